From an optimization exercise on the open Yosys and OpenROAD flow, aimed at small area, a short achievable clock period and few clock cycles per item; shortcuts taken in it are not production practice. RTL that was checked went through simulation tests only; none was proved equivalent to the original. Runs are listed by start time; runs that overlapped did not see each other's results, and the first one shown may already differ from the original design. The series may have gaps, and a smaller design here may also do less where the tests do not look. Only the layout flow was run in runs 5, 6, 8, 9, 20, 21, 23 and 24; the RTL was not checked for function there. Power is estimated from default activity; no workload was simulated.

==> design.v <==
`default_nettype none
package mulPkg;
	localparam int groupCount = 18 / 3;
	typedef struct packed {
		logic signed [18-1:0] multiplicand;
		logic signed [18-1:0] multiplier;
	} operandPairT;
	typedef logic signed [2*18-1:0] productT;
	typedef struct packed {
		logic [groupCount-1:0][18+2:0] rowSum;
	} groupSumsT;
	typedef struct packed {
		logic [2*18-1:0] sumRow;
		logic [2*18-1:0] carryRow;
	} carrySaveT;
	localparam int groupSumsWidth = groupCount * (18 + 3);
	localparam int carrySaveWidth = 4 * 18;
	localparam int productWidth = 2 * 18;
endpackage
`default_nettype wire
`default_nettype none
module pipeReg #(
	parameter int payloadWidth = 2 * 18
) (
	input logic clk,
	input logic reset,
	input logic inValid,
	output logic inReady,
	input logic [payloadWidth-1:0] inData,
	output logic outValid,
	input logic outReady,
	output logic [payloadWidth-1:0] outData
);
	logic loadEn;
	assign inReady = !outValid || outReady;
	assign loadEn = inValid && inReady;
	always_ff @(posedge clk) begin
		if (reset) begin
			outValid <= 1'b0;
		end else if (inReady) begin
			outValid <= inValid;
		end
	end
	always_ff @(posedge clk) begin
		if (loadEn) begin
			outData <= inData;
		end
	end
endmodule
`default_nettype wire
`default_nettype none
module ppCompress (
	input mulPkg::operandPairT operands,
	output mulPkg::groupSumsT groupSums
);
	localparam int width = 18;
	logic [width-1:0] ppRows [width];
	always_comb begin
		for (int r = 0; r < width; r++) begin
			ppRows[r][width-2:0] = {(width-1){operands.multiplicand[r]}}
				& operands.multiplier[width-2:0];
			ppRows[r][width-1] = ~(operands.multiplicand[r] & operands.multiplier[width-1]);
		end
		ppRows[width-1][width-1] = operands.multiplicand[width-1] & operands.multiplier[width-1];
		ppRows[width-1][width-2:0] = ~ppRows[width-1][width-2:0];
	end
	for (genvar g = 0; g < mulPkg::groupCount; g++) begin : rowGroup
		localparam int base = 3 * g;
		localparam logic leadOne = (g == 0);
		logic [width-1:0] a;
		logic [width-1:0] b;
		logic [width-1:0] c;
		logic [width+1:0] partSum;
		logic [width-1:0] partCarry;
		assign a = {leadOne, ppRows[base][width-1:1]};
		assign b = ppRows[base+1];
		assign c = {ppRows[base+2][width-2:0], 1'b0};
		assign partSum[0] = ppRows[base][0];
		assign partSum[width:1] = a ^ b ^ c;
		assign partSum[width+1] = ppRows[base+2][width-1];
		assign partCarry = (a & b) | (a & c) | (b & c);
		assign groupSums.rowSum[g] = {
			{1'b0, partSum[width+1:2]} + {1'b0, partCarry},
			partSum[1:0]
		};
	end
endmodule
`default_nettype wire
`default_nettype none
module rowMerge (
	input mulPkg::groupSumsT groupSums,
	output mulPkg::carrySaveT merged
);
	localparam int prodWidth = 2 * 18;
	localparam int tripleCount = mulPkg::groupCount / 3;
	localparam logic [prodWidth-1:0] correction = {1'b1, {(prodWidth-1){1'b0}}};
	logic [prodWidth-1:0] placed [mulPkg::groupCount];
	function automatic logic [2*prodWidth-1:0] csa(
		input logic [prodWidth-1:0] a,
		input logic [prodWidth-1:0] b,
		input logic [prodWidth-1:0] c
	);
		logic [prodWidth-1:0] sumRow;
		logic [prodWidth-1:0] carryRow;
		sumRow = a ^ b ^ c;
		carryRow = ((a & b) | (a & c) | (b & c)) << 1;
		csa = {sumRow, carryRow};
	endfunction
	always_comb begin
		for (int g = 0; g < mulPkg::groupCount; g++) begin
			placed[g] = prodWidth'(groupSums.rowSum[g]) << (3 * g);
		end
	end
	logic [2*prodWidth-1:0] acc [2*tripleCount-1];
	logic [2*prodWidth-1:0] part [tripleCount];
	assign acc[0] = csa(placed[0], placed[1], placed[2]);
	for (genvar t = 1; t < tripleCount; t++) begin : tripleFold
		assign part[t] = csa(placed[3*t], placed[3*t+1], placed[3*t+2]);
		assign acc[2*t-1] = csa(acc[2*t-2][2*prodWidth-1:prodWidth], acc[2*t-2][prodWidth-1:0],
			part[t][2*prodWidth-1:prodWidth]);
		assign acc[2*t] = csa(acc[2*t-1][2*prodWidth-1:prodWidth], acc[2*t-1][prodWidth-1:0],
			part[t][prodWidth-1:0]);
	end
	assign merged.sumRow = acc[2*tripleCount-2][2*prodWidth-1:prodWidth];
	assign merged.carryRow = acc[2*tripleCount-2][prodWidth-1:0] ^ correction;
endmodule
`default_nettype wire
`default_nettype none
module mulPipeline (
	input logic clk,
	input logic reset,
	input logic inValid,
	output logic inReady,
	input mulPkg::operandPairT inOperands,
	output logic outValid,
	input logic outReady,
	output mulPkg::productT outProduct
);
	mulPkg::groupSumsT groupSumsIn;
	mulPkg::groupSumsT groupSumsReg;
	mulPkg::carrySaveT mergedIn;
	mulPkg::carrySaveT mergedReg;
	mulPkg::productT finalSum;
	logic groupValid;
	logic groupReady;
	logic mergeValid;
	logic mergeReady;
	ppCompress ppCompress_inst (
		.operands(inOperands),
		.groupSums(groupSumsIn)
	);
	pipeReg #(.payloadWidth(mulPkg::groupSumsWidth)) groupReg_inst (
		.clk(clk),
		.reset(reset),
		.inValid(inValid),
		.inReady(inReady),
		.inData(groupSumsIn),
		.outValid(groupValid),
		.outReady(groupReady),
		.outData(groupSumsReg)
	);
	rowMerge rowMerge_inst (
		.groupSums(groupSumsReg),
		.merged(mergedIn)
	);
	pipeReg #(.payloadWidth(mulPkg::carrySaveWidth)) mergeReg_inst (
		.clk(clk),
		.reset(reset),
		.inValid(groupValid),
		.inReady(groupReady),
		.inData(mergedIn),
		.outValid(mergeValid),
		.outReady(mergeReady),
		.outData(mergedReg)
	);
	assign finalSum = mergedReg.sumRow + mergedReg.carryRow;
	pipeReg #(.payloadWidth(mulPkg::productWidth)) productReg_inst (
		.clk(clk),
		.reset(reset),
		.inValid(mergeValid),
		.inReady(mergeReady),
		.inData(finalSum),
		.outValid(outValid),
		.outReady(outReady),
		.outData(outProduct)
	);
endmodule
`default_nettype wire
`default_nettype none
module resultFifo #(
	parameter int payloadWidth = 2 * 18
) (
	input logic clk,
	input logic reset,
	input logic inValid,
	output logic inReady,
	input logic [payloadWidth-1:0] inData,
	output logic outValid,
	input logic outReady,
	output logic [payloadWidth-1:0] outData
);
	localparam int depth = 4;
	localparam int ptrWidth = (depth > 1) ? $clog2(depth) : 1;
	localparam int countWidth = $clog2(depth + 1);
	logic [payloadWidth-1:0] mem [depth];
	logic [ptrWidth-1:0] wrPtr;
	logic [ptrWidth-1:0] rdPtr;
	logic [ptrWidth-1:0] loadAddr;
	logic [countWidth-1:0] count;
	logic push;
	logic pop;
	logic loadOut;
	function automatic logic [ptrWidth-1:0] nextPtr(input logic [ptrWidth-1:0] ptr);
		nextPtr = (ptr == ptrWidth'(depth - 1)) ? '0 : ptr + 1'b1;
	endfunction
	assign pop = outValid && outReady;
	assign inReady = (count != countWidth'(depth)) || pop;
	assign push = inValid && inReady;
	assign loadAddr = pop ? nextPtr(rdPtr) : rdPtr;
	assign loadOut = pop ? (count > countWidth'(1)) : (!outValid && count != '0);
	always_ff @(posedge clk) begin
		if (push) begin
			mem[wrPtr] <= inData;
		end
		if (loadOut) begin
			outData <= mem[loadAddr];
		end
	end
	always_ff @(posedge clk) begin
		if (reset) begin
			wrPtr <= '0;
			rdPtr <= '0;
			count <= '0;
			outValid <= 1'b0;
		end else begin
			if (push) begin
				wrPtr <= nextPtr(wrPtr);
			end
			if (pop) begin
				rdPtr <= nextPtr(rdPtr);
			end
			case ({push, pop})
				2'b10: count <= count + 1'b1;
				2'b01: count <= count - 1'b1;
				default: count <= count;
			endcase
			if (!outValid || pop) begin
				outValid <= loadOut;
			end
		end
	end
endmodule
`default_nettype wire
`default_nettype none
module multiplierTop (
	input logic clk,
	input logic reset,
	input logic inValid,
	output logic inReady,
	input logic [35:0] inOperands,
	output logic outValid,
	input logic outReady,
	output logic [35:0] outProduct
);
	mulPkg::productT pipeProduct;
	logic pipeValid;
	logic pipeReady;
	mulPipeline mulPipeline_inst (
		.clk(clk),
		.reset(reset),
		.inValid(inValid),
		.inReady(inReady),
		.inOperands(inOperands),
		.outValid(pipeValid),
		.outReady(pipeReady),
		.outProduct(pipeProduct)
	);
	resultFifo #(.payloadWidth(mulPkg::productWidth)) resultFifo_inst (
		.clk(clk),
		.reset(reset),
		.inValid(pipeValid),
		.inReady(pipeReady),
		.inData(pipeProduct),
		.outValid(outValid),
		.outReady(outReady),
		.outData(outProduct)
	);
endmodule
`default_nettype wire
==> run.sh <==
#!/bin/bash
# synth_recipe.tcl (not shown) runs the flow's synth.tcl, then flattens the netlist and writes it again
# the make line also repeats each setting of config.mk as NAME=value (left out here)
make -C /OpenROAD-flow-scripts/flow DESIGN_CONFIG=/design/flow/config.mk WORK_HOME=/design/flow/orfs CLKGATE_MAP_FILE= SYNTH_SCRIPT=/design/flow/synth_recipe.tcl finish
==> config.mk <==
export PLATFORM = sky130hd
export DESIGN_NAME = multiplierTop
export DESIGN_NICKNAME = multiplierTop
export VERILOG_FILES = /design/flow/design.v
export SDC_FILE = /design/flow/constraint.sdc
export NUM_CORES = 4
export LEC_CHECK = 0
export CAP_MARGIN = 20
export CORE_MARGIN = 2
export CORE_UTILIZATION = 40
export SLEW_MARGIN = 20
==> constraint.sdc <==
create_clock -name core_clock -period 5.0 [get_ports {clk}]
set_input_delay 1.0000 -clock core_clock [delete_from_list [all_inputs] [get_ports {clk}]]
set_output_delay 1.0000 -clock core_clock [all_outputs]
set_load 0.01 [all_outputs]
==> key figures, run 1 <==
Setup path
  • CP Max Fanout: 9
  • CP Class: in -> reg
  • Cell repeated most along the worst path: fa_1
  • Worst r2r path cells: 10
  • Critical Path Source Type: input pin
  • Crit path arrival time: 4680 ps
  • CP cell instances: clkdlybuf4s50_1 > buf_4 > and2_1 > fa_1 > ha_1 > inv_1 > fa_1 > nor2b_1 > o31a_1 > o2111ai_1 > nand2b_1 > a211oi_2 > xnor2_1
  • Crit-path max cell delay: 710 ps
  • R2R Setup Slk: 2140 ps
  • CP required: 5320 ps
  • Reg-to-reg endpoint: mulPipeline_inst.productReg_inst.outData[32]
  • Critical path depth: 13
  • Nature of the critical path endpoint: flip-flop
  • CP Buf/Inv Count: 3
  • CP max-delay cell: clkdlybuf4s50_1
  • CP top delay family: adder cells
  • Worst R2R Start: mulPipeline_inst.mergeReg_inst.outData[6]

Run
  • Max Cap Viol: 0

Timing
  • Tmin final: 4360 ps
  • Setup_tns: 0 ps
  • RSZ-0062 raised after global routing: no
  • Relative slew slack: 0.358
  • Max-slew violations: 0
  • Least-Margin Pin Slew: 961 ps
  • Final setup fails: 0
  • Highest Clock Rate: 229 MHz
  • Final Hold Viols: 0
  • Worst clock skew: 20.4 ps
  • Final period utilization: 0.872

Clock tree
  • Resize count post-CTS: 0
  • CTS tree: done
  • Clk Latency, worst-skew pair: 570 ps
  • Clock root cell: clkbuf_16
  • Postcts setup bufs: 0
  • Clock Sink Count: 418
  • # H-tree levels: 2
  • Post-CTS Hold Fix Bufs: 0
  • TritonCTS Buffers: 46
  • Clk buf depth: 3
  • CTS clk-pin slew, worst paths: 60 ps

Global routing
  • Largest net degree at the start of global routing: 88
  • Initial antenna violation count: 2
  • Global-route wire length before repair: 91700 um
  • Vias in the first global route: 16700
  • GRT Util Overall: 0.173
  • Remaining global-route overflow: 0

Hold path
  • Hold path cells: 0
  • Hold_sp: mulPipeline_inst.mergeReg_inst.outData[36]
  • Worst Hold Path EP: mulPipeline_inst.productReg_inst.outData[0]
  • Type of the tightest min-delay check: reg -> reg

Cells and area
  • Diode count: 0
  • Proportion of layout cells with a drive suffix above 1: 0.0736
  • Final Non-Filler Cells: 3201
  • P&R area growth vs syn: 13.5%
  • Nets: 2696
  • Final core occ: 0.457

Synthesis
  • Synth area leaders: edfxtp_1 46%, fa_1 12%, ha_1 9.1%
  • Synth Register Bits: 418
  • Syn Inst Count: 2194
  • Cell Area, Synth: 26400 um^2
  • Most numerous cell in the Yosys netlist: edfxtp_1
  • Synth unique cells: 78
  • Commonest cells in the netlist: 407 x edfxtp_1, 322 x and2_1, 192 x ha_1
  • Area leader, netlist: edfxtp_1
  • Sequential cell area fraction in the yosys report: 0.472
  • Post-synth EDFFs: 407
  • Ys Warns: 10
  • Syn Area/Cell: 12.0 um^2
  • Main synth FF type: edfxtp_1
  • Post-synth top area share: 0.464
  • FFs w/ async S/R, synth: 0
  • Mapped Nets: 2590

Power
  • Reg power frac: 0.392
  • Int Power: 8.82 mW
  • Maximum VDD drop: 0.225 mV
  • Pleak: 11.7 nW
  • Pwr Total: 13.2 mW
  • Logic pwr share: 0.356
  • Sw Ratio: 0.331
  • Power Dens Cells: 440 nW/um^2
  • Clk network pwr share: 0.253
  • NetSw: 4.36 mW

Placement
  • DP HPWL: 43700 um
  • Final RePlAce weighted congestion: 0.901
  • PortBufs: 77
  • Number of placed instances, taps included: 3116

Drt
  • Iteration-0 DRC count of the detailed router: 850
  • Avg WL per Cell: 18.2 um
  • Post-route ant nets: 0
  • Remaining DRCs: 0
  • Drt pass-1 iters: 5
  • Vias post-DR: 16600
  • Final WL: 58100 um
  • Vias/cell: 5.20

Run status
  • Status: no timing/DRC/antenna violations

Floorplan
  • Core area: 65500 um^2
  • Die width: 261 um
  • I/O pin count: 78
  • Die area: 68000 um^2
  • Row count: 94
  • Starting Density: 0.402
  • Die H: 261 um
==> per-stage QoR <==
step           cell area (um^2)  setup slack, ps  hold slack (ps)
3_3_place_gp              28400              191              403
5_1_grt                   29900              498              430
4_1_cts                   29900              692              429
6_report                  29900              639              421
3_5_place_dp              28400             82.2              411
2_1_floorplan             26400              914              400
==> state kept, by name (all words and copies together), names as in the netlist <==
signal                                     cells
resultFifo_inst.mem                          144
mulPipeline_inst.groupReg_inst.outData       126
mulPipeline_inst.mergeReg_inst.outData        65
mulPipeline_inst.productReg_inst.outData      36
resultFifo_inst.outData                       36
resultFifo_inst.count                          3
resultFifo_inst.rdPtr                          2
resultFifo_inst.wrPtr                          2
mulPipeline_inst.groupReg_inst.outValid        1
mulPipeline_inst.mergeReg_inst.outValid        1
mulPipeline_inst.productReg_inst.outValid      1
resultFifo_inst.outValid                       1
==> logic make-up (layout without fill, tap and decap cells) <==
| family | count (synthesis) | after routing | synth area share |
|---|---|---|---|
| compound gates | 418 | 418 | 0.106 |
| flops | 418 | 418 | 0.472 |
| mux | 4 | 4 | 0.00157 |
| simple gates | 698 | 698 | 0.141 |
| buf+inv | 189 | 332 | 0.0271 |
| fa+ha+maj | 356 | 356 | 0.216 |
| xor+xnor | 111 | 111 | 0.0369 |
==> power by group through the flow <==
stage	Combinational (mW)	Sequential, mW	Clock, mW
after CTS	4.73	5.18	3.42
after global placement	4.54	5.23	0
after detailed placement	4.70	5.25	0
after global routing	5.30	5.23	3.55
final	4.69	5.16	3.33
after floorplan	3.10	5.23	0
==> layout make-up <==
class                   count  area (um^2)
fillers                  5843        35600
multi-input cells        1587        13300
flip-flops and latches    418        12400
repair buffers            131         1200
clock buffers              49         1180
well taps                 864         1080
inverters                 116          435
clock inverters            36          314
==> placed cells by master, fill, tap and decap left out, types with 18 or more instances in the layout <==
| master | instances |
|---|---|
| edfxtp_1 | 407 |
| inv_1 | 116 |
| xor2_1 | 38 |
| a211oi_1 | 49 |
| nor3_1 | 23 |
| fa_1 | 164 |
| nor2_1 | 86 |
| a21oi_1 | 103 |
| clkdlybuf4s50_1 | 77 |
| nand3_1 | 18 |
| xnor2_1 | 73 |
| and2_1 | 322 |
| nand2_1 | 174 |
| a31oi_1 | 42 |
| o21a_1 | 28 |
| o21ai_0 | 61 |
| buf_4 | 52 |
| ha_1 | 192 |
| clkbuf_16 | 47 |
| a21o_1 | 38 |
==> worst max-delay path by stage <==
stage | from | endpoint | slack, ps
floorplan | outReady | mulPipeline_inst.groupReg_inst.outData[0] | 910
global placement | inOperands[1] | mulPipeline_inst.groupReg_inst.outData[37] | 190
detailed placement | inOperands[1] | mulPipeline_inst.groupReg_inst.outData[102] | 80
CTS | inOperands[1] | mulPipeline_inst.groupReg_inst.outData[37] | 690
global route | inOperands[1] | mulPipeline_inst.groupReg_inst.outData[102] | 500
finish | inOperands[1] | mulPipeline_inst.groupReg_inst.outData[37] | 640
==> worst register-to-register path, delay by kind of cell, from the launching register on <==
kind / cells / cell delay, ps
compound gates: 4 / 750
xor+xnor: 1 / 170
fa+ha+maj: 2 / 590
buf+inv: 1 / 60
flops: 1 / 330
simple gates: 2 / 710
==> metal layers <==
| layer | global-route usage | vias to the layer above | part of all wire |
|---|---|---|---|
| met1 | 0.241 | 8234 | 0.48 |
| met2 | 0.287 | 313 | 0.47 |
| met5 | 0 | - | 0.00022 |
| li1 | - | 8003 | - |
| met4 | 0.0384 | 2 | 0.018 |
| met3 | 0.0230 | 82 | 0.037 |
Testbench counts, summed over its fixed seeds: cycles 32,040, items 32,000.
==> inputs of run 2 (changes only) <==
==> design.v (replaced) <==
`default_nettype none
package mulPkg;
	localparam int productWidth = 2 * 18;
	localparam int capacity = 7;
endpackage
`default_nettype wire
`default_nettype none
module mulCore (
	input wire clk,
	input wire [2:0] en,
	input wire [35:0] ops,
	output wire [35:0] prod
);
	localparam int stages = 3;
	wire w1;
	wire w2;
	wire w3;
	wire w4;
	wire w5;
	wire w6;
	wire w7;
	wire w8;
	wire w9;
	wire w10;
	wire w11;
	wire w12;
	wire w13;
	wire w14;
	wire w15;
	wire w16;
	wire w17;
	wire w18;
	wire w64;
	wire w65;
	wire w66;
	wire w67;
	wire w68;
	wire w69;
	wire w70;
	wire w71;
	wire w72;
	wire w73;
	wire w74;
	wire w75;
	wire w76;
	wire w77;
	wire w78;
	wire w79;
	wire w80;
	wire w81;
	wire w82;
	wire w83;
	wire w84;
	wire w85;
	wire w86;
	wire w87;
	wire w88;
	wire w89;
	wire w90;
	wire w91;
	wire w92;
	wire w93;
	wire w94;
	wire w95;
	wire w96;
	wire w97;
	wire w98;
	wire w99;
	wire w100;
	wire w101;
	wire w102;
	wire w103;
	wire w104;
	wire w105;
	wire w106;
	wire w107;
	wire w108;
	wire w109;
	wire w110;
	wire w111;
	wire w112;
	wire w113;
	wire w114;
	wire w115;
	wire w116;
	wire w117;
	wire w118;
	wire w119;
	wire w120;
	wire w121;
	wire w122;
	wire w123;
	wire w124;
	wire w125;
	wire w126;
	wire w127;
	wire w128;
	wire w129;
	wire w130;
	wire w131;
	wire w132;
	wire w133;
	wire w134;
	wire w135;
	wire w136;
	wire w137;
	wire w138;
	wire w139;
	wire w140;
	wire w141;
	wire w142;
	wire w143;
	wire w144;
	wire w145;
	wire w146;
	wire w147;
	wire w148;
	wire w149;
	wire w150;
	wire w151;
	wire w152;
	wire w153;
	wire w154;
	wire w155;
	wire w156;
	wire w157;
	wire w158;
	wire w159;
	wire w160;
	wire w161;
	wire w162;
	wire w163;
	wire w164;
	wire w165;
	wire w166;
	wire w167;
	wire w168;
	wire w169;
	wire w170;
	wire w171;
	wire w172;
	wire w173;
	wire w174;
	wire w175;
	wire w176;
	wire w177;
	wire w178;
	wire w179;
	wire w180;
	wire w181;
	wire w182;
	wire w183;
	wire w184;
	wire w185;
	wire w186;
	wire w187;
	wire w188;
	wire w189;
	wire w190;
	wire w191;
	wire w192;
	wire w193;
	wire w194;
	wire w195;
	wire w196;
	wire w197;
	wire w198;
	wire w199;
	wire w200;
	wire w201;
	wire w202;
	wire w203;
	wire w204;
	wire w205;
	wire w206;
	wire w207;
	wire w208;
	wire w209;
	wire w210;
	wire w211;
	wire w212;
	wire w213;
	wire w214;
	wire w215;
	wire w216;
	wire w217;
	wire w218;
	wire w219;
	wire w220;
	wire w221;
	wire w222;
	wire w223;
	wire w224;
	wire w225;
	wire w226;
	wire w227;
	wire w228;
	wire w229;
	wire w230;
	wire w231;
	wire w232;
	wire w233;
	wire w234;
	wire w235;
	wire w236;
	wire w237;
	wire w238;
	wire w239;
	wire w240;
	wire w241;
	wire w242;
	wire w243;
	wire w244;
	wire w245;
	wire w246;
	wire w247;
	wire w248;
	wire w249;
	wire w250;
	wire w251;
	wire w252;
	wire w253;
	wire w254;
	wire w255;
	wire w256;
	wire w257;
	wire w258;
	wire w259;
	wire w260;
	wire w261;
	wire w262;
	wire w263;
	wire w264;
	wire w265;
	wire w266;
	wire w267;
	wire w268;
	wire w269;
	wire w270;
	wire w271;
	wire w272;
	wire w273;
	wire w274;
	wire w275;
	wire w276;
	wire w277;
	wire w278;
	wire w279;
	wire w280;
	wire w281;
	wire w282;
	wire w283;
	wire w284;
	wire w285;
	wire w286;
	wire w287;
	wire w288;
	wire w289;
	wire w290;
	wire w291;
	wire w292;
	wire w293;
	wire w294;
	wire w295;
	wire w296;
	wire w297;
	wire w298;
	wire w299;
	wire w300;
	wire w301;
	wire w302;
	wire w303;
	wire w304;
	wire w305;
	wire w306;
	wire w307;
	wire w308;
	wire w309;
	wire w310;
	wire w311;
	wire w312;
	wire w313;
	wire w314;
	wire w315;
	wire w316;
	wire w317;
	wire w318;
	wire w319;
	wire w320;
	wire w321;
	wire w322;
	wire w323;
	wire w324;
	wire w325;
	wire w326;
	wire w327;
	wire w328;
	wire w329;
	wire w330;
	wire w331;
	wire w332;
	wire w333;
	wire w334;
	wire w335;
	wire w336;
	wire w337;
	wire w338;
	wire w339;
	wire w340;
	wire w341;
	wire w342;
	wire w343;
	wire w344;
	wire w345;
	wire w346;
	wire w347;
	wire w348;
	wire w349;
	wire w350;
	wire w351;
	wire w352;
	wire w353;
	wire w354;
	wire w494;
	wire w495;
	wire w496;
	wire w497;
	wire w498;
	wire w499;
	wire w500;
	wire w501;
	wire w502;
	wire w503;
	wire w504;
	wire w505;
	wire w506;
	wire w507;
	wire w508;
	wire w509;
	wire w510;
	wire w511;
	wire w512;
	wire w513;
	wire w514;
	wire w515;
	wire w516;
	wire w517;
	wire w518;
	wire w519;
	wire w520;
	wire w521;
	wire w522;
	wire w523;
	wire w524;
	wire w525;
	wire w526;
	wire w527;
	wire w528;
	wire w529;
	wire w530;
	wire w531;
	wire w532;
	wire w533;
	wire w534;
	wire w535;
	wire w536;
	wire w537;
	wire w538;
	wire w539;
	wire w540;
	wire w541;
	wire w542;
	wire w543;
	wire w544;
	wire w545;
	wire w546;
	wire w547;
	wire w548;
	wire w549;
	wire w550;
	wire w551;
	wire w552;
	wire w553;
	wire w554;
	wire w555;
	wire w556;
	wire w557;
	wire w558;
	wire w559;
	wire w560;
	wire w561;
	wire w562;
	wire w563;
	wire w564;
	wire w565;
	wire w566;
	wire w567;
	wire w568;
	wire w569;
	wire w570;
	wire w571;
	wire w572;
	wire w573;
	wire w574;
	wire w575;
	wire w576;
	wire w577;
	wire w578;
	wire w579;
	wire w580;
	wire w581;
	wire w582;
	wire w583;
	wire w584;
	wire w585;
	wire w586;
	wire w587;
	wire w588;
	wire w589;
	wire w590;
	wire w591;
	wire w592;
	wire w593;
	wire w594;
	wire w595;
	wire w596;
	wire w597;
	wire w598;
	wire w599;
	wire w600;
	wire w601;
	wire w602;
	wire w603;
	wire w604;
	wire w605;
	wire w606;
	wire w607;
	wire w608;
	wire w609;
	wire w610;
	wire w611;
	wire w612;
	wire w613;
	wire w614;
	wire w615;
	wire w616;
	wire w617;
	wire w618;
	wire w619;
	wire w620;
	wire w621;
	wire w622;
	wire w623;
	wire w624;
	wire w625;
	wire w626;
	wire w627;
	wire w628;
	wire w629;
	wire w630;
	wire w631;
	wire w632;
	wire w633;
	wire w634;
	wire w635;
	wire w636;
	wire w637;
	wire w638;
	wire w639;
	wire w640;
	wire w641;
	wire w642;
	wire w643;
	wire w644;
	wire w645;
	wire w646;
	wire w647;
	wire w648;
	wire w649;
	wire w650;
	wire w651;
	wire w652;
	wire w653;
	wire w654;
	wire w655;
	wire w656;
	wire w657;
	wire w658;
	wire w659;
	wire w660;
	wire w661;
	reg r0_19;
	reg r0_20;
	reg r0_21;
	reg r0_22;
	reg r0_23;
	reg r0_24;
	reg r0_25;
	reg r0_26;
	reg r0_27;
	reg r0_28;
	reg r0_29;
	reg r0_30;
	reg r0_31;
	reg r0_32;
	reg r0_33;
	reg r0_34;
	reg r0_35;
	reg r0_36;
	reg r0_37;
	reg r0_38;
	reg r0_39;
	reg r0_40;
	reg r0_41;
	reg r0_42;
	reg r0_43;
	reg r0_44;
	reg r0_45;
	reg r0_46;
	reg r0_47;
	reg r0_48;
	reg r0_49;
	reg r0_50;
	reg r0_51;
	reg r0_52;
	reg r0_53;
	reg r0_54;
	reg r0_55;
	reg r0_56;
	reg r0_57;
	reg r0_58;
	reg r0_59;
	reg r0_60;
	reg r0_61;
	reg r0_62;
	reg r0_63;
	reg r1_355;
	reg r1_356;
	reg r1_357;
	reg r1_358;
	reg r1_359;
	reg r1_360;
	reg r1_361;
	reg r1_362;
	reg r1_363;
	reg r1_364;
	reg r1_365;
	reg r1_366;
	reg r1_367;
	reg r1_368;
	reg r1_369;
	reg r1_370;
	reg r1_371;
	reg r1_372;
	reg r1_373;
	reg r1_374;
	reg r1_375;
	reg r1_376;
	reg r1_377;
	reg r1_378;
	reg r1_379;
	reg r1_380;
	reg r1_381;
	reg r1_382;
	reg r1_383;
	reg r1_384;
	reg r1_385;
	reg r1_386;
	reg r1_387;
	reg r1_388;
	reg r1_389;
	reg r1_390;
	reg r1_391;
	reg r1_392;
	reg r1_393;
	reg r1_394;
	reg r1_395;
	reg r1_396;
	reg r1_397;
	reg r1_398;
	reg r1_399;
	reg r1_400;
	reg r1_401;
	reg r1_402;
	reg r1_403;
	reg r1_404;
	reg r1_405;
	reg r1_406;
	reg r1_407;
	reg r1_408;
	reg r1_409;
	reg r1_410;
	reg r1_411;
	reg r1_412;
	reg r1_413;
	reg r1_414;
	reg r1_415;
	reg r1_416;
	reg r1_417;
	reg r1_418;
	reg r1_419;
	reg r1_420;
	reg r1_421;
	reg r1_422;
	reg r1_423;
	reg r1_424;
	reg r1_425;
	reg r1_426;
	reg r1_427;
	reg r1_428;
	reg r1_429;
	reg r1_430;
	reg r1_431;
	reg r1_432;
	reg r1_433;
	reg r1_434;
	reg r1_435;
	reg r1_436;
	reg r1_437;
	reg r1_438;
	reg r1_439;
	reg r1_440;
	reg r1_441;
	reg r1_442;
	reg r1_443;
	reg r1_444;
	reg r1_445;
	reg r1_446;
	reg r1_447;
	reg r1_448;
	reg r1_449;
	reg r1_450;
	reg r1_451;
	reg r1_452;
	reg r1_453;
	reg r1_454;
	reg r1_455;
	reg r1_456;
	reg r1_457;
	reg r1_458;
	reg r1_459;
	reg r1_460;
	reg r1_461;
	reg r1_462;
	reg r1_463;
	reg r1_464;
	reg r1_465;
	reg r1_466;
	reg r1_467;
	reg r1_468;
	reg r1_469;
	reg r1_470;
	reg r1_471;
	reg r1_472;
	reg r1_473;
	reg r1_474;
	reg r1_475;
	reg r1_476;
	reg r1_477;
	reg r1_478;
	reg r1_479;
	reg r1_480;
	reg r1_481;
	reg r1_482;
	reg r1_483;
	reg r1_484;
	reg r1_485;
	reg r1_486;
	reg r1_487;
	reg r1_488;
	reg r1_489;
	reg r1_490;
	reg r1_491;
	reg r1_492;
	reg r1_493;
	reg r2_662;
	reg r2_663;
	reg r2_664;
	reg r2_665;
	reg r2_666;
	reg r2_667;
	reg r2_668;
	reg r2_669;
	reg r2_670;
	reg r2_671;
	reg r2_672;
	reg r2_673;
	reg r2_674;
	reg r2_675;
	reg r2_676;
	reg r2_677;
	reg r2_678;
	reg r2_679;
	reg r2_680;
	reg r2_681;
	reg r2_682;
	reg r2_683;
	reg r2_684;
	reg r2_685;
	reg r2_686;
	reg r2_687;
	reg r2_688;
	reg r2_689;
	reg r2_690;
	reg r2_691;
	reg r2_692;
	reg r2_693;
	reg r2_694;
	reg r2_695;
	reg r2_696;
	reg r2_697;
	reg r2_698;
	reg r2_699;
	reg r2_700;
	reg r2_701;
	reg r2_702;
	reg r2_703;
	reg r2_704;
	reg r2_705;
	reg r2_706;
	reg r2_707;
	reg r2_708;
	reg r2_709;
	reg r2_710;
	reg r2_711;
	reg r2_712;
	reg r2_713;
	reg r2_714;
	reg r2_715;
	reg r2_716;
	reg r2_717;
	reg r2_718;
	reg r2_719;
	reg r2_720;
	reg r2_721;
	reg r2_722;
	reg r2_723;
	reg r2_724;
	reg r2_725;
	reg r2_726;
	reg r2_727;
	reg r2_728;
	reg r2_729;
	reg r2_730;
	assign w1 = ops[0];
	assign w2 = ops[1] & ~ops[0];
	assign w3 = ops[2] ^ ops[1];
	assign w4 = (ops[3] & ~ops[2] & ~ops[1]) | (~ops[3] & ops[2] & ops[1]);
	assign w5 = ops[4] ^ ops[3];
	assign w6 = (ops[5] & ~ops[4] & ~ops[3]) | (~ops[5] & ops[4] & ops[3]);
	assign w7 = ops[6] ^ ops[5];
	assign w8 = (ops[7] & ~ops[6] & ~ops[5]) | (~ops[7] & ops[6] & ops[5]);
	assign w9 = ops[8] ^ ops[7];
	assign w10 = (ops[9] & ~ops[8] & ~ops[7]) | (~ops[9] & ops[8] & ops[7]);
	assign w11 = ops[10] ^ ops[9];
	assign w12 = (ops[11] & ~ops[10] & ~ops[9]) | (~ops[11] & ops[10] & ops[9]);
	assign w13 = ops[12] ^ ops[11];
	assign w14 = (ops[13] & ~ops[12] & ~ops[11]) | (~ops[13] & ops[12] & ops[11]);
	assign w15 = ops[14] ^ ops[13];
	assign w16 = (ops[15] & ~ops[14] & ~ops[13]) | (~ops[15] & ops[14] & ops[13]);
	assign w17 = ops[16] ^ ops[15];
	assign w18 = (ops[17] & ~ops[16] & ~ops[15]) | (~ops[17] & ops[16] & ops[15]);
	assign w64 = ((r0_37 & r0_19)) ^ r0_55;
	assign w65 = ((r0_37 & r0_20) | (r0_46 & r0_19)) ^ r0_55;
	assign w66 = ((r0_37 & r0_21) | (r0_46 & r0_20)) ^ r0_55;
	assign w67 = ((r0_37 & r0_22) | (r0_46 & r0_21)) ^ r0_55;
	assign w68 = ((r0_37 & r0_23) | (r0_46 & r0_22)) ^ r0_55;
	assign w69 = ((r0_37 & r0_24) | (r0_46 & r0_23)) ^ r0_55;
	assign w70 = ((r0_37 & r0_25) | (r0_46 & r0_24)) ^ r0_55;
	assign w71 = ((r0_37 & r0_26) | (r0_46 & r0_25)) ^ r0_55;
	assign w72 = ((r0_37 & r0_27) | (r0_46 & r0_26)) ^ r0_55;
	assign w73 = ((r0_37 & r0_28) | (r0_46 & r0_27)) ^ r0_55;
	assign w74 = ((r0_37 & r0_29) | (r0_46 & r0_28)) ^ r0_55;
	assign w75 = ((r0_37 & r0_30) | (r0_46 & r0_29)) ^ r0_55;
	assign w76 = ((r0_37 & r0_31) | (r0_46 & r0_30)) ^ r0_55;
	assign w77 = ((r0_37 & r0_32) | (r0_46 & r0_31)) ^ r0_55;
	assign w78 = ((r0_37 & r0_33) | (r0_46 & r0_32)) ^ r0_55;
	assign w79 = ((r0_37 & r0_34) | (r0_46 & r0_33)) ^ r0_55;
	assign w80 = ((r0_37 & r0_35) | (r0_46 & r0_34)) ^ r0_55;
	assign w81 = ((r0_37 & r0_36) | (r0_46 & r0_35)) ^ r0_55;
	assign w82 = ~(((r0_37 & r0_36) | (r0_46 & r0_36)) ^ r0_55);
	assign w83 = ((r0_38 & r0_19)) ^ r0_56;
	assign w84 = ((r0_38 & r0_20) | (r0_47 & r0_19)) ^ r0_56;
	assign w85 = ((r0_38 & r0_21) | (r0_47 & r0_20)) ^ r0_56;
	assign w86 = ((r0_38 & r0_22) | (r0_47 & r0_21)) ^ r0_56;
	assign w87 = ((r0_38 & r0_23) | (r0_47 & r0_22)) ^ r0_56;
	assign w88 = ((r0_38 & r0_24) | (r0_47 & r0_23)) ^ r0_56;
	assign w89 = ((r0_38 & r0_25) | (r0_47 & r0_24)) ^ r0_56;
	assign w90 = ((r0_38 & r0_26) | (r0_47 & r0_25)) ^ r0_56;
	assign w91 = ((r0_38 & r0_27) | (r0_47 & r0_26)) ^ r0_56;
	assign w92 = ((r0_38 & r0_28) | (r0_47 & r0_27)) ^ r0_56;
	assign w93 = ((r0_38 & r0_29) | (r0_47 & r0_28)) ^ r0_56;
	assign w94 = ((r0_38 & r0_30) | (r0_47 & r0_29)) ^ r0_56;
	assign w95 = ((r0_38 & r0_31) | (r0_47 & r0_30)) ^ r0_56;
	assign w96 = ((r0_38 & r0_32) | (r0_47 & r0_31)) ^ r0_56;
	assign w97 = ((r0_38 & r0_33) | (r0_47 & r0_32)) ^ r0_56;
	assign w98 = ((r0_38 & r0_34) | (r0_47 & r0_33)) ^ r0_56;
	assign w99 = ((r0_38 & r0_35) | (r0_47 & r0_34)) ^ r0_56;
	assign w100 = ((r0_38 & r0_36) | (r0_47 & r0_35)) ^ r0_56;
	assign w101 = ~(((r0_38 & r0_36) | (r0_47 & r0_36)) ^ r0_56);
	assign w102 = ((r0_39 & r0_19)) ^ r0_57;
	assign w103 = ((r0_39 & r0_20) | (r0_48 & r0_19)) ^ r0_57;
	assign w104 = ((r0_39 & r0_21) | (r0_48 & r0_20)) ^ r0_57;
	assign w105 = ((r0_39 & r0_22) | (r0_48 & r0_21)) ^ r0_57;
	assign w106 = ((r0_39 & r0_23) | (r0_48 & r0_22)) ^ r0_57;
	assign w107 = ((r0_39 & r0_24) | (r0_48 & r0_23)) ^ r0_57;
	assign w108 = ((r0_39 & r0_25) | (r0_48 & r0_24)) ^ r0_57;
	assign w109 = ((r0_39 & r0_26) | (r0_48 & r0_25)) ^ r0_57;
	assign w110 = ((r0_39 & r0_27) | (r0_48 & r0_26)) ^ r0_57;
	assign w111 = ((r0_39 & r0_28) | (r0_48 & r0_27)) ^ r0_57;
	assign w112 = ((r0_39 & r0_29) | (r0_48 & r0_28)) ^ r0_57;
	assign w113 = ((r0_39 & r0_30) | (r0_48 & r0_29)) ^ r0_57;
	assign w114 = ((r0_39 & r0_31) | (r0_48 & r0_30)) ^ r0_57;
	assign w115 = ((r0_39 & r0_32) | (r0_48 & r0_31)) ^ r0_57;
	assign w116 = ((r0_39 & r0_33) | (r0_48 & r0_32)) ^ r0_57;
	assign w117 = ((r0_39 & r0_34) | (r0_48 & r0_33)) ^ r0_57;
	assign w118 = ((r0_39 & r0_35) | (r0_48 & r0_34)) ^ r0_57;
	assign w119 = ((r0_39 & r0_36) | (r0_48 & r0_35)) ^ r0_57;
	assign w120 = ~(((r0_39 & r0_36) | (r0_48 & r0_36)) ^ r0_57);
	assign w121 = ((r0_40 & r0_19)) ^ r0_58;
	assign w122 = ((r0_40 & r0_20) | (r0_49 & r0_19)) ^ r0_58;
	assign w123 = ((r0_40 & r0_21) | (r0_49 & r0_20)) ^ r0_58;
	assign w124 = ((r0_40 & r0_22) | (r0_49 & r0_21)) ^ r0_58;
	assign w125 = ((r0_40 & r0_23) | (r0_49 & r0_22)) ^ r0_58;
	assign w126 = ((r0_40 & r0_24) | (r0_49 & r0_23)) ^ r0_58;
	assign w127 = ((r0_40 & r0_25) | (r0_49 & r0_24)) ^ r0_58;
	assign w128 = ((r0_40 & r0_26) | (r0_49 & r0_25)) ^ r0_58;
	assign w129 = ((r0_40 & r0_27) | (r0_49 & r0_26)) ^ r0_58;
	assign w130 = ((r0_40 & r0_28) | (r0_49 & r0_27)) ^ r0_58;
	assign w131 = ((r0_40 & r0_29) | (r0_49 & r0_28)) ^ r0_58;
	assign w132 = ((r0_40 & r0_30) | (r0_49 & r0_29)) ^ r0_58;
	assign w133 = ((r0_40 & r0_31) | (r0_49 & r0_30)) ^ r0_58;
	assign w134 = ((r0_40 & r0_32) | (r0_49 & r0_31)) ^ r0_58;
	assign w135 = ((r0_40 & r0_33) | (r0_49 & r0_32)) ^ r0_58;
	assign w136 = ((r0_40 & r0_34) | (r0_49 & r0_33)) ^ r0_58;
	assign w137 = ((r0_40 & r0_35) | (r0_49 & r0_34)) ^ r0_58;
	assign w138 = ((r0_40 & r0_36) | (r0_49 & r0_35)) ^ r0_58;
	assign w139 = ~(((r0_40 & r0_36) | (r0_49 & r0_36)) ^ r0_58);
	assign w140 = ((r0_41 & r0_19)) ^ r0_59;
	assign w141 = ((r0_41 & r0_20) | (r0_50 & r0_19)) ^ r0_59;
	assign w142 = ((r0_41 & r0_21) | (r0_50 & r0_20)) ^ r0_59;
	assign w143 = ((r0_41 & r0_22) | (r0_50 & r0_21)) ^ r0_59;
	assign w144 = ((r0_41 & r0_23) | (r0_50 & r0_22)) ^ r0_59;
	assign w145 = ((r0_41 & r0_24) | (r0_50 & r0_23)) ^ r0_59;
	assign w146 = ((r0_41 & r0_25) | (r0_50 & r0_24)) ^ r0_59;
	assign w147 = ((r0_41 & r0_26) | (r0_50 & r0_25)) ^ r0_59;
	assign w148 = ((r0_41 & r0_27) | (r0_50 & r0_26)) ^ r0_59;
	assign w149 = ((r0_41 & r0_28) | (r0_50 & r0_27)) ^ r0_59;
	assign w150 = ((r0_41 & r0_29) | (r0_50 & r0_28)) ^ r0_59;
	assign w151 = ((r0_41 & r0_30) | (r0_50 & r0_29)) ^ r0_59;
	assign w152 = ((r0_41 & r0_31) | (r0_50 & r0_30)) ^ r0_59;
	assign w153 = ((r0_41 & r0_32) | (r0_50 & r0_31)) ^ r0_59;
	assign w154 = ((r0_41 & r0_33) | (r0_50 & r0_32)) ^ r0_59;
	assign w155 = ((r0_41 & r0_34) | (r0_50 & r0_33)) ^ r0_59;
	assign w156 = ((r0_41 & r0_35) | (r0_50 & r0_34)) ^ r0_59;
	assign w157 = ((r0_41 & r0_36) | (r0_50 & r0_35)) ^ r0_59;
	assign w158 = ~(((r0_41 & r0_36) | (r0_50 & r0_36)) ^ r0_59);
	assign w159 = ((r0_42 & r0_19)) ^ r0_60;
	assign w160 = ((r0_42 & r0_20) | (r0_51 & r0_19)) ^ r0_60;
	assign w161 = ((r0_42 & r0_21) | (r0_51 & r0_20)) ^ r0_60;
	assign w162 = ((r0_42 & r0_22) | (r0_51 & r0_21)) ^ r0_60;
	assign w163 = ((r0_42 & r0_23) | (r0_51 & r0_22)) ^ r0_60;
	assign w164 = ((r0_42 & r0_24) | (r0_51 & r0_23)) ^ r0_60;
	assign w165 = ((r0_42 & r0_25) | (r0_51 & r0_24)) ^ r0_60;
	assign w166 = ((r0_42 & r0_26) | (r0_51 & r0_25)) ^ r0_60;
	assign w167 = ((r0_42 & r0_27) | (r0_51 & r0_26)) ^ r0_60;
	assign w168 = ((r0_42 & r0_28) | (r0_51 & r0_27)) ^ r0_60;
	assign w169 = ((r0_42 & r0_29) | (r0_51 & r0_28)) ^ r0_60;
	assign w170 = ((r0_42 & r0_30) | (r0_51 & r0_29)) ^ r0_60;
	assign w171 = ((r0_42 & r0_31) | (r0_51 & r0_30)) ^ r0_60;
	assign w172 = ((r0_42 & r0_32) | (r0_51 & r0_31)) ^ r0_60;
	assign w173 = ((r0_42 & r0_33) | (r0_51 & r0_32)) ^ r0_60;
	assign w174 = ((r0_42 & r0_34) | (r0_51 & r0_33)) ^ r0_60;
	assign w175 = ((r0_42 & r0_35) | (r0_51 & r0_34)) ^ r0_60;
	assign w176 = ((r0_42 & r0_36) | (r0_51 & r0_35)) ^ r0_60;
	assign w177 = ~(((r0_42 & r0_36) | (r0_51 & r0_36)) ^ r0_60);
	assign w178 = ((r0_43 & r0_19)) ^ r0_61;
	assign w179 = ((r0_43 & r0_20) | (r0_52 & r0_19)) ^ r0_61;
	assign w180 = ((r0_43 & r0_21) | (r0_52 & r0_20)) ^ r0_61;
	assign w181 = ((r0_43 & r0_22) | (r0_52 & r0_21)) ^ r0_61;
	assign w182 = ((r0_43 & r0_23) | (r0_52 & r0_22)) ^ r0_61;
	assign w183 = ((r0_43 & r0_24) | (r0_52 & r0_23)) ^ r0_61;
	assign w184 = ((r0_43 & r0_25) | (r0_52 & r0_24)) ^ r0_61;
	assign w185 = ((r0_43 & r0_26) | (r0_52 & r0_25)) ^ r0_61;
	assign w186 = ((r0_43 & r0_27) | (r0_52 & r0_26)) ^ r0_61;
	assign w187 = ((r0_43 & r0_28) | (r0_52 & r0_27)) ^ r0_61;
	assign w188 = ((r0_43 & r0_29) | (r0_52 & r0_28)) ^ r0_61;
	assign w189 = ((r0_43 & r0_30) | (r0_52 & r0_29)) ^ r0_61;
	assign w190 = ((r0_43 & r0_31) | (r0_52 & r0_30)) ^ r0_61;
	assign w191 = ((r0_43 & r0_32) | (r0_52 & r0_31)) ^ r0_61;
	assign w192 = ((r0_43 & r0_33) | (r0_52 & r0_32)) ^ r0_61;
	assign w193 = ((r0_43 & r0_34) | (r0_52 & r0_33)) ^ r0_61;
	assign w194 = ((r0_43 & r0_35) | (r0_52 & r0_34)) ^ r0_61;
	assign w195 = ((r0_43 & r0_36) | (r0_52 & r0_35)) ^ r0_61;
	assign w196 = ~(((r0_43 & r0_36) | (r0_52 & r0_36)) ^ r0_61);
	assign w197 = ((r0_44 & r0_19)) ^ r0_62;
	assign w198 = ((r0_44 & r0_20) | (r0_53 & r0_19)) ^ r0_62;
	assign w199 = ((r0_44 & r0_21) | (r0_53 & r0_20)) ^ r0_62;
	assign w200 = ((r0_44 & r0_22) | (r0_53 & r0_21)) ^ r0_62;
	assign w201 = ((r0_44 & r0_23) | (r0_53 & r0_22)) ^ r0_62;
	assign w202 = ((r0_44 & r0_24) | (r0_53 & r0_23)) ^ r0_62;
	assign w203 = ((r0_44 & r0_25) | (r0_53 & r0_24)) ^ r0_62;
	assign w204 = ((r0_44 & r0_26) | (r0_53 & r0_25)) ^ r0_62;
	assign w205 = ((r0_44 & r0_27) | (r0_53 & r0_26)) ^ r0_62;
	assign w206 = ((r0_44 & r0_28) | (r0_53 & r0_27)) ^ r0_62;
	assign w207 = ((r0_44 & r0_29) | (r0_53 & r0_28)) ^ r0_62;
	assign w208 = ((r0_44 & r0_30) | (r0_53 & r0_29)) ^ r0_62;
	assign w209 = ((r0_44 & r0_31) | (r0_53 & r0_30)) ^ r0_62;
	assign w210 = ((r0_44 & r0_32) | (r0_53 & r0_31)) ^ r0_62;
	assign w211 = ((r0_44 & r0_33) | (r0_53 & r0_32)) ^ r0_62;
	assign w212 = ((r0_44 & r0_34) | (r0_53 & r0_33)) ^ r0_62;
	assign w213 = ((r0_44 & r0_35) | (r0_53 & r0_34)) ^ r0_62;
	assign w214 = ((r0_44 & r0_36) | (r0_53 & r0_35)) ^ r0_62;
	assign w215 = ~(((r0_44 & r0_36) | (r0_53 & r0_36)) ^ r0_62);
	assign w216 = ((r0_45 & r0_19)) ^ r0_63;
	assign w217 = ((r0_45 & r0_20) | (r0_54 & r0_19)) ^ r0_63;
	assign w218 = ((r0_45 & r0_21) | (r0_54 & r0_20)) ^ r0_63;
	assign w219 = ((r0_45 & r0_22) | (r0_54 & r0_21)) ^ r0_63;
	assign w220 = ((r0_45 & r0_23) | (r0_54 & r0_22)) ^ r0_63;
	assign w221 = ((r0_45 & r0_24) | (r0_54 & r0_23)) ^ r0_63;
	assign w222 = ((r0_45 & r0_25) | (r0_54 & r0_24)) ^ r0_63;
	assign w223 = ((r0_45 & r0_26) | (r0_54 & r0_25)) ^ r0_63;
	assign w224 = ((r0_45 & r0_27) | (r0_54 & r0_26)) ^ r0_63;
	assign w225 = ((r0_45 & r0_28) | (r0_54 & r0_27)) ^ r0_63;
	assign w226 = ((r0_45 & r0_29) | (r0_54 & r0_28)) ^ r0_63;
	assign w227 = ((r0_45 & r0_30) | (r0_54 & r0_29)) ^ r0_63;
	assign w228 = ((r0_45 & r0_31) | (r0_54 & r0_30)) ^ r0_63;
	assign w229 = ((r0_45 & r0_32) | (r0_54 & r0_31)) ^ r0_63;
	assign w230 = ((r0_45 & r0_33) | (r0_54 & r0_32)) ^ r0_63;
	assign w231 = ((r0_45 & r0_34) | (r0_54 & r0_33)) ^ r0_63;
	assign w232 = ((r0_45 & r0_35) | (r0_54 & r0_34)) ^ r0_63;
	assign w233 = ((r0_45 & r0_36) | (r0_54 & r0_35)) ^ r0_63;
	assign w234 = ~(((r0_45 & r0_36) | (r0_54 & r0_36)) ^ r0_63);
	assign w235 = w76 ^ w93;
	assign w236 = w76 & w93;
	assign w237 = w77 ^ w94;
	assign w238 = w77 & w94;
	assign w239 = w78 ^ w95 ^ w112;
	assign w240 = (w78 & w95) | (w78 & w112) | (w95 & w112);
	assign w241 = w129 ^ w146;
	assign w242 = w129 & w146;
	assign w243 = w79 ^ w96 ^ w113;
	assign w244 = (w79 & w96) | (w79 & w113) | (w96 & w113);
	assign w245 = w130 ^ w147;
	assign w246 = w130 & w147;
	assign w247 = w80 ^ w97 ^ w114;
	assign w248 = (w80 & w97) | (w80 & w114) | (w97 & w114);
	assign w249 = w131 ^ w148 ^ w165;
	assign w250 = (w131 & w148) | (w131 & w165) | (w148 & w165);
	assign w251 = w182 ^ w199;
	assign w252 = w182 & w199;
	assign w253 = w81 ^ w98 ^ w115;
	assign w254 = (w81 & w98) | (w81 & w115) | (w98 & w115);
	assign w255 = w132 ^ w149 ^ w166;
	assign w256 = (w132 & w149) | (w132 & w166) | (w149 & w166);
	assign w257 = w183 ^ w200;
	assign w258 = w183 & w200;
	assign w259 = w82 ^ w99 ^ w116;
	assign w260 = (w82 & w99) | (w82 & w116) | (w99 & w116);
	assign w261 = w133 ^ w150 ^ w167;
	assign w262 = (w133 & w150) | (w133 & w167) | (w150 & w167);
	assign w263 = w184 ^ w201 ^ w218;
	assign w264 = (w184 & w201) | (w184 & w218) | (w201 & w218);
	assign w265 = w100 ^ w117 ^ w134;
	assign w266 = (w100 & w117) | (w100 & w134) | (w117 & w134);
	assign w267 = w151 ^ w168 ^ w185;
	assign w268 = (w151 & w168) | (w151 & w185) | (w168 & w185);
	assign w269 = w202 ^ w219;
	assign w270 = w202 & w219;
	assign w271 = w101 ^ w118 ^ w135;
	assign w272 = (w101 & w118) | (w101 & w135) | (w118 & w135);
	assign w273 = w152 ^ w169 ^ w186;
	assign w274 = (w152 & w169) | (w152 & w186) | (w169 & w186);
	assign w275 = w119 ^ w136 ^ w153;
	assign w276 = (w119 & w136) | (w119 & w153) | (w136 & w153);
	assign w277 = w170 ^ w187;
	assign w278 = w170 & w187;
	assign w279 = w120 ^ w137 ^ w154;
	assign w280 = (w120 & w137) | (w120 & w154) | (w137 & w154);
	assign w281 = w138 ^ w155;
	assign w282 = w138 & w155;
	assign w283 = w72 ^ w89;
	assign w284 = w72 & w89;
	assign w285 = w73 ^ w90;
	assign w286 = w73 & w90;
	assign w287 = w74 ^ w91 ^ w108;
	assign w288 = (w74 & w91) | (w74 & w108) | (w91 & w108);
	assign w289 = w125 ^ w142;
	assign w290 = w125 & w142;
	assign w291 = w75 ^ w92 ^ w109;
	assign w292 = (w75 & w92) | (w75 & w109) | (w92 & w109);
	assign w293 = w126 ^ w143;
	assign w294 = w126 & w143;
	assign w295 = w110 ^ w127 ^ w144;
	assign w296 = (w110 & w127) | (w110 & w144) | (w127 & w144);
	assign w297 = w161 ^ w178 ^ r0_61;
	assign w298 = (w161 & w178) | (w161 & r0_61) | (w178 & r0_61);
	assign w299 = w111 ^ w128 ^ w145;
	assign w300 = (w111 & w128) | (w111 & w145) | (w128 & w145);
	assign w301 = w162 ^ w179 ^ w236;
	assign w302 = (w162 & w179) | (w162 & w236) | (w179 & w236);
	assign w303 = w163 ^ w180 ^ w197;
	assign w304 = (w163 & w180) | (w163 & w197) | (w180 & w197);
	assign w305 = r0_62 ^ w238 ^ w239;
	assign w306 = (r0_62 & w238) | (r0_62 & w239) | (w238 & w239);
	assign w307 = w164 ^ w181 ^ w198;
	assign w308 = (w164 & w181) | (w164 & w198) | (w181 & w198);
	assign w309 = w240 ^ w242 ^ w243;
	assign w310 = (w240 & w242) | (w240 & w243) | (w242 & w243);
	assign w311 = w216 ^ r0_63 ^ w244;
	assign w312 = (w216 & r0_63) | (w216 & w244) | (r0_63 & w244);
	assign w313 = w246 ^ w247 ^ w249;
	assign w314 = (w246 & w247) | (w246 & w249) | (w247 & w249);
	assign w315 = w217 ^ w248 ^ w250;
	assign w316 = (w217 & w248) | (w217 & w250) | (w248 & w250);
	assign w317 = w252 ^ w253 ^ w255;
	assign w318 = (w252 & w253) | (w252 & w255) | (w253 & w255);
	assign w319 = 1'b1 ^ w254 ^ w256;
	assign w320 = (1'b1 & w254) | (1'b1 & w256) | (w254 & w256);
	assign w321 = w258 ^ w259 ^ w261;
	assign w322 = (w258 & w259) | (w258 & w261) | (w259 & w261);
	assign w323 = 1'b1 ^ w260 ^ w262;
	assign w324 = (1'b1 & w260) | (1'b1 & w262) | (w260 & w262);
	assign w325 = w264 ^ w265 ^ w267;
	assign w326 = (w264 & w265) | (w264 & w267) | (w265 & w267);
	assign w327 = w203 ^ w220 ^ w266;
	assign w328 = (w203 & w220) | (w203 & w266) | (w220 & w266);
	assign w329 = w268 ^ w270 ^ w271;
	assign w330 = (w268 & w270) | (w268 & w271) | (w270 & w271);
	assign w331 = w204 ^ w221 ^ 1'b1;
	assign w332 = (w204 & w221) | (w204 & 1'b1) | (w221 & 1'b1);
	assign w333 = w272 ^ w274 ^ w275;
	assign w334 = (w272 & w274) | (w272 & w275) | (w274 & w275);
	assign w335 = w171 ^ w188 ^ w205;
	assign w336 = (w171 & w188) | (w171 & w205) | (w188 & w205);
	assign w337 = w222 ^ w276 ^ w278;
	assign w338 = (w222 & w276) | (w222 & w278) | (w276 & w278);
	assign w339 = w172 ^ w189 ^ w206;
	assign w340 = (w172 & w189) | (w172 & w206) | (w189 & w206);
	assign w341 = w223 ^ 1'b1 ^ w280;
	assign w342 = (w223 & 1'b1) | (w223 & w280) | (1'b1 & w280);
	assign w343 = w139 ^ w156 ^ w173;
	assign w344 = (w139 & w156) | (w139 & w173) | (w156 & w173);
	assign w345 = w190 ^ w207 ^ w224;
	assign w346 = (w190 & w207) | (w190 & w224) | (w207 & w224);
	assign w347 = w157 ^ w174 ^ w191;
	assign w348 = (w157 & w174) | (w157 & w191) | (w174 & w191);
	assign w349 = w208 ^ w225;
	assign w350 = w208 & w225;
	assign w351 = w158 ^ w175 ^ w192;
	assign w352 = (w158 & w175) | (w158 & w192) | (w175 & w192);
	assign w353 = w176 ^ w193;
	assign w354 = w176 & w193;
	assign w494 = r1_370 ^ r1_371;
	assign w495 = r1_370 & r1_371;
	assign w496 = r1_375 ^ r1_376;
	assign w497 = r1_375 & r1_376;
	assign w498 = r1_379 ^ r1_380 ^ r1_381;
	assign w499 = (r1_379 & r1_380) | (r1_379 & r1_381) | (r1_380 & r1_381);
	assign w500 = r1_384 ^ r1_385 ^ r1_386;
	assign w501 = (r1_384 & r1_385) | (r1_384 & r1_386) | (r1_385 & r1_386);
	assign w502 = r1_389 ^ r1_390 ^ r1_391;
	assign w503 = (r1_389 & r1_390) | (r1_389 & r1_391) | (r1_390 & r1_391);
	assign w504 = r1_394 ^ r1_395 ^ r1_396;
	assign w505 = (r1_394 & r1_395) | (r1_394 & r1_396) | (r1_395 & r1_396);
	assign w506 = r1_399 ^ r1_400 ^ r1_401;
	assign w507 = (r1_399 & r1_400) | (r1_399 & r1_401) | (r1_400 & r1_401);
	assign w508 = r1_404 ^ r1_405 ^ r1_406;
	assign w509 = (r1_404 & r1_405) | (r1_404 & r1_406) | (r1_405 & r1_406);
	assign w510 = r1_409 ^ r1_410 ^ r1_411;
	assign w511 = (r1_409 & r1_410) | (r1_409 & r1_411) | (r1_410 & r1_411);
	assign w512 = r1_414 ^ r1_415 ^ r1_416;
	assign w513 = (r1_414 & r1_415) | (r1_414 & r1_416) | (r1_415 & r1_416);
	assign w514 = r1_419 ^ r1_420 ^ r1_421;
	assign w515 = (r1_419 & r1_420) | (r1_419 & r1_421) | (r1_420 & r1_421);
	assign w516 = r1_424 ^ r1_425 ^ r1_426;
	assign w517 = (r1_424 & r1_425) | (r1_424 & r1_426) | (r1_425 & r1_426);
	assign w518 = r1_429 ^ r1_430 ^ r1_431;
	assign w519 = (r1_429 & r1_430) | (r1_429 & r1_431) | (r1_430 & r1_431);
	assign w520 = r1_434 ^ r1_435 ^ r1_436;
	assign w521 = (r1_434 & r1_435) | (r1_434 & r1_436) | (r1_435 & r1_436);
	assign w522 = r1_439 ^ r1_440 ^ r1_441;
	assign w523 = (r1_439 & r1_440) | (r1_439 & r1_441) | (r1_440 & r1_441);
	assign w524 = r1_444 ^ r1_445 ^ r1_446;
	assign w525 = (r1_444 & r1_445) | (r1_444 & r1_446) | (r1_445 & r1_446);
	assign w526 = r1_449 ^ r1_450 ^ r1_451;
	assign w527 = (r1_449 & r1_450) | (r1_449 & r1_451) | (r1_450 & r1_451);
	assign w528 = r1_454 ^ r1_455 ^ r1_456;
	assign w529 = (r1_454 & r1_455) | (r1_454 & r1_456) | (r1_455 & r1_456);
	assign w530 = r1_459 ^ r1_460 ^ r1_461;
	assign w531 = (r1_459 & r1_460) | (r1_459 & r1_461) | (r1_460 & r1_461);
	assign w532 = 1'b1 ^ r1_464 ^ r1_465;
	assign w533 = (1'b1 & r1_464) | (1'b1 & r1_465) | (r1_464 & r1_465);
	assign w534 = r1_468 ^ r1_469 ^ r1_470;
	assign w535 = (r1_468 & r1_469) | (r1_468 & r1_470) | (r1_469 & r1_470);
	assign w536 = r1_473 ^ r1_474 ^ 1'b1;
	assign w537 = (r1_473 & r1_474) | (r1_473 & 1'b1) | (r1_474 & 1'b1);
	assign w538 = r1_477 ^ r1_478 ^ r1_479;
	assign w539 = (r1_477 & r1_478) | (r1_477 & r1_479) | (r1_478 & r1_479);
	assign w540 = r1_482 ^ r1_483;
	assign w541 = r1_482 & r1_483;
	assign w542 = r1_363 ^ r1_364;
	assign w543 = r1_363 & r1_364;
	assign w544 = r1_367 ^ r1_368;
	assign w545 = r1_367 & r1_368;
	assign w546 = r1_372 ^ r1_373 ^ r1_374;
	assign w547 = (r1_372 & r1_373) | (r1_372 & r1_374) | (r1_373 & r1_374);
	assign w548 = r1_377 ^ r1_378 ^ w495;
	assign w549 = (r1_377 & r1_378) | (r1_377 & w495) | (r1_378 & w495);
	assign w550 = r1_382 ^ r1_383 ^ w497;
	assign w551 = (r1_382 & r1_383) | (r1_382 & w497) | (r1_383 & w497);
	assign w552 = r1_387 ^ r1_388 ^ w499;
	assign w553 = (r1_387 & r1_388) | (r1_387 & w499) | (r1_388 & w499);
	assign w554 = r1_392 ^ r1_393 ^ w501;
	assign w555 = (r1_392 & r1_393) | (r1_392 & w501) | (r1_393 & w501);
	assign w556 = r1_397 ^ r1_398 ^ w503;
	assign w557 = (r1_397 & r1_398) | (r1_397 & w503) | (r1_398 & w503);
	assign w558 = r1_402 ^ r1_403 ^ w505;
	assign w559 = (r1_402 & r1_403) | (r1_402 & w505) | (r1_403 & w505);
	assign w560 = r1_407 ^ r1_408 ^ w507;
	assign w561 = (r1_407 & r1_408) | (r1_407 & w507) | (r1_408 & w507);
	assign w562 = r1_412 ^ r1_413 ^ w509;
	assign w563 = (r1_412 & r1_413) | (r1_412 & w509) | (r1_413 & w509);
	assign w564 = r1_417 ^ r1_418 ^ w511;
	assign w565 = (r1_417 & r1_418) | (r1_417 & w511) | (r1_418 & w511);
	assign w566 = r1_422 ^ r1_423 ^ w513;
	assign w567 = (r1_422 & r1_423) | (r1_422 & w513) | (r1_423 & w513);
	assign w568 = r1_427 ^ r1_428 ^ w515;
	assign w569 = (r1_427 & r1_428) | (r1_427 & w515) | (r1_428 & w515);
	assign w570 = r1_432 ^ r1_433 ^ w517;
	assign w571 = (r1_432 & r1_433) | (r1_432 & w517) | (r1_433 & w517);
	assign w572 = r1_437 ^ r1_438 ^ w519;
	assign w573 = (r1_437 & r1_438) | (r1_437 & w519) | (r1_438 & w519);
	assign w574 = r1_442 ^ r1_443 ^ w521;
	assign w575 = (r1_442 & r1_443) | (r1_442 & w521) | (r1_443 & w521);
	assign w576 = r1_447 ^ r1_448 ^ w523;
	assign w577 = (r1_447 & r1_448) | (r1_447 & w523) | (r1_448 & w523);
	assign w578 = r1_452 ^ r1_453 ^ w525;
	assign w579 = (r1_452 & r1_453) | (r1_452 & w525) | (r1_453 & w525);
	assign w580 = r1_457 ^ r1_458 ^ w527;
	assign w581 = (r1_457 & r1_458) | (r1_457 & w527) | (r1_458 & w527);
	assign w582 = r1_462 ^ r1_463 ^ w529;
	assign w583 = (r1_462 & r1_463) | (r1_462 & w529) | (r1_463 & w529);
	assign w584 = r1_466 ^ r1_467 ^ w531;
	assign w585 = (r1_466 & r1_467) | (r1_466 & w531) | (r1_467 & w531);
	assign w586 = r1_471 ^ r1_472 ^ w533;
	assign w587 = (r1_471 & r1_472) | (r1_471 & w533) | (r1_472 & w533);
	assign w588 = r1_475 ^ r1_476 ^ w535;
	assign w589 = (r1_475 & r1_476) | (r1_475 & w535) | (r1_476 & w535);
	assign w590 = r1_480 ^ r1_481 ^ w537;
	assign w591 = (r1_480 & r1_481) | (r1_480 & w537) | (r1_481 & w537);
	assign w592 = r1_484 ^ 1'b1 ^ w539;
	assign w593 = (r1_484 & 1'b1) | (r1_484 & w539) | (1'b1 & w539);
	assign w594 = r1_485 ^ r1_486 ^ r1_487;
	assign w595 = (r1_485 & r1_486) | (r1_485 & r1_487) | (r1_486 & r1_487);
	assign w596 = r1_488 ^ r1_489;
	assign w597 = r1_488 & r1_489;
	assign w598 = r1_358 ^ r1_359;
	assign w599 = r1_358 & r1_359;
	assign w600 = r1_361 ^ r1_362;
	assign w601 = r1_361 & r1_362;
	assign w602 = r1_365 ^ r1_366 ^ w542;
	assign w603 = (r1_365 & r1_366) | (r1_365 & w542) | (r1_366 & w542);
	assign w604 = r1_369 ^ w543 ^ w544;
	assign w605 = (r1_369 & w543) | (r1_369 & w544) | (w543 & w544);
	assign w606 = w494 ^ w545 ^ w546;
	assign w607 = (w494 & w545) | (w494 & w546) | (w545 & w546);
	assign w608 = w496 ^ w547 ^ w548;
	assign w609 = (w496 & w547) | (w496 & w548) | (w547 & w548);
	assign w610 = w498 ^ w549 ^ w550;
	assign w611 = (w498 & w549) | (w498 & w550) | (w549 & w550);
	assign w612 = w500 ^ w551 ^ w552;
	assign w613 = (w500 & w551) | (w500 & w552) | (w551 & w552);
	assign w614 = w502 ^ w553 ^ w554;
	assign w615 = (w502 & w553) | (w502 & w554) | (w553 & w554);
	assign w616 = w504 ^ w555 ^ w556;
	assign w617 = (w504 & w555) | (w504 & w556) | (w555 & w556);
	assign w618 = w506 ^ w557 ^ w558;
	assign w619 = (w506 & w557) | (w506 & w558) | (w557 & w558);
	assign w620 = w508 ^ w559 ^ w560;
	assign w621 = (w508 & w559) | (w508 & w560) | (w559 & w560);
	assign w622 = w510 ^ w561 ^ w562;
	assign w623 = (w510 & w561) | (w510 & w562) | (w561 & w562);
	assign w624 = w512 ^ w563 ^ w564;
	assign w625 = (w512 & w563) | (w512 & w564) | (w563 & w564);
	assign w626 = w514 ^ w565 ^ w566;
	assign w627 = (w514 & w565) | (w514 & w566) | (w565 & w566);
	assign w628 = w516 ^ w567 ^ w568;
	assign w629 = (w516 & w567) | (w516 & w568) | (w567 & w568);
	assign w630 = w518 ^ w569 ^ w570;
	assign w631 = (w518 & w569) | (w518 & w570) | (w569 & w570);
	assign w632 = w520 ^ w571 ^ w572;
	assign w633 = (w520 & w571) | (w520 & w572) | (w571 & w572);
	assign w634 = w522 ^ w573 ^ w574;
	assign w635 = (w522 & w573) | (w522 & w574) | (w573 & w574);
	assign w636 = w524 ^ w575 ^ w576;
	assign w637 = (w524 & w575) | (w524 & w576) | (w575 & w576);
	assign w638 = w526 ^ w577 ^ w578;
	assign w639 = (w526 & w577) | (w526 & w578) | (w577 & w578);
	assign w640 = w528 ^ w579 ^ w580;
	assign w641 = (w528 & w579) | (w528 & w580) | (w579 & w580);
	assign w642 = w530 ^ w581 ^ w582;
	assign w643 = (w530 & w581) | (w530 & w582) | (w581 & w582);
	assign w644 = w532 ^ w583 ^ w584;
	assign w645 = (w532 & w583) | (w532 & w584) | (w583 & w584);
	assign w646 = w534 ^ w585 ^ w586;
	assign w647 = (w534 & w585) | (w534 & w586) | (w585 & w586);
	assign w648 = w536 ^ w587 ^ w588;
	assign w649 = (w536 & w587) | (w536 & w588) | (w587 & w588);
	assign w650 = w538 ^ w589 ^ w590;
	assign w651 = (w538 & w589) | (w538 & w590) | (w589 & w590);
	assign w652 = w540 ^ w591 ^ w592;
	assign w653 = (w540 & w591) | (w540 & w592) | (w591 & w592);
	assign w654 = w541 ^ w593 ^ w594;
	assign w655 = (w541 & w593) | (w541 & w594) | (w593 & w594);
	assign w656 = 1'b1 ^ w595 ^ w596;
	assign w657 = (1'b1 & w595) | (1'b1 & w596) | (w595 & w596);
	assign w658 = r1_490 ^ r1_491 ^ w597;
	assign w659 = (r1_490 & r1_491) | (r1_490 & w597) | (r1_491 & w597);
	assign w660 = r1_492 ^ 1'b1;
	assign w661 = r1_492 & 1'b1;
	always @(posedge clk) begin
		if (en[0]) begin
			r0_19 <= ops[18];
			r0_20 <= ops[19];
			r0_21 <= ops[20];
			r0_22 <= ops[21];
			r0_23 <= ops[22];
			r0_24 <= ops[23];
			r0_25 <= ops[24];
			r0_26 <= ops[25];
			r0_27 <= ops[26];
			r0_28 <= ops[27];
			r0_29 <= ops[28];
			r0_30 <= ops[29];
			r0_31 <= ops[30];
			r0_32 <= ops[31];
			r0_33 <= ops[32];
			r0_34 <= ops[33];
			r0_35 <= ops[34];
			r0_36 <= ops[35];
			r0_37 <= w1;
			r0_38 <= w3;
			r0_39 <= w5;
			r0_40 <= w7;
			r0_41 <= w9;
			r0_42 <= w11;
			r0_43 <= w13;
			r0_44 <= w15;
			r0_45 <= w17;
			r0_46 <= w2;
			r0_47 <= w4;
			r0_48 <= w6;
			r0_49 <= w8;
			r0_50 <= w10;
			r0_51 <= w12;
			r0_52 <= w14;
			r0_53 <= w16;
			r0_54 <= w18;
			r0_55 <= ops[1];
			r0_56 <= ops[3];
			r0_57 <= ops[5];
			r0_58 <= ops[7];
			r0_59 <= ops[9];
			r0_60 <= ops[11];
			r0_61 <= ops[13];
			r0_62 <= ops[15];
			r0_63 <= ops[17];
		end
	end
	always @(posedge clk) begin
		if (en[1]) begin
			r1_355 <= w64;
			r1_356 <= r0_55;
			r1_357 <= w65;
			r1_358 <= w66;
			r1_359 <= w83;
			r1_360 <= r0_56;
			r1_361 <= w67;
			r1_362 <= w84;
			r1_363 <= w68;
			r1_364 <= w85;
			r1_365 <= w102;
			r1_366 <= r0_57;
			r1_367 <= w69;
			r1_368 <= w86;
			r1_369 <= w103;
			r1_370 <= w70;
			r1_371 <= w87;
			r1_372 <= w104;
			r1_373 <= w121;
			r1_374 <= r0_58;
			r1_375 <= w71;
			r1_376 <= w88;
			r1_377 <= w105;
			r1_378 <= w122;
			r1_379 <= w106;
			r1_380 <= w123;
			r1_381 <= w140;
			r1_382 <= r0_59;
			r1_383 <= w283;
			r1_384 <= w107;
			r1_385 <= w124;
			r1_386 <= w141;
			r1_387 <= w284;
			r1_388 <= w285;
			r1_389 <= w159;
			r1_390 <= r0_60;
			r1_391 <= w286;
			r1_392 <= w287;
			r1_393 <= w289;
			r1_394 <= w160;
			r1_395 <= w288;
			r1_396 <= w290;
			r1_397 <= w291;
			r1_398 <= w293;
			r1_399 <= w235;
			r1_400 <= w292;
			r1_401 <= w294;
			r1_402 <= w295;
			r1_403 <= w297;
			r1_404 <= w237;
			r1_405 <= w296;
			r1_406 <= w298;
			r1_407 <= w299;
			r1_408 <= w301;
			r1_409 <= w241;
			r1_410 <= w300;
			r1_411 <= w302;
			r1_412 <= w303;
			r1_413 <= w305;
			r1_414 <= w245;
			r1_415 <= w304;
			r1_416 <= w306;
			r1_417 <= w307;
			r1_418 <= w309;
			r1_419 <= w251;
			r1_420 <= w308;
			r1_421 <= w310;
			r1_422 <= w311;
			r1_423 <= w313;
			r1_424 <= w257;
			r1_425 <= w312;
			r1_426 <= w314;
			r1_427 <= w315;
			r1_428 <= w317;
			r1_429 <= w263;
			r1_430 <= w316;
			r1_431 <= w318;
			r1_432 <= w319;
			r1_433 <= w321;
			r1_434 <= w269;
			r1_435 <= w320;
			r1_436 <= w322;
			r1_437 <= w323;
			r1_438 <= w325;
			r1_439 <= w273;
			r1_440 <= w324;
			r1_441 <= w326;
			r1_442 <= w327;
			r1_443 <= w329;
			r1_444 <= w277;
			r1_445 <= w328;
			r1_446 <= w330;
			r1_447 <= w331;
			r1_448 <= w333;
			r1_449 <= w279;
			r1_450 <= w332;
			r1_451 <= w334;
			r1_452 <= w335;
			r1_453 <= w337;
			r1_454 <= w281;
			r1_455 <= w336;
			r1_456 <= w338;
			r1_457 <= w339;
			r1_458 <= w341;
			r1_459 <= w282;
			r1_460 <= w340;
			r1_461 <= w342;
			r1_462 <= w343;
			r1_463 <= w345;
			r1_464 <= w344;
			r1_465 <= w346;
			r1_466 <= w347;
			r1_467 <= w349;
			r1_468 <= w209;
			r1_469 <= w226;
			r1_470 <= w348;
			r1_471 <= w350;
			r1_472 <= w351;
			r1_473 <= w210;
			r1_474 <= w227;
			r1_475 <= w352;
			r1_476 <= w353;
			r1_477 <= w177;
			r1_478 <= w194;
			r1_479 <= w211;
			r1_480 <= w228;
			r1_481 <= w354;
			r1_482 <= w195;
			r1_483 <= w212;
			r1_484 <= w229;
			r1_485 <= w196;
			r1_486 <= w213;
			r1_487 <= w230;
			r1_488 <= w214;
			r1_489 <= w231;
			r1_490 <= w215;
			r1_491 <= w232;
			r1_492 <= w233;
			r1_493 <= w234;
		end
	end
	always @(posedge clk) begin
		if (en[2]) begin
			r2_662 <= r1_355;
			r2_663 <= r1_356;
			r2_664 <= r1_357;
			r2_665 <= r1_360;
			r2_666 <= w598;
			r2_667 <= w599;
			r2_668 <= w600;
			r2_669 <= w601;
			r2_670 <= w602;
			r2_671 <= w603;
			r2_672 <= w604;
			r2_673 <= w605;
			r2_674 <= w606;
			r2_675 <= w607;
			r2_676 <= w608;
			r2_677 <= w609;
			r2_678 <= w610;
			r2_679 <= w611;
			r2_680 <= w612;
			r2_681 <= w613;
			r2_682 <= w614;
			r2_683 <= w615;
			r2_684 <= w616;
			r2_685 <= w617;
			r2_686 <= w618;
			r2_687 <= w619;
			r2_688 <= w620;
			r2_689 <= w621;
			r2_690 <= w622;
			r2_691 <= w623;
			r2_692 <= w624;
			r2_693 <= w625;
			r2_694 <= w626;
			r2_695 <= w627;
			r2_696 <= w628;
			r2_697 <= w629;
			r2_698 <= w630;
			r2_699 <= w631;
			r2_700 <= w632;
			r2_701 <= w633;
			r2_702 <= w634;
			r2_703 <= w635;
			r2_704 <= w636;
			r2_705 <= w637;
			r2_706 <= w638;
			r2_707 <= w639;
			r2_708 <= w640;
			r2_709 <= w641;
			r2_710 <= w642;
			r2_711 <= w643;
			r2_712 <= w644;
			r2_713 <= w645;
			r2_714 <= w646;
			r2_715 <= w647;
			r2_716 <= w648;
			r2_717 <= w649;
			r2_718 <= w650;
			r2_719 <= w651;
			r2_720 <= w652;
			r2_721 <= w653;
			r2_722 <= w654;
			r2_723 <= w655;
			r2_724 <= w656;
			r2_725 <= w657;
			r2_726 <= w658;
			r2_727 <= w659;
			r2_728 <= w660;
			r2_729 <= r1_493;
			r2_730 <= w661;
		end
	end
	wire [35:0] rowA = {1'b1, r2_729, r2_727, r2_725, r2_723, r2_721, r2_719, r2_717, r2_715, r2_713, r2_711, r2_709, r2_707, r2_705, r2_703, r2_701, r2_699, r2_697, r2_695, r2_693, r2_691, r2_689, r2_687, r2_685, r2_683, r2_681, r2_679, r2_677, r2_675, r2_673, r2_671, r2_669, r2_667, r2_665, r2_664, r2_662};
	wire [35:0] rowB = {1'b0, r2_730, r2_728, r2_726, r2_724, r2_722, r2_720, r2_718, r2_716, r2_714, r2_712, r2_710, r2_708, r2_706, r2_704, r2_702, r2_700, r2_698, r2_696, r2_694, r2_692, r2_690, r2_688, r2_686, r2_684, r2_682, r2_680, r2_678, r2_676, r2_674, r2_672, r2_670, r2_668, r2_666, 1'b0, r2_663};
	assign prod = rowA + rowB;
endmodule
`default_nettype wire
`default_nettype none
module multiplierTop (
	input logic clk,
	input logic reset,
	input logic inValid,
	output logic inReady,
	input logic [35:0] inOperands,
	output logic outValid,
	input logic outReady,
	output logic [35:0] outProduct
);
	localparam int coreStages = 3;
	localparam int stages = mulPkg::capacity - 1;
	localparam int width = mulPkg::productWidth;
	logic [stages:1] valid;
	logic [stages+1:1] ready;
	logic [35:0] coreIn;
	logic coreInValid;
	logic [width-1:0] coreProd;
	logic [width-1:0] prodReg [stages:coreStages+1];
	assign ready[stages+1] = outReady;
	for (genvar k = 1; k <= stages; k++) begin : readyChain
		assign ready[k] = !valid[k] || ready[k+1];
	end
	logic skidValid;
	logic [35:0] skidData;
	assign inReady = !skidValid;
	assign coreIn = skidValid ? skidData : inOperands;
	assign coreInValid = skidValid || inValid;
	always_ff @(posedge clk) begin
		if (reset) begin
			skidValid <= 1'b0;
		end else if (skidValid) begin
			skidValid <= !ready[1];
		end else begin
			skidValid <= inValid && !ready[1];
		end
	end
	always_ff @(posedge clk) begin
		if (!skidValid) begin
			skidData <= inOperands;
		end
	end
	always_ff @(posedge clk) begin
		if (reset) begin
			valid <= '0;
		end else begin
			if (ready[1]) begin
				valid[1] <= coreInValid;
			end
			for (int k = 2; k <= stages; k++) begin
				if (ready[k]) begin
					valid[k] <= valid[k-1];
				end
			end
		end
	end
	mulCore mulCore_inst (
		.clk(clk),
		.en(ready[(coreStages > 0 ? coreStages : 1):1]),
		.ops(coreIn),
		.prod(coreProd)
	);
	always_ff @(posedge clk) begin
		if (ready[coreStages+1]) begin
			prodReg[coreStages+1] <= coreProd;
		end
		for (int k = coreStages + 2; k <= stages; k++) begin
			if (ready[k]) begin
				prodReg[k] <= prodReg[k-1];
			end
		end
	end
	assign outValid = valid[stages];
	assign outProduct = prodReg[stages];
endmodule
`default_nettype wire
--- a/config.mk
+++ b/config.mk
@@ -8,4 +8,5 @@
 export CAP_MARGIN = 20
 export CORE_MARGIN = 2
 export CORE_UTILIZATION = 40
+export SETUP_SLACK_MARGIN = 2.5
 export SLEW_MARGIN = 20
==> key figures, run 2 <==
Setup path
  • Worst R2R Start: mulCore_inst.r2_711
  • R2R Setup Slk: 2540 ps (+400 ps)
  • Crit-path max cell delay: 440 ps (-270 ps)
  • CP required: 5290 ps (-30 ps)
  • CP cell instances: clkdlybuf4s50_1 > nor2b_4 > and3_2 > nand3_4 > buf_12
  • CP Max Fanout: 36 (+27)
  • Critical Path Source Type: input pin
  • CP max-delay cell: clkdlybuf4s50_1
  • CP Buf/Inv Count: 2 (-1)
  • CP Launch Point: outReady
  • Nature of the critical path endpoint: flip-flop
  • CP top delay family: simple AND/OR/NAND/NOR gates
  • CP Class: in -> reg
  • Crit path arrival time: 2760 ps (-1920 ps)

Placement
  • PortBufs: 77 (unchanged)
  • DP HPWL: 27800 um (-36%)
  • Area after DPL: 22400 um^2 (-21%)
  • Final RePlAce weighted congestion: 0.885 (-1.7%)

Timing
  • Final Hold Viols: 0 (unchanged)
  • Tmin final: 2470 ps (-1900 ps)
  • Hold Slack: 416 ps (-5.35 ps)
  • Highest Clock Rate: 405 MHz (+77%)
  • Final period utilization: 0.493 (-0.379)
  • Relative slew slack: 0.396 (+0.0387)
  • Final setup fails: 0 (unchanged)
  • Least-Margin Pin Slew: 905 ps (-56.0 ps)
  • Setup_tns: 0 ps (unchanged)
  • RSZ-0062 raised after global routing: yes
  • Worst clock skew: 12.2 ps (-8.25 ps)
  • Max-slew violations: 0 (unchanged)

Clock tree
  • Clk Latency, worst-skew pair: 570 ps (about the same)
  • Clock Sink Count: 404 (-3.3%)
  • CTS clk-pin slew, worst paths: 60 ps (about the same)
  • Post-CTS Hold Fix Bufs: 0 (unchanged)
  • # H-tree levels: 2 (unchanged)
  • TritonCTS Buffers: 43 (-6.5%)
  • Clk buf depth: 3 (unchanged)
  • CTS tree: done
  • Clock root cell: clkbuf_16

Drt
  • Vias/cell: 4.98 (-4.1%)
  • Post-route ant nets: 0 (unchanged)
  • Drt pass-1 iters: 5 (unchanged)
  • Iteration-0 DRC count of the detailed router: 853 (+0.35%)
  • Avg WL per Cell: 18.2 um (+0.14%)
  • Remaining DRCs: 0 (unchanged)
  • Final WL: 44600 um (-23%)
  • Vias post-DR: 12200 (-27%)

Floorplan
  • Row count: 83 (-12%)
  • Core area: 51600 um^2 (-21%)
  • Starting Density: 0.406 (+0.00392)
  • Die width: 233 um (-11%)
  • Die H: 233 um (-11%)
  • I/O pin count: 78 (unchanged)
  • Die area: 54300 um^2 (-20%)

Synthesis
  • Adder and majority gate portion of the synthesized area: 0.144 (-0.0713)
  • Sequential cell area fraction in the yosys report: 0.558 (+0.0860)
  • Syn Area/Cell: 13.2 um^2 (+9.9%)
  • Synth Register Bits: 404 (-3.3%)
  • Mux contribution to synthesized area: 0.0198 (+0.0182)
  • Compound-Gate Fraction of Synth Area: 0.101 (-0.00564)
  • Main synth FF type: edfxtp_1
  • Area leader, netlist: edfxtp_1
  • Simple-gate share of the synthesized area: 0.0280 (-0.113)
  • Mapped Nets: 1804 (-30%)
  • Post-synth top area share: 0.517 (+0.0533)
  • FFs w/ async S/R, synth: 0 (unchanged)
  • Xor and xnor area share after synthesis: 0.0868 (+0.0500)
  • Synth unique cells: 50 (-36%)
  • Largest family of logic cells by synthesized area: adder cells
  • Most numerous cell in the Yosys netlist: edfxtp_1
  • Commonest cells in the netlist: 361 x edfxtp_1, 238 x inv_1, 158 x xnor2_1
  • Synth area leaders: edfxtp_1 52%, fa_1 10%, xnor2_1 6.6%
  • Cell Area, Synth: 21000 um^2 (-20%)
  • Syn Inst Count: 1588 (-28%)
  • Ys Warns: 3 (-7)
  • Post-synth EDFFs: 361 (-11%)

Run status
  • Status: no timing/DRC/antenna violations

Global routing
  • Initial antenna violation count: 0 (-2)
  • Remaining global-route overflow: 0 (unchanged)
  • Global-route wire length before repair: 69900 um (-24%)
  • Vias in the first global route: 12600 (-25%)
  • GRT Util Overall: 0.168 (-0.00514)
  • Largest net degree at the start of global routing: 57 (-35%)

Cells and area
  • Biggest regs: prodReg: 108 flops, skidData: 36 flops, valid: 6 flops
  • Final non-filler cell area: 25400 um^2 (-15%)
  • Final core occ: 0.492 (+0.0356)
  • Max reg flops: 108 (-25%)
  • Diode count: 0 (unchanged)
  • P&R area growth vs syn: 21.2%
  • Proportion of layout cells with a drive suffix above 1: 0.158 (+0.0845)
  • Most common cell after layout, fill and taps aside: edfxtp_1
  • Nets: 1952 (-28%)
  • Commonest non-fill, non-tap cells in the layout: 361 x edfxtp_1, 238 x inv_1, 158 x xnor2_1, 154 x a22oi_1, 110 x fa_1
  • Reg with most FFs: prodReg
  • Filler cells: 4443 (-24%)

Hold path
  • Type of the tightest min-delay check: reg -> reg
  • Hold_sp: prodReg[5][35]

Run
  • Max Cap Viol: 0 (unchanged)

Power
  • Pwr Total: 14.5 mW (+10%)
  • Pleak: 10.2 nW (-13%)
  • Maximum VDD drop: 0.245 mV (+8.7%)
  • Power Dens Cells: 571 nW/um^2 (+30%)
[run 2: layer usage]
| metal | track usage | vias up | wire, um |
|---|---|---|---|
| met5 | 0 | - | 0 |
| met4 | 0.0659 | 0 | 1440 |
| met3 | 0.0452 | 104 | 3430 |
| met2 | 0.263 | 438 | 20400 |
| met1 | 0.221 | 5873 | 19300 |
| li1 | - | 5797 | - |
[run 2: cell type report]
cell class              count  area [um^2]  area share
clock buffers              55         1210      0.0478
clock inverters            25          355      0.0140
inverters                 239          897      0.0353
multi-input cells         842         8240       0.324
flip-flops and latches    404        11700       0.460
well taps                 680          851      0.0335
repair buffers            206         2160      0.0849
[run 2: logic make-up (layout without fill, tap and decap cells)]
group           after synthesis  count (layout)
simple gates                123             125
flops                       404             404
buf+inv                     344             525
xor+xnor                    208             208
compound gates              295             295
mux                          38              38
fa+ha+maj                   176             176
[run 2: report_power, final]
part	internal (mW)	total, mW	switching (mW)
Sequential	5.26	5.60	0.332
Clock	2.15	3.48	1.34
Combinational	2.43	5.43	3.00
Total	9.84	14.5	4.67
[run 2: worst register-to-register path, cell delays in order (launching register included)]
cell and delay (ps):
edfxtp_1 400, ha_2 330, a21oi_1 200, o21bai_1 80
a21o_1 240, a2111oi_2 360, o21bai_1 150, or2_0 210
o221a_1 230
[run 2: what timing repair did]
action | in CTS | in global routing
setup buffers | 79 | 29
gates cloned | 3 | 0
pin swaps | 4 | 11
resized for setup | 34 | 28
setup endpoints to repair | 188 | 28
[run 2: worst paths after layout]
kind                    endpoint  depth (start not counted)
max          mulCore_inst.r1_470                          5
min               prodReg[6][35]                          0
max reg2reg       prodReg[4][32]                          8
min reg2reg       prodReg[6][35]                          0
[run 2: metrics by stage]
| step | setup slack [ps] | instances |
|---|---|---|
| floorplan | 1480 | 1588 |
| global placement | 1510 | 2260 |
| detailed placement | 1460 | 2260 |
| CTS | 2330 | 2422 |
| global route | 2320 | 2451 |
| finish | 2530 | 2451 |
Testbench counts for the RTL of run 2, summed over its fixed seeds: cycles 32,048, items 32,000.
==> inputs of run 3 (changes only) <==
--- a/config.mk
+++ b/config.mk
@@ -8,5 +8,5 @@
 export CAP_MARGIN = 20
 export CORE_MARGIN = 2
 export CORE_UTILIZATION = 40
-export SETUP_SLACK_MARGIN = 2.5
+export SETUP_SLACK_MARGIN = 2.8
 export SLEW_MARGIN = 20
==> key figures, run 3 <==
Setup path
  • Reg-to-reg endpoint: prodReg[4][20]
  • CP top delay family: compound AO/OA/AOI/OAI gates
  • Crit-path max cell delay: 450 ps (about the same)
  • R2R Setup Slk: 2630 ps (+90 ps)
  • CP Max Fanout: 4 (-89%)
  • Crit path arrival time: 2690 ps (-70 ps)
  • CP Buf/Inv Count: 2 (unchanged)
  • CP required: 5320 ps (+30 ps)
  • CP cell instances: ha_4 > buf_6 > a21o_1 > o41ai_4 > buf_4 > a21oi_4 > or3_4 > a31oi_4 > xnor2_1
  • Worst R2R Start: mulCore_inst.r2_680
  • CP max-delay cell: edfxtp_1
  • Critical Path Source Type: flip-flop
  • CP Class: reg -> reg
  • Nature of the critical path endpoint: flip-flop
  • Worst r2r path cells: 9 (+1)
  • CP Launch Point: mulCore_inst.r2_680

Synthesis
  • Mapped Nets: 1804 (unchanged)
  • Syn Inst Count: 1588 (unchanged)
  • Xor and xnor area share after synthesis: 0.0868 (unchanged)
  • Adder and majority gate portion of the synthesized area: 0.144 (unchanged)
  • Main synth FF type: edfxtp_1
  • Post-synth EDFFs: 361 (unchanged)
  • Sequential cell area fraction in the yosys report: 0.558 (unchanged)
  • Synth area leaders: edfxtp_1 52%, fa_1 10%, xnor2_1 6.6%
  • Mux contribution to synthesized area: 0.0198 (unchanged)
  • Commonest cells in the netlist: 361 x edfxtp_1, 238 x inv_1, 158 x xnor2_1
  • Compound-Gate Fraction of Synth Area: 0.101 (unchanged)
  • Simple-gate share of the synthesized area: 0.0280 (unchanged)
  • Largest family of logic cells by synthesized area: adder cells
  • Post-synth top area share: 0.517 (unchanged)
  • Synth Register Bits: 404 (unchanged)
  • Area leader, netlist: edfxtp_1
  • Syn Area/Cell: 13.2 um^2 (unchanged)
  • Synth unique cells: 50 (unchanged)
  • Most numerous cell in the Yosys netlist: edfxtp_1
  • FFs w/ async S/R, synth: 0 (unchanged)
  • Cell Area, Synth: 21000 um^2 (unchanged)
  • Ys Warns: 3 (unchanged)

Timing
  • Final Hold Viols: 0 (unchanged)
  • Final setup fails: 0 (unchanged)
  • Setup_tns: 0 ps (unchanged)
  • Relative slew slack: 0.662 (+0.266)
  • Max-slew violations: 0 (unchanged)
  • Highest Clock Rate: 422 MHz (+4.0%)
  • Final period utilization: 0.474 (-0.0189)
  • RSZ-0062 raised after global routing: yes
  • Least-Margin Pin Slew: 492 ps (-413 ps)
  • Worst clock skew: 19.7 ps (+7.47 ps)
  • Hold Slack: 416 ps (-0.380 ps)
  • Tmin final: 2370 ps (-94.7 ps)

Drt
  • Drt pass-1 iters: 5 (unchanged)
  • Post-route ant nets: 0 (unchanged)
  • Avg WL per Cell: 18.9 um (+4.1%)
  • Iteration-0 DRC count of the detailed router: 822 (-3.6%)
  • Vias/cell: 5.05 (+1.3%)
  • Remaining DRCs: 0 (unchanged)
  • Final WL: 47100 um (+5.6%)
  • Vias post-DR: 12500 (+2.7%)

Clock tree
  • # H-tree levels: 2 (unchanged)
  • Clk buf depth: 3 (unchanged)
  • CTS clk-pin slew, worst paths: 60 ps (about the same)
  • Clk Latency, worst-skew pair: 570 ps (about the same)
  • Clock Sink Count: 404 (unchanged)
  • Clock root cell: clkbuf_16
  • Post-CTS Hold Fix Bufs: 0 (unchanged)
  • CTS tree: done
  • TritonCTS Buffers: 43 (unchanged)

Floorplan
  • Starting Density: 0.406 (unchanged)
  • Core area: 51600 um^2 (unchanged)
  • Die width: 233 um (unchanged)
  • Die area: 54300 um^2 (unchanged)
  • Row count: 83 (unchanged)
  • Die H: 233 um (unchanged)
  • I/O pin count: 78 (unchanged)

Hold path
  • Type of the tightest min-delay check: reg -> reg
  • Hold_sp: prodReg[4][19]
  • Hold path cells: 0 (unchanged)
  • Worst Hold Path EP: prodReg[5][19]

Global routing
  • Initial antenna violation count: 0 (unchanged)
  • Largest net degree at the start of global routing: 71 (+25%)
  • Remaining global-route overflow: 0 (unchanged)
  • Global-route wire length before repair: 72900 um (+4.3%)
  • Vias in the first global route: 13100 (+3.8%)
  • GRT Util Overall: 0.176 (+0.00836)

Run
  • Max Cap Viol: 0 (unchanged)

Cells and area
  • Max reg flops: 108 (unchanged)
  • Filler cells: 4381 (-1.4%)
  • Nets: 1991 (+2.0%)
  • Reg with most FFs: prodReg
  • Commonest non-fill, non-tap cells in the layout: 361 x edfxtp_1, 231 x inv_1, 157 x xnor2_1, 132 x buf_4, 126 x a22oi_1
  • Proportion of layout cells with a drive suffix above 1: 0.244 (+0.0862)
  • Final non-filler cell area: 25900 um^2 (+1.7%)
  • Diode count: 0 (unchanged)
  • FF/Latch Area: 11700 um^2 (about the same)
  • Multi-input logic area: 8830 um^2 (+7.1%)
  • Biggest regs: prodReg: 108 flops, skidData: 36 flops, valid: 6 flops
  • P&R area growth vs syn: 23.3%
  • Most common cell after layout, fill and taps aside: edfxtp_1

Placement
  • Final RePlAce weighted congestion: 0.831 (-6.1%)
  • Area after DPL: 22500 um^2 (+0.58%)
  • PortBufs: 77 (unchanged)
  • DP HPWL: 27600 um (-0.54%)

Run status
  • Status: no timing/DRC/antenna violations

Power
  • Power Dens Cells: 569 nW/um^2 (-0.39%)
  • Pleak: 10.3 nW (+0.64%)
  • Maximum VDD drop: 0.296 mV (+21%)
-- run 3: cell counts after synthesis --
Identical to the previous run, type by type.
-- run 3: cell type report --
cell class | instances | area share
Sequential cell | 404 | 0.453
Multi-Input combinational cell | 841 | 0.341
Timing Repair Buffer | 246 | 0.0876
Clock buffer | 59 | 0.0459
Inverter | 239 | 0.0347
Tap cell | 680 | 0.0329
Clock inverter | 16 | 0.00489
-- run 3: stage by stage --
stage	total power, mW	setup WS, ps	instances	utilization
after floorplan	9.24	1480	1588	-
after global placement	10.7	1590	2258	0.436
after detailed placement	10.8	1560	2258	0.436
after CTS	14.4	2620	2475	0.496
after global routing	15.8	2580	2485	0.501
final	14.7	2630	2485	0.501
-- run 3: how the worst max path moves through the flow --
stage / to / cells past startpoint
after floorplan: mulCore_inst.r0_19 / 4
after global placement: mulCore_inst.r2_728 / 5
after detailed placement: mulCore_inst.r2_727 / 5
after CTS: prodReg[4][20] / 10
after global routing: prodReg[4][20] / 9
final: prodReg[4][20] / 9
-- run 3: repair_timing --
action | in CTS | in global routing
gates cloned | 1 | 2
pin swaps | 48 | 40
gates resized for setup | 189 | 95
endpoints found under the setup margin | 351 | 312
setup buffers | 141 | 8
-- run 3: logic make-up (layout without fill, tap and decap cells) --
group                    count (synthesis)  after routing
flip-flops                             404            404
buffers and inverters                  344            560
adder cells (fa/ha/maj)                176            176
XOR/XNOR                               208            208
multiplexers                            38             38
AND/OR/NAND/NOR                        123            124
AO/OA/AOI/OAI                          295            295
-- run 3: routing by layer --
layer  vias to the layer above  global-route usage  share of wire
li1                       5859                   -              -
met1                      6143               0.227           0.42
met2                       421               0.286           0.47
met3                       120              0.0385          0.068
met4                         0              0.0768          0.042
met5                         -                   0              0
-- run 3: power by group --
group	internal (mW)	leakage [nW]	switching (mW)	total [mW]
Sequential	5.27	4.20	0.368	5.64
Combinational	2.76	5.46	3.30	6.06
Clock	1.72	0.637	1.29	3.01
==> inputs of run 4 (changes only) <==
--- a/config.mk
+++ b/config.mk
@@ -8,5 +8,7 @@
 export CAP_MARGIN = 20
 export CORE_MARGIN = 2
 export CORE_UTILIZATION = 40
+export CTS_BUF_LIST = sky130_fd_sc_hd__clkbuf_8
+export CTS_CLUSTER_SIZE = 30
 export SETUP_SLACK_MARGIN = 2.8
 export SLEW_MARGIN = 20
==> key figures, run 4 <==
Hold path
  • Hold_sp: prodReg[5][11]
  • Type of the tightest min-delay check: reg -> reg

Timing
  • RSZ-0062 raised after global routing: yes
  • Final WS setup: 2670 ps (+37.5 ps)
  • Tmin final: 2330 ps (-37.5 ps)
  • Worst clock skew: 35.3 ps (+15.7 ps)
  • Final setup fails: 0 (unchanged)
  • Highest Clock Rate: 428 MHz (+1.6%)
  • Setup_tns: 0 ps (unchanged)
  • Final period utilization: 0.467 (-0.00749)
  • Final Hold Viols: 0 (unchanged)
  • Max-slew violations: 0 (unchanged)
  • Least-Margin Pin Slew: 491 ps (-1.31 ps)
  • Relative slew slack: 0.663 (+0.000899)

Setup path
  • Critical path depth: 10 (+1)
  • Cell repeated most along the worst path: buf_4
  • Crit path to: prodReg[4][15]
  • Crit path arrival time: 2700 ps (about the same)
  • Nature of the critical path endpoint: flip-flop
  • Worst R2R Start: mulCore_inst.r2_674
  • Worst r2r path cells: 10 (+1)
  • CP max-delay cell: edfxtp_1
  • CP Launch Point: mulCore_inst.r2_674
  • CP Max Fanout: 7 (+3)
  • Reg-to-reg endpoint: prodReg[4][15]
  • Crit-path max cell delay: 430 ps (-20 ps)
  • CP Buf/Inv Count: 4 (+2)
  • CP cell instances: ha_4 > a211oi_4 > a22oi_2 > a31o_1 > a21oi_2 > buf_4 > buf_4 > buf_4 > buf_4 > xnor2_1
  • CP required: 5370 ps (+50 ps)
  • CP top delay family: compound AO/OA/AOI/OAI gates
  • CP Class: reg -> reg
  • R2R Setup Slk: 2670 ps (+40 ps)
  • Critical Path Source Type: flip-flop

Clock tree
  • CTS tree: done
  • Clk Latency, worst-skew pair: 640 ps (+70 ps)
  • Clk buf depth: 3 (unchanged)
  • CTS clk-pin slew, worst paths: 60 ps (about the same)
  • # H-tree levels: 3 (+1)
  • Clock root cell: clkbuf_8
  • Clock Sink Count: 404 (unchanged)
  • Post-CTS Hold Fix Bufs: 0 (unchanged)
  • TritonCTS Buffers: 70 (+63%)

Synthesis
  • Area leader, netlist: edfxtp_1
  • Post-synth EDFFs: 361 (unchanged)
  • Synth unique cells: 50 (unchanged)
  • Cell Area, Synth: 21000 um^2 (unchanged)
  • Most numerous cell in the Yosys netlist: edfxtp_1
  • Mapped Nets: 1804 (unchanged)
  • Main synth FF type: edfxtp_1
  • FFs w/ async S/R, synth: 0 (unchanged)
  • Sequential cell area fraction in the yosys report: 0.558 (unchanged)
  • Post-synth top area share: 0.517 (unchanged)
  • Synth area leaders: edfxtp_1 52%, fa_1 10%, xnor2_1 6.6%
  • Synth Register Bits: 404 (unchanged)
  • Syn Area/Cell: 13.2 um^2 (unchanged)
  • Ys Warns: 3 (unchanged)
  • Syn Inst Count: 1588 (unchanged)
  • Commonest cells in the netlist: 361 x edfxtp_1, 238 x inv_1, 158 x xnor2_1

Placement
  • DP HPWL: 27600 um (unchanged)
  • PortBufs: 77 (unchanged)
  • Number of placed instances, taps included: 2258 (unchanged)
  • Final RePlAce weighted congestion: 0.831 (unchanged)
  • Pre-CTS setup slack: 1560 ps (unchanged)

Drt
  • Remaining DRCs: 0 (unchanged)
  • Vias/cell: 5.01 (-0.68%)
  • Final WL: 46700 um (-0.68%)
  • Avg WL per Cell: 18.4 um (-3.0%)
  • Post-route ant nets: 0 (unchanged)
  • Vias post-DR: 12800 (+1.7%)
  • Iteration-0 DRC count of the detailed router: 823 (+0.12%)
  • Drt pass-1 iters: 5 (unchanged)

Power
  • Int Power: 9.76 mW (about the same)
  • Maximum VDD drop: 0.230 mV (-22%)
  • Reg power frac: 0.381 (-0.002)
  • Logic pwr share: 0.414 (+0.002)
  • Sw Ratio: 0.340 (+0.00309)
  • Power Dens Cells: 569 nW/um^2 (about the same)
  • Pleak: 10.5 nW (+1.8%)
  • NetSw: 5.03 mW (+1.5%)
  • Clk network pwr share: 0.205 (about the same)

Floorplan
  • Die H: 233 um (unchanged)
  • Die area: 54300 um^2 (unchanged)
  • Core area: 51600 um^2 (unchanged)
  • I/O pin count: 78 (unchanged)
  • Starting Density: 0.406 (unchanged)
  • Row count: 83 (unchanged)
  • Die width: 233 um (unchanged)

Cells and area
  • Final core occ: 0.504 (+0.00252)
  • Biggest regs: prodReg: 108 flops, skidData: 36 flops, valid: 6 flops
  • Diode count: 0 (unchanged)
  • FF/Latch Area: 11700 um^2 (unchanged)
  • Max reg flops: 108 (unchanged)
  • Final Non-Filler Cells: 2545 (+2.4%)
  • Commonest non-fill, non-tap cells in the layout: 361 x edfxtp_1, 258 x inv_1, 157 x xnor2_1, 140 x buf_4, 124 x a22oi_1
  • Proportion of layout cells with a drive suffix above 1: 0.261 (+0.0168)
  • Multi-input logic area: 8840 um^2 (about the same)
  • Reg with most FFs: prodReg
  • Filler cells: 4401 (+0.46%)
  • P&R area growth vs syn: 23.9%
  • Most common cell after layout, fill and taps aside: edfxtp_1
  • Nets: 2025 (+1.7%)

Global routing
  • Met3 global-route usage: 0.0363 (-0.00221)
  • M1 GR Usage: 0.229 (+0.00227)
  • Remaining global-route overflow: 0 (unchanged)
  • Initial antenna violation count: 0 (unchanged)
  • GRT Util Overall: 0.178 (+0.00161)
  • Met2 Usage GRT: 0.286 (+0.000744)
  • Most used routing layer: met2
  • Vias in the first global route: 13500 (+2.8%)
  • Largest net degree at the start of global routing: 71 (unchanged)
  • Global-route wire length before repair: 73900 um (+1.3%)

Run
  • Max Cap Viol: 0 (unchanged)

Run status
  • Status: no timing/DRC/antenna violations
[run 4: worst min-delay path by stage]
stage                          endpoint  depth (start not counted)
finish                   prodReg[6][11]                          0
global route             prodReg[6][11]                          0
CTS                      prodReg[6][11]                          0
detailed placement       prodReg[5][15]                          0
global placement          prodReg[5][9]                          0
floorplan           mulCore_inst.r2_662                          0
[run 4: what timing repair did]
action                     in CTS  in global routing
gates cloned                    1                  0
setup buffers                 140                 18
pin swaps                      50                 54
setup endpoints to repair     350                150
gates resized for setup       233                 80
[run 4: final cells by class]
type / instances / area share
clock buffers: 76 / 0.0402
clock inverters: 52 / 0.0144
inverters: 239 / 0.0345
multi-input cells: 840 / 0.340
flip-flops and latches: 404 / 0.450
well taps: 680 / 0.0327
repair buffers: 254 / 0.0877
[run 4: worst reg2reg max path, delay by kind of cell, from the launching register on]
kind	cells	cell delay, ps
compound gates	4	690
xor+xnor	1	110
fa+ha+maj	1	360
buf+inv	4	500
flops	1	430
[run 4: stage by stage]
step | total power [mW] | hold WS (ps) | area, um^2
6_report | 14.8 | 409 | 26000
2_1_floorplan | 9.24 | 400 | 21400
4_1_cts | 14.3 | 410 | 25500
3_3_place_gp | 10.7 | 404 | 22500
3_5_place_dp | 10.8 | 405 | 22500
5_1_grt | 15.9 | 413 | 26000
[run 4: logic make-up (layout without fill, tap and decap cells)]
family,Yosys count,after routing,synth area share
mux,38,38,0.0198
xor+xnor,208,208,0.0868
simple gates,123,123,0.0280
flops,404,404,0.558
compound gates,295,295,0.101
fa+ha+maj,176,176,0.144
buf+inv,344,621,0.0624
[run 4: power by group through the flow]
stage	Sequential, mW	Combinational, mW	Clock [mW]
finish	5.63	6.12	3.04
global route	5.74	6.86	3.28
CTS	5.61	5.58	3.14
detailed placement	5.78	5.02	0
global placement	5.76	4.89	0
floorplan	5.61	3.63	0
[run 4: routing by layer]
metal	part of all wire	wire length, um	up-vias
li1	-	-	5942
met1	0.43	20100	6249
met2	0.47	21800	455
met3	0.067	3130	113
met4	0.036	1700	0
met5	0	0	-
==> inputs of run 5 (changes only) <==
==> design.v (replaced) <==
`default_nettype none
package mulPkg;
	localparam int productWidth = 2 * 18;
	localparam int capacity = 7;
endpackage
`default_nettype wire
`default_nettype none
module mulCore (
	input wire clk,
	input wire [2:0] en,
	input wire [35:0] ops,
	output wire [35:0] prod
);
	wire w1;
	wire w2;
	wire w3;
	wire w4;
	wire w5;
	wire w6;
	wire w7;
	wire w8;
	wire w9;
	wire w10;
	wire w11;
	wire w12;
	wire w13;
	wire w14;
	wire w15;
	wire w16;
	wire w17;
	wire w18;
	wire w64;
	wire w65;
	wire w66;
	wire w67;
	wire w68;
	wire w69;
	wire w70;
	wire w71;
	wire w72;
	wire w73;
	wire w74;
	wire w75;
	wire w76;
	wire w77;
	wire w78;
	wire w79;
	wire w80;
	wire w81;
	wire w82;
	wire w83;
	wire w84;
	wire w85;
	wire w86;
	wire w87;
	wire w88;
	wire w89;
	wire w90;
	wire w91;
	wire w92;
	wire w93;
	wire w94;
	wire w95;
	wire w96;
	wire w97;
	wire w98;
	wire w99;
	wire w100;
	wire w101;
	wire w102;
	wire w103;
	wire w104;
	wire w105;
	wire w106;
	wire w107;
	wire w108;
	wire w109;
	wire w110;
	wire w111;
	wire w112;
	wire w113;
	wire w114;
	wire w115;
	wire w116;
	wire w117;
	wire w118;
	wire w119;
	wire w120;
	wire w121;
	wire w122;
	wire w123;
	wire w124;
	wire w125;
	wire w126;
	wire w127;
	wire w128;
	wire w129;
	wire w130;
	wire w131;
	wire w132;
	wire w133;
	wire w134;
	wire w135;
	wire w136;
	wire w137;
	wire w138;
	wire w139;
	wire w140;
	wire w141;
	wire w142;
	wire w143;
	wire w144;
	wire w145;
	wire w146;
	wire w147;
	wire w148;
	wire w149;
	wire w150;
	wire w151;
	wire w152;
	wire w153;
	wire w154;
	wire w155;
	wire w156;
	wire w157;
	wire w158;
	wire w159;
	wire w160;
	wire w161;
	wire w162;
	wire w163;
	wire w164;
	wire w165;
	wire w166;
	wire w167;
	wire w168;
	wire w169;
	wire w170;
	wire w171;
	wire w172;
	wire w173;
	wire w174;
	wire w175;
	wire w176;
	wire w177;
	wire w178;
	wire w179;
	wire w180;
	wire w181;
	wire w182;
	wire w183;
	wire w184;
	wire w185;
	wire w186;
	wire w187;
	wire w188;
	wire w189;
	wire w190;
	wire w191;
	wire w192;
	wire w193;
	wire w194;
	wire w195;
	wire w196;
	wire w197;
	wire w198;
	wire w199;
	wire w200;
	wire w201;
	wire w202;
	wire w203;
	wire w204;
	wire w205;
	wire w206;
	wire w207;
	wire w208;
	wire w209;
	wire w210;
	wire w211;
	wire w212;
	wire w213;
	wire w214;
	wire w215;
	wire w216;
	wire w217;
	wire w218;
	wire w219;
	wire w220;
	wire w221;
	wire w222;
	wire w223;
	wire w224;
	wire w225;
	wire w226;
	wire w227;
	wire w228;
	wire w229;
	wire w230;
	wire w231;
	wire w232;
	wire w233;
	wire w234;
	wire w235;
	wire w236;
	wire w237;
	wire w238;
	wire w239;
	wire w240;
	wire w241;
	wire w242;
	wire w243;
	wire w244;
	wire w245;
	wire w246;
	wire w247;
	wire w248;
	wire w249;
	wire w250;
	wire w251;
	wire w252;
	wire w253;
	wire w254;
	wire w255;
	wire w256;
	wire w257;
	wire w258;
	wire w259;
	wire w260;
	wire w261;
	wire w262;
	wire w263;
	wire w264;
	wire w265;
	wire w266;
	wire w267;
	wire w268;
	wire w269;
	wire w270;
	wire w271;
	wire w272;
	wire w273;
	wire w274;
	wire w275;
	wire w276;
	wire w277;
	wire w278;
	wire w279;
	wire w280;
	wire w281;
	wire w282;
	wire w283;
	wire w284;
	wire w285;
	wire w286;
	wire w287;
	wire w288;
	wire w289;
	wire w290;
	wire w291;
	wire w292;
	wire w293;
	wire w294;
	wire w295;
	wire w296;
	wire w297;
	wire w298;
	wire w299;
	wire w300;
	wire w301;
	wire w302;
	wire w303;
	wire w304;
	wire w305;
	wire w306;
	wire w307;
	wire w308;
	wire w309;
	wire w310;
	wire w311;
	wire w312;
	wire w313;
	wire w314;
	wire w315;
	wire w316;
	wire w317;
	wire w318;
	wire w319;
	wire w320;
	wire w321;
	wire w322;
	wire w323;
	wire w324;
	wire w325;
	wire w326;
	wire w327;
	wire w328;
	wire w329;
	wire w330;
	wire w331;
	wire w332;
	wire w333;
	wire w334;
	wire w335;
	wire w336;
	wire w337;
	wire w338;
	wire w339;
	wire w340;
	wire w341;
	wire w342;
	wire w343;
	wire w344;
	wire w345;
	wire w346;
	wire w347;
	wire w348;
	wire w349;
	wire w350;
	wire w351;
	wire w352;
	wire w353;
	wire w354;
	wire w355;
	wire w356;
	wire w357;
	wire w358;
	wire w359;
	wire w360;
	wire w361;
	wire w362;
	wire w363;
	wire w364;
	wire w365;
	wire w366;
	wire w367;
	wire w368;
	wire w369;
	wire w370;
	wire w371;
	wire w372;
	wire w373;
	wire w374;
	wire w375;
	wire w376;
	wire w377;
	wire w378;
	wire w379;
	wire w380;
	wire w381;
	wire w382;
	wire w383;
	wire w384;
	wire w385;
	wire w386;
	wire w387;
	wire w388;
	wire w389;
	wire w390;
	wire w391;
	wire w392;
	wire w393;
	wire w394;
	wire w395;
	wire w396;
	wire w397;
	wire w398;
	wire w399;
	wire w400;
	wire w401;
	wire w402;
	wire w403;
	wire w404;
	wire w508;
	wire w509;
	wire w510;
	wire w511;
	wire w512;
	wire w513;
	wire w514;
	wire w515;
	wire w516;
	wire w517;
	wire w518;
	wire w519;
	wire w520;
	wire w521;
	wire w522;
	wire w523;
	wire w524;
	wire w525;
	wire w526;
	wire w527;
	wire w528;
	wire w529;
	wire w530;
	wire w531;
	wire w532;
	wire w533;
	wire w534;
	wire w535;
	wire w536;
	wire w537;
	wire w538;
	wire w539;
	wire w540;
	wire w541;
	wire w542;
	wire w543;
	wire w544;
	wire w545;
	wire w546;
	wire w547;
	wire w548;
	wire w549;
	wire w550;
	wire w551;
	wire w552;
	wire w553;
	wire w554;
	wire w555;
	wire w556;
	wire w557;
	wire w558;
	wire w559;
	wire w560;
	wire w561;
	wire w562;
	wire w563;
	wire w564;
	wire w565;
	wire w566;
	wire w567;
	wire w568;
	wire w569;
	wire w570;
	wire w571;
	wire w572;
	wire w573;
	wire w574;
	wire w575;
	wire w576;
	wire w577;
	wire w578;
	wire w579;
	wire w580;
	wire w581;
	wire w582;
	wire w583;
	wire w584;
	wire w585;
	wire w586;
	wire w587;
	wire w588;
	wire w589;
	wire w590;
	wire w591;
	wire w592;
	wire w593;
	wire w594;
	wire w595;
	wire w596;
	wire w597;
	wire w598;
	wire w599;
	wire w600;
	wire w601;
	wire w602;
	wire w603;
	wire w604;
	wire w605;
	wire w606;
	wire w607;
	wire w608;
	wire w609;
	wire w610;
	wire w611;
	wire w612;
	wire w613;
	wire w614;
	wire w615;
	wire w616;
	wire w617;
	wire w618;
	wire w619;
	wire w620;
	wire w621;
	wire w622;
	wire w623;
	wire w624;
	wire w625;
	wire [8:0] lo626;
	reg r0_19;
	reg r0_20;
	reg r0_21;
	reg r0_22;
	reg r0_23;
	reg r0_24;
	reg r0_25;
	reg r0_26;
	reg r0_27;
	reg r0_28;
	reg r0_29;
	reg r0_30;
	reg r0_31;
	reg r0_32;
	reg r0_33;
	reg r0_34;
	reg r0_35;
	reg r0_36;
	reg r0_37;
	reg r0_38;
	reg r0_39;
	reg r0_40;
	reg r0_41;
	reg r0_42;
	reg r0_43;
	reg r0_44;
	reg r0_45;
	reg r0_46;
	reg r0_47;
	reg r0_48;
	reg r0_49;
	reg r0_50;
	reg r0_51;
	reg r0_52;
	reg r0_53;
	reg r0_54;
	reg r0_55;
	reg r0_56;
	reg r0_57;
	reg r0_58;
	reg r0_59;
	reg r0_60;
	reg r0_61;
	reg r0_62;
	reg r0_63;
	reg r1_405;
	reg r1_406;
	reg r1_407;
	reg r1_408;
	reg r1_409;
	reg r1_410;
	reg r1_411;
	reg r1_412;
	reg r1_413;
	reg r1_414;
	reg r1_415;
	reg r1_416;
	reg r1_417;
	reg r1_418;
	reg r1_419;
	reg r1_420;
	reg r1_421;
	reg r1_422;
	reg r1_423;
	reg r1_424;
	reg r1_425;
	reg r1_426;
	reg r1_427;
	reg r1_428;
	reg r1_429;
	reg r1_430;
	reg r1_431;
	reg r1_432;
	reg r1_433;
	reg r1_434;
	reg r1_435;
	reg r1_436;
	reg r1_437;
	reg r1_438;
	reg r1_439;
	reg r1_440;
	reg r1_441;
	reg r1_442;
	reg r1_443;
	reg r1_444;
	reg r1_445;
	reg r1_446;
	reg r1_447;
	reg r1_448;
	reg r1_449;
	reg r1_450;
	reg r1_451;
	reg r1_452;
	reg r1_453;
	reg r1_454;
	reg r1_455;
	reg r1_456;
	reg r1_457;
	reg r1_458;
	reg r1_459;
	reg r1_460;
	reg r1_461;
	reg r1_462;
	reg r1_463;
	reg r1_464;
	reg r1_465;
	reg r1_466;
	reg r1_467;
	reg r1_468;
	reg r1_469;
	reg r1_470;
	reg r1_471;
	reg r1_472;
	reg r1_473;
	reg r1_474;
	reg r1_475;
	reg r1_476;
	reg r1_477;
	reg r1_478;
	reg r1_479;
	reg r1_480;
	reg r1_481;
	reg r1_482;
	reg r1_483;
	reg r1_484;
	reg r1_485;
	reg r1_486;
	reg r1_487;
	reg r1_488;
	reg r1_489;
	reg r1_490;
	reg r1_491;
	reg r1_492;
	reg r1_493;
	reg r1_494;
	reg r1_495;
	reg r1_496;
	reg r1_497;
	reg r1_498;
	reg r1_499;
	reg r1_500;
	reg r1_501;
	reg r1_502;
	reg r1_503;
	reg r1_504;
	reg r1_505;
	reg r1_506;
	reg r1_507;
	reg r2_627;
	reg r2_628;
	reg r2_629;
	reg r2_630;
	reg r2_631;
	reg r2_632;
	reg r2_633;
	reg r2_634;
	reg r2_635;
	reg r2_636;
	reg r2_637;
	reg r2_638;
	reg r2_639;
	reg r2_640;
	reg r2_641;
	reg r2_642;
	reg r2_643;
	reg r2_644;
	reg r2_645;
	reg r2_646;
	reg r2_647;
	reg r2_648;
	reg r2_649;
	reg r2_650;
	reg r2_651;
	reg r2_652;
	reg r2_653;
	reg r2_654;
	reg r2_655;
	reg r2_656;
	reg r2_657;
	reg r2_658;
	reg r2_659;
	reg r2_660;
	reg r2_661;
	reg r2_662;
	reg r2_663;
	reg r2_664;
	reg r2_665;
	reg r2_666;
	reg r2_667;
	reg r2_668;
	reg r2_669;
	reg r2_670;
	reg r2_671;
	reg r2_672;
	reg r2_673;
	reg r2_674;
	reg r2_675;
	reg r2_676;
	reg r2_677;
	reg r2_678;
	reg r2_679;
	reg r2_680;
	reg r2_681;
	reg r2_682;
	reg r2_683;
	reg r2_684;
	reg r2_685;
	reg r2_686;
	reg r2_687;
	reg r2_688;
	reg r2_689;
	assign w1 = ops[0];
	assign w2 = ops[1] & ~ops[0];
	assign w3 = ops[2] ^ ops[1];
	assign w4 = (ops[3] & ~ops[2] & ~ops[1]) | (~ops[3] & ops[2] & ops[1]);
	assign w5 = ops[4] ^ ops[3];
	assign w6 = (ops[5] & ~ops[4] & ~ops[3]) | (~ops[5] & ops[4] & ops[3]);
	assign w7 = ops[6] ^ ops[5];
	assign w8 = (ops[7] & ~ops[6] & ~ops[5]) | (~ops[7] & ops[6] & ops[5]);
	assign w9 = ops[8] ^ ops[7];
	assign w10 = (ops[9] & ~ops[8] & ~ops[7]) | (~ops[9] & ops[8] & ops[7]);
	assign w11 = ops[10] ^ ops[9];
	assign w12 = (ops[11] & ~ops[10] & ~ops[9]) | (~ops[11] & ops[10] & ops[9]);
	assign w13 = ops[12] ^ ops[11];
	assign w14 = (ops[13] & ~ops[12] & ~ops[11]) | (~ops[13] & ops[12] & ops[11]);
	assign w15 = ops[14] ^ ops[13];
	assign w16 = (ops[15] & ~ops[14] & ~ops[13]) | (~ops[15] & ops[14] & ops[13]);
	assign w17 = ops[16] ^ ops[15];
	assign w18 = (ops[17] & ~ops[16] & ~ops[15]) | (~ops[17] & ops[16] & ops[15]);
	assign w64 = ((r0_37 & r0_19)) ^ r0_55;
	assign w65 = ((r0_37 & r0_20) | (r0_46 & r0_19)) ^ r0_55;
	assign w66 = ((r0_37 & r0_21) | (r0_46 & r0_20)) ^ r0_55;
	assign w67 = ((r0_37 & r0_22) | (r0_46 & r0_21)) ^ r0_55;
	assign w68 = ((r0_37 & r0_23) | (r0_46 & r0_22)) ^ r0_55;
	assign w69 = ((r0_37 & r0_24) | (r0_46 & r0_23)) ^ r0_55;
	assign w70 = ((r0_37 & r0_25) | (r0_46 & r0_24)) ^ r0_55;
	assign w71 = ((r0_37 & r0_26) | (r0_46 & r0_25)) ^ r0_55;
	assign w72 = ((r0_37 & r0_27) | (r0_46 & r0_26)) ^ r0_55;
	assign w73 = ((r0_37 & r0_28) | (r0_46 & r0_27)) ^ r0_55;
	assign w74 = ((r0_37 & r0_29) | (r0_46 & r0_28)) ^ r0_55;
	assign w75 = ((r0_37 & r0_30) | (r0_46 & r0_29)) ^ r0_55;
	assign w76 = ((r0_37 & r0_31) | (r0_46 & r0_30)) ^ r0_55;
	assign w77 = ((r0_37 & r0_32) | (r0_46 & r0_31)) ^ r0_55;
	assign w78 = ((r0_37 & r0_33) | (r0_46 & r0_32)) ^ r0_55;
	assign w79 = ((r0_37 & r0_34) | (r0_46 & r0_33)) ^ r0_55;
	assign w80 = ((r0_37 & r0_35) | (r0_46 & r0_34)) ^ r0_55;
	assign w81 = ((r0_37 & r0_36) | (r0_46 & r0_35)) ^ r0_55;
	assign w82 = ~(((r0_37 & r0_36) | (r0_46 & r0_36)) ^ r0_55);
	assign w83 = ((r0_38 & r0_19)) ^ r0_56;
	assign w84 = ((r0_38 & r0_20) | (r0_47 & r0_19)) ^ r0_56;
	assign w85 = ((r0_38 & r0_21) | (r0_47 & r0_20)) ^ r0_56;
	assign w86 = ((r0_38 & r0_22) | (r0_47 & r0_21)) ^ r0_56;
	assign w87 = ((r0_38 & r0_23) | (r0_47 & r0_22)) ^ r0_56;
	assign w88 = ((r0_38 & r0_24) | (r0_47 & r0_23)) ^ r0_56;
	assign w89 = ((r0_38 & r0_25) | (r0_47 & r0_24)) ^ r0_56;
	assign w90 = ((r0_38 & r0_26) | (r0_47 & r0_25)) ^ r0_56;
	assign w91 = ((r0_38 & r0_27) | (r0_47 & r0_26)) ^ r0_56;
	assign w92 = ((r0_38 & r0_28) | (r0_47 & r0_27)) ^ r0_56;
	assign w93 = ((r0_38 & r0_29) | (r0_47 & r0_28)) ^ r0_56;
	assign w94 = ((r0_38 & r0_30) | (r0_47 & r0_29)) ^ r0_56;
	assign w95 = ((r0_38 & r0_31) | (r0_47 & r0_30)) ^ r0_56;
	assign w96 = ((r0_38 & r0_32) | (r0_47 & r0_31)) ^ r0_56;
	assign w97 = ((r0_38 & r0_33) | (r0_47 & r0_32)) ^ r0_56;
	assign w98 = ((r0_38 & r0_34) | (r0_47 & r0_33)) ^ r0_56;
	assign w99 = ((r0_38 & r0_35) | (r0_47 & r0_34)) ^ r0_56;
	assign w100 = ((r0_38 & r0_36) | (r0_47 & r0_35)) ^ r0_56;
	assign w101 = ~(((r0_38 & r0_36) | (r0_47 & r0_36)) ^ r0_56);
	assign w102 = ((r0_39 & r0_19)) ^ r0_57;
	assign w103 = ((r0_39 & r0_20) | (r0_48 & r0_19)) ^ r0_57;
	assign w104 = ((r0_39 & r0_21) | (r0_48 & r0_20)) ^ r0_57;
	assign w105 = ((r0_39 & r0_22) | (r0_48 & r0_21)) ^ r0_57;
	assign w106 = ((r0_39 & r0_23) | (r0_48 & r0_22)) ^ r0_57;
	assign w107 = ((r0_39 & r0_24) | (r0_48 & r0_23)) ^ r0_57;
	assign w108 = ((r0_39 & r0_25) | (r0_48 & r0_24)) ^ r0_57;
	assign w109 = ((r0_39 & r0_26) | (r0_48 & r0_25)) ^ r0_57;
	assign w110 = ((r0_39 & r0_27) | (r0_48 & r0_26)) ^ r0_57;
	assign w111 = ((r0_39 & r0_28) | (r0_48 & r0_27)) ^ r0_57;
	assign w112 = ((r0_39 & r0_29) | (r0_48 & r0_28)) ^ r0_57;
	assign w113 = ((r0_39 & r0_30) | (r0_48 & r0_29)) ^ r0_57;
	assign w114 = ((r0_39 & r0_31) | (r0_48 & r0_30)) ^ r0_57;
	assign w115 = ((r0_39 & r0_32) | (r0_48 & r0_31)) ^ r0_57;
	assign w116 = ((r0_39 & r0_33) | (r0_48 & r0_32)) ^ r0_57;
	assign w117 = ((r0_39 & r0_34) | (r0_48 & r0_33)) ^ r0_57;
	assign w118 = ((r0_39 & r0_35) | (r0_48 & r0_34)) ^ r0_57;
	assign w119 = ((r0_39 & r0_36) | (r0_48 & r0_35)) ^ r0_57;
	assign w120 = ~(((r0_39 & r0_36) | (r0_48 & r0_36)) ^ r0_57);
	assign w121 = ((r0_40 & r0_19)) ^ r0_58;
	assign w122 = ((r0_40 & r0_20) | (r0_49 & r0_19)) ^ r0_58;
	assign w123 = ((r0_40 & r0_21) | (r0_49 & r0_20)) ^ r0_58;
	assign w124 = ((r0_40 & r0_22) | (r0_49 & r0_21)) ^ r0_58;
	assign w125 = ((r0_40 & r0_23) | (r0_49 & r0_22)) ^ r0_58;
	assign w126 = ((r0_40 & r0_24) | (r0_49 & r0_23)) ^ r0_58;
	assign w127 = ((r0_40 & r0_25) | (r0_49 & r0_24)) ^ r0_58;
	assign w128 = ((r0_40 & r0_26) | (r0_49 & r0_25)) ^ r0_58;
	assign w129 = ((r0_40 & r0_27) | (r0_49 & r0_26)) ^ r0_58;
	assign w130 = ((r0_40 & r0_28) | (r0_49 & r0_27)) ^ r0_58;
	assign w131 = ((r0_40 & r0_29) | (r0_49 & r0_28)) ^ r0_58;
	assign w132 = ((r0_40 & r0_30) | (r0_49 & r0_29)) ^ r0_58;
	assign w133 = ((r0_40 & r0_31) | (r0_49 & r0_30)) ^ r0_58;
	assign w134 = ((r0_40 & r0_32) | (r0_49 & r0_31)) ^ r0_58;
	assign w135 = ((r0_40 & r0_33) | (r0_49 & r0_32)) ^ r0_58;
	assign w136 = ((r0_40 & r0_34) | (r0_49 & r0_33)) ^ r0_58;
	assign w137 = ((r0_40 & r0_35) | (r0_49 & r0_34)) ^ r0_58;
	assign w138 = ((r0_40 & r0_36) | (r0_49 & r0_35)) ^ r0_58;
	assign w139 = ~(((r0_40 & r0_36) | (r0_49 & r0_36)) ^ r0_58);
	assign w140 = ((r0_41 & r0_19)) ^ r0_59;
	assign w141 = ((r0_41 & r0_20) | (r0_50 & r0_19)) ^ r0_59;
	assign w142 = ((r0_41 & r0_21) | (r0_50 & r0_20)) ^ r0_59;
	assign w143 = ((r0_41 & r0_22) | (r0_50 & r0_21)) ^ r0_59;
	assign w144 = ((r0_41 & r0_23) | (r0_50 & r0_22)) ^ r0_59;
	assign w145 = ((r0_41 & r0_24) | (r0_50 & r0_23)) ^ r0_59;
	assign w146 = ((r0_41 & r0_25) | (r0_50 & r0_24)) ^ r0_59;
	assign w147 = ((r0_41 & r0_26) | (r0_50 & r0_25)) ^ r0_59;
	assign w148 = ((r0_41 & r0_27) | (r0_50 & r0_26)) ^ r0_59;
	assign w149 = ((r0_41 & r0_28) | (r0_50 & r0_27)) ^ r0_59;
	assign w150 = ((r0_41 & r0_29) | (r0_50 & r0_28)) ^ r0_59;
	assign w151 = ((r0_41 & r0_30) | (r0_50 & r0_29)) ^ r0_59;
	assign w152 = ((r0_41 & r0_31) | (r0_50 & r0_30)) ^ r0_59;
	assign w153 = ((r0_41 & r0_32) | (r0_50 & r0_31)) ^ r0_59;
	assign w154 = ((r0_41 & r0_33) | (r0_50 & r0_32)) ^ r0_59;
	assign w155 = ((r0_41 & r0_34) | (r0_50 & r0_33)) ^ r0_59;
	assign w156 = ((r0_41 & r0_35) | (r0_50 & r0_34)) ^ r0_59;
	assign w157 = ((r0_41 & r0_36) | (r0_50 & r0_35)) ^ r0_59;
	assign w158 = ~(((r0_41 & r0_36) | (r0_50 & r0_36)) ^ r0_59);
	assign w159 = ((r0_42 & r0_19)) ^ r0_60;
	assign w160 = ((r0_42 & r0_20) | (r0_51 & r0_19)) ^ r0_60;
	assign w161 = ((r0_42 & r0_21) | (r0_51 & r0_20)) ^ r0_60;
	assign w162 = ((r0_42 & r0_22) | (r0_51 & r0_21)) ^ r0_60;
	assign w163 = ((r0_42 & r0_23) | (r0_51 & r0_22)) ^ r0_60;
	assign w164 = ((r0_42 & r0_24) | (r0_51 & r0_23)) ^ r0_60;
	assign w165 = ((r0_42 & r0_25) | (r0_51 & r0_24)) ^ r0_60;
	assign w166 = ((r0_42 & r0_26) | (r0_51 & r0_25)) ^ r0_60;
	assign w167 = ((r0_42 & r0_27) | (r0_51 & r0_26)) ^ r0_60;
	assign w168 = ((r0_42 & r0_28) | (r0_51 & r0_27)) ^ r0_60;
	assign w169 = ((r0_42 & r0_29) | (r0_51 & r0_28)) ^ r0_60;
	assign w170 = ((r0_42 & r0_30) | (r0_51 & r0_29)) ^ r0_60;
	assign w171 = ((r0_42 & r0_31) | (r0_51 & r0_30)) ^ r0_60;
	assign w172 = ((r0_42 & r0_32) | (r0_51 & r0_31)) ^ r0_60;
	assign w173 = ((r0_42 & r0_33) | (r0_51 & r0_32)) ^ r0_60;
	assign w174 = ((r0_42 & r0_34) | (r0_51 & r0_33)) ^ r0_60;
	assign w175 = ((r0_42 & r0_35) | (r0_51 & r0_34)) ^ r0_60;
	assign w176 = ((r0_42 & r0_36) | (r0_51 & r0_35)) ^ r0_60;
	assign w177 = ~(((r0_42 & r0_36) | (r0_51 & r0_36)) ^ r0_60);
	assign w178 = ((r0_43 & r0_19)) ^ r0_61;
	assign w179 = ((r0_43 & r0_20) | (r0_52 & r0_19)) ^ r0_61;
	assign w180 = ((r0_43 & r0_21) | (r0_52 & r0_20)) ^ r0_61;
	assign w181 = ((r0_43 & r0_22) | (r0_52 & r0_21)) ^ r0_61;
	assign w182 = ((r0_43 & r0_23) | (r0_52 & r0_22)) ^ r0_61;
	assign w183 = ((r0_43 & r0_24) | (r0_52 & r0_23)) ^ r0_61;
	assign w184 = ((r0_43 & r0_25) | (r0_52 & r0_24)) ^ r0_61;
	assign w185 = ((r0_43 & r0_26) | (r0_52 & r0_25)) ^ r0_61;
	assign w186 = ((r0_43 & r0_27) | (r0_52 & r0_26)) ^ r0_61;
	assign w187 = ((r0_43 & r0_28) | (r0_52 & r0_27)) ^ r0_61;
	assign w188 = ((r0_43 & r0_29) | (r0_52 & r0_28)) ^ r0_61;
	assign w189 = ((r0_43 & r0_30) | (r0_52 & r0_29)) ^ r0_61;
	assign w190 = ((r0_43 & r0_31) | (r0_52 & r0_30)) ^ r0_61;
	assign w191 = ((r0_43 & r0_32) | (r0_52 & r0_31)) ^ r0_61;
	assign w192 = ((r0_43 & r0_33) | (r0_52 & r0_32)) ^ r0_61;
	assign w193 = ((r0_43 & r0_34) | (r0_52 & r0_33)) ^ r0_61;
	assign w194 = ((r0_43 & r0_35) | (r0_52 & r0_34)) ^ r0_61;
	assign w195 = ((r0_43 & r0_36) | (r0_52 & r0_35)) ^ r0_61;
	assign w196 = ~(((r0_43 & r0_36) | (r0_52 & r0_36)) ^ r0_61);
	assign w197 = ((r0_44 & r0_19)) ^ r0_62;
	assign w198 = ((r0_44 & r0_20) | (r0_53 & r0_19)) ^ r0_62;
	assign w199 = ((r0_44 & r0_21) | (r0_53 & r0_20)) ^ r0_62;
	assign w200 = ((r0_44 & r0_22) | (r0_53 & r0_21)) ^ r0_62;
	assign w201 = ((r0_44 & r0_23) | (r0_53 & r0_22)) ^ r0_62;
	assign w202 = ((r0_44 & r0_24) | (r0_53 & r0_23)) ^ r0_62;
	assign w203 = ((r0_44 & r0_25) | (r0_53 & r0_24)) ^ r0_62;
	assign w204 = ((r0_44 & r0_26) | (r0_53 & r0_25)) ^ r0_62;
	assign w205 = ((r0_44 & r0_27) | (r0_53 & r0_26)) ^ r0_62;
	assign w206 = ((r0_44 & r0_28) | (r0_53 & r0_27)) ^ r0_62;
	assign w207 = ((r0_44 & r0_29) | (r0_53 & r0_28)) ^ r0_62;
	assign w208 = ((r0_44 & r0_30) | (r0_53 & r0_29)) ^ r0_62;
	assign w209 = ((r0_44 & r0_31) | (r0_53 & r0_30)) ^ r0_62;
	assign w210 = ((r0_44 & r0_32) | (r0_53 & r0_31)) ^ r0_62;
	assign w211 = ((r0_44 & r0_33) | (r0_53 & r0_32)) ^ r0_62;
	assign w212 = ((r0_44 & r0_34) | (r0_53 & r0_33)) ^ r0_62;
	assign w213 = ((r0_44 & r0_35) | (r0_53 & r0_34)) ^ r0_62;
	assign w214 = ((r0_44 & r0_36) | (r0_53 & r0_35)) ^ r0_62;
	assign w215 = ~(((r0_44 & r0_36) | (r0_53 & r0_36)) ^ r0_62);
	assign w216 = ((r0_45 & r0_19)) ^ r0_63;
	assign w217 = ((r0_45 & r0_20) | (r0_54 & r0_19)) ^ r0_63;
	assign w218 = ((r0_45 & r0_21) | (r0_54 & r0_20)) ^ r0_63;
	assign w219 = ((r0_45 & r0_22) | (r0_54 & r0_21)) ^ r0_63;
	assign w220 = ((r0_45 & r0_23) | (r0_54 & r0_22)) ^ r0_63;
	assign w221 = ((r0_45 & r0_24) | (r0_54 & r0_23)) ^ r0_63;
	assign w222 = ((r0_45 & r0_25) | (r0_54 & r0_24)) ^ r0_63;
	assign w223 = ((r0_45 & r0_26) | (r0_54 & r0_25)) ^ r0_63;
	assign w224 = ((r0_45 & r0_27) | (r0_54 & r0_26)) ^ r0_63;
	assign w225 = ((r0_45 & r0_28) | (r0_54 & r0_27)) ^ r0_63;
	assign w226 = ((r0_45 & r0_29) | (r0_54 & r0_28)) ^ r0_63;
	assign w227 = ((r0_45 & r0_30) | (r0_54 & r0_29)) ^ r0_63;
	assign w228 = ((r0_45 & r0_31) | (r0_54 & r0_30)) ^ r0_63;
	assign w229 = ((r0_45 & r0_32) | (r0_54 & r0_31)) ^ r0_63;
	assign w230 = ((r0_45 & r0_33) | (r0_54 & r0_32)) ^ r0_63;
	assign w231 = ((r0_45 & r0_34) | (r0_54 & r0_33)) ^ r0_63;
	assign w232 = ((r0_45 & r0_35) | (r0_54 & r0_34)) ^ r0_63;
	assign w233 = ((r0_45 & r0_36) | (r0_54 & r0_35)) ^ r0_63;
	assign w234 = ~(((r0_45 & r0_36) | (r0_54 & r0_36)) ^ r0_63);
	assign w235 = r0_56 ^ w66 ^ w83;
	assign w236 = (r0_56 & w66) | (r0_56 & w83) | (w66 & w83);
	assign w237 = w67 ^ w84 ^ w236;
	assign w238 = (w67 & w84) | (w67 & w236) | (w84 & w236);
	assign w239 = r0_57 ^ w68 ^ w85;
	assign w240 = (r0_57 & w68) | (r0_57 & w85) | (w68 & w85);
	assign w241 = w69 ^ w86 ^ w103;
	assign w242 = (w69 & w86) | (w69 & w103) | (w86 & w103);
	assign w243 = r0_58 ^ w70 ^ w87;
	assign w244 = (r0_58 & w70) | (r0_58 & w87) | (w70 & w87);
	assign w245 = w104 ^ w121 ^ w242;
	assign w246 = (w104 & w121) | (w104 & w242) | (w121 & w242);
	assign w247 = w71 ^ w88 ^ w105;
	assign w248 = (w71 & w88) | (w71 & w105) | (w88 & w105);
	assign w249 = w122 ^ w244 ^ w247;
	assign w250 = (w122 & w244) | (w122 & w247) | (w244 & w247);
	assign w251 = r0_59 ^ w72 ^ w89;
	assign w252 = (r0_59 & w72) | (r0_59 & w89) | (w72 & w89);
	assign w253 = w106 ^ w123 ^ w140;
	assign w254 = (w106 & w123) | (w106 & w140) | (w123 & w140);
	assign w255 = w248 ^ w251 ^ w253;
	assign w256 = (w248 & w251) | (w248 & w253) | (w251 & w253);
	assign w257 = w73 ^ w90 ^ w107;
	assign w258 = (w73 & w90) | (w73 & w107) | (w90 & w107);
	assign w259 = w124 ^ w141 ^ w252;
	assign w260 = (w124 & w141) | (w124 & w252) | (w141 & w252);
	assign w261 = r0_60 ^ w74 ^ w91;
	assign w262 = (r0_60 & w74) | (r0_60 & w91) | (w74 & w91);
	assign w263 = w108 ^ w125 ^ w142;
	assign w264 = (w108 & w125) | (w108 & w142) | (w125 & w142);
	assign w265 = w159 ^ w258 ^ w261;
	assign w266 = (w159 & w258) | (w159 & w261) | (w258 & w261);
	assign w267 = w75 ^ w92 ^ w109;
	assign w268 = (w75 & w92) | (w75 & w109) | (w92 & w109);
	assign w269 = w126 ^ w143 ^ w160;
	assign w270 = (w126 & w143) | (w126 & w160) | (w143 & w160);
	assign w271 = w262 ^ w264 ^ w267;
	assign w272 = (w262 & w264) | (w262 & w267) | (w264 & w267);
	assign w273 = r0_61 ^ w76 ^ w93;
	assign w274 = (r0_61 & w76) | (r0_61 & w93) | (w76 & w93);
	assign w275 = w110 ^ w127 ^ w144;
	assign w276 = (w110 & w127) | (w110 & w144) | (w127 & w144);
	assign w277 = w161 ^ w178 ^ w268;
	assign w278 = (w161 & w178) | (w161 & w268) | (w178 & w268);
	assign w279 = w270 ^ w273 ^ w275;
	assign w280 = (w270 & w273) | (w270 & w275) | (w273 & w275);
	assign w281 = w77 ^ w94 ^ w111;
	assign w282 = (w77 & w94) | (w77 & w111) | (w94 & w111);
	assign w283 = w128 ^ w145 ^ w162;
	assign w284 = (w128 & w145) | (w128 & w162) | (w145 & w162);
	assign w285 = w179 ^ w274 ^ w276;
	assign w286 = (w179 & w274) | (w179 & w276) | (w274 & w276);
	assign w287 = r0_62 ^ w78 ^ w95;
	assign w288 = (r0_62 & w78) | (r0_62 & w95) | (w78 & w95);
	assign w289 = w112 ^ w129 ^ w146;
	assign w290 = (w112 & w129) | (w112 & w146) | (w129 & w146);
	assign w291 = w163 ^ w180 ^ w197;
	assign w292 = (w163 & w180) | (w163 & w197) | (w180 & w197);
	assign w293 = w282 ^ w284 ^ w287;
	assign w294 = (w282 & w284) | (w282 & w287) | (w284 & w287);
	assign w295 = w79 ^ w96 ^ w113;
	assign w296 = (w79 & w96) | (w79 & w113) | (w96 & w113);
	assign w297 = w130 ^ w147 ^ w164;
	assign w298 = (w130 & w147) | (w130 & w164) | (w147 & w164);
	assign w299 = w181 ^ w198 ^ w288;
	assign w300 = (w181 & w198) | (w181 & w288) | (w198 & w288);
	assign w301 = w290 ^ w292 ^ w295;
	assign w302 = (w290 & w292) | (w290 & w295) | (w292 & w295);
	assign w303 = r0_63 ^ w80 ^ w97;
	assign w304 = (r0_63 & w80) | (r0_63 & w97) | (w80 & w97);
	assign w305 = w114 ^ w131 ^ w148;
	assign w306 = (w114 & w131) | (w114 & w148) | (w131 & w148);
	assign w307 = w165 ^ w182 ^ w199;
	assign w308 = (w165 & w182) | (w165 & w199) | (w182 & w199);
	assign w309 = w216 ^ w296 ^ w298;
	assign w310 = (w216 & w296) | (w216 & w298) | (w296 & w298);
	assign w311 = w303 ^ w305 ^ w307;
	assign w312 = (w303 & w305) | (w303 & w307) | (w305 & w307);
	assign w313 = w81 ^ w98 ^ w115;
	assign w314 = (w81 & w98) | (w81 & w115) | (w98 & w115);
	assign w315 = w132 ^ w149 ^ w166;
	assign w316 = (w132 & w149) | (w132 & w166) | (w149 & w166);
	assign w317 = w183 ^ w200 ^ w217;
	assign w318 = (w183 & w200) | (w183 & w217) | (w200 & w217);
	assign w319 = w304 ^ w306 ^ w308;
	assign w320 = (w304 & w306) | (w304 & w308) | (w306 & w308);
	assign w321 = w313 ^ w315 ^ w317;
	assign w322 = (w313 & w315) | (w313 & w317) | (w315 & w317);
	assign w323 = 1'b1 ^ w82 ^ w99;
	assign w324 = (1'b1 & w82) | (1'b1 & w99) | (w82 & w99);
	assign w325 = w116 ^ w133 ^ w150;
	assign w326 = (w116 & w133) | (w116 & w150) | (w133 & w150);
	assign w327 = w167 ^ w184 ^ w201;
	assign w328 = (w167 & w184) | (w167 & w201) | (w184 & w201);
	assign w329 = w218 ^ w314 ^ w316;
	assign w330 = (w218 & w314) | (w218 & w316) | (w314 & w316);
	assign w331 = w318 ^ w323 ^ w325;
	assign w332 = (w318 & w323) | (w318 & w325) | (w323 & w325);
	assign w333 = 1'b1 ^ w100 ^ w117;
	assign w334 = (1'b1 & w100) | (1'b1 & w117) | (w100 & w117);
	assign w335 = w134 ^ w151 ^ w168;
	assign w336 = (w134 & w151) | (w134 & w168) | (w151 & w168);
	assign w337 = w185 ^ w202 ^ w219;
	assign w338 = (w185 & w202) | (w185 & w219) | (w202 & w219);
	assign w339 = w324 ^ w326 ^ w328;
	assign w340 = (w324 & w326) | (w324 & w328) | (w326 & w328);
	assign w341 = w333 ^ w335 ^ w337;
	assign w342 = (w333 & w335) | (w333 & w337) | (w335 & w337);
	assign w343 = w101 ^ w118 ^ w135;
	assign w344 = (w101 & w118) | (w101 & w135) | (w118 & w135);
	assign w345 = w152 ^ w169 ^ w186;
	assign w346 = (w152 & w169) | (w152 & w186) | (w169 & w186);
	assign w347 = w203 ^ w220 ^ w334;
	assign w348 = (w203 & w220) | (w203 & w334) | (w220 & w334);
	assign w349 = w336 ^ w338 ^ w343;
	assign w350 = (w336 & w338) | (w336 & w343) | (w338 & w343);
	assign w351 = 1'b1 ^ w119 ^ w136;
	assign w352 = (1'b1 & w119) | (1'b1 & w136) | (w119 & w136);
	assign w353 = w153 ^ w170 ^ w187;
	assign w354 = (w153 & w170) | (w153 & w187) | (w170 & w187);
	assign w355 = w204 ^ w221 ^ w344;
	assign w356 = (w204 & w221) | (w204 & w344) | (w221 & w344);
	assign w357 = w346 ^ w351 ^ w353;
	assign w358 = (w346 & w351) | (w346 & w353) | (w351 & w353);
	assign w359 = w120 ^ w137 ^ w154;
	assign w360 = (w120 & w137) | (w120 & w154) | (w137 & w154);
	assign w361 = w171 ^ w188 ^ w205;
	assign w362 = (w171 & w188) | (w171 & w205) | (w188 & w205);
	assign w363 = w222 ^ w352 ^ w354;
	assign w364 = (w222 & w352) | (w222 & w354) | (w352 & w354);
	assign w365 = 1'b1 ^ w138 ^ w155;
	assign w366 = (1'b1 & w138) | (1'b1 & w155) | (w138 & w155);
	assign w367 = w172 ^ w189 ^ w206;
	assign w368 = (w172 & w189) | (w172 & w206) | (w189 & w206);
	assign w369 = w223 ^ w360 ^ w362;
	assign w370 = (w223 & w360) | (w223 & w362) | (w360 & w362);
	assign w371 = w139 ^ w156 ^ w173;
	assign w372 = (w139 & w156) | (w139 & w173) | (w156 & w173);
	assign w373 = w190 ^ w207 ^ w224;
	assign w374 = (w190 & w207) | (w190 & w224) | (w207 & w224);
	assign w375 = w366 ^ w368 ^ w371;
	assign w376 = (w366 & w368) | (w366 & w371) | (w368 & w371);
	assign w377 = 1'b1 ^ w157 ^ w174;
	assign w378 = (1'b1 & w157) | (1'b1 & w174) | (w157 & w174);
	assign w379 = w191 ^ w208 ^ w225;
	assign w380 = (w191 & w208) | (w191 & w225) | (w208 & w225);
	assign w381 = w372 ^ w374 ^ w377;
	assign w382 = (w372 & w374) | (w372 & w377) | (w374 & w377);
	assign w383 = w158 ^ w175 ^ w192;
	assign w384 = (w158 & w175) | (w158 & w192) | (w175 & w192);
	assign w385 = w209 ^ w226 ^ w378;
	assign w386 = (w209 & w226) | (w209 & w378) | (w226 & w378);
	assign w387 = 1'b1 ^ w176 ^ w193;
	assign w388 = (1'b1 & w176) | (1'b1 & w193) | (w176 & w193);
	assign w389 = w210 ^ w227 ^ w384;
	assign w390 = (w210 & w227) | (w210 & w384) | (w227 & w384);
	assign w391 = w177 ^ w194 ^ w211;
	assign w392 = (w177 & w194) | (w177 & w211) | (w194 & w211);
	assign w393 = w228 ^ w388 ^ w391;
	assign w394 = (w228 & w388) | (w228 & w391) | (w388 & w391);
	assign w395 = 1'b1 ^ w195 ^ w212;
	assign w396 = (1'b1 & w195) | (1'b1 & w212) | (w195 & w212);
	assign w397 = w229 ^ w392 ^ w395;
	assign w398 = (w229 & w392) | (w229 & w395) | (w392 & w395);
	assign w399 = w196 ^ w213 ^ w230;
	assign w400 = (w196 & w213) | (w196 & w230) | (w213 & w230);
	assign w401 = 1'b1 ^ w214 ^ w231;
	assign w402 = (1'b1 & w214) | (1'b1 & w231) | (w214 & w231);
	assign w403 = w215 ^ w232 ^ w402;
	assign w404 = (w215 & w232) | (w215 & w402) | (w232 & w402);
	assign w508 = r1_410 ^ r1_411;
	assign w509 = r1_410 & r1_411;
	assign w510 = r1_413 ^ r1_414;
	assign w511 = r1_413 & r1_414;
	assign w512 = r1_415 ^ r1_416;
	assign w513 = r1_415 & r1_416;
	assign w514 = r1_417 ^ r1_418;
	assign w515 = r1_417 & r1_418;
	assign w516 = r1_419 ^ r1_420;
	assign w517 = r1_419 & r1_420;
	assign w518 = r1_421 ^ r1_422 ^ r1_423;
	assign w519 = (r1_421 & r1_422) | (r1_421 & r1_423) | (r1_422 & r1_423);
	assign w520 = r1_424 ^ w517;
	assign w521 = r1_424 & w517;
	assign w522 = r1_425 ^ r1_426 ^ r1_427;
	assign w523 = (r1_425 & r1_426) | (r1_425 & r1_427) | (r1_426 & r1_427);
	assign w524 = w519 ^ w521;
	assign w525 = w519 & w521;
	assign w526 = r1_428 ^ r1_429 ^ r1_430;
	assign w527 = (r1_428 & r1_429) | (r1_428 & r1_430) | (r1_429 & r1_430);
	assign w528 = w523 ^ w526;
	assign w529 = w523 & w526;
	assign w530 = r1_431 ^ r1_432 ^ r1_433;
	assign w531 = (r1_431 & r1_432) | (r1_431 & r1_433) | (r1_432 & r1_433);
	assign w532 = w527 ^ w530;
	assign w533 = w527 & w530;
	assign w534 = r1_434 ^ r1_435 ^ r1_436;
	assign w535 = (r1_434 & r1_435) | (r1_434 & r1_436) | (r1_435 & r1_436);
	assign w536 = r1_437 ^ r1_438 ^ w531;
	assign w537 = (r1_437 & r1_438) | (r1_437 & w531) | (r1_438 & w531);
	assign w538 = w534 ^ w533;
	assign w539 = w534 & w533;
	assign w540 = r1_439 ^ r1_440 ^ r1_441;
	assign w541 = (r1_439 & r1_440) | (r1_439 & r1_441) | (r1_440 & r1_441);
	assign w542 = r1_442 ^ w535 ^ w540;
	assign w543 = (r1_442 & w535) | (r1_442 & w540) | (w535 & w540);
	assign w544 = w537 ^ w539;
	assign w545 = w537 & w539;
	assign w546 = r1_443 ^ r1_444 ^ r1_445;
	assign w547 = (r1_443 & r1_444) | (r1_443 & r1_445) | (r1_444 & r1_445);
	assign w548 = r1_446 ^ w541 ^ w546;
	assign w549 = (r1_446 & w541) | (r1_446 & w546) | (w541 & w546);
	assign w550 = w543 ^ w548;
	assign w551 = w543 & w548;
	assign w552 = r1_447 ^ r1_448 ^ r1_449;
	assign w553 = (r1_447 & r1_448) | (r1_447 & r1_449) | (r1_448 & r1_449);
	assign w554 = r1_450 ^ w547 ^ w552;
	assign w555 = (r1_450 & w547) | (r1_450 & w552) | (w547 & w552);
	assign w556 = w549 ^ w554;
	assign w557 = w549 & w554;
	assign w558 = r1_451 ^ r1_452 ^ r1_453;
	assign w559 = (r1_451 & r1_452) | (r1_451 & r1_453) | (r1_452 & r1_453);
	assign w560 = r1_454 ^ w553 ^ w558;
	assign w561 = (r1_454 & w553) | (r1_454 & w558) | (w553 & w558);
	assign w562 = w555 ^ w560;
	assign w563 = w555 & w560;
	assign w564 = r1_455 ^ r1_456 ^ r1_457;
	assign w565 = (r1_455 & r1_456) | (r1_455 & r1_457) | (r1_456 & r1_457);
	assign w566 = r1_458 ^ r1_459 ^ w559;
	assign w567 = (r1_458 & r1_459) | (r1_458 & w559) | (r1_459 & w559);
	assign w568 = w564 ^ w561 ^ w566;
	assign w569 = (w564 & w561) | (w564 & w566) | (w561 & w566);
	assign w570 = r1_460 ^ r1_461 ^ r1_462;
	assign w571 = (r1_460 & r1_461) | (r1_460 & r1_462) | (r1_461 & r1_462);
	assign w572 = r1_463 ^ w565 ^ w570;
	assign w573 = (r1_463 & w565) | (r1_463 & w570) | (w565 & w570);
	assign w574 = w567 ^ w572;
	assign w575 = w567 & w572;
	assign w576 = r1_464 ^ r1_465 ^ r1_466;
	assign w577 = (r1_464 & r1_465) | (r1_464 & r1_466) | (r1_465 & r1_466);
	assign w578 = r1_467 ^ r1_468 ^ w571;
	assign w579 = (r1_467 & r1_468) | (r1_467 & w571) | (r1_468 & w571);
	assign w580 = w576 ^ w573 ^ w578;
	assign w581 = (w576 & w573) | (w576 & w578) | (w573 & w578);
	assign w582 = r1_469 ^ r1_470 ^ r1_471;
	assign w583 = (r1_469 & r1_470) | (r1_469 & r1_471) | (r1_470 & r1_471);
	assign w584 = r1_472 ^ w577 ^ w582;
	assign w585 = (r1_472 & w577) | (r1_472 & w582) | (w577 & w582);
	assign w586 = w579 ^ w584;
	assign w587 = w579 & w584;
	assign w588 = r1_473 ^ r1_474 ^ r1_475;
	assign w589 = (r1_473 & r1_474) | (r1_473 & r1_475) | (r1_474 & r1_475);
	assign w590 = r1_476 ^ r1_477 ^ w583;
	assign w591 = (r1_476 & r1_477) | (r1_476 & w583) | (r1_477 & w583);
	assign w592 = w588 ^ w585 ^ w590;
	assign w593 = (w588 & w585) | (w588 & w590) | (w585 & w590);
	assign w594 = r1_478 ^ r1_479 ^ r1_480;
	assign w595 = (r1_478 & r1_479) | (r1_478 & r1_480) | (r1_479 & r1_480);
	assign w596 = r1_481 ^ w589 ^ w594;
	assign w597 = (r1_481 & w589) | (r1_481 & w594) | (w589 & w594);
	assign w598 = w591 ^ w596;
	assign w599 = w591 & w596;
	assign w600 = r1_482 ^ r1_483 ^ r1_484;
	assign w601 = (r1_482 & r1_483) | (r1_482 & r1_484) | (r1_483 & r1_484);
	assign w602 = w595 ^ w600 ^ w597;
	assign w603 = (w595 & w600) | (w595 & w597) | (w600 & w597);
	assign w604 = r1_485 ^ r1_486 ^ r1_487;
	assign w605 = (r1_485 & r1_486) | (r1_485 & r1_487) | (r1_486 & r1_487);
	assign w606 = w601 ^ w604;
	assign w607 = w601 & w604;
	assign w608 = r1_488 ^ r1_489 ^ r1_490;
	assign w609 = (r1_488 & r1_489) | (r1_488 & r1_490) | (r1_489 & r1_490);
	assign w610 = r1_491 ^ w605 ^ w608;
	assign w611 = (r1_491 & w605) | (r1_491 & w608) | (w605 & w608);
	assign w612 = r1_492 ^ r1_493 ^ r1_494;
	assign w613 = (r1_492 & r1_493) | (r1_492 & r1_494) | (r1_493 & r1_494);
	assign w614 = w609 ^ w612;
	assign w615 = w609 & w612;
	assign w616 = r1_495 ^ r1_496 ^ w613;
	assign w617 = (r1_495 & r1_496) | (r1_495 & w613) | (r1_496 & w613);
	assign w618 = r1_497 ^ r1_498;
	assign w619 = r1_497 & r1_498;
	assign w620 = r1_499 ^ r1_500 ^ r1_501;
	assign w621 = (r1_499 & r1_500) | (r1_499 & r1_501) | (r1_500 & r1_501);
	assign w622 = r1_502 ^ r1_503;
	assign w623 = r1_502 & r1_503;
	assign w624 = 1'b1 ^ r1_505;
	assign w625 = 1'b1 & r1_505;
	assign lo626 = {1'b0, w513, w511, w509, r1_412, r1_409, r1_408, r1_407, r1_405} + {1'b0, w514, w512, w510, w508, 1'b0, 1'b0, 1'b0, r1_406};
	always @(posedge clk) begin
		if (en[0]) begin
			r0_19 <= ops[18];
			r0_20 <= ops[19];
			r0_21 <= ops[20];
			r0_22 <= ops[21];
			r0_23 <= ops[22];
			r0_24 <= ops[23];
			r0_25 <= ops[24];
			r0_26 <= ops[25];
			r0_27 <= ops[26];
			r0_28 <= ops[27];
			r0_29 <= ops[28];
			r0_30 <= ops[29];
			r0_31 <= ops[30];
			r0_32 <= ops[31];
			r0_33 <= ops[32];
			r0_34 <= ops[33];
			r0_35 <= ops[34];
			r0_36 <= ops[35];
			r0_37 <= w1;
			r0_38 <= w3;
			r0_39 <= w5;
			r0_40 <= w7;
			r0_41 <= w9;
			r0_42 <= w11;
			r0_43 <= w13;
			r0_44 <= w15;
			r0_45 <= w17;
			r0_46 <= w2;
			r0_47 <= w4;
			r0_48 <= w6;
			r0_49 <= w8;
			r0_50 <= w10;
			r0_51 <= w12;
			r0_52 <= w14;
			r0_53 <= w16;
			r0_54 <= w18;
			r0_55 <= ops[1];
			r0_56 <= ops[3];
			r0_57 <= ops[5];
			r0_58 <= ops[7];
			r0_59 <= ops[9];
			r0_60 <= ops[11];
			r0_61 <= ops[13];
			r0_62 <= ops[15];
			r0_63 <= ops[17];
		end
	end
	always @(posedge clk) begin
		if (en[1]) begin
			r1_405 <= r0_55;
			r1_406 <= w64;
			r1_407 <= w65;
			r1_408 <= w235;
			r1_409 <= w237;
			r1_410 <= w102;
			r1_411 <= w239;
			r1_412 <= w238;
			r1_413 <= w240;
			r1_414 <= w241;
			r1_415 <= w243;
			r1_416 <= w245;
			r1_417 <= w246;
			r1_418 <= w249;
			r1_419 <= w250;
			r1_420 <= w255;
			r1_421 <= w254;
			r1_422 <= w257;
			r1_423 <= w256;
			r1_424 <= w259;
			r1_425 <= w263;
			r1_426 <= w260;
			r1_427 <= w265;
			r1_428 <= w269;
			r1_429 <= w266;
			r1_430 <= w271;
			r1_431 <= w272;
			r1_432 <= w277;
			r1_433 <= w279;
			r1_434 <= w281;
			r1_435 <= w283;
			r1_436 <= w278;
			r1_437 <= w280;
			r1_438 <= w285;
			r1_439 <= w289;
			r1_440 <= w291;
			r1_441 <= w286;
			r1_442 <= w293;
			r1_443 <= w297;
			r1_444 <= w294;
			r1_445 <= w299;
			r1_446 <= w301;
			r1_447 <= w300;
			r1_448 <= w302;
			r1_449 <= w309;
			r1_450 <= w311;
			r1_451 <= w310;
			r1_452 <= w312;
			r1_453 <= w319;
			r1_454 <= w321;
			r1_455 <= w327;
			r1_456 <= w320;
			r1_457 <= w322;
			r1_458 <= w329;
			r1_459 <= w331;
			r1_460 <= w330;
			r1_461 <= w332;
			r1_462 <= w339;
			r1_463 <= w341;
			r1_464 <= w345;
			r1_465 <= w340;
			r1_466 <= w342;
			r1_467 <= w347;
			r1_468 <= w349;
			r1_469 <= w348;
			r1_470 <= w350;
			r1_471 <= w355;
			r1_472 <= w357;
			r1_473 <= w359;
			r1_474 <= w361;
			r1_475 <= w356;
			r1_476 <= w358;
			r1_477 <= w363;
			r1_478 <= w365;
			r1_479 <= w367;
			r1_480 <= w364;
			r1_481 <= w369;
			r1_482 <= w373;
			r1_483 <= w370;
			r1_484 <= w375;
			r1_485 <= w379;
			r1_486 <= w376;
			r1_487 <= w381;
			r1_488 <= w380;
			r1_489 <= w383;
			r1_490 <= w382;
			r1_491 <= w385;
			r1_492 <= w387;
			r1_493 <= w386;
			r1_494 <= w389;
			r1_495 <= w390;
			r1_496 <= w393;
			r1_497 <= w394;
			r1_498 <= w397;
			r1_499 <= w396;
			r1_500 <= w399;
			r1_501 <= w398;
			r1_502 <= w400;
			r1_503 <= w401;
			r1_504 <= w403;
			r1_505 <= w233;
			r1_506 <= w404;
			r1_507 <= w234;
		end
	end
	always @(posedge clk) begin
		if (en[2]) begin
			r2_627 <= lo626[0];
			r2_628 <= lo626[1];
			r2_629 <= lo626[2];
			r2_630 <= lo626[3];
			r2_631 <= lo626[4];
			r2_632 <= lo626[5];
			r2_633 <= lo626[6];
			r2_634 <= lo626[7];
			r2_635 <= lo626[8];
			r2_636 <= w515;
			r2_637 <= w516;
			r2_638 <= w518;
			r2_639 <= w520;
			r2_640 <= w522;
			r2_641 <= w524;
			r2_642 <= w525;
			r2_643 <= w528;
			r2_644 <= w529;
			r2_645 <= w532;
			r2_646 <= w536;
			r2_647 <= w538;
			r2_648 <= w542;
			r2_649 <= w544;
			r2_650 <= w545;
			r2_651 <= w550;
			r2_652 <= w551;
			r2_653 <= w556;
			r2_654 <= w557;
			r2_655 <= w562;
			r2_656 <= w563;
			r2_657 <= w568;
			r2_658 <= w574;
			r2_659 <= w569;
			r2_660 <= w575;
			r2_661 <= w580;
			r2_662 <= w586;
			r2_663 <= w581;
			r2_664 <= w587;
			r2_665 <= w592;
			r2_666 <= w598;
			r2_667 <= w593;
			r2_668 <= w599;
			r2_669 <= w602;
			r2_670 <= w606;
			r2_671 <= w603;
			r2_672 <= w607;
			r2_673 <= w610;
			r2_674 <= w614;
			r2_675 <= w611;
			r2_676 <= w615;
			r2_677 <= w616;
			r2_678 <= w618;
			r2_679 <= w617;
			r2_680 <= w619;
			r2_681 <= w620;
			r2_682 <= w622;
			r2_683 <= w621;
			r2_684 <= r1_504;
			r2_685 <= w623;
			r2_686 <= r1_506;
			r2_687 <= w624;
			r2_688 <= r1_507;
			r2_689 <= w625;
		end
	end
	wire [27:0] hiA = {1'b1, r2_688, r2_686, r2_684, r2_682, r2_680, r2_678, r2_676, r2_674, r2_672, r2_670, r2_668, r2_666, r2_664, r2_662, r2_660, r2_658, r2_656, r2_654, r2_652, r2_650, r2_648, r2_646, r2_644, r2_642, r2_640, r2_638, r2_636};
	wire [27:0] hiB = {1'b0, r2_689, r2_687, r2_685, r2_683, r2_681, r2_679, r2_677, r2_675, r2_673, r2_671, r2_669, r2_667, r2_665, r2_663, r2_661, r2_659, r2_657, r2_655, r2_653, r2_651, r2_649, r2_647, r2_645, r2_643, r2_641, r2_639, r2_637};
	wire [28:0] hiSum = {hiA, 1'b1} + {hiB, r2_635};
	assign prod = {hiSum[28:1], r2_634, r2_633, r2_632, r2_631, r2_630, r2_629, r2_628, r2_627};
endmodule
`default_nettype wire
`default_nettype none
module multiplierTop (
	input logic clk,
	input logic reset,
	input logic inValid,
	output logic inReady,
	input logic [35:0] inOperands,
	output logic outValid,
	input logic outReady,
	output logic [35:0] outProduct
);
	localparam int coreStages = 3;
	localparam int stages = mulPkg::capacity - 1;
	localparam int width = mulPkg::productWidth;
	logic [stages:1] valid;
	logic [stages+1:1] ready;
	logic [35:0] coreIn;
	logic coreInValid;
	logic [width-1:0] coreProd;
	logic [width-1:0] prodReg [stages:coreStages+1];
	assign ready[stages+1] = outReady;
	for (genvar k = 1; k <= stages; k++) begin : readyChain
		assign ready[k] = !valid[k] || ready[k+1];
	end
	logic skidValid;
	logic [35:0] skidData;
	assign inReady = !skidValid;
	assign coreIn = skidValid ? skidData : inOperands;
	assign coreInValid = skidValid || inValid;
	always_ff @(posedge clk) begin
		if (reset) begin
			skidValid <= 1'b0;
		end else if (skidValid) begin
			skidValid <= !ready[1];
		end else begin
			skidValid <= inValid && !ready[1];
		end
	end
	always_ff @(posedge clk) begin
		if (!skidValid) begin
			skidData <= inOperands;
		end
	end
	always_ff @(posedge clk) begin
		if (reset) begin
			valid <= '0;
		end else begin
			if (ready[1]) begin
				valid[1] <= coreInValid;
			end
			for (int k = 2; k <= stages; k++) begin
				if (ready[k]) begin
					valid[k] <= valid[k-1];
				end
			end
		end
	end
	mulCore mulCore_inst (
		.clk(clk),
		.en(ready[(coreStages > 0 ? coreStages : 1):1]),
		.ops(coreIn),
		.prod(coreProd)
	);
	always_ff @(posedge clk) begin
		if (ready[coreStages+1]) begin
			prodReg[coreStages+1] <= coreProd;
		end
		for (int k = coreStages + 2; k <= stages; k++) begin
			if (ready[k]) begin
				prodReg[k] <= prodReg[k-1];
			end
		end
	end
	assign outValid = valid[stages];
	assign outProduct = prodReg[stages];
endmodule
`default_nettype wire
--- a/config.mk
+++ b/config.mk
@@ -8,7 +8,5 @@
 export CAP_MARGIN = 20
 export CORE_MARGIN = 2
 export CORE_UTILIZATION = 40
-export CTS_BUF_LIST = sky130_fd_sc_hd__clkbuf_8
-export CTS_CLUSTER_SIZE = 30
 export SETUP_SLACK_MARGIN = 2.8
 export SLEW_MARGIN = 20
==> key figures, run 5 <==
Synthesis
  • Synth area leaders: edfxtp_1 50%, fa_1 12%, xnor2_1 6.8%
  • Sequential cell area fraction in the yosys report: 0.548 (-0.00989)
  • FFs w/ async S/R, synth: 0 (unchanged)
  • Synth Register Bits: 362 (-10%)
  • Area leader, netlist: edfxtp_1
  • Simple-gate share of the synthesized area: 0.0264 (-0.00164)
  • Mux contribution to synthesized area: 0.0209 (+0.00115)
  • Main synth FF type: edfxtp_1
  • Post-synth top area share: 0.503 (-0.0140)
  • Most numerous cell in the Yosys netlist: edfxtp_1
  • Xor and xnor area share after synthesis: 0.0961 (+0.00923)
  • Compound-Gate Fraction of Synth Area: 0.102 (+0.00150)
  • Ys Warns: 3 (unchanged)
  • Mapped Nets: 1606 (-11%)
  • Cell Area, Synth: 19100 um^2 (-9.2%)
  • Syn Area/Cell: 13.7 um^2 (+3.8%)
  • Commonest cells in the netlist: 319 x edfxtp_1, 153 x a22oi_1, 149 x xnor2_1
  • Adder and majority gate portion of the synthesized area: 0.160 (+0.0161)
  • Largest family of logic cells by synthesized area: adder cells
  • Synth unique cells: 59 (+18%)
  • Syn Inst Count: 1390 (-12%)
  • Post-synth EDFFs: 319 (-12%)

Setup path
  • Nature of the critical path endpoint: flip-flop
  • CP required: 5300 ps (-70 ps)
  • CP Max Fanout: 4 (-3)
  • R2R Setup Slk: 2540 ps (-130 ps)
  • CP Launch Point: mulCore_inst.r2_636
  • Reg-to-reg endpoint: prodReg[4][31]
  • CP Class: reg -> reg
  • CP max-delay cell: edfxtp_1
  • CP cell instances: fa_2 > a21oi_4 > o22ai_4 > a2111o_1 > a221oi_4 > o21ba_1 > xnor2_1
  • Worst R2R Start: mulCore_inst.r2_636
  • Worst r2r path cells: 7 (-3)
  • Crit path arrival time: 2760 ps (+60 ps)
  • Critical Path Source Type: flip-flop
  • Crit-path max cell delay: 440 ps (about the same)

Power
  • Pwr Total: 13.5 mW (-8.4%)
  • Maximum VDD drop: 0.257 mV (+11%)
  • Power Dens Cells: 543 nW/um^2 (-4.5%)
  • Pleak: 9.68 nW (-7.7%)

Drt
  • Drt pass-1 iters: 5 (unchanged)
  • Vias/cell: 5.19 (+3.6%)
  • Remaining DRCs: 0 (unchanged)
  • Avg WL per Cell: 19.2 um (+4.8%)
  • Final WL: 43300 um (-7.4%)
  • Post-route ant nets: 0 (unchanged)
  • Vias post-DR: 11700 (-8.5%)
  • Iteration-0 DRC count of the detailed router: 767 (-6.8%)

Floorplan
  • Starting Density: 0.408 (+0.00111)
  • Row count: 79 (-4.8%)
  • Core area: 46800 um^2 (-9.4%)
  • I/O pin count: 78 (unchanged)
  • Die H: 222 um (-4.6%)
  • Die area: 49400 um^2 (-9.0%)
  • Die width: 222 um (-4.6%)

Placement
  • PortBufs: 77 (unchanged)
  • Area after DPL: 20500 um^2 (-9.0%)
  • Final RePlAce weighted congestion: 0.846 (+1.8%)
  • DP HPWL: 25400 um (-7.9%)

Cells and area
  • Most common cell after layout, fill and taps aside: edfxtp_1
  • Reg with most FFs: prodReg
  • Diode count: 0 (unchanged)
  • Filler cells: 3814 (-13%)
  • Proportion of layout cells with a drive suffix above 1: 0.333 (+0.0714)
  • Commonest non-fill, non-tap cells in the layout: 319 x edfxtp_1, 123 x xnor2_1, 117 x buf_4, 106 x inv_1, 77 x a22oi_2
  • Final non-filler cell area: 24900 um^2 (-4.1%)
  • P&R area growth vs syn: 30.8%
  • Biggest regs: prodReg: 108 flops, skidData: 36 flops, valid: 6 flops
  • Nets: 1829 (-9.7%)
  • Max reg flops: 108 (unchanged)
  • FF/Latch Area: 10400 um^2 (-11%)
  • Multi-input logic area: 8820 um^2 (-0.20%)

Timing
  • Max-slew violations: 0 (unchanged)
  • Relative slew slack: 0.606 (-0.0576)
  • Tmin final: 2460 ps (+125 ps)
  • Worst clock skew: 19.9 ps (-15.5 ps)
  • RSZ-0062 raised after global routing: yes
  • Least-Margin Pin Slew: 591 ps (+100 ps)
  • Final setup fails: 0 (unchanged)
  • Final Hold Viols: 0 (unchanged)
  • Setup_tns: 0 ps (unchanged)
  • Highest Clock Rate: 407 MHz (-5.1%)
  • Final period utilization: 0.492 (+0.0251)

Clock tree
  • CTS clk-pin slew, worst paths: 60 ps (about the same)
  • # H-tree levels: 2 (-1)
  • TritonCTS Buffers: 40 (-43%)
  • Post-CTS Hold Fix Bufs: 0 (unchanged)
  • Clock root cell: clkbuf_16
  • Clk buf depth: 3 (unchanged)
  • Clock Sink Count: 362 (-10%)
  • Clk Latency, worst-skew pair: 560 ps (-80 ps)
  • CTS tree: done

Global routing
  • Initial antenna violation count: 0 (unchanged)
  • Global-route wire length before repair: 67300 um (-8.9%)
  • Largest net degree at the start of global routing: 48 (-32%)
  • Vias in the first global route: 12200 (-9.2%)
  • GRT Util Overall: 0.174 (-0.00318)
  • Remaining global-route overflow: 0 (unchanged)

Run status
  • Status: no timing/DRC/antenna violations

Hold path
  • Type of the tightest min-delay check: reg -> reg
  • Hold_sp: prodReg[4][7]
  • Hold path cells: 0 (unchanged)
  • Worst Hold Path EP: prodReg[5][7]

Run
  • Max Cap Viol: 0 (unchanged)
run 5: repair_timing:
item                                    CTS  global route
gates cloned                             13             2
hold endpoints to repair                  0             0
gates resized for setup                 205           164
endpoints found under the setup margin  339           106
setup buffers                           156            21
pin swaps                                76            95
run 5: logic make-up after synthesis:
| logic type | Yosys count |
|---|---|
| XOR/XNOR | 209 |
| buffers and inverters | 232 |
| AO/OA/AOI/OAI | 268 |
| multiplexers | 37 |
| adder cells (fa/ha/maj) | 176 |
| AND/OR/NAND/NOR | 106 |
| flip-flops | 362 |
run 5: how the worst max path moves through the flow:
stage | to | slack (ps) | cells after the start
CTS | prodReg[4][27] | 2580 | 7
global placement | mulCore_inst.r2_687 | 1790 | 6
finish | prodReg[4][31] | 2540 | 7
floorplan | mulCore_inst.r2_627 | 2210 | 4
detailed placement | mulCore_inst.r2_682 | 1740 | 6
global route | prodReg[4][27] | 2470 | 7
run 5: layout make-up:
cell class                      count  area share
Sequential cell                   362       0.419
Timing Repair Buffer              280       0.126
Inverter                          130      0.0199
Timing Repair inverter              1    0.000301
Clock inverter                     20     0.00743
Multi-Input combinational cell    798       0.354
Clock buffer                       51      0.0431
Tap cell                          607      0.0305
run 5: worst max-delay path: cells and delay by family, from the launching register on:
kind | cells | cell delay (ps)
XOR/XNOR | 1 | 60
adder cells (fa/ha/maj) | 1 | 440
AO/OA/AOI/OAI | 5 | 1280
flip-flops | 1 | 440
run 5: metal layers:
| layer | vias to the layer above | wire length (um) | global-route usage |
|---|---|---|---|
| met5 | - | 0 | 0 |
| met4 | 0 | 1830 | 0.0811 |
| met3 | 134 | 2890 | 0.0373 |
| met2 | 438 | 20600 | 0.286 |
| met1 | 5727 | 18000 | 0.222 |
| li1 | 5377 | - | - |
run 5: power breakdown:
group / leakage [nW] / switching (mW) / total (mW) / internal (mW)
Combinational: 5.30 / 2.88 / 5.39 / 2.51
Clock: 0.616 / 1.15 / 2.83 / 1.67
Sequential: 3.76 / 0.390 / 5.32 / 4.93
Total: 9.68 / 4.42 / 13.5 / 9.11
run 5: metrics by stage:
stage,hold WS [ps],utilization,worst slack (ps),cells
finish,414,0.533,2540,2249
floorplan,400,-,2210,1390
global placement,401,0.438,1790,1986
CTS,417,0.517,2580,2226
global route,418,0.533,2470,2249
detailed placement,405,0.438,1740,1986
==> inputs of run 6 (changes only) <==
--- a/design.v
+++ b/design.v
@@ -488,7 +488,7 @@
 	wire w623;
 	wire w624;
 	wire w625;
-	wire [8:0] lo626;
+	wire [16:0] lo626;
 	reg r0_19;
 	reg r0_20;
 	reg r0_21;
@@ -692,14 +692,6 @@
 	reg r2_679;
 	reg r2_680;
 	reg r2_681;
-	reg r2_682;
-	reg r2_683;
-	reg r2_684;
-	reg r2_685;
-	reg r2_686;
-	reg r2_687;
-	reg r2_688;
-	reg r2_689;
 	assign w1 = ops[0];
 	assign w2 = ops[1] & ~ops[0];
 	assign w3 = ops[2] ^ ops[1];
@@ -1177,7 +1169,7 @@
 	assign w623 = r1_502 & r1_503;
 	assign w624 = 1'b1 ^ r1_505;
 	assign w625 = 1'b1 & r1_505;
-	assign lo626 = {1'b0, w513, w511, w509, r1_412, r1_409, r1_408, r1_407, r1_405} + {1'b0, w514, w512, w510, w508, 1'b0, 1'b0, 1'b0, r1_406};
+	assign lo626 = {1'b0, w545, w542, w536, w529, w525, w522, w518, w515, w513, w511, w509, r1_412, r1_409, r1_408, r1_407, r1_405} + {1'b0, w550, w544, w538, w532, w528, w524, w520, w516, w514, w512, w510, w508, 1'b0, 1'b0, 1'b0, r1_406};
 	always @(posedge clk) begin
 		if (en[0]) begin
 			r0_19 <= ops[18];
@@ -1345,66 +1337,58 @@
 			r2_633 <= lo626[6];
 			r2_634 <= lo626[7];
 			r2_635 <= lo626[8];
-			r2_636 <= w515;
-			r2_637 <= w516;
-			r2_638 <= w518;
-			r2_639 <= w520;
-			r2_640 <= w522;
-			r2_641 <= w524;
-			r2_642 <= w525;
-			r2_643 <= w528;
-			r2_644 <= w529;
-			r2_645 <= w532;
-			r2_646 <= w536;
-			r2_647 <= w538;
-			r2_648 <= w542;
-			r2_649 <= w544;
-			r2_650 <= w545;
-			r2_651 <= w550;
-			r2_652 <= w551;
-			r2_653 <= w556;
-			r2_654 <= w557;
-			r2_655 <= w562;
-			r2_656 <= w563;
-			r2_657 <= w568;
-			r2_658 <= w574;
-			r2_659 <= w569;
-			r2_660 <= w575;
-			r2_661 <= w580;
-			r2_662 <= w586;
-			r2_663 <= w581;
-			r2_664 <= w587;
-			r2_665 <= w592;
-			r2_666 <= w598;
-			r2_667 <= w593;
-			r2_668 <= w599;
-			r2_669 <= w602;
-			r2_670 <= w606;
-			r2_671 <= w603;
-			r2_672 <= w607;
-			r2_673 <= w610;
-			r2_674 <= w614;
-			r2_675 <= w611;
-			r2_676 <= w615;
-			r2_677 <= w616;
-			r2_678 <= w618;
-			r2_679 <= w617;
-			r2_680 <= w619;
-			r2_681 <= w620;
-			r2_682 <= w622;
-			r2_683 <= w621;
-			r2_684 <= r1_504;
-			r2_685 <= w623;
-			r2_686 <= r1_506;
-			r2_687 <= w624;
-			r2_688 <= r1_507;
-			r2_689 <= w625;
+			r2_636 <= lo626[9];
+			r2_637 <= lo626[10];
+			r2_638 <= lo626[11];
+			r2_639 <= lo626[12];
+			r2_640 <= lo626[13];
+			r2_641 <= lo626[14];
+			r2_642 <= lo626[15];
+			r2_643 <= lo626[16];
+			r2_644 <= w551;
+			r2_645 <= w556;
+			r2_646 <= w557;
+			r2_647 <= w562;
+			r2_648 <= w563;
+			r2_649 <= w568;
+			r2_650 <= w574;
+			r2_651 <= w569;
+			r2_652 <= w575;
+			r2_653 <= w580;
+			r2_654 <= w586;
+			r2_655 <= w581;
+			r2_656 <= w587;
+			r2_657 <= w592;
+			r2_658 <= w598;
+			r2_659 <= w593;
+			r2_660 <= w599;
+			r2_661 <= w602;
+			r2_662 <= w606;
+			r2_663 <= w603;
+			r2_664 <= w607;
+			r2_665 <= w610;
+			r2_666 <= w614;
+			r2_667 <= w611;
+			r2_668 <= w615;
+			r2_669 <= w616;
+			r2_670 <= w618;
+			r2_671 <= w617;
+			r2_672 <= w619;
+			r2_673 <= w620;
+			r2_674 <= w622;
+			r2_675 <= w621;
+			r2_676 <= r1_504;
+			r2_677 <= w623;
+			r2_678 <= r1_506;
+			r2_679 <= w624;
+			r2_680 <= r1_507;
+			r2_681 <= w625;
 		end
 	end
-	wire [27:0] hiA = {1'b1, r2_688, r2_686, r2_684, r2_682, r2_680, r2_678, r2_676, r2_674, r2_672, r2_670, r2_668, r2_666, r2_664, r2_662, r2_660, r2_658, r2_656, r2_654, r2_652, r2_650, r2_648, r2_646, r2_644, r2_642, r2_640, r2_638, r2_636};
-	wire [27:0] hiB = {1'b0, r2_689, r2_687, r2_685, r2_683, r2_681, r2_679, r2_677, r2_675, r2_673, r2_671, r2_669, r2_667, r2_665, r2_663, r2_661, r2_659, r2_657, r2_655, r2_653, r2_651, r2_649, r2_647, r2_645, r2_643, r2_641, r2_639, r2_637};
-	wire [28:0] hiSum = {hiA, 1'b1} + {hiB, r2_635};
-	assign prod = {hiSum[28:1], r2_634, r2_633, r2_632, r2_631, r2_630, r2_629, r2_628, r2_627};
+	wire [19:0] hiA = {1'b1, r2_680, r2_678, r2_676, r2_674, r2_672, r2_670, r2_668, r2_666, r2_664, r2_662, r2_660, r2_658, r2_656, r2_654, r2_652, r2_650, r2_648, r2_646, r2_644};
+	wire [19:0] hiB = {1'b0, r2_681, r2_679, r2_677, r2_675, r2_673, r2_671, r2_669, r2_667, r2_665, r2_663, r2_661, r2_659, r2_657, r2_655, r2_653, r2_651, r2_649, r2_647, r2_645};
+	wire [20:0] hiSum = {hiA, 1'b1} + {hiB, r2_643};
+	assign prod = {hiSum[20:1], r2_642, r2_641, r2_640, r2_639, r2_638, r2_637, r2_636, r2_635, r2_634, r2_633, r2_632, r2_631, r2_630, r2_629, r2_628, r2_627};
 endmodule
 `default_nettype wire
 `default_nettype none
==> key figures, run 6 <==
Run status
  • Status: no timing/DRC/antenna violations

Setup path
  • Worst R2R Start: mulCore_inst.r1_431
  • CP Max Fanout: 4 (unchanged)
  • R2R Setup Slk: 2450 ps (-90 ps)
  • Nature of the critical path endpoint: flip-flop
  • Worst r2r path cells: 8 (+1)
  • CP Class: reg -> reg
  • CP required: 5290 ps (about the same)
  • Crit path arrival time: 2830 ps (+70 ps)
  • Reg-to-reg endpoint: mulCore_inst.r2_643
  • Critical Path Source Type: flip-flop

Timing
  • Setup_tns: 0 ps (unchanged)
  • Max-slew violations: 0 (unchanged)
  • Relative slew slack: 0.616 (+0.0103)
  • Tmin final: 2550 ps (+88.2 ps)
  • Highest Clock Rate: 393 MHz (-3.5%)
  • Worst clock skew: 25.7 ps (+5.79 ps)
  • Final setup fails: 0 (unchanged)
  • Least-Margin Pin Slew: 575 ps (-16.2 ps)
  • Final period utilization: 0.510 (+0.0176)
  • RSZ-0062 raised after global routing: yes
  • Final Hold Viols: 0 (unchanged)

Clock tree
  • Post-CTS Hold Fix Bufs: 0 (unchanged)
  • Clk buf depth: 3 (unchanged)
  • TritonCTS Buffers: 37 (-7.5%)
  • CTS tree: done
  • Clock Sink Count: 354 (-2.2%)
  • # H-tree levels: 2 (unchanged)
  • Clk Latency, worst-skew pair: 550 ps (about the same)
  • Clock root cell: clkbuf_16
  • CTS clk-pin slew, worst paths: 60 ps (about the same)

Synthesis
  • Synth unique cells: 57 (-3.4%)
  • Commonest cells in the netlist: 311 x edfxtp_1, 156 x xnor2_1, 153 x a22oi_1
  • Cell Area, Synth: 18700 um^2 (-1.8%)
  • Sequential cell area fraction in the yosys report: 0.545 (-0.00302)
  • FFs w/ async S/R, synth: 0 (unchanged)
  • Post-synth top area share: 0.499 (-0.00383)
  • Ys Warns: 3 (unchanged)
  • Synth Register Bits: 354 (-2.2%)
  • Synth area leaders: edfxtp_1 50%, fa_1 12%, xnor2_1 7.3%
  • Post-synth EDFFs: 311 (-2.5%)
  • Syn Area/Cell: 13.7 um^2 (about the same)
  • Area leader, netlist: edfxtp_1
  • Syn Inst Count: 1366 (-1.7%)
  • Most numerous cell in the Yosys netlist: edfxtp_1
  • Main synth FF type: edfxtp_1
  • Mapped Nets: 1582 (-1.5%)

Power
  • Clk network pwr share: 0.196 (-0.013)
  • Logic pwr share: 0.460 (+0.062)
  • Reg power frac: 0.345 (-0.048)
  • Sw Ratio: 0.330 (+0.00354)
  • Pleak: 9.26 nW (-4.3%)
  • Pwr Total: 15.1 mW (+11%)
  • NetSw: 4.98 mW (+13%)
  • Power Dens Cells: 620 nW/um^2 (+14%)
  • Int Power: 10.1 mW (+11%)
  • Maximum VDD drop: 0.662 mV (+160%)

Cells and area
  • Commonest non-fill, non-tap cells in the layout: 311 x edfxtp_1, 138 x xnor2_1, 117 x buf_4, 116 x inv_1, 82 x a22oi_1
  • Most common cell after layout, fill and taps aside: edfxtp_1
  • Filler cells: 3831 (+0.45%)
  • Reg with most FFs: prodReg
  • P&R area growth vs syn: 30.0%
  • Final non-filler cell area: 24300 um^2 (-2.3%)
  • Final Non-Filler Cells: 2208 (-1.8%)
  • Diode count: 0 (unchanged)
  • Final core occ: 0.525 (-0.00806)
  • Nets: 1788 (-2.2%)
  • Proportion of layout cells with a drive suffix above 1: 0.311 (-0.0215)
  • Max reg flops: 108 (unchanged)
  • Biggest regs: prodReg: 108 flops, skidData: 36 flops, valid: 6 flops

Placement
  • PortBufs: 77 (unchanged)
  • Final RePlAce weighted congestion: 0.834 (-1.5%)
  • Number of placed instances, taps included: 1968 (-0.91%)
  • Area after DPL: 20300 um^2 (-0.85%)
  • DP HPWL: 24400 um (-4.2%)

Drt
  • Post-route ant nets: 0 (unchanged)
  • Final WL: 40600 um (-6.3%)
  • Remaining DRCs: 0 (unchanged)
  • Vias post-DR: 11100 (-5.2%)
  • Drt pass-1 iters: 5 (unchanged)
  • Iteration-0 DRC count of the detailed router: 514 (-33%)
  • Avg WL per Cell: 18.4 um (-4.6%)
  • Vias/cell: 5.01 (-3.4%)

Global routing
  • Largest net degree at the start of global routing: 48 (unchanged)
  • Global-route wire length before repair: 64300 um (-4.5%)
  • Initial antenna violation count: 0 (unchanged)
  • Remaining global-route overflow: 0 (unchanged)
  • GRT Util Overall: 0.173 (-0.00188)
  • Vias in the first global route: 11600 (-5.2%)

Hold path
  • Hold_sp: prodReg[4][0]
  • Worst Hold Path EP: prodReg[5][0]
  • Hold path cells: 0 (unchanged)
  • Type of the tightest min-delay check: reg -> reg

Floorplan
  • Starting Density: 0.404 (-0.00376)
  • Die area: 48500 um^2 (-1.7%)
  • Die H: 220 um (-0.87%)
  • I/O pin count: 78 (unchanged)
  • Row count: 79 (unchanged)
  • Die width: 220 um (-0.87%)
  • Core area: 46400 um^2 (-0.85%)

Run
  • Max Cap Viol: 0 (unchanged)
-- run 6: metrics by stage --
stage	setup WS [ps]	hold WS, ps
2_1_floorplan	2330	400
3_3_place_gp	1510	401
3_5_place_dp	1480	405
4_1_cts	2530	414
5_1_grt	2400	421
6_report	2450	414
-- run 6: logic make-up after synthesis --
logic type,share of synthesized area
DFF,0.545
AOI/OAI and AO/OA,0.0941
buffers and inverters,0.0480
xor gates and xnor gates,0.0973
adders and majority gates,0.163
and+or+nand+nor,0.0299
muxes,0.0224
-- run 6: critical path, cell delays in order, from the launching register on --
cell and delay (ps):
edfxtp_1 400, fa_2 610, ha_4 140, ha_4 200, ha_4 270, a21o_1 200, a21oi_1 210, o21ai_2 80
a21o_1 180
-- run 6: power groups by stage --
stage | Clock (mW) | Sequential (mW) | Combinational (mW)
after floorplan | 0 | 5.22 | 4.25
after global placement | 0 | 5.34 | 5.54
after detailed placement | 0 | 5.38 | 5.64
after CTS | 3.03 | 5.19 | 6.28
after global routing | 3.14 | 5.31 | 7.74
final | 2.95 | 5.20 | 6.94
-- run 6: metal layers --
metal,share of wire,routed length (um),up-vias,global-route usage
met2,0.48,19300,333,0.282
met3,0.060,2430,100,0.0342
li1,-,-,5212,-
met4,0.035,1400,0,0.0671
met5,0,0,-,0
met1,0.43,17400,5426,0.227
-- run 6: what timing repair did --
action                                  CTS  global route
setup buffers                           147            18
resized for setup                       164           136
cloned                                    7             0
endpoints found under the setup margin  336           198
pin swaps                                67            78
-- run 6: how the worst max path moves through the flow --
stage	from	endpoint	slack, ps	depth (start not counted)
finish	mulCore_inst.r1_431	mulCore_inst.r2_643	2450	8
floorplan	outReady	mulCore_inst.r2_627	2330	4
CTS	mulCore_inst.r1_439	mulCore_inst.r2_642	2530	8
detailed placement	outReady	mulCore_inst.r2_678	1480	5
global route	mulCore_inst.r1_431	mulCore_inst.r2_643	2400	8
global placement	outReady	mulCore_inst.r2_678	1510	5
-- run 6: cell type report --
class                   instances  area, um^2  share of cell area
flip-flops and latches        354       10200               0.419
multi-input cells             783        8760               0.360
repair buffers                255        2740               0.113
clock buffers                  51        1050              0.0432
well taps                     607         759              0.0312
inverters                     138         527              0.0216
clock inverters                17         268              0.0110
repair inverters                3        22.5            0.000926
==> inputs of run 7 (changes only) <==
--- a/design.v
+++ b/design.v
@@ -488,7 +488,7 @@
 	wire w623;
 	wire w624;
 	wire w625;
-	wire [16:0] lo626;
+	wire [12:0] lo626;
 	reg r0_19;
 	reg r0_20;
 	reg r0_21;
@@ -692,6 +692,10 @@
 	reg r2_679;
 	reg r2_680;
 	reg r2_681;
+	reg r2_682;
+	reg r2_683;
+	reg r2_684;
+	reg r2_685;
 	assign w1 = ops[0];
 	assign w2 = ops[1] & ~ops[0];
 	assign w3 = ops[2] ^ ops[1];
@@ -1169,7 +1173,7 @@
 	assign w623 = r1_502 & r1_503;
 	assign w624 = 1'b1 ^ r1_505;
 	assign w625 = 1'b1 & r1_505;
-	assign lo626 = {1'b0, w545, w542, w536, w529, w525, w522, w518, w515, w513, w511, w509, r1_412, r1_409, r1_408, r1_407, r1_405} + {1'b0, w550, w544, w538, w532, w528, w524, w520, w516, w514, w512, w510, w508, 1'b0, 1'b0, 1'b0, r1_406};
+	assign lo626 = {1'b0, w525, w522, w518, w515, w513, w511, w509, r1_412, r1_409, r1_408, r1_407, r1_405} + {1'b0, w528, w524, w520, w516, w514, w512, w510, w508, 1'b0, 1'b0, 1'b0, r1_406};
 	always @(posedge clk) begin
 		if (en[0]) begin
 			r0_19 <= ops[18];
@@ -1341,54 +1345,58 @@
 			r2_637 <= lo626[10];
 			r2_638 <= lo626[11];
 			r2_639 <= lo626[12];
-			r2_640 <= lo626[13];
-			r2_641 <= lo626[14];
-			r2_642 <= lo626[15];
-			r2_643 <= lo626[16];
-			r2_644 <= w551;
-			r2_645 <= w556;
-			r2_646 <= w557;
-			r2_647 <= w562;
-			r2_648 <= w563;
-			r2_649 <= w568;
-			r2_650 <= w574;
-			r2_651 <= w569;
-			r2_652 <= w575;
-			r2_653 <= w580;
-			r2_654 <= w586;
-			r2_655 <= w581;
-			r2_656 <= w587;
-			r2_657 <= w592;
-			r2_658 <= w598;
-			r2_659 <= w593;
-			r2_660 <= w599;
-			r2_661 <= w602;
-			r2_662 <= w606;
-			r2_663 <= w603;
-			r2_664 <= w607;
-			r2_665 <= w610;
-			r2_666 <= w614;
-			r2_667 <= w611;
-			r2_668 <= w615;
-			r2_669 <= w616;
-			r2_670 <= w618;
-			r2_671 <= w617;
-			r2_672 <= w619;
-			r2_673 <= w620;
-			r2_674 <= w622;
-			r2_675 <= w621;
-			r2_676 <= r1_504;
-			r2_677 <= w623;
-			r2_678 <= r1_506;
-			r2_679 <= w624;
-			r2_680 <= r1_507;
-			r2_681 <= w625;
+			r2_640 <= w529;
+			r2_641 <= w532;
+			r2_642 <= w536;
+			r2_643 <= w538;
+			r2_644 <= w542;
+			r2_645 <= w544;
+			r2_646 <= w545;
+			r2_647 <= w550;
+			r2_648 <= w551;
+			r2_649 <= w556;
+			r2_650 <= w557;
+			r2_651 <= w562;
+			r2_652 <= w563;
+			r2_653 <= w568;
+			r2_654 <= w574;
+			r2_655 <= w569;
+			r2_656 <= w575;
+			r2_657 <= w580;
+			r2_658 <= w586;
+			r2_659 <= w581;
+			r2_660 <= w587;
+			r2_661 <= w592;
+			r2_662 <= w598;
+			r2_663 <= w593;
+			r2_664 <= w599;
+			r2_665 <= w602;
+			r2_666 <= w606;
+			r2_667 <= w603;
+			r2_668 <= w607;
+			r2_669 <= w610;
+			r2_670 <= w614;
+			r2_671 <= w611;
+			r2_672 <= w615;
+			r2_673 <= w616;
+			r2_674 <= w618;
+			r2_675 <= w617;
+			r2_676 <= w619;
+			r2_677 <= w620;
+			r2_678 <= w622;
+			r2_679 <= w621;
+			r2_680 <= r1_504;
+			r2_681 <= w623;
+			r2_682 <= r1_506;
+			r2_683 <= w624;
+			r2_684 <= r1_507;
+			r2_685 <= w625;
 		end
 	end
-	wire [19:0] hiA = {1'b1, r2_680, r2_678, r2_676, r2_674, r2_672, r2_670, r2_668, r2_666, r2_664, r2_662, r2_660, r2_658, r2_656, r2_654, r2_652, r2_650, r2_648, r2_646, r2_644};
-	wire [19:0] hiB = {1'b0, r2_681, r2_679, r2_677, r2_675, r2_673, r2_671, r2_669, r2_667, r2_665, r2_663, r2_661, r2_659, r2_657, r2_655, r2_653, r2_651, r2_649, r2_647, r2_645};
-	wire [20:0] hiSum = {hiA, 1'b1} + {hiB, r2_643};
-	assign prod = {hiSum[20:1], r2_642, r2_641, r2_640, r2_639, r2_638, r2_637, r2_636, r2_635, r2_634, r2_633, r2_632, r2_631, r2_630, r2_629, r2_628, r2_627};
+	wire [23:0] hiA = {1'b1, r2_684, r2_682, r2_680, r2_678, r2_676, r2_674, r2_672, r2_670, r2_668, r2_666, r2_664, r2_662, r2_660, r2_658, r2_656, r2_654, r2_652, r2_650, r2_648, r2_646, r2_644, r2_642, r2_640};
+	wire [23:0] hiB = {1'b0, r2_685, r2_683, r2_681, r2_679, r2_677, r2_675, r2_673, r2_671, r2_669, r2_667, r2_665, r2_663, r2_661, r2_659, r2_657, r2_655, r2_653, r2_651, r2_649, r2_647, r2_645, r2_643, r2_641};
+	wire [24:0] hiSum = {hiA, 1'b1} + {hiB, r2_639};
+	assign prod = {hiSum[24:1], r2_638, r2_637, r2_636, r2_635, r2_634, r2_633, r2_632, r2_631, r2_630, r2_629, r2_628, r2_627};
 endmodule
 `default_nettype wire
 `default_nettype none
==> key figures, run 7 <==
Setup path
  • Nature of the critical path endpoint: flip-flop
  • Crit path arrival time: 2630 ps (-200 ps)
  • CP Class: reg -> reg
  • R2R Setup Slk: 2660 ps (+210 ps)
  • Critical Path Source Type: flip-flop
  • CP required: 5280 ps (about the same)
  • CP Max Fanout: 10 (+6)

Drt
  • Final WL: 40100 um (-1.2%)
  • Met2 routed WL: 18900 um (-1.7%)
  • Iteration-0 DRC count of the detailed router: 584 (+14%)
  • Drt pass-1 iters: 6 (+1)
  • Post-route ant nets: 0 (unchanged)
  • Vias/cell: 5.04 (+0.44%)
  • Max Used Layer: met4
  • Remaining DRCs: 0 (unchanged)
  • Met3 wire length: 2280 um (-6.0%)
  • Vias post-DR: 11100 (+0.17%)
  • M1 WL: 17300 um (-0.91%)
  • Avg WL per Cell: 18.2 um (-0.93%)

Synthesis
  • Main synth FF type: edfxtp_1
  • Mapped Nets: 1584 (+0.13%)
  • FFs w/ async S/R, synth: 0 (unchanged)
  • Ys Warns: 3 (unchanged)
  • Post-synth EDFFs: 315 (+1.3%)
  • Synth area leaders: edfxtp_1 50%, fa_1 12%, xnor2_1 7.0%
  • Syn Inst Count: 1368 (+0.15%)
  • Synth unique cells: 56 (-1.8%)
  • Commonest cells in the netlist: 315 x edfxtp_1, 153 x a22oi_1, 151 x xnor2_1
  • Cell Area, Synth: 18800 um^2 (+0.51%)
  • Post-synth top area share: 0.503 (+0.00383)
  • Syn Area/Cell: 13.8 um^2 (+0.37%)
  • Synth Register Bits: 358 (+1.1%)
  • Most numerous cell in the Yosys netlist: edfxtp_1
  • Area leader, netlist: edfxtp_1
  • Sequential cell area fraction in the yosys report: 0.549 (+0.00359)

Placement
  • Pre-CTS setup slack: 1500 ps (+11.7 ps)
  • DP HPWL: 24400 um (about the same)
  • Final RePlAce weighted congestion: 0.834 (about the same)
  • PortBufs: 77 (unchanged)

Global routing
  • Largest net degree at the start of global routing: 60 (+25%)
  • Initial antenna violation count: 0 (unchanged)
  • Remaining global-route overflow: 0 (unchanged)
  • GRT Util Overall: 0.164 (-0.00880)
  • Global-route wire length before repair: 63400 um (-1.4%)
  • Vias in the first global route: 11600 (+0.44%)

Cells and area
  • Biggest regs: prodReg: 108 flops, skidData: 36 flops, valid: 6 flops
  • FF/Latch Area: 10300 um^2 (+1.2%)
  • Max reg flops: 108 (unchanged)
  • Filler cells: 3873 (+1.1%)
  • Diode count: 0 (unchanged)
  • Reg with most FFs: prodReg
  • Nets: 1783 (-0.28%)
  • Proportion of layout cells with a drive suffix above 1: 0.265 (-0.0459)
  • Commonest non-fill, non-tap cells in the layout: 315 x edfxtp_1, 141 x xnor2_1, 121 x inv_1, 110 x buf_4, 94 x a22oi_1
  • Multi-input logic area: 8470 um^2 (-3.3%)
  • Most common cell after layout, fill and taps aside: edfxtp_1
  • P&R area growth vs syn: 28.0%

Timing
  • Highest Clock Rate: 427 MHz (+8.9%)
  • RSZ-0062 raised after global routing: yes
  • Hold Slack: 416 ps (+1.77 ps)
  • Final Hold Viols: 0 (unchanged)
  • Setup_tns: 0 ps (unchanged)
  • Tmin final: 2340 ps (-207 ps)
  • Final setup fails: 0 (unchanged)
  • Max-slew violations: 0 (unchanged)
  • Worst clock skew: 12.5 ps (-13.1 ps)
  • Least-Margin Pin Slew: 670 ps (+94.8 ps)
  • Relative slew slack: 0.553 (-0.0633)
  • Final WS setup: 2660 ps (+207 ps)
  • Final period utilization: 0.468 (-0.0415)

Clock tree
  • # H-tree levels: 2 (unchanged)
  • TritonCTS Buffers: 39 (+5.4%)
  • Clk buf depth: 3 (unchanged)
  • Clk Latency, worst-skew pair: 560 ps (about the same)
  • Clock root cell: clkbuf_16
  • CTS tree: done
  • CTS clk-pin slew, worst paths: 60 ps (about the same)
  • Clock Sink Count: 358 (+1.1%)

Floorplan
  • Die width: 221 um (+0.25%)
  • Row count: 79 (unchanged)
  • I/O pin count: 78 (unchanged)
  • Die area: 48800 um^2 (+0.50%)
  • Core area: 46500 um^2 (+0.21%)
  • Starting Density: 0.405 (+0.00121)
  • Die H: 221 um (+0.25%)

Power
  • Maximum VDD drop: 0.213 mV (-68%)
  • Power Dens Cells: 553 nW/um^2 (-11%)
  • Reg power frac: 0.393 (+0.048)
  • Pleak: 9.34 nW (+0.86%)
  • Logic pwr share: 0.403 (-0.057)
  • Int Power: 9.04 mW (-11%)
  • NetSw: 4.29 mW (-14%)
  • Sw Ratio: 0.322 (-0.00865)
  • Clk network pwr share: 0.203 (+0.007)

Hold path
  • Type of the tightest min-delay check: reg -> reg

Run
  • Max Cap Viol: 0 (unchanged)

Run status
  • Status: no timing/DRC/antenna violations
[run 7: changes by cell type after synthesis, moves of 3 or more]
cell      previous run  this run
nand2_1             36        43
clkbuf_1            50        66
and3_1               3         7
a21oi_1             33        25
inv_1              136       128
edfxtp_1           311       315
a21o_1               4        12
xor2_1              52        56
a211oi_1             1         5
buf_1               25        16
xnor2_1            156       151
nor2_1              28        21
nor3_1               8         5
[run 7: critical path, cell delays in order, from the launching register on]
cell and delay (ps):
edfxtp_1 440, buf_12 190, buf_12 130, a22oi_2 190
xnor2_2 110, fa_2 580, fa_2 440
[run 7: logic make-up (layout without fill, tap and decap cells)]
family | Yosys count | count (layout) | synth area share
AO/OA/AOI/OAI | 251 | 251 | 0.0966
XOR/XNOR | 207 | 207 | 0.0964
adder cells (fa/ha/maj) | 176 | 176 | 0.163
buffers and inverters | 225 | 450 | 0.0458
flip-flops | 358 | 358 | 0.549
multiplexers | 38 | 38 | 0.0217
AND/OR/NAND/NOR | 113 | 115 | 0.0285
[run 7: power by group through the flow]
stage	clock network [mW]	registers, mW	logic (mW)
6_report	2.71	5.24	5.37
5_1_grt	2.90	5.36	6.07
3_3_place_gp	0	5.40	4.45
2_1_floorplan	0	5.26	3.28
4_1_cts	2.80	5.25	5.13
3_5_place_dp	0	5.44	4.54
[run 7: layout make-up]
cell class / instances / share of cell area
sequential: 358 / 0.429
clock inverter: 10 / 0.00405
tap: 607 / 0.0315
clock buffer: 59 / 0.0462
multi-input combinational: 787 / 0.352
inverter: 129 / 0.0204
timing repair buffer: 252 / 0.117
[run 7: through the flow]
step / std cells / area, um^2 / util / power [mW]
2_1_floorplan: 1368 / 19300 / - / 8.54
3_3_place_gp: 1968 / 20300 / 0.436 / 9.85
3_5_place_dp: 1968 / 20300 / 0.436 / 9.98
4_1_cts: 2183 / 23400 / 0.504 / 13.2
5_1_grt: 2202 / 24100 / 0.518 / 14.3
6_report: 2202 / 24100 / 0.518 / 13.3
[run 7: worst paths after layout]
path                      start             endpoint  cells past startpoint
max          mulCore_inst.r0_30  mulCore_inst.r1_442                      6
min reg2reg      prodReg[4][17]       prodReg[5][17]                      0
min              prodReg[4][17]       prodReg[5][17]                      0
max reg2reg  mulCore_inst.r0_30  mulCore_inst.r1_442                      6
[run 7: metal layers]
layer  vias up  GRT usage
li1       5243          -
met1      5390      0.215
met2       347      0.265
met3       110     0.0274
met4         0     0.0788
met5         -          0
[run 7: timing repair]
item / 4_1_cts / 5_1_grt
resized for setup: 151 / 95
setup endpoints to repair: 336 / 232
pin swaps: 37 / 48
hold buffers: 0 / 0
setup buffers: 142 / 14
cloned: 4 / 5
Testbench counts for the RTL of run 7, summed over its fixed seeds: cycles 32,048, items 32,000.
==> inputs of run 8 (changes only) <==
--- a/design.v
+++ b/design.v
@@ -488,7 +488,45 @@
 	wire w623;
 	wire w624;
 	wire w625;
-	wire [12:0] lo626;
+	wire [16:0] lo626;
+	wire w627;
+	wire w628;
+	wire w629;
+	wire w630;
+	wire w631;
+	wire w632;
+	wire w633;
+	wire w634;
+	wire w635;
+	wire w636;
+	wire w637;
+	wire w638;
+	wire w639;
+	wire w640;
+	wire w641;
+	wire w642;
+	wire w643;
+	wire w644;
+	wire w645;
+	wire w646;
+	wire w647;
+	wire w648;
+	wire w649;
+	wire w650;
+	wire w651;
+	wire w652;
+	wire w653;
+	wire w654;
+	wire w655;
+	wire w656;
+	wire w657;
+	wire w658;
+	wire w659;
+	wire w660;
+	wire w661;
+	wire w662;
+	wire w663;
+	wire w664;
 	reg r0_19;
 	reg r0_20;
 	reg r0_21;
@@ -637,44 +675,6 @@
 	reg r1_505;
 	reg r1_506;
 	reg r1_507;
-	reg r2_627;
-	reg r2_628;
-	reg r2_629;
-	reg r2_630;
-	reg r2_631;
-	reg r2_632;
-	reg r2_633;
-	reg r2_634;
-	reg r2_635;
-	reg r2_636;
-	reg r2_637;
-	reg r2_638;
-	reg r2_639;
-	reg r2_640;
-	reg r2_641;
-	reg r2_642;
-	reg r2_643;
-	reg r2_644;
-	reg r2_645;
-	reg r2_646;
-	reg r2_647;
-	reg r2_648;
-	reg r2_649;
-	reg r2_650;
-	reg r2_651;
-	reg r2_652;
-	reg r2_653;
-	reg r2_654;
-	reg r2_655;
-	reg r2_656;
-	reg r2_657;
-	reg r2_658;
-	reg r2_659;
-	reg r2_660;
-	reg r2_661;
-	reg r2_662;
-	reg r2_663;
-	reg r2_664;
 	reg r2_665;
 	reg r2_666;
 	reg r2_667;
@@ -696,6 +696,40 @@
 	reg r2_683;
 	reg r2_684;
 	reg r2_685;
+	reg r2_686;
+	reg r2_687;
+	reg r2_688;
+	reg r2_689;
+	reg r2_690;
+	reg r2_691;
+	reg r2_692;
+	reg r2_693;
+	reg r2_694;
+	reg r2_695;
+	reg r2_696;
+	reg r2_697;
+	reg r2_698;
+	reg r2_699;
+	reg r2_700;
+	reg r2_701;
+	reg r2_702;
+	reg r2_703;
+	reg r2_704;
+	reg r2_705;
+	reg r2_706;
+	reg r2_707;
+	reg r2_708;
+	reg r2_709;
+	reg r2_710;
+	reg r2_711;
+	reg r2_712;
+	reg r2_713;
+	reg r2_714;
+	reg r2_715;
+	reg r2_716;
+	reg r2_717;
+	reg r2_718;
+	reg r2_719;
 	assign w1 = ops[0];
 	assign w2 = ops[1] & ~ops[0];
 	assign w3 = ops[2] ^ ops[1];
@@ -1173,7 +1207,45 @@
 	assign w623 = r1_502 & r1_503;
 	assign w624 = 1'b1 ^ r1_505;
 	assign w625 = 1'b1 & r1_505;
-	assign lo626 = {1'b0, w525, w522, w518, w515, w513, w511, w509, r1_412, r1_409, r1_408, r1_407, r1_405} + {1'b0, w528, w524, w520, w516, w514, w512, w510, w508, 1'b0, 1'b0, 1'b0, r1_406};
+	assign lo626 = {1'b0, w545, w542, w536, w529, w525, w522, w518, w515, w513, w511, w509, r1_412, r1_409, r1_408, r1_407, r1_405} + {1'b0, w550, w544, w538, w532, w528, w524, w520, w516, w514, w512, w510, w508, 1'b0, 1'b0, 1'b0, r1_406};
+	assign w627 = w551 ^ w556;
+	assign w628 = w551 & w556;
+	assign w629 = w557 ^ w562;
+	assign w630 = w557 & w562;
+	assign w631 = w563 ^ w568;
+	assign w632 = w563 & w568;
+	assign w633 = w574 ^ w569;
+	assign w634 = w574 & w569;
+	assign w635 = w575 ^ w580;
+	assign w636 = w575 & w580;
+	assign w637 = w586 ^ w581;
+	assign w638 = w586 & w581;
+	assign w639 = w587 ^ w592;
+	assign w640 = w587 & w592;
+	assign w641 = w598 ^ w593;
+	assign w642 = w598 & w593;
+	assign w643 = w599 ^ w602;
+	assign w644 = w599 & w602;
+	assign w645 = w606 ^ w603;
+	assign w646 = w606 & w603;
+	assign w647 = w607 ^ w610;
+	assign w648 = w607 & w610;
+	assign w649 = w614 ^ w611;
+	assign w650 = w614 & w611;
+	assign w651 = w615 ^ w616;
+	assign w652 = w615 & w616;
+	assign w653 = w618 ^ w617;
+	assign w654 = w618 & w617;
+	assign w655 = w619 ^ w620;
+	assign w656 = w619 & w620;
+	assign w657 = w622 ^ w621;
+	assign w658 = w622 & w621;
+	assign w659 = r1_504 ^ w623;
+	assign w660 = r1_504 & w623;
+	assign w661 = r1_506 ^ w624;
+	assign w662 = r1_506 & w624;
+	assign w663 = r1_507 ^ w625;
+	assign w664 = r1_507 & w625;
 	always @(posedge clk) begin
 		if (en[0]) begin
 			r0_19 <= ops[18];
@@ -1332,71 +1404,148 @@
 	end
 	always @(posedge clk) begin
 		if (en[2]) begin
-			r2_627 <= lo626[0];
-			r2_628 <= lo626[1];
-			r2_629 <= lo626[2];
-			r2_630 <= lo626[3];
-			r2_631 <= lo626[4];
-			r2_632 <= lo626[5];
-			r2_633 <= lo626[6];
-			r2_634 <= lo626[7];
-			r2_635 <= lo626[8];
-			r2_636 <= lo626[9];
-			r2_637 <= lo626[10];
-			r2_638 <= lo626[11];
-			r2_639 <= lo626[12];
-			r2_640 <= w529;
-			r2_641 <= w532;
-			r2_642 <= w536;
-			r2_643 <= w538;
-			r2_644 <= w542;
-			r2_645 <= w544;
-			r2_646 <= w545;
-			r2_647 <= w550;
-			r2_648 <= w551;
-			r2_649 <= w556;
-			r2_650 <= w557;
-			r2_651 <= w562;
-			r2_652 <= w563;
-			r2_653 <= w568;
-			r2_654 <= w574;
-			r2_655 <= w569;
-			r2_656 <= w575;
-			r2_657 <= w580;
-			r2_658 <= w586;
-			r2_659 <= w581;
-			r2_660 <= w587;
-			r2_661 <= w592;
-			r2_662 <= w598;
-			r2_663 <= w593;
-			r2_664 <= w599;
-			r2_665 <= w602;
-			r2_666 <= w606;
-			r2_667 <= w603;
-			r2_668 <= w607;
-			r2_669 <= w610;
-			r2_670 <= w614;
-			r2_671 <= w611;
-			r2_672 <= w615;
-			r2_673 <= w616;
-			r2_674 <= w618;
-			r2_675 <= w617;
-			r2_676 <= w619;
-			r2_677 <= w620;
-			r2_678 <= w622;
-			r2_679 <= w621;
-			r2_680 <= r1_504;
-			r2_681 <= w623;
-			r2_682 <= r1_506;
-			r2_683 <= w624;
-			r2_684 <= r1_507;
-			r2_685 <= w625;
+			r2_665 <= lo626[0];
+			r2_666 <= lo626[1];
+			r2_667 <= lo626[2];
+			r2_668 <= lo626[3];
+			r2_669 <= lo626[4];
+			r2_670 <= lo626[5];
+			r2_671 <= lo626[6];
+			r2_672 <= lo626[7];
+			r2_673 <= lo626[8];
+			r2_674 <= lo626[9];
+			r2_675 <= lo626[10];
+			r2_676 <= lo626[11];
+			r2_677 <= lo626[12];
+			r2_678 <= lo626[13];
+			r2_679 <= lo626[14];
+			r2_680 <= lo626[15];
+			r2_681 <= lo626[16];
+			r2_682 <= w627;
+			r2_683 <= w628;
+			r2_684 <= w629;
+			r2_685 <= w630;
+			r2_686 <= w631;
+			r2_687 <= w632;
+			r2_688 <= w633;
+			r2_689 <= w634;
+			r2_690 <= w635;
+			r2_691 <= w636;
+			r2_692 <= w637;
+			r2_693 <= w638;
+			r2_694 <= w639;
+			r2_695 <= w640;
+			r2_696 <= w641;
+			r2_697 <= w642;
+			r2_698 <= w643;
+			r2_699 <= w644;
+			r2_700 <= w645;
+			r2_701 <= w646;
+			r2_702 <= w647;
+			r2_703 <= w648;
+			r2_704 <= w649;
+			r2_705 <= w650;
+			r2_706 <= w651;
+			r2_707 <= w652;
+			r2_708 <= w653;
+			r2_709 <= w654;
+			r2_710 <= w655;
+			r2_711 <= w656;
+			r2_712 <= w657;
+			r2_713 <= w658;
+			r2_714 <= w659;
+			r2_715 <= w660;
+			r2_716 <= w661;
+			r2_717 <= w662;
+			r2_718 <= w663;
+			r2_719 <= w664;
 		end
 	end
-	wire [23:0] hiA = {1'b1, r2_684, r2_682, r2_680, r2_678, r2_676, r2_674, r2_672, r2_670, r2_668, r2_666, r2_664, r2_662, r2_660, r2_658, r2_656, r2_654, r2_652, r2_650, r2_648, r2_646, r2_644, r2_642, r2_640};
-	wire [23:0] hiB = {1'b0, r2_685, r2_683, r2_681, r2_679, r2_677, r2_675, r2_673, r2_671, r2_669, r2_667, r2_665, r2_663, r2_661, r2_659, r2_657, r2_655, r2_653, r2_651, r2_649, r2_647, r2_645, r2_643, r2_641};
-	wire [24:0] hiSum = {hiA, 1'b1} + {hiB, r2_639};
-	assign prod = {hiSum[24:1], r2_638, r2_637, r2_636, r2_635, r2_634, r2_633, r2_632, r2_631, r2_630, r2_629, r2_628, r2_627};
+	wire pf1 = r2_683 | (r2_682 & r2_681);
+	wire pf2 = r2_687 | (r2_686 & r2_685);
+	wire pf3 = r2_686 & r2_684;
+	wire pf4 = r2_691 | (r2_690 & r2_689);
+	wire pf5 = r2_690 & r2_688;
+	wire pf6 = r2_695 | (r2_694 & r2_693);
+	wire pf7 = r2_694 & r2_692;
+	wire pf8 = r2_699 | (r2_698 & r2_697);
+	wire pf9 = r2_698 & r2_696;
+	wire pf10 = r2_703 | (r2_702 & r2_701);
+	wire pf11 = r2_702 & r2_700;
+	wire pf12 = r2_707 | (r2_706 & r2_705);
+	wire pf13 = r2_706 & r2_704;
+	wire pf14 = r2_711 | (r2_710 & r2_709);
+	wire pf15 = r2_710 & r2_708;
+	wire pf16 = r2_715 | (r2_714 & r2_713);
+	wire pf17 = r2_714 & r2_712;
+	wire pf18 = r2_719 | (r2_718 & r2_717);
+	wire pf19 = r2_718 & r2_716;
+	wire pf20 = r2_685 | (r2_684 & pf1);
+	wire pf21 = pf2 | (pf3 & pf1);
+	wire pf22 = r2_693 | (r2_692 & pf4);
+	wire pf23 = r2_692 & pf5;
+	wire pf24 = pf6 | (pf7 & pf4);
+	wire pf25 = pf7 & pf5;
+	wire pf26 = r2_701 | (r2_700 & pf8);
+	wire pf27 = r2_700 & pf9;
+	wire pf28 = pf10 | (pf11 & pf8);
+	wire pf29 = pf11 & pf9;
+	wire pf30 = r2_709 | (r2_708 & pf12);
+	wire pf31 = r2_708 & pf13;
+	wire pf32 = pf14 | (pf15 & pf12);
+	wire pf33 = pf15 & pf13;
+	wire pf34 = r2_717 | (r2_716 & pf16);
+	wire pf35 = r2_716 & pf17;
+	wire pf36 = pf18 | (pf19 & pf16);
+	wire pf37 = pf19 & pf17;
+	wire pf38 = r2_689 | (r2_688 & pf21);
+	wire pf39 = pf4 | (pf5 & pf21);
+	wire pf40 = pf22 | (pf23 & pf21);
+	wire pf41 = pf24 | (pf25 & pf21);
+	wire pf42 = r2_705 | (r2_704 & pf28);
+	wire pf43 = r2_704 & pf29;
+	wire pf44 = pf12 | (pf13 & pf28);
+	wire pf45 = pf13 & pf29;
+	wire pf46 = pf30 | (pf31 & pf28);
+	wire pf47 = pf31 & pf29;
+	wire pf48 = pf32 | (pf33 & pf28);
+	wire pf49 = pf33 & pf29;
+	wire pf50 = 1'b0 | (1'b1 & pf36);
+	wire pf51 = 1'b1 & pf37;
+	wire pf52 = r2_697 | (r2_696 & pf41);
+	wire pf53 = pf8 | (pf9 & pf41);
+	wire pf54 = pf26 | (pf27 & pf41);
+	wire pf55 = pf28 | (pf29 & pf41);
+	wire pf56 = pf42 | (pf43 & pf41);
+	wire pf57 = pf44 | (pf45 & pf41);
+	wire pf58 = pf46 | (pf47 & pf41);
+	wire pf59 = pf48 | (pf49 & pf41);
+	wire pf60 = r2_713 | (r2_712 & pf59);
+	wire pf61 = pf16 | (pf17 & pf59);
+	wire pf62 = pf34 | (pf35 & pf59);
+	wire pf63 = pf36 | (pf37 & pf59);
+	wire pf64 = pf50 | (pf51 & pf59);
+	wire pf65 = r2_682 ^ r2_681;
+	wire pf66 = r2_684 ^ pf1;
+	wire pf67 = r2_686 ^ pf20;
+	wire pf68 = r2_688 ^ pf21;
+	wire pf69 = r2_690 ^ pf38;
+	wire pf70 = r2_692 ^ pf39;
+	wire pf71 = r2_694 ^ pf40;
+	wire pf72 = r2_696 ^ pf41;
+	wire pf73 = r2_698 ^ pf52;
+	wire pf74 = r2_700 ^ pf53;
+	wire pf75 = r2_702 ^ pf54;
+	wire pf76 = r2_704 ^ pf55;
+	wire pf77 = r2_706 ^ pf56;
+	wire pf78 = r2_708 ^ pf57;
+	wire pf79 = r2_710 ^ pf58;
+	wire pf80 = r2_712 ^ pf59;
+	wire pf81 = r2_714 ^ pf60;
+	wire pf82 = r2_716 ^ pf61;
+	wire pf83 = r2_718 ^ pf62;
+	wire pf84 = 1'b1 ^ pf63;
+	assign prod = {pf84, pf83, pf82, pf81, pf80, pf79, pf78, pf77, pf76, pf75, pf74, pf73, pf72, pf71, pf70, pf69, pf68, pf67, pf66, pf65, r2_680, r2_679, r2_678, r2_677, r2_676, r2_675, r2_674, r2_673, r2_672, r2_671, r2_670, r2_669, r2_668, r2_667, r2_666, r2_665};
 endmodule
 `default_nettype wire
 `default_nettype none
==> key figures, run 8 <==
Setup path
  • Cell repeated most along the worst path: ha_4
  • CP Max Fanout: 4 (-6)
  • Nature of the critical path endpoint: flip-flop
  • CP max-delay cell: fa_1
  • CP cell instances: fa_1 > ha_4 > ha_4 > nand3_4 > a21oi_2 > o41ai_2 > a311o_1 > xnor2_1
  • Crit path arrival time: 2830 ps (+200 ps)
  • CP top delay family: adder cells
  • CP Class: reg -> reg
  • Critical Path Source Type: flip-flop
  • Crit-path max cell delay: 600 ps (+20 ps)
  • CP required: 5300 ps (+20 ps)
  • CP Buf/Inv Count: 0 (-2)

Placement
  • Final RePlAce weighted congestion: 0.819 (-1.8%)
  • PortBufs: 77 (unchanged)
  • Area after DPL: 20100 um^2 (-0.76%)
  • DP HPWL: 24700 um (+1.5%)
  • Number of placed instances, taps included: 1928 (-2.0%)

Cells and area
  • Reg with most FFs: prodReg
  • Most common cell after layout, fill and taps aside: edfxtp_1
  • Max reg flops: 108 (unchanged)
  • Commonest non-fill, non-tap cells in the layout: 311 x edfxtp_1, 122 x xnor2_1, 105 x buf_4, 94 x inv_1, 82 x a22oi_1
  • Filler cells: 3706 (-4.3%)
  • Final Non-Filler Cells: 2156 (-2.1%)
  • Final non-filler cell area: 24200 um^2 (+0.34%)
  • Diode count: 0 (unchanged)
  • Biggest regs: prodReg: 108 flops, skidData: 36 flops, valid: 6 flops
  • Nets: 1747 (-2.0%)
  • Proportion of layout cells with a drive suffix above 1: 0.348 (+0.0831)
  • P&R area growth vs syn: 30.4%

Clock tree
  • TritonCTS Buffers: 38 (-2.6%)
  • Clock root cell: clkbuf_16
  • Clk buf depth: 3 (unchanged)
  • CTS tree: done
  • Clk Latency, worst-skew pair: 560 ps (about the same)
  • # H-tree levels: 2 (unchanged)
  • Clock Sink Count: 354 (-1.1%)
  • CTS clk-pin slew, worst paths: 60 ps (about the same)

Timing
  • Hold Slack: 416 ps (+0.572 ps)
  • RSZ-0062 raised after global routing: yes
  • Setup_tns: 0 ps (unchanged)
  • Tmin final: 2530 ps (+187 ps)
  • Final setup fails: 0 (unchanged)
  • Final period utilization: 0.505 (+0.0374)
  • Highest Clock Rate: 396 MHz (-7.4%)
  • Final Hold Viols: 0 (unchanged)
  • Worst clock skew: 11.1 ps (-1.43 ps)
  • Relative slew slack: 0.663 (+0.110)
  • Max-slew violations: 0 (unchanged)
  • Least-Margin Pin Slew: 500 ps (-170 ps)

Synthesis
  • Most numerous cell in the Yosys netlist: edfxtp_1
  • Synth Register Bits: 354 (-1.1%)
  • Area leader, netlist: edfxtp_1
  • Syn Inst Count: 1335 (-2.4%)
  • Cell Area, Synth: 18500 um^2 (-1.5%)
  • Post-synth top area share: 0.504 (+0.00122)
  • Synth area leaders: edfxtp_1 50%, fa_1 12%, xnor2_1 6.9%
  • Synth unique cells: 54 (-3.6%)
  • Sequential cell area fraction in the yosys report: 0.550 (+0.00193)
  • Main synth FF type: edfxtp_1
  • Ys Warns: 3 (unchanged)
  • Commonest cells in the netlist: 311 x edfxtp_1, 153 x a22oi_1, 145 x xnor2_1
  • Syn Area/Cell: 13.9 um^2 (+0.92%)
  • Post-synth EDFFs: 311 (-1.3%)
  • Mapped Nets: 1555 (-1.8%)
  • FFs w/ async S/R, synth: 0 (unchanged)

Drt
  • Vias/cell: 5.11 (+1.5%)
  • Avg WL per Cell: 18.9 um (+3.7%)
  • Final WL: 40700 um (+1.5%)
  • Remaining DRCs: 0 (unchanged)
  • Vias post-DR: 11000 (-0.63%)
  • Post-route ant nets: 0 (unchanged)
  • Iteration-0 DRC count of the detailed router: 730 (+25%)
  • Drt pass-1 iters: 5 (-1)

Run status
  • Status: no timing/DRC/antenna violations

Floorplan
  • Die width: 219 um (-0.74%)
  • Starting Density: 0.407 (+0.00160)
  • Die H: 219 um (-0.74%)
  • Core area: 45600 um^2 (-1.9%)
  • Die area: 48100 um^2 (-1.5%)
  • Row count: 78 (-1.3%)
  • I/O pin count: 78 (unchanged)

Global routing
  • Largest net degree at the start of global routing: 56 (-6.7%)
  • Remaining global-route overflow: 0 (unchanged)
  • Vias in the first global route: 11400 (-1.7%)
  • GRT Util Overall: 0.171 (+0.00696)
  • Global-route wire length before repair: 63300 um (-0.15%)
  • Initial antenna violation count: 0 (unchanged)

Power
  • Power Dens Cells: 623 nW/um^2 (+13%)
  • Maximum VDD drop: 0.440 mV (+110%)
  • Pleak: 9.24 nW (-1.1%)

Hold path
  • Type of the tightest min-delay check: reg -> reg

Run
  • Max Cap Viol: 0 (unchanged)
-- run 8: changes by cell type in the layout (fill, tap and decap cells not counted), moves of 12 or more --
cell,delta
fa_2,+33
a22oi_2,+12
clkdlybuf4s15_1,-12
ha_4,+22
xnor2_2,+13
ha_1,-23
fa_1,-34
xnor2_1,-19
inv_1,-27
a22oi_1,-12
inv_2,+32
-- run 8: path summary, 6_finish.rpt --
check / to / from / depth (start not counted) / slack, ps
min: prodReg[5][29] / prodReg[4][29] / 0 / 420
max reg2reg: mulCore_inst.r2_680 / mulCore_inst.r1_428 / 8 / 2470
min reg2reg: prodReg[5][29] / prodReg[4][29] / 0 / 420
max: mulCore_inst.r2_680 / mulCore_inst.r1_428 / 8 / 2470
-- run 8: per-stage QoR --
step            util  setup WS, ps  power [mW]
2_1_floorplan      -          1480        9.21
3_3_place_gp   0.441          1690        10.7
3_5_place_dp   0.441          1670        10.9
4_1_cts        0.513          2460        14.5
5_1_grt        0.530          2370        16.4
6_report       0.530          2470        15.1
-- run 8: cell families after synthesis --
logic type / share of synthesized area
buffers and inverters: 0.0473
AO/OA/AOI/OAI: 0.0930
AND/OR/NAND/NOR: 0.0235
multiplexers: 0.0216
XOR/XNOR: 0.0969
adder cells (fa/ha/maj): 0.167
flip-flops: 0.550
-- run 8: final cells by class --
| cell class | count | area, um^2 | area share |
|---|---|---|---|
| repair buffers | 246 | 2650 | 0.110 |
| flip-flops and latches | 354 | 10200 | 0.422 |
| well taps | 600 | 751 | 0.0311 |
| multi-input cells | 754 | 8750 | 0.362 |
| clock buffers | 52 | 1100 | 0.0454 |
| clock inverters | 17 | 206 | 0.00855 |
| inverters | 133 | 502 | 0.0208 |
-- run 8: metal layers --
metal	global-route usage	vias up	share of wire
li1	-	5116	-
met1	0.230	5439	0.43
met3	0.0352	94	0.067
met4	0.0757	0	0.030
met2	0.267	371	0.47
met5	0	-	0
-- run 8: what timing repair did --
action | CTS | global route
hold buffers | 0 | 0
gates resized for setup | 177 | 181
endpoints found under the setup margin | 326 | 187
cloned | 3 | 1
pin swaps | 76 | 109
setup buffers | 129 | 26
-- run 8: where the power goes --
group          switching, mW  internal, mW  total, mW
Combinational           3.38          3.49       6.87
Clock                   1.14          1.75       2.88
Sequential             0.433          4.87       5.31
==> inputs of run 9 (changes only) <==
--- a/design.v
+++ b/design.v
@@ -488,7 +488,7 @@
 	wire w623;
 	wire w624;
 	wire w625;
-	wire [16:0] lo626;
+	wire [12:0] lo626;
 	wire w627;
 	wire w628;
 	wire w629;
@@ -527,6 +527,14 @@
 	wire w662;
 	wire w663;
 	wire w664;
+	wire w665;
+	wire w666;
+	wire w667;
+	wire w668;
+	wire w669;
+	wire w670;
+	wire w671;
+	wire w672;
 	reg r0_19;
 	reg r0_20;
 	reg r0_21;
@@ -675,14 +683,6 @@
 	reg r1_505;
 	reg r1_506;
 	reg r1_507;
-	reg r2_665;
-	reg r2_666;
-	reg r2_667;
-	reg r2_668;
-	reg r2_669;
-	reg r2_670;
-	reg r2_671;
-	reg r2_672;
 	reg r2_673;
 	reg r2_674;
 	reg r2_675;
@@ -730,6 +730,18 @@
 	reg r2_717;
 	reg r2_718;
 	reg r2_719;
+	reg r2_720;
+	reg r2_721;
+	reg r2_722;
+	reg r2_723;
+	reg r2_724;
+	reg r2_725;
+	reg r2_726;
+	reg r2_727;
+	reg r2_728;
+	reg r2_729;
+	reg r2_730;
+	reg r2_731;
 	assign w1 = ops[0];
 	assign w2 = ops[1] & ~ops[0];
 	assign w3 = ops[2] ^ ops[1];
@@ -1207,45 +1219,53 @@
 	assign w623 = r1_502 & r1_503;
 	assign w624 = 1'b1 ^ r1_505;
 	assign w625 = 1'b1 & r1_505;
-	assign lo626 = {1'b0, w545, w542, w536, w529, w525, w522, w518, w515, w513, w511, w509, r1_412, r1_409, r1_408, r1_407, r1_405} + {1'b0, w550, w544, w538, w532, w528, w524, w520, w516, w514, w512, w510, w508, 1'b0, 1'b0, 1'b0, r1_406};
-	assign w627 = w551 ^ w556;
-	assign w628 = w551 & w556;
-	assign w629 = w557 ^ w562;
-	assign w630 = w557 & w562;
-	assign w631 = w563 ^ w568;
-	assign w632 = w563 & w568;
-	assign w633 = w574 ^ w569;
-	assign w634 = w574 & w569;
-	assign w635 = w575 ^ w580;
-	assign w636 = w575 & w580;
-	assign w637 = w586 ^ w581;
-	assign w638 = w586 & w581;
-	assign w639 = w587 ^ w592;
-	assign w640 = w587 & w592;
-	assign w641 = w598 ^ w593;
-	assign w642 = w598 & w593;
-	assign w643 = w599 ^ w602;
-	assign w644 = w599 & w602;
-	assign w645 = w606 ^ w603;
-	assign w646 = w606 & w603;
-	assign w647 = w607 ^ w610;
-	assign w648 = w607 & w610;
-	assign w649 = w614 ^ w611;
-	assign w650 = w614 & w611;
-	assign w651 = w615 ^ w616;
-	assign w652 = w615 & w616;
-	assign w653 = w618 ^ w617;
-	assign w654 = w618 & w617;
-	assign w655 = w619 ^ w620;
-	assign w656 = w619 & w620;
-	assign w657 = w622 ^ w621;
-	assign w658 = w622 & w621;
-	assign w659 = r1_504 ^ w623;
-	assign w660 = r1_504 & w623;
-	assign w661 = r1_506 ^ w624;
-	assign w662 = r1_506 & w624;
-	assign w663 = r1_507 ^ w625;
-	assign w664 = r1_507 & w625;
+	assign lo626 = {1'b0, w525, w522, w518, w515, w513, w511, w509, r1_412, r1_409, r1_408, r1_407, r1_405} + {1'b0, w528, w524, w520, w516, w514, w512, w510, w508, 1'b0, 1'b0, 1'b0, r1_406};
+	assign w627 = w529 ^ w532;
+	assign w628 = w529 & w532;
+	assign w629 = w536 ^ w538;
+	assign w630 = w536 & w538;
+	assign w631 = w542 ^ w544;
+	assign w632 = w542 & w544;
+	assign w633 = w545 ^ w550;
+	assign w634 = w545 & w550;
+	assign w635 = w551 ^ w556;
+	assign w636 = w551 & w556;
+	assign w637 = w557 ^ w562;
+	assign w638 = w557 & w562;
+	assign w639 = w563 ^ w568;
+	assign w640 = w563 & w568;
+	assign w641 = w574 ^ w569;
+	assign w642 = w574 & w569;
+	assign w643 = w575 ^ w580;
+	assign w644 = w575 & w580;
+	assign w645 = w586 ^ w581;
+	assign w646 = w586 & w581;
+	assign w647 = w587 ^ w592;
+	assign w648 = w587 & w592;
+	assign w649 = w598 ^ w593;
+	assign w650 = w598 & w593;
+	assign w651 = w599 ^ w602;
+	assign w652 = w599 & w602;
+	assign w653 = w606 ^ w603;
+	assign w654 = w606 & w603;
+	assign w655 = w607 ^ w610;
+	assign w656 = w607 & w610;
+	assign w657 = w614 ^ w611;
+	assign w658 = w614 & w611;
+	assign w659 = w615 ^ w616;
+	assign w660 = w615 & w616;
+	assign w661 = w618 ^ w617;
+	assign w662 = w618 & w617;
+	assign w663 = w619 ^ w620;
+	assign w664 = w619 & w620;
+	assign w665 = w622 ^ w621;
+	assign w666 = w622 & w621;
+	assign w667 = r1_504 ^ w623;
+	assign w668 = r1_504 & w623;
+	assign w669 = r1_506 ^ w624;
+	assign w670 = r1_506 & w624;
+	assign w671 = r1_507 ^ w625;
+	assign w672 = r1_507 & w625;
 	always @(posedge clk) begin
 		if (en[0]) begin
 			r0_19 <= ops[18];
@@ -1404,148 +1424,176 @@
 	end
 	always @(posedge clk) begin
 		if (en[2]) begin
-			r2_665 <= lo626[0];
-			r2_666 <= lo626[1];
-			r2_667 <= lo626[2];
-			r2_668 <= lo626[3];
-			r2_669 <= lo626[4];
-			r2_670 <= lo626[5];
-			r2_671 <= lo626[6];
-			r2_672 <= lo626[7];
-			r2_673 <= lo626[8];
-			r2_674 <= lo626[9];
-			r2_675 <= lo626[10];
-			r2_676 <= lo626[11];
-			r2_677 <= lo626[12];
-			r2_678 <= lo626[13];
-			r2_679 <= lo626[14];
-			r2_680 <= lo626[15];
-			r2_681 <= lo626[16];
-			r2_682 <= w627;
-			r2_683 <= w628;
-			r2_684 <= w629;
-			r2_685 <= w630;
-			r2_686 <= w631;
-			r2_687 <= w632;
-			r2_688 <= w633;
-			r2_689 <= w634;
-			r2_690 <= w635;
-			r2_691 <= w636;
-			r2_692 <= w637;
-			r2_693 <= w638;
-			r2_694 <= w639;
-			r2_695 <= w640;
-			r2_696 <= w641;
-			r2_697 <= w642;
-			r2_698 <= w643;
-			r2_699 <= w644;
-			r2_700 <= w645;
-			r2_701 <= w646;
-			r2_702 <= w647;
-			r2_703 <= w648;
-			r2_704 <= w649;
-			r2_705 <= w650;
-			r2_706 <= w651;
-			r2_707 <= w652;
-			r2_708 <= w653;
-			r2_709 <= w654;
-			r2_710 <= w655;
-			r2_711 <= w656;
-			r2_712 <= w657;
-			r2_713 <= w658;
-			r2_714 <= w659;
-			r2_715 <= w660;
-			r2_716 <= w661;
-			r2_717 <= w662;
-			r2_718 <= w663;
-			r2_719 <= w664;
+			r2_673 <= lo626[0];
+			r2_674 <= lo626[1];
+			r2_675 <= lo626[2];
+			r2_676 <= lo626[3];
+			r2_677 <= lo626[4];
+			r2_678 <= lo626[5];
+			r2_679 <= lo626[6];
+			r2_680 <= lo626[7];
+			r2_681 <= lo626[8];
+			r2_682 <= lo626[9];
+			r2_683 <= lo626[10];
+			r2_684 <= lo626[11];
+			r2_685 <= lo626[12];
+			r2_686 <= w627;
+			r2_687 <= w628;
+			r2_688 <= w629;
+			r2_689 <= w630;
+			r2_690 <= w631;
+			r2_691 <= w632;
+			r2_692 <= w633;
+			r2_693 <= w634;
+			r2_694 <= w635;
+			r2_695 <= w636;
+			r2_696 <= w637;
+			r2_697 <= w638;
+			r2_698 <= w639;
+			r2_699 <= w640;
+			r2_700 <= w641;
+			r2_701 <= w642;
+			r2_702 <= w643;
+			r2_703 <= w644;
+			r2_704 <= w645;
+			r2_705 <= w646;
+			r2_706 <= w647;
+			r2_707 <= w648;
+			r2_708 <= w649;
+			r2_709 <= w650;
+			r2_710 <= w651;
+			r2_711 <= w652;
+			r2_712 <= w653;
+			r2_713 <= w654;
+			r2_714 <= w655;
+			r2_715 <= w656;
+			r2_716 <= w657;
+			r2_717 <= w658;
+			r2_718 <= w659;
+			r2_719 <= w660;
+			r2_720 <= w661;
+			r2_721 <= w662;
+			r2_722 <= w663;
+			r2_723 <= w664;
+			r2_724 <= w665;
+			r2_725 <= w666;
+			r2_726 <= w667;
+			r2_727 <= w668;
+			r2_728 <= w669;
+			r2_729 <= w670;
+			r2_730 <= w671;
+			r2_731 <= w672;
 		end
 	end
-	wire pf1 = r2_683 | (r2_682 & r2_681);
-	wire pf2 = r2_687 | (r2_686 & r2_685);
-	wire pf3 = r2_686 & r2_684;
-	wire pf4 = r2_691 | (r2_690 & r2_689);
-	wire pf5 = r2_690 & r2_688;
-	wire pf6 = r2_695 | (r2_694 & r2_693);
-	wire pf7 = r2_694 & r2_692;
-	wire pf8 = r2_699 | (r2_698 & r2_697);
-	wire pf9 = r2_698 & r2_696;
-	wire pf10 = r2_703 | (r2_702 & r2_701);
-	wire pf11 = r2_702 & r2_700;
-	wire pf12 = r2_707 | (r2_706 & r2_705);
-	wire pf13 = r2_706 & r2_704;
-	wire pf14 = r2_711 | (r2_710 & r2_709);
-	wire pf15 = r2_710 & r2_708;
-	wire pf16 = r2_715 | (r2_714 & r2_713);
-	wire pf17 = r2_714 & r2_712;
-	wire pf18 = r2_719 | (r2_718 & r2_717);
-	wire pf19 = r2_718 & r2_716;
-	wire pf20 = r2_685 | (r2_684 & pf1);
-	wire pf21 = pf2 | (pf3 & pf1);
-	wire pf22 = r2_693 | (r2_692 & pf4);
-	wire pf23 = r2_692 & pf5;
-	wire pf24 = pf6 | (pf7 & pf4);
-	wire pf25 = pf7 & pf5;
-	wire pf26 = r2_701 | (r2_700 & pf8);
-	wire pf27 = r2_700 & pf9;
-	wire pf28 = pf10 | (pf11 & pf8);
-	wire pf29 = pf11 & pf9;
-	wire pf30 = r2_709 | (r2_708 & pf12);
-	wire pf31 = r2_708 & pf13;
-	wire pf32 = pf14 | (pf15 & pf12);
-	wire pf33 = pf15 & pf13;
-	wire pf34 = r2_717 | (r2_716 & pf16);
-	wire pf35 = r2_716 & pf17;
-	wire pf36 = pf18 | (pf19 & pf16);
-	wire pf37 = pf19 & pf17;
-	wire pf38 = r2_689 | (r2_688 & pf21);
-	wire pf39 = pf4 | (pf5 & pf21);
-	wire pf40 = pf22 | (pf23 & pf21);
-	wire pf41 = pf24 | (pf25 & pf21);
-	wire pf42 = r2_705 | (r2_704 & pf28);
-	wire pf43 = r2_704 & pf29;
-	wire pf44 = pf12 | (pf13 & pf28);
-	wire pf45 = pf13 & pf29;
-	wire pf46 = pf30 | (pf31 & pf28);
-	wire pf47 = pf31 & pf29;
-	wire pf48 = pf32 | (pf33 & pf28);
-	wire pf49 = pf33 & pf29;
-	wire pf50 = 1'b0 | (1'b1 & pf36);
-	wire pf51 = 1'b1 & pf37;
-	wire pf52 = r2_697 | (r2_696 & pf41);
-	wire pf53 = pf8 | (pf9 & pf41);
-	wire pf54 = pf26 | (pf27 & pf41);
-	wire pf55 = pf28 | (pf29 & pf41);
-	wire pf56 = pf42 | (pf43 & pf41);
-	wire pf57 = pf44 | (pf45 & pf41);
-	wire pf58 = pf46 | (pf47 & pf41);
-	wire pf59 = pf48 | (pf49 & pf41);
-	wire pf60 = r2_713 | (r2_712 & pf59);
-	wire pf61 = pf16 | (pf17 & pf59);
-	wire pf62 = pf34 | (pf35 & pf59);
-	wire pf63 = pf36 | (pf37 & pf59);
-	wire pf64 = pf50 | (pf51 & pf59);
-	wire pf65 = r2_682 ^ r2_681;
-	wire pf66 = r2_684 ^ pf1;
-	wire pf67 = r2_686 ^ pf20;
-	wire pf68 = r2_688 ^ pf21;
-	wire pf69 = r2_690 ^ pf38;
-	wire pf70 = r2_692 ^ pf39;
-	wire pf71 = r2_694 ^ pf40;
-	wire pf72 = r2_696 ^ pf41;
-	wire pf73 = r2_698 ^ pf52;
-	wire pf74 = r2_700 ^ pf53;
-	wire pf75 = r2_702 ^ pf54;
-	wire pf76 = r2_704 ^ pf55;
-	wire pf77 = r2_706 ^ pf56;
-	wire pf78 = r2_708 ^ pf57;
-	wire pf79 = r2_710 ^ pf58;
-	wire pf80 = r2_712 ^ pf59;
-	wire pf81 = r2_714 ^ pf60;
-	wire pf82 = r2_716 ^ pf61;
-	wire pf83 = r2_718 ^ pf62;
-	wire pf84 = 1'b1 ^ pf63;
-	assign prod = {pf84, pf83, pf82, pf81, pf80, pf79, pf78, pf77, pf76, pf75, pf74, pf73, pf72, pf71, pf70, pf69, pf68, pf67, pf66, pf65, r2_680, r2_679, r2_678, r2_677, r2_676, r2_675, r2_674, r2_673, r2_672, r2_671, r2_670, r2_669, r2_668, r2_667, r2_666, r2_665};
+	wire pf1 = r2_687 | (r2_686 & r2_685);
+	wire pf2 = r2_691 | (r2_690 & r2_689);
+	wire pf3 = r2_690 & r2_688;
+	wire pf4 = r2_695 | (r2_694 & r2_693);
+	wire pf5 = r2_694 & r2_692;
+	wire pf6 = r2_699 | (r2_698 & r2_697);
+	wire pf7 = r2_698 & r2_696;
+	wire pf8 = r2_703 | (r2_702 & r2_701);
+	wire pf9 = r2_702 & r2_700;
+	wire pf10 = r2_707 | (r2_706 & r2_705);
+	wire pf11 = r2_706 & r2_704;
+	wire pf12 = r2_711 | (r2_710 & r2_709);
+	wire pf13 = r2_710 & r2_708;
+	wire pf14 = r2_715 | (r2_714 & r2_713);
+	wire pf15 = r2_714 & r2_712;
+	wire pf16 = r2_719 | (r2_718 & r2_717);
+	wire pf17 = r2_718 & r2_716;
+	wire pf18 = r2_723 | (r2_722 & r2_721);
+	wire pf19 = r2_722 & r2_720;
+	wire pf20 = r2_727 | (r2_726 & r2_725);
+	wire pf21 = r2_726 & r2_724;
+	wire pf22 = r2_731 | (r2_730 & r2_729);
+	wire pf23 = r2_730 & r2_728;
+	wire pf24 = r2_689 | (r2_688 & pf1);
+	wire pf25 = pf2 | (pf3 & pf1);
+	wire pf26 = r2_697 | (r2_696 & pf4);
+	wire pf27 = r2_696 & pf5;
+	wire pf28 = pf6 | (pf7 & pf4);
+	wire pf29 = pf7 & pf5;
+	wire pf30 = r2_705 | (r2_704 & pf8);
+	wire pf31 = r2_704 & pf9;
+	wire pf32 = pf10 | (pf11 & pf8);
+	wire pf33 = pf11 & pf9;
+	wire pf34 = r2_713 | (r2_712 & pf12);
+	wire pf35 = r2_712 & pf13;
+	wire pf36 = pf14 | (pf15 & pf12);
+	wire pf37 = pf15 & pf13;
+	wire pf38 = r2_721 | (r2_720 & pf16);
+	wire pf39 = r2_720 & pf17;
+	wire pf40 = pf18 | (pf19 & pf16);
+	wire pf41 = pf19 & pf17;
+	wire pf42 = r2_729 | (r2_728 & pf20);
+	wire pf43 = r2_728 & pf21;
+	wire pf44 = pf22 | (pf23 & pf20);
+	wire pf45 = pf23 & pf21;
+	wire pf46 = r2_693 | (r2_692 & pf25);
+	wire pf47 = pf4 | (pf5 & pf25);
+	wire pf48 = pf26 | (pf27 & pf25);
+	wire pf49 = pf28 | (pf29 & pf25);
+	wire pf50 = r2_709 | (r2_708 & pf32);
+	wire pf51 = r2_708 & pf33;
+	wire pf52 = pf12 | (pf13 & pf32);
+	wire pf53 = pf13 & pf33;
+	wire pf54 = pf34 | (pf35 & pf32);
+	wire pf55 = pf35 & pf33;
+	wire pf56 = pf36 | (pf37 & pf32);
+	wire pf57 = pf37 & pf33;
+	wire pf58 = r2_725 | (r2_724 & pf40);
+	wire pf59 = r2_724 & pf41;
+	wire pf60 = pf20 | (pf21 & pf40);
+	wire pf61 = pf21 & pf41;
+	wire pf62 = pf42 | (pf43 & pf40);
+	wire pf63 = pf43 & pf41;
+	wire pf64 = pf44 | (pf45 & pf40);
+	wire pf65 = pf45 & pf41;
+	wire pf66 = r2_701 | (r2_700 & pf49);
+	wire pf67 = pf8 | (pf9 & pf49);
+	wire pf68 = pf30 | (pf31 & pf49);
+	wire pf69 = pf32 | (pf33 & pf49);
+	wire pf70 = pf50 | (pf51 & pf49);
+	wire pf71 = pf52 | (pf53 & pf49);
+	wire pf72 = pf54 | (pf55 & pf49);
+	wire pf73 = pf56 | (pf57 & pf49);
+	wire pf74 = 1'b0 | (1'b1 & pf64);
+	wire pf75 = 1'b1 & pf65;
+	wire pf76 = r2_717 | (r2_716 & pf73);
+	wire pf77 = pf16 | (pf17 & pf73);
+	wire pf78 = pf38 | (pf39 & pf73);
+	wire pf79 = pf40 | (pf41 & pf73);
+	wire pf80 = pf58 | (pf59 & pf73);
+	wire pf81 = pf60 | (pf61 & pf73);
+	wire pf82 = pf62 | (pf63 & pf73);
+	wire pf83 = pf64 | (pf65 & pf73);
+	wire pf84 = pf74 | (pf75 & pf73);
+	wire pf85 = r2_686 ^ r2_685;
+	wire pf86 = r2_688 ^ pf1;
+	wire pf87 = r2_690 ^ pf24;
+	wire pf88 = r2_692 ^ pf25;
+	wire pf89 = r2_694 ^ pf46;
+	wire pf90 = r2_696 ^ pf47;
+	wire pf91 = r2_698 ^ pf48;
+	wire pf92 = r2_700 ^ pf49;
+	wire pf93 = r2_702 ^ pf66;
+	wire pf94 = r2_704 ^ pf67;
+	wire pf95 = r2_706 ^ pf68;
+	wire pf96 = r2_708 ^ pf69;
+	wire pf97 = r2_710 ^ pf70;
+	wire pf98 = r2_712 ^ pf71;
+	wire pf99 = r2_714 ^ pf72;
+	wire pf100 = r2_716 ^ pf73;
+	wire pf101 = r2_718 ^ pf76;
+	wire pf102 = r2_720 ^ pf77;
+	wire pf103 = r2_722 ^ pf78;
+	wire pf104 = r2_724 ^ pf79;
+	wire pf105 = r2_726 ^ pf80;
+	wire pf106 = r2_728 ^ pf81;
+	wire pf107 = r2_730 ^ pf82;
+	wire pf108 = 1'b1 ^ pf83;
+	assign prod = {pf108, pf107, pf106, pf105, pf104, pf103, pf102, pf101, pf100, pf99, pf98, pf97, pf96, pf95, pf94, pf93, pf92, pf91, pf90, pf89, pf88, pf87, pf86, pf85, r2_684, r2_683, r2_682, r2_681, r2_680, r2_679, r2_678, r2_677, r2_676, r2_675, r2_674, r2_673};
 endmodule
 `default_nettype wire
 `default_nettype none
==> key figures, run 9 <==
Hold path
  • Type of the tightest min-delay check: reg -> reg
  • Hold_sp: prodReg[5][28]

Floorplan
  • Starting Density: 0.406 (about the same)
  • Die width: 219 um (-0.13%)
  • Die area: 47900 um^2 (-0.26%)
  • Die H: 219 um (-0.13%)
  • I/O pin count: 78 (unchanged)
  • Row count: 78 (unchanged)
  • Core area: 45500 um^2 (-0.21%)

Clock tree
  • CTS tree: done
  • CTS clk-pin slew, worst paths: 60 ps (about the same)
  • TritonCTS Buffers: 40 (+5.3%)
  • # H-tree levels: 2 (unchanged)
  • Clock root cell: clkbuf_16
  • Clk buf depth: 3 (unchanged)
  • Clock Sink Count: 358 (+1.1%)
  • Post-CTS Hold Fix Bufs: 0 (unchanged)
  • Clk Latency, worst-skew pair: 560 ps (about the same)

Synthesis
  • Area leader, netlist: edfxtp_1
  • Post-synth top area share: 0.512 (+0.00783)
  • Xor and xnor area share after synthesis: 0.0976 (+0.000662)
  • Synth Register Bits: 358 (+1.1%)
  • Main synth FF type: edfxtp_1
  • Syn Area/Cell: 14.2 um^2 (+2.1%)
  • Sequential cell area fraction in the yosys report: 0.558 (+0.00795)
  • Adder and majority gate portion of the synthesized area: 0.168 (+0.000442)
  • Cell Area, Synth: 18500 um^2 (-0.26%)
  • Simple-gate share of the synthesized area: 0.0227 (-0.000818)
  • FFs w/ async S/R, synth: 0 (unchanged)
  • Largest family of logic cells by synthesized area: adder cells
  • Synth area leaders: edfxtp_1 51%, fa_1 12%, xnor2_1 7.1%
  • Ys Warns: 3 (unchanged)
  • Syn Inst Count: 1304 (-2.3%)
  • Mapped Nets: 1524 (-2.0%)
  • Synth unique cells: 50 (-7.4%)
  • Mux contribution to synthesized area: 0.0215 (-0.0000784)
  • Post-synth EDFFs: 315 (+1.3%)
  • Commonest cells in the netlist: 315 x edfxtp_1, 153 x a22oi_1, 149 x xnor2_1
  • Most numerous cell in the Yosys netlist: edfxtp_1
  • Compound-Gate Fraction of Synth Area: 0.0867 (-0.00632)

Setup path
  • CP Class: reg -> reg
  • CP Max Fanout: 1 (-3)
  • Worst R2R Start: mulCore_inst.r1_452
  • CP required: 5300 ps (about the same)
  • CP Launch Point: mulCore_inst.r1_452
  • Crit path arrival time: 2720 ps (-110 ps)
  • Critical Path Source Type: flip-flop
  • Nature of the critical path endpoint: flip-flop

Cells and area
  • P&R area growth vs syn: 31.2%
  • Proportion of layout cells with a drive suffix above 1: 0.346 (-0.00230)
  • Max reg flops: 108 (unchanged)
  • Most common cell after layout, fill and taps aside: edfxtp_1
  • Biggest regs: prodReg: 108 flops, skidData: 36 flops, valid: 6 flops
  • Reg with most FFs: prodReg
  • Diode count: 0 (unchanged)
  • Final non-filler cell area: 24300 um^2 (+0.40%)
  • Commonest non-fill, non-tap cells in the layout: 315 x edfxtp_1, 131 x xnor2_1, 109 x buf_4, 101 x inv_1, 84 x a22oi_2
  • Nets: 1739 (-0.46%)

Drt
  • Drt pass-1 iters: 5 (unchanged)
  • Vias post-DR: 10900 (-1.3%)
  • Post-route ant nets: 0 (unchanged)
  • Final WL: 40500 um (-0.45%)
  • Avg WL per Cell: 18.8 um (-0.13%)
  • Remaining DRCs: 0 (unchanged)
  • Vias/cell: 5.06 (-1.0%)
  • Iteration-0 DRC count of the detailed router: 651 (-11%)

Placement
  • PortBufs: 77 (unchanged)
  • Final RePlAce weighted congestion: 0.818 (-0.17%)
  • Area after DPL: 19900 um^2 (-0.85%)
  • DP HPWL: 23700 um (-4.2%)

Timing
  • Least-Margin Pin Slew: 482 ps (-17.7 ps)
  • Highest Clock Rate: 413 MHz (+4.5%)
  • Max-slew violations: 0 (unchanged)
  • Final setup fails: 0 (unchanged)
  • Worst clock skew: 15.5 ps (+4.36 ps)
  • RSZ-0062 raised after global routing: yes
  • Tmin final: 2420 ps (-109 ps)
  • Setup_tns: 0 ps (unchanged)
  • Final Hold Viols: 0 (unchanged)
  • Relative slew slack: 0.669 (+0.00614)
  • Final period utilization: 0.484 (-0.0217)

Power
  • Pleak: 9.31 nW (+0.83%)
  • Maximum VDD drop: 0.297 mV (-32%)
  • Pwr Total: 13.7 mW (-9.2%)
  • Power Dens Cells: 564 nW/um^2 (-9.6%)

Global routing
  • Remaining global-route overflow: 0 (unchanged)
  • GRT Util Overall: 0.171 (+0.000803)
  • Largest net degree at the start of global routing: 60 (+7.1%)
  • Vias in the first global route: 11200 (-2.4%)
  • Global-route wire length before repair: 62800 um (-0.76%)
  • Initial antenna violation count: 0 (unchanged)

Run
  • Max Cap Viol: 0 (unchanged)

Run status
  • Status: no timing/DRC/antenna violations
[run 9: worst max-delay path, cell delays in order (launching register included)]
cell      delay [ps]
edfxtp_1         460
fa_2             400
fa_1             500
inv_1             60
fa_1             470
inv_1             40
ha_2             240
[run 9: cell type report]
class                      instances  area [um^2]
sequential                       358        10300
timing repair buffer             266         2870
clock inverter                    21          274
clock buffer                      51         1140
fill                            3774        21200
inverter                         126          478
tap                              600          751
multi-input combinational        727         8410
[run 9: timing repair]
item                                   in CTS  in global routing
setup buffers                             151                 23
setup endpoints to repair                 333                212
pin swaps                                  70                111
gates cloned                                3                  1
endpoints found under the hold margin       0                  0
gates resized for setup                   184                164
[run 9: report_power, final]
part	internal (mW)	switching [mW]
Combinational	2.57	2.63
Clock	1.93	1.17
Sequential	4.91	0.457
Total	9.41	4.26
[run 9: cell families after synthesis]
kind of cell,Yosys count
flops,358
buf+inv,220
compound gates,217
xor+xnor,205
fa+ha+maj,180
simple gates,87
mux,37
[run 9: stage by stage]
step	utilization	setup WS, ps	hold WS, ps	instances
2_1_floorplan	-	1480	400	1304
3_3_place_gp	0.438	1520	403	1899
3_5_place_dp	0.438	1480	405	1899
4_1_cts	0.515	2580	418	2125
5_1_grt	0.533	2500	418	2149
6_report	0.533	2580	416	2149
[run 9: final timing paths]
check	end	slack (ps)	depth (start not counted)
setup / recovery	mulCore_inst.r2_698	2580	6
hold / removal	prodReg[6][28]	420	0
setup reg to reg	mulCore_inst.r2_698	2580	6
hold reg to reg	prodReg[6][28]	420	0
[run 9: layer usage]
layer	global-route usage	vias up	wire, um
li1	-	5032	-
met1	0.229	5414	17600
met2	0.272	339	18800
met3	0.0427	89	2900
met4	0.0619	0	1220
met5	0	-	0
==> inputs of run 10 (changes only) <==
==> design.v: back to that of run 7 <==
--- a/config.mk
+++ b/config.mk
@@ -10,3 +10,4 @@
 export CORE_UTILIZATION = 40
 export SETUP_SLACK_MARGIN = 2.8
 export SLEW_MARGIN = 20
+export TNS_END_PERCENT = 10
==> key figures, run 10 <==
Setup path
  • CP cell instances: ha_1 > a21o_1 > a31o_2 > o21a_1 > o21ai_1 > o22a_1 > o311ai_1
  • Crit-path max cell delay: 390 ps (-110 ps)
  • CP Class: reg -> reg
  • Critical Path Source Type: flip-flop
  • CP required: 5280 ps (-20 ps)
  • Nature of the critical path endpoint: flip-flop
  • CP Max Fanout: 6 (+5)
  • CP max-delay cell: ha_1
  • Crit path arrival time: 2630 ps (-90 ps)

Timing
  • Worst clock skew: 17.6 ps (+2.18 ps)
  • Final period utilization: 0.468 (-0.0154)
  • Final setup fails: 0 (unchanged)
  • Max-slew violations: 0 (unchanged)
  • Hold Slack: 416 ps (+0.0450 ps)
  • Final Hold Viols: 0 (unchanged)
  • Tmin final: 2340 ps (-77.0 ps)
  • Relative slew slack: 0.589 (-0.0807)
  • Highest Clock Rate: 427 MHz (+3.3%)
  • Setup_tns: 0 ps (unchanged)
  • Least-Margin Pin Slew: 616 ps (+134 ps)
  • RSZ-0062 raised after global routing: yes

Floorplan
  • Die width: 221 um (+0.88%)
  • Core area: 46500 um^2 (+2.2%)
  • Row count: 79 (+1.3%)
  • Starting Density: 0.405 (-0.00139)
  • Die H: 221 um (+0.88%)
  • Die area: 48800 um^2 (+1.8%)
  • I/O pin count: 78 (unchanged)

Cells and area
  • Biggest regs: prodReg: 108 flops, skidData: 36 flops, valid: 6 flops
  • Diode count: 0 (unchanged)
  • Reg with most FFs: prodReg
  • Proportion of layout cells with a drive suffix above 1: 0.196 (-0.150)
  • Nets: 1769 (+1.7%)
  • P&R area growth vs syn: 24.4%
  • Commonest non-fill, non-tap cells in the layout: 315 x edfxtp_1, 151 x xnor2_1, 126 x a22oi_1, 125 x inv_1, 110 x fa_1
  • Max reg flops: 108 (unchanged)
  • Final non-filler cell area: 23400 um^2 (-3.5%)
  • Filler cells: 3919 (+3.8%)
  • Most common cell after layout, fill and taps aside: edfxtp_1

Synthesis
  • Synth unique cells: 56 (+12%)
  • Mapped Nets: 1584 (+3.9%)
  • Post-synth EDFFs: 315 (unchanged)
  • Ys Warns: 3 (unchanged)
  • Synth area leaders: edfxtp_1 50%, fa_1 12%, xnor2_1 7.0%
  • Main synth FF type: edfxtp_1
  • Synth Register Bits: 358 (unchanged)
  • Sequential cell area fraction in the yosys report: 0.549 (-0.00988)
  • Commonest cells in the netlist: 315 x edfxtp_1, 153 x a22oi_1, 151 x xnor2_1
  • Syn Inst Count: 1368 (+4.9%)
  • Area leader, netlist: edfxtp_1
  • Syn Area/Cell: 13.8 um^2 (-3.0%)
  • FFs w/ async S/R, synth: 0 (unchanged)
  • Cell Area, Synth: 18800 um^2 (+1.8%)
  • Most numerous cell in the Yosys netlist: edfxtp_1
  • Post-synth top area share: 0.503 (-0.00905)

Run
  • Max Cap Viol: 0 (unchanged)

Drt
  • Vias post-DR: 11100 (+2.3%)
  • Iteration-0 DRC count of the detailed router: 744 (+14%)
  • Final WL: 39800 um (-1.7%)
  • Post-route ant nets: 0 (unchanged)
  • Drt pass-1 iters: 5 (unchanged)
  • Remaining DRCs: 0 (unchanged)
  • Vias/cell: 5.08 (+0.42%)
  • Avg WL per Cell: 18.2 um (-3.6%)

Global routing
  • Remaining global-route overflow: 0 (unchanged)
  • Largest net degree at the start of global routing: 68 (+13%)
  • Initial antenna violation count: 0 (unchanged)
  • Global-route wire length before repair: 62600 um (-0.43%)
  • GRT Util Overall: 0.161 (-0.0100)
  • Vias in the first global route: 11500 (+3.0%)

Clock tree
  • # H-tree levels: 2 (unchanged)
  • Clock Sink Count: 358 (unchanged)
  • CTS tree: done
  • Clock root cell: clkbuf_16
  • CTS clk-pin slew, worst paths: 60 ps (about the same)
  • Clk buf depth: 3 (unchanged)
  • TritonCTS Buffers: 38 (-5.0%)
  • Clk Latency, worst-skew pair: 560 ps (about the same)

Placement
  • PortBufs: 77 (unchanged)
  • DP HPWL: 24500 um (+3.6%)
  • Area after DPL: 20100 um^2 (+0.77%)
  • Final RePlAce weighted congestion: 0.854 (+4.5%)

Hold path
  • Type of the tightest min-delay check: reg -> reg

Power
  • Pleak: 9.22 nW (-0.97%)
  • Power Dens Cells: 553 nW/um^2 (-1.9%)
  • Maximum VDD drop: 0.235 mV (-21%)

Run status
  • Status: no timing/DRC/antenna violations
[run 10: logic make-up after synthesis]
logic type,synth area share
AO/OA/AOI/OAI,0.0966
XOR/XNOR,0.0964
adder cells (fa/ha/maj),0.163
buffers and inverters,0.0458
flip-flops,0.549
multiplexers,0.0217
AND/OR/NAND/NOR,0.0285
[run 10: final timing paths]
| kind | startpoint | end | slack (ps) | cells past startpoint |
|---|---|---|---|---|
| min | mulCore_inst.r2_629 | prodReg[4][2] | 420 | 0 |
| max | mulCore_inst.r2_647 | prodReg[4][32] | 2660 | 7 |
| max reg2reg | mulCore_inst.r2_647 | prodReg[4][32] | 2660 | 7 |
| min reg2reg | mulCore_inst.r2_629 | prodReg[4][2] | 420 | 0 |
[run 10: where the power goes]
group / leakage (nW) / switching, mW / internal (mW)
Combinational: 4.90 / 2.60 / 2.28
Clock: 0.617 / 1.17 / 1.66
Sequential: 3.71 / 0.362 / 4.87
[run 10: stage by stage]
step / setup slack (ps) / util / cells / power, mW
2_1_floorplan: 2270 / - / 1368 / 8.43
3_3_place_gp: 1960 / 0.433 / 1967 / 9.72
3_5_place_dp: 1930 / 0.433 / 1967 / 9.85
4_1_cts: 2670 / 0.497 / 2172 / 12.9
5_1_grt: 2590 / 0.504 / 2190 / 14.0
6_report: 2660 / 0.504 / 2190 / 12.9
[run 10: final cells by class]
type | count | area, um^2 | area share
clock buffers | 45 | 1010 | 0.0431
inverters | 129 | 492 | 0.0210
multi-input cells | 788 | 7990 | 0.341
clock inverters | 25 | 256 | 0.0110
flip-flops and latches | 358 | 10300 | 0.441
repair buffers | 238 | 2580 | 0.110
well taps | 607 | 759 | 0.0324
[run 10: repair_timing]
| item | 4_1_cts | 5_1_grt |
|---|---|---|
| pin swaps | 28 | 9 |
| hold buffers | 0 | 0 |
| resized for setup | 86 | 14 |
| setup buffers | 134 | 9 |
| endpoints found under the hold margin | 0 | 0 |
| gates cloned | 1 | 9 |
| setup endpoints to repair | 300 | 285 |
[run 10: critical path, delay by kind of cell (launching register included)]
| family | cells | cell delay (ps) |
|---|---|---|
| compound gates | 6 | 1320 |
| flops | 1 | 370 |
| fa+ha+maj | 1 | 390 |
[run 10: layer usage]
layer | global-route usage | wire length, um | vias up
met5 | 0 | 0 | -
met4 | 0.0775 | 1670 | 0
met3 | 0.0349 | 3060 | 127
met2 | 0.252 | 18100 | 432
met1 | 0.215 | 17000 | 5342
li1 | - | - | 5227
Testbench counts for the RTL of run 10, summed over its fixed seeds: cycles 32,048, items 32,000.
==> inputs of run 11 (changes only) <==
--- a/config.mk
+++ b/config.mk
@@ -8,6 +8,5 @@
 export CAP_MARGIN = 20
 export CORE_MARGIN = 2
 export CORE_UTILIZATION = 40
-export SETUP_SLACK_MARGIN = 2.8
+export SETUP_SLACK_MARGIN = 3.0
 export SLEW_MARGIN = 20
-export TNS_END_PERCENT = 10
==> key figures, run 11 <==
Synthesis
  • Commonest cells in the netlist: 315 x edfxtp_1, 153 x a22oi_1, 151 x xnor2_1
  • Most numerous cell in the Yosys netlist: edfxtp_1
  • Syn Inst Count: 1368 (unchanged)
  • Post-synth EDFFs: 315 (unchanged)
  • Area leader, netlist: edfxtp_1
  • Synth unique cells: 56 (unchanged)
  • Sequential cell area fraction in the yosys report: 0.549 (unchanged)
  • FFs w/ async S/R, synth: 0 (unchanged)
  • Synth Register Bits: 358 (unchanged)
  • Mapped Nets: 1584 (unchanged)
  • Post-synth top area share: 0.503 (unchanged)
  • Main synth FF type: edfxtp_1
  • Synth area leaders: edfxtp_1 50%, fa_1 12%, xnor2_1 7.0%
  • Ys Warns: 3 (unchanged)
  • Syn Area/Cell: 13.8 um^2 (unchanged)
  • Cell Area, Synth: 18800 um^2 (unchanged)

Global routing
  • Initial antenna violation count: 0 (unchanged)
  • Most used routing layer: met2
  • Met3 global-route usage: 0.0297 (-0.00518)
  • Largest net degree at the start of global routing: 60 (-12%)
  • Remaining global-route overflow: 0 (unchanged)
  • M1 GR Usage: 0.228 (+0.0127)
  • Global-route wire length before repair: 66300 um (+6.1%)
  • Met2 Usage GRT: 0.278 (+0.0260)
  • Vias in the first global route: 11800 (+2.9%)
  • GRT Util Overall: 0.171 (+0.0100)

Drt
  • Drt pass-1 iters: 5 (unchanged)
  • Vias post-DR: 11300 (+1.8%)
  • Avg WL per Cell: 18.7 um (+2.8%)
  • Remaining DRCs: 0 (unchanged)
  • Iteration-0 DRC count of the detailed router: 674 (-9.4%)
  • Final WL: 41800 um (+5.0%)
  • Vias/cell: 5.06 (-0.34%)
  • Post-route ant nets: 0 (unchanged)

Clock tree
  • TritonCTS Buffers: 38 (unchanged)
  • CTS tree: done
  • Clk Latency, worst-skew pair: 570 ps (about the same)
  • CTS clk-pin slew, worst paths: 60 ps (about the same)
  • Post-CTS Hold Fix Bufs: 0 (unchanged)
  • Clock Sink Count: 358 (unchanged)
  • # H-tree levels: 2 (unchanged)
  • Clock root cell: clkbuf_16
  • Clk buf depth: 3 (unchanged)

Floorplan
  • Starting Density: 0.405 (unchanged)
  • Die width: 221 um (unchanged)
  • Core area: 46500 um^2 (unchanged)
  • Die H: 221 um (unchanged)
  • I/O pin count: 78 (unchanged)
  • Die area: 48800 um^2 (unchanged)
  • Row count: 79 (unchanged)

Setup path
  • CP required: 5300 ps (+20 ps)
  • Reg-to-reg endpoint: mulCore_inst.r1_459
  • CP Class: reg -> reg
  • Worst R2R Start: mulCore_inst.r0_31
  • Nature of the critical path endpoint: flip-flop
  • Crit path arrival time: 2660 ps (+30 ps)
  • Critical Path Source Type: flip-flop
  • Crit path to: mulCore_inst.r1_459
  • CP Max Fanout: 4 (-2)
  • CP Launch Point: mulCore_inst.r0_31
  • R2R Setup Slk: 2640 ps (-20 ps)
  • Worst r2r path cells: 7 (unchanged)

Timing
  • RSZ-0062 raised after global routing: yes
  • Relative slew slack: 0.580 (-0.00826)
  • Final Hold Viols: 0 (unchanged)
  • Final period utilization: 0.472 (+0.00360)
  • Final setup fails: 0 (unchanged)
  • Worst clock skew: 21.6 ps (+3.98 ps)
  • Tmin final: 2360 ps (+18.0 ps)
  • Highest Clock Rate: 424 MHz (-0.76%)
  • Setup_tns: 0 ps (unchanged)
  • Max-slew violations: 0 (unchanged)
  • Least-Margin Pin Slew: 629 ps (+12.4 ps)

Cells and area
  • Filler cells: 3840 (-2.0%)
  • Multi-input logic area: 8980 um^2 (+12%)
  • Proportion of layout cells with a drive suffix above 1: 0.378 (+0.181)
  • Final core occ: 0.534 (+0.0303)
  • Commonest non-fill, non-tap cells in the layout: 315 x edfxtp_1, 132 x buf_4, 125 x xnor2_1, 103 x inv_1, 90 x a22oi_2
  • Nets: 1818 (+2.8%)
  • Diode count: 0 (unchanged)
  • Reg with most FFs: prodReg
  • Biggest regs: prodReg: 108 flops, skidData: 36 flops, valid: 6 flops
  • Final non-filler cell area: 24800 um^2 (+6.0%)
  • FF/Latch Area: 10300 um^2 (about the same)
  • P&R area growth vs syn: 31.9%
  • Max reg flops: 108 (unchanged)
  • Most common cell after layout, fill and taps aside: edfxtp_1

Run status
  • Status: no timing/DRC/antenna violations

Power
  • Logic pwr share: 0.418 (+0.041)
  • NetSw: 4.52 mW (+9.5%)
  • Int Power: 9.32 mW (+5.7%)
  • Clk network pwr share: 0.202 (-0.016)
  • Pleak: 9.60 nW (+4.1%)
  • Sw Ratio: 0.327 (+0.00758)
  • Power Dens Cells: 558 nW/um^2 (+0.84%)
  • Maximum VDD drop: 0.323 mV (+37%)
  • Reg power frac: 0.380 (-0.024)

Run
  • Max Cap Viol: 0 (unchanged)

Placement
  • DP HPWL: 25300 um (+3.1%)
  • Area after DPL: 20700 um^2 (+3.0%)
  • PortBufs: 77 (unchanged)
  • Final RePlAce weighted congestion: 0.847 (-0.87%)

Hold path
  • Type of the tightest min-delay check: reg -> reg
run 11: critical path: stages (launching register included):
cell and delay [ps]:
edfxtp_1 460, buf_6 160, clkbuf_16 150, a22oi_2 200, xnor2_2 100, fa_2 590, inv_2 50, fa_2 390
run 11: layout make-up:
| type | count | area share |
|---|---|---|
| clock inverter | 20 | 0.00691 |
| tap | 607 | 0.0306 |
| clock buffer | 49 | 0.0438 |
| inverter | 129 | 0.0200 |
| timing repair buffer | 288 | 0.121 |
| sequential | 358 | 0.416 |
| multi-input combinational | 787 | 0.362 |
run 11: kinds of logic after synthesis:
logic type / count (synthesis) / share of synthesized area
flops: 358 / 0.549
compound gates: 251 / 0.0966
buf+inv: 225 / 0.0458
xor+xnor: 207 / 0.0964
fa+ha+maj: 176 / 0.163
simple gates: 113 / 0.0285
mux: 38 / 0.0217
run 11: power groups by stage:
stage / combinational, mW / sequential [mW] / clock, mW
after floorplan: 3.49 / 5.27 / 0
after global routing: 6.50 / 5.38 / 3.00
after CTS: 5.42 / 5.25 / 2.89
after detailed placement: 4.74 / 5.45 / 0
final: 5.79 / 5.26 / 2.79
after global placement: 4.64 / 5.41 / 0
run 11: how the worst min path moves through the flow:
| stage | start | cells past startpoint | slack [ps] | to |
|---|---|---|---|---|
| 3_3_place_gp | prodReg[4][21] | 0 | 400 | prodReg[5][21] |
| 3_5_place_dp | mulCore_inst.r2_638 | 0 | 400 | prodReg[4][11] |
| 4_1_cts | mulCore_inst.r2_638 | 0 | 410 | prodReg[4][11] |
| 2_1_floorplan | mulCore_inst.r1_504 | 0 | 400 | mulCore_inst.r2_680 |
| 6_report | prodReg[5][24] | 0 | 410 | prodReg[6][24] |
| 5_1_grt | prodReg[4][19] | 0 | 420 | prodReg[5][19] |
run 11: layer usage:
metal	vias up	routed length, um
li1	5322	-
met1	5526	18000
met2	382	19700
met3	103	2640
met4	0	1460
met5	-	0
run 11: metrics by stage:
| stage | hold slack, ps | total power, mW | setup slack [ps] | instances |
|---|---|---|---|---|
| 2_1_floorplan | 400 | 8.76 | 2270 | 1368 |
| 3_3_place_gp | 401 | 10.0 | 1790 | 1972 |
| 3_5_place_dp | 405 | 10.2 | 1760 | 1972 |
| 4_1_cts | 414 | 13.6 | 2670 | 2213 |
| 5_1_grt | 416 | 14.9 | 2580 | 2238 |
| 6_report | 413 | 13.8 | 2640 | 2238 |
run 11: what timing repair did:
action	in CTS	in global routing
gates cloned	5	3
setup buffers	167	22
gates resized for setup	264	96
pin swaps	75	65
endpoints found under the setup margin	364	274
==> inputs of run 12 (changes only) <==
--- a/config.mk
+++ b/config.mk
@@ -7,6 +7,8 @@
 export LEC_CHECK = 0
 export CAP_MARGIN = 20
 export CORE_MARGIN = 2
-export CORE_UTILIZATION = 40
-export SETUP_SLACK_MARGIN = 3.0
+export CORE_UTILIZATION = 55
+export PLACE_DENSITY = 0.7
+export SETUP_SLACK_MARGIN = 2.8
 export SLEW_MARGIN = 20
+export TNS_END_PERCENT = 10
==> key figures, run 12 <==
Synthesis
  • Synth unique cells: 56 (unchanged)
  • Post-synth top area share: 0.503 (unchanged)
  • Synth area leaders: edfxtp_1 50%, fa_1 12%, xnor2_1 7.0%
  • Syn Area/Cell: 13.8 um^2 (unchanged)
  • Main synth FF type: edfxtp_1
  • Post-synth EDFFs: 315 (unchanged)
  • FFs w/ async S/R, synth: 0 (unchanged)
  • Ys Warns: 3 (unchanged)
  • Mapped Nets: 1584 (unchanged)
  • Cell Area, Synth: 18800 um^2 (unchanged)
  • Commonest cells in the netlist: 315 x edfxtp_1, 153 x a22oi_1, 151 x xnor2_1
  • Area leader, netlist: edfxtp_1
  • Syn Inst Count: 1368 (unchanged)
  • Most numerous cell in the Yosys netlist: edfxtp_1
  • Sequential cell area fraction in the yosys report: 0.549 (unchanged)
  • Synth Register Bits: 358 (unchanged)

Power
  • Pwr Total: 12.8 mW (-7.4%)
  • Power Dens Cells: 563 nW/um^2 (+1.0%)
  • Maximum VDD drop: 0.277 mV (-14%)
  • Pleak: 8.93 nW (-6.9%)

Drt
  • Avg WL per Cell: 18.6 um (-0.20%)
  • Drt pass-1 iters: 6 (+1)
  • Vias post-DR: 11300 (-0.28%)
  • Vias/cell: 5.64 (+11%)
  • Remaining DRCs: 0 (unchanged)
  • Final WL: 37300 um (-11%)
  • Post-route ant nets: 0 (unchanged)
  • Iteration-0 DRC count of the detailed router: 1157 (+72%)

Setup path
  • Crit-path max cell delay: 510 ps (-80 ps)
  • CP Class: reg -> reg
  • CP Buf/Inv Count: 2 (-1)
  • CP Max Fanout: 6 (+2)
  • Crit path arrival time: 2660 ps (about the same)
  • CP required: 5260 ps (-40 ps)
  • CP cell instances: buf_12 > buf_12 > a22oi_1 > xnor2_1 > fa_1 > fa_1
  • CP top delay family: adder cells
  • CP max-delay cell: edfxtp_1
  • Nature of the critical path endpoint: flip-flop
  • Critical Path Source Type: flip-flop

Global routing
  • Vias in the first global route: 11300 (-4.6%)
  • Largest net degree at the start of global routing: 60 (unchanged)
  • Remaining global-route overflow: 0 (unchanged)
  • Global-route wire length before repair: 60300 um (-9.2%)
  • Initial antenna violation count: 1 (+1)
  • GRT Util Overall: 0.216 (+0.0440)

Floorplan
  • Die area: 35700 um^2 (-27%)
  • Starting Density: 0.560 (+0.155)
  • I/O pin count: 78 (unchanged)
  • Die width: 189 um (-14%)
  • Row count: 67 (-15%)
  • Core area: 33600 um^2 (-28%)
  • Die H: 189 um (-14%)

Timing
  • Final period utilization: 0.479 (+0.00677)
  • Final setup fails: 0 (unchanged)
  • Final Hold Viols: 0 (unchanged)
  • Relative slew slack: 0.561 (-0.0192)
  • Worst clock skew: 16.4 ps (-5.25 ps)
  • Hold Slack: 416 ps (+3.31 ps)
  • Tmin final: 2390 ps (+33.9 ps)
  • RSZ-0062 raised after global routing: yes
  • Least-Margin Pin Slew: 658 ps (+28.8 ps)
  • Setup_tns: 0 ps (unchanged)
  • Highest Clock Rate: 418 MHz (-1.4%)
  • Max-slew violations: 0 (unchanged)

Clock tree
  • Clock root cell: clkbuf_16
  • Clock Sink Count: 358 (unchanged)
  • CTS tree: done
  • # H-tree levels: 2 (unchanged)
  • Post-CTS Hold Fix Bufs: 0 (unchanged)
  • Clk Latency, worst-skew pair: 540 ps (-30 ps)
  • Clk buf depth: 3 (unchanged)
  • CTS clk-pin slew, worst paths: 60 ps (about the same)
  • TritonCTS Buffers: 36 (-5.3%)

Placement
  • Number of placed instances, taps included: 1810 (-8.2%)
  • PortBufs: 77 (unchanged)
  • DP HPWL: 23000 um (-9.0%)
  • Final RePlAce weighted congestion: 0.876 (+3.4%)

Cells and area
  • Multi-input logic area: 7930 um^2 (-12%)
  • P&R area growth vs syn: 21.0%
  • Commonest non-fill, non-tap cells in the layout: 315 x edfxtp_1, 149 x xnor2_1, 130 x a22oi_1, 123 x inv_1, 108 x fa_1
  • FF/Latch Area: 10300 um^2 (about the same)
  • Max reg flops: 108 (unchanged)
  • Reg with most FFs: prodReg
  • Final core occ: 0.677 (+0.143)
  • Most common cell after layout, fill and taps aside: edfxtp_1
  • Proportion of layout cells with a drive suffix above 1: 0.180 (-0.198)
  • Nets: 1744 (-4.1%)
  • Filler cells: 2335 (-39%)
  • Final Non-Filler Cells: 2002 (-11%)
  • Biggest regs: prodReg: 108 flops, skidData: 36 flops, valid: 6 flops

Run status
  • Status: no timing/DRC/antenna violations

Hold path
  • Type of the tightest min-delay check: reg -> reg

Run
  • Max Cap Viol: 0 (unchanged)
[run 12: cell counts after synthesis]
Identical to the previous run, type by type.
[run 12: worst register-to-register path: cells and delay by family, from the launching register on]
| kind | cells | cell delay (ps) |
|---|---|---|
| fa+ha+maj | 2 | 930 |
| xor+xnor | 1 | 140 |
| flops | 1 | 510 |
| buf+inv | 2 | 330 |
| compound gates | 1 | 220 |
[run 12: timing repair]
item,4_1_cts,5_1_grt
setup buffers,118,6
cloned,4,0
gates resized for setup,44,21
pin swaps,30,13
hold endpoints to repair,0,0
setup endpoints to repair,332,309
[run 12: cells by family (layout without fill, tap and decap cells)]
logic type	after synthesis	in the layout	synth area share
mux	38	38	0.0217
buf+inv	225	408	0.0458
flops	358	358	0.549
other cells	0	1	0
simple gates	113	115	0.0285
xor+xnor	207	207	0.0964
compound gates	251	251	0.0966
fa+ha+maj	176	176	0.163
[run 12: final cells by class]
type / instances / area share
well taps: 448 / 0.0246
multi-input cells: 787 / 0.349
inverters: 129 / 0.0216
flip-flops and latches: 358 / 0.453
clock buffers: 45 / 0.0424
repair buffers: 216 / 0.102
diodes: 1 / 0.000110
clock inverters: 18 / 0.00682
[run 12: worst paths after layout]
kind,from,endpoint,slack [ps],cells after the start
max,mulCore_inst.r0_42,mulCore_inst.r1_481,2610,6
min,prodReg[5][4],prodReg[6][4],420,0
max reg2reg,mulCore_inst.r0_42,mulCore_inst.r1_481,2610,6
min reg2reg,prodReg[5][4],prodReg[6][4],420,0
[run 12: routing by layer]
| metal | track usage | routed length, um |
|---|---|---|
| met5 | 0 | 0 |
| met4 | 0.0965 | 1510 |
| met3 | 0.0393 | 2780 |
| met2 | 0.331 | 16800 |
| met1 | 0.303 | 16200 |
[run 12: where the power goes]
group / switching, mW / internal [mW] / leakage, nW
sequential: 0.353 / 4.87 / 3.71
combinational: 2.67 / 2.40 / 4.68
clock: 1.09 / 1.44 / 0.546
[run 12: metrics by stage]
step | setup WS, ps | instance area (um^2)
2_1_floorplan | 2270 | 18800
3_3_place_gp | 1740 | 19900
3_5_place_dp | 1730 | 19900
4_1_cts | 2560 | 22600
5_1_grt | 2550 | 22800
6_report | 2610 | 22800
==> inputs of run 13 (changes only) <==
--- a/config.mk
+++ b/config.mk
@@ -7,8 +7,7 @@
 export LEC_CHECK = 0
 export CAP_MARGIN = 20
 export CORE_MARGIN = 2
-export CORE_UTILIZATION = 55
-export PLACE_DENSITY = 0.7
+export CORE_UTILIZATION = 40
 export SETUP_SLACK_MARGIN = 2.8
 export SLEW_MARGIN = 20
-export TNS_END_PERCENT = 10
+export TNS_END_PERCENT = 0
==> key figures, run 13 <==
Run status
  • Status: no timing/DRC/antenna violations

Synthesis
  • Most numerous cell in the Yosys netlist: edfxtp_1
  • Synth area leaders: edfxtp_1 50%, fa_1 12%, xnor2_1 7.0%
  • Cell Area, Synth: 18800 um^2 (unchanged)
  • Post-synth EDFFs: 315 (unchanged)
  • Syn Inst Count: 1368 (unchanged)
  • Mapped Nets: 1584 (unchanged)
  • Area leader, netlist: edfxtp_1
  • Synth unique cells: 56 (unchanged)
  • Main synth FF type: edfxtp_1
  • Sequential cell area fraction in the yosys report: 0.549 (unchanged)
  • Commonest cells in the netlist: 315 x edfxtp_1, 153 x a22oi_1, 151 x xnor2_1
  • Syn Area/Cell: 13.8 um^2 (unchanged)
  • Ys Warns: 3 (unchanged)
  • FFs w/ async S/R, synth: 0 (unchanged)
  • Post-synth top area share: 0.503 (unchanged)
  • Synth Register Bits: 358 (unchanged)

Timing
  • Final WS setup: 2680 ps (+70.8 ps)
  • Final setup fails: 0 (unchanged)
  • Final period utilization: 0.465 (-0.0142)
  • Setup_tns: 0 ps (unchanged)
  • RSZ-0062 raised after global routing: yes
  • Worst clock skew: 16.8 ps (+0.458 ps)
  • Tmin final: 2320 ps (-70.8 ps)
  • Max-slew violations: 0 (unchanged)
  • Highest Clock Rate: 431 MHz (+3.0%)
  • Final Hold Viols: 0 (unchanged)
  • Least-Margin Pin Slew: 487 ps (-171 ps)
  • Relative slew slack: 0.676 (+0.115)

Hold path
  • Type of the tightest min-delay check: reg -> reg
  • Hold_sp: prodReg[5][27]
  • Worst Hold Path EP: prodReg[6][27]
  • Hold path cells: 0 (unchanged)

Clock tree
  • TritonCTS Buffers: 38 (+5.6%)
  • CTS clk-pin slew, worst paths: 70 ps (about the same)
  • Clk Latency, worst-skew pair: 550 ps (about the same)
  • Clock root cell: clkbuf_16
  • Clk buf depth: 3 (unchanged)
  • Post-CTS Hold Fix Bufs: 0 (unchanged)
  • CTS tree: done
  • # H-tree levels: 2 (unchanged)
  • Clock Sink Count: 358 (unchanged)

Setup path
  • Reg-to-reg endpoint: mulCore_inst.r1_418
  • CP required: 5270 ps (about the same)
  • CP Max Fanout: 14 (+8)
  • R2R Setup Slk: 2680 ps (+70 ps)
  • CP Class: reg -> reg
  • Worst R2R Start: mulCore_inst.r0_47
  • Worst r2r path cells: 7 (+1)
  • Nature of the critical path endpoint: flip-flop
  • Critical Path Source Type: flip-flop
  • Crit path arrival time: 2590 ps (-70 ps)

Cells and area
  • Commonest non-fill, non-tap cells in the layout: 315 x edfxtp_1, 151 x a22oi_1, 151 x xnor2_1, 126 x inv_1, 113 x fa_1
  • Filler cells: 3975 (+70%)
  • Most common cell after layout, fill and taps aside: edfxtp_1
  • Biggest regs: prodReg: 108 flops, skidData: 36 flops, valid: 6 flops
  • Nets: 1751 (+0.40%)
  • Reg with most FFs: prodReg
  • Final Non-Filler Cells: 2169 (+8.3%)
  • P&R area growth vs syn: 22.0%
  • Max reg flops: 108 (unchanged)
  • Diode count: 0 (-1)
  • Proportion of layout cells with a drive suffix above 1: 0.161 (-0.0183)

Drt
  • Vias post-DR: 11000 (-2.2%)
  • Final WL: 39100 um (+4.7%)
  • Iteration-0 DRC count of the detailed router: 878 (-24%)
  • Drt pass-1 iters: 6 (unchanged)
  • Avg WL per Cell: 18.0 um (-3.4%)
  • Post-route ant nets: 0 (unchanged)
  • Vias/cell: 5.09 (-9.8%)
  • Remaining DRCs: 0 (unchanged)

Global routing
  • Largest net degree at the start of global routing: 68 (+13%)
  • Vias in the first global route: 11500 (+1.9%)
  • Initial antenna violation count: 0 (-1)
  • Remaining global-route overflow: 0 (unchanged)
  • GRT Util Overall: 0.162 (-0.0536)
  • Global-route wire length before repair: 63000 um (+4.5%)

Placement
  • Pre-CTS setup slack: 1930 ps (+206 ps)
  • Final RePlAce weighted congestion: 0.848 (-3.1%)
  • DP HPWL: 24500 um (+6.5%)
  • Number of placed instances, taps included: 1967 (+8.7%)
  • PortBufs: 77 (unchanged)

Floorplan
  • Die area: 48800 um^2 (+37%)
  • Row count: 79 (+18%)
  • Starting Density: 0.405 (-0.155)
  • I/O pin count: 78 (unchanged)
  • Core area: 46500 um^2 (+38%)
  • Die width: 221 um (+17%)
  • Die H: 221 um (+17%)

Power
  • Maximum VDD drop: 0.246 mV (-11%)
  • Power Dens Cells: 554 nW/um^2 (-1.6%)
  • Pleak: 9.03 nW (+1.1%)

Run
  • Max Cap Viol: 0 (unchanged)
## run 13: cell counts after synthesis
Identical to the previous run, type by type.
## run 13: worst max-delay path by stage
stage	start	endpoint	slack (ps)	cells past startpoint
after floorplan	outReady	mulCore_inst.r2_627	2270	4
after global placement	outReady	mulCore_inst.r1_505	1950	6
after detailed placement	outReady	mulCore_inst.r1_502	1930	6
after CTS	skidValid	inReady	2660	3
after global routing	mulCore_inst.r2_641	prodReg[4][29]	2610	7
final	mulCore_inst.r0_47	mulCore_inst.r1_418	2680	7
## run 13: layout make-up
cell class	instances	area (um^2)	area share
clock buffers	50	1030	0.0448
clock inverters	17	171	0.00747
inverters	129	492	0.0214
multi-input cells	785	7770	0.339
flip-flops and latches	358	10300	0.450
well taps	607	759	0.0331
repair buffers	223	2400	0.105
## run 13: stage by stage
stage                     hold WS [ps]  instance area, um^2   util  power (mW)
after detailed placement           405                20100  0.433        9.86
after floorplan                    400                18800      -        8.43
after global placement             403                20100  0.433        9.73
after CTS                          417                22900  0.492        12.8
after global routing               421                22900  0.494        13.7
final                              411                22900  0.494        12.7
## run 13: routing by layer
layer,up-vias,GRT usage,part of all wire
li1,5179,-,-
met1,5320,0.219,0.44
met2,429,0.249,0.45
met3,120,0.0344,0.072
met4,0,0.0795,0.046
met5,-,0,0
## run 13: timing repair
item / CTS / global route
pin swaps: 4 / 3
gates resized for setup: 56 / 10
gates cloned: 1 / 1
setup buffers: 132 / 1
endpoints found under the setup margin: 293 / 280
## run 13: cell families (layout without fill, tap and decap cells)
kind of cell    after synthesis  after routing  synth area share
compound gates              251            251            0.0966
mux                          38             38            0.0217
buf+inv                     225            419            0.0458
xor+xnor                    207            207            0.0964
flops                       358            358             0.549
fa+ha+maj                   176            176             0.163
simple gates                113            113            0.0285
## run 13: worst max-delay path: stages, from the launching register on
cell and delay [ps]:
edfxtp_1 420, buf_12 180, buf_4 150, a22oi_1 220
xor2_1 140, fa_1 400, inv_1 80, fa_1 460
## run 13: where the power goes
part	internal, mW	switching (mW)
Combinational	2.20	2.58
Sequential	4.88	0.359
Clock	1.60	1.11
==> inputs of run 14 (changes only) <==
--- a/config.mk
+++ b/config.mk
@@ -8,6 +8,6 @@
 export CAP_MARGIN = 20
 export CORE_MARGIN = 2
 export CORE_UTILIZATION = 40
-export SETUP_SLACK_MARGIN = 2.8
+export SETUP_SLACK_MARGIN = 3.2
 export SLEW_MARGIN = 20
 export TNS_END_PERCENT = 0
==> key figures, run 14 <==
Run status
  • Status: no timing/DRC/antenna violations

Power
  • Maximum VDD drop: 0.246 mV (about the same)
  • Power Dens Cells: 555 nW/um^2 (+0.10%)
  • Logic pwr share: 0.379 (+0.004)
  • Reg power frac: 0.409 (-0.002)
  • Pleak: 9.07 nW (+0.52%)
  • Sw Ratio: 0.318 (about the same)
  • Pwr Total: 12.8 mW (+0.64%)
  • Int Power: 8.73 mW (+0.64%)
  • NetSw: 4.07 mW (+0.64%)
  • Clk network pwr share: 0.212 (about the same)

Global routing
  • GRT Util Overall: 0.164 (+0.00174)
  • Largest net degree at the start of global routing: 60 (-12%)
  • Initial antenna violation count: 0 (unchanged)
  • Global-route wire length before repair: 63600 um (+0.88%)
  • Vias in the first global route: 11600 (+0.63%)
  • Remaining global-route overflow: 0 (unchanged)

Drt
  • Drt pass-1 iters: 5 (-1)
  • Post-route ant nets: 0 (unchanged)
  • Avg WL per Cell: 18.1 um (+0.36%)
  • Final WL: 39300 um (+0.59%)
  • Iteration-0 DRC count of the detailed router: 891 (+1.5%)
  • Remaining DRCs: 0 (unchanged)
  • Vias post-DR: 11100 (+0.37%)
  • Vias/cell: 5.10 (+0.14%)

Cells and area
  • Proportion of layout cells with a drive suffix above 1: 0.171 (+0.00970)
  • Nets: 1756 (+0.29%)
  • Reg with most FFs: prodReg
  • Max reg flops: 108 (unchanged)
  • Biggest regs: prodReg: 108 flops, skidData: 36 flops, valid: 6 flops
  • P&R area growth vs syn: 22.6%
  • Most common cell after layout, fill and taps aside: edfxtp_1
  • Diode count: 0 (unchanged)
  • Commonest non-fill, non-tap cells in the layout: 315 x edfxtp_1, 151 x xnor2_1, 144 x a22oi_1, 126 x inv_1, 112 x fa_1

Synthesis
  • FFs w/ async S/R, synth: 0 (unchanged)
  • Syn Inst Count: 1368 (unchanged)
  • Syn Area/Cell: 13.8 um^2 (unchanged)
  • Mapped Nets: 1584 (unchanged)
  • Sequential cell area fraction in the yosys report: 0.549 (unchanged)
  • Largest family of logic cells by synthesized area: adder cells
  • Synth unique cells: 56 (unchanged)
  • Ys Warns: 3 (unchanged)
  • Area leader, netlist: edfxtp_1
  • Compound-Gate Fraction of Synth Area: 0.0966 (unchanged)
  • Post-synth top area share: 0.503 (unchanged)
  • Cell Area, Synth: 18800 um^2 (unchanged)
  • Most numerous cell in the Yosys netlist: edfxtp_1
  • Post-synth EDFFs: 315 (unchanged)
  • Adder and majority gate portion of the synthesized area: 0.163 (unchanged)
  • Synth Register Bits: 358 (unchanged)
  • Synth area leaders: edfxtp_1 50%, fa_1 12%, xnor2_1 7.0%
  • Xor and xnor area share after synthesis: 0.0964 (unchanged)
  • Main synth FF type: edfxtp_1
  • Commonest cells in the netlist: 315 x edfxtp_1, 153 x a22oi_1, 151 x xnor2_1
  • Simple-gate share of the synthesized area: 0.0285 (unchanged)
  • Mux contribution to synthesized area: 0.0217 (unchanged)

Timing
  • Highest Clock Rate: 429 MHz (-0.40%)
  • Final WS setup: 2670 ps (-9.37 ps)
  • Worst clock skew: 18.0 ps (+1.17 ps)
  • Final Hold Viols: 0 (unchanged)
  • Hold Slack: 411 ps (unchanged)
  • Final setup fails: 0 (unchanged)
  • Tmin final: 2330 ps (+9.37 ps)
  • Max-slew violations: 0 (unchanged)
  • Setup_tns: 0 ps (unchanged)
  • Final period utilization: 0.466 (+0.00187)
  • Least-Margin Pin Slew: 487 ps (+0.499 ps)
  • RSZ-0062 raised after global routing: yes
  • Relative slew slack: 0.675 (about the same)

Placement
  • Pre-CTS setup slack: 1930 ps (unchanged)
  • PortBufs: 77 (unchanged)
  • Final RePlAce weighted congestion: 0.848 (unchanged)
  • DP HPWL: 24500 um (unchanged)

Setup path
  • CP Max Fanout: 14 (unchanged)
  • Crit path arrival time: 2600 ps (about the same)
  • Nature of the critical path endpoint: flip-flop
  • CP required: 5270 ps (about the same)
  • Critical Path Source Type: flip-flop
  • CP Class: reg -> reg

Clock tree
  • CTS tree: done
  • TritonCTS Buffers: 38 (unchanged)
  • Clk Latency, worst-skew pair: 550 ps (about the same)
  • Clock Sink Count: 358 (unchanged)
  • CTS clk-pin slew, worst paths: 70 ps (about the same)
  • Clock root cell: clkbuf_16
  • Clk buf depth: 3 (unchanged)
  • # H-tree levels: 2 (unchanged)

Floorplan
  • Core area: 46500 um^2 (unchanged)
  • Die width: 221 um (unchanged)
  • Row count: 79 (unchanged)
  • Starting Density: 0.405 (unchanged)
  • Die H: 221 um (unchanged)
  • Die area: 48800 um^2 (unchanged)
  • I/O pin count: 78 (unchanged)

Run
  • Max Cap Viol: 0 (unchanged)

Hold path
  • Type of the tightest min-delay check: reg -> reg
run 14: changes by cell type in the layout (fill, tap and decap cells not counted), moves of 2 or more:
cell,previous run,this run
a22oi_1,151,144
a22oi_2,2,9
buf_4,99,101
buf_6,3,5
dlygate4sd2_1,38,36
ha_1,58,56
ha_4,3,6
run 14: repair_timing:
item / CTS / global route
cloned: 3 / 0
pin swaps: 21 / 4
hold buffers: 0 / 0
resized for setup: 78 / 3
endpoints found under the setup margin: 473 / 504
setup buffers: 137 / 0
run 14: final timing paths:
check,start,end,slack (ps),cells after the start
min reg2reg,prodReg[5][27],prodReg[6][27],410,0
max,mulCore_inst.r0_47,mulCore_inst.r1_418,2670,7
max reg2reg,mulCore_inst.r0_47,mulCore_inst.r1_418,2670,7
min,prodReg[5][27],prodReg[6][27],410,0
run 14: routing by layer:
metal	routed length [um]	part of all wire	up-vias	track usage
li1	-	-	5187	-
met1	17100	0.44	5380	0.220
met2	17700	0.45	398	0.254
met3	2630	0.067	124	0.0339
met4	1860	0.047	0	0.0808
met5	0	0	-	0
run 14: power groups by stage:
stage / registers, mW / logic (mW) / clock network [mW]
final: 5.24 / 4.86 / 2.71
after global routing: 5.36 / 5.55 / 2.93
after CTS: 5.26 / 4.87 / 2.81
after detailed placement: 5.45 / 4.41 / 0
after global placement: 5.43 / 4.30 / 0
after floorplan: 5.26 / 3.17 / 0
run 14: final cells by class:
type	count	area, um^2
flip-flops and latches	358	10300
repair buffers	227	2440
fillers	3966	23400
inverters	129	492
well taps	607	759
clock inverters	17	171
clock buffers	50	1030
multi-input cells	786	7850
run 14: cell families after synthesis:
group / Yosys count
multiplexers: 38
XOR/XNOR: 207
AO/OA/AOI/OAI: 251
buffers and inverters: 225
adder cells (fa/ha/maj): 176
flip-flops: 358
AND/OR/NAND/NOR: 113
run 14: through the flow:
step | area (um^2) | util | cells
floorplan | 18800 | - | 1368
global placement | 20100 | 0.433 | 1967
detailed placement | 20100 | 0.433 | 1967
CTS | 23100 | 0.496 | 2174
global route | 23100 | 0.497 | 2174
finish | 23100 | 0.497 | 2174
run 14: worst max-delay path: stages, from the launching register on:
cell,delay [ps]
edfxtp_1,420
buf_12,180
buf_4,150
a22oi_1,220
xor2_1,140
fa_1,400
inv_1,90
fa_1,460
==> inputs of run 15 (changes only) <==
--- a/config.mk
+++ b/config.mk
@@ -5,9 +5,10 @@
 export SDC_FILE = /design/flow/constraint.sdc
 export NUM_CORES = 4
 export LEC_CHECK = 0
+export ABC_AREA = 1
 export CAP_MARGIN = 20
 export CORE_MARGIN = 2
 export CORE_UTILIZATION = 40
-export SETUP_SLACK_MARGIN = 3.2
+export SETUP_SLACK_MARGIN = 2.8
 export SLEW_MARGIN = 20
 export TNS_END_PERCENT = 0
==> key figures, run 15 <==
Cells and area
  • Reg with most FFs: prodReg
  • Final Non-Filler Cells: 2401 (+10%)
  • Final core occ: 0.466 (-0.0305)
  • Most common cell after layout, fill and taps aside: edfxtp_1
  • Filler cells: 4362 (+10%)
  • Max reg flops: 108 (unchanged)
  • Final non-filler cell area: 22300 um^2 (-3.1%)
  • Proportion of layout cells with a drive suffix above 1: 0.108 (-0.0635)
  • Diode count: 0 (unchanged)
  • Nets: 1972 (+12%)
  • Multi-input logic area: 7880 um^2 (+0.41%)
  • Biggest regs: prodReg: 108 flops, skidData: 36 flops, valid: 6 flops
  • P&R area growth vs syn: 14.6%
  • Commonest non-fill, non-tap cells in the layout: 315 x edfxtp_1, 265 x nand2_1, 216 x inv_1, 195 x xor2_1, 152 x o22ai_1
  • FF/Latch Area: 10300 um^2 (unchanged)

Floorplan
  • Die H: 225 um (+1.8%)
  • Row count: 80 (+1.3%)
  • Die width: 225 um (+1.8%)
  • Starting Density: 0.407 (+0.00162)
  • I/O pin count: 78 (unchanged)
  • Die area: 50500 um^2 (+3.6%)
  • Core area: 47900 um^2 (+3.2%)

Timing
  • Relative slew slack: 0.388 (-0.288)
  • Setup_tns: 0 ps (unchanged)
  • Final period utilization: 0.491 (+0.0244)
  • Tmin final: 2450 ps (+122 ps)
  • Final setup fails: 0 (unchanged)
  • RSZ-0062 raised after global routing: yes
  • Least-Margin Pin Slew: 918 ps (+431 ps)
  • Max-slew violations: 0 (unchanged)
  • Worst clock skew: 17.0 ps (-1.02 ps)
  • Final Hold Viols: 0 (unchanged)
  • Highest Clock Rate: 408 MHz (-5.0%)

Placement
  • DP HPWL: 29200 um (+19%)
  • Number of placed instances, taps included: 2313 (+18%)
  • PortBufs: 77 (unchanged)
  • Area after DPL: 20800 um^2 (+3.5%)
  • Final RePlAce weighted congestion: 0.892 (+5.2%)

Synthesis
  • Main synth FF type: edfxtp_1
  • Adder and majority gate portion of the synthesized area: 0.157 (-0.00567)
  • Most numerous cell in the Yosys netlist: edfxtp_1
  • Syn Inst Count: 1670 (+22%)
  • Syn Area/Cell: 11.7 um^2 (-15%)
  • Compound-Gate Fraction of Synth Area: 0.0693 (-0.0273)
  • Mux contribution to synthesized area: 0 (-0.0217)
  • Sequential cell area fraction in the yosys report: 0.529 (-0.0192)
  • Post-synth EDFFs: 315 (unchanged)
  • Synth unique cells: 37 (-34%)
  • Simple-gate share of the synthesized area: 0.0888 (+0.0603)
  • Post-synth top area share: 0.485 (-0.0176)
  • Area leader, netlist: edfxtp_1
  • Mapped Nets: 1886 (+19%)
  • Commonest cells in the netlist: 315 x edfxtp_1, 266 x nand2_1, 218 x inv_1
  • FFs w/ async S/R, synth: 0 (unchanged)
  • Xor and xnor area share after synthesis: 0.0885 (-0.00786)
  • Synth Register Bits: 358 (unchanged)
  • Synth area leaders: edfxtp_1 49%, fa_1 12%, xor2_1 8.8%
  • Cell Area, Synth: 19500 um^2 (+3.6%)
  • Ys Warns: 3 (unchanged)
  • Largest family of logic cells by synthesized area: adder cells

Global routing
  • Vias in the first global route: 12300 (+6.3%)
  • Global-route wire length before repair: 68200 um (+7.3%)
  • Initial antenna violation count: 1 (+1)
  • Remaining global-route overflow: 0 (unchanged)
  • GRT Util Overall: 0.175 (+0.0108)
  • Largest net degree at the start of global routing: 64 (+6.7%)

Clock tree
  • Clock Sink Count: 358 (unchanged)
  • Post-CTS Hold Fix Bufs: 0 (unchanged)
  • TritonCTS Buffers: 39 (+2.6%)
  • Clk Latency, worst-skew pair: 580 ps (+30 ps)
  • CTS tree: done
  • Clk buf depth: 3 (unchanged)
  • CTS clk-pin slew, worst paths: 70 ps (about the same)
  • # H-tree levels: 2 (unchanged)
  • Clock root cell: clkbuf_16

Power
  • Maximum VDD drop: 0.230 mV (-6.6%)
  • Power Dens Cells: 586 nW/um^2 (+5.6%)
  • Pleak: 9.61 nW (+5.9%)

Drt
  • Vias/cell: 4.95 (-2.9%)
  • Avg WL per Cell: 17.6 um (-2.8%)
  • Remaining DRCs: 0 (unchanged)
  • Final WL: 42200 um (+7.4%)
  • Drt pass-1 iters: 5 (unchanged)
  • Post-route ant nets: 0 (unchanged)
  • Vias post-DR: 11900 (+7.2%)
  • Iteration-0 DRC count of the detailed router: 788 (-12%)

Run
  • Max Cap Viol: 0 (unchanged)

Hold path
  • Type of the tightest min-delay check: reg -> reg

Setup path
  • Critical Path Source Type: flip-flop
  • CP Max Fanout: 18 (+4)
  • Crit path arrival time: 2750 ps (+150 ps)
  • CP Class: reg -> reg
  • Nature of the critical path endpoint: flip-flop
  • CP required: 5300 ps (+30 ps)

Run status
  • Status: no timing/DRC/antenna violations
[run 15: path summary, 6_finish.rpt]
check                                            to  cells past startpoint  slack [ps]                from
worst max register to register  mulCore_inst.r1_454                      6        2550  mulCore_inst.r0_28
worst min-delay path                  prodReg[5][1]                      0         410       prodReg[4][1]
worst min register to register        prodReg[5][1]                      0         410       prodReg[4][1]
worst max-delay path            mulCore_inst.r1_454                      6        2550  mulCore_inst.r0_28
[run 15: routing by layer]
metal  wire length, um  track usage
met3              2610       0.0329
met1             18800        0.235
met5                13            0
met2             19000        0.273
met4              1720       0.0837
[run 15: layout make-up]
| class | count | share of cell area |
|---|---|---|
| tap | 615 | 0.0344 |
| timing repair inverter | 1 | 0.000392 |
| clock buffer | 49 | 0.0463 |
| timing repair buffer | 101 | 0.0429 |
| clock inverter | 22 | 0.0125 |
| sequential | 358 | 0.462 |
| inverter | 268 | 0.0486 |
| multi-input combinational | 987 | 0.353 |
[run 15: per-stage QoR]
step / setup WS, ps / power (mW) / hold slack (ps)
3_5_place_dp: 1500 / 10.3 / 405
6_report: 2550 / 13.1 / 412
3_3_place_gp: 1570 / 10.2 / 402
5_1_grt: 2510 / 14.2 / 421
2_1_floorplan: -453 / 8.61 / 400
4_1_cts: 2540 / 13.3 / 411
[run 15: repair_timing]
item	CTS	global route
endpoints found under the hold margin	0	0
gates cloned	1	0
setup buffers	16	0
gates resized for setup	58	18
endpoints found under the setup margin	348	311
[run 15: where the power goes]
| part | total, mW | switching, mW | internal, mW |
|---|---|---|---|
| Combinational | 4.98 | 3.00 | 1.98 |
| Clock | 2.92 | 1.17 | 1.75 |
| Sequential | 5.20 | 0.342 | 4.86 |
| Total | 13.1 | 4.51 | 8.59 |
[run 15: cell families after synthesis]
| logic type | count (synthesis) |
|---|---|
| buffers and inverters | 325 |
| XOR/XNOR | 197 |
| flip-flops | 358 |
| adder cells (fa/ha/maj) | 176 |
| AND/OR/NAND/NOR | 399 |
| AO/OA/AOI/OAI | 215 |
[run 15: worst max-delay path, stage by stage, from the launching register on]
cell,delay (ps)
edfxtp_1,350
clkinv_2,290
o22ai_1,300
xor2_1,220
fa_1,440
inv_1,130
fa_1,450
==> inputs of run 16 (changes only) <==
--- a/config.mk
+++ b/config.mk
@@ -5,10 +5,11 @@
 export SDC_FILE = /design/flow/constraint.sdc
 export NUM_CORES = 4
 export LEC_CHECK = 0
-export ABC_AREA = 1
 export CAP_MARGIN = 20
 export CORE_MARGIN = 2
 export CORE_UTILIZATION = 40
+export CTS_CLUSTER_DIAMETER = 80
+export CTS_CLUSTER_SIZE = 40
 export SETUP_SLACK_MARGIN = 2.8
 export SLEW_MARGIN = 20
 export TNS_END_PERCENT = 0
==> key figures, run 16 <==
Run status
  • Status: no timing/DRC/antenna violations

Timing
  • RSZ-0062 raised after global routing: yes
  • Setup_tns: 0 ps (unchanged)
  • Final WS setup: 2690 ps (+144 ps)
  • Least-Margin Pin Slew: 482 ps (-436 ps)
  • Final setup fails: 0 (unchanged)
  • Tmin final: 2310 ps (-144 ps)
  • Worst clock skew: 26.6 ps (+9.67 ps)
  • Highest Clock Rate: 433 MHz (+6.3%)
  • Relative slew slack: 0.679 (+0.291)
  • Final period utilization: 0.462 (-0.0289)
  • Max-slew violations: 0 (unchanged)
  • Final Hold Viols: 0 (unchanged)

Synthesis
  • Mux contribution to synthesized area: 0.0217 (+0.0217)
  • Ys Warns: 3 (unchanged)
  • Area leader, netlist: edfxtp_1
  • Main synth FF type: edfxtp_1
  • Most numerous cell in the Yosys netlist: edfxtp_1
  • Xor and xnor area share after synthesis: 0.0964 (+0.00786)
  • Syn Area/Cell: 13.8 um^2 (+18%)
  • Sequential cell area fraction in the yosys report: 0.549 (+0.0192)
  • Adder and majority gate portion of the synthesized area: 0.163 (+0.00567)
  • Largest family of logic cells by synthesized area: adder cells
  • Post-synth top area share: 0.503 (+0.0176)
  • Commonest cells in the netlist: 315 x edfxtp_1, 153 x a22oi_1, 151 x xnor2_1
  • Simple-gate share of the synthesized area: 0.0285 (-0.0603)
  • Post-synth EDFFs: 315 (unchanged)
  • Synth area leaders: edfxtp_1 50%, fa_1 12%, xnor2_1 7.0%
  • Synth unique cells: 56 (+51%)
  • Syn Inst Count: 1368 (-18%)
  • Mapped Nets: 1584 (-16%)
  • Cell Area, Synth: 18800 um^2 (-3.5%)
  • Compound-Gate Fraction of Synth Area: 0.0966 (+0.0273)
  • FFs w/ async S/R, synth: 0 (unchanged)
  • Synth Register Bits: 358 (unchanged)

Cells and area
  • P&R area growth vs syn: 20.5%
  • Commonest non-fill, non-tap cells in the layout: 315 x edfxtp_1, 151 x xnor2_1, 149 x a22oi_1, 126 x inv_1, 113 x fa_1
  • Proportion of layout cells with a drive suffix above 1: 0.161 (+0.0535)
  • Diode count: 0 (unchanged)
  • Final Non-Filler Cells: 2147 (-11%)
  • Reg with most FFs: prodReg
  • Max reg flops: 108 (unchanged)
  • Nets: 1741 (-12%)
  • Final non-filler cell area: 22700 um^2 (+1.4%)
  • Most common cell after layout, fill and taps aside: edfxtp_1
  • Biggest regs: prodReg: 108 flops, skidData: 36 flops, valid: 6 flops

Placement
  • Pre-CTS setup slack: 1930 ps (+429 ps)
  • DP HPWL: 24500 um (-16%)
  • Final RePlAce weighted congestion: 0.848 (-4.9%)
  • Area after DPL: 20100 um^2 (-3.4%)
  • PortBufs: 77 (unchanged)
  • Number of placed instances, taps included: 1967 (-15%)

Global routing
  • M1 GR Usage: 0.219 (-0.0159)
  • Most used routing layer: met2
  • Met3 global-route usage: 0.0235 (-0.00942)
  • Largest net degree at the start of global routing: 68 (+6.3%)
  • Global-route wire length before repair: 62100 um (-9.0%)
  • Vias in the first global route: 11300 (-8.5%)
  • GRT Util Overall: 0.157 (-0.0171)
  • Initial antenna violation count: 0 (-1)
  • Remaining global-route overflow: 0 (unchanged)
  • Met2 Usage GRT: 0.249 (-0.0236)

Clock tree
  • CTS clk-pin slew, worst paths: 120 ps (+50 ps)
  • Clock root cell: clkbuf_16
  • CTS tree: done
  • Clock Sink Count: 358 (unchanged)
  • TritonCTS Buffers: 21 (-46%)
  • Clk Latency, worst-skew pair: 570 ps (about the same)
  • # H-tree levels: 1 (-1)
  • Post-CTS Hold Fix Bufs: 0 (unchanged)
  • Clk buf depth: 3 (unchanged)

Floorplan
  • Die width: 221 um (-1.7%)
  • Row count: 79 (-1.3%)
  • Die H: 221 um (-1.7%)
  • Core area: 46500 um^2 (-3.1%)
  • Die area: 48800 um^2 (-3.4%)
  • Starting Density: 0.405 (-0.00162)
  • I/O pin count: 78 (unchanged)

Setup path
  • Nature of the critical path endpoint: flip-flop
  • Crit path arrival time: 2550 ps (-200 ps)
  • Crit-path max cell delay: 500 ps (+50 ps)
  • CP Class: in -> reg
  • Worst R2R Start: mulCore_inst.r0_38
  • CP max-delay cell: clkdlybuf4s50_1
  • CP required: 5240 ps (-60 ps)
  • Worst r2r path cells: 8 (+2)
  • CP cell instances: clkdlybuf4s50_1 > nor2b_4 > and2_4 > and3_4 > nand2_8 > buf_16
  • CP Launch Point: outReady
  • Critical Path Source Type: input pin
  • CP Max Fanout: 67 (+49)

Hold path
  • Hold_sp: mulCore_inst.r2_637
  • Hold path cells: 0 (unchanged)
  • Type of the tightest min-delay check: reg -> reg

Drt
  • Final WL: 38300 um (-9.3%)
  • Post-route ant nets: 0 (unchanged)
  • Vias/cell: 5.13 (+3.6%)
  • Iteration-0 DRC count of the detailed router: 796 (+1.0%)
  • Vias post-DR: 11000 (-7.3%)
  • Drt pass-1 iters: 7 (+2)
  • Avg WL per Cell: 17.8 um (+1.4%)
  • Remaining DRCs: 0 (unchanged)

Power
  • Pleak: 8.87 nW (-7.7%)
  • Pwr Total: 12.2 mW (-7.2%)
  • Maximum VDD drop: 0.230 mV (+0.18%)
  • Power Dens Cells: 536 nW/um^2 (-8.6%)

Run
  • Max Cap Viol: 0 (unchanged)
[run 16: cell types whose count changed in the layout (fill, tap and decap cells not counted), moves of 20 or more]
cell             previous run  this run
nand2_1                   265        42
o22ai_1                   152         2
a22oi_1                     0       149
xnor2_1                     2       151
xor2_1                    195        56
inv_1                     216       126
buf_4                      20       109
buf_12                      1        38
clkinv_2                   26         0
nand3_1                    39        14
mux2_2                      0        23
clkdlybuf4s50_1            59        39
[run 16: logic make-up (layout without fill, tap and decap cells)]
logic type,Yosys count,count (layout)
compound gates,251,251
xor+xnor,207,207
fa+ha+maj,176,176
buf+inv,225,397
flops,358,358
mux,38,38
simple gates,113,113
[run 16: timing repair]
item,in CTS,in global routing
gates cloned,1,0
setup buffers,141,0
hold endpoints to repair,0,0
endpoints found under the setup margin,297,277
gates resized for setup,63,9
pin swaps,8,2
[run 16: path summary, 6_finish.rpt]
| kind | end | slack (ps) |
|---|---|---|
| max | mulCore_inst.r1_446 | 2690 |
| min | prodReg[4][10] | 400 |
| max reg2reg | mulCore_inst.r1_463 | 2690 |
| min reg2reg | prodReg[4][10] | 400 |
[run 16: worst max-delay path, delay by kind of cell]
kind,cells,cell delay [ps]
simple gates,4,650
buf+inv,2,820
[run 16: power breakdown]
| group | total, mW | switching [mW] | internal, mW |
|---|---|---|---|
| registers | 5.22 | 0.358 | 4.86 |
| logic | 4.79 | 2.58 | 2.21 |
| clock network | 2.15 | 1.22 | 0.926 |
[run 16: area by class of cell]
| class | instances | area [um^2] |
|---|---|---|
| clock inverter | 17 | 378 |
| multi-input combinational | 785 | 7780 |
| fill | 3981 | 23800 |
| inverter | 129 | 492 |
| clock buffer | 21 | 526 |
| timing repair buffer | 230 | 2410 |
| sequential | 358 | 10300 |
| tap | 607 | 759 |
[run 16: routing by layer]
layer / up-vias / share of wire
met5: - / 0
met4: 0 / 0.035
met3: 92 / 0.071
met2: 409 / 0.45
met1: 5387 / 0.44
li1: 5129 / -
[run 16: per-stage QoR]
stage	hold slack, ps	utilization
after floorplan	400	-
after global placement	403	0.433
after detailed placement	405	0.433
after CTS	405	0.487
after global routing	401	0.488
final	401	0.488
==> inputs of run 17 (changes only) <==
--- a/config.mk
+++ b/config.mk
@@ -8,8 +8,8 @@
 export CAP_MARGIN = 20
 export CORE_MARGIN = 2
 export CORE_UTILIZATION = 40
-export CTS_CLUSTER_DIAMETER = 80
-export CTS_CLUSTER_SIZE = 40
+export CTS_CLUSTER_DIAMETER = 60
+export CTS_CLUSTER_SIZE = 25
 export SETUP_SLACK_MARGIN = 2.8
 export SLEW_MARGIN = 20
 export TNS_END_PERCENT = 0
==> key figures, run 17 <==
Run status
  • Status: no timing/DRC/antenna violations

Clock tree
  • Post-CTS Hold Fix Bufs: 0 (unchanged)
  • Clk buf depth: 3 (unchanged)
  • TritonCTS Buffers: 29 (+38%)
  • CTS tree: done
  • CTS clk-pin slew, worst paths: 90 ps (-30 ps)
  • # H-tree levels: 1 (unchanged)
  • Clock root cell: clkbuf_16
  • Clk Latency, worst-skew pair: 580 ps (about the same)
  • Clock Sink Count: 358 (unchanged)

Setup path
  • Nature of the critical path endpoint: flip-flop
  • Worst r2r path cells: 6 (-2)
  • CP Max Fanout: 5 (-93%)
  • CP cell instances: buf_12 > a22oi_2 > xor2_1 > fa_1 > inv_1 > fa_1
  • Reg-to-reg endpoint: mulCore_inst.r1_454
  • Crit path arrival time: 2640 ps (+90 ps)
  • CP max-delay cell: fa_1
  • CP required: 5310 ps (+70 ps)
  • Crit-path max cell delay: 560 ps (+60 ps)
  • R2R Setup Slk: 2670 ps (-20 ps)
  • Critical Path Source Type: flip-flop
  • Worst R2R Start: mulCore_inst.r0_37
  • CP Class: reg -> reg
  • Cell repeated most along the worst path: fa_1

Global routing
  • GRT Util Overall: 0.158 (+0.000564)
  • Largest net degree at the start of global routing: 68 (unchanged)
  • Remaining global-route overflow: 0 (unchanged)
  • Initial antenna violation count: 0 (unchanged)
  • Vias in the first global route: 11300 (+0.0089%)
  • Global-route wire length before repair: 62300 um (+0.31%)

Cells and area
  • Proportion of layout cells with a drive suffix above 1: 0.170 (+0.00886)
  • Final Non-Filler Cells: 2155 (+0.37%)
  • Reg with most FFs: prodReg
  • Nets: 1742 (+0.057%)
  • Commonest non-fill, non-tap cells in the layout: 315 x edfxtp_1, 151 x xnor2_1, 146 x a22oi_1, 126 x inv_1, 112 x fa_1
  • Most common cell after layout, fill and taps aside: edfxtp_1
  • P&R area growth vs syn: 21.5%
  • Diode count: 0 (unchanged)
  • Max reg flops: 108 (unchanged)
  • Biggest regs: prodReg: 108 flops, skidData: 36 flops, valid: 6 flops

Timing
  • Least-Margin Pin Slew: 485 ps (+3.11 ps)
  • Relative slew slack: 0.676 (-0.00207)
  • Setup_tns: 0 ps (unchanged)
  • Hold Slack: 409 ps (+8.04 ps)
  • Final period utilization: 0.465 (+0.00329)
  • Highest Clock Rate: 430 MHz (-0.71%)
  • RSZ-0062 raised after global routing: yes
  • Max-slew violations: 0 (unchanged)
  • Tmin final: 2330 ps (+16.4 ps)
  • Final Hold Viols: 0 (unchanged)
  • Final setup fails: 0 (unchanged)
  • Worst clock skew: 17.6 ps (-9.06 ps)

Synthesis
  • FFs w/ async S/R, synth: 0 (unchanged)
  • Syn Inst Count: 1368 (unchanged)
  • Post-synth top area share: 0.503 (unchanged)
  • Synth Register Bits: 358 (unchanged)
  • Most numerous cell in the Yosys netlist: edfxtp_1
  • Synth unique cells: 56 (unchanged)
  • Post-synth EDFFs: 315 (unchanged)
  • Main synth FF type: edfxtp_1
  • Sequential cell area fraction in the yosys report: 0.549 (unchanged)
  • Mapped Nets: 1584 (unchanged)
  • Commonest cells in the netlist: 315 x edfxtp_1, 153 x a22oi_1, 151 x xnor2_1
  • Synth area leaders: edfxtp_1 50%, fa_1 12%, xnor2_1 7.0%
  • Syn Area/Cell: 13.8 um^2 (unchanged)
  • Cell Area, Synth: 18800 um^2 (unchanged)
  • Area leader, netlist: edfxtp_1
  • Ys Warns: 3 (unchanged)

Power
  • Pleak: 8.98 nW (+1.2%)
  • Power Dens Cells: 549 nW/um^2 (+2.4%)
  • Maximum VDD drop: 0.311 mV (+35%)

Floorplan
  • Core area: 46500 um^2 (unchanged)
  • Die H: 221 um (unchanged)
  • Die width: 221 um (unchanged)
  • Row count: 79 (unchanged)
  • Starting Density: 0.405 (unchanged)
  • Die area: 48800 um^2 (unchanged)
  • I/O pin count: 78 (unchanged)

Placement
  • PortBufs: 77 (unchanged)
  • DP HPWL: 24500 um (unchanged)
  • Number of placed instances, taps included: 1967 (unchanged)
  • Final RePlAce weighted congestion: 0.848 (unchanged)

Drt
  • Iteration-0 DRC count of the detailed router: 821 (+3.1%)
  • Drt pass-1 iters: 6 (-1)
  • Post-route ant nets: 0 (unchanged)
  • Final WL: 38700 um (+1.2%)
  • Vias/cell: 5.11 (-0.47%)
  • Vias post-DR: 11000 (-0.10%)
  • Remaining DRCs: 0 (unchanged)
  • Avg WL per Cell: 18.0 um (+0.85%)

Hold path
  • Hold_sp: prodReg[5][35]
  • Type of the tightest min-delay check: reg -> reg
  • Hold path cells: 0 (unchanged)
  • Worst Hold Path EP: prodReg[6][35]

Run
  • Max Cap Viol: 0 (unchanged)
==> run 17: layout make-up <==
type	instances	area [um^2]
multi-input combinational	785	7820
inverter	129	492
tap	607	759
timing repair buffer	223	2410
clock inverter	24	332
fill	3976	23600
sequential	358	10300
clock buffer	29	726
==> run 17: what timing repair did <==
item                                    4_1_cts  5_1_grt
gates resized for setup                      61       21
setup buffers                               133        0
cloned                                        1        1
endpoints found under the setup margin      293      279
pin swaps                                     6       12
==> run 17: worst max path at each step <==
| stage | start | endpoint | slack, ps | cells past startpoint |
|---|---|---|---|---|
| final | mulCore_inst.r0_37 | mulCore_inst.r1_454 | 2670 | 6 |
| after global placement | outReady | mulCore_inst.r1_505 | 1950 | 6 |
| after global routing | mulCore_inst.r0_37 | mulCore_inst.r1_454 | 2620 | 6 |
| after detailed placement | outReady | mulCore_inst.r1_502 | 1930 | 6 |
| after floorplan | outReady | mulCore_inst.r2_627 | 2270 | 4 |
| after CTS | mulCore_inst.r1_411 | mulCore_inst.r2_637 | 2700 | 7 |
==> run 17: cell families after synthesis <==
logic type | share of synthesized area
xor+xnor | 0.0964
mux | 0.0217
fa+ha+maj | 0.163
compound gates | 0.0966
flops | 0.549
simple gates | 0.0285
buf+inv | 0.0458
==> run 17: routing by layer <==
| layer | vias up | GRT usage | share of wire |
|---|---|---|---|
| li1 | 5164 | - | - |
| met1 | 5347 | 0.218 | 0.44 |
| met2 | 399 | 0.248 | 0.46 |
| met3 | 96 | 0.0267 | 0.068 |
| met4 | 0 | 0.0654 | 0.032 |
| met5 | - | 0 | 0 |
==> run 17: stage by stage <==
stage               utilization  setup WS (ps)  power [mW]  cell area [um^2]
finish                    0.492           2670        12.5             22900
global route              0.492           2620        13.6             22900
CTS                       0.490           2700        12.6             22800
detailed placement        0.433           1930        9.86             20100
global placement          0.433           1950        9.73             20100
floorplan                     -           2270        8.43             18800
==> run 17: worst max-delay path: cells and delay by family (launching register included) <==
kind,cells,cell delay (ps)
buf+inv,2,250
compound gates,1,190
xor+xnor,1,120
flops,1,460
fa+ha+maj,2,1040
==> run 17: report_power, final <==
group | switching (mW) | internal [mW] | total (mW)
Clock | 1.26 | 1.19 | 2.46
Sequential | 0.357 | 4.86 | 5.22
Combinational | 2.63 | 2.24 | 4.87
Total | 4.25 | 8.30 | 12.5
==> inputs of run 18 (changes only) <==
==> config.mk (replaced) <==
export PLATFORM = sky130hd
export DESIGN_NAME = multiplierTop
export DESIGN_NICKNAME = multiplierTop
export VERILOG_FILES = /design/flow/design.v
export SDC_FILE = /design/flow/constraint.sdc
export NUM_CORES = 4
export LEC_CHECK = 0
export CAP_MARGIN = 0
export CORE_MARGIN = 2
export CORE_UTILIZATION = 40
export CTS_CLUSTER_DIAMETER = 70
export CTS_CLUSTER_SIZE = 30
export SETUP_SLACK_MARGIN = 2.8
export SLEW_MARGIN = 0
export TNS_END_PERCENT = 0
==> key figures, run 18 <==
Timing
  • Least-Margin Pin Slew: 486 ps (+0.346 ps)
  • Tmin final: 2340 ps (+11.9 ps)
  • RSZ-0062 raised after global routing: yes
  • Max-slew violations: 0 (unchanged)
  • Final WS setup: 2660 ps (-11.9 ps)
  • Final period utilization: 0.468 (+0.00238)
  • Final Hold Viols: 0 (unchanged)
  • Worst clock skew: 14.0 ps (-3.62 ps)
  • Final setup fails: 0 (unchanged)
  • Setup_tns: 0 ps (unchanged)
  • Relative slew slack: 0.676 (about the same)
  • Highest Clock Rate: 428 MHz (-0.51%)
  • Hold Slack: 416 ps (+6.63 ps)

Clock tree
  • Post-CTS Hold Fix Bufs: 0 (unchanged)
  • Clock Sink Count: 358 (unchanged)
  • TritonCTS Buffers: 25 (-14%)
  • # H-tree levels: 1 (unchanged)
  • CTS clk-pin slew, worst paths: 100 ps (about the same)
  • Clk Latency, worst-skew pair: 570 ps (about the same)
  • CTS tree: done
  • Clock root cell: clkbuf_16
  • Clk buf depth: 3 (unchanged)

Cells and area
  • P&R area growth vs syn: 20.5%
  • Diode count: 0 (unchanged)
  • Most common cell after layout, fill and taps aside: edfxtp_1
  • Nets: 1733 (-0.52%)
  • Max reg flops: 108 (unchanged)
  • Final Non-Filler Cells: 2143 (-0.56%)
  • Proportion of layout cells with a drive suffix above 1: 0.158 (-0.0123)
  • Final non-filler cell area: 22700 um^2 (-0.82%)
  • Filler cells: 3982 (+0.15%)
  • FF/Latch Area: 10300 um^2 (unchanged)
  • Multi-input logic area: 7770 um^2 (-0.70%)
  • Biggest regs: prodReg: 108 flops, skidData: 36 flops, valid: 6 flops
  • Commonest non-fill, non-tap cells in the layout: 315 x edfxtp_1, 152 x a22oi_1, 151 x xnor2_1, 126 x inv_1, 113 x fa_1
  • Reg with most FFs: prodReg

Synthesis
  • Simple-gate share of the synthesized area: 0.0285 (unchanged)
  • Most numerous cell in the Yosys netlist: edfxtp_1
  • Xor and xnor area share after synthesis: 0.0964 (unchanged)
  • FFs w/ async S/R, synth: 0 (unchanged)
  • Main synth FF type: edfxtp_1
  • Post-synth EDFFs: 315 (unchanged)
  • Syn Area/Cell: 13.8 um^2 (unchanged)
  • Synth Register Bits: 358 (unchanged)
  • Mapped Nets: 1584 (unchanged)
  • Sequential cell area fraction in the yosys report: 0.549 (unchanged)
  • Commonest cells in the netlist: 315 x edfxtp_1, 153 x a22oi_1, 151 x xnor2_1
  • Adder and majority gate portion of the synthesized area: 0.163 (unchanged)
  • Compound-Gate Fraction of Synth Area: 0.0966 (unchanged)
  • Largest family of logic cells by synthesized area: adder cells
  • Mux contribution to synthesized area: 0.0217 (unchanged)
  • Ys Warns: 3 (unchanged)
  • Synth unique cells: 56 (unchanged)
  • Syn Inst Count: 1368 (unchanged)
  • Area leader, netlist: edfxtp_1
  • Post-synth top area share: 0.503 (unchanged)
  • Synth area leaders: edfxtp_1 50%, fa_1 12%, xnor2_1 7.0%
  • Cell Area, Synth: 18800 um^2 (unchanged)

Floorplan
  • Die width: 221 um (unchanged)
  • I/O pin count: 78 (unchanged)
  • Die area: 48800 um^2 (unchanged)
  • Row count: 79 (unchanged)
  • Starting Density: 0.405 (unchanged)
  • Die H: 221 um (unchanged)
  • Core area: 46500 um^2 (unchanged)

Drt
  • Vias/cell: 5.12 (+0.33%)
  • Avg WL per Cell: 17.8 um (-0.71%)
  • Drt pass-1 iters: 5 (-1)
  • Remaining DRCs: 0 (unchanged)
  • Vias post-DR: 11000 (-0.23%)
  • Post-route ant nets: 0 (unchanged)
  • Final WL: 38200 um (-1.3%)
  • Iteration-0 DRC count of the detailed router: 847 (+3.2%)

Setup path
  • CP max-delay cell: ha_1
  • Worst r2r path cells: 7 (+1)
  • Critical Path Source Type: flip-flop
  • Worst R2R Start: mulCore_inst.r2_647
  • Crit path to: prodReg[4][32]
  • CP Buf/Inv Count: 0 (-2)
  • CP Max Fanout: 6 (+1)
  • Nature of the critical path endpoint: flip-flop
  • CP cell instances: ha_1 > a21o_1 > a31o_2 > o21a_1 > o21ai_2 > o22a_1 > o311ai_2
  • CP Class: reg -> reg
  • CP Launch Point: mulCore_inst.r2_647
  • Crit-path max cell delay: 390 ps (-170 ps)
  • Reg-to-reg endpoint: prodReg[4][32]
  • CP required: 5300 ps (about the same)
  • R2R Setup Slk: 2660 ps (about the same)
  • Critical path depth: 7 (+1)
  • CP top delay family: compound AO/OA/AOI/OAI gates
  • Crit path arrival time: 2630 ps (about the same)

Run status
  • Status: no timing/DRC/antenna violations

Placement
  • Area after DPL: 20100 um^2 (unchanged)
  • PortBufs: 77 (unchanged)
  • Final RePlAce weighted congestion: 0.848 (unchanged)
  • Number of placed instances, taps included: 1967 (unchanged)
  • Pre-CTS setup slack: 1930 ps (unchanged)
  • DP HPWL: 24500 um (unchanged)

Run
  • Max Cap Viol: 0 (unchanged)

Power
  • Maximum VDD drop: 0.244 mV (-21%)
  • Pleak: 8.89 nW (-1.0%)
  • Power Dens Cells: 542 nW/um^2 (-1.3%)

Global routing
  • GRT Util Overall: 0.157 (-0.00126)
  • Vias in the first global route: 11300 (+0.40%)
  • Global-route wire length before repair: 61700 um (-0.81%)
  • Initial antenna violation count: 0 (unchanged)
  • Remaining global-route overflow: 0 (unchanged)
  • Largest net degree at the start of global routing: 68 (unchanged)

Hold path
  • Hold path cells: 0 (unchanged)
  • Type of the tightest min-delay check: reg -> reg
-- run 18: layout make-up --
class	count	share of cell area
clock buffers	25	0.0276
multi-input cells	785	0.342
repair buffers	218	0.104
inverters	129	0.0217
well taps	607	0.0335
flip-flops and latches	358	0.455
clock inverters	21	0.0153
-- run 18: worst min-delay path by stage --
stage / from / slack, ps / endpoint
2_1_floorplan: mulCore_inst.r1_504 / 400 / mulCore_inst.r2_680
4_1_cts: prodReg[4][15] / 420 / prodReg[5][15]
5_1_grt: mulCore_inst.r2_637 / 420 / prodReg[4][10]
6_report: mulCore_inst.r2_635 / 420 / prodReg[4][8]
3_5_place_dp: mulCore_inst.r2_634 / 400 / prodReg[4][7]
3_3_place_gp: prodReg[5][33] / 400 / prodReg[6][33]
-- run 18: stage by stage --
stage               total power [mW]  utilization
global route                    13.3        0.488
detailed placement              9.86        0.433
global placement                9.73        0.433
floorplan                       8.43            -
CTS                             12.4        0.488
finish                          12.3        0.488
-- run 18: power by group --
group          total [mW]  switching [mW]  internal, mW  leakage [nW]
Combinational        4.79            2.59          2.20          4.71
Sequential           5.21           0.352          4.86          3.71
Clock                2.28            1.23          1.05         0.462
Total                12.3            4.17          8.12          8.89
-- run 18: kinds of logic (layout without fill, tap and decap cells) --
group | after synthesis | in the layout
buffers and inverters | 225 | 393
xor gates and xnor gates | 207 | 207
DFF | 358 | 358
AOI/OAI and AO/OA | 251 | 251
and+or+nand+nor | 113 | 113
muxes | 38 | 38
adders and majority gates | 176 | 176
-- run 18: routing by layer --
metal  up-vias  share of wire  wire length [um]  GRT usage
met5         -              0                 0          0
met4         0          0.038              1450     0.0658
met3       107          0.079              3020     0.0267
met2       472           0.45             17200      0.244
met1      5263           0.43             16600      0.218
li1       5139              -                 -          -
-- run 18: repair_timing --
item,4_1_cts,5_1_grt
pin swaps,5,1
setup buffers,129,0
cloned,1,0
endpoints found under the setup margin,297,278
gates resized for setup,60,8
==> inputs of run 19 (changes only) <==
--- a/config.mk
+++ b/config.mk
@@ -5,11 +5,12 @@
 export SDC_FILE = /design/flow/constraint.sdc
 export NUM_CORES = 4
 export LEC_CHECK = 0
-export CAP_MARGIN = 0
+export CAP_MARGIN = 20
 export CORE_MARGIN = 2
 export CORE_UTILIZATION = 40
 export CTS_CLUSTER_DIAMETER = 70
 export CTS_CLUSTER_SIZE = 30
+export GPL_ROUTABILITY_DRIVEN = 0
 export SETUP_SLACK_MARGIN = 2.8
-export SLEW_MARGIN = 0
+export SLEW_MARGIN = 20
 export TNS_END_PERCENT = 0
==> key figures, run 19 <==
Synthesis
  • Commonest cells in the netlist: 315 x edfxtp_1, 153 x a22oi_1, 151 x xnor2_1
  • Most numerous cell in the Yosys netlist: edfxtp_1
  • Syn Area/Cell: 13.8 um^2 (unchanged)
  • Area leader, netlist: edfxtp_1
  • Main synth FF type: edfxtp_1
  • Mapped Nets: 1584 (unchanged)
  • Syn Inst Count: 1368 (unchanged)
  • Cell Area, Synth: 18800 um^2 (unchanged)
  • Sequential cell area fraction in the yosys report: 0.549 (unchanged)
  • Ys Warns: 3 (unchanged)
  • FFs w/ async S/R, synth: 0 (unchanged)
  • Post-synth top area share: 0.503 (unchanged)
  • Synth unique cells: 56 (unchanged)
  • Post-synth EDFFs: 315 (unchanged)
  • Synth Register Bits: 358 (unchanged)
  • Synth area leaders: edfxtp_1 50%, fa_1 12%, xnor2_1 7.0%

Timing
  • Least-Margin Pin Slew: 486 ps (unchanged)
  • Final period utilization: 0.468 (unchanged)
  • Tmin final: 2340 ps (unchanged)
  • Final WS setup: 2660 ps (unchanged)
  • Hold Slack: 416 ps (unchanged)
  • RSZ-0062 raised after global routing: yes
  • Max-slew violations: 0 (unchanged)
  • Setup_tns: 0 ps (unchanged)
  • Highest Clock Rate: 428 MHz (unchanged)
  • Relative slew slack: 0.676 (unchanged)
  • Final setup fails: 0 (unchanged)
  • Final Hold Viols: 0 (unchanged)
  • Worst clock skew: 14.0 ps (unchanged)

Clock tree
  • Post-CTS Hold Fix Bufs: 0 (unchanged)
  • TritonCTS Buffers: 25 (unchanged)
  • CTS clk-pin slew, worst paths: 100 ps (about the same)
  • Clk Latency, worst-skew pair: 570 ps (about the same)
  • Clock root cell: clkbuf_16
  • Clock Sink Count: 358 (unchanged)
  • Clk buf depth: 3 (unchanged)
  • # H-tree levels: 1 (unchanged)
  • CTS tree: done

Placement
  • PortBufs: 77 (unchanged)
  • Number of placed instances, taps included: 1967 (unchanged)
  • DP HPWL: 24500 um (unchanged)
  • Area after DPL: 20100 um^2 (unchanged)
  • Pre-CTS setup slack: 1930 ps (unchanged)

Setup path
  • CP cell instances: ha_1 > a21o_1 > a31o_2 > o21a_1 > o21ai_2 > o22a_1 > o311ai_2
  • CP Class: reg -> reg
  • Nature of the critical path endpoint: flip-flop
  • Worst R2R Start: mulCore_inst.r2_647
  • CP max-delay cell: ha_1
  • CP Launch Point: mulCore_inst.r2_647
  • Crit path arrival time: 2630 ps (about the same)
  • Worst r2r path cells: 7 (unchanged)
  • R2R Setup Slk: 2660 ps (about the same)
  • Critical Path Source Type: flip-flop
  • Reg-to-reg endpoint: prodReg[4][32]
  • CP required: 5300 ps (about the same)
  • CP Max Fanout: 6 (unchanged)
  • Crit-path max cell delay: 390 ps (about the same)

Floorplan
  • Die H: 221 um (unchanged)
  • I/O pin count: 78 (unchanged)
  • Row count: 79 (unchanged)
  • Die width: 221 um (unchanged)
  • Core area: 46500 um^2 (unchanged)
  • Die area: 48800 um^2 (unchanged)
  • Starting Density: 0.405 (unchanged)

Power
  • Pleak: 8.89 nW (unchanged)
  • Maximum VDD drop: 0.244 mV (unchanged)
  • Pwr Total: 12.3 mW (unchanged)
  • Power Dens Cells: 542 nW/um^2 (unchanged)

Global routing
  • Largest net degree at the start of global routing: 68 (unchanged)
  • Vias in the first global route: 11300 (unchanged)
  • Initial antenna violation count: 0 (unchanged)
  • Remaining global-route overflow: 0 (unchanged)
  • GRT Util Overall: 0.157 (unchanged)
  • Global-route wire length before repair: 61700 um (unchanged)

Cells and area
  • Reg with most FFs: prodReg
  • Diode count: 0 (unchanged)
  • Biggest regs: prodReg: 108 flops, skidData: 36 flops, valid: 6 flops
  • Commonest non-fill, non-tap cells in the layout: 315 x edfxtp_1, 152 x a22oi_1, 151 x xnor2_1, 126 x inv_1, 113 x fa_1
  • P&R area growth vs syn: 20.5% (unchanged)
  • Proportion of layout cells with a drive suffix above 1: 0.158 (unchanged)
  • Nets: 1733 (unchanged)
  • Final non-filler cell area: 22700 um^2 (unchanged)
  • Most common cell after layout, fill and taps aside: edfxtp_1
  • Final core occ: 0.488 (unchanged)
  • Max reg flops: 108 (unchanged)
  • Final Non-Filler Cells: 2143 (unchanged)

Hold path
  • Hold_sp: mulCore_inst.r2_635
  • Type of the tightest min-delay check: reg -> reg
  • Worst Hold Path EP: prodReg[4][8]
  • Hold path cells: 0 (unchanged)

Drt
  • Remaining DRCs: 0 (unchanged)
  • Vias/cell: 5.12 (unchanged)
  • Max Used Layer: met4
  • Met2 routed WL: 17200 um (unchanged)
  • Post-route ant nets: 0 (unchanged)
  • Iteration-0 DRC count of the detailed router: 847 (unchanged)
  • Drt pass-1 iters: 5 (unchanged)
  • Avg WL per Cell: 17.8 um (unchanged)
  • M1 WL: 16600 um (unchanged)
  • Final WL: 38200 um (unchanged)
  • Vias post-DR: 11000 (unchanged)
  • Met3 wire length: 3020 um (unchanged)

Run
  • Max Cap Viol: 0 (unchanged)

Run status
  • Status: no timing/DRC/antenna violations
[run 19: cell counts in the layout (fill, tap and decap cells not counted)]
No cell type changed its count.
[run 19: layout make-up]
| cell class | instances | area (um^2) |
|---|---|---|
| inverters | 129 | 492 |
| fillers | 3982 | 23800 |
| clock inverters | 21 | 347 |
| flip-flops and latches | 358 | 10300 |
| clock buffers | 25 | 626 |
| well taps | 607 | 759 |
| multi-input cells | 785 | 7770 |
| repair buffers | 218 | 2370 |
[run 19: repair_timing]
item	CTS	global route
cloned	1	0
resized for setup	60	8
setup buffers	129	0
pin swaps	5	1
setup endpoints to repair	297	278
[run 19: logic make-up after synthesis]
group,count (synthesis),synth area share
AOI/OAI and AO/OA,251,0.0966
xor gates and xnor gates,207,0.0964
adders and majority gates,176,0.163
buffers and inverters,225,0.0458
DFF,358,0.549
muxes,38,0.0217
and+or+nand+nor,113,0.0285
[run 19: per-layer routing]
metal	track usage	vias to the layer above
met2	0.244	472
li1	-	5139
met4	0.0658	0
met3	0.0267	107
met5	0	-
met1	0.218	5263
[run 19: critical path: cells and delay by family (launching register included)]
kind	cells	cell delay (ps)
AOI/OAI and AO/OA	6	1300
DFF	1	380
adders and majority gates	1	390
[run 19: how the worst max path moves through the flow]
| stage | slack, ps | to |
|---|---|---|
| 3_5_place_dp | 1930 | mulCore_inst.r1_502 |
| 4_1_cts | 2690 | prodReg[4][29] |
| 3_3_place_gp | 1950 | mulCore_inst.r1_505 |
| 2_1_floorplan | 2270 | mulCore_inst.r2_627 |
| 5_1_grt | 2610 | prodReg[4][30] |
| 6_report | 2660 | prodReg[4][32] |
[run 19: power by group]
group / switching [mW] / internal (mW)
Combinational: 2.59 / 2.20
Clock: 1.23 / 1.05
Sequential: 0.352 / 4.86
Total: 4.17 / 8.12
==> inputs of run 20 (changes only) <==
--- a/design.v
+++ b/design.v
@@ -1395,8 +1395,161 @@
 	end
 	wire [23:0] hiA = {1'b1, r2_684, r2_682, r2_680, r2_678, r2_676, r2_674, r2_672, r2_670, r2_668, r2_666, r2_664, r2_662, r2_660, r2_658, r2_656, r2_654, r2_652, r2_650, r2_648, r2_646, r2_644, r2_642, r2_640};
 	wire [23:0] hiB = {1'b0, r2_685, r2_683, r2_681, r2_679, r2_677, r2_675, r2_673, r2_671, r2_669, r2_667, r2_665, r2_663, r2_661, r2_659, r2_657, r2_655, r2_653, r2_651, r2_649, r2_647, r2_645, r2_643, r2_641};
-	wire [24:0] hiSum = {hiA, 1'b1} + {hiB, r2_639};
-	assign prod = {hiSum[24:1], r2_638, r2_637, r2_636, r2_635, r2_634, r2_633, r2_632, r2_631, r2_630, r2_629, r2_628, r2_627};
+	wire sk1 = r2_640 ^ r2_641;
+	wire sk2 = r2_640 & r2_641;
+	wire sk3 = r2_642 ^ r2_643;
+	wire sk4 = r2_642 & r2_643;
+	wire sk5 = r2_644 ^ r2_645;
+	wire sk6 = r2_644 & r2_645;
+	wire sk7 = r2_646 ^ r2_647;
+	wire sk8 = r2_646 & r2_647;
+	wire sk9 = r2_648 ^ r2_649;
+	wire sk10 = r2_648 & r2_649;
+	wire sk11 = r2_650 ^ r2_651;
+	wire sk12 = r2_650 & r2_651;
+	wire sk13 = r2_652 ^ r2_653;
+	wire sk14 = r2_652 & r2_653;
+	wire sk15 = r2_654 ^ r2_655;
+	wire sk16 = r2_654 & r2_655;
+	wire sk17 = r2_656 ^ r2_657;
+	wire sk18 = r2_656 & r2_657;
+	wire sk19 = r2_658 ^ r2_659;
+	wire sk20 = r2_658 & r2_659;
+	wire sk21 = r2_660 ^ r2_661;
+	wire sk22 = r2_660 & r2_661;
+	wire sk23 = r2_662 ^ r2_663;
+	wire sk24 = r2_662 & r2_663;
+	wire sk25 = r2_664 ^ r2_665;
+	wire sk26 = r2_664 & r2_665;
+	wire sk27 = r2_666 ^ r2_667;
+	wire sk28 = r2_666 & r2_667;
+	wire sk29 = r2_668 ^ r2_669;
+	wire sk30 = r2_668 & r2_669;
+	wire sk31 = r2_670 ^ r2_671;
+	wire sk32 = r2_670 & r2_671;
+	wire sk33 = r2_672 ^ r2_673;
+	wire sk34 = r2_672 & r2_673;
+	wire sk35 = r2_674 ^ r2_675;
+	wire sk36 = r2_674 & r2_675;
+	wire sk37 = r2_676 ^ r2_677;
+	wire sk38 = r2_676 & r2_677;
+	wire sk39 = r2_678 ^ r2_679;
+	wire sk40 = r2_678 & r2_679;
+	wire sk41 = r2_680 ^ r2_681;
+	wire sk42 = r2_680 & r2_681;
+	wire sk43 = r2_682 ^ r2_683;
+	wire sk44 = r2_682 & r2_683;
+	wire sk45 = r2_684 ^ r2_685;
+	wire sk46 = r2_684 & r2_685;
+	wire sk47 = sk2 | (sk1 & r2_639);
+	wire sk48 = sk6 | (sk5 & sk4);
+	wire sk49 = sk5 & sk3;
+	wire sk50 = sk10 | (sk9 & sk8);
+	wire sk51 = sk9 & sk7;
+	wire sk52 = sk14 | (sk13 & sk12);
+	wire sk53 = sk13 & sk11;
+	wire sk54 = sk18 | (sk17 & sk16);
+	wire sk55 = sk17 & sk15;
+	wire sk56 = sk22 | (sk21 & sk20);
+	wire sk57 = sk21 & sk19;
+	wire sk58 = sk26 | (sk25 & sk24);
+	wire sk59 = sk25 & sk23;
+	wire sk60 = sk30 | (sk29 & sk28);
+	wire sk61 = sk29 & sk27;
+	wire sk62 = sk34 | (sk33 & sk32);
+	wire sk63 = sk33 & sk31;
+	wire sk64 = sk38 | (sk37 & sk36);
+	wire sk65 = sk37 & sk35;
+	wire sk66 = sk42 | (sk41 & sk40);
+	wire sk67 = sk41 & sk39;
+	wire sk68 = sk46 | (sk45 & sk44);
+	wire sk69 = sk45 & sk43;
+	wire sk70 = sk4 | (sk3 & sk47);
+	wire sk71 = sk48 | (sk49 & sk47);
+	wire sk72 = sk12 | (sk11 & sk50);
+	wire sk73 = sk11 & sk51;
+	wire sk74 = sk52 | (sk53 & sk50);
+	wire sk75 = sk53 & sk51;
+	wire sk76 = sk20 | (sk19 & sk54);
+	wire sk77 = sk19 & sk55;
+	wire sk78 = sk56 | (sk57 & sk54);
+	wire sk79 = sk57 & sk55;
+	wire sk80 = sk28 | (sk27 & sk58);
+	wire sk81 = sk27 & sk59;
+	wire sk82 = sk60 | (sk61 & sk58);
+	wire sk83 = sk61 & sk59;
+	wire sk84 = sk36 | (sk35 & sk62);
+	wire sk85 = sk35 & sk63;
+	wire sk86 = sk64 | (sk65 & sk62);
+	wire sk87 = sk65 & sk63;
+	wire sk88 = sk44 | (sk43 & sk66);
+	wire sk89 = sk43 & sk67;
+	wire sk90 = sk68 | (sk69 & sk66);
+	wire sk91 = sk69 & sk67;
+	wire sk92 = sk8 | (sk7 & sk71);
+	wire sk93 = sk50 | (sk51 & sk71);
+	wire sk94 = sk72 | (sk73 & sk71);
+	wire sk95 = sk74 | (sk75 & sk71);
+	wire sk96 = sk24 | (sk23 & sk78);
+	wire sk97 = sk23 & sk79;
+	wire sk98 = sk58 | (sk59 & sk78);
+	wire sk99 = sk59 & sk79;
+	wire sk100 = sk80 | (sk81 & sk78);
+	wire sk101 = sk81 & sk79;
+	wire sk102 = sk82 | (sk83 & sk78);
+	wire sk103 = sk83 & sk79;
+	wire sk104 = sk40 | (sk39 & sk86);
+	wire sk105 = sk39 & sk87;
+	wire sk106 = sk66 | (sk67 & sk86);
+	wire sk107 = sk67 & sk87;
+	wire sk108 = sk88 | (sk89 & sk86);
+	wire sk109 = sk89 & sk87;
+	wire sk110 = sk90 | (sk91 & sk86);
+	wire sk111 = sk91 & sk87;
+	wire sk112 = sk16 | (sk15 & sk95);
+	wire sk113 = sk54 | (sk55 & sk95);
+	wire sk114 = sk76 | (sk77 & sk95);
+	wire sk115 = sk78 | (sk79 & sk95);
+	wire sk116 = sk96 | (sk97 & sk95);
+	wire sk117 = sk98 | (sk99 & sk95);
+	wire sk118 = sk100 | (sk101 & sk95);
+	wire sk119 = sk102 | (sk103 & sk95);
+	wire sk120 = 1'b0 | (1'b1 & sk110);
+	wire sk121 = 1'b1 & sk111;
+	wire sk122 = sk32 | (sk31 & sk119);
+	wire sk123 = sk62 | (sk63 & sk119);
+	wire sk124 = sk84 | (sk85 & sk119);
+	wire sk125 = sk86 | (sk87 & sk119);
+	wire sk126 = sk104 | (sk105 & sk119);
+	wire sk127 = sk106 | (sk107 & sk119);
+	wire sk128 = sk108 | (sk109 & sk119);
+	wire sk129 = sk110 | (sk111 & sk119);
+	wire sk130 = sk120 | (sk121 & sk119);
+	wire sk131 = sk1 ^ r2_639;
+	wire sk132 = sk3 ^ sk47;
+	wire sk133 = sk5 ^ sk70;
+	wire sk134 = sk7 ^ sk71;
+	wire sk135 = sk9 ^ sk92;
+	wire sk136 = sk11 ^ sk93;
+	wire sk137 = sk13 ^ sk94;
+	wire sk138 = sk15 ^ sk95;
+	wire sk139 = sk17 ^ sk112;
+	wire sk140 = sk19 ^ sk113;
+	wire sk141 = sk21 ^ sk114;
+	wire sk142 = sk23 ^ sk115;
+	wire sk143 = sk25 ^ sk116;
+	wire sk144 = sk27 ^ sk117;
+	wire sk145 = sk29 ^ sk118;
+	wire sk146 = sk31 ^ sk119;
+	wire sk147 = sk33 ^ sk122;
+	wire sk148 = sk35 ^ sk123;
+	wire sk149 = sk37 ^ sk124;
+	wire sk150 = sk39 ^ sk125;
+	wire sk151 = sk41 ^ sk126;
+	wire sk152 = sk43 ^ sk127;
+	wire sk153 = sk45 ^ sk128;
+	wire sk154 = 1'b1 ^ sk129;
+	assign prod = {sk154, sk153, sk152, sk151, sk150, sk149, sk148, sk147, sk146, sk145, sk144, sk143, sk142, sk141, sk140, sk139, sk138, sk137, sk136, sk135, sk134, sk133, sk132, sk131, r2_638, r2_637, r2_636, r2_635, r2_634, r2_633, r2_632, r2_631, r2_630, r2_629, r2_628, r2_627};
 endmodule
 `default_nettype wire
 `default_nettype none
--- a/config.mk
+++ b/config.mk
@@ -10,7 +10,6 @@
 export CORE_UTILIZATION = 40
 export CTS_CLUSTER_DIAMETER = 70
 export CTS_CLUSTER_SIZE = 30
-export GPL_ROUTABILITY_DRIVEN = 0
 export SETUP_SLACK_MARGIN = 2.8
 export SLEW_MARGIN = 20
 export TNS_END_PERCENT = 0
==> key figures, run 20 <==
Setup path
  • Crit path arrival time: 1490 ps (-1140 ps)
  • CP Class: reg -> out
  • CP Launch Point: skidValid
  • CP required: 4000 ps (-1300 ps)
  • CP Max Fanout: 2 (-4)
  • Critical Path Source Type: flip-flop
  • Nature of the critical path endpoint: output pin
  • Worst r2r path cells: 8 (+1)
  • Worst R2R Start: mulCore_inst.r2_649

Floorplan
  • Die H: 219 um (-0.90%)
  • Starting Density: 0.406 (+0.00117)
  • Die area: 47900 um^2 (-1.8%)
  • Row count: 78 (-1.3%)
  • I/O pin count: 78 (unchanged)
  • Die width: 219 um (-0.90%)
  • Core area: 45500 um^2 (-2.1%)

Global routing
  • M1 GR Usage: 0.234 (+0.0165)
  • Largest net degree at the start of global routing: 63 (-7.4%)
  • Met2 Usage GRT: 0.252 (+0.00806)
  • Remaining global-route overflow: 0 (unchanged)
  • Initial antenna violation count: 0 (unchanged)
  • GRT Util Overall: 0.164 (+0.00729)
  • Met3 global-route usage: 0.0299 (+0.00325)
  • Most used routing layer: met2
  • Vias in the first global route: 10800 (-4.5%)
  • Global-route wire length before repair: 60800 um (-1.6%)

Synthesis
  • Main synth FF type: edfxtp_1
  • Synth unique cells: 44 (-21%)
  • Mapped Nets: 1535 (-3.1%)
  • Sequential cell area fraction in the yosys report: 0.559 (+0.0102)
  • Synth area leaders: edfxtp_1 51%, fa_1 13%, xnor2_1 7.2%
  • Post-synth EDFFs: 315 (unchanged)
  • Post-synth top area share: 0.512 (+0.00933)
  • Syn Inst Count: 1316 (-3.8%)
  • Most numerous cell in the Yosys netlist: edfxtp_1
  • Cell Area, Synth: 18500 um^2 (-1.8%)
  • Synth Register Bits: 358 (unchanged)
  • Syn Area/Cell: 14.0 um^2 (+2.1%)
  • Commonest cells in the netlist: 315 x edfxtp_1, 153 x a22oi_1, 151 x xnor2_1
  • FFs w/ async S/R, synth: 0 (unchanged)
  • Area leader, netlist: edfxtp_1
  • Ys Warns: 3 (unchanged)

Clock tree
  • Post-CTS Hold Fix Bufs: 0 (unchanged)
  • Clock root cell: clkbuf_16
  • CTS clk-pin slew, worst paths: 90 ps (about the same)
  • Clk buf depth: 3 (unchanged)
  • Clk Latency, worst-skew pair: 560 ps (about the same)
  • # H-tree levels: 1 (unchanged)
  • TritonCTS Buffers: 25 (unchanged)
  • CTS tree: done
  • Clock Sink Count: 358 (unchanged)

Run status
  • Status: no timing/DRC/antenna violations

Placement
  • Final RePlAce weighted congestion: 0.830
  • PortBufs: 77 (unchanged)
  • DP HPWL: 23900 um (-2.3%)

Hold path
  • Hold path cells: 0 (unchanged)
  • Hold_sp: mulCore_inst.r2_638
  • Type of the tightest min-delay check: reg -> reg

Power
  • Logic pwr share: 0.369 (-0.021)
  • Maximum VDD drop: 0.263 mV (+7.5%)
  • Clk network pwr share: 0.185 (about the same)
  • Pleak: 8.70 nW (-2.1%)
  • Sw Ratio: 0.320 (-0.0195)
  • NetSw: 3.76 mW (-9.9%)
  • Reg power frac: 0.446 (+0.022)
  • Power Dens Cells: 526 nW/um^2 (-3.0%)
  • Int Power: 7.99 mW (-1.6%)

Cells and area
  • Filler cells: 3910 (-1.8%)
  • Diode count: 0 (unchanged)
  • Final core occ: 0.492 (+0.00338)
  • Reg with most FFs: prodReg
  • Biggest regs: prodReg: 108 flops, skidData: 36 flops, valid: 6 flops
  • Proportion of layout cells with a drive suffix above 1: 0.159 (+0.00172)
  • Nets: 1688 (-2.6%)
  • Most common cell after layout, fill and taps aside: edfxtp_1
  • Max reg flops: 108 (unchanged)
  • Commonest non-fill, non-tap cells in the layout: 315 x edfxtp_1, 153 x a22oi_1, 151 x xnor2_1, 140 x inv_1, 117 x fa_1
  • P&R area growth vs syn: 21.0%

Timing
  • Least-Margin Pin Slew: 728 ps (+242 ps)
  • Final setup fails: 0 (unchanged)
  • Highest Clock Rate: 402 MHz (-5.9%)
  • Setup_tns: 0 ps (unchanged)
  • RSZ-0062 raised after global routing: yes
  • Tmin final: 2490 ps (+148 ps)
  • Relative slew slack: 0.515 (-0.161)
  • Final period utilization: 0.497 (+0.0295)
  • Max-slew violations: 0 (unchanged)
  • Worst clock skew: 16.1 ps (+2.12 ps)
  • Final Hold Viols: 0 (unchanged)

Drt
  • Post-route ant nets: 0 (unchanged)
  • Drt pass-1 iters: 6 (+1)
  • Avg WL per Cell: 18.4 um (+3.3%)
  • Final WL: 38500 um (+0.61%)
  • Vias/cell: 5.04 (-1.6%)
  • Iteration-0 DRC count of the detailed router: 844 (-0.35%)
  • Remaining DRCs: 0 (unchanged)
  • Vias post-DR: 10500 (-4.1%)

Run
  • Max Cap Viol: 0 (unchanged)
[run 20: changes by cell type after synthesis, sizes merged, moves of 4 or more]
cell	change
buf	+4
o31ai	+4
inv	+13
fa	+4
o21ai	-6
and3	-6
nand2	-15
nand3	-5
a21oi	-6
a21o	-7
clkbuf	-5
[run 20: cells by family after synthesis]
group | count (synthesis) | share of synthesized area
DFF | 358 | 0.559
buffers and inverters | 237 | 0.0484
AOI/OAI and AO/OA | 220 | 0.0853
xor gates and xnor gates | 205 | 0.0972
adders and majority gates | 179 | 0.169
and+or+nand+nor | 80 | 0.0196
muxes | 37 | 0.0216
[run 20: area by class of cell]
class	count	area [um^2]	area share
sequential	358	10300	0.462
multi-input combinational	722	7440	0.333
timing repair buffer	220	2410	0.108
tap	600	751	0.0336
clock buffer	26	629	0.0282
inverter	142	537	0.0240
clock inverter	20	259	0.0116
[run 20: worst paths after layout]
path,to,slack (ps)
max,inReady,2510
min,prodReg[4][11],420
max reg2reg,prodReg[4][27],2520
min reg2reg,prodReg[4][11],420
[run 20: layer usage]
layer	vias to the layer above	part of all wire
met5	-	0
met4	0	0.028
met3	82	0.082
met2	436	0.45
met1	5105	0.44
li1	4907	-
[run 20: metrics by stage]
stage | setup slack [ps] | area, um^2 | power, mW | hold slack (ps) | std cells
after global placement | 1680 | 19700 | 9.18 | 402 | 1910
final | 2510 | 22400 | 11.7 | 418 | 2088
after floorplan | 1480 | 18500 | 7.96 | 400 | 1316
after CTS | 2460 | 22200 | 11.8 | 417 | 2076
after detailed placement | 1600 | 19800 | 9.32 | 405 | 1911
after global routing | 2420 | 22400 | 12.7 | 419 | 2088
[run 20: worst max-delay path, cell delays in order (launching register included)]
cell	delay [ps]
dfxtp_4	360
inv_1	50
clkdlybuf4s50_1	520
[run 20: repair_timing]
item / in CTS / in global routing
resized for setup: 18 / 8
cloned: 0 / 1
setup buffers: 119 / 11
pin swaps: 8 / 11
endpoints found under the setup margin: 310 / 366
[run 20: power groups by stage]
stage | registers (mW) | clock network [mW] | logic [mW]
floorplan | 5.26 | 0 | 2.69
finish | 5.24 | 2.17 | 4.34
global placement | 5.41 | 0 | 3.77
CTS | 5.26 | 2.26 | 4.31
global route | 5.36 | 2.37 | 5.00
detailed placement | 5.44 | 0 | 3.88
==> inputs of run 21 (changes only) <==
--- a/design.v
+++ b/design.v
@@ -488,7 +488,7 @@
 	wire w623;
 	wire w624;
 	wire w625;
-	wire [12:0] lo626;
+	wire [13:0] lo626;
 	reg r0_19;
 	reg r0_20;
 	reg r0_21;
@@ -695,7 +695,6 @@
 	reg r2_682;
 	reg r2_683;
 	reg r2_684;
-	reg r2_685;
 	assign w1 = ops[0];
 	assign w2 = ops[1] & ~ops[0];
 	assign w3 = ops[2] ^ ops[1];
@@ -1173,7 +1172,7 @@
 	assign w623 = r1_502 & r1_503;
 	assign w624 = 1'b1 ^ r1_505;
 	assign w625 = 1'b1 & r1_505;
-	assign lo626 = {1'b0, w525, w522, w518, w515, w513, w511, w509, r1_412, r1_409, r1_408, r1_407, r1_405} + {1'b0, w528, w524, w520, w516, w514, w512, w510, w508, 1'b0, 1'b0, 1'b0, r1_406};
+	assign lo626 = {1'b0, w529, w525, w522, w518, w515, w513, w511, w509, r1_412, r1_409, r1_408, r1_407, r1_405} + {1'b0, w532, w528, w524, w520, w516, w514, w512, w510, w508, 1'b0, 1'b0, 1'b0, r1_406};
 	always @(posedge clk) begin
 		if (en[0]) begin
 			r0_19 <= ops[18];
@@ -1345,211 +1344,57 @@
 			r2_637 <= lo626[10];
 			r2_638 <= lo626[11];
 			r2_639 <= lo626[12];
-			r2_640 <= w529;
-			r2_641 <= w532;
-			r2_642 <= w536;
-			r2_643 <= w538;
-			r2_644 <= w542;
-			r2_645 <= w544;
-			r2_646 <= w545;
-			r2_647 <= w550;
-			r2_648 <= w551;
-			r2_649 <= w556;
-			r2_650 <= w557;
-			r2_651 <= w562;
-			r2_652 <= w563;
-			r2_653 <= w568;
-			r2_654 <= w574;
-			r2_655 <= w569;
-			r2_656 <= w575;
-			r2_657 <= w580;
-			r2_658 <= w586;
-			r2_659 <= w581;
-			r2_660 <= w587;
-			r2_661 <= w592;
-			r2_662 <= w598;
-			r2_663 <= w593;
-			r2_664 <= w599;
-			r2_665 <= w602;
-			r2_666 <= w606;
-			r2_667 <= w603;
-			r2_668 <= w607;
-			r2_669 <= w610;
-			r2_670 <= w614;
-			r2_671 <= w611;
-			r2_672 <= w615;
-			r2_673 <= w616;
-			r2_674 <= w618;
-			r2_675 <= w617;
-			r2_676 <= w619;
-			r2_677 <= w620;
-			r2_678 <= w622;
-			r2_679 <= w621;
-			r2_680 <= r1_504;
-			r2_681 <= w623;
-			r2_682 <= r1_506;
-			r2_683 <= w624;
-			r2_684 <= r1_507;
-			r2_685 <= w625;
+			r2_640 <= lo626[13];
+			r2_641 <= w536;
+			r2_642 <= w538;
+			r2_643 <= w542;
+			r2_644 <= w544;
+			r2_645 <= w545;
+			r2_646 <= w550;
+			r2_647 <= w551;
+			r2_648 <= w556;
+			r2_649 <= w557;
+			r2_650 <= w562;
+			r2_651 <= w563;
+			r2_652 <= w568;
+			r2_653 <= w574;
+			r2_654 <= w569;
+			r2_655 <= w575;
+			r2_656 <= w580;
+			r2_657 <= w586;
+			r2_658 <= w581;
+			r2_659 <= w587;
+			r2_660 <= w592;
+			r2_661 <= w598;
+			r2_662 <= w593;
+			r2_663 <= w599;
+			r2_664 <= w602;
+			r2_665 <= w606;
+			r2_666 <= w603;
+			r2_667 <= w607;
+			r2_668 <= w610;
+			r2_669 <= w614;
+			r2_670 <= w611;
+			r2_671 <= w615;
+			r2_672 <= w616;
+			r2_673 <= w618;
+			r2_674 <= w617;
+			r2_675 <= w619;
+			r2_676 <= w620;
+			r2_677 <= w622;
+			r2_678 <= w621;
+			r2_679 <= r1_504;
+			r2_680 <= w623;
+			r2_681 <= r1_506;
+			r2_682 <= w624;
+			r2_683 <= r1_507;
+			r2_684 <= w625;
 		end
 	end
-	wire [23:0] hiA = {1'b1, r2_684, r2_682, r2_680, r2_678, r2_676, r2_674, r2_672, r2_670, r2_668, r2_666, r2_664, r2_662, r2_660, r2_658, r2_656, r2_654, r2_652, r2_650, r2_648, r2_646, r2_644, r2_642, r2_640};
-	wire [23:0] hiB = {1'b0, r2_685, r2_683, r2_681, r2_679, r2_677, r2_675, r2_673, r2_671, r2_669, r2_667, r2_665, r2_663, r2_661, r2_659, r2_657, r2_655, r2_653, r2_651, r2_649, r2_647, r2_645, r2_643, r2_641};
-	wire sk1 = r2_640 ^ r2_641;
-	wire sk2 = r2_640 & r2_641;
-	wire sk3 = r2_642 ^ r2_643;
-	wire sk4 = r2_642 & r2_643;
-	wire sk5 = r2_644 ^ r2_645;
-	wire sk6 = r2_644 & r2_645;
-	wire sk7 = r2_646 ^ r2_647;
-	wire sk8 = r2_646 & r2_647;
-	wire sk9 = r2_648 ^ r2_649;
-	wire sk10 = r2_648 & r2_649;
-	wire sk11 = r2_650 ^ r2_651;
-	wire sk12 = r2_650 & r2_651;
-	wire sk13 = r2_652 ^ r2_653;
-	wire sk14 = r2_652 & r2_653;
-	wire sk15 = r2_654 ^ r2_655;
-	wire sk16 = r2_654 & r2_655;
-	wire sk17 = r2_656 ^ r2_657;
-	wire sk18 = r2_656 & r2_657;
-	wire sk19 = r2_658 ^ r2_659;
-	wire sk20 = r2_658 & r2_659;
-	wire sk21 = r2_660 ^ r2_661;
-	wire sk22 = r2_660 & r2_661;
-	wire sk23 = r2_662 ^ r2_663;
-	wire sk24 = r2_662 & r2_663;
-	wire sk25 = r2_664 ^ r2_665;
-	wire sk26 = r2_664 & r2_665;
-	wire sk27 = r2_666 ^ r2_667;
-	wire sk28 = r2_666 & r2_667;
-	wire sk29 = r2_668 ^ r2_669;
-	wire sk30 = r2_668 & r2_669;
-	wire sk31 = r2_670 ^ r2_671;
-	wire sk32 = r2_670 & r2_671;
-	wire sk33 = r2_672 ^ r2_673;
-	wire sk34 = r2_672 & r2_673;
-	wire sk35 = r2_674 ^ r2_675;
-	wire sk36 = r2_674 & r2_675;
-	wire sk37 = r2_676 ^ r2_677;
-	wire sk38 = r2_676 & r2_677;
-	wire sk39 = r2_678 ^ r2_679;
-	wire sk40 = r2_678 & r2_679;
-	wire sk41 = r2_680 ^ r2_681;
-	wire sk42 = r2_680 & r2_681;
-	wire sk43 = r2_682 ^ r2_683;
-	wire sk44 = r2_682 & r2_683;
-	wire sk45 = r2_684 ^ r2_685;
-	wire sk46 = r2_684 & r2_685;
-	wire sk47 = sk2 | (sk1 & r2_639);
-	wire sk48 = sk6 | (sk5 & sk4);
-	wire sk49 = sk5 & sk3;
-	wire sk50 = sk10 | (sk9 & sk8);
-	wire sk51 = sk9 & sk7;
-	wire sk52 = sk14 | (sk13 & sk12);
-	wire sk53 = sk13 & sk11;
-	wire sk54 = sk18 | (sk17 & sk16);
-	wire sk55 = sk17 & sk15;
-	wire sk56 = sk22 | (sk21 & sk20);
-	wire sk57 = sk21 & sk19;
-	wire sk58 = sk26 | (sk25 & sk24);
-	wire sk59 = sk25 & sk23;
-	wire sk60 = sk30 | (sk29 & sk28);
-	wire sk61 = sk29 & sk27;
-	wire sk62 = sk34 | (sk33 & sk32);
-	wire sk63 = sk33 & sk31;
-	wire sk64 = sk38 | (sk37 & sk36);
-	wire sk65 = sk37 & sk35;
-	wire sk66 = sk42 | (sk41 & sk40);
-	wire sk67 = sk41 & sk39;
-	wire sk68 = sk46 | (sk45 & sk44);
-	wire sk69 = sk45 & sk43;
-	wire sk70 = sk4 | (sk3 & sk47);
-	wire sk71 = sk48 | (sk49 & sk47);
-	wire sk72 = sk12 | (sk11 & sk50);
-	wire sk73 = sk11 & sk51;
-	wire sk74 = sk52 | (sk53 & sk50);
-	wire sk75 = sk53 & sk51;
-	wire sk76 = sk20 | (sk19 & sk54);
-	wire sk77 = sk19 & sk55;
-	wire sk78 = sk56 | (sk57 & sk54);
-	wire sk79 = sk57 & sk55;
-	wire sk80 = sk28 | (sk27 & sk58);
-	wire sk81 = sk27 & sk59;
-	wire sk82 = sk60 | (sk61 & sk58);
-	wire sk83 = sk61 & sk59;
-	wire sk84 = sk36 | (sk35 & sk62);
-	wire sk85 = sk35 & sk63;
-	wire sk86 = sk64 | (sk65 & sk62);
-	wire sk87 = sk65 & sk63;
-	wire sk88 = sk44 | (sk43 & sk66);
-	wire sk89 = sk43 & sk67;
-	wire sk90 = sk68 | (sk69 & sk66);
-	wire sk91 = sk69 & sk67;
-	wire sk92 = sk8 | (sk7 & sk71);
-	wire sk93 = sk50 | (sk51 & sk71);
-	wire sk94 = sk72 | (sk73 & sk71);
-	wire sk95 = sk74 | (sk75 & sk71);
-	wire sk96 = sk24 | (sk23 & sk78);
-	wire sk97 = sk23 & sk79;
-	wire sk98 = sk58 | (sk59 & sk78);
-	wire sk99 = sk59 & sk79;
-	wire sk100 = sk80 | (sk81 & sk78);
-	wire sk101 = sk81 & sk79;
-	wire sk102 = sk82 | (sk83 & sk78);
-	wire sk103 = sk83 & sk79;
-	wire sk104 = sk40 | (sk39 & sk86);
-	wire sk105 = sk39 & sk87;
-	wire sk106 = sk66 | (sk67 & sk86);
-	wire sk107 = sk67 & sk87;
-	wire sk108 = sk88 | (sk89 & sk86);
-	wire sk109 = sk89 & sk87;
-	wire sk110 = sk90 | (sk91 & sk86);
-	wire sk111 = sk91 & sk87;
-	wire sk112 = sk16 | (sk15 & sk95);
-	wire sk113 = sk54 | (sk55 & sk95);
-	wire sk114 = sk76 | (sk77 & sk95);
-	wire sk115 = sk78 | (sk79 & sk95);
-	wire sk116 = sk96 | (sk97 & sk95);
-	wire sk117 = sk98 | (sk99 & sk95);
-	wire sk118 = sk100 | (sk101 & sk95);
-	wire sk119 = sk102 | (sk103 & sk95);
-	wire sk120 = 1'b0 | (1'b1 & sk110);
-	wire sk121 = 1'b1 & sk111;
-	wire sk122 = sk32 | (sk31 & sk119);
-	wire sk123 = sk62 | (sk63 & sk119);
-	wire sk124 = sk84 | (sk85 & sk119);
-	wire sk125 = sk86 | (sk87 & sk119);
-	wire sk126 = sk104 | (sk105 & sk119);
-	wire sk127 = sk106 | (sk107 & sk119);
-	wire sk128 = sk108 | (sk109 & sk119);
-	wire sk129 = sk110 | (sk111 & sk119);
-	wire sk130 = sk120 | (sk121 & sk119);
-	wire sk131 = sk1 ^ r2_639;
-	wire sk132 = sk3 ^ sk47;
-	wire sk133 = sk5 ^ sk70;
-	wire sk134 = sk7 ^ sk71;
-	wire sk135 = sk9 ^ sk92;
-	wire sk136 = sk11 ^ sk93;
-	wire sk137 = sk13 ^ sk94;
-	wire sk138 = sk15 ^ sk95;
-	wire sk139 = sk17 ^ sk112;
-	wire sk140 = sk19 ^ sk113;
-	wire sk141 = sk21 ^ sk114;
-	wire sk142 = sk23 ^ sk115;
-	wire sk143 = sk25 ^ sk116;
-	wire sk144 = sk27 ^ sk117;
-	wire sk145 = sk29 ^ sk118;
-	wire sk146 = sk31 ^ sk119;
-	wire sk147 = sk33 ^ sk122;
-	wire sk148 = sk35 ^ sk123;
-	wire sk149 = sk37 ^ sk124;
-	wire sk150 = sk39 ^ sk125;
-	wire sk151 = sk41 ^ sk126;
-	wire sk152 = sk43 ^ sk127;
-	wire sk153 = sk45 ^ sk128;
-	wire sk154 = 1'b1 ^ sk129;
-	assign prod = {sk154, sk153, sk152, sk151, sk150, sk149, sk148, sk147, sk146, sk145, sk144, sk143, sk142, sk141, sk140, sk139, sk138, sk137, sk136, sk135, sk134, sk133, sk132, sk131, r2_638, r2_637, r2_636, r2_635, r2_634, r2_633, r2_632, r2_631, r2_630, r2_629, r2_628, r2_627};
+	wire [22:0] hiA = {1'b1, r2_683, r2_681, r2_679, r2_677, r2_675, r2_673, r2_671, r2_669, r2_667, r2_665, r2_663, r2_661, r2_659, r2_657, r2_655, r2_653, r2_651, r2_649, r2_647, r2_645, r2_643, r2_641};
+	wire [22:0] hiB = {1'b0, r2_684, r2_682, r2_680, r2_678, r2_676, r2_674, r2_672, r2_670, r2_668, r2_666, r2_664, r2_662, r2_660, r2_658, r2_656, r2_654, r2_652, r2_650, r2_648, r2_646, r2_644, r2_642};
+	wire [23:0] hiSum = {hiA, 1'b1} + {hiB, r2_640};
+	assign prod = {hiSum[23:1], r2_639, r2_638, r2_637, r2_636, r2_635, r2_634, r2_633, r2_632, r2_631, r2_630, r2_629, r2_628, r2_627};
 endmodule
 `default_nettype wire
 `default_nettype none
==> key figures, run 21 <==
Hold path
  • Hold path cells: 0 (unchanged)
  • Hold_sp: prodReg[4][18]
  • Type of the tightest min-delay check: reg -> reg

Drt
  • Iteration-0 DRC count of the detailed router: 599 (-29%)
  • Drt pass-1 iters: 8 (+2)
  • Post-route ant nets: 0 (unchanged)
  • Vias/cell: 5.06 (+0.28%)
  • Final WL: 37400 um (-2.7%)
  • Vias post-DR: 10900 (+3.5%)
  • Remaining DRCs: 0 (unchanged)
  • Avg WL per Cell: 17.4 um (-5.7%)

Synthesis
  • Syn Area/Cell: 13.7 um^2 (-2.6%)
  • Ys Warns: 3 (unchanged)
  • Commonest cells in the netlist: 314 x edfxtp_1, 154 x a22oi_1, 146 x xnor2_1
  • Synth Register Bits: 357 (-0.28%)
  • Most numerous cell in the Yosys netlist: edfxtp_1
  • FFs w/ async S/R, synth: 0 (unchanged)
  • Synth area leaders: edfxtp_1 50%, fa_1 12%, xnor2_1 6.8%
  • Area leader, netlist: edfxtp_1
  • Syn Inst Count: 1375 (+4.5%)
  • Cell Area, Synth: 18800 um^2 (+1.8%)
  • Post-synth EDFFs: 314 (-0.32%)
  • Sequential cell area fraction in the yosys report: 0.547 (-0.0116)
  • Mapped Nets: 1591 (+3.6%)
  • Main synth FF type: edfxtp_1
  • Post-synth top area share: 0.501 (-0.0107)
  • Synth unique cells: 53 (+20%)

Power
  • Int Power: 8.21 mW (+2.8%)
  • NetSw: 4.04 mW (+7.5%)
  • Pwr Total: 12.3 mW (+4.3%)
  • Logic pwr share: 0.395 (+0.026)
  • Clk network pwr share: 0.180 (-0.005)
  • Sw Ratio: 0.330 (+0.00980)
  • Reg power frac: 0.425 (-0.021)
  • Maximum VDD drop: 0.289 mV (+10%)
  • Pleak: 8.86 nW (+1.8%)
  • Power Dens Cells: 540 nW/um^2 (+2.8%)

Placement
  • DP HPWL: 24200 um (+1.3%)
  • Final RePlAce weighted congestion: 0.856 (+3.2%)
  • Pre-CTS setup slack: 1830 ps (+229 ps)
  • PortBufs: 77 (unchanged)
  • Area after DPL: 20100 um^2 (+1.7%)

Clock tree
  • Clk Latency, worst-skew pair: 570 ps (about the same)
  • Clock Sink Count: 357 (-0.28%)
  • # H-tree levels: 1 (unchanged)
  • TritonCTS Buffers: 24 (-4.0%)
  • Clk buf depth: 3 (unchanged)
  • Clock root cell: clkbuf_16
  • CTS tree: done
  • CTS clk-pin slew, worst paths: 90 ps (about the same)

Setup path
  • Critical Path Source Type: flip-flop
  • CP Class: reg -> reg
  • CP required: 5310 ps (+1310 ps)
  • Worst R2R Start: mulCore_inst.r2_644
  • CP Launch Point: mulCore_inst.r2_644
  • Nature of the critical path endpoint: flip-flop
  • Crit path arrival time: 2720 ps (+1230 ps)
  • Worst r2r path cells: 7 (-1)
  • CP Max Fanout: 4 (+2)

Cells and area
  • Biggest regs: prodReg: 108 flops, skidData: 36 flops, valid: 6 flops
  • Nets: 1747 (+3.5%)
  • Max reg flops: 108 (unchanged)
  • P&R area growth vs syn: 20.7%
  • Proportion of layout cells with a drive suffix above 1: 0.161 (+0.00158)
  • Diode count: 0 (unchanged)
  • Commonest non-fill, non-tap cells in the layout: 314 x edfxtp_1, 154 x a22oi_1, 146 x xnor2_1, 129 x inv_1, 113 x fa_1
  • Final non-filler cell area: 22700 um^2 (+1.5%)
  • Most common cell after layout, fill and taps aside: edfxtp_1
  • Final core occ: 0.488 (-0.00316)
  • Reg with most FFs: prodReg

Floorplan
  • Row count: 79 (+1.3%)
  • Die H: 221 um (+0.89%)
  • Die width: 221 um (+0.89%)
  • Core area: 46500 um^2 (+2.2%)
  • Starting Density: 0.405 (-0.00134)
  • Die area: 48800 um^2 (+1.8%)
  • I/O pin count: 78 (unchanged)

Timing
  • Max-slew violations: 0 (unchanged)
  • Final Hold Viols: 0 (unchanged)
  • Final setup fails: 0 (unchanged)
  • Tmin final: 2410 ps (-72.9 ps)
  • Setup_tns: 0 ps (unchanged)
  • Relative slew slack: 0.538 (+0.0232)
  • RSZ-0062 raised after global routing: yes
  • Least-Margin Pin Slew: 693 ps (-34.8 ps)
  • Final period utilization: 0.482 (-0.0146)
  • Final WS setup: 2590 ps (+72.9 ps)
  • Highest Clock Rate: 415 MHz (+3.0%)
  • Worst clock skew: 30.4 ps (+14.3 ps)

Global routing
  • Largest net degree at the start of global routing: 59 (-6.3%)
  • Initial antenna violation count: 0 (unchanged)
  • GRT Util Overall: 0.155 (-0.00941)
  • Vias in the first global route: 11200 (+3.5%)
  • Global-route wire length before repair: 60800 um (+0.10%)
  • Remaining global-route overflow: 0 (unchanged)

Run status
  • Status: no timing/DRC/antenna violations

Run
  • Max Cap Viol: 0 (unchanged)
run 21: changes by cell type after synthesis, sizes merged, moves of 4 or more:
cell | before | now
nand2b | 5 | 0
nand3 | 12 | 18
a21o | 5 | 17
o21a | 1 | 6
fa | 118 | 114
inv | 142 | 132
buf | 34 | 38
nor2 | 19 | 31
a21oi | 19 | 27
xnor2 | 151 | 146
nand2 | 28 | 32
run 21: critical path: stages (launching register included):
cell and delay, ps:
edfxtp_1 420, ha_4 270, nor2b_4 130, o31a_1 270, o31a_1 340, or3_4 400
a21o_1 190, xor2_1 130
run 21: through the flow:
step | hold slack, ps | instances
after floorplan | 400 | 1375
after global placement | 401 | 1971
after detailed placement | 405 | 1972
after CTS | 418 | 2149
after global routing | 416 | 2155
final | 413 | 2155
run 21: cell type report:
type	count	area, um^2
tap	607	759
fill	3999	23800
inverter	132	503
clock inverter	18	295
multi-input combinational	787	7790
clock buffer	25	626
sequential	357	10300
timing repair buffer	229	2420
run 21: per-layer routing:
| metal | wire (um) | up-vias | global-route usage |
|---|---|---|---|
| met5 | 0 | - | 0 |
| met4 | 1080 | 0 | 0.0589 |
| met3 | 2430 | 89 | 0.0197 |
| met1 | 16700 | 5273 | 0.215 |
| li1 | - | 5166 | - |
| met2 | 17300 | 370 | 0.248 |
run 21: timing repair:
| action | 4_1_cts | 5_1_grt |
|---|---|---|
| setup buffers | 134 | 6 |
| cloned | 0 | 0 |
| endpoints found under the setup margin | 331 | 268 |
| hold buffers | 0 | 0 |
| hold endpoints to repair | 0 | 0 |
| resized for setup | 36 | 6 |
| pin swaps | 2 | 5 |
run 21: logic make-up (layout without fill, tap and decap cells):
| kind of cell | Yosys count | in the layout | share of synthesized area |
|---|---|---|---|
| AO/OA/AOI/OAI | 259 | 259 | 0.0989 |
| XOR/XNOR | 203 | 203 | 0.0945 |
| adder cells (fa/ha/maj) | 176 | 176 | 0.163 |
| buffers and inverters | 231 | 404 | 0.0472 |
| flip-flops | 357 | 357 | 0.547 |
| multiplexers | 37 | 37 | 0.0212 |
| AND/OR/NAND/NOR | 112 | 112 | 0.0284 |
run 21: final timing paths:
path / slack, ps / end
worst max-delay path: 2590 / prodReg[4][26]
worst min-delay path: 410 / prodReg[5][18]
worst max register to register: 2590 / prodReg[4][26]
worst min register to register: 410 / prodReg[5][18]
run 21: power by group through the flow:
| stage | Clock [mW] | Sequential (mW) | Combinational, mW |
|---|---|---|---|
| after CTS | 2.29 | 5.22 | 4.79 |
| after global routing | 2.40 | 5.33 | 5.56 |
| after floorplan | 0 | 5.24 | 3.19 |
| final | 2.21 | 5.21 | 4.84 |
| after detailed placement | 0 | 5.41 | 4.44 |
| after global placement | 0 | 5.38 | 4.35 |
==> inputs of run 22 (changes only) <==
==> design.v: back to that of run 7 <==
==> key figures, run 22 <==
Floorplan
  • I/O pin count: 78 (unchanged)
  • Die H: 221 um (about the same)
  • Die width: 221 um (about the same)
  • Row count: 79 (unchanged)
  • Die area: 48800 um^2 (about the same)
  • Starting Density: 0.405 (about the same)
  • Core area: 46500 um^2 (unchanged)

Cells and area
  • Biggest regs: prodReg: 108 flops, skidData: 36 flops, valid: 6 flops
  • Diode count: 0 (unchanged)
  • Commonest non-fill, non-tap cells in the layout: 315 x edfxtp_1, 152 x a22oi_1, 151 x xnor2_1, 126 x inv_1, 113 x fa_1
  • P&R area growth vs syn: 20.5% (about the same)
  • Reg with most FFs: prodReg
  • Most common cell after layout, fill and taps aside: edfxtp_1
  • Max reg flops: 108 (unchanged)
  • Proportion of layout cells with a drive suffix above 1: 0.158 (-0.00330)
  • Nets: 1733 (-0.80%)
  • FF/Latch Area: 10300 um^2 (+0.29%)
  • Filler cells: 3982 (-0.43%)
  • Multi-input logic area: 7770 um^2 (-0.37%)

Timing
  • Final period utilization: 0.468 (-0.0149)
  • Tmin final: 2340 ps (-74.7 ps)
  • RSZ-0062 raised after global routing: yes
  • Setup_tns: 0 ps (unchanged)
  • Final setup fails: 0 (unchanged)
  • Final Hold Viols: 0 (unchanged)
  • Highest Clock Rate: 428 MHz (+3.2%)
  • Least-Margin Pin Slew: 486 ps (-207 ps)
  • Max-slew violations: 0 (unchanged)
  • Worst clock skew: 14.0 ps (-16.4 ps)
  • Relative slew slack: 0.676 (+0.138)

Setup path
  • CP max-delay cell: ha_1
  • CP required: 5300 ps (about the same)
  • Crit path arrival time: 2630 ps (-90 ps)
  • Crit-path max cell delay: 390 ps (-30 ps)
  • CP top delay family: compound AO/OA/AOI/OAI gates
  • Critical Path Source Type: flip-flop
  • CP cell instances: ha_1 > a21o_1 > a31o_2 > o21a_1 > o21ai_2 > o22a_1 > o311ai_2
  • CP Buf/Inv Count: 0 (unchanged)
  • Nature of the critical path endpoint: flip-flop
  • CP Max Fanout: 6 (+2)
  • CP Class: reg -> reg

Power
  • Power Dens Cells: 542 nW/um^2 (+0.32%)
  • Sw Ratio: 0.339 (+0.00966)
  • Clk network pwr share: 0.186 (+0.006)
  • NetSw: 4.17 mW (+3.2%)
  • Pleak: 8.89 nW (+0.28%)
  • Logic pwr share: 0.390 (-0.005)
  • Pwr Total: 12.3 mW (+0.27%)
  • Reg power frac: 0.424 (about the same)
  • Int Power: 8.12 mW (-1.2%)
  • Maximum VDD drop: 0.244 mV (-16%)

Synthesis
  • Mapped Nets: 1584 (-0.44%)
  • Ys Warns: 3 (unchanged)
  • FFs w/ async S/R, synth: 0 (unchanged)
  • Cell Area, Synth: 18800 um^2 (about the same)
  • Post-synth EDFFs: 315 (+0.32%)
  • Synth area leaders: edfxtp_1 50%, fa_1 12%, xnor2_1 7.0%
  • Sequential cell area fraction in the yosys report: 0.549 (+0.00138)
  • Main synth FF type: edfxtp_1
  • Syn Inst Count: 1368 (-0.51%)
  • Most numerous cell in the Yosys netlist: edfxtp_1
  • Synth unique cells: 56 (+5.7%)
  • Syn Area/Cell: 13.8 um^2 (+0.55%)
  • Post-synth top area share: 0.503 (+0.00140)
  • Synth Register Bits: 358 (+0.28%)
  • Commonest cells in the netlist: 315 x edfxtp_1, 153 x a22oi_1, 151 x xnor2_1
  • Area leader, netlist: edfxtp_1

Run status
  • Status: no timing/DRC/antenna violations

Drt
  • Drt pass-1 iters: 5 (-3)
  • Vias/cell: 5.12 (+1.3%)
  • Vias post-DR: 11000 (+0.76%)
  • Post-route ant nets: 0 (unchanged)
  • Final WL: 38200 um (+2.1%)
  • Avg WL per Cell: 17.8 um (+2.7%)
  • Remaining DRCs: 0 (unchanged)
  • Iteration-0 DRC count of the detailed router: 847 (+41%)

Global routing
  • Initial antenna violation count: 0 (unchanged)
  • GRT Util Overall: 0.157 (+0.00213)
  • Vias in the first global route: 11300 (+1.2%)
  • Global-route wire length before repair: 61700 um (+1.5%)
  • Remaining global-route overflow: 0 (unchanged)
  • Largest net degree at the start of global routing: 68 (+15%)

Clock tree
  • CTS tree: done
  • Clk Latency, worst-skew pair: 570 ps (about the same)
  • Clock root cell: clkbuf_16
  • CTS clk-pin slew, worst paths: 100 ps (about the same)
  • Clk buf depth: 3 (unchanged)
  • TritonCTS Buffers: 25 (+4.2%)
  • # H-tree levels: 1 (unchanged)
  • Clock Sink Count: 358 (+0.28%)

Placement
  • PortBufs: 77 (unchanged)
  • Final RePlAce weighted congestion: 0.848 (-0.95%)
  • DP HPWL: 24500 um (+1.1%)

Run
  • Max Cap Viol: 0 (unchanged)

Hold path
  • Type of the tightest min-delay check: reg -> reg
## run 22: cell types whose count changed in the layout (fill, tap and decap cells not counted), sizes merged, moves of 3 or more
cell           delta
o21ai             +4
nor2             -10
buf              -11
nand2b            +3
o21a              -5
xnor2             +5
dlygate4sd2      +14
and3              +5
clkdlybuf4s50    -15
a21o              -5
clkinv            +3
nand2            +11
or3               -4
## run 22: through the flow
step	area (um^2)	cells	utilization	hold WS [ps]	setup slack [ps]
final	22700	2143	0.488	416	2660
after global routing	22700	2143	0.488	422	2610
after CTS	22600	2143	0.488	419	2690
after detailed placement	20100	1967	0.433	405	1930
after global placement	20100	1967	0.433	403	1950
after floorplan	18800	1368	-	400	2270
## run 22: layout make-up
cell class                      instances  area share
Timing Repair Buffer                  218       0.104
Clock buffer                           25      0.0276
Inverter                              129      0.0217
Sequential cell                       358       0.455
Tap cell                              607      0.0335
Multi-Input combinational cell        785       0.342
Clock inverter                         21      0.0153
## run 22: what timing repair did
| item | in CTS | in global routing |
|---|---|---|
| hold buffers | 0 | 0 |
| pin swaps | 5 | 1 |
| setup buffers | 129 | 0 |
| endpoints found under the setup margin | 297 | 278 |
| cloned | 1 | 0 |
| gates resized for setup | 60 | 8 |
## run 22: cells by family after synthesis
group	share of synthesized area
fa+ha+maj	0.163
simple gates	0.0285
compound gates	0.0966
flops	0.549
buf+inv	0.0458
xor+xnor	0.0964
mux	0.0217
## run 22: path summary, 6_finish.rpt
check | start | end | slack, ps | cells after the start
max | mulCore_inst.r2_647 | prodReg[4][32] | 2660 | 7
min | mulCore_inst.r2_635 | prodReg[4][8] | 420 | 0
max reg2reg | mulCore_inst.r2_647 | prodReg[4][32] | 2660 | 7
min reg2reg | mulCore_inst.r2_635 | prodReg[4][8] | 420 | 0
## run 22: worst register-to-register path, stage by stage (launching register included)
cell      delay [ps]
edfxtp_1         380
ha_1             390
a21o_1           250
a31o_2           260
o21a_1           250
o21ai_2          190
o22a_1           210
o311ai_2         140
## run 22: layer usage
| metal | share of wire | wire length [um] | global-route usage |
|---|---|---|---|
| met2 | 0.45 | 17200 | 0.244 |
| met3 | 0.079 | 3020 | 0.0267 |
| met5 | 0 | 0 | 0 |
| met4 | 0.038 | 1450 | 0.0658 |
| met1 | 0.43 | 16600 | 0.218 |
## run 22: power groups by stage
stage	combinational, mW	sequential [mW]	clock [mW]
finish	4.79	5.21	2.28
global route	5.48	5.34	2.48
CTS	4.79	5.23	2.36
detailed placement	4.41	5.45	0
global placement	4.30	5.43	0
floorplan	3.17	5.26	0
Testbench counts for the RTL of run 22, summed over its fixed seeds: cycles 32,048, items 32,000.
==> inputs of run 23 (changes only) <==
--- a/design.v
+++ b/design.v
@@ -1411,68 +1411,95 @@
 	output logic [35:0] outProduct
 );
 	localparam int coreStages = 3;
-	localparam int stages = mulPkg::capacity - 1;
+	localparam int frontStages = coreStages + 1;
+	localparam int backStages = mulPkg::capacity - frontStages - 1;
 	localparam int width = mulPkg::productWidth;
-	logic [stages:1] valid;
-	logic [stages+1:1] ready;
-	logic [35:0] coreIn;
-	logic coreInValid;
+	logic [frontStages:1] frontValid;
+	logic [frontStages+1:1] frontReady;
 	logic [width-1:0] coreProd;
-	logic [width-1:0] prodReg [stages:coreStages+1];
-	assign ready[stages+1] = outReady;
-	for (genvar k = 1; k <= stages; k++) begin : readyChain
-		assign ready[k] = !valid[k] || ready[k+1];
-	end
+	logic [width-1:0] frontProd;
 	logic skidValid;
-	logic [35:0] skidData;
-	assign inReady = !skidValid;
-	assign coreIn = skidValid ? skidData : inOperands;
-	assign coreInValid = skidValid || inValid;
+	logic [width-1:0] skidData;
+	logic send;
+	logic [width-1:0] backIn;
+	logic [backStages:1] backValid;
+	logic [backStages+1:1] backReady;
+	logic [width-1:0] backData [backStages:1];
+	assign frontReady[frontStages+1] = !skidValid;
+	for (genvar k = 1; k <= frontStages; k++) begin : frontReadyChain
+		assign frontReady[k] = !frontValid[k] || frontReady[k+1];
+	end
+	assign inReady = frontReady[1];
+	always_ff @(posedge clk) begin
+		if (reset) begin
+			frontValid <= '0;
+		end else begin
+			if (frontReady[1]) begin
+				frontValid[1] <= inValid;
+			end
+			for (int k = 2; k <= frontStages; k++) begin
+				if (frontReady[k]) begin
+					frontValid[k] <= frontValid[k-1];
+				end
+			end
+		end
+	end
+	mulCore mulCore_inst (
+		.clk(clk),
+		.en(frontReady[coreStages:1]),
+		.ops(inOperands),
+		.prod(coreProd)
+	);
+	always_ff @(posedge clk) begin
+		if (frontReady[frontStages]) begin
+			frontProd <= coreProd;
+		end
+	end
+	assign send = frontValid[frontStages] && !skidValid;
+	assign backIn = skidValid ? skidData : frontProd;
 	always_ff @(posedge clk) begin
 		if (reset) begin
 			skidValid <= 1'b0;
 		end else if (skidValid) begin
-			skidValid <= !ready[1];
+			skidValid <= !backReady[1];
 		end else begin
-			skidValid <= inValid && !ready[1];
+			skidValid <= send && !backReady[1];
 		end
 	end
 	always_ff @(posedge clk) begin
 		if (!skidValid) begin
-			skidData <= inOperands;
+			skidData <= frontProd;
 		end
 	end
+	assign backReady[backStages+1] = outReady;
+	for (genvar k = 1; k <= backStages; k++) begin : backReadyChain
+		assign backReady[k] = !backValid[k] || backReady[k+1];
+	end
 	always_ff @(posedge clk) begin
 		if (reset) begin
-			valid <= '0;
+			backValid <= '0;
 		end else begin
-			if (ready[1]) begin
-				valid[1] <= coreInValid;
+			if (backReady[1]) begin
+				backValid[1] <= skidValid || send;
 			end
-			for (int k = 2; k <= stages; k++) begin
-				if (ready[k]) begin
-					valid[k] <= valid[k-1];
+			for (int k = 2; k <= backStages; k++) begin
+				if (backReady[k]) begin
+					backValid[k] <= backValid[k-1];
 				end
 			end
 		end
 	end
-	mulCore mulCore_inst (
-		.clk(clk),
-		.en(ready[(coreStages > 0 ? coreStages : 1):1]),
-		.ops(coreIn),
-		.prod(coreProd)
-	);
 	always_ff @(posedge clk) begin
-		if (ready[coreStages+1]) begin
-			prodReg[coreStages+1] <= coreProd;
+		if (backReady[1]) begin
+			backData[1] <= backIn;
 		end
-		for (int k = coreStages + 2; k <= stages; k++) begin
-			if (ready[k]) begin
-				prodReg[k] <= prodReg[k-1];
+		for (int k = 2; k <= backStages; k++) begin
+			if (backReady[k]) begin
+				backData[k] <= backData[k-1];
 			end
 		end
 	end
-	assign outValid = valid[stages];
-	assign outProduct = prodReg[stages];
+	assign outValid = backValid[backStages];
+	assign outProduct = backData[backStages];
 endmodule
 `default_nettype wire
==> key figures, run 23 <==
Synthesis
  • Post-synth top area share: 0.501 (-0.00130)
  • Commonest cells in the netlist: 315 x edfxtp_1, 153 x a22oi_1, 148 x xnor2_1
  • Synth Register Bits: 358 (unchanged)
  • Post-synth EDFFs: 315 (unchanged)
  • Cell Area, Synth: 18900 um^2 (+0.26%)
  • Syn Inst Count: 1361 (-0.51%)
  • Main synth FF type: edfxtp_1
  • Synth unique cells: 59 (+5.4%)
  • Most numerous cell in the Yosys netlist: edfxtp_1
  • Ys Warns: 3 (unchanged)
  • Syn Area/Cell: 13.9 um^2 (+0.78%)
  • Sequential cell area fraction in the yosys report: 0.547 (-0.00142)
  • Area leader, netlist: edfxtp_1
  • Mapped Nets: 1577 (-0.44%)
  • FFs w/ async S/R, synth: 0 (unchanged)
  • Synth area leaders: edfxtp_1 50%, fa_1 12%, xnor2_1 6.9%

Setup path
  • CP Class: reg -> out
  • CP required: 4000 ps (-1300 ps)
  • Worst r2r path cells: 5 (-2)
  • Reg-to-reg endpoint: mulCore_inst.r1_450
  • Critical Path Source Type: flip-flop
  • Crit path arrival time: 1610 ps (-1020 ps)
  • R2R Setup Slk: 2400 ps (-260 ps)
  • CP Max Fanout: 2 (-4)
  • Worst R2R Start: mulCore_inst.r0_20
  • Nature of the critical path endpoint: output pin

Global routing
  • Largest net degree at the start of global routing: 63 (-7.4%)
  • Remaining global-route overflow: 0 (unchanged)
  • GRT Util Overall: 0.161 (+0.00413)
  • Initial antenna violation count: 2 (+2)
  • Global-route wire length before repair: 62700 um (+1.5%)
  • Vias in the first global route: 11200 (-0.92%)

Drt
  • Drt pass-1 iters: 6 (+1)
  • Post-route ant nets: 0 (unchanged)
  • Vias/cell: 5.06 (-1.2%)
  • Vias post-DR: 10600 (-3.8%)
  • Remaining DRCs: 0 (unchanged)
  • Final WL: 39100 um (+2.3%)
  • Avg WL per Cell: 18.7 um (+5.0%)
  • Iteration-0 DRC count of the detailed router: 737 (-13%)

Cells and area
  • Commonest non-fill, non-tap cells in the layout: 315 x edfxtp_1, 153 x a22oi_1, 148 x xnor2_1, 114 x fa_1, 110 x inv_1
  • Nets: 1677 (-3.2%)
  • Diode count: 0 (unchanged)
  • Reg with most FFs: backData
  • Most common cell after layout, fill and taps aside: edfxtp_1
  • Final non-filler cell area: 22300 um^2 (-1.6%)
  • Biggest regs: backData: 72 flops, frontProd: 36 flops, skidData: 36 flops
  • Final Non-Filler Cells: 2088 (-2.6%)
  • Proportion of layout cells with a drive suffix above 1: 0.138 (-0.0198)
  • P&R area growth vs syn: 18.3%
  • Final core occ: 0.479 (-0.00902)
  • Max reg flops: 72 (-33%)

Run status
  • Status: no timing/DRC/antenna violations

Placement
  • Area after DPL: 20100 um^2 (about the same)
  • Number of placed instances, taps included: 1957 (-0.51%)
  • PortBufs: 77 (unchanged)
  • Pre-CTS setup slack: 1850 ps (-86.1 ps)
  • DP HPWL: 25500 um (+3.9%)
  • Final RePlAce weighted congestion: 0.841 (-0.90%)

Timing
  • Setup_tns: 0 ps (unchanged)
  • Tmin final: 2610 ps (+275 ps)
  • Worst clock skew: 31.4 ps (+17.5 ps)
  • Final WS setup: 2390 ps (-275 ps)
  • Max-slew violations: 0 (unchanged)
  • RSZ-0062 raised after global routing: yes
  • Highest Clock Rate: 383 MHz (-11%)
  • Final Hold Viols: 0 (unchanged)
  • Final period utilization: 0.522 (+0.0549)
  • Final setup fails: 0 (unchanged)
  • Relative slew slack: 0.406 (-0.271)
  • Hold Slack: 420 ps (+4.11 ps)
  • Least-Margin Pin Slew: 892 ps (+406 ps)

Floorplan
  • Starting Density: 0.405 (about the same)
  • I/O pin count: 78 (unchanged)
  • Die width: 221 um (+0.13%)
  • Row count: 79 (unchanged)
  • Die H: 221 um (+0.13%)
  • Die area: 48900 um^2 (+0.26%)
  • Core area: 46600 um^2 (+0.21%)

Clock tree
  • CTS clk-pin slew, worst paths: 100 ps (about the same)
  • Clock root cell: clkbuf_16
  • Clk buf depth: 3 (unchanged)
  • CTS tree: done
  • Clk Latency, worst-skew pair: 590 ps (+20 ps)
  • Clock Sink Count: 358 (unchanged)
  • TritonCTS Buffers: 26 (+4.0%)
  • # H-tree levels: 1 (unchanged)

Hold path
  • Hold path cells: 0 (unchanged)
  • Hold_sp: backData[1][20]
  • Type of the tightest min-delay check: reg -> reg
  • Worst Hold Path EP: backData[2][20]

Run
  • Max Cap Viol: 0 (unchanged)

Power
  • Pwr Total: 12.7 mW (+3.1%)
  • Power Dens Cells: 568 nW/um^2 (+4.8%)
  • Logic pwr share: 0.381 (-0.009)
  • Reg power frac: 0.428 (+0.004)
  • Maximum VDD drop: 0.278 mV (+14%)
  • NetSw: 4.29 mW (+2.9%)
  • Pleak: 8.53 nW (-4.0%)
  • Clk network pwr share: 0.191 (+0.005)
  • Sw Ratio: 0.339 (-0.000678)
  • Int Power: 8.38 mW (+3.2%)
==> run 23: cell count changes after synthesis, moves of 7 or more <==
cell	change
inv_1	-16
mux2i_1	-15
mux2_2	+14
nand2_1	-12
buf_1	+11
nand3b_1	+8
nand3_1	-7
o21ai_0	+7
==> run 23: logic make-up after synthesis <==
group / share of synthesized area
AO/OA/AOI/OAI: 0.0996
buffers and inverters: 0.0438
multiplexers: 0.0221
XOR/XNOR: 0.0970
flip-flops: 0.547
adder cells (fa/ha/maj): 0.162
AND/OR/NAND/NOR: 0.0283
==> run 23: worst max path at each step <==
stage                                   from             endpoint
final                              skidValid              inReady
after global routing      mulCore_inst.r0_21  mulCore_inst.r1_463
after CTS                          skidValid              inReady
after detailed placement           skidValid              inReady
after global placement             skidValid              inReady
after floorplan                frontValid[4]              inReady
==> run 23: critical path: stages (launching register included) <==
cell	delay [ps]
dfxtp_4	370
buf_12	90
and3_4	200
nand3_4	90
buf_12	150
buf_6	110
==> run 23: per-layer routing <==
layer / vias to the layer above / part of all wire / global-route usage
met5: - / 0 / 0
met2: 292 / 0.47 / 0.265
li1: 5021 / - / -
met4: 0 / 0.026 / 0.0600
met1: 5181 / 0.44 / 0.214
met3: 72 / 0.060 / 0.0276
==> run 23: area by class of cell <==
class	instances	area, um^2
Sequential cell	358	10300
Multi-Input combinational cell	790	7740
Tap cell	607	759
Inverter	113	428
Timing Repair Buffer	172	2010
Clock inverter	21	387
Fill cell	4038	24200
Clock buffer	27	664
==> run 23: power by group through the flow <==
stage	Clock (mW)	Combinational (mW)	Sequential, mW
final	2.43	4.82	5.42
after global routing	2.62	5.55	5.56
after floorplan	0	3.35	5.41
after CTS	2.52	4.73	5.51
after detailed placement	0	4.62	5.62
after global placement	0	4.51	5.59
==> run 23: timing repair <==
item | in CTS | in global routing
endpoints found under the setup margin | 197 | 184
cloned | 4 | 0
hold buffers | 0 | 0
pin swaps | 1 | 0
setup buffers | 32 | 47
gates resized for setup | 17 | 0
==> inputs of run 24 (changes only) <==
--- a/config.mk
+++ b/config.mk
@@ -8,8 +8,8 @@
 export CAP_MARGIN = 20
 export CORE_MARGIN = 2
 export CORE_UTILIZATION = 40
-export CTS_CLUSTER_DIAMETER = 70
-export CTS_CLUSTER_SIZE = 30
+export CTS_CLUSTER_DIAMETER = 75
+export CTS_CLUSTER_SIZE = 35
 export SETUP_SLACK_MARGIN = 2.8
 export SLEW_MARGIN = 20
 export TNS_END_PERCENT = 0
==> key figures, run 24 <==
Run status
  • Status: no timing/DRC/antenna violations

Synthesis
  • FFs w/ async S/R, synth: 0 (unchanged)
  • Main synth FF type: edfxtp_1
  • Most numerous cell in the Yosys netlist: edfxtp_1
  • Sequential cell area fraction in the yosys report: 0.547 (unchanged)
  • Ys Warns: 3 (unchanged)
  • Compound-Gate Fraction of Synth Area: 0.0996 (unchanged)
  • Post-synth top area share: 0.501 (unchanged)
  • Cell Area, Synth: 18900 um^2 (unchanged)
  • Synth area leaders: edfxtp_1 50%, fa_1 12%, xnor2_1 6.9%
  • Synth Register Bits: 358 (unchanged)
  • Syn Inst Count: 1361 (unchanged)
  • Area leader, netlist: edfxtp_1
  • Mapped Nets: 1577 (unchanged)
  • Post-synth EDFFs: 315 (unchanged)
  • Commonest cells in the netlist: 315 x edfxtp_1, 153 x a22oi_1, 148 x xnor2_1
  • Mux contribution to synthesized area: 0.0221 (unchanged)
  • Largest family of logic cells by synthesized area: adder cells
  • Syn Area/Cell: 13.9 um^2 (unchanged)
  • Synth unique cells: 59 (unchanged)
  • Xor and xnor area share after synthesis: 0.0970 (unchanged)
  • Adder and majority gate portion of the synthesized area: 0.162 (unchanged)
  • Simple-gate share of the synthesized area: 0.0283 (unchanged)

Global routing
  • Remaining global-route overflow: 0 (unchanged)
  • Vias in the first global route: 11200 (+0.21%)
  • GRT Util Overall: 0.161 (about the same)
  • Initial antenna violation count: 1 (-1)
  • Global-route wire length before repair: 62600 um (-0.16%)
  • Largest net degree at the start of global routing: 63 (unchanged)

Clock tree
  • # H-tree levels: 1 (unchanged)
  • Clk Latency, worst-skew pair: 570 ps (-20 ps)
  • CTS clk-pin slew, worst paths: 100 ps (about the same)
  • TritonCTS Buffers: 22 (-15%)
  • CTS tree: done
  • Clock Sink Count: 358 (unchanged)
  • Clk buf depth: 3 (unchanged)
  • Clock root cell: clkbuf_16
  • Post-CTS Hold Fix Bufs: 0 (unchanged)

Setup path
  • CP required: 5320 ps (+1320 ps)
  • CP Class: reg -> reg
  • CP cell instances: a22oi_1 > xor2_1 > fa_1 > inv_1 > fa_1
  • Crit path arrival time: 2920 ps (+1310 ps)
  • CP top delay family: adder cells
  • CP Max Fanout: 18 (+16)
  • CP Buf/Inv Count: 1 (-2)
  • CP max-delay cell: edfxtp_1
  • Critical Path Source Type: flip-flop
  • R2R Setup Slk: 2400 ps (about the same)
  • Cell repeated most along the worst path: fa_1
  • Nature of the critical path endpoint: flip-flop
  • Crit-path max cell delay: 900 ps (+530 ps)

Placement
  • Final RePlAce weighted congestion: 0.841 (unchanged)
  • DP HPWL: 25500 um (unchanged)
  • Pre-CTS setup slack: 1850 ps (unchanged)
  • PortBufs: 77 (unchanged)
  • Number of placed instances, taps included: 1957 (unchanged)

Timing
  • RSZ-0062 raised after global routing: yes
  • Final period utilization: 0.520 (-0.00244)
  • Final WS setup: 2400 ps (+12.2 ps)
  • Relative slew slack: 0.398 (-0.00763)
  • Final Hold Viols: 0 (unchanged)
  • Setup_tns: 0 ps (unchanged)
  • Worst clock skew: 24.9 ps (-6.58 ps)
  • Least-Margin Pin Slew: 903 ps (+11.4 ps)
  • Final setup fails: 0 (unchanged)
  • Tmin final: 2600 ps (-12.2 ps)
  • Max-slew violations: 0 (unchanged)
  • Highest Clock Rate: 385 MHz (+0.47%)

Floorplan
  • Starting Density: 0.405 (unchanged)
  • Row count: 79 (unchanged)
  • I/O pin count: 78 (unchanged)
  • Core area: 46600 um^2 (unchanged)
  • Die H: 221 um (unchanged)
  • Die area: 48900 um^2 (unchanged)
  • Die width: 221 um (unchanged)

Drt
  • Post-route ant nets: 0 (unchanged)
  • Vias post-DR: 10700 (+1.0%)
  • Vias/cell: 5.10 (+0.72%)
  • Final WL: 39100 um (about the same)
  • Drt pass-1 iters: 5 (-1)
  • Remaining DRCs: 0 (unchanged)
  • Iteration-0 DRC count of the detailed router: 799 (+8.4%)
  • Avg WL per Cell: 18.7 um (-0.31%)

Power
  • Maximum VDD drop: 0.271 mV (-2.4%)
  • Pwr Total: 12.5 mW (-1.1%)
  • Pleak: 8.52 nW (about the same)
  • Logic pwr share: 0.387 (+0.006)
  • Sw Ratio: 0.338 (-0.000753)
  • Reg power frac: 0.433 (+0.005)
  • Int Power: 8.29 mW (-1.0%)
  • Clk network pwr share: 0.180 (-0.011)
  • Power Dens Cells: 562 nW/um^2 (-0.99%)
  • NetSw: 4.23 mW (-1.4%)

Cells and area
  • Most common cell after layout, fill and taps aside: edfxtp_1
  • FF/Latch Area: 10300 um^2 (unchanged)
  • Nets: 1686 (+0.54%)
  • Biggest regs: backData: 72 flops, frontProd: 36 flops, skidData: 36 flops
  • Final Non-Filler Cells: 2094 (+0.29%)
  • Final core occ: 0.478 (-0.000752)
  • P&R area growth vs syn: 18.1%
  • Filler cells: 4029 (-0.22%)
  • Multi-input logic area: 7750 um^2 (+0.15%)
  • Reg with most FFs: backData
  • Commonest non-fill, non-tap cells in the layout: 315 x edfxtp_1, 153 x a22oi_1, 148 x xnor2_1, 114 x fa_1, 110 x inv_1
  • Proportion of layout cells with a drive suffix above 1: 0.141 (+0.00357)
  • Max reg flops: 72 (unchanged)

Run
  • Max Cap Viol: 0 (unchanged)

Hold path
  • Type of the tightest min-delay check: reg -> reg
## run 24: cell counts after synthesis
No cell type changed its count.
## run 24: timing repair
action,CTS,global route
setup buffers,40,52
gates cloned,4,0
setup endpoints to repair,171,182
resized for setup,17,2
pin swaps,1,0
## run 24: final timing paths
path,startpoint,end,cells past startpoint
worst min-delay path,backData[1][16],backData[2][16],0
worst max register to register,mulCore_inst.r0_21,mulCore_inst.r1_450,5
worst min register to register,backData[1][16],backData[2][16],0
worst max-delay path,mulCore_inst.r0_21,mulCore_inst.r1_450,5
## run 24: area by class of cell
type                       instances  area share
sequential                       358       0.463
multi-input combinational        790       0.348
timing repair buffer             185      0.0922
tap                              607      0.0341
clock buffer                      23      0.0258
inverter                         113      0.0192
clock inverter                    17      0.0170
antenna                            1    0.000112
## run 24: through the flow
step	hold WS [ps]	area, um^2
6_report	423	22300
5_1_grt	429	22300
4_1_cts	427	21700
3_5_place_dp	405	20100
3_3_place_gp	403	20100
2_1_floorplan	400	18900
## run 24: logic make-up after synthesis
logic type      after synthesis
flops                       358
simple gates                108
mux                          37
fa+ha+maj                   176
xor+xnor                    209
compound gates              260
buf+inv                     213
## run 24: power by group through the flow
stage	Combinational [mW]	Sequential, mW	Clock [mW]
floorplan	3.35	5.41	0
global placement	4.51	5.59	0
detailed placement	4.62	5.62	0
CTS	4.74	5.51	2.35
global route	5.57	5.55	2.45
finish	4.85	5.42	2.26
## run 24: layer usage
| layer | part of all wire | vias to the layer above | GRT usage | wire length [um] |
|---|---|---|---|---|
| met4 | 0.035 | 0 | 0.0637 | 1390 |
| met3 | 0.059 | 84 | 0.0250 | 2330 |
| met1 | 0.44 | 5267 | 0.217 | 17200 |
| li1 | - | 5022 | - | - |
| met2 | 0.47 | 300 | 0.262 | 18200 |
| met5 | 0 | - | 0 | 0 |
==> inputs of run 25 (changes only) <==
--- a/design.v
+++ b/design.v
@@ -1429,7 +1429,22 @@
 	for (genvar k = 1; k <= frontStages; k++) begin : frontReadyChain
 		assign frontReady[k] = !frontValid[k] || frontReady[k+1];
 	end
-	assign inReady = frontReady[1];
+	logic [frontStages:1] frontValidNext;
+	logic skidValidNext;
+	always_comb begin
+		frontValidNext[1] = frontReady[1] ? inValid : frontValid[1];
+		for (int k = 2; k <= frontStages; k++) begin
+			frontValidNext[k] = frontReady[k] ? frontValid[k-1] : frontValid[k];
+		end
+		skidValidNext = skidValid ? !backReady[1] : (send && !backReady[1]);
+	end
+	always_ff @(posedge clk) begin
+		if (reset) begin
+			inReady <= 1'b1;
+		end else begin
+			inReady <= !(&frontValidNext) || !skidValidNext;
+		end
+	end
 	always_ff @(posedge clk) begin
 		if (reset) begin
 			frontValid <= '0;
--- a/config.mk
+++ b/config.mk
@@ -8,8 +8,8 @@
 export CAP_MARGIN = 20
 export CORE_MARGIN = 2
 export CORE_UTILIZATION = 40
-export CTS_CLUSTER_DIAMETER = 75
-export CTS_CLUSTER_SIZE = 35
+export CTS_CLUSTER_DIAMETER = 70
+export CTS_CLUSTER_SIZE = 30
 export SETUP_SLACK_MARGIN = 2.8
 export SLEW_MARGIN = 20
-export TNS_END_PERCENT = 0
+export TNS_END_PERCENT = 5
==> key figures, run 25 <==
Run status
  • Status: no timing/DRC/antenna violations

Drt
  • Iteration-0 DRC count of the detailed router: 807 (+1.0%)
  • Final WL: 39000 um (-0.31%)
  • Vias post-DR: 10800 (+1.3%)
  • Vias/cell: 5.10 (about the same)
  • Post-route ant nets: 0 (unchanged)
  • Avg WL per Cell: 18.4 um (-1.6%)
  • Remaining DRCs: 0 (unchanged)
  • Drt pass-1 iters: 5 (unchanged)

Synthesis
  • Synth area leaders: edfxtp_1 50%, fa_1 12%, xnor2_1 6.6%
  • FFs w/ async S/R, synth: 0 (unchanged)
  • Area leader, netlist: edfxtp_1
  • Syn Area/Cell: 13.8 um^2 (-0.11%)
  • Post-synth EDFFs: 315 (unchanged)
  • Main synth FF type: edfxtp_1
  • Cell Area, Synth: 18900 um^2 (about the same)
  • Syn Inst Count: 1363 (+0.15%)
  • Mux contribution to synthesized area: 0.0231 (+0.00105)
  • Simple-gate share of the synthesized area: 0.0289 (+0.000652)
  • Mapped Nets: 1579 (+0.13%)
  • Most numerous cell in the Yosys netlist: edfxtp_1
  • Adder and majority gate portion of the synthesized area: 0.163 (+0.000996)
  • Largest family of logic cells by synthesized area: adder cells
  • Compound-Gate Fraction of Synth Area: 0.0971 (-0.00249)
  • Xor and xnor area share after synthesis: 0.0965 (-0.000503)
  • Ys Warns: 3 (unchanged)
  • Synth Register Bits: 359 (+0.28%)
  • Synth unique cells: 54 (-8.5%)
  • Sequential cell area fraction in the yosys report: 0.548 (+0.000843)
  • Commonest cells in the netlist: 315 x edfxtp_1, 153 x a22oi_1, 143 x xnor2_1
  • Post-synth top area share: 0.501 (about the same)

Floorplan
  • Starting Density: 0.405 (about the same)
  • Core area: 46600 um^2 (unchanged)
  • Die H: 221 um (about the same)
  • Die area: 48900 um^2 (about the same)
  • I/O pin count: 78 (unchanged)
  • Die width: 221 um (about the same)
  • Row count: 79 (unchanged)

Clock tree
  • Clk buf depth: 3 (unchanged)
  • Clk Latency, worst-skew pair: 580 ps (about the same)
  • TritonCTS Buffers: 24 (+9.1%)
  • CTS clk-pin slew, worst paths: 100 ps (about the same)
  • CTS tree: done
  • Clock Sink Count: 359 (+0.28%)
  • # H-tree levels: 1 (unchanged)
  • Post-CTS Hold Fix Bufs: 0 (unchanged)
  • Clock root cell: clkbuf_16

Cells and area
  • Diode count: 0 (-1)
  • Nets: 1712 (+1.5%)
  • Max reg flops: 72 (unchanged)
  • Most common cell after layout, fill and taps aside: edfxtp_1
  • Commonest non-fill, non-tap cells in the layout: 315 x edfxtp_1, 141 x xnor2_1, 135 x a22oi_1, 108 x inv_1, 108 x fa_1
  • P&R area growth vs syn: 20.9%
  • Biggest regs: backData: 72 flops, frontProd: 36 flops, skidData: 36 flops
  • Multi-input logic area: 8140 um^2 (+5.0%)
  • Filler cells: 3927 (-2.5%)
  • Final core occ: 0.490 (+0.0116)
  • FF/Latch Area: 10300 um^2 (+0.16%)
  • Proportion of layout cells with a drive suffix above 1: 0.187 (+0.0456)
  • Reg with most FFs: backData

Timing
  • Final period utilization: 0.486 (-0.0339)
  • Highest Clock Rate: 411 MHz (+7.0%)
  • Least-Margin Pin Slew: 759 ps (-144 ps)
  • Final setup fails: 0 (unchanged)
  • Max-slew violations: 0 (unchanged)
  • Worst clock skew: 25.7 ps (+0.806 ps)
  • Final Hold Viols: 0 (unchanged)
  • Relative slew slack: 0.494 (+0.0962)
  • Tmin final: 2430 ps (-169 ps)
  • Setup_tns: 0 ps (unchanged)
  • RSZ-0062 raised after global routing: yes

Global routing
  • Vias in the first global route: 11100 (-1.5%)
  • Largest net degree at the start of global routing: 60 (-4.8%)
  • Initial antenna violation count: 0 (-1)
  • GRT Util Overall: 0.158 (-0.00253)
  • Remaining global-route overflow: 0 (unchanged)
  • Global-route wire length before repair: 61900 um (-1.0%)

Setup path
  • CP Class: reg -> reg
  • Critical Path Source Type: flip-flop
  • Reg-to-reg endpoint: frontProd[34]
  • Worst r2r path cells: 7 (+2)
  • Crit path arrival time: 2770 ps (-150 ps)
  • CP required: 5340 ps (+20 ps)
  • Nature of the critical path endpoint: flip-flop
  • CP Max Fanout: 5 (-13)
  • R2R Setup Slk: 2570 ps (+170 ps)
  • Worst R2R Start: mulCore_inst.r2_646

Placement
  • DP HPWL: 25100 um (-1.4%)
  • PortBufs: 77 (unchanged)
  • Final RePlAce weighted congestion: 0.856 (+1.8%)

Hold path
  • Hold path cells: 0 (unchanged)
  • Type of the tightest min-delay check: reg -> reg
  • Worst Hold Path EP: backData[2][15]
  • Hold_sp: backData[1][15]

Power
  • Maximum VDD drop: 0.284 mV (+4.7%)
  • Power Dens Cells: 562 nW/um^2 (about the same)
  • Pwr Total: 12.8 mW (+2.4%)
  • Pleak: 8.76 nW (+2.8%)

Run
  • Max Cap Viol: 0 (unchanged)
==> run 25: power by group <==
part / switching [mW] / total [mW] / internal [mW]
registers: 0.455 / 5.47 / 5.01
clock network: 1.25 / 2.30 / 1.05
logic: 2.66 / 5.06 / 2.40
total: 4.36 / 12.8 / 8.46
==> run 25: routing by layer <==
layer  routed length [um]  share of wire  up-vias  global-route usage
li1                     -              -     5101                   -
met4                 1020          0.026        0              0.0539
met3                 2570          0.066       72              0.0234
met5                    0              0        -                   0
met1                17400           0.45     5293               0.222
met2                18000           0.46      350               0.252
==> run 25: critical path, cell delays in order (launching register included) <==
cell and delay [ps]:
edfxtp_1 400, ha_2 410, nand2_1 170, nor3b_2 310
o21ai_0 280, a311oi_4 340, mux2i_1 220, nor2_1 60
==> run 25: repair_timing <==
item | in CTS | in global routing
resized for setup | 70 | 42
cloned | 1 | 0
setup buffers | 112 | 7
endpoints found under the setup margin | 228 | 263
pin swaps | 26 | 16
==> run 25: cell families (layout without fill, tap and decap cells) <==
logic type      count (synthesis)  in the layout
buf+inv                       213            364
fa+ha+maj                     178            178
flops                         359            359
xor+xnor                      208            208
compound gates                260            260
simple gates                  106            106
mux                            39             39
==> run 25: area by class of cell <==
type,count,area share
inverter,112,0.0189
sequential,359,0.453
timing repair buffer,208,0.0963
clock inverter,18,0.0139
tap,607,0.0333
multi-input combinational,791,0.357
clock buffer,26,0.0276
==> run 25: worst max-delay path by stage <==
stage / start / end / slack, ps
6_report: mulCore_inst.r2_646 / frontProd[34] / 2570
5_1_grt: backData[2][14] / outProduct[14] / 2510
4_1_cts: backData[2][14] / outProduct[14] / 2540
3_5_place_dp: mulCore_inst.r0_58 / mulCore_inst.r1_450 / 2280
3_3_place_gp: mulCore_inst.r0_57 / mulCore_inst.r1_450 / 2250
2_1_floorplan: skidValid / mulCore_inst.r1_405 / 2330
==> run 25: through the flow <==
stage / hold WS, ps / instance area, um^2 / setup WS [ps] / std cells
after global placement: 404 / 20100 / 2250 / 1955
after global routing: 419 / 22800 / 2510 / 2121
after floorplan: 400 / 18900 / 2330 / 1363
after detailed placement: 405 / 20100 / 2280 / 1957
after CTS: 419 / 22500 / 2540 / 2114
final: 417 / 22800 / 2570 / 2121
Testbench counts for the RTL of run 25, summed over its fixed seeds: cycles 32,048, items 32,000.
==> inputs of run 26 (changes only) <==
--- a/config.mk
+++ b/config.mk
@@ -12,4 +12,4 @@
 export CTS_CLUSTER_SIZE = 30
 export SETUP_SLACK_MARGIN = 2.8
 export SLEW_MARGIN = 20
-export TNS_END_PERCENT = 5
+export TNS_END_PERCENT = 0
==> key figures, run 26 <==
Setup path
  • Critical Path Source Type: flip-flop
  • CP top delay family: adder cells
  • CP max-delay cell: edfxtp_1
  • Nature of the critical path endpoint: flip-flop
  • Crit-path max cell delay: 870 ps (+460 ps)
  • Crit path arrival time: 2770 ps (about the same)
  • Reg-to-reg endpoint: mulCore_inst.r1_454
  • CP required: 5310 ps (-30 ps)
  • CP Class: reg -> reg
  • Cell repeated most along the worst path: fa_1
  • CP Max Fanout: 18 (+13)
  • CP Launch Point: mulCore_inst.r0_54
  • CP Buf/Inv Count: 0 (unchanged)
  • Worst R2R Start: mulCore_inst.r0_54
  • Worst r2r path cells: 4 (-3)
  • CP cell instances: a22oi_1 > xnor2_1 > fa_1 > fa_1
  • R2R Setup Slk: 2540 ps (-30 ps)

Global routing
  • Initial antenna violation count: 1 (+1)
  • GRT Util Overall: 0.156 (-0.00203)
  • Remaining global-route overflow: 0 (unchanged)
  • Global-route wire length before repair: 61200 um (-1.2%)
  • Largest net degree at the start of global routing: 60 (unchanged)
  • Vias in the first global route: 10900 (-1.1%)

Synthesis
  • Post-synth top area share: 0.501 (unchanged)
  • Sequential cell area fraction in the yosys report: 0.548 (unchanged)
  • Post-synth EDFFs: 315 (unchanged)
  • Cell Area, Synth: 18900 um^2 (unchanged)
  • Commonest cells in the netlist: 315 x edfxtp_1, 153 x a22oi_1, 143 x xnor2_1
  • Syn Inst Count: 1363 (unchanged)
  • FFs w/ async S/R, synth: 0 (unchanged)
  • Synth area leaders: edfxtp_1 50%, fa_1 12%, xnor2_1 6.6%
  • Syn Area/Cell: 13.8 um^2 (unchanged)
  • Mapped Nets: 1579 (unchanged)
  • Synth unique cells: 54 (unchanged)
  • Most numerous cell in the Yosys netlist: edfxtp_1
  • Area leader, netlist: edfxtp_1
  • Ys Warns: 3 (unchanged)
  • Main synth FF type: edfxtp_1
  • Synth Register Bits: 359 (unchanged)

Cells and area
  • Diode count: 0 (unchanged)
  • P&R area growth vs syn: 17.8%
  • Most common cell after layout, fill and taps aside: edfxtp_1
  • Max reg flops: 72 (unchanged)
  • Final core occ: 0.478 (-0.0124)
  • Nets: 1692 (-1.2%)
  • Reg with most FFs: backData
  • Commonest non-fill, non-tap cells in the layout: 315 x edfxtp_1, 153 x a22oi_1, 143 x xnor2_1, 114 x fa_1, 108 x inv_1
  • Biggest regs: backData: 72 flops, frontProd: 36 flops, skidData: 36 flops
  • Proportion of layout cells with a drive suffix above 1: 0.148 (-0.0390)
  • Final non-filler cell area: 22200 um^2 (-2.5%)

Power
  • Power Dens Cells: 558 nW/um^2 (-0.66%)
  • Pleak: 8.61 nW (-1.7%)
  • Maximum VDD drop: 0.278 mV (-2.1%)
  • Pwr Total: 12.4 mW (-3.2%)

Timing
  • Tmin final: 2460 ps (+25.6 ps)
  • Relative slew slack: 0.475 (-0.0195)
  • Setup_tns: 0 ps (unchanged)
  • Worst clock skew: 15.8 ps (-9.88 ps)
  • Highest Clock Rate: 407 MHz (-1.0%)
  • Final period utilization: 0.491 (+0.00511)
  • Final Hold Viols: 0 (unchanged)
  • Final WS setup: 2540 ps (-25.6 ps)
  • Final setup fails: 0 (unchanged)
  • RSZ-0062 raised after global routing: yes
  • Max-slew violations: 0 (unchanged)
  • Least-Margin Pin Slew: 788 ps (+29.3 ps)

Clock tree
  • Post-CTS Hold Fix Bufs: 0 (unchanged)
  • Clock Sink Count: 359 (unchanged)
  • Clk buf depth: 3 (unchanged)
  • CTS tree: done
  • CTS clk-pin slew, worst paths: 90 ps (about the same)
  • Clock root cell: clkbuf_16
  • # H-tree levels: 1 (unchanged)
  • Clk Latency, worst-skew pair: 570 ps (about the same)
  • TritonCTS Buffers: 24 (unchanged)

Floorplan
  • Die H: 221 um (unchanged)
  • Die area: 48900 um^2 (unchanged)
  • Die width: 221 um (unchanged)
  • Core area: 46600 um^2 (unchanged)
  • Starting Density: 0.405 (unchanged)
  • I/O pin count: 78 (unchanged)
  • Row count: 79 (unchanged)

Run status
  • Status: no timing/DRC/antenna violations

Drt
  • Remaining DRCs: 0 (unchanged)
  • Post-route ant nets: 0 (unchanged)
  • Vias/cell: 5.12 (+0.47%)
  • Vias post-DR: 10800 (-0.48%)
  • Drt pass-1 iters: 5 (unchanged)
  • Final WL: 38300 um (-1.8%)
  • Met2 routed WL: 17500 um (-2.9%)
  • Iteration-0 DRC count of the detailed router: 833 (+3.2%)
  • M1 WL: 17000 um (-1.8%)
  • Max Used Layer: met4
  • Avg WL per Cell: 18.2 um (-0.90%)
  • Met3 wire length: 2770 um (+7.8%)

Run
  • Max Cap Viol: 0 (unchanged)

Hold path
  • Hold path cells: 0 (unchanged)
  • Type of the tightest min-delay check: reg -> reg
  • Worst Hold Path EP: backData[2][15]
  • Hold_sp: backData[1][15]

Placement
  • Final RePlAce weighted congestion: 0.856 (unchanged)
  • Pre-CTS setup slack: 2280 ps (unchanged)
  • PortBufs: 77 (unchanged)
  • DP HPWL: 25100 um (unchanged)
  • Area after DPL: 20100 um^2 (unchanged)
run 26: cells by family after synthesis:
| group | share of synthesized area |
|---|---|
| buf+inv | 0.0433 |
| fa+ha+maj | 0.163 |
| xor+xnor | 0.0965 |
| flops | 0.548 |
| simple gates | 0.0289 |
| compound gates | 0.0971 |
| mux | 0.0231 |
run 26: area by class of cell:
cell class              count  area [um^2]
clock buffers              26          629
clock inverters            18          318
fillers                  3998        24300
inverters                 112          430
multi-input cells         791         7800
flip-flops and latches    359        10300
well taps                 607          759
repair buffers            188         1960
run 26: where the power goes:
group,internal (mW),switching (mW)
registers,5.01,0.424
logic,2.15,2.54
clock network,1.05,1.25
run 26: how the worst max path moves through the flow:
| stage | to | slack (ps) | cells after the start |
|---|---|---|---|
| finish | mulCore_inst.r1_454 | 2540 | 4 |
| global route | mulCore_inst.r1_454 | 2470 | 4 |
| CTS | outProduct[14] | 2540 | 1 |
| detailed placement | mulCore_inst.r1_450 | 2280 | 5 |
| global placement | mulCore_inst.r1_450 | 2250 | 4 |
| floorplan | mulCore_inst.r1_405 | 2330 | 4 |
run 26: per-stage QoR:
stage	hold WS, ps	instances
3_3_place_gp	404	1955
4_1_cts	419	2098
6_report	417	2101
5_1_grt	419	2101
2_1_floorplan	400	1363
3_5_place_dp	405	1957
run 26: what timing repair did:
item / CTS / global route
setup endpoints to repair: 228 / 274
setup buffers: 97 / 3
resized for setup: 39 / 11
run 26: layer usage:
metal,global-route usage,vias to the layer above
li1,-,5064
met1,0.222,5235
met2,0.249,392
met3,0.0219,73
met4,0.0485,0
met5,0,-
run 26: worst reg2reg max path: stages, from the launching register on:
cell and delay, ps:
edfxtp_1 870, a22oi_1 180, xnor2_1 190, fa_1 550, fa_1 420
==> inputs of run 27 (changes only) <==
--- a/config.mk
+++ b/config.mk
@@ -12,4 +12,4 @@
 export CTS_CLUSTER_SIZE = 30
 export SETUP_SLACK_MARGIN = 2.8
 export SLEW_MARGIN = 20
-export TNS_END_PERCENT = 0
+export TNS_END_PERCENT = 20
==> key figures, run 27 <==
Drt
  • Iteration-0 DRC count of the detailed router: 907 (+8.9%)
  • Met2 routed WL: 17900 um (+2.4%)
  • Drt pass-1 iters: 5 (unchanged)
  • Max Used Layer: met4
  • Avg WL per Cell: 18.3 um (+0.69%)
  • Remaining DRCs: 0 (unchanged)
  • Vias post-DR: 10900 (+0.80%)
  • Final WL: 38900 um (+1.7%)
  • Met3 wire length: 2630 um (-5.0%)
  • Post-route ant nets: 0 (unchanged)
  • Vias/cell: 5.12 (-0.15%)
  • M1 WL: 17400 um (+2.0%)

Timing
  • Tmin final: 2420 ps (-38.2 ps)
  • Least-Margin Pin Slew: 761 ps (-27.5 ps)
  • Max-slew violations: 0 (unchanged)
  • Final Hold Viols: 0 (unchanged)
  • Final setup fails: 0 (unchanged)
  • Relative slew slack: 0.493 (+0.0183)
  • RSZ-0062 raised after global routing: yes
  • Worst clock skew: 24.8 ps (+8.98 ps)
  • Final WS setup: 2580 ps (+38.2 ps)
  • Final period utilization: 0.484 (-0.00764)
  • Setup_tns: 0 ps (unchanged)
  • Highest Clock Rate: 414 MHz (+1.6%)

Cells and area
  • Final core occ: 0.489 (+0.0118)
  • Reg with most FFs: backData
  • Max reg flops: 72 (unchanged)
  • Nets: 1712 (+1.2%)
  • Diode count: 0 (unchanged)
  • P&R area growth vs syn: 20.8%
  • Proportion of layout cells with a drive suffix above 1: 0.194 (+0.0463)
  • Commonest non-fill, non-tap cells in the layout: 315 x edfxtp_1, 141 x xnor2_1, 125 x a22oi_1, 108 x inv_1, 106 x fa_1
  • Most common cell after layout, fill and taps aside: edfxtp_1
  • Biggest regs: backData: 72 flops, frontProd: 36 flops, skidData: 36 flops
  • Final Non-Filler Cells: 2121 (+0.95%)

Floorplan
  • Die width: 221 um (unchanged)
  • Die H: 221 um (unchanged)
  • Row count: 79 (unchanged)
  • Die area: 48900 um^2 (unchanged)
  • I/O pin count: 78 (unchanged)
  • Core area: 46600 um^2 (unchanged)
  • Starting Density: 0.405 (unchanged)

Power
  • NetSw: 4.33 mW (+2.9%)
  • Logic pwr share: 0.391 (+0.014)
  • Power Dens Cells: 558 nW/um^2 (-0.15%)
  • Maximum VDD drop: 0.282 mV (+1.6%)
  • Pleak: 8.76 nW (+1.8%)
  • Clk network pwr share: 0.181 (-0.005)
  • Int Power: 8.38 mW (+2.0%)
  • Sw Ratio: 0.341 (+0.00182)
  • Reg power frac: 0.427 (-0.010)

Setup path
  • CP required: 4000 ps (-1310 ps)
  • CP Buf/Inv Count: 1 (+1)
  • Nature of the critical path endpoint: output pin
  • Crit-path max cell delay: 520 ps (-350 ps)
  • Crit path arrival time: 1420 ps (-1350 ps)
  • CP Class: reg -> out
  • CP top delay family: buffers and inverters
  • CP max-delay cell: clkdlybuf4s50_1
  • Critical Path Source Type: flip-flop
  • CP cell instances: clkdlybuf4s50_1
  • CP Max Fanout: 1 (-17)

Hold path
  • Type of the tightest min-delay check: reg -> reg

Synthesis
  • Area leader, netlist: edfxtp_1
  • Post-synth EDFFs: 315 (unchanged)
  • Most numerous cell in the Yosys netlist: edfxtp_1
  • Cell Area, Synth: 18900 um^2 (unchanged)
  • FFs w/ async S/R, synth: 0 (unchanged)
  • Synth area leaders: edfxtp_1 50%, fa_1 12%, xnor2_1 6.6%
  • Syn Area/Cell: 13.8 um^2 (unchanged)
  • Synth Register Bits: 359 (unchanged)
  • Post-synth top area share: 0.501 (unchanged)
  • Sequential cell area fraction in the yosys report: 0.548 (unchanged)
  • Commonest cells in the netlist: 315 x edfxtp_1, 153 x a22oi_1, 143 x xnor2_1
  • Synth unique cells: 54 (unchanged)
  • Ys Warns: 3 (unchanged)
  • Mapped Nets: 1579 (unchanged)
  • Main synth FF type: edfxtp_1
  • Syn Inst Count: 1363 (unchanged)

Placement
  • Number of placed instances, taps included: 1957 (unchanged)
  • Pre-CTS setup slack: 2280 ps (unchanged)
  • DP HPWL: 25100 um (unchanged)
  • PortBufs: 77 (unchanged)
  • Final RePlAce weighted congestion: 0.856 (unchanged)

Global routing
  • GRT Util Overall: 0.159 (+0.00249)
  • Global-route wire length before repair: 62200 um (+1.7%)
  • Vias in the first global route: 11100 (+1.2%)
  • Remaining global-route overflow: 0 (unchanged)
  • Largest net degree at the start of global routing: 60 (unchanged)
  • Initial antenna violation count: 0 (-1)

Clock tree
  • Clk buf depth: 3 (unchanged)
  • CTS clk-pin slew, worst paths: 90 ps (about the same)
  • # H-tree levels: 1 (unchanged)
  • Clk Latency, worst-skew pair: 580 ps (about the same)
  • TritonCTS Buffers: 24 (unchanged)
  • Clock Sink Count: 359 (unchanged)
  • CTS tree: done
  • Clock root cell: clkbuf_16
  • Post-CTS Hold Fix Bufs: 0 (unchanged)

Run
  • Max Cap Viol: 0 (unchanged)

Run status
  • Status: no timing/DRC/antenna violations
run 27: cell types whose count changed in the layout (fill, tap and decap cells not counted), moves of 6 or more:
cell,before,now
ha_1,58,52
a22oi_1,153,125
a22oi_2,0,28
fa_1,114,106
fa_2,0,8
buf_4,79,86
buf_6,1,9
run 27: path summary, 6_finish.rpt:
kind	startpoint	endpoint	slack [ps]	cells past startpoint
setup / recovery	backData[2][14]	outProduct[14]	2580	1
hold / removal	backData[1][15]	backData[2][15]	420	0
setup reg to reg	mulCore_inst.r2_658	frontProd[34]	2590	6
hold reg to reg	backData[1][15]	backData[2][15]	420	0
run 27: cells by family after synthesis:
family / share of synthesized area
AOI/OAI and AO/OA: 0.0971
xor gates and xnor gates: 0.0965
adders and majority gates: 0.163
buffers and inverters: 0.0433
DFF: 0.548
muxes: 0.0231
and+or+nand+nor: 0.0289
run 27: per-stage QoR:
stage               hold WS, ps  instance area (um^2)  total power [mW]
floorplan                   400                 18900              8.64
global placement            404                 20100              9.97
detailed placement          405                 20100              10.1
CTS                         419                 22600              12.6
global route                419                 22800              13.7
finish                      417                 22800              12.7
run 27: timing repair:
item / CTS / global route
cloned: 1 / 0
setup buffers: 115 / 4
resized for setup: 97 / 23
setup endpoints to repair: 228 / 260
pin swaps: 45 / 9
run 27: layout make-up:
type | count | area, um^2
Multi-Input combinational cell | 791 | 8100
Tap cell | 607 | 759
Timing Repair Buffer | 208 | 2210
Fill cell | 3935 | 23800
Clock buffer | 26 | 629
Inverter | 112 | 430
Sequential cell | 359 | 10300
Clock inverter | 18 | 318
run 27: routing by layer:
layer,vias to the layer above,GRT usage
li1,5101,-
met1,5313,0.224
met2,368,0.254
met3,68,0.0222
met4,0,0.0513
met5,-,0
run 27: power by group through the flow:
| stage | Clock, mW | Combinational (mW) | Sequential [mW] |
|---|---|---|---|
| global route | 2.49 | 5.68 | 5.56 |
| detailed placement | 0 | 4.43 | 5.64 |
| floorplan | 0 | 3.23 | 5.41 |
| finish | 2.30 | 4.97 | 5.43 |
| CTS | 2.38 | 4.80 | 5.44 |
| global placement | 0 | 4.34 | 5.63 |
==> inputs of run 28 (changes only) <==
--- a/config.mk
+++ b/config.mk
@@ -12,4 +12,3 @@
 export CTS_CLUSTER_SIZE = 30
 export SETUP_SLACK_MARGIN = 2.8
 export SLEW_MARGIN = 20
-export TNS_END_PERCENT = 20
==> key figures, run 28 <==
Setup path
  • CP Buf/Inv Count: 2 (+1)
  • CP Class: reg -> reg
  • Critical Path Source Type: flip-flop
  • Critical path depth: 6 (+5)
  • Crit path arrival time: 2590 ps (+1170 ps)
  • CP cell instances: buf_4 > buf_2 > a22oi_2 > xnor2_1 > fa_2 > fa_2
  • CP Max Fanout: 4 (+3)
  • CP max-delay cell: fa_2
  • Worst r2r path cells: 6 (unchanged)
  • Crit-path max cell delay: 530 ps (about the same)
  • CP top delay family: adder cells
  • Nature of the critical path endpoint: flip-flop
  • CP required: 5300 ps (+1300 ps)
  • Cell repeated most along the worst path: fa_2

Drt
  • Final WL: 39900 um (+2.5%)
  • Post-route ant nets: 0 (unchanged)
  • Drt pass-1 iters: 6 (+1)
  • Vias/cell: 5.13 (+0.20%)
  • Avg WL per Cell: 18.5 um (+0.86%)
  • Vias post-DR: 11000 (+1.8%)
  • Remaining DRCs: 0 (unchanged)
  • Iteration-0 DRC count of the detailed router: 800 (-12%)

Global routing
  • Remaining global-route overflow: 0 (unchanged)
  • Initial antenna violation count: 1 (+1)
  • Global-route wire length before repair: 63900 um (+2.7%)
  • Largest net degree at the start of global routing: 60 (unchanged)
  • GRT Util Overall: 0.163 (+0.00382)
  • Vias in the first global route: 11600 (+4.5%)

Cells and area
  • Reg with most FFs: backData
  • Filler cells: 3888 (-1.2%)
  • Proportion of layout cells with a drive suffix above 1: 0.289 (+0.0946)
  • Diode count: 0 (unchanged)
  • Most common cell after layout, fill and taps aside: edfxtp_1
  • Commonest non-fill, non-tap cells in the layout: 315 x edfxtp_1, 137 x xnor2_1, 113 x buf_4, 101 x inv_1, 90 x fa_1
  • Nets: 1747 (+2.0%)
  • Biggest regs: backData: 72 flops, frontProd: 36 flops, skidData: 36 flops
  • FF/Latch Area: 10300 um^2 (about the same)
  • P&R area growth vs syn: 23.6%
  • Multi-input logic area: 8560 um^2 (+5.6%)
  • Max reg flops: 72 (unchanged)

Placement
  • PortBufs: 77 (unchanged)
  • Final RePlAce weighted congestion: 0.841 (-1.8%)
  • DP HPWL: 25500 um (+1.7%)
  • Pre-CTS setup slack: 2200 ps (-76.1 ps)

Floorplan
  • Row count: 79 (unchanged)
  • Core area: 46600 um^2 (unchanged)
  • Die area: 48900 um^2 (unchanged)
  • Die H: 221 um (unchanged)
  • Starting Density: 0.405 (unchanged)
  • I/O pin count: 78 (unchanged)
  • Die width: 221 um (unchanged)

Timing
  • Relative slew slack: 0.541 (+0.0478)
  • Max-slew violations: 0 (unchanged)
  • Final WS setup: 2710 ps (+128 ps)
  • Setup_tns: 0 ps (unchanged)
  • Tmin final: 2290 ps (-128 ps)
  • Hold Slack: 401 ps (-16.3 ps)
  • Least-Margin Pin Slew: 689 ps (-71.7 ps)
  • RSZ-0062 raised after global routing: yes
  • Worst clock skew: 34.0 ps (+9.20 ps)
  • Highest Clock Rate: 437 MHz (+5.6%)
  • Final setup fails: 0 (unchanged)
  • Final period utilization: 0.458 (-0.0256)
  • Final Hold Viols: 0 (unchanged)

Synthesis
  • Sequential cell area fraction in the yosys report: 0.548 (unchanged)
  • Cell Area, Synth: 18900 um^2 (unchanged)
  • Post-synth top area share: 0.501 (unchanged)
  • Syn Inst Count: 1363 (unchanged)
  • FFs w/ async S/R, synth: 0 (unchanged)
  • Syn Area/Cell: 13.8 um^2 (unchanged)
  • Main synth FF type: edfxtp_1
  • Most numerous cell in the Yosys netlist: edfxtp_1
  • Post-synth EDFFs: 315 (unchanged)
  • Area leader, netlist: edfxtp_1
  • Commonest cells in the netlist: 315 x edfxtp_1, 153 x a22oi_1, 143 x xnor2_1
  • Mapped Nets: 1579 (unchanged)
  • Ys Warns: 3 (unchanged)
  • Synth area leaders: edfxtp_1 50%, fa_1 12%, xnor2_1 6.6%
  • Synth Register Bits: 359 (unchanged)
  • Synth unique cells: 54 (unchanged)

Clock tree
  • CTS clk-pin slew, worst paths: 100 ps (about the same)
  • CTS tree: done
  • Post-CTS Hold Fix Bufs: 0 (unchanged)
  • Clock root cell: clkbuf_16
  • Clk Latency, worst-skew pair: 580 ps (about the same)
  • Clk buf depth: 3 (unchanged)
  • Clock Sink Count: 359 (unchanged)
  • # H-tree levels: 1 (unchanged)
  • TritonCTS Buffers: 24 (unchanged)

Power
  • Pleak: 8.92 nW (+1.8%)
  • Power Dens Cells: 557 nW/um^2 (about the same)
  • Pwr Total: 13.0 mW (+2.3%)
  • Maximum VDD drop: 0.285 mV (+0.75%)

Run
  • Max Cap Viol: 0 (unchanged)

Run status
  • Status: no timing/DRC/antenna violations

Hold path
  • Type of the tightest min-delay check: reg -> reg
  • Hold path cells: 0 (unchanged)
## run 28: routing by layer
metal,track usage,part of all wire,vias up
li1,-,-,5168
met1,0.228,0.45,5455
met2,0.260,0.46,333
met3,0.0260,0.057,88
met4,0.0517,0.030,2
met5,0,0.00033,-
## run 28: path summary, 6_finish.rpt
| check | startpoint | end | slack, ps |
|---|---|---|---|
| min | mulCore_inst.r1_507 | mulCore_inst.r2_684 | 400 |
| max | mulCore_inst.r0_38 | mulCore_inst.r1_433 | 2710 |
| max reg2reg | mulCore_inst.r0_38 | mulCore_inst.r1_433 | 2710 |
| min reg2reg | mulCore_inst.r1_507 | mulCore_inst.r2_684 | 400 |
## run 28: metrics by stage
| step | utilization | std cells | cell area (um^2) |
|---|---|---|---|
| floorplan | - | 1363 | 19300 |
| global placement | 0.435 | 1956 | 20300 |
| detailed placement | 0.436 | 1957 | 20300 |
| CTS | 0.488 | 2131 | 22700 |
| global route | 0.501 | 2155 | 23300 |
| finish | 0.501 | 2155 | 23300 |
## run 28: worst reg2reg max path: stages (launching register included)
cell,delay (ps)
edfxtp_1,460
buf_4,180
buf_2,160
a22oi_2,170
xnor2_1,100
fa_2,530
fa_2,420
## run 28: kinds of logic (layout without fill, tap and decap cells)
| logic type | after synthesis | count (layout) | share of synthesized area |
|---|---|---|---|
| flip-flops | 359 | 359 | 0.548 |
| AND/OR/NAND/NOR | 106 | 106 | 0.0289 |
| AO/OA/AOI/OAI | 260 | 260 | 0.0971 |
| multiplexers | 39 | 39 | 0.0231 |
| XOR/XNOR | 208 | 208 | 0.0965 |
| buffers and inverters | 213 | 398 | 0.0433 |
| adder cells (fa/ha/maj) | 178 | 178 | 0.163 |
## run 28: layout make-up
class / count / share of cell area
clock buffers: 25 / 0.0259
clock inverters: 18 / 0.0101
flip-flops and latches: 359 / 0.443
well taps: 607 / 0.0326
repair buffers: 242 / 0.102
multi-input cells: 791 / 0.367
repair inverters: 1 / 0.000322
inverters: 112 / 0.0186
## run 28: report_power, final
group          internal, mW  leakage [nW]  total (mW)  switching (mW)
registers              5.01          3.72        5.46           0.449
clock network          1.01         0.408        2.13            1.12
logic                  2.56          4.79        5.41            2.85
total                  8.58          8.92        13.0            4.42
## run 28: what timing repair did
| item | CTS | global route |
|---|---|---|
| setup endpoints to repair | 273 | 204 |
| pin swaps | 46 | 48 |
| setup buffers | 129 | 23 |
| gates resized for setup | 208 | 102 |
| cloned | 2 | 1 |
==> inputs of run 29 (changes only) <==
--- a/config.mk
+++ b/config.mk
@@ -12,3 +12,4 @@
 export CTS_CLUSTER_SIZE = 30
 export SETUP_SLACK_MARGIN = 2.8
 export SLEW_MARGIN = 20
+export TNS_END_PERCENT = 50
==> key figures, run 29 <==
Run status
  • Status: no timing/DRC/antenna violations

Cells and area
  • Reg with most FFs: backData
  • P&R area growth vs syn: 25.2%
  • Filler cells: 3891 (+0.077%)
  • Max reg flops: 72 (unchanged)
  • Commonest non-fill, non-tap cells in the layout: 315 x edfxtp_1, 131 x xnor2_1, 120 x buf_4, 104 x inv_1, 99 x fa_1
  • Final Non-Filler Cells: 2162 (+0.32%)
  • Most common cell after layout, fill and taps aside: edfxtp_1
  • Biggest regs: backData: 72 flops, frontProd: 36 flops, skidData: 36 flops
  • Proportion of layout cells with a drive suffix above 1: 0.273 (-0.0161)
  • Nets: 1754 (+0.40%)
  • Diode count: 0 (unchanged)
  • Final non-filler cell area: 23600 um^2 (+1.3%)

Setup path
  • CP cell instances: buf_12 > buf_4 > a22oi_2 > xor2_1 > fa_1 > inv_1 > fa_1
  • Crit-path max cell delay: 540 ps (about the same)
  • CP required: 5330 ps (+30 ps)
  • Cell repeated most along the worst path: fa_1
  • CP max-delay cell: fa_1
  • Critical Path Source Type: flip-flop
  • R2R Setup Slk: 2680 ps (-30 ps)
  • CP Max Fanout: 11 (+7)
  • Nature of the critical path endpoint: flip-flop
  • CP Class: reg -> reg
  • Crit path arrival time: 2640 ps (+50 ps)

Power
  • Power Dens Cells: 556 nW/um^2 (-0.25%)
  • Maximum VDD drop: 0.257 mV (-9.5%)
  • Pleak: 9.22 nW (+3.3%)
  • Pwr Total: 13.1 mW (+1.0%)

Floorplan
  • Die H: 221 um (unchanged)
  • I/O pin count: 78 (unchanged)
  • Die width: 221 um (unchanged)
  • Die area: 48900 um^2 (unchanged)
  • Core area: 46600 um^2 (unchanged)
  • Starting Density: 0.405 (unchanged)
  • Row count: 79 (unchanged)

Timing
  • Highest Clock Rate: 431 MHz (-1.2%)
  • Worst clock skew: 25.3 ps (-8.63 ps)
  • Tmin final: 2320 ps (+29.0 ps)
  • Relative slew slack: 0.553 (+0.0126)
  • Max-slew violations: 0 (unchanged)
  • RSZ-0062 raised after global routing: yes
  • Final Hold Viols: 0 (unchanged)
  • Setup_tns: 0 ps (unchanged)
  • Final period utilization: 0.464 (+0.00579)
  • Final setup fails: 0 (unchanged)
  • Least-Margin Pin Slew: 670 ps (-18.9 ps)

Synthesis
  • Synth Register Bits: 359 (unchanged)
  • Most numerous cell in the Yosys netlist: edfxtp_1
  • Commonest cells in the netlist: 315 x edfxtp_1, 153 x a22oi_1, 143 x xnor2_1
  • Sequential cell area fraction in the yosys report: 0.548 (unchanged)
  • Ys Warns: 3 (unchanged)
  • Cell Area, Synth: 18900 um^2 (unchanged)
  • FFs w/ async S/R, synth: 0 (unchanged)
  • Main synth FF type: edfxtp_1
  • Syn Inst Count: 1363 (unchanged)
  • Synth unique cells: 54 (unchanged)
  • Post-synth top area share: 0.501 (unchanged)
  • Synth area leaders: edfxtp_1 50%, fa_1 12%, xnor2_1 6.6%
  • Post-synth EDFFs: 315 (unchanged)
  • Area leader, netlist: edfxtp_1
  • Syn Area/Cell: 13.8 um^2 (unchanged)
  • Mapped Nets: 1579 (unchanged)

Drt
  • Vias/cell: 5.11 (-0.28%)
  • Avg WL per Cell: 18.6 um (+0.57%)
  • Drt pass-1 iters: 5 (-1)
  • Iteration-0 DRC count of the detailed router: 852 (+6.5%)
  • Final WL: 40200 um (+0.90%)
  • Post-route ant nets: 0 (unchanged)
  • Remaining DRCs: 0 (unchanged)
  • Vias post-DR: 11100 (+0.045%)

Placement
  • Area after DPL: 20200 um^2 (-0.54%)
  • PortBufs: 77 (unchanged)
  • Number of placed instances, taps included: 1955 (-0.10%)
  • DP HPWL: 25400 um (-0.65%)
  • Final RePlAce weighted congestion: 0.866 (+3.1%)

Global routing
  • Initial antenna violation count: 0 (-1)
  • Global-route wire length before repair: 64700 um (+1.3%)
  • GRT Util Overall: 0.165 (+0.00218)
  • Remaining global-route overflow: 0 (unchanged)
  • Largest net degree at the start of global routing: 60 (unchanged)
  • Vias in the first global route: 11300 (-2.0%)

Clock tree
  • CTS clk-pin slew, worst paths: 100 ps (about the same)
  • Post-CTS Hold Fix Bufs: 0 (unchanged)
  • Clk Latency, worst-skew pair: 570 ps (about the same)
  • Clock root cell: clkbuf_16
  • Clk buf depth: 3 (unchanged)
  • TritonCTS Buffers: 23 (-4.2%)
  • # H-tree levels: 1 (unchanged)
  • Clock Sink Count: 359 (unchanged)
  • CTS tree: done

Run
  • Max Cap Viol: 0 (unchanged)

Hold path
  • Type of the tightest min-delay check: reg -> reg
==> run 29: changes by cell type in the layout (fill, tap and decap cells not counted), moves of 4 or more <==
cell,delta
a22oi_2,-6
a21oi_2,+5
xnor2_2,+6
buf_4,+7
dlymetal6s2s_1,+25
a22oi_1,+6
ha_1,-4
fa_1,+9
xnor2_1,-6
a21oi_1,-4
fa_2,-9
buf_2,-24
==> run 29: worst max-delay path: cells and delay by family, from the launching register on <==
| kind | cells | cell delay, ps |
|---|---|---|
| DFF | 1 | 420 |
| adders and majority gates | 2 | 970 |
| buffers and inverters | 3 | 390 |
| AOI/OAI and AO/OA | 1 | 180 |
| xor gates and xnor gates | 1 | 120 |
==> run 29: worst paths after layout <==
| kind | from | to | cells after the start |
|---|---|---|---|
| hold / removal | backData[1][20] | backData[2][20] | 0 |
| hold reg to reg | backData[1][20] | backData[2][20] | 0 |
| setup / recovery | mulCore_inst.r0_22 | mulCore_inst.r1_420 | 7 |
| setup reg to reg | mulCore_inst.r0_22 | mulCore_inst.r1_420 | 7 |
==> run 29: metal layers <==
metal  wire length [um]  track usage  up-vias
li1                   -            -     5177
met1              17900        0.230     5418
met2              18700        0.269      363
met3               2380       0.0228       93
met4               1220       0.0476        0
met5                  0            0        -
==> run 29: where the power goes <==
part | switching, mW | internal (mW) | total [mW]
Combinational | 2.86 | 2.66 | 5.52
Sequential | 0.459 | 5.01 | 5.47
Clock | 1.18 | 0.958 | 2.14
Total | 4.50 | 8.63 | 13.1
==> run 29: cells by family (layout without fill, tap and decap cells) <==
| group | Yosys count | count (layout) | share of synthesized area |
|---|---|---|---|
| buffers and inverters | 213 | 405 | 0.0433 |
| AO/OA/AOI/OAI | 260 | 260 | 0.0971 |
| AND/OR/NAND/NOR | 106 | 106 | 0.0289 |
| adder cells (fa/ha/maj) | 178 | 178 | 0.163 |
| flip-flops | 359 | 359 | 0.548 |
| XOR/XNOR | 208 | 208 | 0.0965 |
| multiplexers | 39 | 39 | 0.0231 |
==> run 29: timing repair <==
| action | CTS | global route |
|---|---|---|
| pin swaps | 90 | 46 |
| gates cloned | 3 | 0 |
| setup buffers | 149 | 13 |
| endpoints found under the setup margin | 263 | 250 |
| gates resized for setup | 173 | 78 |
==> run 29: metrics by stage <==
step | setup slack, ps | hold slack [ps] | util
2_1_floorplan | 2330 | 400 | -
3_3_place_gp | 2280 | 404 | 0.433
3_5_place_dp | 2220 | 405 | 0.433
4_1_cts | 2530 | 419 | 0.498
5_1_grt | 2590 | 433 | 0.507
6_report | 2680 | 418 | 0.507
==> run 29: area by class of cell <==
type                       count  area, um^2  area share
sequential                   359       10300       0.438
multi-input combinational    791        8610       0.364
timing repair buffer         250        2630       0.111
tap                          607         759      0.0321
clock buffer                  24         579      0.0245
inverter                     112         430      0.0182
clock inverter                18         273      0.0115
timing repair inverter         1        5.00    0.000212
==> inputs of run 30 (changes only) <==
--- a/config.mk
+++ b/config.mk
@@ -10,6 +10,5 @@
 export CORE_UTILIZATION = 40
 export CTS_CLUSTER_DIAMETER = 70
 export CTS_CLUSTER_SIZE = 30
-export SETUP_SLACK_MARGIN = 2.8
+export SETUP_SLACK_MARGIN = 2.7
 export SLEW_MARGIN = 20
-export TNS_END_PERCENT = 50
==> key figures, run 30 <==
Run status
  • Status: no timing/DRC/antenna violations

Placement
  • Final RePlAce weighted congestion: 0.862 (-0.51%)
  • Pre-CTS setup slack: 2230 ps (+7.69 ps)
  • DP HPWL: 25200 um (-0.59%)
  • PortBufs: 77 (unchanged)
  • Area after DPL: 20100 um^2 (-0.36%)

Clock tree
  • Clk buf depth: 3 (unchanged)
  • Clk Latency, worst-skew pair: 590 ps (+20 ps)
  • CTS tree: done
  • CTS clk-pin slew, worst paths: 100 ps (about the same)
  • # H-tree levels: 1 (unchanged)
  • Post-CTS Hold Fix Bufs: 0 (unchanged)
  • Clock Sink Count: 359 (unchanged)
  • Clock root cell: clkbuf_16
  • TritonCTS Buffers: 27 (+17%)

Global routing
  • Global-route wire length before repair: 62800 um (-3.0%)
  • GRT Util Overall: 0.160 (-0.00486)
  • Vias in the first global route: 11200 (-0.93%)
  • Largest net degree at the start of global routing: 60 (unchanged)
  • Initial antenna violation count: 0 (unchanged)
  • Remaining global-route overflow: 0 (unchanged)

Synthesis
  • Mapped Nets: 1579 (unchanged)
  • Ys Warns: 3 (unchanged)
  • Synth unique cells: 54 (unchanged)
  • Post-synth top area share: 0.501 (unchanged)
  • Post-synth EDFFs: 315 (unchanged)
  • FFs w/ async S/R, synth: 0 (unchanged)
  • Syn Area/Cell: 13.8 um^2 (unchanged)
  • Cell Area, Synth: 18900 um^2 (unchanged)
  • Most numerous cell in the Yosys netlist: edfxtp_1
  • Area leader, netlist: edfxtp_1
  • Sequential cell area fraction in the yosys report: 0.548 (unchanged)
  • Main synth FF type: edfxtp_1
  • Synth area leaders: edfxtp_1 50%, fa_1 12%, xnor2_1 6.6%
  • Syn Inst Count: 1363 (unchanged)
  • Commonest cells in the netlist: 315 x edfxtp_1, 153 x a22oi_1, 143 x xnor2_1
  • Synth Register Bits: 359 (unchanged)

Power
  • NetSw: 4.55 mW (+1.0%)
  • Int Power: 8.63 mW (about the same)
  • Clk network pwr share: 0.192 (+0.029)
  • Pleak: 8.85 nW (-4.0%)
  • Power Dens Cells: 571 nW/um^2 (+2.8%)
  • Logic pwr share: 0.394 (-0.026)
  • Reg power frac: 0.414 (-0.003)
  • Sw Ratio: 0.345 (+0.00241)
  • Pwr Total: 13.2 mW (+0.33%)
  • Maximum VDD drop: 0.249 mV (-3.2%)

Cells and area
  • Max reg flops: 72 (unchanged)
  • Nets: 1717 (-2.1%)
  • FF/Latch Area: 10300 um^2 (unchanged)
  • Filler cells: 3937 (+1.2%)
  • Biggest regs: backData: 72 flops, frontProd: 36 flops, skidData: 36 flops
  • Most common cell after layout, fill and taps aside: edfxtp_1
  • Commonest non-fill, non-tap cells in the layout: 315 x edfxtp_1, 138 x xnor2_1, 120 x a22oi_1, 107 x inv_1, 106 x fa_1
  • Reg with most FFs: backData
  • P&R area growth vs syn: 22.2%
  • Diode count: 0 (unchanged)
  • Final core occ: 0.495 (-0.0120)
  • Multi-input logic area: 8250 um^2 (-4.2%)
  • Final non-filler cell area: 23100 um^2 (-2.4%)
  • Proportion of layout cells with a drive suffix above 1: 0.211 (-0.0618)

Drt
  • Iteration-0 DRC count of the detailed router: 847 (-0.59%)
  • Avg WL per Cell: 18.5 um (-0.39%)
  • Post-route ant nets: 0 (unchanged)
  • Remaining DRCs: 0 (unchanged)
  • Drt pass-1 iters: 5 (unchanged)
  • Final WL: 39400 um (-1.9%)
  • Vias/cell: 5.13 (+0.45%)
  • Vias post-DR: 10900 (-1.1%)

Timing
  • Max-slew violations: 0 (unchanged)
  • Final period utilization: 0.452 (-0.0122)
  • Worst clock skew: 30.1 ps (+4.74 ps)
  • Least-Margin Pin Slew: 685 ps (+14.5 ps)
  • RSZ-0062 raised after global routing: yes
  • Highest Clock Rate: 443 MHz (+2.7%)
  • Relative slew slack: 0.544 (-0.00967)
  • Final WS setup: 2740 ps (+60.8 ps)
  • Final Hold Viols: 0 (unchanged)
  • Final setup fails: 0 (unchanged)
  • Tmin final: 2260 ps (-60.8 ps)
  • Setup_tns: 0 ps (unchanged)

Setup path
  • Crit path arrival time: 2580 ps (-60 ps)
  • CP required: 5320 ps (about the same)
  • Critical Path Source Type: flip-flop
  • CP Class: reg -> reg
  • Nature of the critical path endpoint: flip-flop
  • CP Max Fanout: 13 (+2)
  • Worst r2r path cells: 6 (-1)

Floorplan
  • Starting Density: 0.405 (unchanged)
  • Row count: 79 (unchanged)
  • I/O pin count: 78 (unchanged)
  • Die width: 221 um (unchanged)
  • Core area: 46600 um^2 (unchanged)
  • Die area: 48900 um^2 (unchanged)
  • Die H: 221 um (unchanged)

Hold path
  • Type of the tightest min-delay check: reg -> reg
  • Hold path cells: 0 (unchanged)

Run
  • Max Cap Viol: 0 (unchanged)
-- run 30: cell counts after synthesis --
No cell type changed its count.
-- run 30: worst paths after layout --
check / slack [ps] / endpoint / startpoint
worst max-delay path: 2740 / mulCore_inst.r1_484 / mulCore_inst.r0_33
worst min-delay path: 430 / mulCore_inst.r2_684 / mulCore_inst.r1_507
worst max register to register: 2740 / mulCore_inst.r1_484 / mulCore_inst.r0_33
worst min register to register: 430 / mulCore_inst.r2_684 / mulCore_inst.r1_507
-- run 30: power groups by stage --
stage / Sequential (mW) / Combinational, mW / Clock [mW]
after floorplan: 5.41 / 3.23 / 0
after global placement: 5.61 / 4.39 / 0
after detailed placement: 5.64 / 4.48 / 0
after CTS: 5.46 / 4.94 / 2.60
after global routing: 5.59 / 5.90 / 2.71
final: 5.46 / 5.20 / 2.52
-- run 30: worst max-delay path: stages (launching register included) --
cell and delay, ps:
edfxtp_1 430, buf_12 170, buf_4 140, a22oi_2 200
xnor2_2 110, fa_1 530, fa_1 420
-- run 30: timing repair --
item                       4_1_cts  5_1_grt
setup buffers                  112        9
pin swaps                       14       39
cloned                           1        0
gates resized for setup         81       90
setup endpoints to repair      241      206
-- run 30: cells by family (layout without fill, tap and decap cells) --
family | after synthesis | in the layout | share of synthesized area
mux | 39 | 39 | 0.0231
compound gates | 260 | 260 | 0.0971
simple gates | 106 | 106 | 0.0289
xor+xnor | 208 | 208 | 0.0965
flops | 359 | 359 | 0.548
buf+inv | 213 | 372 | 0.0433
fa+ha+maj | 178 | 178 | 0.163
-- run 30: cell type report --
type                       instances  share of cell area
clock inverter                    23              0.0184
timing repair buffer             209              0.0943
multi-input combinational        791               0.358
sequential                       359               0.448
inverter                         112              0.0187
tap                              607              0.0329
timing repair inverter             1            0.000325
clock buffer                      27              0.0293
-- run 30: per-layer routing --
layer | GRT usage | share of wire | vias to the layer above | wire length, um
li1 | - | - | 5112 | -
met1 | 0.225 | 0.45 | 5426 | 17600
met4 | 0.0541 | 0.022 | 0 | 887
met2 | 0.255 | 0.47 | 325 | 18600
met5 | 0 | 0 | - | 0
met3 | 0.0227 | 0.060 | 68 | 2370
-- run 30: through the flow --
step | instances | hold slack (ps)
2_1_floorplan | 1363 | 400
3_3_place_gp | 1957 | 403
3_5_place_dp | 1957 | 405
4_1_cts | 2120 | 429
5_1_grt | 2129 | 432
6_report | 2129 | 427
==> inputs of run 31 (changes only) <==
--- a/config.mk
+++ b/config.mk
@@ -10,5 +10,5 @@
 export CORE_UTILIZATION = 40
 export CTS_CLUSTER_DIAMETER = 70
 export CTS_CLUSTER_SIZE = 30
-export SETUP_SLACK_MARGIN = 2.7
+export SETUP_SLACK_MARGIN = 2.6
 export SLEW_MARGIN = 20
==> key figures, run 31 <==
Synthesis
  • Syn Inst Count: 1363 (unchanged)
  • Post-synth EDFFs: 315 (unchanged)
  • Syn Area/Cell: 13.8 um^2 (unchanged)
  • Mapped Nets: 1579 (unchanged)
  • Commonest cells in the netlist: 315 x edfxtp_1, 153 x a22oi_1, 143 x xnor2_1
  • Synth area leaders: edfxtp_1 50%, fa_1 12%, xnor2_1 6.6%
  • Area leader, netlist: edfxtp_1
  • Sequential cell area fraction in the yosys report: 0.548 (unchanged)
  • Synth Register Bits: 359 (unchanged)
  • Synth unique cells: 54 (unchanged)
  • Ys Warns: 3 (unchanged)
  • Most numerous cell in the Yosys netlist: edfxtp_1
  • Main synth FF type: edfxtp_1
  • Cell Area, Synth: 18900 um^2 (unchanged)
  • FFs w/ async S/R, synth: 0 (unchanged)
  • Post-synth top area share: 0.501 (unchanged)

Drt
  • Final WL: 38300 um (-2.9%)
  • Post-route ant nets: 0 (unchanged)
  • Vias/cell: 5.10 (-0.73%)
  • Drt pass-1 iters: 5 (unchanged)
  • Vias post-DR: 10800 (-1.0%)
  • Avg WL per Cell: 18.0 um (-2.7%)
  • Iteration-0 DRC count of the detailed router: 904 (+6.7%)
  • Remaining DRCs: 0 (unchanged)

Floorplan
  • I/O pin count: 78 (unchanged)
  • Core area: 46600 um^2 (unchanged)
  • Die H: 221 um (unchanged)
  • Starting Density: 0.405 (unchanged)
  • Die area: 48900 um^2 (unchanged)
  • Die width: 221 um (unchanged)
  • Row count: 79 (unchanged)

Cells and area
  • Multi-input logic area: 7990 um^2 (-3.2%)
  • Max reg flops: 72 (unchanged)
  • P&R area growth vs syn: 19.5%
  • FF/Latch Area: 10300 um^2 (unchanged)
  • Biggest regs: backData: 72 flops, frontProd: 36 flops, skidData: 36 flops
  • Most common cell after layout, fill and taps aside: edfxtp_1
  • Diode count: 0 (unchanged)
  • Proportion of layout cells with a drive suffix above 1: 0.171 (-0.0401)
  • Filler cells: 4022 (+2.2%)
  • Reg with most FFs: backData
  • Commonest non-fill, non-tap cells in the layout: 315 x edfxtp_1, 152 x a22oi_1, 142 x xnor2_1, 113 x fa_1, 108 x inv_1
  • Nets: 1716 (-0.058%)

Timing
  • Final setup fails: 0 (unchanged)
  • Least-Margin Pin Slew: 883 ps (+198 ps)
  • Final period utilization: 0.481 (+0.0293)
  • Max-slew violations: 0 (unchanged)
  • Highest Clock Rate: 416 MHz (-6.1%)
  • Tmin final: 2410 ps (+147 ps)
  • Final Hold Viols: 0 (unchanged)
  • Relative slew slack: 0.410 (-0.134)
  • Worst clock skew: 22.4 ps (-7.63 ps)
  • Setup_tns: 0 ps (unchanged)
  • RSZ-0062 raised after global routing: yes

Setup path
  • Worst R2R Start: mulCore_inst.r2_647
  • CP cell instances: ha_1 > a211oi_1 > o21ai_1 > a211oi_2 > a21oi_2 > a221o_1 > a21oi_1
  • CP Max Fanout: 5 (-8)
  • Crit path arrival time: 2790 ps (+210 ps)
  • Critical Path Source Type: flip-flop
  • Crit-path max cell delay: 380 ps (-150 ps)
  • CP max-delay cell: edfxtp_1
  • Nature of the critical path endpoint: flip-flop
  • R2R Setup Slk: 2590 ps (-150 ps)
  • CP Buf/Inv Count: 0 (-2)
  • CP required: 5390 ps (+70 ps)
  • CP Class: reg -> reg
  • CP Launch Point: mulCore_inst.r2_647
  • CP top delay family: compound AO/OA/AOI/OAI gates

Clock tree
  • # H-tree levels: 1 (unchanged)
  • Clk Latency, worst-skew pair: 560 ps (-30 ps)
  • CTS tree: done
  • Clock Sink Count: 359 (unchanged)
  • CTS clk-pin slew, worst paths: 100 ps (about the same)
  • Clock root cell: clkbuf_16
  • TritonCTS Buffers: 23 (-15%)
  • Clk buf depth: 3 (unchanged)
  • Post-CTS Hold Fix Bufs: 0 (unchanged)

Hold path
  • Type of the tightest min-delay check: reg -> reg
  • Hold_sp: backData[1][10]

Power
  • Pleak: 8.72 nW (-1.5%)
  • Power Dens Cells: 561 nW/um^2 (-1.8%)
  • Maximum VDD drop: 0.248 mV (-0.55%)
  • Pwr Total: 12.7 mW (-4.0%)

Global routing
  • Remaining global-route overflow: 0 (unchanged)
  • Vias in the first global route: 11300 (+0.25%)
  • GRT Util Overall: 0.156 (-0.00389)
  • Initial antenna violation count: 0 (unchanged)
  • Global-route wire length before repair: 61600 um (-1.9%)
  • Largest net degree at the start of global routing: 60 (unchanged)

Run status
  • Status: no timing/DRC/antenna violations

Placement
  • Final RePlAce weighted congestion: 0.854 (-0.95%)
  • PortBufs: 77 (unchanged)
  • DP HPWL: 25000 um (-0.89%)

Run
  • Max Cap Viol: 0 (unchanged)
==> run 31: stage by stage <==
step	cells	worst slack, ps	hold WS, ps	cell area, um^2	util
2_1_floorplan	1363	2330	400	18900	-
3_3_place_gp	1956	2120	403	20100	0.432
3_5_place_dp	1956	2070	405	20100	0.432
4_1_cts	2117	2480	416	22400	0.480
5_1_grt	2123	2510	431	22500	0.484
6_report	2123	2590	410	22500	0.484
==> run 31: cells by family (layout without fill, tap and decap cells) <==
| kind of cell | Yosys count | after routing | share of synthesized area |
|---|---|---|---|
| multiplexers | 39 | 39 | 0.0231 |
| AND/OR/NAND/NOR | 106 | 106 | 0.0289 |
| XOR/XNOR | 208 | 208 | 0.0965 |
| adder cells (fa/ha/maj) | 178 | 178 | 0.163 |
| flip-flops | 359 | 359 | 0.548 |
| AO/OA/AOI/OAI | 260 | 260 | 0.0971 |
| buffers and inverters | 213 | 366 | 0.0433 |
==> run 31: final timing paths <==
check | to | cells after the start
worst min register to register | backData[2][10] | 0
worst max register to register | frontProd[35] | 7
worst max-delay path | frontProd[35] | 7
worst min-delay path | backData[2][10] | 0
==> run 31: power breakdown <==
part           internal (mW)  leakage [nW]  total, mW  switching, mW
combinational           2.36          4.59       5.07           2.71
clock                  0.971         0.415       2.15           1.18
sequential              5.01          3.72       5.43          0.421
total                   8.34          8.72       12.7           4.31
==> run 31: what timing repair did <==
item | in CTS | in global routing
cloned | 2 | 0
setup buffers | 118 | 6
gates resized for setup | 63 | 28
setup endpoints to repair | 253 | 145
pin swaps | 2 | 14
==> run 31: area by class of cell <==
class | count | area share
tap | 607 | 0.0337
clock buffer | 24 | 0.0257
sequential | 359 | 0.459
clock inverter | 17 | 0.0122
timing repair inverter | 2 | 0.000666
inverter | 112 | 0.0192
multi-input combinational | 791 | 0.354
timing repair buffer | 211 | 0.0955
==> run 31: routing by layer <==
layer / share of wire / global-route usage
met1: 0.44 / 0.214
met2: 0.47 / 0.250
met3: 0.060 / 0.0235
met4: 0.031 / 0.0619
met5: 0 / 0
==> inputs of run 32 (changes only) <==
--- a/config.mk
+++ b/config.mk
@@ -10,5 +10,5 @@
 export CORE_UTILIZATION = 40
 export CTS_CLUSTER_DIAMETER = 70
 export CTS_CLUSTER_SIZE = 30
-export SETUP_SLACK_MARGIN = 2.6
+export SETUP_SLACK_MARGIN = 2.75
 export SLEW_MARGIN = 20
==> key figures, run 32 <==
Run status
  • Status: no timing/DRC/antenna violations

Floorplan
  • Core area: 46600 um^2 (unchanged)
  • Row count: 79 (unchanged)
  • Starting Density: 0.405 (unchanged)
  • Die area: 48900 um^2 (unchanged)
  • I/O pin count: 78 (unchanged)
  • Die H: 221 um (unchanged)
  • Die width: 221 um (unchanged)

Cells and area
  • Max reg flops: 72 (unchanged)
  • Reg with most FFs: backData
  • Commonest non-fill, non-tap cells in the layout: 315 x edfxtp_1, 137 x xnor2_1, 106 x inv_1, 104 x a22oi_1, 101 x fa_1
  • Most common cell after layout, fill and taps aside: edfxtp_1
  • Final non-filler cell area: 23200 um^2 (+3.1%)
  • P&R area growth vs syn: 23.2%
  • Diode count: 0 (unchanged)
  • Proportion of layout cells with a drive suffix above 1: 0.245 (+0.0744)
  • Nets: 1734 (+1.0%)
  • Biggest regs: backData: 72 flops, frontProd: 36 flops, skidData: 36 flops

Drt
  • Avg WL per Cell: 18.7 um (+3.8%)
  • Remaining DRCs: 0 (unchanged)
  • Iteration-0 DRC count of the detailed router: 834 (-7.7%)
  • Drt pass-1 iters: 5 (unchanged)
  • Post-route ant nets: 0 (unchanged)
  • Vias post-DR: 11000 (+2.0%)
  • Vias/cell: 5.15 (+0.96%)
  • Final WL: 40100 um (+4.8%)

Synthesis
  • Commonest cells in the netlist: 315 x edfxtp_1, 153 x a22oi_1, 143 x xnor2_1
  • Synth Register Bits: 359 (unchanged)
  • Sequential cell area fraction in the yosys report: 0.548 (unchanged)
  • Ys Warns: 3 (unchanged)
  • Most numerous cell in the Yosys netlist: edfxtp_1
  • Post-synth EDFFs: 315 (unchanged)
  • Synth area leaders: edfxtp_1 50%, fa_1 12%, xnor2_1 6.6%
  • Main synth FF type: edfxtp_1
  • Post-synth top area share: 0.501 (unchanged)
  • Area leader, netlist: edfxtp_1
  • Syn Area/Cell: 13.8 um^2 (unchanged)
  • FFs w/ async S/R, synth: 0 (unchanged)
  • Synth unique cells: 54 (unchanged)
  • Syn Inst Count: 1363 (unchanged)
  • Mapped Nets: 1579 (unchanged)
  • Cell Area, Synth: 18900 um^2 (unchanged)

Power
  • Maximum VDD drop: 0.338 mV (+36%)
  • Sw Ratio: 0.341 (about the same)
  • Pleak: 8.91 nW (+2.2%)
  • Power Dens Cells: 566 nW/um^2 (+0.85%)
  • NetSw: 4.49 mW (+4.1%)
  • Reg power frac: 0.415 (-0.014)
  • Clk network pwr share: 0.172 (+0.002)
  • Logic pwr share: 0.413 (+0.012)
  • Int Power: 8.67 mW (+3.9%)

Global routing
  • Remaining global-route overflow: 0 (unchanged)
  • Initial antenna violation count: 0 (unchanged)
  • Global-route wire length before repair: 63700 um (+3.4%)
  • Vias in the first global route: 11300 (+0.60%)
  • Largest net degree at the start of global routing: 60 (unchanged)
  • GRT Util Overall: 0.163 (+0.00660)

Timing
  • RSZ-0062 raised after global routing: yes
  • Final Hold Viols: 0 (unchanged)
  • Tmin final: 2270 ps (-134 ps)
  • Setup_tns: 0 ps (unchanged)
  • Relative slew slack: 0.550 (+0.141)
  • Highest Clock Rate: 440 MHz (+5.9%)
  • Worst clock skew: 24.4 ps (+1.95 ps)
  • Final period utilization: 0.454 (-0.0268)
  • Least-Margin Pin Slew: 675 ps (-208 ps)
  • Max-slew violations: 0 (unchanged)
  • Final setup fails: 0 (unchanged)

Clock tree
  • CTS clk-pin slew, worst paths: 100 ps (about the same)
  • Clk Latency, worst-skew pair: 570 ps (about the same)
  • Clock root cell: clkbuf_16
  • CTS tree: done
  • Clock Sink Count: 359 (unchanged)
  • TritonCTS Buffers: 25 (+8.7%)
  • # H-tree levels: 1 (unchanged)
  • Post-CTS Hold Fix Bufs: 0 (unchanged)
  • Clk buf depth: 3 (unchanged)

Setup path
  • Crit path arrival time: 2570 ps (-220 ps)
  • CP Max Fanout: 19 (+14)
  • CP required: 5300 ps (-90 ps)
  • Nature of the critical path endpoint: flip-flop
  • CP Class: reg -> reg
  • Critical Path Source Type: flip-flop

Run
  • Max Cap Viol: 0 (unchanged)

Hold path
  • Type of the tightest min-delay check: reg -> reg

Placement
  • Final RePlAce weighted congestion: 0.820 (-4.0%)
  • DP HPWL: 25100 um (+0.42%)
  • PortBufs: 77 (unchanged)
  • Area after DPL: 20100 um^2 (about the same)
run 32: cell count changes in the layout (fill, tap and decap cells not counted), moves of 12 or more:
cell	delta
a22oi_1	-48
a22oi_2	+48
dlygate4sd2_1	-36
clkdlybuf4s15_1	+17
clkbuf_2	+14
fa_1	-12
fa_2	+12
run 32: final timing paths:
check	startpoint	to	slack, ps	cells past startpoint
worst max-delay path	mulCore_inst.r0_42	mulCore_inst.r1_450	2730	6
worst max register to register	mulCore_inst.r0_42	mulCore_inst.r1_450	2730	6
worst min register to register	mulCore_inst.r1_506	mulCore_inst.r2_682	410	0
worst min-delay path	mulCore_inst.r1_506	mulCore_inst.r2_682	410	0
run 32: per-layer routing:
metal  GRT usage  routed length, um  vias up
li1            -                  -     5142
met1       0.228              18100     5452
met2       0.253              18400      352
met3      0.0307               2350       87
met4      0.0598               1270        0
met5           0                  0        -
run 32: what timing repair did:
action | 4_1_cts | 5_1_grt
hold endpoints to repair | 0 | 0
pin swaps | 24 | 53
setup buffers | 121 | 21
resized for setup | 126 | 114
gates cloned | 0 | 1
endpoints found under the setup margin | 249 | 223
run 32: cell families (layout without fill, tap and decap cells):
logic type                 count (synthesis)  in the layout  synth area share
buffers and inverters                    213            387            0.0433
muxes                                     39             39            0.0231
adders and majority gates                178            178             0.163
AOI/OAI and AO/OA                        260            260            0.0971
DFF                                      359            359             0.548
and+or+nand+nor                          106            106            0.0289
xor gates and xnor gates                 208            208            0.0965
run 32: worst max-delay path: stages, from the launching register on:
cell      delay, ps
edfxtp_1        420
buf_12          190
a22oi_2         220
xnor2_1         120
fa_1            560
inv_1            60
fa_1            430
run 32: metrics by stage:
step	utilization	hold WS (ps)	setup WS, ps	total power [mW]	std cells
2_1_floorplan	-	400	2330	8.68	1363
3_5_place_dp	0.432	405	2170	10.2	1955
3_3_place_gp	0.432	404	2150	10.0	1955
6_report	0.499	413	2730	13.2	2144
4_1_cts	0.488	402	2700	13.0	2122
5_1_grt	0.499	419	2650	14.2	2144
run 32: final cells by class:
type                       count  area, um^2
tap                          607         759
inverter                     112         430
clock buffer                  27         633
sequential                   359       10300
timing repair buffer         229        2400
multi-input combinational    791        8410
clock inverter                19         269
fill                        3997       23300
run 32: power groups by stage:
| stage | clock (mW) | sequential, mW | combinational [mW] |
|---|---|---|---|
| 2_1_floorplan | 0 | 5.41 | 3.27 |
| 3_3_place_gp | 0 | 5.61 | 4.42 |
| 3_5_place_dp | 0 | 5.63 | 4.55 |
| 4_1_cts | 2.34 | 5.48 | 5.15 |
| 5_1_grt | 2.44 | 5.59 | 6.14 |
| 6_report | 2.27 | 5.46 | 5.43 |
==> inputs of run 33 (changes only) <==
--- a/config.mk
+++ b/config.mk
@@ -8,7 +8,7 @@
 export CAP_MARGIN = 20
 export CORE_MARGIN = 2
 export CORE_UTILIZATION = 40
-export CTS_CLUSTER_DIAMETER = 70
-export CTS_CLUSTER_SIZE = 30
-export SETUP_SLACK_MARGIN = 2.75
+export CTS_CLUSTER_DIAMETER = 75
+export CTS_CLUSTER_SIZE = 35
+export SETUP_SLACK_MARGIN = 2.7
 export SLEW_MARGIN = 20
==> key figures, run 33 <==
Timing
  • Least-Margin Pin Slew: 674 ps (-0.619 ps)
  • Worst clock skew: 27.2 ps (+2.83 ps)
  • Tmin final: 2270 ps (-3.32 ps)
  • RSZ-0062 raised after global routing: yes
  • Hold Slack: 428 ps (+14.4 ps)
  • Final setup fails: 0 (unchanged)
  • Relative slew slack: 0.551 (about the same)
  • Setup_tns: 0 ps (unchanged)
  • Final WS setup: 2730 ps (+3.32 ps)
  • Final Hold Viols: 0 (unchanged)
  • Max-slew violations: 0 (unchanged)
  • Final period utilization: 0.454 (-0.000664)
  • Highest Clock Rate: 441 MHz (+0.15%)

Synthesis
  • Syn Inst Count: 1363 (unchanged)
  • Commonest cells in the netlist: 315 x edfxtp_1, 153 x a22oi_1, 143 x xnor2_1
  • Synth area leaders: edfxtp_1 50%, fa_1 12%, xnor2_1 6.6%
  • Sequential cell area fraction in the yosys report: 0.548 (unchanged)
  • Ys Warns: 3 (unchanged)
  • Synth unique cells: 54 (unchanged)
  • Syn Area/Cell: 13.8 um^2 (unchanged)
  • Post-synth top area share: 0.501 (unchanged)
  • Post-synth EDFFs: 315 (unchanged)
  • Cell Area, Synth: 18900 um^2 (unchanged)
  • Most numerous cell in the Yosys netlist: edfxtp_1
  • Area leader, netlist: edfxtp_1
  • Main synth FF type: edfxtp_1
  • Mapped Nets: 1579 (unchanged)
  • Synth Register Bits: 359 (unchanged)
  • FFs w/ async S/R, synth: 0 (unchanged)

Setup path
  • R2R Setup Slk: 2730 ps (about the same)
  • CP required: 5390 ps (+90 ps)
  • CP Class: reg -> reg
  • CP Max Fanout: 5 (-14)
  • Reg-to-reg endpoint: frontProd[35]
  • Nature of the critical path endpoint: flip-flop
  • Critical Path Source Type: flip-flop
  • Crit path to: frontProd[35]
  • Worst R2R Start: mulCore_inst.r2_660
  • Worst r2r path cells: 8 (+2)
  • CP Launch Point: mulCore_inst.r2_660
  • Crit path arrival time: 2660 ps (+90 ps)

Clock tree
  • Clock root cell: clkbuf_16
  • CTS tree: done
  • Clock Sink Count: 359 (unchanged)
  • Clk buf depth: 3 (unchanged)
  • TritonCTS Buffers: 21 (-16%)
  • # H-tree levels: 1 (unchanged)
  • CTS clk-pin slew, worst paths: 100 ps (about the same)
  • Clk Latency, worst-skew pair: 560 ps (about the same)

Global routing
  • Remaining global-route overflow: 0 (unchanged)
  • Initial antenna violation count: 2 (+2)
  • Global-route wire length before repair: 62200 um (-2.3%)
  • Largest net degree at the start of global routing: 60 (unchanged)
  • Vias in the first global route: 11100 (-2.2%)
  • GRT Util Overall: 0.159 (-0.00347)

Floorplan
  • Die width: 221 um (unchanged)
  • Die H: 221 um (unchanged)
  • Row count: 79 (unchanged)
  • I/O pin count: 78 (unchanged)
  • Starting Density: 0.405 (unchanged)
  • Die area: 48900 um^2 (unchanged)
  • Core area: 46600 um^2 (unchanged)

Cells and area
  • Reg with most FFs: backData
  • Max reg flops: 72 (unchanged)
  • Filler cells: 3979 (-0.45%)
  • Diode count: 0 (unchanged)
  • Final core occ: 0.488 (-0.0109)
  • Nets: 1711 (-1.3%)
  • Final Non-Filler Cells: 2116 (-1.3%)
  • Final non-filler cell area: 22700 um^2 (-2.2%)
  • Biggest regs: backData: 72 flops, frontProd: 36 flops, skidData: 36 flops
  • Proportion of layout cells with a drive suffix above 1: 0.195 (-0.0505)
  • P&R area growth vs syn: 20.5%
  • Commonest non-fill, non-tap cells in the layout: 315 x edfxtp_1, 140 x xnor2_1, 132 x a22oi_1, 108 x inv_1, 106 x fa_1
  • Most common cell after layout, fill and taps aside: edfxtp_1

Power
  • Power Dens Cells: 562 nW/um^2 (-0.76%)
  • Pleak: 8.72 nW (-2.2%)
  • Pwr Total: 12.8 mW (-2.9%)
  • Maximum VDD drop: 0.251 mV (-26%)

Placement
  • Final RePlAce weighted congestion: 0.862 (+5.1%)
  • Area after DPL: 20100 um^2 (about the same)
  • PortBufs: 77 (unchanged)
  • DP HPWL: 25200 um (+0.48%)
  • Pre-CTS setup slack: 2230 ps (+56.9 ps)
  • Number of placed instances, taps included: 1957 (+0.10%)

Drt
  • Vias/cell: 5.10 (-0.87%)
  • Post-route ant nets: 0 (unchanged)
  • Drt pass-1 iters: 5 (unchanged)
  • Vias post-DR: 10800 (-2.2%)
  • Remaining DRCs: 0 (unchanged)
  • Iteration-0 DRC count of the detailed router: 818 (-1.9%)
  • Final WL: 39000 um (-2.7%)
  • Avg WL per Cell: 18.4 um (-1.4%)

Run status
  • Status: no timing/DRC/antenna violations

Hold path
  • Type of the tightest min-delay check: reg -> reg

Run
  • Max Cap Viol: 0 (unchanged)
## run 33: cell counts after synthesis
No cell type changed its count.
## run 33: cell type report
| cell class | count | area, um^2 | share of cell area |
|---|---|---|---|
| inverter | 112 | 430 | 0.0189 |
| multi-input combinational | 791 | 8200 | 0.361 |
| clock inverter | 15 | 263 | 0.0116 |
| tap | 607 | 759 | 0.0334 |
| timing repair inverter | 1 | 5.00 | 0.000220 |
| clock buffer | 22 | 539 | 0.0237 |
| timing repair buffer | 209 | 2190 | 0.0964 |
| sequential | 359 | 10300 | 0.455 |
## run 33: worst max-delay path, stage by stage (launching register included)
cell      delay, ps
edfxtp_1        430
ha_4            280
buf_4           150
a21o_2          210
a31o_2          270
a21oi_4         180
a21oi_2         120
a221o_1         320
a21oi_1         140
## run 33: metal layers
metal  wire [um]  track usage  vias to the layer above
met5          13            0                        -
met2       18100        0.253                      321
li1            -            -                     5095
met4         966       0.0548                        2
met3        2620       0.0267                       72
met1       17300        0.222                     5304
## run 33: how the worst min path moves through the flow
stage,endpoint,slack (ps),from,cells past startpoint
6_report,backData[2][30],430,backData[1][30],0
5_1_grt,backData[2][33],440,backData[1][33],0
4_1_cts,mulCore_inst.r2_680,430,mulCore_inst.r1_504,0
3_5_place_dp,backData[2][13],400,backData[1][13],0
3_3_place_gp,backData[2][28],400,backData[1][28],0
2_1_floorplan,backData[2][0],400,backData[1][0],0
## run 33: repair_timing
item,4_1_cts,5_1_grt
gates resized for setup,82,63
setup endpoints to repair,241,172
endpoints found under the hold margin,0,0
hold buffers,0,0
gates cloned,1,0
pin swaps,17,29
setup buffers,108,13
## run 33: where the power goes
| group | total, mW | internal (mW) | switching, mW |
|---|---|---|---|
| Combinational | 5.26 | 2.50 | 2.76 |
| Sequential | 5.46 | 5.01 | 0.452 |
| Clock | 2.05 | 0.895 | 1.15 |
| Total | 12.8 | 8.40 | 4.37 |
## run 33: kinds of logic (layout without fill, tap and decap cells)
group                      Yosys count  in the layout  share of synthesized area
DFF                                359            359                      0.548
AOI/OAI and AO/OA                  260            260                     0.0971
buffers and inverters              213            359                     0.0433
xor gates and xnor gates           208            208                     0.0965
adders and majority gates          178            178                      0.163
and+or+nand+nor                    106            106                     0.0289
muxes                               39             39                     0.0231

[afterwards: timing with drivers on the ports]
No port has a modelled driver above. Below, the same layouts with a new extraction and two added sets of constraints.
Step 1 (the two cells are an assumption about what drives the block):
set clk [get_ports {clk}]
set_driving_cell -lib_cell sky130_fd_sc_hd__clkbuf_16 $clk
set_driving_cell -lib_cell sky130_fd_sc_hd__buf_2 [delete_from_list [all_inputs] $clk]
Step 2, shift: input delay + t, output delay - t, t = (earliest + latest rising clock arrival at the registers) / 2. This alone moves slack from input paths to output paths.
a / b / c = ideal / step 1 / step 2; a / b = the first two.
run	shift t [ns]	setup slack, ns	worst setup path after step 2	worst slew at a driven data input, ns
run 1	0.617	0.639 / 0.668 / 0.051	input to register	0.08
run 2	0.623	2.534 / 2.517 / 1.934	input to register	0.04
run 3	0.617	2.628 / 2.628 / 2.231	input to register	0.03
run 4	0.667	2.666 / 2.666 / 2.232	input to register	0.03
run 5	0.603	2.541 / 2.541 / 2.329	input to register	0.04
run 6	0.589	2.452 / 2.452 / 2.452	register to register	0.04
run 7	0.603	2.660 / 2.660 / 2.506	input to register	0.05
run 8	0.605	2.473 / 2.473 / 2.274	input to register	0.05
run 9	0.597	2.582 / 2.582 / 2.279	input to register	0.04
run 10	0.603	2.659 / 2.659 / 2.139	input to register	0.04
run 11	0.613	2.641 / 2.641 / 2.469	input to register	0.04
run 12	0.581	2.607 / 2.568 / 2.094	input to register	0.04
run 13	0.590	2.677 / 2.648 / 2.148	input to register	0.04
run 14	0.589	2.668 / 2.668 / 2.154	input to register	0.04
run 15	0.623	2.546 / 2.530 / 1.999	input to register	0.03
run 16	0.605	2.691 / 2.693 / 2.108	input to register	0.04
run 17	0.620	2.674 / 2.674 / 2.122	input to register	0.04
run 18	0.613	2.662 / 2.662 / 2.100	input to register	0.04
run 19	0.613	2.662 / 2.662 / 2.100	input to register	0.04
run 20	0.605	2.515 / 2.464 / 1.960	input to register	0.03
run 21	0.603	2.588 / 2.550 / 2.054	input to register	0.03
run 22	0.613	2.662 / 2.662 / 2.100	input to register	0.04
run 23	0.623	2.388 / 2.335 / 2.403	register to register	0.05
run 24	0.611	2.400 / 2.358 / 2.400	register to register	0.05
run 25	0.611	2.569 / 2.535 / 2.569	register to register	0.05
run 26	0.620	2.544 / 2.525 / 2.544	register to register	0.04
run 27	0.619	2.582 / 2.528 / 2.588	register to register	0.05
run 28	0.612	2.710 / 2.710 / 2.375	input to register	0.05
run 29	0.605	2.681 / 2.681 / 2.590	input to register	0.07
run 30	0.618	2.742 / 2.719 / 2.510	input to register	0.05
run 31	0.597	2.595 / 2.595 / 2.193	input to register	0.05
run 32	0.613	2.729 / 2.729 / 2.483	input to register	0.06
run 33	0.599	2.732 / 2.717 / 2.512	input to register	0.05
After both steps every run listed still meets setup and hold. For run 2, which loses most, drivers alone change the setup slack by -0.017 ns; drivers and shift together by -0.600 ns.
